This is an optimization exercise on Yosys and OpenROAD, whose aim is small area, a short achievable clock period and few clock cycles, not a production implementation.
RTL that was checked went through simulation tests only; none was proved equivalent to the original.
The runs stand in the order in which they began. Some may have run side by side, so a run need not build on the results above it, and the first need not be the original design.
Some runs may be left out. An edit can pass the tests and still lose a function that they never use.
Function not checked in runs 8 to 10 and 19: the RTL went through the layout flow alone.

[flow/run.sh]
#!/bin/bash
# synth_recipe.tcl (not shown) runs the flow's synth.tcl, then flattens the netlist and writes it again
# the make line also repeats each setting of config.mk as NAME=value (left out here)
make -C /OpenROAD-flow-scripts/flow DESIGN_CONFIG=/design/flow/config.mk WORK_HOME=/design/flow/orfs CLKGATE_MAP_FILE= SYNTH_SCRIPT=/design/flow/synth_recipe.tcl finish
[flow/design.v]
package vnlp_pkg;
   typedef enum logic [1:0] {
      IDLE   = 2'd0,
      ISSUE  = 2'd1,
      WAIT   = 2'd2,
      DONE_S = 2'd3
   } state_e;
   localparam logic MODE_L2SQ = 1'b0;
   localparam logic MODE_L1   = 1'b1;
endpackage
module vnlp_mac #(
   parameter int DW   = 24,
   parameter int ACCW = 2*DW-1
) (
   input  logic                 clk,
   input  logic                 rst_n,
   input  logic                 clear_i,
   input  logic                 en_i,
   input  logic                 mode_i,
   input  logic signed [DW-1:0] data_i,
   output logic [ACCW-1:0]      acc_o,
   output logic                 sat_o
);
   localparam int TW = 2*DW;
   localparam int SW = (ACCW + 1 > TW) ? ACCW + 1 : TW + 1;
   logic [TW-1:0]   term_d, term_p1_q;
   logic            vld_p1_q;
   logic [ACCW-1:0] acc_q, acc_d;
   logic            sat_q, sat_d;
   function automatic logic [TW-1:0] f_square(input logic signed [DW-1:0] x);
      logic signed [TW-1:0] xe;
      xe = TW'(x);
      f_square = $unsigned(xe * xe);
   endfunction
   function automatic logic [TW-1:0] f_abs(input logic signed [DW-1:0] x);
      logic signed [DW:0] xe;
      xe = (DW+1)'(x);
      if (xe < 0) xe = -xe;
      f_abs = TW'($unsigned(xe));
   endfunction
   function automatic logic [SW-1:0] f_sum(input logic [ACCW-1:0] a,
                                           input logic [TW-1:0]   t);
      f_sum = SW'(a) + SW'(t);
   endfunction
   always_comb begin
      logic [SW-1:0] sum;
      term_d = '0;
      unique case (mode_i)
         vnlp_pkg::MODE_L2SQ: term_d = f_square(data_i);
         vnlp_pkg::MODE_L1:   term_d = f_abs(data_i);
         default:   term_d = '0;
      endcase
      acc_d = acc_q;
      sat_d = sat_q;
      sum   = f_sum(acc_q, term_p1_q);
      if (vld_p1_q && !sat_q) begin
         if (|sum[SW-1:ACCW]) begin
            acc_d = '1;
            sat_d = 1'b1;
         end else begin
            acc_d = sum[ACCW-1:0];
         end
      end
   end
   always_ff @(posedge clk or negedge rst_n) begin
      if (!rst_n) begin
         term_p1_q <= '0;
         vld_p1_q  <= 1'b0;
         acc_q     <= '0;
         sat_q     <= 1'b0;
      end else if (clear_i) begin
         term_p1_q <= '0;
         vld_p1_q  <= 1'b0;
         acc_q     <= '0;
         sat_q     <= 1'b0;
      end else begin
         term_p1_q <= term_d;
         vld_p1_q  <= en_i;
         acc_q     <= acc_d;
         sat_q     <= sat_d;
      end
   end
   assign acc_o = acc_q;
   assign sat_o = sat_q;
endmodule
module vnlp_engine #(
   parameter int DW      = 24,
   parameter int AW      = 9,
   parameter int NELEM   = 1,
   parameter int LW      = 7,
   parameter int ACCW    = 2*DW-1,
   parameter int LEN_MAX = 2**LW-1
) (
   input  logic                 clk,
   input  logic                 rst_n,
   input  logic                 START,
   input  logic [AW-1:0]        HEAD,
   input  logic                 NORM_MODE,
   output logic                 DONE,
   output logic [ACCW-1:0]      NORM2,
   output logic [LW-1:0]        LEN,
   output logic                 ERR,
   output logic                 SAT,
   output logic [AW-1:0]        rd_addr1,
   output logic [AW-1:0]        rd_addr2,
   input  logic [DW-1:0]        rd_data1,
   input  logic [DW-1:0]        rd_data2
);
   localparam int KW = (NELEM > 1) ? $clog2(NELEM) : 1;
   vnlp_pkg::state_e          state_q, state_d;
   logic [AW-1:0]   head_q, head_d;
   logic [AW-1:0]   addr1_q, addr1_d;
   logic [AW-1:0]   addr2_q, addr2_d;
   logic            mode_q, mode_d;
   logic [KW-1:0]   k_q, k_d;
   logic [LW-1:0]   len_q, len_d;
   logic            err_q, err_d;
   logic            done_q, done_d;
   logic            ivld_q;
   logic            start_ok;
   logic [AW-1:0]   link;
   logic [ACCW-1:0] mac_acc;
   logic            mac_sat;
   logic signed [DW-1:0] elem;
   assign link = rd_data1[AW-1:0];
   assign elem = rd_data2;
   generate
      if (DW > AW) begin : g_link_pad
         logic unused_link_hi;
         assign unused_link_hi = ^rd_data1[DW-1:AW];
      end
   endgenerate
   always_comb begin
      state_d  = state_q;
      head_d   = head_q;
      addr1_d  = addr1_q;
      addr2_d  = addr2_q;
      mode_d   = mode_q;
      k_d      = k_q;
      len_d    = len_q;
      err_d    = err_q;
      done_d   = done_q;
      start_ok = 1'b0;
      unique case (state_q)
         vnlp_pkg::IDLE, vnlp_pkg::DONE_S: begin
            if (START) begin
               start_ok = 1'b1;
               head_d   = HEAD;
               mode_d   = NORM_MODE;
               addr1_d  = HEAD;
               addr2_d  = HEAD + 1'b1;
               k_d      = '0;
               len_d    = '0;
               err_d    = 1'b0;
               done_d   = 1'b0;
               state_d  = vnlp_pkg::ISSUE;
            end else if (state_q == vnlp_pkg::DONE_S) begin
               done_d = 1'b1;
            end
         end
         vnlp_pkg::ISSUE: begin
            if (k_q == KW'(NELEM-1)) begin
               state_d = vnlp_pkg::WAIT;
            end else begin
               k_d     = k_q + 1'b1;
               addr2_d = addr2_q + 1'b1;
            end
         end
         vnlp_pkg::WAIT: begin
            len_d = len_q + 1'b1;
            if (link == head_q) begin
               err_d   = 1'b0;
               state_d = vnlp_pkg::DONE_S;
            end else if (({1'b0, len_q} + 1'b1) == (LW+1)'(LEN_MAX)) begin
               err_d   = 1'b1;
               state_d = vnlp_pkg::DONE_S;
            end else begin
               k_d     = '0;
               addr1_d = link;
               addr2_d = link + 1'b1;
               state_d = vnlp_pkg::ISSUE;
            end
         end
         default: state_d = vnlp_pkg::IDLE;
      endcase
   end
   always_ff @(posedge clk or negedge rst_n) begin
      if (!rst_n) begin
         state_q <= vnlp_pkg::IDLE;
         head_q  <= '0;
         addr1_q <= '0;
         addr2_q <= '0;
         mode_q  <= vnlp_pkg::MODE_L2SQ;
         k_q     <= '0;
         len_q   <= '0;
         err_q   <= 1'b0;
         done_q  <= 1'b0;
         ivld_q  <= 1'b0;
      end else begin
         state_q <= state_d;
         head_q  <= head_d;
         addr1_q <= addr1_d;
         addr2_q <= addr2_d;
         mode_q  <= mode_d;
         k_q     <= k_d;
         len_q   <= len_d;
         err_q   <= err_d;
         done_q  <= done_d;
         ivld_q  <= (state_q == vnlp_pkg::ISSUE);
      end
   end
   vnlp_mac #(
      .DW   (DW),
      .ACCW (ACCW)
   ) u_mac (
      .clk     (clk),
      .rst_n   (rst_n),
      .clear_i (start_ok),
      .en_i    (ivld_q),
      .mode_i  (mode_q),
      .data_i  (elem),
      .acc_o   (mac_acc),
      .sat_o   (mac_sat)
   );
   assign rd_addr1 = addr1_q;
   assign rd_addr2 = addr2_q;
   assign DONE     = done_q;
   assign NORM2    = mac_acc;
   assign LEN      = len_q;
   assign ERR      = err_q;
   assign SAT      = mac_sat;
endmodule
[flow/constraint.sdc]
create_clock -name core_clock -period 10.0 [get_ports {clk}]
set_input_delay 2.0000 -clock core_clock [delete_from_list [all_inputs] [get_ports {clk}]]
set_output_delay 2.0000 -clock core_clock [all_outputs]
set_load 0.01 [all_outputs]
[flow/config.mk]
export PLATFORM = sky130hd
export DESIGN_NAME = vnlp_engine
export DESIGN_NICKNAME = vnlp_engine
export VERILOG_FILES = /design/flow/design.v
export SDC_FILE = /design/flow/constraint.sdc
export NUM_CORES = 4
export LEC_CHECK = 0
export CAP_MARGIN = 20
export CORE_MARGIN = 2
export CORE_UTILIZATION = 40
export SLEW_MARGIN = 20
==> results of run 1 <==
[layer usage]
metal / track usage, % / routed length (um) / vias to the layer above / part of all wire [%]
met1: 27.5 / 30900 / 10100 / 45
met3: 2.52 / 3090 / 65 / 4.5
met5: 0 / 13 / - / 0.019
li1: - / - / 9411 / -
met4: 4.37 / 1340 / 2 / 1.9
met2: 34.4 / 34000 / 438 / 49
[cells in the mapped netlist, drive strengths merged, types with 56 or more instances]
library cell | count | area (um^2)
a21o | 64 | 480
a21oi | 131 | 659
and2 | 90 | 563
clkbuf | 106 | 398
dfrtp | 137 | 3430
fa | 557 | 11200
ha | 202 | 2530
inv | 695 | 2610
nand2 | 275 | 1030
nor2 | 170 | 641
o21ai | 65 | 329
xnor2 | 84 | 736
xor2 | 56 | 490
[worst max-delay path by stage]
stage	depth (start not counted)	start	end
after global routing	28	rd_data2[9]	u_mac.term_p1_q[47]
final	29	rd_data2[21]	u_mac.term_p1_q[47]
after detailed placement	26	rd_data2[9]	u_mac.term_p1_q[47]
after CTS	28	rd_data2[9]	u_mac.term_p1_q[47]
after floorplan	27	rd_data2[23]	u_mac.term_p1_q[44]
after global placement	28	rd_data2[9]	u_mac.term_p1_q[47]
[flip-flops by register name, indices dropped and copies added (netlist names)]
register / count
addr1_q: 9
u_mac.vld_p1_q: 1
u_mac.acc_q: 47
u_mac.sat_q: 1
len_q: 7
err_q: 1
state_q: 2
mode_q: 1
ivld_q: 1
head_q: 9
u_mac.term_p1_q: 48
addr2_q: 9
done_q: 1
[kinds of logic after synthesis]
group                      after synthesis  synth area share (%)
buffers and inverters                  818                  11.3
AOI/OAI and AO/OA                      420                  10.5
muxes                                   19                 0.702
xor gates and xnor gates               140                  4.44
and+or+nand+nor                        673                  11.1
DFF                                    137                  12.4
adders and majority gates              759                  49.5
[metrics by stage]
stage / instances / util (%) / cell area [um^2] / hold slack (ns)
finish: 3992 / 45.5 / 31100 / 0.453
global route: 3992 / 45.5 / 31100 / 0.465
CTS: 3990 / 45.4 / 31100 / 0.452
detailed placement: 3958 / 44.5 / 30500 / 0.442
global placement: 3958 / 44.5 / 30500 / 0.437
floorplan: 2966 / - / 27600 / 0.428
[placed cells by master (no fill, tap or decap), types with 7 or more instances in the layout]
cell type        Yosys  layout
inv_1              695     695
fa_1               557     557
nand2_1            275     275
ha_1               202     202
nor2_1             169     167
dfrtp_1            137     137
a21oi_1            130     130
clkdlybuf4s50_1      0     118
buf_4                0      98
and2_1              90      90
xnor2_1             84      84
a21o_1              64      64
o21ai_0             61      61
xor2_1              56      56
a221o_1             38      38
nand3_1             25      25
nand2b_1            22      22
nand4_1             18      18
a211oi_1            17      17
nor3_1              17      17
clkbuf_16            0      17
mux2i_1             16      16
buf_12               0      14
a22oi_1             12      12
and3_1              11      11
o211ai_1            10      10
o31ai_1             10      10
or2_2                9       9
o21bai_1             9       9
nor4_1               8       8
a31oi_1              8       8
nor2b_1              7       7
o21a_1               7       7
or3_1                7       7
[layout make-up]
type,count,area [um^2]
clock buffers,18,429
clock inverters,14,198
fillers,6592,37300
inverters,696,2610
multi-input cells,2011,21100
flip-flops and latches,137,3430
well taps,882,1100
repair buffers,234,2270
==> flow_summary.yaml, run 1 <==
detailed_routing:
  drc_errors: 0
  wirelength_um: 69300
  vias_per_cell: 5.02
  vias: 20100
  detail-route-antenna-nets: 0
  dr.pass1.iters: 5
  drtIter0Drc: 1229
  wl_per_cell_um: 17.4
cells_and_area:
  drive_gt1_share_pct: 5.72
  area_growth_pct: 12.7
  final_nets: 3917
  antenna_cells: 0
sta:
  clock_skew_ns: 0.0106
  worst_pin_slew_ns: 0.942
  drv_slew: 0
  min_period_ns: 9.31
  hold_viol: 0
  setup_ws_ns: 0.695
  rsz0062_at_grt: "no"
  relSlewSlack_pct: 37.2
  finalSetupTns_ns: 0
  max_freq_ghz: 0.107
  finalSetupViolCount: 0
  finalCritPeriodShare_pct: 93.1
worst_setup_path:
  required_ns: 10.26
  endpoint_kind: "register"
  path_buf_inv: 11
  r2r-start: "u_mac.term_p1_q[0]"
  critPathMaxStageDelay_ns: 0.66
  worst_ep_arrival_time_ns: 9.56
  r2r_slack_ns: 5.90
  ff2ff_path_depth: 13
  r2r-end: "u_mac.acc_q[8]"
  worst_setup_path_start_kind: "input pin"
  crit_path_max_fanout: 3
  crit_type: "in2reg"
  critPathTopFamily: "adder cells"
  slowest_stage: "clkdlybuf4s50_1"
floorplanning:
  rows: 96
  die_w_um: 267
  ios: 136
  fp.dieArea_mm2: 0.0712
  start_util_pct: 40.4
  core_mm2: 0.0685
  die_h_um: 267
clock_network:
  clk_pin_slew_ns: 0.06
  cts_tree: "built"
  clk_latency_ns: 0.42
  ctsResizeCount: 0
  cts_buffer_depth: 2
  numCtsBuffers: 17
  cts_max_level: 4
  cts_root_buffer: "clkbuf_16"
  cts_sinks: 137
  postCtsSetupBuffers: 0
  postCtsHoldBufs: 0
place:
  gp_congestion: 0.893
  dp_hpwl_um: 57000
  io_buffers: 120
  dp_slack_ns: 0.235
synthesis:
  ys_types: 75
  synth_area_mm2: 0.0276
  synth-seq-area-share_pct: 12.4
  synth_edf_count: 0
  yosys_most_used_dff: "dfrtp_1"
  synthCells: 2966
  avgSynthCellArea_um2: 9.31
  syn-num-nets: 3786
  ys_async_sr_fraction_pct: 100
  ys_warn_count: 2
  ys_ff_latch: 137
global_route:
  overflow: 0
  grt_pass1_vias: 21100
  antenna_found_initial: 1
  grt_pass1_wl_um: 113000
  grt_max_degree: 75
  grt_use_total_pct: 20.2
min_path:
  min_path_type: "reg2reg"
  min_from: "ivld_q"
  worstHoldEndpoint: "u_mac.vld_p1_q"
  hold_depth: 1
job:
  drv_cap: 0
run_status:
  outcome: "no timing/DRC/antenna violations"
Testbench counts, summed over its fixed seeds: cycles 51,140.
Power of run 1 is left out: the tool's default activity adds up to more than one toggle a clock period on the data nets, which glitch-free logic cannot reach.
==> run 2: changes to the inputs <==
==> flow/design.v (replaced) <==
package vnlp_pkg;
   localparam logic MODE_L2SQ = 1'b0;
   localparam logic MODE_L1   = 1'b1;
endpackage
module vnlp_fa (
   input  logic a,
   input  logic b,
   input  logic c,
   output logic s,
   output logic co
);
   assign s  = a ^ b ^ c;
   assign co = (a & b) | (a & c) | (b & c);
endmodule
module vnlp_ha (
   input  logic a,
   input  logic b,
   output logic s,
   output logic co
);
   assign s  = a ^ b;
   assign co = a & b;
endmodule
module vnlp_mac (
   input  logic [22:0] y_i,
   input  logic        s_i,
   input  logic        m2_i,
   input  logic        ml_i,
   input  logic        clr_i,
   input  logic [46:0] acc_i,
   output logic [47:0] sum_o
);
   logic [22:0] y2;
   logic [46:0] acc_g;
   logic [47:0] ra, rb;
   logic t0;
   logic t1;
   logic t2;
   logic t3;
   logic t4;
   logic t5;
   logic t6;
   logic t7;
   logic t8;
   logic t9;
   logic t10;
   logic t11;
   logic t12;
   logic t13;
   logic t14;
   logic t15;
   logic t16;
   logic t17;
   logic t18;
   logic t19;
   logic t20;
   logic t21;
   logic t22;
   logic t23;
   logic t24;
   logic t25;
   logic t26;
   logic t27;
   logic t28;
   logic t29;
   logic t30;
   logic t31;
   logic t32;
   logic t33;
   logic t34;
   logic t35;
   logic t36;
   logic t37;
   logic t38;
   logic t39;
   logic t40;
   logic t41;
   logic t42;
   logic t43;
   logic t44;
   logic t45;
   logic t46;
   logic t47;
   logic t48;
   logic t49;
   logic t50;
   logic t51;
   logic t52;
   logic t53;
   logic t54;
   logic t55;
   logic t56;
   logic t57;
   logic t58;
   logic t59;
   logic t60;
   logic t61;
   logic t62;
   logic t63;
   logic t64;
   logic t65;
   logic t66;
   logic t67;
   logic t68;
   logic t69;
   logic t70;
   logic t71;
   logic t72;
   logic t73;
   logic t74;
   logic t75;
   logic t76;
   logic t77;
   logic t78;
   logic t79;
   logic t80;
   logic t81;
   logic t82;
   logic t83;
   logic t84;
   logic t85;
   logic t86;
   logic t87;
   logic t88;
   logic t89;
   logic t90;
   logic t91;
   logic t92;
   logic t93;
   logic t94;
   logic t95;
   logic t96;
   logic t97;
   logic t98;
   logic t99;
   logic t100;
   logic t101;
   logic t102;
   logic t103;
   logic t104;
   logic t105;
   logic t106;
   logic t107;
   logic t108;
   logic t109;
   logic t110;
   logic t111;
   logic t112;
   logic t113;
   logic t114;
   logic t115;
   logic t116;
   logic t117;
   logic t118;
   logic t119;
   logic t120;
   logic t121;
   logic t122;
   logic t123;
   logic t124;
   logic t125;
   logic t126;
   logic t127;
   logic t128;
   logic t129;
   logic t130;
   logic t131;
   logic t132;
   logic t133;
   logic t134;
   logic t135;
   logic t136;
   logic t137;
   logic t138;
   logic t139;
   logic t140;
   logic t141;
   logic t142;
   logic t143;
   logic t144;
   logic t145;
   logic t146;
   logic t147;
   logic t148;
   logic t149;
   logic t150;
   logic t151;
   logic t152;
   logic t153;
   logic t154;
   logic t155;
   logic t156;
   logic t157;
   logic t158;
   logic t159;
   logic t160;
   logic t161;
   logic t162;
   logic t163;
   logic t164;
   logic t165;
   logic t166;
   logic t167;
   logic t168;
   logic t169;
   logic t170;
   logic t171;
   logic t172;
   logic t173;
   logic t174;
   logic t175;
   logic t176;
   logic t177;
   logic t178;
   logic t179;
   logic t180;
   logic t181;
   logic t182;
   logic t183;
   logic t184;
   logic t185;
   logic t186;
   logic t187;
   logic t188;
   logic t189;
   logic t190;
   logic t191;
   logic t192;
   logic t193;
   logic t194;
   logic t195;
   logic t196;
   logic t197;
   logic t198;
   logic t199;
   logic t200;
   logic t201;
   logic t202;
   logic t203;
   logic t204;
   logic t205;
   logic t206;
   logic t207;
   logic t208;
   logic t209;
   logic t210;
   logic t211;
   logic t212;
   logic t213;
   logic t214;
   logic t215;
   logic t216;
   logic t217;
   logic t218;
   logic t219;
   logic t220;
   logic t221;
   logic t222;
   logic t223;
   logic t224;
   logic t225;
   logic t226;
   logic t227;
   logic t228;
   logic t229;
   logic t230;
   logic t231;
   logic t232;
   logic t233;
   logic t234;
   logic t235;
   logic t236;
   logic t237;
   logic t238;
   logic t239;
   logic t240;
   logic t241;
   logic t242;
   logic t243;
   logic t244;
   logic t245;
   logic t246;
   logic t247;
   logic t248;
   logic t249;
   logic t250;
   logic t251;
   logic t252;
   logic t253;
   logic t254;
   logic t255;
   logic t256;
   logic t257;
   logic t258;
   logic t259;
   logic t260;
   logic t261;
   logic t262;
   logic t263;
   logic t264;
   logic t265;
   logic t266;
   logic t267;
   logic t268;
   logic t269;
   logic t270;
   logic t271;
   logic t272;
   logic t273;
   logic t274;
   logic t275;
   logic t276;
   logic t277;
   logic t278;
   logic t279;
   logic t280;
   logic t281;
   logic t282;
   logic t283;
   logic t284;
   logic t285;
   logic t286;
   logic t287;
   logic t288;
   logic t289;
   logic t290;
   logic t291;
   logic t292;
   logic t293;
   logic t294;
   logic t295;
   logic t296;
   logic t297;
   logic t298;
   logic t299;
   logic t300;
   logic t301;
   logic t302;
   logic t303;
   logic t304;
   logic t305;
   logic t306;
   logic t307;
   logic t308;
   logic t309;
   logic t310;
   logic t311;
   logic t312;
   logic t313;
   logic t314;
   logic t315;
   logic t316;
   logic t317;
   logic t318;
   logic t319;
   logic t320;
   logic t321;
   logic t322;
   logic t323;
   logic t324;
   logic t325;
   logic t326;
   logic t327;
   logic t328;
   logic t329;
   logic t330;
   logic t331;
   logic t332;
   logic t333;
   logic t334;
   logic t335;
   logic t336;
   logic t337;
   logic t338;
   logic t339;
   logic t340;
   logic t341;
   logic t342;
   logic t343;
   logic t344;
   logic t345;
   logic t346;
   logic t347;
   logic t348;
   logic t349;
   logic t350;
   logic t351;
   logic t352;
   logic t353;
   logic t354;
   logic t355;
   logic t356;
   logic t357;
   logic t358;
   logic t359;
   logic t360;
   logic t361;
   logic t362;
   logic t363;
   logic t364;
   logic t365;
   logic t366;
   logic t367;
   logic t368;
   logic t369;
   logic t370;
   logic t371;
   logic t372;
   logic t373;
   logic t374;
   logic t375;
   logic t376;
   logic t377;
   logic t378;
   logic t379;
   logic t380;
   logic t381;
   logic t382;
   logic t383;
   logic t384;
   logic t385;
   logic t386;
   logic t387;
   logic t388;
   logic t389;
   logic t390;
   logic t391;
   logic t392;
   logic t393;
   logic t394;
   logic t395;
   logic t396;
   logic t397;
   logic t398;
   logic t399;
   logic t400;
   logic t401;
   logic t402;
   logic t403;
   logic t404;
   logic t405;
   logic t406;
   logic t407;
   logic t408;
   logic t409;
   logic t410;
   logic t411;
   logic t412;
   logic t413;
   logic t414;
   logic t415;
   logic t416;
   logic t417;
   logic t418;
   logic t419;
   logic t420;
   logic t421;
   logic t422;
   logic t423;
   logic t424;
   logic t425;
   logic t426;
   logic t427;
   logic t428;
   logic t429;
   logic t430;
   logic t431;
   logic t432;
   logic t433;
   logic t434;
   logic t435;
   logic t436;
   logic t437;
   logic t438;
   logic t439;
   logic t440;
   logic t441;
   logic t442;
   logic t443;
   logic t444;
   logic t445;
   logic t446;
   logic t447;
   logic t448;
   logic t449;
   logic t450;
   logic t451;
   logic t452;
   logic t453;
   logic t454;
   logic t455;
   logic t456;
   logic t457;
   logic t458;
   logic t459;
   logic t460;
   logic t461;
   logic t462;
   logic t463;
   logic t464;
   logic t465;
   logic t466;
   logic t467;
   logic t468;
   logic t469;
   logic t470;
   logic t471;
   logic t472;
   logic t473;
   logic t474;
   logic t475;
   logic t476;
   logic t477;
   logic t478;
   logic t479;
   logic t480;
   logic t481;
   logic t482;
   logic t483;
   logic t484;
   logic t485;
   logic t486;
   logic t487;
   logic t488;
   logic t489;
   logic t490;
   logic t491;
   logic t492;
   logic t493;
   logic t494;
   logic t495;
   logic t496;
   logic t497;
   logic t498;
   logic t499;
   logic t500;
   logic t501;
   logic t502;
   logic t503;
   logic t504;
   logic t505;
   logic t506;
   logic t507;
   logic t508;
   logic t509;
   logic t510;
   logic t511;
   logic t512;
   logic t513;
   logic t514;
   logic t515;
   logic t516;
   logic t517;
   logic t518;
   logic t519;
   logic t520;
   logic t521;
   logic t522;
   logic t523;
   logic t524;
   logic t525;
   logic t526;
   logic t527;
   logic t528;
   logic t529;
   logic t530;
   logic t531;
   logic t532;
   logic t533;
   logic t534;
   logic t535;
   logic t536;
   logic t537;
   logic t538;
   logic t539;
   logic t540;
   logic t541;
   logic t542;
   logic t543;
   logic t544;
   logic t545;
   logic t546;
   logic t547;
   logic t548;
   logic t549;
   logic t550;
   logic t551;
   logic t552;
   logic t553;
   logic t554;
   logic t555;
   logic t556;
   logic t557;
   logic t558;
   logic t559;
   logic t560;
   logic t561;
   logic t562;
   logic t563;
   logic t564;
   logic t565;
   logic t566;
   logic t567;
   logic t568;
   logic t569;
   logic t570;
   logic t571;
   logic t572;
   logic t573;
   logic t574;
   logic t575;
   logic t576;
   logic t577;
   logic t578;
   logic t579;
   logic t580;
   logic t581;
   logic t582;
   logic t583;
   logic t584;
   logic t585;
   logic t586;
   logic t587;
   logic t588;
   logic t589;
   logic t590;
   logic t591;
   logic t592;
   logic t593;
   logic t594;
   logic t595;
   logic t596;
   logic t597;
   assign y2    = y_i & {23{m2_i}};
   assign acc_g = acc_i & {47{~clr_i}};
   vnlp_ha u_ha0 (.a(acc_g[22]), .b((y2[10] & y2[11])), .s(t0), .co(t1));
   vnlp_ha u_ha1 (.a(acc_g[23]), .b((y2[0] & y2[22])), .s(t2), .co(t3));
   vnlp_ha u_ha2 (.a(acc_g[24]), .b((y2[10] & y2[13])), .s(t4), .co(t5));
   vnlp_ha u_ha3 (.a(acc_g[14]), .b((y2[13] & s_i)), .s(t6), .co(t7));
   vnlp_ha u_ha4 (.a(acc_g[15]), .b((y2[14] & s_i)), .s(t8), .co(t9));
   vnlp_fa u_fa0 (.a(acc_g[16]), .b((y2[15] & s_i)), .c((y2[1] & y2[14])), .s(t10), .co(t11));
   vnlp_ha u_ha5 (.a((y2[2] & y2[13])), .b((y2[3] & y2[12])), .s(t12), .co(t13));
   vnlp_fa u_fa1 (.a(acc_g[17]), .b((y2[16] & s_i)), .c((y2[1] & y2[15])), .s(t14), .co(t15));
   vnlp_ha u_ha6 (.a((y2[2] & y2[14])), .b((y2[3] & y2[13])), .s(t16), .co(t17));
   vnlp_fa u_fa2 (.a(acc_g[18]), .b((y2[17] & s_i)), .c((y2[1] & y2[16])), .s(t18), .co(t19));
   vnlp_fa u_fa3 (.a((y2[2] & y2[15])), .b((y2[3] & y2[14])), .c((y2[4] & y2[13])), .s(t20), .co(t21));
   vnlp_ha u_ha7 (.a((y2[5] & y2[12])), .b((y2[6] & y2[11])), .s(t22), .co(t23));
   vnlp_fa u_fa4 (.a(acc_g[19]), .b((y2[18] & s_i)), .c((y2[1] & y2[17])), .s(t24), .co(t25));
   vnlp_fa u_fa5 (.a((y2[2] & y2[16])), .b((y2[3] & y2[15])), .c((y2[4] & y2[14])), .s(t26), .co(t27));
   vnlp_ha u_ha8 (.a((y2[5] & y2[13])), .b((y2[6] & y2[12])), .s(t28), .co(t29));
   vnlp_fa u_fa6 (.a(acc_g[20]), .b((y2[19] & s_i)), .c((y2[1] & y2[18])), .s(t30), .co(t31));
   vnlp_fa u_fa7 (.a((y2[2] & y2[17])), .b((y2[3] & y2[16])), .c((y2[4] & y2[15])), .s(t32), .co(t33));
   vnlp_fa u_fa8 (.a((y2[5] & y2[14])), .b((y2[6] & y2[13])), .c((y2[7] & y2[12])), .s(t34), .co(t35));
   vnlp_ha u_ha9 (.a((y2[8] & y2[11])), .b((y2[9] & y2[10])), .s(t36), .co(t37));
   vnlp_fa u_fa9 (.a(acc_g[21]), .b((y2[1] & y2[19])), .c((y2[20] & s_i)), .s(t38), .co(t39));
   vnlp_fa u_fa10 (.a((y2[2] & y2[18])), .b((y2[3] & y2[17])), .c((y2[4] & y2[16])), .s(t40), .co(t41));
   vnlp_fa u_fa11 (.a((y2[5] & y2[15])), .b((y2[6] & y2[14])), .c((y2[7] & y2[13])), .s(t42), .co(t43));
   vnlp_ha u_ha10 (.a((y2[8] & y2[12])), .b((y2[9] & y2[11])), .s(t44), .co(t45));
   vnlp_fa u_fa12 (.a((y2[1] & y2[20])), .b((y2[21] & s_i)), .c((y2[2] & y2[19])), .s(t46), .co(t47));
   vnlp_fa u_fa13 (.a((y2[3] & y2[18])), .b((y2[4] & y2[17])), .c((y2[5] & y2[16])), .s(t48), .co(t49));
   vnlp_fa u_fa14 (.a((y2[6] & y2[15])), .b((y2[7] & y2[14])), .c((y2[8] & y2[13])), .s(t50), .co(t51));
   vnlp_fa u_fa15 (.a((y2[9] & y2[12])), .b(y2[11]), .c(((y2[0] & y2[21]) | (y_i[22] & ml_i))), .s(t52), .co(t53));
   vnlp_fa u_fa16 (.a((y2[10] & y2[12])), .b((y2[1] & y2[21])), .c((y2[22] & s_i)), .s(t54), .co(t55));
   vnlp_fa u_fa17 (.a((y2[2] & y2[20])), .b((y2[3] & y2[19])), .c((y2[4] & y2[18])), .s(t56), .co(t57));
   vnlp_fa u_fa18 (.a((y2[5] & y2[17])), .b((y2[6] & y2[16])), .c((y2[7] & y2[15])), .s(t58), .co(t59));
   vnlp_fa u_fa19 (.a((y2[8] & y2[14])), .b((y2[9] & y2[13])), .c(t1), .s(t60), .co(t61));
   vnlp_fa u_fa20 (.a((y2[11] & y2[12])), .b((y2[1] & y2[22])), .c((y2[2] & y2[21])), .s(t62), .co(t63));
   vnlp_fa u_fa21 (.a((y2[3] & y2[20])), .b((y2[4] & y2[19])), .c((y2[5] & y2[18])), .s(t64), .co(t65));
   vnlp_fa u_fa22 (.a((y2[6] & y2[17])), .b((y2[7] & y2[16])), .c((y2[8] & y2[15])), .s(t66), .co(t67));
   vnlp_fa u_fa23 (.a((y2[9] & y2[14])), .b(y2[12]), .c(t3), .s(t68), .co(t69));
   vnlp_fa u_fa24 (.a(acc_g[25]), .b((y2[10] & y2[14])), .c((y2[11] & y2[13])), .s(t70), .co(t71));
   vnlp_fa u_fa25 (.a((y2[2] & y2[22])), .b((y2[3] & y2[21])), .c((y2[4] & y2[20])), .s(t72), .co(t73));
   vnlp_fa u_fa26 (.a((y2[5] & y2[19])), .b((y2[6] & y2[18])), .c((y2[7] & y2[17])), .s(t74), .co(t75));
   vnlp_ha u_ha11 (.a((y2[8] & y2[16])), .b((y2[9] & y2[15])), .s(t76), .co(t77));
   vnlp_fa u_fa27 (.a(acc_g[26]), .b((y2[10] & y2[15])), .c((y2[11] & y2[14])), .s(t78), .co(t79));
   vnlp_fa u_fa28 (.a((y2[12] & y2[13])), .b((y2[3] & y2[22])), .c((y2[4] & y2[21])), .s(t80), .co(t81));
   vnlp_fa u_fa29 (.a((y2[5] & y2[20])), .b((y2[6] & y2[19])), .c((y2[7] & y2[18])), .s(t82), .co(t83));
   vnlp_ha u_ha12 (.a((y2[8] & y2[17])), .b((y2[9] & y2[16])), .s(t84), .co(t85));
   vnlp_fa u_fa30 (.a(acc_g[27]), .b((y2[10] & y2[16])), .c((y2[11] & y2[15])), .s(t86), .co(t87));
   vnlp_fa u_fa31 (.a((y2[12] & y2[14])), .b((y2[4] & y2[22])), .c((y2[5] & y2[21])), .s(t88), .co(t89));
   vnlp_ha u_ha13 (.a((y2[6] & y2[20])), .b((y2[7] & y2[19])), .s(t90), .co(t91));
   vnlp_fa u_fa32 (.a(acc_g[28]), .b((y2[10] & y2[17])), .c((y2[11] & y2[16])), .s(t92), .co(t93));
   vnlp_fa u_fa33 (.a((y2[12] & y2[15])), .b((y2[13] & y2[14])), .c((y2[5] & y2[22])), .s(t94), .co(t95));
   vnlp_ha u_ha14 (.a((y2[6] & y2[21])), .b((y2[7] & y2[20])), .s(t96), .co(t97));
   vnlp_fa u_fa34 (.a(acc_g[29]), .b((y2[10] & y2[18])), .c((y2[11] & y2[17])), .s(t98), .co(t99));
   vnlp_ha u_ha15 (.a((y2[12] & y2[16])), .b((y2[13] & y2[15])), .s(t100), .co(t101));
   vnlp_fa u_fa35 (.a(acc_g[30]), .b((y2[10] & y2[19])), .c((y2[11] & y2[18])), .s(t102), .co(t103));
   vnlp_ha u_ha16 (.a((y2[12] & y2[17])), .b((y2[13] & y2[16])), .s(t104), .co(t105));
   vnlp_ha u_ha17 (.a(acc_g[31]), .b((y2[10] & y2[20])), .s(t106), .co(t107));
   vnlp_ha u_ha18 (.a(acc_g[32]), .b((y2[10] & y2[21])), .s(t108), .co(t109));
   vnlp_ha u_ha19 (.a(acc_g[8]), .b((y2[1] & y2[6])), .s(t110), .co(t111));
   vnlp_ha u_ha20 (.a(acc_g[9]), .b((y2[1] & y2[7])), .s(t112), .co(t113));
   vnlp_fa u_fa36 (.a(acc_g[10]), .b((y2[1] & y2[8])), .c((y2[2] & y2[7])), .s(t114), .co(t115));
   vnlp_ha u_ha21 (.a((y2[3] & y2[6])), .b((y2[4] & y2[5])), .s(t116), .co(t117));
   vnlp_fa u_fa37 (.a(acc_g[11]), .b((y2[10] & s_i)), .c((y2[1] & y2[9])), .s(t118), .co(t119));
   vnlp_ha u_ha22 (.a((y2[2] & y2[8])), .b((y2[3] & y2[7])), .s(t120), .co(t121));
   vnlp_fa u_fa38 (.a(acc_g[12]), .b((y2[11] & s_i)), .c((y2[1] & y2[10])), .s(t122), .co(t123));
   vnlp_fa u_fa39 (.a((y2[2] & y2[9])), .b((y2[3] & y2[8])), .c((y2[4] & y2[7])), .s(t124), .co(t125));
   vnlp_ha u_ha23 (.a((y2[5] & y2[6])), .b(y2[6]), .s(t126), .co(t127));
   vnlp_fa u_fa40 (.a(acc_g[13]), .b((y2[12] & s_i)), .c((y2[1] & y2[11])), .s(t128), .co(t129));
   vnlp_fa u_fa41 (.a((y2[2] & y2[10])), .b((y2[3] & y2[9])), .c((y2[4] & y2[8])), .s(t130), .co(t131));
   vnlp_ha u_ha24 (.a((y2[5] & y2[7])), .b(((y2[0] & y2[12]) | (y_i[13] & ml_i))), .s(t132), .co(t133));
   vnlp_fa u_fa42 (.a((y2[1] & y2[12])), .b((y2[2] & y2[11])), .c((y2[3] & y2[10])), .s(t134), .co(t135));
   vnlp_fa u_fa43 (.a((y2[4] & y2[9])), .b((y2[5] & y2[8])), .c((y2[6] & y2[7])), .s(t136), .co(t137));
   vnlp_fa u_fa44 (.a(y2[7]), .b(((y2[0] & y2[13]) | (y_i[14] & ml_i))), .c(t6), .s(t138), .co(t139));
   vnlp_fa u_fa45 (.a((y2[1] & y2[13])), .b((y2[2] & y2[12])), .c((y2[3] & y2[11])), .s(t140), .co(t141));
   vnlp_fa u_fa46 (.a((y2[4] & y2[10])), .b((y2[5] & y2[9])), .c((y2[6] & y2[8])), .s(t142), .co(t143));
   vnlp_fa u_fa47 (.a(((y2[0] & y2[14]) | (y_i[15] & ml_i))), .b(t7), .c(t8), .s(t144), .co(t145));
   vnlp_fa u_fa48 (.a((y2[4] & y2[11])), .b((y2[5] & y2[10])), .c((y2[6] & y2[9])), .s(t146), .co(t147));
   vnlp_fa u_fa49 (.a((y2[7] & y2[8])), .b(y2[8]), .c(((y2[0] & y2[15]) | (y_i[16] & ml_i))), .s(t148), .co(t149));
   vnlp_fa u_fa50 (.a(t9), .b(t12), .c(t10), .s(t150), .co(t151));
   vnlp_fa u_fa51 (.a((y2[4] & y2[12])), .b((y2[5] & y2[11])), .c((y2[6] & y2[10])), .s(t152), .co(t153));
   vnlp_fa u_fa52 (.a((y2[7] & y2[9])), .b(((y2[0] & y2[16]) | (y_i[17] & ml_i))), .c(t13), .s(t154), .co(t155));
   vnlp_fa u_fa53 (.a(t16), .b(t11), .c(t14), .s(t156), .co(t157));
   vnlp_fa u_fa54 (.a((y2[7] & y2[10])), .b((y2[8] & y2[9])), .c(y2[9]), .s(t158), .co(t159));
   vnlp_fa u_fa55 (.a(((y2[0] & y2[17]) | (y_i[18] & ml_i))), .b(t17), .c(t22), .s(t160), .co(t161));
   vnlp_fa u_fa56 (.a(t15), .b(t18), .c(t20), .s(t162), .co(t163));
   vnlp_fa u_fa57 (.a((y2[7] & y2[11])), .b((y2[8] & y2[10])), .c(((y2[0] & y2[18]) | (y_i[19] & ml_i))), .s(t164), .co(t165));
   vnlp_fa u_fa58 (.a(t23), .b(t28), .c(t19), .s(t166), .co(t167));
   vnlp_fa u_fa59 (.a(t21), .b(t24), .c(t26), .s(t168), .co(t169));
   vnlp_fa u_fa60 (.a(y2[10]), .b(((y2[0] & y2[19]) | (y_i[20] & ml_i))), .c(t29), .s(t170), .co(t171));
   vnlp_fa u_fa61 (.a(t36), .b(t25), .c(t27), .s(t172), .co(t173));
   vnlp_fa u_fa62 (.a(t30), .b(t32), .c(t34), .s(t174), .co(t175));
   vnlp_fa u_fa63 (.a(((y2[0] & y2[20]) | (y_i[21] & ml_i))), .b(t37), .c(t44), .s(t176), .co(t177));
   vnlp_fa u_fa64 (.a(t31), .b(t33), .c(t35), .s(t178), .co(t179));
   vnlp_fa u_fa65 (.a(t38), .b(t40), .c(t42), .s(t180), .co(t181));
   vnlp_fa u_fa66 (.a(t45), .b(t0), .c(t39), .s(t182), .co(t183));
   vnlp_fa u_fa67 (.a(t41), .b(t43), .c(t46), .s(t184), .co(t185));
   vnlp_fa u_fa68 (.a(t48), .b(t50), .c(t52), .s(t186), .co(t187));
   vnlp_fa u_fa69 (.a(t2), .b(t47), .c(t49), .s(t188), .co(t189));
   vnlp_fa u_fa70 (.a(t51), .b(t53), .c(t54), .s(t190), .co(t191));
   vnlp_fa u_fa71 (.a(t56), .b(t58), .c(t60), .s(t192), .co(t193));
   vnlp_fa u_fa72 (.a(t4), .b(t55), .c(t57), .s(t194), .co(t195));
   vnlp_fa u_fa73 (.a(t59), .b(t62), .c(t64), .s(t196), .co(t197));
   vnlp_fa u_fa74 (.a(t66), .b(t61), .c(t68), .s(t198), .co(t199));
   vnlp_fa u_fa75 (.a(t5), .b(t76), .c(t63), .s(t200), .co(t201));
   vnlp_fa u_fa76 (.a(t65), .b(t67), .c(t70), .s(t202), .co(t203));
   vnlp_fa u_fa77 (.a(t72), .b(t74), .c(t69), .s(t204), .co(t205));
   vnlp_fa u_fa78 (.a(y2[13]), .b(t77), .c(t84), .s(t206), .co(t207));
   vnlp_fa u_fa79 (.a(t71), .b(t73), .c(t75), .s(t208), .co(t209));
   vnlp_fa u_fa80 (.a(t78), .b(t80), .c(t82), .s(t210), .co(t211));
   vnlp_fa u_fa81 (.a((y2[8] & y2[18])), .b((y2[9] & y2[17])), .c(t85), .s(t212), .co(t213));
   vnlp_fa u_fa82 (.a(t90), .b(t79), .c(t81), .s(t214), .co(t215));
   vnlp_fa u_fa83 (.a(t83), .b(t86), .c(t88), .s(t216), .co(t217));
   vnlp_fa u_fa84 (.a((y2[8] & y2[19])), .b((y2[9] & y2[18])), .c(y2[14]), .s(t218), .co(t219));
   vnlp_fa u_fa85 (.a(t91), .b(t96), .c(t87), .s(t220), .co(t221));
   vnlp_fa u_fa86 (.a(t89), .b(t92), .c(t94), .s(t222), .co(t223));
   vnlp_fa u_fa87 (.a((y2[6] & y2[22])), .b((y2[7] & y2[21])), .c((y2[8] & y2[20])), .s(t224), .co(t225));
   vnlp_fa u_fa88 (.a((y2[9] & y2[19])), .b(t97), .c(t100), .s(t226), .co(t227));
   vnlp_fa u_fa89 (.a(t93), .b(t95), .c(t98), .s(t228), .co(t229));
   vnlp_fa u_fa90 (.a((y2[14] & y2[15])), .b((y2[7] & y2[22])), .c((y2[8] & y2[21])), .s(t230), .co(t231));
   vnlp_fa u_fa91 (.a((y2[9] & y2[20])), .b(y2[15]), .c(t101), .s(t232), .co(t233));
   vnlp_fa u_fa92 (.a(t104), .b(t99), .c(t102), .s(t234), .co(t235));
   vnlp_fa u_fa93 (.a((y2[11] & y2[19])), .b((y2[12] & y2[18])), .c((y2[13] & y2[17])), .s(t236), .co(t237));
   vnlp_fa u_fa94 (.a((y2[14] & y2[16])), .b((y2[8] & y2[22])), .c((y2[9] & y2[21])), .s(t238), .co(t239));
   vnlp_fa u_fa95 (.a(t105), .b(t106), .c(t103), .s(t240), .co(t241));
   vnlp_fa u_fa96 (.a((y2[11] & y2[20])), .b((y2[12] & y2[19])), .c((y2[13] & y2[18])), .s(t242), .co(t243));
   vnlp_fa u_fa97 (.a((y2[14] & y2[17])), .b((y2[15] & y2[16])), .c((y2[9] & y2[22])), .s(t244), .co(t245));
   vnlp_fa u_fa98 (.a(y2[16]), .b(t107), .c(t108), .s(t246), .co(t247));
   vnlp_fa u_fa99 (.a(acc_g[33]), .b((y2[10] & y2[22])), .c((y2[11] & y2[21])), .s(t248), .co(t249));
   vnlp_fa u_fa100 (.a((y2[12] & y2[20])), .b((y2[13] & y2[19])), .c((y2[14] & y2[18])), .s(t250), .co(t251));
   vnlp_ha u_ha25 (.a((y2[15] & y2[17])), .b(t109), .s(t252), .co(t253));
   vnlp_fa u_fa101 (.a(acc_g[34]), .b((y2[11] & y2[22])), .c((y2[12] & y2[21])), .s(t254), .co(t255));
   vnlp_fa u_fa102 (.a((y2[13] & y2[20])), .b((y2[14] & y2[19])), .c((y2[15] & y2[18])), .s(t256), .co(t257));
   vnlp_ha u_ha26 (.a((y2[16] & y2[17])), .b(y2[17]), .s(t258), .co(t259));
   vnlp_fa u_fa103 (.a(acc_g[35]), .b((y2[12] & y2[22])), .c((y2[13] & y2[21])), .s(t260), .co(t261));
   vnlp_ha u_ha27 (.a((y2[14] & y2[20])), .b((y2[15] & y2[19])), .s(t262), .co(t263));
   vnlp_fa u_fa104 (.a(acc_g[36]), .b((y2[13] & y2[22])), .c((y2[14] & y2[21])), .s(t264), .co(t265));
   vnlp_ha u_ha28 (.a((y2[15] & y2[20])), .b((y2[16] & y2[19])), .s(t266), .co(t267));
   vnlp_ha u_ha29 (.a(acc_g[37]), .b((y2[14] & y2[22])), .s(t268), .co(t269));
   vnlp_ha u_ha30 (.a(acc_g[38]), .b((y2[15] & y2[22])), .s(t270), .co(t271));
   vnlp_ha u_ha31 (.a(acc_g[4]), .b((y2[1] & y2[2])), .s(t272), .co(t273));
   vnlp_ha u_ha32 (.a(acc_g[5]), .b((y2[1] & y2[3])), .s(t274), .co(t275));
   vnlp_fa u_fa105 (.a(acc_g[6]), .b((y2[1] & y2[4])), .c((y2[2] & y2[3])), .s(t276), .co(t277));
   vnlp_ha u_ha33 (.a((y2[5] & s_i)), .b(y2[3]), .s(t278), .co(t279));
   vnlp_fa u_fa106 (.a(acc_g[7]), .b((y2[1] & y2[5])), .c((y2[2] & y2[4])), .s(t280), .co(t281));
   vnlp_ha u_ha34 (.a((y2[6] & s_i)), .b(((y2[0] & y2[6]) | (y_i[7] & ml_i))), .s(t282), .co(t283));
   vnlp_fa u_fa107 (.a((y2[2] & y2[5])), .b((y2[3] & y2[4])), .c((y2[7] & s_i)), .s(t284), .co(t285));
   vnlp_fa u_fa108 (.a(y2[4]), .b(((y2[0] & y2[7]) | (y_i[8] & ml_i))), .c(t110), .s(t286), .co(t287));
   vnlp_fa u_fa109 (.a((y2[2] & y2[6])), .b((y2[3] & y2[5])), .c((y2[8] & s_i)), .s(t288), .co(t289));
   vnlp_fa u_fa110 (.a(((y2[0] & y2[8]) | (y_i[9] & ml_i))), .b(t111), .c(t112), .s(t290), .co(t291));
   vnlp_fa u_fa111 (.a((y2[9] & s_i)), .b(y2[5]), .c(((y2[0] & y2[9]) | (y_i[10] & ml_i))), .s(t292), .co(t293));
   vnlp_fa u_fa112 (.a(t113), .b(t116), .c(t114), .s(t294), .co(t295));
   vnlp_fa u_fa113 (.a((y2[4] & y2[6])), .b(((y2[0] & y2[10]) | (y_i[11] & ml_i))), .c(t117), .s(t296), .co(t297));
   vnlp_fa u_fa114 (.a(t120), .b(t115), .c(t118), .s(t298), .co(t299));
   vnlp_fa u_fa115 (.a(((y2[0] & y2[11]) | (y_i[12] & ml_i))), .b(t121), .c(t126), .s(t300), .co(t301));
   vnlp_fa u_fa116 (.a(t119), .b(t122), .c(t124), .s(t302), .co(t303));
   vnlp_fa u_fa117 (.a(t127), .b(t123), .c(t125), .s(t304), .co(t305));
   vnlp_fa u_fa118 (.a(t132), .b(t128), .c(t130), .s(t306), .co(t307));
   vnlp_fa u_fa119 (.a(t129), .b(t131), .c(t133), .s(t308), .co(t309));
   vnlp_fa u_fa120 (.a(t134), .b(t136), .c(t138), .s(t310), .co(t311));
   vnlp_fa u_fa121 (.a(t135), .b(t137), .c(t140), .s(t312), .co(t313));
   vnlp_fa u_fa122 (.a(t142), .b(t139), .c(t144), .s(t314), .co(t315));
   vnlp_fa u_fa123 (.a(t141), .b(t143), .c(t146), .s(t316), .co(t317));
   vnlp_fa u_fa124 (.a(t148), .b(t145), .c(t150), .s(t318), .co(t319));
   vnlp_fa u_fa125 (.a(t147), .b(t149), .c(t152), .s(t320), .co(t321));
   vnlp_fa u_fa126 (.a(t154), .b(t151), .c(t156), .s(t322), .co(t323));
   vnlp_fa u_fa127 (.a(t153), .b(t158), .c(t155), .s(t324), .co(t325));
   vnlp_fa u_fa128 (.a(t160), .b(t157), .c(t162), .s(t326), .co(t327));
   vnlp_fa u_fa129 (.a(t159), .b(t164), .c(t161), .s(t328), .co(t329));
   vnlp_fa u_fa130 (.a(t166), .b(t163), .c(t168), .s(t330), .co(t331));
   vnlp_fa u_fa131 (.a(t165), .b(t167), .c(t170), .s(t332), .co(t333));
   vnlp_fa u_fa132 (.a(t172), .b(t169), .c(t174), .s(t334), .co(t335));
   vnlp_fa u_fa133 (.a(t171), .b(t173), .c(t176), .s(t336), .co(t337));
   vnlp_fa u_fa134 (.a(t178), .b(t175), .c(t180), .s(t338), .co(t339));
   vnlp_fa u_fa135 (.a(t177), .b(t179), .c(t182), .s(t340), .co(t341));
   vnlp_fa u_fa136 (.a(t181), .b(t184), .c(t186), .s(t342), .co(t343));
   vnlp_fa u_fa137 (.a(t183), .b(t188), .c(t185), .s(t344), .co(t345));
   vnlp_fa u_fa138 (.a(t187), .b(t190), .c(t192), .s(t346), .co(t347));
   vnlp_fa u_fa139 (.a(t189), .b(t194), .c(t191), .s(t348), .co(t349));
   vnlp_fa u_fa140 (.a(t196), .b(t193), .c(t198), .s(t350), .co(t351));
   vnlp_fa u_fa141 (.a(t195), .b(t200), .c(t197), .s(t352), .co(t353));
   vnlp_fa u_fa142 (.a(t202), .b(t204), .c(t199), .s(t354), .co(t355));
   vnlp_fa u_fa143 (.a(t201), .b(t206), .c(t208), .s(t356), .co(t357));
   vnlp_fa u_fa144 (.a(t203), .b(t210), .c(t205), .s(t358), .co(t359));
   vnlp_fa u_fa145 (.a(t207), .b(t209), .c(t212), .s(t360), .co(t361));
   vnlp_fa u_fa146 (.a(t214), .b(t211), .c(t216), .s(t362), .co(t363));
   vnlp_fa u_fa147 (.a(t218), .b(t213), .c(t215), .s(t364), .co(t365));
   vnlp_fa u_fa148 (.a(t220), .b(t217), .c(t222), .s(t366), .co(t367));
   vnlp_fa u_fa149 (.a(t219), .b(t224), .c(t221), .s(t368), .co(t369));
   vnlp_fa u_fa150 (.a(t226), .b(t223), .c(t228), .s(t370), .co(t371));
   vnlp_fa u_fa151 (.a(t225), .b(t230), .c(t227), .s(t372), .co(t373));
   vnlp_fa u_fa152 (.a(t232), .b(t229), .c(t234), .s(t374), .co(t375));
   vnlp_fa u_fa153 (.a(t231), .b(t236), .c(t238), .s(t376), .co(t377));
   vnlp_fa u_fa154 (.a(t233), .b(t240), .c(t235), .s(t378), .co(t379));
   vnlp_fa u_fa155 (.a(t237), .b(t239), .c(t242), .s(t380), .co(t381));
   vnlp_fa u_fa156 (.a(t244), .b(t241), .c(t246), .s(t382), .co(t383));
   vnlp_fa u_fa157 (.a(t243), .b(t245), .c(t248), .s(t384), .co(t385));
   vnlp_fa u_fa158 (.a(t250), .b(t252), .c(t247), .s(t386), .co(t387));
   vnlp_fa u_fa159 (.a(t258), .b(t249), .c(t251), .s(t388), .co(t389));
   vnlp_fa u_fa160 (.a(t254), .b(t256), .c(t253), .s(t390), .co(t391));
   vnlp_fa u_fa161 (.a((y2[16] & y2[18])), .b(t259), .c(t262), .s(t392), .co(t393));
   vnlp_fa u_fa162 (.a(t255), .b(t257), .c(t260), .s(t394), .co(t395));
   vnlp_fa u_fa163 (.a((y2[17] & y2[18])), .b(y2[18]), .c(t263), .s(t396), .co(t397));
   vnlp_fa u_fa164 (.a(t266), .b(t261), .c(t264), .s(t398), .co(t399));
   vnlp_fa u_fa165 (.a((y2[15] & y2[21])), .b((y2[16] & y2[20])), .c((y2[17] & y2[19])), .s(t400), .co(t401));
   vnlp_fa u_fa166 (.a(t267), .b(t268), .c(t265), .s(t402), .co(t403));
   vnlp_fa u_fa167 (.a((y2[16] & y2[21])), .b((y2[17] & y2[20])), .c((y2[18] & y2[19])), .s(t404), .co(t405));
   vnlp_fa u_fa168 (.a(y2[19]), .b(t269), .c(t270), .s(t406), .co(t407));
   vnlp_fa u_fa169 (.a(acc_g[39]), .b((y2[16] & y2[22])), .c((y2[17] & y2[21])), .s(t408), .co(t409));
   vnlp_ha u_ha35 (.a((y2[18] & y2[20])), .b(t271), .s(t410), .co(t411));
   vnlp_fa u_fa170 (.a(acc_g[40]), .b((y2[17] & y2[22])), .c((y2[18] & y2[21])), .s(t412), .co(t413));
   vnlp_ha u_ha36 (.a((y2[19] & y2[20])), .b(y2[20]), .s(t414), .co(t415));
   vnlp_ha u_ha37 (.a(acc_g[41]), .b((y2[18] & y2[22])), .s(t416), .co(t417));
   vnlp_ha u_ha38 (.a(acc_g[42]), .b((y2[19] & y2[22])), .s(t418), .co(t419));
   vnlp_ha u_ha39 (.a(acc_g[2]), .b((y2[1] & s_i)), .s(t420), .co(t421));
   vnlp_ha u_ha40 (.a(acc_g[3]), .b((y2[2] & s_i)), .s(t422), .co(t423));
   vnlp_fa u_fa171 (.a((y2[3] & s_i)), .b(y2[2]), .c(((y2[0] & y2[3]) | (y_i[4] & ml_i))), .s(t424), .co(t425));
   vnlp_fa u_fa172 (.a((y2[4] & s_i)), .b(((y2[0] & y2[4]) | (y_i[5] & ml_i))), .c(t273), .s(t426), .co(t427));
   vnlp_fa u_fa173 (.a(((y2[0] & y2[5]) | (y_i[6] & ml_i))), .b(t275), .c(t278), .s(t428), .co(t429));
   vnlp_fa u_fa174 (.a(t279), .b(t277), .c(t282), .s(t430), .co(t431));
   vnlp_fa u_fa175 (.a(t281), .b(t283), .c(t284), .s(t432), .co(t433));
   vnlp_fa u_fa176 (.a(t285), .b(t288), .c(t287), .s(t434), .co(t435));
   vnlp_fa u_fa177 (.a(t289), .b(t292), .c(t291), .s(t436), .co(t437));
   vnlp_fa u_fa178 (.a(t293), .b(t296), .c(t295), .s(t438), .co(t439));
   vnlp_fa u_fa179 (.a(t297), .b(t300), .c(t299), .s(t440), .co(t441));
   vnlp_fa u_fa180 (.a(t301), .b(t304), .c(t303), .s(t442), .co(t443));
   vnlp_fa u_fa181 (.a(t305), .b(t308), .c(t307), .s(t444), .co(t445));
   vnlp_fa u_fa182 (.a(t309), .b(t312), .c(t311), .s(t446), .co(t447));
   vnlp_fa u_fa183 (.a(t313), .b(t316), .c(t315), .s(t448), .co(t449));
   vnlp_fa u_fa184 (.a(t317), .b(t320), .c(t319), .s(t450), .co(t451));
   vnlp_fa u_fa185 (.a(t321), .b(t324), .c(t323), .s(t452), .co(t453));
   vnlp_fa u_fa186 (.a(t325), .b(t328), .c(t327), .s(t454), .co(t455));
   vnlp_fa u_fa187 (.a(t329), .b(t332), .c(t331), .s(t456), .co(t457));
   vnlp_fa u_fa188 (.a(t333), .b(t336), .c(t335), .s(t458), .co(t459));
   vnlp_fa u_fa189 (.a(t337), .b(t339), .c(t340), .s(t460), .co(t461));
   vnlp_fa u_fa190 (.a(t341), .b(t344), .c(t343), .s(t462), .co(t463));
   vnlp_fa u_fa191 (.a(t345), .b(t348), .c(t347), .s(t464), .co(t465));
   vnlp_fa u_fa192 (.a(t349), .b(t352), .c(t351), .s(t466), .co(t467));
   vnlp_fa u_fa193 (.a(t353), .b(t356), .c(t358), .s(t468), .co(t469));
   vnlp_fa u_fa194 (.a(t357), .b(t360), .c(t359), .s(t470), .co(t471));
   vnlp_fa u_fa195 (.a(t361), .b(t364), .c(t363), .s(t472), .co(t473));
   vnlp_fa u_fa196 (.a(t365), .b(t368), .c(t367), .s(t474), .co(t475));
   vnlp_fa u_fa197 (.a(t369), .b(t372), .c(t371), .s(t476), .co(t477));
   vnlp_fa u_fa198 (.a(t376), .b(t373), .c(t375), .s(t478), .co(t479));
   vnlp_fa u_fa199 (.a(t377), .b(t380), .c(t379), .s(t480), .co(t481));
   vnlp_fa u_fa200 (.a(t381), .b(t384), .c(t386), .s(t482), .co(t483));
   vnlp_fa u_fa201 (.a(t388), .b(t385), .c(t390), .s(t484), .co(t485));
   vnlp_fa u_fa202 (.a(t389), .b(t392), .c(t391), .s(t486), .co(t487));
   vnlp_fa u_fa203 (.a(t393), .b(t396), .c(t395), .s(t488), .co(t489));
   vnlp_fa u_fa204 (.a(t400), .b(t397), .c(t402), .s(t490), .co(t491));
   vnlp_fa u_fa205 (.a(t401), .b(t404), .c(t403), .s(t492), .co(t493));
   vnlp_fa u_fa206 (.a(t405), .b(t408), .c(t410), .s(t494), .co(t495));
   vnlp_fa u_fa207 (.a(t414), .b(t409), .c(t412), .s(t496), .co(t497));
   vnlp_fa u_fa208 (.a((y2[19] & y2[21])), .b(t415), .c(t416), .s(t498), .co(t499));
   vnlp_fa u_fa209 (.a((y2[20] & y2[21])), .b(y2[21]), .c(t417), .s(t500), .co(t501));
   vnlp_ha u_ha41 (.a(acc_g[43]), .b((y2[20] & y2[22])), .s(t502), .co(t503));
   vnlp_ha u_ha42 (.a(acc_g[44]), .b((y2[21] & y2[22])), .s(t504), .co(t505));
   vnlp_ha u_ha43 (.a(s_i), .b(acc_g[0]), .s(t506), .co(t507));
   vnlp_ha u_ha44 (.a(acc_g[1]), .b(((y2[0] & s_i) | (y_i[1] & ml_i))), .s(t508), .co(t509));
   vnlp_fa u_fa210 (.a(y2[1]), .b(((y2[0] & y2[1]) | (y_i[2] & ml_i))), .c(t420), .s(t510), .co(t511));
   vnlp_fa u_fa211 (.a(((y2[0] & y2[2]) | (y_i[3] & ml_i))), .b(t421), .c(t422), .s(t512), .co(t513));
   vnlp_fa u_fa212 (.a(t423), .b(t272), .c(t424), .s(t514), .co(t515));
   vnlp_fa u_fa213 (.a(t274), .b(t425), .c(t426), .s(t516), .co(t517));
   vnlp_fa u_fa214 (.a(t276), .b(t427), .c(t428), .s(t518), .co(t519));
   vnlp_fa u_fa215 (.a(t280), .b(t429), .c(t430), .s(t520), .co(t521));
   vnlp_fa u_fa216 (.a(t286), .b(t431), .c(t432), .s(t522), .co(t523));
   vnlp_fa u_fa217 (.a(t290), .b(t433), .c(t434), .s(t524), .co(t525));
   vnlp_fa u_fa218 (.a(t294), .b(t435), .c(t436), .s(t526), .co(t527));
   vnlp_fa u_fa219 (.a(t298), .b(t437), .c(t438), .s(t528), .co(t529));
   vnlp_fa u_fa220 (.a(t302), .b(t439), .c(t440), .s(t530), .co(t531));
   vnlp_fa u_fa221 (.a(t306), .b(t441), .c(t442), .s(t532), .co(t533));
   vnlp_fa u_fa222 (.a(t443), .b(t310), .c(t444), .s(t534), .co(t535));
   vnlp_fa u_fa223 (.a(t445), .b(t314), .c(t446), .s(t536), .co(t537));
   vnlp_fa u_fa224 (.a(t318), .b(t447), .c(t448), .s(t538), .co(t539));
   vnlp_fa u_fa225 (.a(t322), .b(t449), .c(t450), .s(t540), .co(t541));
   vnlp_fa u_fa226 (.a(t326), .b(t451), .c(t452), .s(t542), .co(t543));
   vnlp_fa u_fa227 (.a(t330), .b(t453), .c(t454), .s(t544), .co(t545));
   vnlp_fa u_fa228 (.a(t334), .b(t455), .c(t456), .s(t546), .co(t547));
   vnlp_fa u_fa229 (.a(t338), .b(t457), .c(t458), .s(t548), .co(t549));
   vnlp_fa u_fa230 (.a(t342), .b(t459), .c(t460), .s(t550), .co(t551));
   vnlp_fa u_fa231 (.a(t346), .b(t461), .c(t462), .s(t552), .co(t553));
   vnlp_fa u_fa232 (.a(t350), .b(t463), .c(t464), .s(t554), .co(t555));
   vnlp_fa u_fa233 (.a(t354), .b(t465), .c(t466), .s(t556), .co(t557));
   vnlp_fa u_fa234 (.a(t355), .b(t467), .c(t468), .s(t558), .co(t559));
   vnlp_fa u_fa235 (.a(t362), .b(t469), .c(t470), .s(t560), .co(t561));
   vnlp_fa u_fa236 (.a(t366), .b(t471), .c(t472), .s(t562), .co(t563));
   vnlp_fa u_fa237 (.a(t370), .b(t473), .c(t474), .s(t564), .co(t565));
   vnlp_fa u_fa238 (.a(t374), .b(t475), .c(t476), .s(t566), .co(t567));
   vnlp_fa u_fa239 (.a(t378), .b(t477), .c(t478), .s(t568), .co(t569));
   vnlp_fa u_fa240 (.a(t382), .b(t479), .c(t480), .s(t570), .co(t571));
   vnlp_fa u_fa241 (.a(t383), .b(t481), .c(t482), .s(t572), .co(t573));
   vnlp_fa u_fa242 (.a(t387), .b(t484), .c(t483), .s(t574), .co(t575));
   vnlp_fa u_fa243 (.a(t394), .b(t486), .c(t485), .s(t576), .co(t577));
   vnlp_fa u_fa244 (.a(t398), .b(t487), .c(t488), .s(t578), .co(t579));
   vnlp_fa u_fa245 (.a(t399), .b(t489), .c(t490), .s(t580), .co(t581));
   vnlp_fa u_fa246 (.a(t406), .b(t491), .c(t492), .s(t582), .co(t583));
   vnlp_fa u_fa247 (.a(t407), .b(t494), .c(t493), .s(t584), .co(t585));
   vnlp_fa u_fa248 (.a(t411), .b(t495), .c(t496), .s(t586), .co(t587));
   vnlp_fa u_fa249 (.a(t413), .b(t498), .c(t497), .s(t588), .co(t589));
   vnlp_fa u_fa250 (.a(t418), .b(t499), .c(t500), .s(t590), .co(t591));
   vnlp_fa u_fa251 (.a(t419), .b(t502), .c(t501), .s(t592), .co(t593));
   vnlp_fa u_fa252 (.a(y2[22]), .b(t503), .c(t504), .s(t594), .co(t595));
   vnlp_ha u_ha45 (.a(acc_g[45]), .b(t505), .s(t596), .co(t597));
   assign ra = {1'b0, acc_g[46], t596, t594, t592, t590, t587, t586, t583, t581, t579, t577, t576, t573, t571, t569, t567, t565, t563, t561, t559, t557, t555, t553, t551, t549, t547, t545, t543, t541, t539, t537, t535, t533, t531, t529, t527, t525, t523, t521, t519, t517, t515, t513, t511, t509, t507, (y2[0] | (y_i[0] & ml_i))};
   assign rb = {1'b0, t597, t595, t593, t591, t589, t588, t585, t584, t582, t580, t578, t575, t574, t572, t570, t568, t566, t564, t562, t560, t558, t556, t554, t552, t550, t548, t546, t544, t542, t540, t538, t536, t534, t532, t530, t528, t526, t524, t522, t520, t518, t516, t514, t512, t510, t508, t506};
   assign sum_o = ra + rb;
endmodule
module vnlp_engine #(
   parameter int DW      = 24,
   parameter int AW      = 9,
   parameter int LW      = 7,
   parameter int ACCW    = 2*DW-1,
   parameter int LEN_MAX = 2**LW-1
) (
   input  logic                 clk,
   input  logic                 rst_n,
   input  logic                 START,
   input  logic [AW-1:0]        HEAD,
   input  logic                 NORM_MODE,
   output logic                 DONE,
   output logic [ACCW-1:0]      NORM2,
   output logic [LW-1:0]        LEN,
   output logic                 ERR,
   output logic                 SAT,
   output logic [AW-1:0]        rd_addr1,
   output logic [AW-1:0]        rd_addr2,
   input  logic [DW-1:0]        rd_data1,
   input  logic [DW-1:0]        rd_data2
);
   logic            busy_q;      
   logic            v1_q;        
   logic            v2_q;        
   logic            done_q;
   logic [AW-1:0]   head_q;
   logic            mode_q;
   logic [LW-1:0]   len_q;
   logic            err_q;
   logic [AW-1:0]   p_q;         
   logic [DW-2:0]   y_q;
   logic            s_q, m2_q, ml_q;
   logic            clr_q;       
   logic [ACCW-1:0] acc_q;
   logic            sat_q;
   logic            start_ok, hit, last;
   logic [AW-1:0]   link;
   logic [ACCW:0]   sum;
   assign link     = rd_data1[AW-1:0];
   assign start_ok = START & ~busy_q & ~v1_q & ~v2_q;
   assign hit      = (link == head_q);
   assign last     = hit | (len_q == LW'(LEN_MAX-1));
   assign rd_addr1 = busy_q ? link : HEAD;
   assign rd_addr2 = p_q;
   always_ff @(posedge clk or negedge rst_n) begin
      if (!rst_n) begin
         busy_q <= 1'b0;
         v1_q   <= 1'b0;
         v2_q   <= 1'b0;
         done_q <= 1'b0;
      end else begin
         if (start_ok)    busy_q <= 1'b1;
         else if (last)   busy_q <= 1'b0;
         v1_q <= busy_q;
         v2_q <= v1_q;
         if (start_ok)              done_q <= 1'b0;
         else if (v2_q && !v1_q)    done_q <= 1'b1;
      end
   end
   always_ff @(posedge clk) begin
      p_q <= rd_addr1 + 1'b1;
      if (start_ok) begin
         head_q <= HEAD;
         mode_q <= NORM_MODE;
         len_q  <= '0;
      end else if (busy_q) begin
         len_q  <= len_q + 1'b1;
         err_q  <= ~hit;
      end
      y_q  <= rd_data2[DW-2:0] ^ {(DW-1){rd_data2[DW-1]}};
      s_q  <= rd_data2[DW-1] & v1_q;
      m2_q <= v1_q & (mode_q == vnlp_pkg::MODE_L2SQ);
      ml_q <= v1_q & (mode_q == vnlp_pkg::MODE_L1);
      if (start_ok)  clr_q <= 1'b1;
      else if (v2_q) clr_q <= 1'b0;
      acc_q <= sum[ACCW-1:0];
      sat_q <= (sat_q & ~clr_q) | sum[ACCW];
   end
   vnlp_mac u_mac (
      .y_i   (y_q),
      .s_i   (s_q),
      .m2_i  (m2_q),
      .ml_i  (ml_q),
      .clr_i (clr_q),
      .acc_i (acc_q),
      .sum_o (sum)
   );
   assign DONE  = done_q;
   assign NORM2 = acc_q | {ACCW{sat_q}};
   assign LEN   = len_q;
   assign ERR   = err_q;
   assign SAT   = sat_q;
endmodule
==> flow_summary.yaml, run 2 <==
run_status:
  outcome: "no timing/DRC/antenna violations"
sta:
  clock_skew_ns: 0.00940
  min_period_ns: 6.94
  max_freq_ghz: 0.144
  finalSetupViolCount: 0
  rsz0062_at_grt: "no"
  relSlewSlack_pct: 26.9
  finalSetupTns_ns: 0
  drv_slew: 0
  finalCritPeriodShare_pct: 69.4
  hold_viol: 0
  worst_pin_slew_ns: 1.10
  setup_ws_ns: 3.06
detailed_routing:
  dr.pass1.iters: 5
  drtIter0Drc: 774
  wirelength_um: 41400
  vias_per_cell: 5.34
  detail-route-antenna-nets: 0
  wl_per_cell_um: 19.2
  vias: 11600
  drc_errors: 0
clock_network:
  ctsResizeCount: 0
  postCtsHoldBufs: 0
  cts_sinks: 106
  cts_root_buffer: "clkbuf_16"
  numCtsBuffers: 9
  cts_tree: "built"
  cts_buffer_depth: 2
  clk_pin_slew_ns: 0.08
  cts_max_level: 3
  postCtsSetupBuffers: 0
  clk_latency_ns: 0.38
floorplanning:
  ios: 136
  fp.dieArea_mm2: 0.0388
  core_mm2: 0.0366
  start_util_pct: 40.7
  rows: 70
  die_h_um: 197
  die_w_um: 197
cells_and_area:
  largest_reg_flops: 47
  fillCellCount: 3598
  top_register: "acc_q"
  area_growth_pct: 12.3
  layout_common_cells: "inv_1, fa_1, and3_1"
  final_nets: 2095
  drive_gt1_share_pct: 6.08
  largestRegisters: "acc_q (47), y_q (23)"
  final_common_cell: "inv_1"
  antenna_cells: 0
worst_setup_path:
  crit_type: "reg2reg"
  worst_ep_arrival_time_ns: 7.25
  crit_path_max_fanout: 109
  ff2ff_path_depth: 20
  worst_setup_path_start_kind: "register"
  endpoint_kind: "register"
  required_ns: 10.31
synthesis:
  synth_commonest_cells: "inv_1, fa_1, and3_1"
  yosys.area.top_type: "fa_1"
  synth_area_mm2: 0.0149
  syn-num-nets: 2052
  ys_warn_count: 1
  synth_top_area_share_pct: 33.6
  yosysMostFrequentCell: "inv_1"
  ys_ff_latch: 106
  ys_async_sr_fraction_pct: 3.77
  synth_area_leaders: "fa_1, dfxtp_1, ha_1"
  ys_types: 56
  synth-seq-area-share_pct: 15.1
  synth_edf_count: 11
  avgSynthCellArea_um2: 9.05
  yosys_most_used_dff: "dfxtp_1"
  synthCells: 1647
global_route:
  grt_pass1_vias: 12100
  antenna_found_initial: 1
  grt_max_degree: 110
  overflow: 0
  grt_pass1_wl_um: 66200
  grt_use_total_pct: 22.2
min_path:
  min_path_type: "reg2reg"
  hold_depth: 1
place:
  dp_hpwl_um: 31000
  io_buffers: 120
  dp_slack_ns: 3.15
  gp_congestion: 0.842
job:
  drv_cap: 0
-- run 2: changes by cell type in the layout (fill, tap and decap cells not counted), sizes merged, moves of 108 or more --
cell,before,now
inv,696,287
fa,557,250
ha,202,94
dfrtp,137,4
nand2,275,114
and3,11,177
nor2,170,36
-- run 2: per-stage QoR --
step | hold slack, ns | cell area (um^2) | instances | utilization, %
floorplan | 0.352 | 14900 | 1647 | -
global placement | 0.400 | 16400 | 2147 | 44.9
detailed placement | 0.407 | 16400 | 2147 | 44.9
CTS | 0.420 | 16700 | 2163 | 45.7
global route | 0.471 | 16700 | 2163 | 45.7
finish | 0.425 | 16700 | 2163 | 45.7
-- run 2: path summary, 6_finish.rpt --
| path | start | end | slack, ns |
|---|---|---|---|
| worst min register to register | mode_q | m2_q | 0.42 |
| worst max-delay path | m2_q | acc_q[42] | 3.06 |
| max in group asynchronous | rst_n | v1_q | 8.02 |
| worst min-delay path | mode_q | m2_q | 0.42 |
| worst max register to register | m2_q | acc_q[42] | 3.06 |
| min in group asynchronous | rst_n | busy_q | 1.81 |
-- run 2: cell families (layout without fill, tap and decap cells) --
kind of cell               count (synthesis)  count (layout)  synth area share (%)
and+or+nand+nor                          505             505                  18.4
muxes                                     11              11                 0.781
xor gates and xnor gates                  92              92                  5.41
buffers and inverters                    397             445                  10.1
adders and majority gates                344             344                  41.5
DFF                                      106             106                  15.1
AOI/OAI and AO/OA                        192             192                  8.67
-- run 2: final cells by class --
class	count	area, um^2	area share, %
well taps	468	586	3.50
inverters	284	1070	6.37
flip-flops and latches	106	2260	13.5
repair buffers	145	1390	8.30
multi-input cells	1144	11100	66.6
clock inverters	7	71.3	0.426
clock buffers	9	225	1.35
-- run 2: metal layers --
metal / up-vias / part of all wire, % / global-route usage, %
li1: 5306 / - / -
met3: 65 / 7.4 / 4.64
met4: 2 / 2.5 / 7.07
met2: 393 / 47 / 36.4
met5: - / 0.019 / 0
met1: 5795 / 43 / 29.5
-- run 2: worst max-delay path, cell delays in order (launching register included) --
cell	delay [ns]
dfxtp_4	0.66
buf_4	0.77
and2_1	0.47
nand2_1	0.15
fa_1	0.50
fa_1	0.55
inv_1	0.05
fa_1	0.52
inv_1	0.06
fa_1	0.48
inv_1	0.05
ha_1	0.37
nand2_1	0.12
nor2_1	0.15
nand3_1	0.12
a31oi_1	0.38
o21ai_0	0.38
a21oi_1	0.41
o211ai_1	0.20
o21ai_0	0.25
xor2_1	0.19
Testbench counts for the RTL of run 2, summed over its fixed seeds: cycles 26,338.
Power of run 2 is left out for the same reason.
==> run 3: changes to the inputs <==
==> flow/design.v (replaced) <==
package vnlp_pkg;
   localparam logic MODE_L2SQ = 1'b0;
   localparam logic MODE_L1   = 1'b1;
endpackage
module vnlp_fa (
   input  logic a,
   input  logic b,
   input  logic c,
   output logic s,
   output logic co
);
   assign s  = a ^ b ^ c;
   assign co = (a & b) | (a & c) | (b & c);
endmodule
module vnlp_ha (
   input  logic a,
   input  logic b,
   output logic s,
   output logic co
);
   assign s  = a ^ b;
   assign co = a & b;
endmodule
module vnlp_mac (
   input  logic [23:0] u_i,
   input  logic        m2_i,
   input  logic        ml_i,
   input  logic [46:0] acc_i,
   input  logic [4:0]  cy_i,
   output logic [46:0] sum_o,
   output logic [4:0]  cy_o,
   output logic        ovf_o
);
   logic [23:0] u2;
   logic [46:0] ra, rb;
   logic t0;
   logic t1;
   logic t2;
   logic t3;
   logic t4;
   logic t5;
   logic t6;
   logic t7;
   logic t8;
   logic t9;
   logic t10;
   logic t11;
   logic t12;
   logic t13;
   logic t14;
   logic t15;
   logic t16;
   logic t17;
   logic t18;
   logic t19;
   logic t20;
   logic t21;
   logic t22;
   logic t23;
   logic t24;
   logic t25;
   logic t26;
   logic t27;
   logic t28;
   logic t29;
   logic t30;
   logic t31;
   logic t32;
   logic t33;
   logic t34;
   logic t35;
   logic t36;
   logic t37;
   logic t38;
   logic t39;
   logic t40;
   logic t41;
   logic t42;
   logic t43;
   logic t44;
   logic t45;
   logic t46;
   logic t47;
   logic t48;
   logic t49;
   logic t50;
   logic t51;
   logic t52;
   logic t53;
   logic t54;
   logic t55;
   logic t56;
   logic t57;
   logic t58;
   logic t59;
   logic t60;
   logic t61;
   logic t62;
   logic t63;
   logic t64;
   logic t65;
   logic t66;
   logic t67;
   logic t68;
   logic t69;
   logic t70;
   logic t71;
   logic t72;
   logic t73;
   logic t74;
   logic t75;
   logic t76;
   logic t77;
   logic t78;
   logic t79;
   logic t80;
   logic t81;
   logic t82;
   logic t83;
   logic t84;
   logic t85;
   logic t86;
   logic t87;
   logic t88;
   logic t89;
   logic t90;
   logic t91;
   logic t92;
   logic t93;
   logic t94;
   logic t95;
   logic t96;
   logic t97;
   logic t98;
   logic t99;
   logic t100;
   logic t101;
   logic t102;
   logic t103;
   logic t104;
   logic t105;
   logic t106;
   logic t107;
   logic t108;
   logic t109;
   logic t110;
   logic t111;
   logic t112;
   logic t113;
   logic t114;
   logic t115;
   logic t116;
   logic t117;
   logic t118;
   logic t119;
   logic t120;
   logic t121;
   logic t122;
   logic t123;
   logic t124;
   logic t125;
   logic t126;
   logic t127;
   logic t128;
   logic t129;
   logic t130;
   logic t131;
   logic t132;
   logic t133;
   logic t134;
   logic t135;
   logic t136;
   logic t137;
   logic t138;
   logic t139;
   logic t140;
   logic t141;
   logic t142;
   logic t143;
   logic t144;
   logic t145;
   logic t146;
   logic t147;
   logic t148;
   logic t149;
   logic t150;
   logic t151;
   logic t152;
   logic t153;
   logic t154;
   logic t155;
   logic t156;
   logic t157;
   logic t158;
   logic t159;
   logic t160;
   logic t161;
   logic t162;
   logic t163;
   logic t164;
   logic t165;
   logic t166;
   logic t167;
   logic t168;
   logic t169;
   logic t170;
   logic t171;
   logic t172;
   logic t173;
   logic t174;
   logic t175;
   logic t176;
   logic t177;
   logic t178;
   logic t179;
   logic t180;
   logic t181;
   logic t182;
   logic t183;
   logic t184;
   logic t185;
   logic t186;
   logic t187;
   logic t188;
   logic t189;
   logic t190;
   logic t191;
   logic t192;
   logic t193;
   logic t194;
   logic t195;
   logic t196;
   logic t197;
   logic t198;
   logic t199;
   logic t200;
   logic t201;
   logic t202;
   logic t203;
   logic t204;
   logic t205;
   logic t206;
   logic t207;
   logic t208;
   logic t209;
   logic t210;
   logic t211;
   logic t212;
   logic t213;
   logic t214;
   logic t215;
   logic t216;
   logic t217;
   logic t218;
   logic t219;
   logic t220;
   logic t221;
   logic t222;
   logic t223;
   logic t224;
   logic t225;
   logic t226;
   logic t227;
   logic t228;
   logic t229;
   logic t230;
   logic t231;
   logic t232;
   logic t233;
   logic t234;
   logic t235;
   logic t236;
   logic t237;
   logic t238;
   logic t239;
   logic t240;
   logic t241;
   logic t242;
   logic t243;
   logic t244;
   logic t245;
   logic t246;
   logic t247;
   logic t248;
   logic t249;
   logic t250;
   logic t251;
   logic t252;
   logic t253;
   logic t254;
   logic t255;
   logic t256;
   logic t257;
   logic t258;
   logic t259;
   logic t260;
   logic t261;
   logic t262;
   logic t263;
   logic t264;
   logic t265;
   logic t266;
   logic t267;
   logic t268;
   logic t269;
   logic t270;
   logic t271;
   logic t272;
   logic t273;
   logic t274;
   logic t275;
   logic t276;
   logic t277;
   logic t278;
   logic t279;
   logic t280;
   logic t281;
   logic t282;
   logic t283;
   logic t284;
   logic t285;
   logic t286;
   logic t287;
   logic t288;
   logic t289;
   logic t290;
   logic t291;
   logic t292;
   logic t293;
   logic t294;
   logic t295;
   logic t296;
   logic t297;
   logic t298;
   logic t299;
   logic t300;
   logic t301;
   logic t302;
   logic t303;
   logic t304;
   logic t305;
   logic t306;
   logic t307;
   logic t308;
   logic t309;
   logic t310;
   logic t311;
   logic t312;
   logic t313;
   logic t314;
   logic t315;
   logic t316;
   logic t317;
   logic t318;
   logic t319;
   logic t320;
   logic t321;
   logic t322;
   logic t323;
   logic t324;
   logic t325;
   logic t326;
   logic t327;
   logic t328;
   logic t329;
   logic t330;
   logic t331;
   logic t332;
   logic t333;
   logic t334;
   logic t335;
   logic t336;
   logic t337;
   logic t338;
   logic t339;
   logic t340;
   logic t341;
   logic t342;
   logic t343;
   logic t344;
   logic t345;
   logic t346;
   logic t347;
   logic t348;
   logic t349;
   logic t350;
   logic t351;
   logic t352;
   logic t353;
   logic t354;
   logic t355;
   logic t356;
   logic t357;
   logic t358;
   logic t359;
   logic t360;
   logic t361;
   logic t362;
   logic t363;
   logic t364;
   logic t365;
   logic t366;
   logic t367;
   logic t368;
   logic t369;
   logic t370;
   logic t371;
   logic t372;
   logic t373;
   logic t374;
   logic t375;
   logic t376;
   logic t377;
   logic t378;
   logic t379;
   logic t380;
   logic t381;
   logic t382;
   logic t383;
   logic t384;
   logic t385;
   logic t386;
   logic t387;
   logic t388;
   logic t389;
   logic t390;
   logic t391;
   logic t392;
   logic t393;
   logic t394;
   logic t395;
   logic t396;
   logic t397;
   logic t398;
   logic t399;
   logic t400;
   logic t401;
   logic t402;
   logic t403;
   logic t404;
   logic t405;
   logic t406;
   logic t407;
   logic t408;
   logic t409;
   logic t410;
   logic t411;
   logic t412;
   logic t413;
   logic t414;
   logic t415;
   logic t416;
   logic t417;
   logic t418;
   logic t419;
   logic t420;
   logic t421;
   logic t422;
   logic t423;
   logic t424;
   logic t425;
   logic t426;
   logic t427;
   logic t428;
   logic t429;
   logic t430;
   logic t431;
   logic t432;
   logic t433;
   logic t434;
   logic t435;
   logic t436;
   logic t437;
   logic t438;
   logic t439;
   logic t440;
   logic t441;
   logic t442;
   logic t443;
   logic t444;
   logic t445;
   logic t446;
   logic t447;
   logic t448;
   logic t449;
   logic t450;
   logic t451;
   logic t452;
   logic t453;
   logic t454;
   logic t455;
   logic t456;
   logic t457;
   logic t458;
   logic t459;
   logic t460;
   logic t461;
   logic t462;
   logic t463;
   logic t464;
   logic t465;
   logic t466;
   logic t467;
   logic t468;
   logic t469;
   logic t470;
   logic t471;
   logic t472;
   logic t473;
   logic t474;
   logic t475;
   logic t476;
   logic t477;
   logic t478;
   logic t479;
   logic t480;
   logic t481;
   logic t482;
   logic t483;
   logic t484;
   logic t485;
   logic t486;
   logic t487;
   logic t488;
   logic t489;
   logic t490;
   logic t491;
   logic t492;
   logic t493;
   logic t494;
   logic t495;
   logic t496;
   logic t497;
   logic t498;
   logic t499;
   logic t500;
   logic t501;
   logic t502;
   logic t503;
   logic t504;
   logic t505;
   assign u2 = u_i & {24{m2_i}};
   vnlp_ha u_ha0 (.a(acc_i[16]), .b((u2[1] & u2[14])), .s(t0), .co(t1));
   vnlp_ha u_ha1 (.a(acc_i[17]), .b((u2[1] & u2[15])), .s(t2), .co(t3));
   vnlp_fa u_fa0 (.a(acc_i[18]), .b((u2[1] & u2[16])), .c((u2[2] & u2[15])), .s(t4), .co(t5));
   vnlp_ha u_ha2 (.a((u2[3] & u2[14])), .b((u2[4] & u2[13])), .s(t6), .co(t7));
   vnlp_fa u_fa1 (.a(acc_i[19]), .b((u2[1] & u2[17])), .c((u2[2] & u2[16])), .s(t8), .co(t9));
   vnlp_ha u_ha3 (.a((u2[3] & u2[15])), .b((u2[4] & u2[14])), .s(t10), .co(t11));
   vnlp_fa u_fa2 (.a(acc_i[20]), .b((u2[1] & u2[18])), .c((u2[2] & u2[17])), .s(t12), .co(t13));
   vnlp_fa u_fa3 (.a((u2[3] & u2[16])), .b((u2[4] & u2[15])), .c((u2[5] & u2[14])), .s(t14), .co(t15));
   vnlp_ha u_ha4 (.a((u2[6] & u2[13])), .b((u2[7] & u2[12])), .s(t16), .co(t17));
   vnlp_fa u_fa4 (.a(acc_i[21]), .b((u2[1] & u2[19])), .c((u2[2] & u2[18])), .s(t18), .co(t19));
   vnlp_fa u_fa5 (.a((u2[3] & u2[17])), .b((u2[4] & u2[16])), .c((u2[5] & u2[15])), .s(t20), .co(t21));
   vnlp_ha u_ha5 (.a((u2[6] & u2[14])), .b((u2[7] & u2[13])), .s(t22), .co(t23));
   vnlp_fa u_fa6 (.a(acc_i[22]), .b((u2[10] & u2[11])), .c((u2[1] & u2[20])), .s(t24), .co(t25));
   vnlp_fa u_fa7 (.a((u2[2] & u2[19])), .b((u2[3] & u2[18])), .c((u2[4] & u2[17])), .s(t26), .co(t27));
   vnlp_fa u_fa8 (.a((u2[5] & u2[16])), .b((u2[6] & u2[15])), .c((u2[7] & u2[14])), .s(t28), .co(t29));
   vnlp_ha u_ha6 (.a((u2[8] & u2[13])), .b((u2[9] & u2[12])), .s(t30), .co(t31));
   vnlp_fa u_fa9 (.a(acc_i[23]), .b((u2[10] & u2[12])), .c((u2[1] & u2[21])), .s(t32), .co(t33));
   vnlp_fa u_fa10 (.a((u2[2] & u2[20])), .b((u2[3] & u2[19])), .c((u2[4] & u2[18])), .s(t34), .co(t35));
   vnlp_fa u_fa11 (.a((u2[5] & u2[17])), .b((u2[6] & u2[16])), .c((u2[7] & u2[15])), .s(t36), .co(t37));
   vnlp_ha u_ha7 (.a((u2[8] & u2[14])), .b((u2[9] & u2[13])), .s(t38), .co(t39));
   vnlp_fa u_fa12 (.a(acc_i[24]), .b((u2[10] & u2[13])), .c((u2[11] & u2[12])), .s(t40), .co(t41));
   vnlp_fa u_fa13 (.a((u2[1] & u2[22])), .b((u2[2] & u2[21])), .c((u2[3] & u2[20])), .s(t42), .co(t43));
   vnlp_fa u_fa14 (.a((u2[4] & u2[19])), .b((u2[5] & u2[18])), .c((u2[6] & u2[17])), .s(t44), .co(t45));
   vnlp_fa u_fa15 (.a((u2[7] & u2[16])), .b((u2[8] & u2[15])), .c((u2[9] & u2[14])), .s(t46), .co(t47));
   vnlp_fa u_fa16 (.a(acc_i[25]), .b((u2[10] & u2[14])), .c((u2[11] & u2[13])), .s(t48), .co(t49));
   vnlp_fa u_fa17 (.a((u2[2] & u2[22])), .b((u2[3] & u2[21])), .c((u2[4] & u2[20])), .s(t50), .co(t51));
   vnlp_fa u_fa18 (.a((u2[5] & u2[19])), .b((u2[6] & u2[18])), .c((u2[7] & u2[17])), .s(t52), .co(t53));
   vnlp_fa u_fa19 (.a(acc_i[26]), .b((u2[10] & u2[15])), .c((u2[11] & u2[14])), .s(t54), .co(t55));
   vnlp_fa u_fa20 (.a((u2[12] & u2[13])), .b((u2[3] & u2[22])), .c((u2[4] & u2[21])), .s(t56), .co(t57));
   vnlp_fa u_fa21 (.a((u2[5] & u2[20])), .b((u2[6] & u2[19])), .c((u2[7] & u2[18])), .s(t58), .co(t59));
   vnlp_fa u_fa22 (.a(acc_i[27]), .b((u2[10] & u2[16])), .c((u2[11] & u2[15])), .s(t60), .co(t61));
   vnlp_fa u_fa23 (.a((u2[12] & u2[14])), .b((u2[4] & u2[22])), .c((u2[5] & u2[21])), .s(t62), .co(t63));
   vnlp_fa u_fa24 (.a(acc_i[28]), .b((u2[10] & u2[17])), .c((u2[11] & u2[16])), .s(t64), .co(t65));
   vnlp_fa u_fa25 (.a((u2[12] & u2[15])), .b((u2[13] & u2[14])), .c((u2[5] & u2[22])), .s(t66), .co(t67));
   vnlp_fa u_fa26 (.a(acc_i[29]), .b((u2[10] & u2[18])), .c((u2[11] & u2[17])), .s(t68), .co(t69));
   vnlp_fa u_fa27 (.a(acc_i[30]), .b((u2[10] & u2[19])), .c((u2[11] & u2[18])), .s(t70), .co(t71));
   vnlp_ha u_ha8 (.a(acc_i[10]), .b((u2[1] & u2[8])), .s(t72), .co(t73));
   vnlp_ha u_ha9 (.a(acc_i[11]), .b((u2[1] & u2[9])), .s(t74), .co(t75));
   vnlp_fa u_fa28 (.a(acc_i[12]), .b((u2[1] & u2[10])), .c((u2[2] & u2[9])), .s(t76), .co(t77));
   vnlp_ha u_ha10 (.a((u2[3] & u2[8])), .b((u2[4] & u2[7])), .s(t78), .co(t79));
   vnlp_fa u_fa29 (.a(acc_i[13]), .b((u2[1] & u2[11])), .c((u2[2] & u2[10])), .s(t80), .co(t81));
   vnlp_ha u_ha11 (.a((u2[3] & u2[9])), .b((u2[4] & u2[8])), .s(t82), .co(t83));
   vnlp_fa u_fa30 (.a(acc_i[14]), .b((u2[1] & u2[12])), .c((u2[2] & u2[11])), .s(t84), .co(t85));
   vnlp_fa u_fa31 (.a((u2[3] & u2[10])), .b((u2[4] & u2[9])), .c((u2[5] & u2[8])), .s(t86), .co(t87));
   vnlp_ha u_ha12 (.a((u2[6] & u2[7])), .b(u2[7]), .s(t88), .co(t89));
   vnlp_fa u_fa32 (.a(acc_i[15]), .b((u2[1] & u2[13])), .c((u2[2] & u2[12])), .s(t90), .co(t91));
   vnlp_fa u_fa33 (.a((u2[3] & u2[11])), .b((u2[4] & u2[10])), .c((u2[5] & u2[9])), .s(t92), .co(t93));
   vnlp_ha u_ha13 (.a((u2[6] & u2[8])), .b(((u2[0] & u2[14]) | (u_i[15] & ml_i))), .s(t94), .co(t95));
   vnlp_fa u_fa34 (.a((u2[2] & u2[13])), .b((u2[3] & u2[12])), .c((u2[4] & u2[11])), .s(t96), .co(t97));
   vnlp_fa u_fa35 (.a((u2[5] & u2[10])), .b((u2[6] & u2[9])), .c((u2[7] & u2[8])), .s(t98), .co(t99));
   vnlp_fa u_fa36 (.a(u2[8]), .b(((u2[0] & u2[15]) | (u_i[16] & ml_i))), .c(t0), .s(t100), .co(t101));
   vnlp_fa u_fa37 (.a((u2[2] & u2[14])), .b((u2[3] & u2[13])), .c((u2[4] & u2[12])), .s(t102), .co(t103));
   vnlp_fa u_fa38 (.a((u2[5] & u2[11])), .b((u2[6] & u2[10])), .c((u2[7] & u2[9])), .s(t104), .co(t105));
   vnlp_fa u_fa39 (.a(((u2[0] & u2[16]) | (u_i[17] & ml_i))), .b(t1), .c(t2), .s(t106), .co(t107));
   vnlp_fa u_fa40 (.a((u2[5] & u2[12])), .b((u2[6] & u2[11])), .c((u2[7] & u2[10])), .s(t108), .co(t109));
   vnlp_fa u_fa41 (.a((u2[8] & u2[9])), .b(u2[9]), .c(((u2[0] & u2[17]) | (u_i[18] & ml_i))), .s(t110), .co(t111));
   vnlp_fa u_fa42 (.a(t3), .b(t6), .c(t4), .s(t112), .co(t113));
   vnlp_fa u_fa43 (.a((u2[5] & u2[13])), .b((u2[6] & u2[12])), .c((u2[7] & u2[11])), .s(t114), .co(t115));
   vnlp_fa u_fa44 (.a((u2[8] & u2[10])), .b(((u2[0] & u2[18]) | (u_i[19] & ml_i))), .c(t7), .s(t116), .co(t117));
   vnlp_fa u_fa45 (.a(t10), .b(t5), .c(t8), .s(t118), .co(t119));
   vnlp_fa u_fa46 (.a((u2[8] & u2[11])), .b((u2[9] & u2[10])), .c(u2[10]), .s(t120), .co(t121));
   vnlp_fa u_fa47 (.a(((u2[0] & u2[19]) | (u_i[20] & ml_i))), .b(t11), .c(t16), .s(t122), .co(t123));
   vnlp_fa u_fa48 (.a(t9), .b(t12), .c(t14), .s(t124), .co(t125));
   vnlp_fa u_fa49 (.a((u2[8] & u2[12])), .b((u2[9] & u2[11])), .c(((u2[0] & u2[20]) | (u_i[21] & ml_i))), .s(t126), .co(t127));
   vnlp_fa u_fa50 (.a(t17), .b(t22), .c(t13), .s(t128), .co(t129));
   vnlp_fa u_fa51 (.a(t15), .b(t18), .c(t20), .s(t130), .co(t131));
   vnlp_fa u_fa52 (.a(u2[11]), .b(((u2[0] & u2[21]) | (u_i[22] & ml_i))), .c(t23), .s(t132), .co(t133));
   vnlp_fa u_fa53 (.a(t30), .b(t19), .c(t21), .s(t134), .co(t135));
   vnlp_fa u_fa54 (.a(t24), .b(t26), .c(t28), .s(t136), .co(t137));
   vnlp_fa u_fa55 (.a(((u2[0] & u2[22]) | (u_i[23] & ml_i))), .b(t31), .c(t38), .s(t138), .co(t139));
   vnlp_fa u_fa56 (.a(t25), .b(t27), .c(t29), .s(t140), .co(t141));
   vnlp_fa u_fa57 (.a(t32), .b(t34), .c(t36), .s(t142), .co(t143));
   vnlp_fa u_fa58 (.a(u2[12]), .b(t39), .c(t33), .s(t144), .co(t145));
   vnlp_fa u_fa59 (.a(t35), .b(t37), .c(t40), .s(t146), .co(t147));
   vnlp_fa u_fa60 (.a(t42), .b(t44), .c(t46), .s(t148), .co(t149));
   vnlp_fa u_fa61 (.a((u2[8] & u2[16])), .b((u2[9] & u2[15])), .c(t41), .s(t150), .co(t151));
   vnlp_fa u_fa62 (.a(t43), .b(t45), .c(t47), .s(t152), .co(t153));
   vnlp_fa u_fa63 (.a(t48), .b(t50), .c(t52), .s(t154), .co(t155));
   vnlp_fa u_fa64 (.a((u2[8] & u2[17])), .b((u2[9] & u2[16])), .c(u2[13]), .s(t156), .co(t157));
   vnlp_fa u_fa65 (.a(t49), .b(t51), .c(t53), .s(t158), .co(t159));
   vnlp_fa u_fa66 (.a(t54), .b(t56), .c(t58), .s(t160), .co(t161));
   vnlp_fa u_fa67 (.a((u2[6] & u2[20])), .b((u2[7] & u2[19])), .c((u2[8] & u2[18])), .s(t162), .co(t163));
   vnlp_fa u_fa68 (.a((u2[9] & u2[17])), .b(t55), .c(t57), .s(t164), .co(t165));
   vnlp_fa u_fa69 (.a(t59), .b(t60), .c(t62), .s(t166), .co(t167));
   vnlp_fa u_fa70 (.a((u2[6] & u2[21])), .b((u2[7] & u2[20])), .c((u2[8] & u2[19])), .s(t168), .co(t169));
   vnlp_fa u_fa71 (.a((u2[9] & u2[18])), .b(u2[14]), .c(t61), .s(t170), .co(t171));
   vnlp_fa u_fa72 (.a(t63), .b(t64), .c(t66), .s(t172), .co(t173));
   vnlp_fa u_fa73 (.a((u2[12] & u2[16])), .b((u2[13] & u2[15])), .c((u2[6] & u2[22])), .s(t174), .co(t175));
   vnlp_fa u_fa74 (.a((u2[7] & u2[21])), .b((u2[8] & u2[20])), .c((u2[9] & u2[19])), .s(t176), .co(t177));
   vnlp_fa u_fa75 (.a(t65), .b(t67), .c(t68), .s(t178), .co(t179));
   vnlp_fa u_fa76 (.a((u2[12] & u2[17])), .b((u2[13] & u2[16])), .c((u2[14] & u2[15])), .s(t180), .co(t181));
   vnlp_fa u_fa77 (.a((u2[7] & u2[22])), .b((u2[8] & u2[21])), .c((u2[9] & u2[20])), .s(t182), .co(t183));
   vnlp_fa u_fa78 (.a(u2[15]), .b(t69), .c(t70), .s(t184), .co(t185));
   vnlp_fa u_fa79 (.a(acc_i[31]), .b((u2[10] & u2[20])), .c((u2[11] & u2[19])), .s(t186), .co(t187));
   vnlp_fa u_fa80 (.a((u2[12] & u2[18])), .b((u2[13] & u2[17])), .c((u2[14] & u2[16])), .s(t188), .co(t189));
   vnlp_fa u_fa81 (.a((u2[8] & u2[22])), .b((u2[9] & u2[21])), .c(t71), .s(t190), .co(t191));
   vnlp_fa u_fa82 (.a(acc_i[32]), .b((u2[10] & u2[21])), .c((u2[11] & u2[20])), .s(t192), .co(t193));
   vnlp_fa u_fa83 (.a((u2[12] & u2[19])), .b((u2[13] & u2[18])), .c((u2[14] & u2[17])), .s(t194), .co(t195));
   vnlp_fa u_fa84 (.a((u2[15] & u2[16])), .b((u2[9] & u2[22])), .c(u2[16]), .s(t196), .co(t197));
   vnlp_fa u_fa85 (.a(acc_i[33]), .b((u2[10] & u2[22])), .c((u2[11] & u2[21])), .s(t198), .co(t199));
   vnlp_fa u_fa86 (.a((u2[12] & u2[20])), .b((u2[13] & u2[19])), .c((u2[14] & u2[18])), .s(t200), .co(t201));
   vnlp_fa u_fa87 (.a(acc_i[34]), .b((u2[11] & u2[22])), .c((u2[12] & u2[21])), .s(t202), .co(t203));
   vnlp_fa u_fa88 (.a((u2[13] & u2[20])), .b((u2[14] & u2[19])), .c((u2[15] & u2[18])), .s(t204), .co(t205));
   vnlp_fa u_fa89 (.a(acc_i[35]), .b((u2[12] & u2[22])), .c((u2[13] & u2[21])), .s(t206), .co(t207));
   vnlp_fa u_fa90 (.a(acc_i[36]), .b((u2[13] & u2[22])), .c((u2[14] & u2[21])), .s(t208), .co(t209));
   vnlp_ha u_ha14 (.a(acc_i[6]), .b((u2[1] & u2[4])), .s(t210), .co(t211));
   vnlp_ha u_ha15 (.a(acc_i[7]), .b((u2[1] & u2[5])), .s(t212), .co(t213));
   vnlp_fa u_fa91 (.a(acc_i[8]), .b((u2[1] & u2[6])), .c((u2[2] & u2[5])), .s(t214), .co(t215));
   vnlp_ha u_ha16 (.a((u2[3] & u2[4])), .b(u2[4]), .s(t216), .co(t217));
   vnlp_fa u_fa92 (.a(acc_i[9]), .b((u2[1] & u2[7])), .c((u2[2] & u2[6])), .s(t218), .co(t219));
   vnlp_ha u_ha17 (.a((u2[3] & u2[5])), .b(((u2[0] & u2[8]) | (u_i[9] & ml_i))), .s(t220), .co(t221));
   vnlp_fa u_fa93 (.a((u2[2] & u2[7])), .b((u2[3] & u2[6])), .c((u2[4] & u2[5])), .s(t222), .co(t223));
   vnlp_fa u_fa94 (.a(u2[5]), .b(((u2[0] & u2[9]) | (u_i[10] & ml_i))), .c(t72), .s(t224), .co(t225));
   vnlp_fa u_fa95 (.a((u2[2] & u2[8])), .b((u2[3] & u2[7])), .c((u2[4] & u2[6])), .s(t226), .co(t227));
   vnlp_fa u_fa96 (.a(((u2[0] & u2[10]) | (u_i[11] & ml_i))), .b(t73), .c(t74), .s(t228), .co(t229));
   vnlp_fa u_fa97 (.a((u2[5] & u2[6])), .b(u2[6]), .c(((u2[0] & u2[11]) | (u_i[12] & ml_i))), .s(t230), .co(t231));
   vnlp_fa u_fa98 (.a(t75), .b(t78), .c(t76), .s(t232), .co(t233));
   vnlp_fa u_fa99 (.a((u2[5] & u2[7])), .b(((u2[0] & u2[12]) | (u_i[13] & ml_i))), .c(t79), .s(t234), .co(t235));
   vnlp_fa u_fa100 (.a(t82), .b(t77), .c(t80), .s(t236), .co(t237));
   vnlp_fa u_fa101 (.a(((u2[0] & u2[13]) | (u_i[14] & ml_i))), .b(t83), .c(t88), .s(t238), .co(t239));
   vnlp_fa u_fa102 (.a(t81), .b(t84), .c(t86), .s(t240), .co(t241));
   vnlp_fa u_fa103 (.a(t89), .b(t85), .c(t87), .s(t242), .co(t243));
   vnlp_fa u_fa104 (.a(t94), .b(t90), .c(t92), .s(t244), .co(t245));
   vnlp_fa u_fa105 (.a(t91), .b(t93), .c(t95), .s(t246), .co(t247));
   vnlp_fa u_fa106 (.a(t96), .b(t98), .c(t100), .s(t248), .co(t249));
   vnlp_fa u_fa107 (.a(t97), .b(t99), .c(t102), .s(t250), .co(t251));
   vnlp_fa u_fa108 (.a(t104), .b(t101), .c(t106), .s(t252), .co(t253));
   vnlp_fa u_fa109 (.a(t103), .b(t105), .c(t108), .s(t254), .co(t255));
   vnlp_fa u_fa110 (.a(t110), .b(t107), .c(t112), .s(t256), .co(t257));
   vnlp_fa u_fa111 (.a(t109), .b(t111), .c(t114), .s(t258), .co(t259));
   vnlp_fa u_fa112 (.a(t116), .b(t113), .c(t118), .s(t260), .co(t261));
   vnlp_fa u_fa113 (.a(t115), .b(t120), .c(t117), .s(t262), .co(t263));
   vnlp_fa u_fa114 (.a(t122), .b(t119), .c(t124), .s(t264), .co(t265));
   vnlp_fa u_fa115 (.a(t121), .b(t126), .c(t123), .s(t266), .co(t267));
   vnlp_fa u_fa116 (.a(t128), .b(t125), .c(t130), .s(t268), .co(t269));
   vnlp_fa u_fa117 (.a(t127), .b(t129), .c(t132), .s(t270), .co(t271));
   vnlp_fa u_fa118 (.a(t134), .b(t131), .c(t136), .s(t272), .co(t273));
   vnlp_fa u_fa119 (.a(t133), .b(t135), .c(t138), .s(t274), .co(t275));
   vnlp_fa u_fa120 (.a(t140), .b(t137), .c(t142), .s(t276), .co(t277));
   vnlp_fa u_fa121 (.a(t139), .b(t141), .c(t144), .s(t278), .co(t279));
   vnlp_fa u_fa122 (.a(t143), .b(t146), .c(t148), .s(t280), .co(t281));
   vnlp_fa u_fa123 (.a(t145), .b(t150), .c(t152), .s(t282), .co(t283));
   vnlp_fa u_fa124 (.a(t147), .b(t149), .c(t154), .s(t284), .co(t285));
   vnlp_fa u_fa125 (.a(t156), .b(t151), .c(t153), .s(t286), .co(t287));
   vnlp_fa u_fa126 (.a(t158), .b(t155), .c(t160), .s(t288), .co(t289));
   vnlp_fa u_fa127 (.a(t157), .b(t162), .c(t159), .s(t290), .co(t291));
   vnlp_fa u_fa128 (.a(t164), .b(t161), .c(t166), .s(t292), .co(t293));
   vnlp_fa u_fa129 (.a(t163), .b(t168), .c(t165), .s(t294), .co(t295));
   vnlp_fa u_fa130 (.a(t170), .b(t167), .c(t172), .s(t296), .co(t297));
   vnlp_fa u_fa131 (.a(t169), .b(t174), .c(t176), .s(t298), .co(t299));
   vnlp_fa u_fa132 (.a(t171), .b(t173), .c(t178), .s(t300), .co(t301));
   vnlp_fa u_fa133 (.a(t175), .b(t177), .c(t180), .s(t302), .co(t303));
   vnlp_fa u_fa134 (.a(t182), .b(t179), .c(t184), .s(t304), .co(t305));
   vnlp_fa u_fa135 (.a(t181), .b(t183), .c(t186), .s(t306), .co(t307));
   vnlp_fa u_fa136 (.a(t188), .b(t190), .c(t185), .s(t308), .co(t309));
   vnlp_fa u_fa137 (.a(t187), .b(t189), .c(t192), .s(t310), .co(t311));
   vnlp_fa u_fa138 (.a(t194), .b(t196), .c(t191), .s(t312), .co(t313));
   vnlp_fa u_fa139 (.a((u2[15] & u2[17])), .b(t193), .c(t195), .s(t314), .co(t315));
   vnlp_fa u_fa140 (.a(t197), .b(t198), .c(t200), .s(t316), .co(t317));
   vnlp_fa u_fa141 (.a((u2[16] & u2[17])), .b(u2[17]), .c(t199), .s(t318), .co(t319));
   vnlp_fa u_fa142 (.a(t201), .b(t202), .c(t204), .s(t320), .co(t321));
   vnlp_fa u_fa143 (.a((u2[14] & u2[20])), .b((u2[15] & u2[19])), .c((u2[16] & u2[18])), .s(t322), .co(t323));
   vnlp_fa u_fa144 (.a(t203), .b(t205), .c(t206), .s(t324), .co(t325));
   vnlp_fa u_fa145 (.a((u2[15] & u2[20])), .b((u2[16] & u2[19])), .c((u2[17] & u2[18])), .s(t326), .co(t327));
   vnlp_fa u_fa146 (.a(u2[18]), .b(t207), .c(t208), .s(t328), .co(t329));
   vnlp_fa u_fa147 (.a(acc_i[37]), .b((u2[14] & u2[22])), .c((u2[15] & u2[21])), .s(t330), .co(t331));
   vnlp_fa u_fa148 (.a((u2[16] & u2[20])), .b((u2[17] & u2[19])), .c(t209), .s(t332), .co(t333));
   vnlp_fa u_fa149 (.a(acc_i[38]), .b((u2[15] & u2[22])), .c((u2[16] & u2[21])), .s(t334), .co(t335));
   vnlp_fa u_fa150 (.a((u2[17] & u2[20])), .b((u2[18] & u2[19])), .c(u2[19]), .s(t336), .co(t337));
   vnlp_fa u_fa151 (.a(acc_i[39]), .b((u2[16] & u2[22])), .c((u2[17] & u2[21])), .s(t338), .co(t339));
   vnlp_fa u_fa152 (.a(acc_i[40]), .b((u2[17] & u2[22])), .c((u2[18] & u2[21])), .s(t340), .co(t341));
   vnlp_ha u_ha18 (.a(acc_i[4]), .b((u2[1] & u2[2])), .s(t342), .co(t343));
   vnlp_ha u_ha19 (.a(acc_i[5]), .b((u2[1] & u2[3])), .s(t344), .co(t345));
   vnlp_fa u_fa153 (.a((u2[2] & u2[3])), .b(u2[3]), .c(((u2[0] & u2[5]) | (u_i[6] & ml_i))), .s(t346), .co(t347));
   vnlp_fa u_fa154 (.a((u2[2] & u2[4])), .b(((u2[0] & u2[6]) | (u_i[7] & ml_i))), .c(t211), .s(t348), .co(t349));
   vnlp_fa u_fa155 (.a(((u2[0] & u2[7]) | (u_i[8] & ml_i))), .b(t213), .c(t216), .s(t350), .co(t351));
   vnlp_fa u_fa156 (.a(t217), .b(t215), .c(t220), .s(t352), .co(t353));
   vnlp_fa u_fa157 (.a(t219), .b(t221), .c(t222), .s(t354), .co(t355));
   vnlp_fa u_fa158 (.a(t223), .b(t226), .c(t225), .s(t356), .co(t357));
   vnlp_fa u_fa159 (.a(t227), .b(t230), .c(t229), .s(t358), .co(t359));
   vnlp_fa u_fa160 (.a(t231), .b(t234), .c(t233), .s(t360), .co(t361));
   vnlp_fa u_fa161 (.a(t235), .b(t238), .c(t237), .s(t362), .co(t363));
   vnlp_fa u_fa162 (.a(t239), .b(t242), .c(t241), .s(t364), .co(t365));
   vnlp_fa u_fa163 (.a(t243), .b(t246), .c(t245), .s(t366), .co(t367));
   vnlp_fa u_fa164 (.a(t247), .b(t250), .c(t249), .s(t368), .co(t369));
   vnlp_fa u_fa165 (.a(t251), .b(t254), .c(t253), .s(t370), .co(t371));
   vnlp_fa u_fa166 (.a(t255), .b(t258), .c(t257), .s(t372), .co(t373));
   vnlp_fa u_fa167 (.a(t259), .b(t262), .c(t261), .s(t374), .co(t375));
   vnlp_fa u_fa168 (.a(t263), .b(t266), .c(t265), .s(t376), .co(t377));
   vnlp_fa u_fa169 (.a(t267), .b(t270), .c(t269), .s(t378), .co(t379));
   vnlp_fa u_fa170 (.a(t271), .b(t274), .c(t273), .s(t380), .co(t381));
   vnlp_fa u_fa171 (.a(t275), .b(t277), .c(t278), .s(t382), .co(t383));
   vnlp_fa u_fa172 (.a(t279), .b(t281), .c(t282), .s(t384), .co(t385));
   vnlp_fa u_fa173 (.a(t283), .b(t286), .c(t285), .s(t386), .co(t387));
   vnlp_fa u_fa174 (.a(t287), .b(t290), .c(t289), .s(t388), .co(t389));
   vnlp_fa u_fa175 (.a(t291), .b(t294), .c(t293), .s(t390), .co(t391));
   vnlp_fa u_fa176 (.a(t298), .b(t295), .c(t297), .s(t392), .co(t393));
   vnlp_fa u_fa177 (.a(t299), .b(t302), .c(t301), .s(t394), .co(t395));
   vnlp_fa u_fa178 (.a(t303), .b(t306), .c(t305), .s(t396), .co(t397));
   vnlp_fa u_fa179 (.a(t307), .b(t310), .c(t312), .s(t398), .co(t399));
   vnlp_fa u_fa180 (.a(t314), .b(t311), .c(t316), .s(t400), .co(t401));
   vnlp_fa u_fa181 (.a(t315), .b(t318), .c(t317), .s(t402), .co(t403));
   vnlp_fa u_fa182 (.a(t322), .b(t319), .c(t321), .s(t404), .co(t405));
   vnlp_fa u_fa183 (.a(t323), .b(t326), .c(t325), .s(t406), .co(t407));
   vnlp_fa u_fa184 (.a(t327), .b(t330), .c(t332), .s(t408), .co(t409));
   vnlp_fa u_fa185 (.a(t331), .b(t334), .c(t336), .s(t410), .co(t411));
   vnlp_fa u_fa186 (.a((u2[18] & u2[20])), .b(t335), .c(t337), .s(t412), .co(t413));
   vnlp_fa u_fa187 (.a((u2[19] & u2[20])), .b(u2[20]), .c(t339), .s(t414), .co(t415));
   vnlp_fa u_fa188 (.a(acc_i[41]), .b((u2[18] & u2[22])), .c((u2[19] & u2[21])), .s(t416), .co(t417));
   vnlp_fa u_fa189 (.a(acc_i[42]), .b((u2[19] & u2[22])), .c((u2[20] & u2[21])), .s(t418), .co(t419));
   vnlp_ha u_ha20 (.a(acc_i[2]), .b(u2[1]), .s(t420), .co(t421));
   vnlp_ha u_ha21 (.a(acc_i[3]), .b(((u2[0] & u2[2]) | (u_i[3] & ml_i))), .s(t422), .co(t423));
   vnlp_fa u_fa190 (.a(u2[2]), .b(((u2[0] & u2[3]) | (u_i[4] & ml_i))), .c(t342), .s(t424), .co(t425));
   vnlp_fa u_fa191 (.a(((u2[0] & u2[4]) | (u_i[5] & ml_i))), .b(t343), .c(t344), .s(t426), .co(t427));
   vnlp_fa u_fa192 (.a(t345), .b(t210), .c(t346), .s(t428), .co(t429));
   vnlp_fa u_fa193 (.a(t212), .b(t347), .c(t348), .s(t430), .co(t431));
   vnlp_fa u_fa194 (.a(t214), .b(t349), .c(t350), .s(t432), .co(t433));
   vnlp_fa u_fa195 (.a(t218), .b(t351), .c(t352), .s(t434), .co(t435));
   vnlp_fa u_fa196 (.a(t224), .b(t353), .c(t354), .s(t436), .co(t437));
   vnlp_fa u_fa197 (.a(t228), .b(t355), .c(t356), .s(t438), .co(t439));
   vnlp_fa u_fa198 (.a(t232), .b(t357), .c(t358), .s(t440), .co(t441));
   vnlp_fa u_fa199 (.a(t236), .b(t359), .c(t360), .s(t442), .co(t443));
   vnlp_fa u_fa200 (.a(t240), .b(t361), .c(t362), .s(t444), .co(t445));
   vnlp_fa u_fa201 (.a(t244), .b(t363), .c(t364), .s(t446), .co(t447));
   vnlp_fa u_fa202 (.a(t365), .b(t248), .c(t366), .s(t448), .co(t449));
   vnlp_fa u_fa203 (.a(t367), .b(t252), .c(t368), .s(t450), .co(t451));
   vnlp_fa u_fa204 (.a(t256), .b(t369), .c(t370), .s(t452), .co(t453));
   vnlp_fa u_fa205 (.a(t260), .b(t371), .c(t372), .s(t454), .co(t455));
   vnlp_fa u_fa206 (.a(t264), .b(t373), .c(t374), .s(t456), .co(t457));
   vnlp_fa u_fa207 (.a(t268), .b(t375), .c(t376), .s(t458), .co(t459));
   vnlp_fa u_fa208 (.a(t272), .b(t377), .c(t378), .s(t460), .co(t461));
   vnlp_fa u_fa209 (.a(t276), .b(t379), .c(t380), .s(t462), .co(t463));
   vnlp_fa u_fa210 (.a(t280), .b(t381), .c(t382), .s(t464), .co(t465));
   vnlp_fa u_fa211 (.a(t284), .b(t383), .c(t384), .s(t466), .co(t467));
   vnlp_fa u_fa212 (.a(t288), .b(t385), .c(t386), .s(t468), .co(t469));
   vnlp_fa u_fa213 (.a(t292), .b(t387), .c(t388), .s(t470), .co(t471));
   vnlp_fa u_fa214 (.a(t296), .b(t389), .c(t390), .s(t472), .co(t473));
   vnlp_fa u_fa215 (.a(t300), .b(t391), .c(t392), .s(t474), .co(t475));
   vnlp_fa u_fa216 (.a(t304), .b(t393), .c(t394), .s(t476), .co(t477));
   vnlp_fa u_fa217 (.a(t308), .b(t395), .c(t396), .s(t478), .co(t479));
   vnlp_fa u_fa218 (.a(t309), .b(t397), .c(t398), .s(t480), .co(t481));
   vnlp_fa u_fa219 (.a(t313), .b(t400), .c(t399), .s(t482), .co(t483));
   vnlp_fa u_fa220 (.a(t320), .b(t401), .c(t402), .s(t484), .co(t485));
   vnlp_fa u_fa221 (.a(t324), .b(t403), .c(t404), .s(t486), .co(t487));
   vnlp_fa u_fa222 (.a(t328), .b(t405), .c(t406), .s(t488), .co(t489));
   vnlp_fa u_fa223 (.a(t329), .b(t407), .c(t408), .s(t490), .co(t491));
   vnlp_fa u_fa224 (.a(t333), .b(t410), .c(t409), .s(t492), .co(t493));
   vnlp_fa u_fa225 (.a(t338), .b(t412), .c(t411), .s(t494), .co(t495));
   vnlp_fa u_fa226 (.a(t340), .b(t413), .c(t414), .s(t496), .co(t497));
   vnlp_fa u_fa227 (.a(t341), .b(t416), .c(t415), .s(t498), .co(t499));
   vnlp_fa u_fa228 (.a(u2[21]), .b(t417), .c(t418), .s(t500), .co(t501));
   vnlp_fa u_fa229 (.a(acc_i[43]), .b((u2[20] & u2[22])), .c(t419), .s(t502), .co(t503));
   vnlp_fa u_fa230 (.a(acc_i[44]), .b((u2[21] & u2[22])), .c(u2[22]), .s(t504), .co(t505));
   assign ra = {acc_i[46], acc_i[45], t504, t502, t500, t497, t495, t494, t492, t489, t487, t485, t484, t481, t479, t477, t475, t473, t471, t469, t467, t465, t463, t461, t459, t457, t455, t453, t451, t449, t447, t445, t443, t441, t439, t437, t435, t433, t431, t429, t427, t425, t423, t421, ((u2[0] & u2[1]) | (u_i[2] & ml_i)), acc_i[1], acc_i[0]};
   assign rb = {u2[23], t505, t503, t501, t499, t498, t496, t493, t491, t490, t488, t486, t483, t482, t480, t478, t476, t474, t472, t470, t468, t466, t464, t462, t460, t458, t456, t454, t452, t450, t448, t446, t444, t442, t440, t438, t436, t434, t432, t430, t428, t426, t424, t422, t420, (u_i[1] & ml_i), (u2[0] | (u_i[0] & ml_i))};
   logic [8:0] blk0;
   assign blk0 = {1'b0, ra[7:0]} + {1'b0, rb[7:0]};
   assign sum_o[7:0] = blk0[7:0];
   logic [8:0] blk1;
   assign blk1 = {1'b0, ra[15:8]} + {1'b0, rb[15:8]} + {8'd0, cy_i[0]};
   assign sum_o[15:8] = blk1[7:0];
   logic [8:0] blk2;
   assign blk2 = {1'b0, ra[23:16]} + {1'b0, rb[23:16]} + {8'd0, cy_i[1]};
   assign sum_o[23:16] = blk2[7:0];
   logic [8:0] blk3;
   assign blk3 = {1'b0, ra[31:24]} + {1'b0, rb[31:24]} + {8'd0, cy_i[2]};
   assign sum_o[31:24] = blk3[7:0];
   logic [8:0] blk4;
   assign blk4 = {1'b0, ra[39:32]} + {1'b0, rb[39:32]} + {8'd0, cy_i[3]};
   assign sum_o[39:32] = blk4[7:0];
   logic [7:0] blk5;
   assign blk5 = {1'b0, ra[46:40]} + {1'b0, rb[46:40]} + {7'd0, cy_i[4]};
   assign sum_o[46:40] = blk5[6:0];
   assign cy_o = {blk4[8], blk3[8], blk2[8], blk1[8], blk0[8]};
   assign ovf_o = blk5[7];
endmodule
module vnlp_engine #(
   parameter int DW      = 24,
   parameter int AW      = 9,
   parameter int LW      = 7,
   parameter int ACCW    = 2*DW-1,
   parameter int LEN_MAX = 2**LW-1,
   parameter int NCY     = 5
) (
   input  logic                 clk,
   input  logic                 rst_n,
   input  logic                 START,
   input  logic [AW-1:0]        HEAD,
   input  logic                 NORM_MODE,
   output logic                 DONE,
   output logic [ACCW-1:0]      NORM2,
   output logic [LW-1:0]        LEN,
   output logic                 ERR,
   output logic                 SAT,
   output logic [AW-1:0]        rd_addr1,
   output logic [AW-1:0]        rd_addr2,
   input  logic [DW-1:0]        rd_data1,
   input  logic [DW-1:0]        rd_data2
);
   logic            busy_q;      
   logic            v1_q;        
   logic            v2_q;        
   logic            fin_q;       
   logic [NCY-1:0]  cy_q;        
   logic [AW-1:0]   head_q;
   logic            mode_q;
   logic [LW-1:0]   len_q;
   logic            err_q;
   logic [AW-1:0]   p_q;         
   logic [DW-1:0]   u_q;         
   logic            m2_q, ml_q;
   logic [ACCW-1:0] acc_q;
   logic            sat_q;
   logic            satd_q;      
   logic            start_ok, hit, last;
   logic [AW-1:0]   link;
   logic [DW-1:0]   mag;
   logic [ACCW-1:0] sum;
   logic [NCY-1:0]  cy;
   logic            ovf;
   assign link     = rd_data1[AW-1:0];
   assign start_ok = START & ~busy_q & ~v1_q & ~v2_q;
   assign hit      = (link == head_q);
   assign last     = hit | (len_q == LW'(LEN_MAX-1));
   assign mag      = rd_data2[DW-1] ? -rd_data2 : rd_data2;
   assign rd_addr1 = busy_q ? link : HEAD;
   assign rd_addr2 = p_q;
   always_ff @(posedge clk or negedge rst_n) begin
      if (!rst_n) begin
         busy_q <= 1'b0;
         v1_q   <= 1'b0;
         v2_q   <= 1'b0;
         fin_q  <= 1'b0;
         cy_q   <= '0;
      end else begin
         if (start_ok)    busy_q <= 1'b1;
         else if (last)   busy_q <= 1'b0;
         v1_q <= busy_q;
         v2_q <= v1_q;
         if (start_ok)              fin_q <= 1'b0;
         else if (v2_q && !v1_q)    fin_q <= 1'b1;
         cy_q <= cy & {NCY{~start_ok}};
      end
   end
   always_ff @(posedge clk) begin
      p_q <= rd_addr1 + 1'b1;
      if (start_ok) begin
         head_q <= HEAD;
         mode_q <= NORM_MODE;
         len_q  <= '0;
      end else if (busy_q) begin
         len_q  <= len_q + 1'b1;
         err_q  <= ~hit;
      end
      u_q  <= mag;
      m2_q <= v1_q & (mode_q == vnlp_pkg::MODE_L2SQ);
      ml_q <= v1_q & (mode_q == vnlp_pkg::MODE_L1);
      acc_q <= (sum | {ACCW{sat_q}}) & {ACCW{~start_ok}};
      sat_q <= (sat_q | ovf) & ~start_ok;
      satd_q <= sat_q & ~start_ok;
   end
   vnlp_mac u_mac (
      .u_i   (u_q),
      .m2_i  (m2_q),
      .ml_i  (ml_q),
      .acc_i (acc_q),
      .cy_i  (cy_q),
      .sum_o (sum),
      .cy_o  (cy),
      .ovf_o (ovf)
   );
   assign DONE  = fin_q & (sat_q ? satd_q : (cy_q == '0));
   assign NORM2 = acc_q;
   assign LEN   = len_q;
   assign ERR   = err_q;
   assign SAT   = sat_q;
endmodule
--- a/flow/config.mk
+++ b/flow/config.mk
@@ -9,3 +9,5 @@
 export CORE_MARGIN = 2
 export CORE_UTILIZATION = 40
+export SETUP_SLACK_MARGIN = 5
 export SLEW_MARGIN = 20
+export SYNTH_HIERARCHICAL = 1
==> flow_summary.yaml, run 3 <==
detailed_routing:
  drc_errors: 0
  vias: 9229
  dr.pass1.iters: 5
  detail-route-antenna-nets: 0
  wl_per_cell_um: 21.0
  vias_per_cell: 5.53
  wirelength_um: 35000
  drtIter0Drc: 642
clock_network:
  cts_max_level: 3
  clk_latency_ns: 0.38
  cts_buffer_depth: 2
  cts_root_buffer: "clkbuf_16"
  cts_tree: "built"
  postCtsHoldBufs: 0
  clk_pin_slew_ns: 0.09
  numCtsBuffers: 9
  cts_sinks: 111
synthesis:
  synth_area_leaders: "fa_1, dfxtp_1, and3_1"
  yosys.area.top_type: "fa_1"
  synth_area_mm2: 0.0126
  avgSynthCellArea_um2: 10.7
  synth_top_area_share_pct: 38.5
  ys_ff_latch: 111
  synth_commonest_cells: "fa_1, and3_1, nor2_1"
  syn-num-nets: 1552
  ys_types: 49
  synthCells: 1181
  yosysMostFrequentCell: "fa_1"
  yosys_most_used_dff: "dfxtp_1"
  synth_edf_count: 11
  synth-seq-area-share_pct: 18.9
  ys_async_sr_fraction_pct: 8.11
  ys_warn_count: 7
cells_and_area:
  largestRegisters: "acc_q (47), u_q (24)"
  top_register: "acc_q"
  antenna_cells: 0
  area_growth_pct: 19.7
  layout_common_cells: "fa_1, and3_1, nor2_1"
  drive_gt1_share_pct: 10.4
  largest_reg_flops: 47
  fin_util_pct: 48.9
  final_nets: 1639
  final_common_cell: "fa_1"
sta:
  finalSetupViolCount: 0
  hold_viol: 0
  finalSetupTns_ns: 0
  drv_slew: 0
  worst_pin_slew_ns: 0.994
  relSlewSlack_pct: 33.8
  clock_skew_ns: 0.0126
  max_freq_ghz: 0.200
  rsz0062_at_grt: "yes"
  finalCritPeriodShare_pct: 50.0
  setup_ws_ns: 5.00
  min_period_ns: 5.00
job:
  drv_cap: 0
floorplanning:
  fp.dieArea_mm2: 0.0329
  die_w_um: 181
  start_util_pct: 40.8
  core_mm2: 0.0308
  rows: 64
  ios: 136
  die_h_um: 181
global_route:
  grt_pass1_wl_um: 54200
  grt_use_total_pct: 21.2
  grt_max_degree: 67
  overflow: 0
  antenna_found_initial: 0
  grt_pass1_vias: 9720
run_status:
  outcome: "no timing/DRC/antenna violations"
worst_setup_path:
  worst_ep_arrival_time_ns: 5.24
  r2r-start: "u_q[3]"
  endpoint_kind: "register"
  crit_path_max_fanout: 15
  worst_setup_path_start_kind: "register"
  r2r_slack_ns: 5.00
  crit_type: "reg2reg"
  required_ns: 10.25
  r2r-end: "cy_q[3]"
  ff2ff_path_depth: 15
min_path:
  hold_depth: 1
  min_path_type: "reg2reg"
  min_from: "mode_q"
  worstHoldEndpoint: "m2_q"
place:
  io_buffers: 120
  gp_congestion: 0.816
  dp_hpwl_um: 23600
  dp_slack_ns: 3.75
==> run 3: cell type report <==
class	instances	area, um^2
multi-input cells	958	9890
repair buffers	169	1870
clock buffers	9	225
clock inverters	7	87.6
flip-flops and latches	111	2430
fillers	2791	15800
well taps	396	495
inverters	19	71.3
==> run 3: logic make-up (layout without fill, tap and decap cells) <==
logic type      after synthesis  count (layout)  synth area share (%)
fa+ha+maj                   310             310                  45.2
compound gates              121             121                  6.55
buf+inv                     112             204                  3.67
flops                       111             111                  18.9
simple gates                444             444                  19.8
xor+xnor                     76              76                  5.29
mux                           7               7                 0.606
==> run 3: repair_timing <==
item / CTS / global route
pin swaps: 1 / 17
resized for setup: 48 / 86
gates cloned: 1 / 5
setup endpoints to repair: 33 / 15
setup buffers: 8 / 14
==> run 3: worst max path at each step <==
stage	from	end	slack, ns	cells after the start
2_1_floorplan	m2_q	cy_q[3]	5.01	17
3_3_place_gp	m2_q	cy_q[3]	3.86	15
3_5_place_dp	m2_q	cy_q[3]	3.75	15
4_1_cts	m2_q	cy_q[3]	4.91	15
5_1_grt	m2_q	cy_q[3]	4.83	15
6_report	u_q[3]	cy_q[3]	5.00	15
==> run 3: metrics by stage <==
stage               hold WS, ns  area, um^2  instances
CTS                       0.421       14600       1650
detailed placement        0.407       14100       1625
finish                    0.423       15100       1669
global placement          0.409       14100       1625
global route              0.438       15100       1669
floorplan                 0.388       12600       1181
==> run 3: worst max-delay path: stages, from the launching register on <==
cell and delay [ns]:
dfxtp_4 0.37, buf_8 0.16, and3_1 0.20, fa_1 0.52
fa_1 0.46, fa_2 0.41, fa_1 0.47, fa_1 0.50
fa_2 0.42, fa_2 0.37, a21o_1 0.19, a21oi_4 0.18
o21ai_2 0.09, nor4_2 0.27, a21oi_1 0.10, nor2b_1 0.14
==> run 3: per-layer routing <==
metal / part of all wire (%) / up-vias / track usage, % / wire, um
li1: - / 4180 / - / -
met1: 45 / 4681 / 29.1 / 15600
met2: 47 / 316 / 34.1 / 16300
met3: 6.8 / 52 / 4.81 / 2370
met4: 2.2 / 0 / 5.20 / 778
met5: 0 / - / 0 / 0
==> run 3: modules after synthesis (local to each module, per instance) <==
module       cells inside  times used  area [um^2]
vnlp_engine           379           1         3950
vnlp_fa                 1         231         20.0
vnlp_ha                 1          22         12.5
vnlp_mac              549           1         3740
Testbench counts for the RTL of run 3, summed over its fixed seeds: cycles 26,505.
Power of run 3 is not shown: the default activity estimate is doubtful for this run.
==> run 4: changes to the inputs <==
--- a/flow/config.mk
+++ b/flow/config.mk
@@ -9,5 +9,4 @@
 export CORE_MARGIN = 2
 export CORE_UTILIZATION = 40
-export SETUP_SLACK_MARGIN = 5
 export SLEW_MARGIN = 20
 export SYNTH_HIERARCHICAL = 1
==> flow_summary.yaml, run 4 <==
cells_and_area:
  layout_common_cells: "fa_1, and3_1, clkdlybuf4s50_1"
  final_common_cell: "fa_1"
  area_growth_pct: 14.2
  largestRegisters: "acc_q (47), u_q (24)"
  drive_gt1_share_pct: 4.49
  antenna_cells: 0
  top_register: "acc_q"
  final_nets: 1613
  largest_reg_flops: 47
clock_network:
  cts_sinks: 111
  clk_pin_slew_ns: 0.09
  cts_buffer_depth: 2
  cts_root_buffer: "clkbuf_16"
  clk_latency_ns: 0.37
  postCtsHoldBufs: 0
  cts_max_level: 3
  numCtsBuffers: 9
  postCtsSetupBuffers: 0
  ctsResizeCount: 0
  cts_tree: "built"
worst_setup_path:
  r2r_slack_ns: 4.00
  r2r-start: "m2_q"
  crit_type: "reg2reg"
  critPathLaunch: "m2_q"
  worst_ep_arrival_time_ns: 6.24
  worst_setup_path_start_kind: "register"
  r2r-end: "cy_q[3]"
  crit_path_max_fanout: 89
  endpoint_kind: "register"
  required_ns: 10.23
  ff2ff_path_depth: 15
  crit_end: "cy_q[3]"
synthesis:
  synth_area_leaders: "fa_1, dfxtp_1, and3_1"
  synth-seq-area-share_pct: 18.9
  syn-num-nets: 1552
  ys_warn_count: 7
  yosys_most_used_dff: "dfxtp_1"
  synthCells: 1181
  synth_edf_count: 11
  ys_ff_latch: 111
  yosys.area.top_type: "fa_1"
  yosysMostFrequentCell: "fa_1"
  synth_top_area_share_pct: 38.5
  ys_types: 49
  ys_async_sr_fraction_pct: 8.11
  synth_commonest_cells: "fa_1, and3_1, nor2_1"
  synth_area_mm2: 0.0126
  avgSynthCellArea_um2: 10.7
sta:
  clock_skew_ns: 0.00918
  finalSetupViolCount: 0
  relSlewSlack_pct: 26.7
  hold_viol: 0
  drv_slew: 0
  max_freq_ghz: 0.167
  finalSetupTns_ns: 0
  finalCritPeriodShare_pct: 60.0
  rsz0062_at_grt: "no"
  min_period_ns: 6.00
  worst_pin_slew_ns: 1.10
detailed_routing:
  dr.pass1.iters: 5
  detail-route-antenna-nets: 0
  vias: 8996
  vias_per_cell: 5.48
  wirelength_um: 32800
  wl_per_cell_um: 20.0
  drtIter0Drc: 550
  drc_errors: 0
floorplanning:
  start_util_pct: 40.8
  core_mm2: 0.0308
  die_w_um: 181
  die_h_um: 181
  fp.dieArea_mm2: 0.0329
  rows: 64
  ios: 136
run_status:
  outcome: "no timing/DRC/antenna violations"
min_path:
  min_path_type: "reg2reg"
job:
  drv_cap: 0
global_route:
  grt_use_total_pct: 20.6
  overflow: 0
  grt_pass1_vias: 9516
  grt_max_degree: 94
  antenna_found_initial: 1
  grt_pass1_wl_um: 52800
place:
  gp_congestion: 0.804
  dp_hpwl_um: 23600
  io_buffers: 120
[run 4: cell counts after synthesis]
No cell type changed its count.
[run 4: cell type report]
| class | count | area [um^2] |
|---|---|---|
| fill | 2870 | 16400 |
| multi-input combinational | 958 | 9750 |
| sequential | 111 | 2380 |
| timing repair buffer | 143 | 1370 |
| tap | 396 | 495 |
| clock buffer | 9 | 225 |
| clock inverter | 7 | 82.6 |
| inverter | 19 | 71.3 |
[run 4: cells by family after synthesis]
| kind of cell | share of synthesized area (%) |
|---|---|
| AO/OA/AOI/OAI | 6.55 |
| XOR/XNOR | 5.29 |
| adder cells (fa/ha/maj) | 45.2 |
| buffers and inverters | 3.67 |
| flip-flops | 18.9 |
| multiplexers | 0.606 |
| AND/OR/NAND/NOR | 19.8 |
[run 4: stage by stage]
stage	hold slack, ns	worst slack (ns)	instances	utilization [%]	area (um^2)
5_1_grt	0.470	3.65	1643	46.6	14400
3_5_place_dp	0.424	3.99	1627	45.6	14100
4_1_cts	0.438	3.99	1643	46.6	14400
6_report	0.434	4.00	1643	46.6	14400
3_3_place_gp	0.407	4.04	1627	45.6	14100
2_1_floorplan	0.388	4.87	1181	-	12600
[run 4: Yosys stat by module (local to each module, per instance)]
module / copies in the design / area (um^2) / cells inside
vnlp_fa: 231 / 20.0 / 1
vnlp_ha: 22 / 12.5 / 1
vnlp_mac: 1 / 3740 / 549
vnlp_engine: 1 / 3950 / 379
[run 4: metal layers]
layer	track usage, %	vias up	part of all wire, %	routed length, um
li1	-	4118	-	-
met1	28.6	4587	46	14900
met2	33.4	264	47	15400
met3	3.95	27	6.1	2000
met4	4.68	0	1.5	483
met5	0	-	0	0
[run 4: how the worst min path moves through the flow]
| stage | from | cells after the start | slack (ns) | endpoint |
|---|---|---|---|---|
| detailed placement | mode_q | 1 | 0.42 | m2_q |
| floorplan | v1_q | 0 | 0.39 | v2_q |
| finish | mode_q | 1 | 0.43 | m2_q |
| global route | mode_q | 1 | 0.47 | m2_q |
| CTS | mode_q | 1 | 0.44 | m2_q |
| global placement | mode_q | 1 | 0.41 | m2_q |
[run 4: critical path, cell delays in order (launching register included)]
cell     delay, ns
dfxtp_4       0.70
buf_4         0.61
and3_1        0.28
fa_1          0.45
fa_1          0.51
fa_1          0.40
fa_1          0.53
fa_1          0.43
fa_1          0.46
fa_1          0.43
a21o_1        0.19
a21oi_1       0.23
o21ai_0       0.17
nor4_1        0.19
a21oi_1       0.11
nor2b_1       0.15
Power of run 4 is not shown: the default activity estimate is doubtful for this run.
==> run 5: changes to the inputs <==
==> flow/design.v (replaced) <==
package vnlp_pkg;
   localparam logic MODE_L2SQ = 1'b0;
   localparam logic MODE_L1   = 1'b1;
endpackage
module vnlp_fa (
   input  logic a,
   input  logic b,
   input  logic c,
   output logic s,
   output logic co
);
   assign s  = a ^ b ^ c;
   assign co = (a & b) | (a & c) | (b & c);
endmodule
module vnlp_ha (
   input  logic a,
   input  logic b,
   output logic s,
   output logic co
);
   assign s  = a ^ b;
   assign co = a & b;
endmodule
module vnlp_mac (
   input  logic [23:0] u_i,
   input  logic        m2_i,
   input  logic        ml_i,
   input  logic [46:0] acc_i,
   input  logic [4:0]  cy_i,
   output logic [46:0] sum_o,
   output logic [4:0]  cy_o,
   output logic        ovf_o
);
   logic [23:0] u2;
   logic [46:0] ra, rb;
   logic t0;
   logic t1;
   logic t2;
   logic t3;
   logic t4;
   logic t5;
   logic t6;
   logic t7;
   logic t8;
   logic t9;
   logic t10;
   logic t11;
   logic t12;
   logic t13;
   logic t14;
   logic t15;
   logic t16;
   logic t17;
   logic t18;
   logic t19;
   logic t20;
   logic t21;
   logic t22;
   logic t23;
   logic t24;
   logic t25;
   logic t26;
   logic t27;
   logic t28;
   logic t29;
   logic t30;
   logic t31;
   logic t32;
   logic t33;
   logic t34;
   logic t35;
   logic t36;
   logic t37;
   logic t38;
   logic t39;
   logic t40;
   logic t41;
   logic t42;
   logic t43;
   logic t44;
   logic t45;
   logic t46;
   logic t47;
   logic t48;
   logic t49;
   logic t50;
   logic t51;
   logic t52;
   logic t53;
   logic t54;
   logic t55;
   logic t56;
   logic t57;
   logic t58;
   logic t59;
   logic t60;
   logic t61;
   logic t62;
   logic t63;
   logic t64;
   logic t65;
   logic t66;
   logic t67;
   logic t68;
   logic t69;
   logic t70;
   logic t71;
   logic t72;
   logic t73;
   logic t74;
   logic t75;
   logic t76;
   logic t77;
   logic t78;
   logic t79;
   logic t80;
   logic t81;
   logic t82;
   logic t83;
   logic t84;
   logic t85;
   logic t86;
   logic t87;
   logic t88;
   logic t89;
   logic t90;
   logic t91;
   logic t92;
   logic t93;
   logic t94;
   logic t95;
   logic t96;
   logic t97;
   logic t98;
   logic t99;
   logic t100;
   logic t101;
   logic t102;
   logic t103;
   logic t104;
   logic t105;
   logic t106;
   logic t107;
   logic t108;
   logic t109;
   logic t110;
   logic t111;
   logic t112;
   logic t113;
   logic t114;
   logic t115;
   logic t116;
   logic t117;
   logic t118;
   logic t119;
   logic t120;
   logic t121;
   logic t122;
   logic t123;
   logic t124;
   logic t125;
   logic t126;
   logic t127;
   logic t128;
   logic t129;
   logic t130;
   logic t131;
   logic t132;
   logic t133;
   logic t134;
   logic t135;
   logic t136;
   logic t137;
   logic t138;
   logic t139;
   logic t140;
   logic t141;
   logic t142;
   logic t143;
   logic t144;
   logic t145;
   logic t146;
   logic t147;
   logic t148;
   logic t149;
   logic t150;
   logic t151;
   logic t152;
   logic t153;
   logic t154;
   logic t155;
   logic t156;
   logic t157;
   logic t158;
   logic t159;
   logic t160;
   logic t161;
   logic t162;
   logic t163;
   logic t164;
   logic t165;
   logic t166;
   logic t167;
   logic t168;
   logic t169;
   logic t170;
   logic t171;
   logic t172;
   logic t173;
   logic t174;
   logic t175;
   logic t176;
   logic t177;
   logic t178;
   logic t179;
   logic t180;
   logic t181;
   logic t182;
   logic t183;
   logic t184;
   logic t185;
   logic t186;
   logic t187;
   logic t188;
   logic t189;
   logic t190;
   logic t191;
   logic t192;
   logic t193;
   logic t194;
   logic t195;
   logic t196;
   logic t197;
   logic t198;
   logic t199;
   logic t200;
   logic t201;
   logic t202;
   logic t203;
   logic t204;
   logic t205;
   logic t206;
   logic t207;
   logic t208;
   logic t209;
   logic t210;
   logic t211;
   logic t212;
   logic t213;
   logic t214;
   logic t215;
   logic t216;
   logic t217;
   logic t218;
   logic t219;
   logic t220;
   logic t221;
   logic t222;
   logic t223;
   logic t224;
   logic t225;
   logic t226;
   logic t227;
   logic t228;
   logic t229;
   logic t230;
   logic t231;
   logic t232;
   logic t233;
   logic t234;
   logic t235;
   logic t236;
   logic t237;
   logic t238;
   logic t239;
   logic t240;
   logic t241;
   logic t242;
   logic t243;
   logic t244;
   logic t245;
   logic t246;
   logic t247;
   logic t248;
   logic t249;
   logic t250;
   logic t251;
   logic t252;
   logic t253;
   logic t254;
   logic t255;
   logic t256;
   logic t257;
   logic t258;
   logic t259;
   logic t260;
   logic t261;
   logic t262;
   logic t263;
   logic t264;
   logic t265;
   logic t266;
   logic t267;
   logic t268;
   logic t269;
   logic t270;
   logic t271;
   logic t272;
   logic t273;
   logic t274;
   logic t275;
   logic t276;
   logic t277;
   logic t278;
   logic t279;
   logic t280;
   logic t281;
   logic t282;
   logic t283;
   logic t284;
   logic t285;
   logic t286;
   logic t287;
   logic t288;
   logic t289;
   logic t290;
   logic t291;
   logic t292;
   logic t293;
   logic t294;
   logic t295;
   logic t296;
   logic t297;
   logic t298;
   logic t299;
   logic t300;
   logic t301;
   logic t302;
   logic t303;
   logic t304;
   logic t305;
   logic t306;
   logic t307;
   logic t308;
   logic t309;
   logic t310;
   logic t311;
   logic t312;
   logic t313;
   logic t314;
   logic t315;
   logic t316;
   logic t317;
   logic t318;
   logic t319;
   logic t320;
   logic t321;
   logic t322;
   logic t323;
   logic t324;
   logic t325;
   logic t326;
   logic t327;
   logic t328;
   logic t329;
   logic t330;
   logic t331;
   logic t332;
   logic t333;
   logic t334;
   logic t335;
   logic t336;
   logic t337;
   logic t338;
   logic t339;
   logic t340;
   logic t341;
   logic t342;
   logic t343;
   logic t344;
   logic t345;
   logic t346;
   logic t347;
   logic t348;
   logic t349;
   logic t350;
   logic t351;
   logic t352;
   logic t353;
   logic t354;
   logic t355;
   logic t356;
   logic t357;
   logic t358;
   logic t359;
   logic t360;
   logic t361;
   logic t362;
   logic t363;
   logic t364;
   logic t365;
   logic t366;
   logic t367;
   logic t368;
   logic t369;
   logic t370;
   logic t371;
   logic t372;
   logic t373;
   logic t374;
   logic t375;
   logic t376;
   logic t377;
   logic t378;
   logic t379;
   logic t380;
   logic t381;
   logic t382;
   logic t383;
   logic t384;
   logic t385;
   logic t386;
   logic t387;
   logic t388;
   logic t389;
   logic t390;
   logic t391;
   logic t392;
   logic t393;
   logic t394;
   logic t395;
   logic t396;
   logic t397;
   logic t398;
   logic t399;
   logic t400;
   logic t401;
   logic t402;
   logic t403;
   logic t404;
   logic t405;
   logic t406;
   logic t407;
   logic t408;
   logic t409;
   logic t410;
   logic t411;
   logic t412;
   logic t413;
   logic t414;
   logic t415;
   logic t416;
   logic t417;
   logic t418;
   logic t419;
   logic t420;
   logic t421;
   logic t422;
   logic t423;
   logic t424;
   logic t425;
   logic t426;
   logic t427;
   logic t428;
   logic t429;
   logic t430;
   logic t431;
   logic t432;
   logic t433;
   logic t434;
   logic t435;
   logic t436;
   logic t437;
   logic t438;
   logic t439;
   logic t440;
   logic t441;
   logic t442;
   logic t443;
   logic t444;
   logic t445;
   logic t446;
   logic t447;
   logic t448;
   logic t449;
   logic t450;
   logic t451;
   logic t452;
   logic t453;
   logic t454;
   logic t455;
   logic t456;
   logic t457;
   logic t458;
   logic t459;
   logic t460;
   logic t461;
   logic t462;
   logic t463;
   logic t464;
   logic t465;
   logic t466;
   logic t467;
   logic t468;
   logic t469;
   logic t470;
   logic t471;
   logic t472;
   logic t473;
   logic t474;
   logic t475;
   logic t476;
   logic t477;
   logic t478;
   logic t479;
   logic t480;
   logic t481;
   logic t482;
   logic t483;
   logic t484;
   logic t485;
   logic t486;
   logic t487;
   logic t488;
   logic t489;
   logic t490;
   logic t491;
   logic t492;
   logic t493;
   logic t494;
   logic t495;
   logic t496;
   logic t497;
   logic t498;
   logic t499;
   logic t500;
   logic t501;
   logic t502;
   logic t503;
   logic t504;
   logic t505;
   logic t506;
   logic t507;
   logic t508;
   logic t509;
   logic t510;
   logic t511;
   logic t512;
   logic t513;
   logic t514;
   logic t515;
   logic t516;
   logic t517;
   logic t518;
   logic t519;
   logic t520;
   logic t521;
   logic t522;
   logic t523;
   logic t524;
   logic t525;
   logic t526;
   logic t527;
   logic t528;
   logic t529;
   logic t530;
   logic t531;
   logic t532;
   logic t533;
   logic t534;
   logic t535;
   logic t536;
   logic t537;
   logic t538;
   logic t539;
   logic t540;
   logic t541;
   assign u2 = u_i & {24{m2_i}};
   vnlp_ha u_ha0 (.a(acc_i[16]), .b((u2[1] & u2[14])), .s(t0), .co(t1));
   vnlp_ha u_ha1 (.a(acc_i[17]), .b((u2[1] & u2[15])), .s(t2), .co(t3));
   vnlp_fa u_fa0 (.a(acc_i[18]), .b(cy_i[1]), .c((u2[1] & u2[16])), .s(t4), .co(t5));
   vnlp_fa u_fa1 (.a((u2[2] & u2[15])), .b((u2[3] & u2[14])), .c((u2[4] & u2[13])), .s(t6), .co(t7));
   vnlp_fa u_fa2 (.a(acc_i[19]), .b((u2[1] & u2[17])), .c((u2[2] & u2[16])), .s(t8), .co(t9));
   vnlp_ha u_ha2 (.a((u2[3] & u2[15])), .b((u2[4] & u2[14])), .s(t10), .co(t11));
   vnlp_fa u_fa3 (.a(acc_i[20]), .b((u2[1] & u2[18])), .c((u2[2] & u2[17])), .s(t12), .co(t13));
   vnlp_fa u_fa4 (.a((u2[3] & u2[16])), .b((u2[4] & u2[15])), .c((u2[5] & u2[14])), .s(t14), .co(t15));
   vnlp_ha u_ha3 (.a((u2[6] & u2[13])), .b((u2[7] & u2[12])), .s(t16), .co(t17));
   vnlp_fa u_fa5 (.a(acc_i[21]), .b((u2[1] & u2[19])), .c((u2[2] & u2[18])), .s(t18), .co(t19));
   vnlp_fa u_fa6 (.a((u2[3] & u2[17])), .b((u2[4] & u2[16])), .c((u2[5] & u2[15])), .s(t20), .co(t21));
   vnlp_ha u_ha4 (.a((u2[6] & u2[14])), .b((u2[7] & u2[13])), .s(t22), .co(t23));
   vnlp_fa u_fa7 (.a(acc_i[22]), .b((u2[10] & u2[11])), .c((u2[1] & u2[20])), .s(t24), .co(t25));
   vnlp_fa u_fa8 (.a((u2[2] & u2[19])), .b((u2[3] & u2[18])), .c((u2[4] & u2[17])), .s(t26), .co(t27));
   vnlp_fa u_fa9 (.a((u2[5] & u2[16])), .b((u2[6] & u2[15])), .c((u2[7] & u2[14])), .s(t28), .co(t29));
   vnlp_ha u_ha5 (.a((u2[8] & u2[13])), .b((u2[9] & u2[12])), .s(t30), .co(t31));
   vnlp_fa u_fa10 (.a(acc_i[23]), .b(cy_i[2]), .c((u2[10] & u2[12])), .s(t32), .co(t33));
   vnlp_fa u_fa11 (.a((u2[1] & u2[21])), .b((u2[2] & u2[20])), .c((u2[3] & u2[19])), .s(t34), .co(t35));
   vnlp_fa u_fa12 (.a((u2[4] & u2[18])), .b((u2[5] & u2[17])), .c((u2[6] & u2[16])), .s(t36), .co(t37));
   vnlp_fa u_fa13 (.a((u2[7] & u2[15])), .b((u2[8] & u2[14])), .c((u2[9] & u2[13])), .s(t38), .co(t39));
   vnlp_fa u_fa14 (.a(acc_i[24]), .b((u2[10] & u2[13])), .c((u2[11] & u2[12])), .s(t40), .co(t41));
   vnlp_fa u_fa15 (.a((u2[1] & u2[22])), .b((u2[2] & u2[21])), .c((u2[3] & u2[20])), .s(t42), .co(t43));
   vnlp_fa u_fa16 (.a((u2[4] & u2[19])), .b((u2[5] & u2[18])), .c((u2[6] & u2[17])), .s(t44), .co(t45));
   vnlp_fa u_fa17 (.a((u2[7] & u2[16])), .b((u2[8] & u2[15])), .c((u2[9] & u2[14])), .s(t46), .co(t47));
   vnlp_fa u_fa18 (.a(acc_i[25]), .b((u2[10] & u2[14])), .c((u2[11] & u2[13])), .s(t48), .co(t49));
   vnlp_fa u_fa19 (.a((u2[2] & u2[22])), .b((u2[3] & u2[21])), .c((u2[4] & u2[20])), .s(t50), .co(t51));
   vnlp_fa u_fa20 (.a((u2[5] & u2[19])), .b((u2[6] & u2[18])), .c((u2[7] & u2[17])), .s(t52), .co(t53));
   vnlp_fa u_fa21 (.a(acc_i[26]), .b((u2[10] & u2[15])), .c((u2[11] & u2[14])), .s(t54), .co(t55));
   vnlp_fa u_fa22 (.a((u2[12] & u2[13])), .b((u2[3] & u2[22])), .c((u2[4] & u2[21])), .s(t56), .co(t57));
   vnlp_fa u_fa23 (.a((u2[5] & u2[20])), .b((u2[6] & u2[19])), .c((u2[7] & u2[18])), .s(t58), .co(t59));
   vnlp_fa u_fa24 (.a(acc_i[27]), .b((u2[10] & u2[16])), .c((u2[11] & u2[15])), .s(t60), .co(t61));
   vnlp_fa u_fa25 (.a((u2[12] & u2[14])), .b((u2[4] & u2[22])), .c((u2[5] & u2[21])), .s(t62), .co(t63));
   vnlp_fa u_fa26 (.a(acc_i[28]), .b((u2[10] & u2[17])), .c((u2[11] & u2[16])), .s(t64), .co(t65));
   vnlp_fa u_fa27 (.a((u2[12] & u2[15])), .b((u2[13] & u2[14])), .c((u2[5] & u2[22])), .s(t66), .co(t67));
   vnlp_fa u_fa28 (.a(acc_i[29]), .b(cy_i[3]), .c((u2[10] & u2[18])), .s(t68), .co(t69));
   vnlp_ha u_ha6 (.a((u2[11] & u2[17])), .b((u2[12] & u2[16])), .s(t70), .co(t71));
   vnlp_fa u_fa29 (.a(acc_i[30]), .b((u2[10] & u2[19])), .c((u2[11] & u2[18])), .s(t72), .co(t73));
   vnlp_ha u_ha7 (.a((u2[12] & u2[17])), .b((u2[13] & u2[16])), .s(t74), .co(t75));
   vnlp_ha u_ha8 (.a(acc_i[31]), .b((u2[10] & u2[20])), .s(t76), .co(t77));
   vnlp_ha u_ha9 (.a(acc_i[32]), .b((u2[10] & u2[21])), .s(t78), .co(t79));
   vnlp_ha u_ha10 (.a(acc_i[10]), .b((u2[1] & u2[8])), .s(t80), .co(t81));
   vnlp_ha u_ha11 (.a(acc_i[11]), .b((u2[1] & u2[9])), .s(t82), .co(t83));
   vnlp_fa u_fa30 (.a(acc_i[12]), .b(cy_i[0]), .c((u2[1] & u2[10])), .s(t84), .co(t85));
   vnlp_fa u_fa31 (.a((u2[2] & u2[9])), .b((u2[3] & u2[8])), .c((u2[4] & u2[7])), .s(t86), .co(t87));
   vnlp_fa u_fa32 (.a(acc_i[13]), .b((u2[1] & u2[11])), .c((u2[2] & u2[10])), .s(t88), .co(t89));
   vnlp_ha u_ha12 (.a((u2[3] & u2[9])), .b((u2[4] & u2[8])), .s(t90), .co(t91));
   vnlp_fa u_fa33 (.a(acc_i[14]), .b((u2[1] & u2[12])), .c((u2[2] & u2[11])), .s(t92), .co(t93));
   vnlp_fa u_fa34 (.a((u2[3] & u2[10])), .b((u2[4] & u2[9])), .c((u2[5] & u2[8])), .s(t94), .co(t95));
   vnlp_ha u_ha13 (.a((u2[6] & u2[7])), .b(u2[7]), .s(t96), .co(t97));
   vnlp_fa u_fa35 (.a(acc_i[15]), .b((u2[1] & u2[13])), .c((u2[2] & u2[12])), .s(t98), .co(t99));
   vnlp_fa u_fa36 (.a((u2[3] & u2[11])), .b((u2[4] & u2[10])), .c((u2[5] & u2[9])), .s(t100), .co(t101));
   vnlp_ha u_ha14 (.a((u2[6] & u2[8])), .b(((u2[0] & u2[14]) | (u_i[15] & ml_i))), .s(t102), .co(t103));
   vnlp_fa u_fa37 (.a((u2[2] & u2[13])), .b((u2[3] & u2[12])), .c((u2[4] & u2[11])), .s(t104), .co(t105));
   vnlp_fa u_fa38 (.a((u2[5] & u2[10])), .b((u2[6] & u2[9])), .c((u2[7] & u2[8])), .s(t106), .co(t107));
   vnlp_fa u_fa39 (.a(u2[8]), .b(((u2[0] & u2[15]) | (u_i[16] & ml_i))), .c(t0), .s(t108), .co(t109));
   vnlp_fa u_fa40 (.a((u2[2] & u2[14])), .b((u2[3] & u2[13])), .c((u2[4] & u2[12])), .s(t110), .co(t111));
   vnlp_fa u_fa41 (.a((u2[5] & u2[11])), .b((u2[6] & u2[10])), .c((u2[7] & u2[9])), .s(t112), .co(t113));
   vnlp_fa u_fa42 (.a(((u2[0] & u2[16]) | (u_i[17] & ml_i))), .b(t1), .c(t2), .s(t114), .co(t115));
   vnlp_fa u_fa43 (.a((u2[5] & u2[12])), .b((u2[6] & u2[11])), .c((u2[7] & u2[10])), .s(t116), .co(t117));
   vnlp_fa u_fa44 (.a((u2[8] & u2[9])), .b(u2[9]), .c(((u2[0] & u2[17]) | (u_i[18] & ml_i))), .s(t118), .co(t119));
   vnlp_fa u_fa45 (.a(t3), .b(t4), .c(t6), .s(t120), .co(t121));
   vnlp_fa u_fa46 (.a((u2[5] & u2[13])), .b((u2[6] & u2[12])), .c((u2[7] & u2[11])), .s(t122), .co(t123));
   vnlp_fa u_fa47 (.a((u2[8] & u2[10])), .b(((u2[0] & u2[18]) | (u_i[19] & ml_i))), .c(t10), .s(t124), .co(t125));
   vnlp_fa u_fa48 (.a(t5), .b(t7), .c(t8), .s(t126), .co(t127));
   vnlp_fa u_fa49 (.a((u2[8] & u2[11])), .b((u2[9] & u2[10])), .c(u2[10]), .s(t128), .co(t129));
   vnlp_fa u_fa50 (.a(((u2[0] & u2[19]) | (u_i[20] & ml_i))), .b(t11), .c(t16), .s(t130), .co(t131));
   vnlp_fa u_fa51 (.a(t9), .b(t12), .c(t14), .s(t132), .co(t133));
   vnlp_fa u_fa52 (.a((u2[8] & u2[12])), .b((u2[9] & u2[11])), .c(((u2[0] & u2[20]) | (u_i[21] & ml_i))), .s(t134), .co(t135));
   vnlp_fa u_fa53 (.a(t17), .b(t22), .c(t13), .s(t136), .co(t137));
   vnlp_fa u_fa54 (.a(t15), .b(t18), .c(t20), .s(t138), .co(t139));
   vnlp_fa u_fa55 (.a(u2[11]), .b(((u2[0] & u2[21]) | (u_i[22] & ml_i))), .c(t23), .s(t140), .co(t141));
   vnlp_fa u_fa56 (.a(t30), .b(t19), .c(t21), .s(t142), .co(t143));
   vnlp_fa u_fa57 (.a(t24), .b(t26), .c(t28), .s(t144), .co(t145));
   vnlp_fa u_fa58 (.a(((u2[0] & u2[22]) | (u_i[23] & ml_i))), .b(t31), .c(t25), .s(t146), .co(t147));
   vnlp_fa u_fa59 (.a(t27), .b(t29), .c(t32), .s(t148), .co(t149));
   vnlp_fa u_fa60 (.a(t34), .b(t36), .c(t38), .s(t150), .co(t151));
   vnlp_fa u_fa61 (.a(u2[12]), .b(t33), .c(t35), .s(t152), .co(t153));
   vnlp_fa u_fa62 (.a(t37), .b(t39), .c(t40), .s(t154), .co(t155));
   vnlp_fa u_fa63 (.a(t42), .b(t44), .c(t46), .s(t156), .co(t157));
   vnlp_fa u_fa64 (.a((u2[8] & u2[16])), .b((u2[9] & u2[15])), .c(t41), .s(t158), .co(t159));
   vnlp_fa u_fa65 (.a(t43), .b(t45), .c(t47), .s(t160), .co(t161));
   vnlp_fa u_fa66 (.a(t48), .b(t50), .c(t52), .s(t162), .co(t163));
   vnlp_fa u_fa67 (.a((u2[8] & u2[17])), .b((u2[9] & u2[16])), .c(u2[13]), .s(t164), .co(t165));
   vnlp_fa u_fa68 (.a(t49), .b(t51), .c(t53), .s(t166), .co(t167));
   vnlp_fa u_fa69 (.a(t54), .b(t56), .c(t58), .s(t168), .co(t169));
   vnlp_fa u_fa70 (.a((u2[6] & u2[20])), .b((u2[7] & u2[19])), .c((u2[8] & u2[18])), .s(t170), .co(t171));
   vnlp_fa u_fa71 (.a((u2[9] & u2[17])), .b(t55), .c(t57), .s(t172), .co(t173));
   vnlp_fa u_fa72 (.a(t59), .b(t60), .c(t62), .s(t174), .co(t175));
   vnlp_fa u_fa73 (.a((u2[6] & u2[21])), .b((u2[7] & u2[20])), .c((u2[8] & u2[19])), .s(t176), .co(t177));
   vnlp_fa u_fa74 (.a((u2[9] & u2[18])), .b(u2[14]), .c(t61), .s(t178), .co(t179));
   vnlp_fa u_fa75 (.a(t63), .b(t64), .c(t66), .s(t180), .co(t181));
   vnlp_fa u_fa76 (.a((u2[13] & u2[15])), .b((u2[6] & u2[22])), .c((u2[7] & u2[21])), .s(t182), .co(t183));
   vnlp_fa u_fa77 (.a((u2[8] & u2[20])), .b((u2[9] & u2[19])), .c(t70), .s(t184), .co(t185));
   vnlp_fa u_fa78 (.a(t65), .b(t67), .c(t68), .s(t186), .co(t187));
   vnlp_fa u_fa79 (.a((u2[14] & u2[15])), .b((u2[7] & u2[22])), .c((u2[8] & u2[21])), .s(t188), .co(t189));
   vnlp_fa u_fa80 (.a((u2[9] & u2[20])), .b(u2[15]), .c(t71), .s(t190), .co(t191));
   vnlp_fa u_fa81 (.a(t74), .b(t69), .c(t72), .s(t192), .co(t193));
   vnlp_fa u_fa82 (.a((u2[11] & u2[19])), .b((u2[12] & u2[18])), .c((u2[13] & u2[17])), .s(t194), .co(t195));
   vnlp_fa u_fa83 (.a((u2[14] & u2[16])), .b((u2[8] & u2[22])), .c((u2[9] & u2[21])), .s(t196), .co(t197));
   vnlp_fa u_fa84 (.a(t75), .b(t76), .c(t73), .s(t198), .co(t199));
   vnlp_fa u_fa85 (.a((u2[11] & u2[20])), .b((u2[12] & u2[19])), .c((u2[13] & u2[18])), .s(t200), .co(t201));
   vnlp_fa u_fa86 (.a((u2[14] & u2[17])), .b((u2[15] & u2[16])), .c((u2[9] & u2[22])), .s(t202), .co(t203));
   vnlp_fa u_fa87 (.a(u2[16]), .b(t77), .c(t78), .s(t204), .co(t205));
   vnlp_fa u_fa88 (.a(acc_i[33]), .b((u2[10] & u2[22])), .c((u2[11] & u2[21])), .s(t206), .co(t207));
   vnlp_fa u_fa89 (.a((u2[12] & u2[20])), .b((u2[13] & u2[19])), .c((u2[14] & u2[18])), .s(t208), .co(t209));
   vnlp_ha u_ha15 (.a((u2[15] & u2[17])), .b(t79), .s(t210), .co(t211));
   vnlp_fa u_fa90 (.a(acc_i[34]), .b((u2[11] & u2[22])), .c((u2[12] & u2[21])), .s(t212), .co(t213));
   vnlp_fa u_fa91 (.a((u2[13] & u2[20])), .b((u2[14] & u2[19])), .c((u2[15] & u2[18])), .s(t214), .co(t215));
   vnlp_ha u_ha16 (.a((u2[16] & u2[17])), .b(u2[17]), .s(t216), .co(t217));
   vnlp_fa u_fa92 (.a(acc_i[35]), .b(cy_i[4]), .c((u2[12] & u2[22])), .s(t218), .co(t219));
   vnlp_fa u_fa93 (.a((u2[13] & u2[21])), .b((u2[14] & u2[20])), .c((u2[15] & u2[19])), .s(t220), .co(t221));
   vnlp_fa u_fa94 (.a(acc_i[36]), .b((u2[13] & u2[22])), .c((u2[14] & u2[21])), .s(t222), .co(t223));
   vnlp_ha u_ha17 (.a((u2[15] & u2[20])), .b((u2[16] & u2[19])), .s(t224), .co(t225));
   vnlp_ha u_ha18 (.a(acc_i[37]), .b((u2[14] & u2[22])), .s(t226), .co(t227));
   vnlp_ha u_ha19 (.a(acc_i[38]), .b((u2[15] & u2[22])), .s(t228), .co(t229));
   vnlp_ha u_ha20 (.a(acc_i[6]), .b((u2[1] & u2[4])), .s(t230), .co(t231));
   vnlp_ha u_ha21 (.a(acc_i[7]), .b((u2[1] & u2[5])), .s(t232), .co(t233));
   vnlp_fa u_fa95 (.a(acc_i[8]), .b((u2[1] & u2[6])), .c((u2[2] & u2[5])), .s(t234), .co(t235));
   vnlp_ha u_ha22 (.a((u2[3] & u2[4])), .b(u2[4]), .s(t236), .co(t237));
   vnlp_fa u_fa96 (.a(acc_i[9]), .b((u2[1] & u2[7])), .c((u2[2] & u2[6])), .s(t238), .co(t239));
   vnlp_ha u_ha23 (.a((u2[3] & u2[5])), .b(((u2[0] & u2[8]) | (u_i[9] & ml_i))), .s(t240), .co(t241));
   vnlp_fa u_fa97 (.a((u2[2] & u2[7])), .b((u2[3] & u2[6])), .c((u2[4] & u2[5])), .s(t242), .co(t243));
   vnlp_fa u_fa98 (.a(u2[5]), .b(((u2[0] & u2[9]) | (u_i[10] & ml_i))), .c(t80), .s(t244), .co(t245));
   vnlp_fa u_fa99 (.a((u2[2] & u2[8])), .b((u2[3] & u2[7])), .c((u2[4] & u2[6])), .s(t246), .co(t247));
   vnlp_fa u_fa100 (.a(((u2[0] & u2[10]) | (u_i[11] & ml_i))), .b(t81), .c(t82), .s(t248), .co(t249));
   vnlp_fa u_fa101 (.a((u2[5] & u2[6])), .b(u2[6]), .c(((u2[0] & u2[11]) | (u_i[12] & ml_i))), .s(t250), .co(t251));
   vnlp_fa u_fa102 (.a(t83), .b(t84), .c(t86), .s(t252), .co(t253));
   vnlp_fa u_fa103 (.a((u2[5] & u2[7])), .b(((u2[0] & u2[12]) | (u_i[13] & ml_i))), .c(t90), .s(t254), .co(t255));
   vnlp_fa u_fa104 (.a(t85), .b(t87), .c(t88), .s(t256), .co(t257));
   vnlp_fa u_fa105 (.a(((u2[0] & u2[13]) | (u_i[14] & ml_i))), .b(t91), .c(t96), .s(t258), .co(t259));
   vnlp_fa u_fa106 (.a(t89), .b(t92), .c(t94), .s(t260), .co(t261));
   vnlp_fa u_fa107 (.a(t97), .b(t93), .c(t95), .s(t262), .co(t263));
   vnlp_fa u_fa108 (.a(t102), .b(t100), .c(t98), .s(t264), .co(t265));
   vnlp_fa u_fa109 (.a(t101), .b(t103), .c(t99), .s(t266), .co(t267));
   vnlp_fa u_fa110 (.a(t104), .b(t106), .c(t108), .s(t268), .co(t269));
   vnlp_fa u_fa111 (.a(t105), .b(t107), .c(t110), .s(t270), .co(t271));
   vnlp_fa u_fa112 (.a(t112), .b(t109), .c(t114), .s(t272), .co(t273));
   vnlp_fa u_fa113 (.a(t111), .b(t113), .c(t116), .s(t274), .co(t275));
   vnlp_fa u_fa114 (.a(t118), .b(t115), .c(t120), .s(t276), .co(t277));
   vnlp_fa u_fa115 (.a(t117), .b(t119), .c(t122), .s(t278), .co(t279));
   vnlp_fa u_fa116 (.a(t124), .b(t121), .c(t126), .s(t280), .co(t281));
   vnlp_fa u_fa117 (.a(t123), .b(t128), .c(t125), .s(t282), .co(t283));
   vnlp_fa u_fa118 (.a(t130), .b(t127), .c(t132), .s(t284), .co(t285));
   vnlp_fa u_fa119 (.a(t129), .b(t134), .c(t131), .s(t286), .co(t287));
   vnlp_fa u_fa120 (.a(t136), .b(t133), .c(t138), .s(t288), .co(t289));
   vnlp_fa u_fa121 (.a(t135), .b(t137), .c(t140), .s(t290), .co(t291));
   vnlp_fa u_fa122 (.a(t142), .b(t139), .c(t144), .s(t292), .co(t293));
   vnlp_fa u_fa123 (.a(t141), .b(t143), .c(t146), .s(t294), .co(t295));
   vnlp_fa u_fa124 (.a(t145), .b(t148), .c(t150), .s(t296), .co(t297));
   vnlp_fa u_fa125 (.a(t147), .b(t152), .c(t149), .s(t298), .co(t299));
   vnlp_fa u_fa126 (.a(t151), .b(t154), .c(t156), .s(t300), .co(t301));
   vnlp_fa u_fa127 (.a(t153), .b(t158), .c(t160), .s(t302), .co(t303));
   vnlp_fa u_fa128 (.a(t155), .b(t157), .c(t162), .s(t304), .co(t305));
   vnlp_fa u_fa129 (.a(t164), .b(t159), .c(t161), .s(t306), .co(t307));
   vnlp_fa u_fa130 (.a(t166), .b(t163), .c(t168), .s(t308), .co(t309));
   vnlp_fa u_fa131 (.a(t165), .b(t170), .c(t167), .s(t310), .co(t311));
   vnlp_fa u_fa132 (.a(t172), .b(t169), .c(t174), .s(t312), .co(t313));
   vnlp_fa u_fa133 (.a(t171), .b(t176), .c(t173), .s(t314), .co(t315));
   vnlp_fa u_fa134 (.a(t178), .b(t175), .c(t180), .s(t316), .co(t317));
   vnlp_fa u_fa135 (.a(t177), .b(t182), .c(t179), .s(t318), .co(t319));
   vnlp_fa u_fa136 (.a(t184), .b(t181), .c(t186), .s(t320), .co(t321));
   vnlp_fa u_fa137 (.a(t183), .b(t188), .c(t185), .s(t322), .co(t323));
   vnlp_fa u_fa138 (.a(t190), .b(t187), .c(t192), .s(t324), .co(t325));
   vnlp_fa u_fa139 (.a(t189), .b(t194), .c(t196), .s(t326), .co(t327));
   vnlp_fa u_fa140 (.a(t191), .b(t198), .c(t193), .s(t328), .co(t329));
   vnlp_fa u_fa141 (.a(t195), .b(t197), .c(t200), .s(t330), .co(t331));
   vnlp_fa u_fa142 (.a(t202), .b(t199), .c(t204), .s(t332), .co(t333));
   vnlp_fa u_fa143 (.a(t201), .b(t203), .c(t206), .s(t334), .co(t335));
   vnlp_fa u_fa144 (.a(t208), .b(t210), .c(t205), .s(t336), .co(t337));
   vnlp_fa u_fa145 (.a(t216), .b(t207), .c(t209), .s(t338), .co(t339));
   vnlp_fa u_fa146 (.a(t212), .b(t214), .c(t211), .s(t340), .co(t341));
   vnlp_fa u_fa147 (.a((u2[16] & u2[18])), .b(t217), .c(t213), .s(t342), .co(t343));
   vnlp_fa u_fa148 (.a(t215), .b(t218), .c(t220), .s(t344), .co(t345));
   vnlp_fa u_fa149 (.a((u2[17] & u2[18])), .b(u2[18]), .c(t224), .s(t346), .co(t347));
   vnlp_fa u_fa150 (.a(t219), .b(t221), .c(t222), .s(t348), .co(t349));
   vnlp_fa u_fa151 (.a((u2[15] & u2[21])), .b((u2[16] & u2[20])), .c((u2[17] & u2[19])), .s(t350), .co(t351));
   vnlp_fa u_fa152 (.a(t225), .b(t226), .c(t223), .s(t352), .co(t353));
   vnlp_fa u_fa153 (.a((u2[16] & u2[21])), .b((u2[17] & u2[20])), .c((u2[18] & u2[19])), .s(t354), .co(t355));
   vnlp_fa u_fa154 (.a(u2[19]), .b(t227), .c(t228), .s(t356), .co(t357));
   vnlp_fa u_fa155 (.a(acc_i[39]), .b((u2[16] & u2[22])), .c((u2[17] & u2[21])), .s(t358), .co(t359));
   vnlp_ha u_ha24 (.a((u2[18] & u2[20])), .b(t229), .s(t360), .co(t361));
   vnlp_fa u_fa156 (.a(acc_i[40]), .b((u2[17] & u2[22])), .c((u2[18] & u2[21])), .s(t362), .co(t363));
   vnlp_ha u_ha25 (.a((u2[19] & u2[20])), .b(u2[20]), .s(t364), .co(t365));
   vnlp_ha u_ha26 (.a(acc_i[41]), .b((u2[18] & u2[22])), .s(t366), .co(t367));
   vnlp_ha u_ha27 (.a(acc_i[42]), .b((u2[19] & u2[22])), .s(t368), .co(t369));
   vnlp_ha u_ha28 (.a(acc_i[4]), .b((u2[1] & u2[2])), .s(t370), .co(t371));
   vnlp_ha u_ha29 (.a(acc_i[5]), .b((u2[1] & u2[3])), .s(t372), .co(t373));
   vnlp_fa u_fa157 (.a((u2[2] & u2[3])), .b(u2[3]), .c(((u2[0] & u2[5]) | (u_i[6] & ml_i))), .s(t374), .co(t375));
   vnlp_fa u_fa158 (.a((u2[2] & u2[4])), .b(((u2[0] & u2[6]) | (u_i[7] & ml_i))), .c(t231), .s(t376), .co(t377));
   vnlp_fa u_fa159 (.a(((u2[0] & u2[7]) | (u_i[8] & ml_i))), .b(t233), .c(t236), .s(t378), .co(t379));
   vnlp_fa u_fa160 (.a(t237), .b(t235), .c(t240), .s(t380), .co(t381));
   vnlp_fa u_fa161 (.a(t239), .b(t241), .c(t242), .s(t382), .co(t383));
   vnlp_fa u_fa162 (.a(t243), .b(t246), .c(t245), .s(t384), .co(t385));
   vnlp_fa u_fa163 (.a(t247), .b(t250), .c(t249), .s(t386), .co(t387));
   vnlp_fa u_fa164 (.a(t251), .b(t254), .c(t253), .s(t388), .co(t389));
   vnlp_fa u_fa165 (.a(t255), .b(t258), .c(t257), .s(t390), .co(t391));
   vnlp_fa u_fa166 (.a(t259), .b(t262), .c(t261), .s(t392), .co(t393));
   vnlp_fa u_fa167 (.a(t263), .b(t266), .c(t265), .s(t394), .co(t395));
   vnlp_fa u_fa168 (.a(t267), .b(t270), .c(t269), .s(t396), .co(t397));
   vnlp_fa u_fa169 (.a(t271), .b(t274), .c(t273), .s(t398), .co(t399));
   vnlp_fa u_fa170 (.a(t275), .b(t278), .c(t277), .s(t400), .co(t401));
   vnlp_fa u_fa171 (.a(t279), .b(t282), .c(t281), .s(t402), .co(t403));
   vnlp_fa u_fa172 (.a(t283), .b(t286), .c(t285), .s(t404), .co(t405));
   vnlp_fa u_fa173 (.a(t287), .b(t290), .c(t289), .s(t406), .co(t407));
   vnlp_fa u_fa174 (.a(t291), .b(t293), .c(t294), .s(t408), .co(t409));
   vnlp_fa u_fa175 (.a(t295), .b(t297), .c(t298), .s(t410), .co(t411));
   vnlp_fa u_fa176 (.a(t299), .b(t301), .c(t302), .s(t412), .co(t413));
   vnlp_fa u_fa177 (.a(t303), .b(t306), .c(t305), .s(t414), .co(t415));
   vnlp_fa u_fa178 (.a(t307), .b(t310), .c(t309), .s(t416), .co(t417));
   vnlp_fa u_fa179 (.a(t311), .b(t314), .c(t313), .s(t418), .co(t419));
   vnlp_fa u_fa180 (.a(t315), .b(t318), .c(t317), .s(t420), .co(t421));
   vnlp_fa u_fa181 (.a(t319), .b(t322), .c(t321), .s(t422), .co(t423));
   vnlp_fa u_fa182 (.a(t326), .b(t323), .c(t325), .s(t424), .co(t425));
   vnlp_fa u_fa183 (.a(t327), .b(t330), .c(t329), .s(t426), .co(t427));
   vnlp_fa u_fa184 (.a(t331), .b(t334), .c(t336), .s(t428), .co(t429));
   vnlp_fa u_fa185 (.a(t338), .b(t335), .c(t340), .s(t430), .co(t431));
   vnlp_fa u_fa186 (.a(t339), .b(t342), .c(t341), .s(t432), .co(t433));
   vnlp_fa u_fa187 (.a(t343), .b(t346), .c(t345), .s(t434), .co(t435));
   vnlp_fa u_fa188 (.a(t350), .b(t347), .c(t352), .s(t436), .co(t437));
   vnlp_fa u_fa189 (.a(t351), .b(t354), .c(t353), .s(t438), .co(t439));
   vnlp_fa u_fa190 (.a(t355), .b(t358), .c(t360), .s(t440), .co(t441));
   vnlp_fa u_fa191 (.a(t364), .b(t359), .c(t362), .s(t442), .co(t443));
   vnlp_fa u_fa192 (.a((u2[19] & u2[21])), .b(t365), .c(t366), .s(t444), .co(t445));
   vnlp_fa u_fa193 (.a((u2[20] & u2[21])), .b(u2[21]), .c(t367), .s(t446), .co(t447));
   vnlp_ha u_ha30 (.a(acc_i[43]), .b((u2[20] & u2[22])), .s(t448), .co(t449));
   vnlp_ha u_ha31 (.a(acc_i[44]), .b((u2[21] & u2[22])), .s(t450), .co(t451));
   vnlp_ha u_ha32 (.a(acc_i[2]), .b(u2[1]), .s(t452), .co(t453));
   vnlp_ha u_ha33 (.a(acc_i[3]), .b(((u2[0] & u2[2]) | (u_i[3] & ml_i))), .s(t454), .co(t455));
   vnlp_fa u_fa194 (.a(u2[2]), .b(((u2[0] & u2[3]) | (u_i[4] & ml_i))), .c(t370), .s(t456), .co(t457));
   vnlp_fa u_fa195 (.a(((u2[0] & u2[4]) | (u_i[5] & ml_i))), .b(t371), .c(t372), .s(t458), .co(t459));
   vnlp_fa u_fa196 (.a(t373), .b(t230), .c(t374), .s(t460), .co(t461));
   vnlp_fa u_fa197 (.a(t232), .b(t375), .c(t376), .s(t462), .co(t463));
   vnlp_fa u_fa198 (.a(t234), .b(t377), .c(t378), .s(t464), .co(t465));
   vnlp_fa u_fa199 (.a(t238), .b(t379), .c(t380), .s(t466), .co(t467));
   vnlp_fa u_fa200 (.a(t244), .b(t381), .c(t382), .s(t468), .co(t469));
   vnlp_fa u_fa201 (.a(t248), .b(t383), .c(t384), .s(t470), .co(t471));
   vnlp_fa u_fa202 (.a(t252), .b(t385), .c(t386), .s(t472), .co(t473));
   vnlp_fa u_fa203 (.a(t256), .b(t387), .c(t388), .s(t474), .co(t475));
   vnlp_fa u_fa204 (.a(t260), .b(t389), .c(t390), .s(t476), .co(t477));
   vnlp_fa u_fa205 (.a(t264), .b(t391), .c(t392), .s(t478), .co(t479));
   vnlp_fa u_fa206 (.a(t393), .b(t268), .c(t394), .s(t480), .co(t481));
   vnlp_fa u_fa207 (.a(t395), .b(t272), .c(t396), .s(t482), .co(t483));
   vnlp_fa u_fa208 (.a(t276), .b(t397), .c(t398), .s(t484), .co(t485));
   vnlp_fa u_fa209 (.a(t280), .b(t399), .c(t400), .s(t486), .co(t487));
   vnlp_fa u_fa210 (.a(t284), .b(t401), .c(t402), .s(t488), .co(t489));
   vnlp_fa u_fa211 (.a(t288), .b(t403), .c(t404), .s(t490), .co(t491));
   vnlp_fa u_fa212 (.a(t292), .b(t405), .c(t406), .s(t492), .co(t493));
   vnlp_fa u_fa213 (.a(t296), .b(t407), .c(t408), .s(t494), .co(t495));
   vnlp_fa u_fa214 (.a(t300), .b(t409), .c(t410), .s(t496), .co(t497));
   vnlp_fa u_fa215 (.a(t304), .b(t411), .c(t412), .s(t498), .co(t499));
   vnlp_fa u_fa216 (.a(t308), .b(t413), .c(t414), .s(t500), .co(t501));
   vnlp_fa u_fa217 (.a(t312), .b(t415), .c(t416), .s(t502), .co(t503));
   vnlp_fa u_fa218 (.a(t316), .b(t417), .c(t418), .s(t504), .co(t505));
   vnlp_fa u_fa219 (.a(t320), .b(t419), .c(t420), .s(t506), .co(t507));
   vnlp_fa u_fa220 (.a(t324), .b(t421), .c(t422), .s(t508), .co(t509));
   vnlp_fa u_fa221 (.a(t328), .b(t423), .c(t424), .s(t510), .co(t511));
   vnlp_fa u_fa222 (.a(t332), .b(t425), .c(t426), .s(t512), .co(t513));
   vnlp_fa u_fa223 (.a(t333), .b(t427), .c(t428), .s(t514), .co(t515));
   vnlp_fa u_fa224 (.a(t337), .b(t430), .c(t429), .s(t516), .co(t517));
   vnlp_fa u_fa225 (.a(t344), .b(t432), .c(t431), .s(t518), .co(t519));
   vnlp_fa u_fa226 (.a(t348), .b(t433), .c(t434), .s(t520), .co(t521));
   vnlp_fa u_fa227 (.a(t349), .b(t435), .c(t436), .s(t522), .co(t523));
   vnlp_fa u_fa228 (.a(t356), .b(t437), .c(t438), .s(t524), .co(t525));
   vnlp_fa u_fa229 (.a(t357), .b(t440), .c(t439), .s(t526), .co(t527));
   vnlp_fa u_fa230 (.a(t361), .b(t441), .c(t442), .s(t528), .co(t529));
   vnlp_fa u_fa231 (.a(t363), .b(t444), .c(t443), .s(t530), .co(t531));
   vnlp_fa u_fa232 (.a(t368), .b(t445), .c(t446), .s(t532), .co(t533));
   vnlp_fa u_fa233 (.a(t369), .b(t448), .c(t447), .s(t534), .co(t535));
   vnlp_fa u_fa234 (.a(u2[22]), .b(t449), .c(t450), .s(t536), .co(t537));
   vnlp_ha u_ha34 (.a(acc_i[45]), .b(t451), .s(t538), .co(t539));
   vnlp_ha u_ha35 (.a(acc_i[46]), .b(u2[23]), .s(t540), .co(t541));
   assign ra = {t540, t538, t536, t534, t532, t529, t528, t525, t523, t521, t519, t518, t515, t513, t511, t509, t507, t505, t503, t501, t499, t497, t495, t493, t491, t489, t487, t485, t483, t481, t479, t477, t475, t473, t471, t469, t467, t465, t463, t461, t459, t457, t455, t453, ((u2[0] & u2[1]) | (u_i[2] & ml_i)), acc_i[1], acc_i[0]};
   assign rb = {t539, t537, t535, t533, t531, t530, t527, t526, t524, t522, t520, t517, t516, t514, t512, t510, t508, t506, t504, t502, t500, t498, t496, t494, t492, t490, t488, t486, t484, t482, t480, t478, t476, t474, t472, t470, t468, t466, t464, t462, t460, t458, t456, t454, t452, (u_i[1] & ml_i), (u2[0] | (u_i[0] & ml_i))};
   logic [12:0] blk0;
   assign blk0 = {1'b0, ra[11:0]} + {1'b0, rb[11:0]};
   assign sum_o[11:0] = blk0[11:0];
   logic [6:0] blk1;
   assign blk1 = {1'b0, ra[17:12]} + {1'b0, rb[17:12]};
   assign sum_o[17:12] = blk1[5:0];
   logic [5:0] blk2;
   assign blk2 = {1'b0, ra[22:18]} + {1'b0, rb[22:18]};
   assign sum_o[22:18] = blk2[4:0];
   logic [6:0] blk3;
   assign blk3 = {1'b0, ra[28:23]} + {1'b0, rb[28:23]};
   assign sum_o[28:23] = blk3[5:0];
   logic [6:0] blk4;
   assign blk4 = {1'b0, ra[34:29]} + {1'b0, rb[34:29]};
   assign sum_o[34:29] = blk4[5:0];
   logic [12:0] blk5;
   assign blk5 = {1'b0, ra[46:35]} + {1'b0, rb[46:35]};
   assign sum_o[46:35] = blk5[11:0];
   assign cy_o = {blk4[6], blk3[6], blk2[5], blk1[6], blk0[12]};
   assign ovf_o = blk5[12] | t541;
endmodule
module vnlp_engine #(
   parameter int DW      = 24,
   parameter int AW      = 9,
   parameter int LW      = 7,
   parameter int ACCW    = 2*DW-1,
   parameter int LEN_MAX = 2**LW-1,
   parameter int NCY     = 5
) (
   input  logic                 clk,
   input  logic                 rst_n,
   input  logic                 START,
   input  logic [AW-1:0]        HEAD,
   input  logic                 NORM_MODE,
   output logic                 DONE,
   output logic [ACCW-1:0]      NORM2,
   output logic [LW-1:0]        LEN,
   output logic                 ERR,
   output logic                 SAT,
   output logic [AW-1:0]        rd_addr1,
   output logic [AW-1:0]        rd_addr2,
   input  logic [DW-1:0]        rd_data1,
   input  logic [DW-1:0]        rd_data2
);
   logic            busy_q;      
   logic            v1_q;        
   logic            v2_q;        
   logic            fin_q;       
   logic [NCY-1:0]  cy_q;        
   logic [AW-1:0]   head_q;
   logic            mode_q;
   logic [LW-1:0]   len_q;
   logic            err_q;
   logic [AW-1:0]   p_q;         
   logic [DW-1:0]   u_q;         
   logic            m2_q, ml_q;
   logic [ACCW-1:0] acc_q;
   logic            sat_q;
   logic            satd_q;      
   logic            start_ok, hit, last;
   logic [AW-1:0]   link;
   logic [DW-1:0]   mag;
   logic [ACCW-1:0] sum;
   logic [NCY-1:0]  cy;
   logic            ovf;
   assign link     = rd_data1[AW-1:0];
   assign start_ok = START & ~busy_q & ~v1_q & ~v2_q;
   assign hit      = (link == head_q);
   assign last     = hit | (len_q == LW'(LEN_MAX-1));
   assign mag      = rd_data2[DW-1] ? -rd_data2 : rd_data2;
   assign rd_addr1 = busy_q ? link : HEAD;
   assign rd_addr2 = p_q;
   always_ff @(posedge clk or negedge rst_n) begin
      if (!rst_n) begin
         busy_q <= 1'b0;
         v1_q   <= 1'b0;
         v2_q   <= 1'b0;
         fin_q  <= 1'b0;
         cy_q   <= '0;
      end else begin
         if (start_ok)    busy_q <= 1'b1;
         else if (last)   busy_q <= 1'b0;
         v1_q <= busy_q;
         v2_q <= v1_q;
         if (start_ok)              fin_q <= 1'b0;
         else if (v2_q && !v1_q)    fin_q <= 1'b1;
         cy_q <= cy & {NCY{~start_ok}};
      end
   end
   always_ff @(posedge clk) begin
      p_q <= rd_addr1 + 1'b1;
      if (start_ok) begin
         head_q <= HEAD;
         mode_q <= NORM_MODE;
         len_q  <= '0;
      end else if (busy_q) begin
         len_q  <= len_q + 1'b1;
         err_q  <= ~hit;
      end
      u_q  <= mag;
      m2_q <= v1_q & (mode_q == vnlp_pkg::MODE_L2SQ);
      ml_q <= v1_q & (mode_q == vnlp_pkg::MODE_L1);
      acc_q <= (sum | {ACCW{sat_q}}) & {ACCW{~start_ok}};
      sat_q <= (sat_q | ovf) & ~start_ok;
      satd_q <= sat_q & ~start_ok;
   end
   vnlp_mac u_mac (
      .u_i   (u_q),
      .m2_i  (m2_q),
      .ml_i  (ml_q),
      .acc_i (acc_q),
      .cy_i  (cy_q),
      .sum_o (sum),
      .cy_o  (cy),
      .ovf_o (ovf)
   );
   assign DONE  = fin_q & (sat_q ? satd_q : (cy_q == '0));
   assign NORM2 = acc_q;
   assign LEN   = len_q;
   assign ERR   = err_q;
   assign SAT   = sat_q;
endmodule
==> flow/flow/run.sh (new file) <==
#!/bin/bash
set -euo pipefail
MARGIN=$(cat flow/margin.txt)
bash standard.sh SETUP_SLACK_MARGIN=$MARGIN finish > standard_flow.log 2>&1
==> flow/flow/margin.txt (new file) <==
5.7
==> flow/standard.sh (new file) <==
#!/bin/bash
# synth_recipe.tcl (not shown) runs the flow's synth.tcl, then flattens the netlist and writes it again
# the make line also repeats each setting of config.mk as NAME=value (left out here)
make -C /OpenROAD-flow-scripts/flow DESIGN_CONFIG=/design/flow/config.mk WORK_HOME=/design/flow/orfs CLKGATE_MAP_FILE= SYNTH_SCRIPT=/design/flow/synth_recipe.tcl "${@:-finish}"
removed: flow/run.sh
==> flow_summary.yaml, run 5 <==
floorplanning:
  die_w_um: 185
  core_mm2: 0.0324
  die_h_um: 185
  start_util_pct: 40.3
  rows: 66
  fp.dieArea_mm2: 0.0341
  ios: 136
sta:
  worst_pin_slew_ns: 1.08
  drv_slew: 0
  hold_ws_ns: 0.419
  clock_skew_ns: 0.0121
  rsz0062_at_grt: "yes"
  hold_viol: 0
  max_freq_ghz: 0.218
  relSlewSlack_pct: 27.9
  setup_ws_ns: 5.41
  finalCritPeriodShare_pct: 45.9
  finalSetupTns_ns: 0
  min_period_ns: 4.59
  finalSetupViolCount: 0
synthesis:
  synth_area_leaders: "fa_1, dfxtp_1, and3_1"
  synth_edf_count: 11
  synth_area_mm2: 0.0131
  synth_commonest_cells: "fa_1, and3_1, nor2_1"
  ys_types: 58
  yosys_most_used_dff: "dfxtp_1"
  syn-num-nets: 1639
  avgSynthCellArea_um2: 10.4
  synthCells: 1250
  ys_ff_latch: 111
  synth-seq-area-share_pct: 18.2
  synth_top_area_share_pct: 37.0
  ys_warn_count: 7
  yosys.area.top_type: "fa_1"
  yosysMostFrequentCell: "fa_1"
  ys_async_sr_fraction_pct: 8.11
global_route:
  grt_pass1_wl_um: 59300
  antenna_found_initial: 1
  grt_max_degree: 71
  grt_pass1_vias: 10500
  grt_use_total_pct: 22.9
  overflow: 0
cells_and_area:
  largestRegisters: "acc_q (47), u_q (24)"
  largest_reg_flops: 47
  final_nets: 1762
  finalNonFillerCells: 1820
  final_common_cell: "and3_1"
  layout_common_cells: "and3_1, fa_1, nor2_1"
  antenna_cells: 0
  area_growth_pct: 25.2
  top_register: "acc_q"
  drive_gt1_share_pct: 19.4
detailed_routing:
  dr.pass1.iters: 5
  drtIter0Drc: 628
  vias: 9984
  detail-route-antenna-nets: 0
  drc_errors: 0
  vias_per_cell: 5.49
  wl_per_cell_um: 21.1
  wirelength_um: 38500
clock_network:
  clk_latency_ns: 0.38
  cts_tree: "built"
  cts_buffer_depth: 2
  cts_max_level: 3
  numCtsBuffers: 9
  cts_root_buffer: "clkbuf_16"
  clk_pin_slew_ns: 0.09
  cts_sinks: 111
place:
  dp_cells: 1735
  dp_slack_ns: 4.16
  dp_hpwl_um: 24500
  gp_congestion: 0.851
  io_buffers: 120
run_status:
  outcome: "no timing/DRC/antenna violations"
worst_setup_path:
  crit_type: "reg2reg"
  worst_ep_arrival_time_ns: 4.83
  endpoint_kind: "register"
  crit_path_max_fanout: 17
  worst_setup_path_start_kind: "register"
  required_ns: 10.24
job:
  drv_cap: 0
min_path:
  min_path_type: "reg2reg"
-- run 5: cell count changes in the layout (fill, tap and decap cells not counted), sizes merged, moves of 6 or more --
cell,previous run,this run
clkdlybuf4s50,120,92
buf,23,104
a21o,13,19
clkbuf,9,17
xor2,27,21
ha,68,87
nand2,20,26
inv,22,41
-- run 5: worst max-delay path, cell delays in order (launching register included) --
cell	delay, ns
dfxtp_4	0.37
buf_6	0.13
buf_12	0.14
bufbuf_16	0.29
and3_1	0.16
ha_1	0.29
fa_1	0.41
fa_1	0.42
fa_1	0.47
fa_1	0.50
ha_2	0.24
inv_2	0.05
fa_2	0.20
inv_2	0.04
a21oi_2	0.13
o21bai_2	0.08
a21o_1	0.18
a21o_1	0.21
nor2b_1	0.13
-- run 5: cell type report --
cell class / count / area, um^2
inverter: 37 / 139
fill: 2961 / 16000
timing repair buffer: 206 / 2270
clock buffer: 9 / 225
tap: 442 / 553
multi-input combinational: 1008 / 10600
sequential: 111 / 2420
clock inverter: 7 / 82.6
-- run 5: final timing paths --
kind                       startpoint      end  slack, ns  cells past startpoint
setup / recovery                 m2_q  cy_q[3]       5.41                     18
hold / removal                 mode_q     m2_q       0.42                      1
setup reg to reg                 m2_q  cy_q[3]       5.41                     18
hold reg to reg                mode_q     m2_q       0.42                      1
max in group asynchronous       rst_n   busy_q       7.43                      1
min in group asynchronous       rst_n    fin_q       2.06                      1
-- run 5: layer usage --
layer  up-vias  part of all wire (%)  GRT usage [%]
met4         2                   1.9           6.06
met1      5093                    43           31.0
li1       4504                     -              -
met2       334                    48           37.4
met3        51                   7.2           4.86
met5         -                 0.034              0
-- run 5: Yosys stat by module, one instance, submodules excluded --
module       area (um^2)  flops+latches  copies in the design
vnlp_engine         3950            111                     1
vnlp_mac            3950              0                     1
vnlp_fa             20.0              0                   235
vnlp_ha             12.5              0                    36
-- run 5: cell families after synthesis --
logic type,count (synthesis),share of synthesized area [%]
AO/OA/AOI/OAI,134,7.10
adder cells (fa/ha/maj),328,45.3
AND/OR/NAND/NOR,466,20.0
flip-flops,111,18.2
buffers and inverters,132,3.95
XOR/XNOR,71,4.76
multiplexers,8,0.671
-- run 5: stage by stage --
stage          area [um^2]  utilization (%)
3_3_place_gp         14600             45.2
5_1_grt              16300             50.5
2_1_floorplan        13200                -
6_report             16300             50.5
3_5_place_dp         14600             45.2
4_1_cts              15600             48.2
-- run 5: what timing repair did --
| action | CTS | global route |
|---|---|---|
| gates resized for setup | 200 | 102 |
| gates cloned | 4 | 9 |
| hold buffers | 0 | 0 |
| setup buffers | 40 | 16 |
| pin swaps | 24 | 39 |
| endpoints found under the setup margin | 65 | 43 |
Testbench counts for the RTL of run 5, summed over its fixed seeds: cycles 26,468.
Power of run 5 is not shown: the default activity estimate is doubtful for this run.
==> run 6: changes to the inputs <==
==> flow/flow/margin.txt (replaced) <==
5.4
==> flow_summary.yaml, run 6 <==
sta:
  finalCritPeriodShare_pct: 45.9
  rsz0062_at_grt: "yes"
  max_freq_ghz: 0.218
  min_period_ns: 4.59
  relSlewSlack_pct: 27.5
  clock_skew_ns: 0.0180
  hold_viol: 0
  drv_slew: 0
  finalSetupViolCount: 0
  worst_pin_slew_ns: 1.08
  finalSetupTns_ns: 0
synthesis:
  synth_simple_gate_area_share_pct: 20.0
  synth_compound_area_share_pct: 7.10
  synthAdderAreaFrac_pct: 45.3
  ys_async_sr_fraction_pct: 8.11
  synthXorXnorAreaFrac_pct: 4.76
  synth-seq-area-share_pct: 18.2
  yosysMostFrequentCell: "fa_1"
  yosys_most_used_dff: "dfxtp_1"
  yosys.area.top_type: "fa_1"
  syn-num-nets: 1639
  synth_edf_count: 11
  synth_top_area_share_pct: 37.0
  synth_area_leaders: "fa_1, dfxtp_1, and3_1"
  synth_commonest_cells: "fa_1, and3_1, nor2_1"
  synth_area_mm2: 0.0131
  synth_comb_area_leader: "adder cells"
  synthCells: 1250
  synthMuxAreaShare_pct: 0.671
  ys_ff_latch: 111
  avgSynthCellArea_um2: 10.4
  ys_types: 58
  ys_warn_count: 7
worst_setup_path:
  crit_path_max_fanout: 2
  r2r_slack_ns: 5.43
  r2r-end: "cy_q[3]"
  worst_ep_arrival_time_ns: 2.59
  r2r-start: "m2_q"
  worst_setup_path_start_kind: "register"
  required_ns: 8.00
  endpoint_kind: "output port"
  crit_type: "reg2out"
  ff2ff_path_depth: 17
cells_and_area:
  final_common_cell: "and3_1"
  fin_util_pct: 48.4
  multi_input_area_mm2: 0.0104
  fillCellCount: 3005
  largest_reg_flops: 47
  final_nets: 1738
  largestRegisters: "acc_q (47), u_q (24)"
  regArea_mm2: 0.00243
  fin_area_mm2: 0.0157
  top_register: "acc_q"
  area_growth_pct: 20.2
  antenna_cells: 0
  layout_common_cells: "and3_1, fa_1, nor2_1"
  drive_gt1_share_pct: 15.1
clock_network:
  cts_sinks: 111
  cts_root_buffer: "clkbuf_16"
  cts_buffer_depth: 2
  cts_tree: "built"
  cts_max_level: 3
  clk_pin_slew_ns: 0.09
  numCtsBuffers: 9
  clk_latency_ns: 0.38
global_route:
  grt_max_degree: 80
  grt_use_total_pct: 22.6
  overflow: 0
  grt_pass1_vias: 10600
  grt_pass1_wl_um: 59100
  antenna_found_initial: 2
min_path:
  worstHoldEndpoint: "m2_q"
  min_from: "mode_q"
  hold_depth: 1
  min_path_type: "reg2reg"
floorplanning:
  die_h_um: 185
  ios: 136
  start_util_pct: 40.3
  fp.dieArea_mm2: 0.0341
  rows: 66
  die_w_um: 185
  core_mm2: 0.0324
place:
  place_area_mm2: 0.0146
  gp_congestion: 0.826
  io_buffers: 120
  dp_hpwl_um: 24800
detailed_routing:
  wirelength_um: 37200
  vias: 9864
  wl_per_cell_um: 20.7
  dr.pass1.iters: 5
  drc_errors: 0
  detail-route-antenna-nets: 0
  vias_per_cell: 5.49
  drtIter0Drc: 713
run_status:
  outcome: "no timing/DRC/antenna violations"
job:
  drv_cap: 0
==> run 6: area by class of cell <==
cell class                 count  share of cell area (%)
clock inverter                 6                   0.463
tap                          442                    3.53
multi-input combinational   1007                    66.5
sequential                   111                    15.5
clock buffer                  10                    1.46
inverter                      37                   0.886
timing repair buffer         183                    11.7
==> run 6: layer usage <==
metal | part of all wire (%) | global-route usage, % | vias up
li1 | - | - | 4448
met2 | 48 | 37.6 | 327
met3 | 7.4 | 4.76 | 34
met5 | 0 | 0 | -
met4 | 1.2 | 4.32 | 0
met1 | 44 | 30.8 | 5055
==> run 6: metrics by stage <==
| stage | hold WS (ns) | worst slack (ns) | std cells |
|---|---|---|---|
| 6_report | 0.414 | 5.41 | 1796 |
| 5_1_grt | 0.448 | 5.29 | 1796 |
| 4_1_cts | 0.418 | 5.35 | 1785 |
| 3_5_place_dp | 0.404 | 4.11 | 1735 |
| 3_3_place_gp | 0.398 | 4.24 | 1735 |
| 2_1_floorplan | 0.388 | 5.40 | 1250 |
==> run 6: Yosys stat by module, one instance, submodules excluded <==
module	copies in the design	flops+latches	area, um^2
vnlp_fa	235	0	20.0
vnlp_engine	1	111	3950
vnlp_mac	1	0	3950
vnlp_ha	36	0	12.5
==> run 6: logic make-up after synthesis <==
kind of cell,after synthesis
DFF,111
buffers and inverters,132
xor gates and xnor gates,71
muxes,8
and+or+nand+nor,466
adders and majority gates,328
AOI/OAI and AO/OA,134
==> run 6: worst max-delay path, stage by stage (launching register included) <==
cell and delay [ns]:
dfrtp_1 0.45, or4_1 0.60, nor3_1 0.30, a21oi_1 0.11
nor2b_1 0.16, clkdlybuf4s50_1 0.59
==> run 6: worst max path at each step <==
| stage | slack, ns | endpoint | from | depth (start not counted) |
|---|---|---|---|---|
| after floorplan | 5.40 | cy_q[4] | m2_q | 18 |
| after global placement | 4.24 | cy_q[3] | m2_q | 16 |
| after detailed placement | 4.11 | cy_q[4] | m2_q | 16 |
| after CTS | 5.35 | cy_q[3] | m2_q | 16 |
| after global routing | 5.29 | cy_q[4] | m2_q | 17 |
| final | 5.41 | DONE | cy_q[0] | 5 |
==> run 6: timing repair <==
action | in CTS | in global routing
setup buffers | 31 | 6
hold buffers | 0 | 0
resized for setup | 166 | 69
setup endpoints to repair | 47 | 33
gates cloned | 3 | 5
pin swaps | 12 | 34
Power of run 6 is not shown: the default activity estimate is doubtful for this run.
==> run 7: changes to the inputs <==
==> flow/flow/run.sh (replaced) <==
#!/bin/bash
set -euo pipefail
MARGIN=$(cat flow/margin.txt)
PORTBUF=$(cat flow/portbuf.txt)
bash standard.sh SETUP_SLACK_MARGIN=$MARGIN "BUFFER_PORTS_ARGS=-buffer_cell $PORTBUF" finish > standard_flow.log 2>&1
==> flow/flow/portbuf.txt (new file) <==
sky130_fd_sc_hd__buf_1
==> flow_summary.yaml, run 7 <==
run_status:
  outcome: "no timing/DRC/antenna violations"
floorplanning:
  start_util_pct: 40.3
  ios: 136
  die_h_um: 185
  fp.dieArea_mm2: 0.0341
  core_mm2: 0.0324
  rows: 66
  die_w_um: 185
sta:
  finalSetupViolCount: 0
  finalCritPeriodShare_pct: 47.2
  min_period_ns: 4.72
  worst_pin_slew_ns: 1.01
  hold_viol: 0
  clock_skew_ns: 0.0169
  finalSetupTns_ns: 0
  hold_ws_ns: 0.417
  rsz0062_at_grt: "yes"
  relSlewSlack_pct: 32.8
  drv_slew: 0
  max_freq_ghz: 0.212
synthesis:
  synth_commonest_cells: "fa_1, and3_1, nor2_1"
  yosys.area.top_type: "fa_1"
  synth-seq-area-share_pct: 18.2
  syn-num-nets: 1639
  yosys_most_used_dff: "dfxtp_1"
  synth_area_leaders: "fa_1, dfxtp_1, and3_1"
  synthCells: 1250
  yosysMostFrequentCell: "fa_1"
  synth_edf_count: 11
  synth_area_mm2: 0.0131
  ys_async_sr_fraction_pct: 8.11
  ys_types: 58
  avgSynthCellArea_um2: 10.4
  ys_warn_count: 7
  ys_ff_latch: 111
  synth_top_area_share_pct: 37.0
clock_network:
  numCtsBuffers: 9
  cts_sinks: 111
  cts_tree: "built"
  cts_max_level: 3
  cts_root_buffer: "clkbuf_16"
  cts_buffer_depth: 2
  clk_pin_slew_ns: 0.08
  postCtsHoldBufs: 0
  clk_latency_ns: 0.38
worst_setup_path:
  crit_type: "reg2reg"
  slowest_stage: "fa_1"
  crit_chain: "buf_12 > buf_6 > and3_4 > fa_1 > fa_2 > fa_2 > fa_1 > fa_1 > ha_2 > inv_2 > fa_2 > inv_2 > a21oi_2 > o21bai_2 > a21o_1 > a21o_1 > nor2b_2"
  required_ns: 10.30
  critPathMaxStageDelay_ns: 0.57
  endpoint_kind: "register"
  worst_setup_path_start_kind: "register"
  worst_ep_arrival_time_ns: 5.01
  crit_path_max_fanout: 6
cells_and_area:
  final_nets: 1729
  final_common_cell: "and3_1"
  fin_util_pct: 46.1
  largestRegisters: "acc_q (47), u_q (24)"
  drive_gt1_share_pct: 11.9
  largest_reg_flops: 47
  layout_common_cells: "and3_1, fa_1, buf_1"
  antenna_cells: 0
  area_growth_pct: 14.4
  top_register: "acc_q"
global_route:
  grt_pass1_wl_um: 56200
  overflow: 0
  grt_pass1_vias: 10200
  grt_max_degree: 72
  grt_use_total_pct: 21.6
  antenna_found_initial: 1
detailed_routing:
  vias_per_cell: 5.50
  dr.pass1.iters: 5
  drc_errors: 0
  vias: 9830
  detail-route-antenna-nets: 0
  drtIter0Drc: 624
  wirelength_um: 36400
  wl_per_cell_um: 20.3
place:
  io_buffers: 120
  gp_congestion: 0.886
  dp_hpwl_um: 25000
job:
  drv_cap: 0
min_path:
  min_path_type: "reg2reg"
==> run 7: cell counts after synthesis <==
No cell type changed its count.
==> run 7: final cells by class <==
type	count	area, um^2
flip-flops and latches	111	2420
well taps	442	553
multi-input cells	1007	10300
clock inverters	6	72.6
clock buffers	10	229
fillers	3079	17400
inverters	37	139
repair buffers	174	1180
==> run 7: logic make-up after synthesis <==
| group | synth area share, % |
|---|---|
| XOR/XNOR | 4.76 |
| AND/OR/NAND/NOR | 20.0 |
| flip-flops | 18.2 |
| multiplexers | 0.671 |
| adder cells (fa/ha/maj) | 45.3 |
| buffers and inverters | 3.95 |
| AO/OA/AOI/OAI | 7.10 |
==> run 7: per-layer routing <==
layer | track usage [%] | wire (um) | vias to the layer above
met5 | 0 | 0 | -
met1 | 29.3 | 15900 | 5029
met4 | 6.16 | 627 | 0
met3 | 4.13 | 2410 | 42
li1 | - | - | 4436
met2 | 35.4 | 17400 | 323
==> run 7: path summary, 6_finish.rpt <==
check                        from      end  slack (ns)  cells past startpoint
setup / recovery             m2_q  cy_q[3]        5.28                     17
hold / removal             mode_q     m2_q        0.42                      1
setup reg to reg             m2_q  cy_q[3]        5.28                     17
hold reg to reg            mode_q     m2_q        0.42                      1
max in group asynchronous   rst_n    fin_q        7.75                      1
min in group asynchronous   rst_n  cy_q[1]        1.71                      1
==> run 7: through the flow <==
step | worst slack [ns] | area (um^2) | std cells
2_1_floorplan | 5.40 | 13100 | 1250
3_3_place_gp | 4.16 | 13800 | 1736
3_5_place_dp | 4.09 | 13800 | 1736
4_1_cts | 5.37 | 14400 | 1765
5_1_grt | 5.17 | 14900 | 1787
6_report | 5.28 | 14900 | 1787
==> run 7: modules after synthesis (local to each module, per instance) <==
module / flops+latches / cells / cell area (um^2) / times used
vnlp_engine: 111 / 379 / 3950 / 1
vnlp_ha: 0 / 1 / 12.5 / 36
vnlp_fa: 0 / 1 / 20.0 / 235
vnlp_mac: 0 / 600 / 3950 / 1
==> run 7: timing repair <==
item / CTS / global route
gates cloned: 2 / 5
pin swaps: 6 / 23
setup buffers: 11 / 17
setup endpoints to repair: 40 / 19
gates resized for setup: 47 / 67
==> run 7: critical path: cells and delay by family (launching register included) <==
family,cells,cell delay (ns)
DFF,1,0.36
and+or+nand+nor,2,0.30
adders and majority gates,7,3.13
buffers and inverters,4,0.36
AOI/OAI and AO/OA,4,0.47
Power of run 7 is not shown: the default activity estimate is doubtful for this run.
==> run 8: changes to the inputs <==
--- a/flow/design.v
+++ b/flow/design.v
@@ -871,4 +871,14 @@
    assign ovf_o = blk5[12] | t541;
 endmodule
+module vnlp_amux #(
+   parameter int W = 9
+) (
+   input  logic         sel_i,
+   input  logic [W-1:0] a_i,
+   input  logic [W-1:0] b_i,
+   output logic [W-1:0] y_o
+);
+   assign y_o = sel_i ? a_i : b_i;
+endmodule
 module vnlp_engine #(
    parameter int DW      = 24,
@@ -920,5 +930,5 @@
    assign last     = hit | (len_q == LW'(LEN_MAX-1));
    assign mag      = rd_data2[DW-1] ? -rd_data2 : rd_data2;
-   assign rd_addr1 = busy_q ? link : HEAD;
+   vnlp_amux #(.W(AW)) u_amux (.sel_i(busy_q), .a_i(link), .b_i(HEAD), .y_o(rd_addr1));
    assign rd_addr2 = p_q;
    always_ff @(posedge clk or negedge rst_n) begin
==> flow_summary.yaml, run 8 <==
floorplanning:
  ios: 136
  die_w_um: 184
  core_mm2: 0.0323
  rows: 66
  start_util_pct: 40.3
  die_h_um: 184
  fp.dieArea_mm2: 0.0340
place:
  place_area_mm2: 0.0138
  io_buffers: 120
  dp_slack_ns: 4.00
  dp_hpwl_um: 23800
  gp_congestion: 0.824
worst_setup_path:
  r2r-start: "m2_q"
  ff2ff_path_depth: 17
  required_ns: 10.23
  endpoint_kind: "register"
  crit_type: "reg2reg"
  crit_path_max_fanout: 19
  worst_path_most_repeated_cell: "fa_1"
  worst_setup_path_start_kind: "register"
  slowest_stage: "fa_1"
  critPathMaxStageDelay_ns: 0.45
  critPathLaunch: "m2_q"
  crit_chain: "buf_4 > clkbuf_16 > and3_1 > ha_1 > fa_1 > fa_1 > fa_1 > fa_1 > ha_2 > fa_2 > a21o_1 > a22o_4 > o22ai_4 > o31ai_1 > a211o_1 > nor2_1 > nor2_1"
  worst_ep_arrival_time_ns: 4.79
synthesis:
  ys_warn_count: 7
  synth_area_leaders: "fa_1, dfxtp_1, and3_1"
  synth_commonest_cells: "fa_1, and3_1, nor2_1"
  yosys_most_used_dff: "dfxtp_1"
  synth-seq-area-share_pct: 18.3
  syn-num-nets: 1623
  avgSynthCellArea_um2: 10.5
  synth_top_area_share_pct: 37.1
  synth_edf_count: 11
  ys_async_sr_fraction_pct: 8.11
  yosysMostFrequentCell: "fa_1"
  synth_area_mm2: 0.0130
  yosys.area.top_type: "fa_1"
  synthCells: 1234
  ys_types: 49
  ys_ff_latch: 111
global_route:
  grt_use_total_pct: 21.4
  overflow: 0
  grt_pass1_vias: 10100
  grt_max_degree: 76
  grt_pass1_wl_um: 55800
  antenna_found_initial: 1
cells_and_area:
  layout_common_cells: "and3_1, fa_1, buf_1"
  fillCellCount: 3062
  largestRegisters: "acc_q (47), u_q (24)"
  largest_reg_flops: 47
  fin_area_mm2: 0.0146
  top_register: "acc_q"
  area_growth_pct: 12.4
  fin_util_pct: 45.3
  final_nets: 1689
  final_common_cell: "and3_1"
  drive_gt1_share_pct: 9.04
sta:
  rsz0062_at_grt: "yes"
  finalSetupViolCount: 0
  finalSetupTns_ns: 0
  relSlewSlack_pct: 42.5
  finalCritPeriodShare_pct: 45.5
  max_freq_ghz: 0.220
  clock_skew_ns: 0.0174
  setup_ws_ns: 5.45
  min_period_ns: 4.55
  worst_pin_slew_ns: 0.862
  drv_slew: 0
  hold_viol: 0
detailed_routing:
  wirelength_um: 35100
  detail-route-antenna-nets: 0
  vias_per_cell: 5.45
  vias: 9530
  drtIter0Drc: 595
  wl_per_cell_um: 20.1
  dr.pass1.iters: 5
  drc_errors: 0
clock_network:
  clk_latency_ns: 0.38
  cts_max_level: 3
  cts_buffer_depth: 2
  postCtsHoldBufs: 0
  clk_pin_slew_ns: 0.08
  cts_tree: "built"
  cts_root_buffer: "clkbuf_16"
  numCtsBuffers: 9
  cts_sinks: 111
job:
  drv_cap: 0
min_path:
  hold_depth: 1
  min_path_type: "reg2reg"
  min_from: "mode_q"
run_status:
  outcome: "no timing/DRC/antenna violations"
-- run 8: cell types whose count changed in the layout (fill, tap and decap cells not counted), sizes merged, moves of 7 or more --
cell   delta
nor3      -7
nand2     -8
nand3     +7
o21ai     -8
buf      -23
-- run 8: final cells by class --
class	count	area, um^2	area share (%)
inverter	36	135	0.924
tap	442	553	3.78
clock buffer	11	254	1.74
timing repair buffer	152	953	6.52
sequential	111	2420	16.6
multi-input combinational	990	10300	70.1
clock inverter	5	46.3	0.317
antenna	1	2.50	0.0171
-- run 8: cell families (layout without fill, tap and decap cells) --
logic type / Yosys count / after routing / share of synthesized area (%)
AND/OR/NAND/NOR: 452 / 452 / 19.3
AO/OA/AOI/OAI: 128 / 128 / 7.07
other: 0 / 1 / 0
XOR/XNOR: 73 / 73 / 4.91
flip-flops: 111 / 111 / 18.3
buffers and inverters: 133 / 204 / 3.98
adder cells (fa/ha/maj): 328 / 328 / 45.4
multiplexers: 9 / 9 / 1.04
-- run 8: final timing paths --
check / to / slack (ns)
worst max-delay path: sat_q / 5.45
worst min-delay path: m2_q / 0.42
worst max register to register: sat_q / 5.45
worst min register to register: m2_q / 0.42
max in group asynchronous: cy_q[4] / 7.81
min in group asynchronous: cy_q[3] / 1.68
-- run 8: repair_timing --
item,in CTS,in global routing
resized for setup,36,46
pin swaps,1,13
gates cloned,2,7
setup endpoints to repair,36,12
setup buffers,5,3
-- run 8: routing by layer --
metal	global-route usage (%)	wire [um]
met5	0	0
met4	3.78	311
met3	3.38	2080
met2	34.9	16500
met1	30.4	16200
-- run 8: metrics by stage --
step | hold slack (ns) | cells
finish | 0.425 | 1748
global route | 0.438 | 1747
CTS | 0.420 | 1737
detailed placement | 0.407 | 1714
global placement | 0.395 | 1714
floorplan | 0.388 | 1234
-- run 8: modules after synthesis (local to each module, per instance), excerpt --
module | area (um^2) | times used | cells | flops+latches
vnlp_engine | 3760 | 1 | 361 | 111
vnlp_ha | 12.5 | 36 | 1 | 0
vnlp_fa | 20.0 | 235 | 1 | 0
vnlp_mac | 3950 | 1 | 592 | 0
-- run 8: worst max-delay path: cells and delay by family (launching register included) --
kind	cells	cell delay (ns)
buffers and inverters	2	0.37
flip-flops	1	0.40
AO/OA/AOI/OAI	5	0.97
AND/OR/NAND/NOR	3	0.28
adder cells (fa/ha/maj)	7	2.38
Power of run 8 is not shown: the default activity estimate is doubtful for this run.
==> run 9: changes to the inputs <==
--- a/flow/design.v
+++ b/flow/design.v
@@ -871,4 +871,13 @@
    assign ovf_o = blk5[12] | t541;
 endmodule
+module vnlp_nand2 #(
+   parameter int W = 9
+) (
+   input  logic [W-1:0] a_i,
+   input  logic [W-1:0] b_i,
+   output logic [W-1:0] y_o
+);
+   assign y_o = ~(a_i & b_i);
+endmodule
 module vnlp_amux #(
    parameter int W = 9
@@ -879,5 +888,8 @@
    output logic [W-1:0] y_o
 );
-   assign y_o = sel_i ? a_i : b_i;
+   logic [W-1:0] na, nb;
+   vnlp_nand2 #(.W(W)) u_na (.a_i(a_i), .b_i({W{sel_i}}),  .y_o(na));
+   vnlp_nand2 #(.W(W)) u_nb (.a_i(b_i), .b_i({W{~sel_i}}), .y_o(nb));
+   vnlp_nand2 #(.W(W)) u_ny (.a_i(na),  .b_i(nb),          .y_o(y_o));
 endmodule
 module vnlp_engine #(
@@ -908,5 +920,4 @@
    logic            v2_q;        
    logic            fin_q;       
-   logic [NCY-1:0]  cy_q;        
    logic [AW-1:0]   head_q;
    logic            mode_q;
@@ -917,6 +928,7 @@
    logic            m2_q, ml_q;
    logic [ACCW-1:0] acc_q;
+   logic [NCY-1:0]  cy_q;        
    logic            sat_q;
-   logic            satd_q;      
+   logic            fresh_q;     
    logic            start_ok, hit, last;
    logic [AW-1:0]   link;
@@ -938,5 +950,4 @@
          v2_q   <= 1'b0;
          fin_q  <= 1'b0;
-         cy_q   <= '0;
       end else begin
          if (start_ok)    busy_q <= 1'b1;
@@ -946,5 +957,4 @@
          if (start_ok)              fin_q <= 1'b0;
          else if (v2_q && !v1_q)    fin_q <= 1'b1;
-         cy_q <= cy & {NCY{~start_ok}};
       end
    end
@@ -962,7 +972,8 @@
       m2_q <= v1_q & (mode_q == vnlp_pkg::MODE_L2SQ);
       ml_q <= v1_q & (mode_q == vnlp_pkg::MODE_L1);
-      acc_q <= (sum | {ACCW{sat_q}}) & {ACCW{~start_ok}};
-      sat_q <= (sat_q | ovf) & ~start_ok;
-      satd_q <= sat_q & ~start_ok;
+      fresh_q <= start_ok;
+      acc_q   <= sum;
+      cy_q    <= cy;
+      sat_q   <= (sat_q & ~fresh_q) | ovf;
    end
    vnlp_mac u_mac (
@@ -970,12 +981,12 @@
       .m2_i  (m2_q),
       .ml_i  (ml_q),
-      .acc_i (acc_q),
-      .cy_i  (cy_q),
+      .acc_i (acc_q & {ACCW{~fresh_q}}),
+      .cy_i  (cy_q & {NCY{~fresh_q}}),
       .sum_o (sum),
       .cy_o  (cy),
       .ovf_o (ovf)
    );
-   assign DONE  = fin_q & (sat_q ? satd_q : (cy_q == '0));
-   assign NORM2 = acc_q;
+   assign DONE  = fin_q & (sat_q | (cy_q == '0));
+   assign NORM2 = acc_q | {ACCW{sat_q}};
    assign LEN   = len_q;
    assign ERR   = err_q;
==> flow_summary.yaml, run 9 <==
detailed_routing:
  wl_per_cell_um: 19.8
  drc_errors: 0
  dr_wl_met2_um: 16800
  dr.pass1.iters: 5
  vias_per_cell: 5.45
  detail-route-antenna-nets: 0
  highest_layer: "met4"
  wirelength_um: 35100
  wl_met1_um: 15500
  vias: 9650
  dr_wl_met3_um: 2250
  drtIter0Drc: 592
cells_and_area:
  top_register: "acc_q"
  layout_common_cells: "fa_1, and3_1, buf_1"
  multi_input_area_mm2: 0.0104
  final_nets: 1713
  largest_reg_flops: 47
  area_growth_pct: 10.8
  final_common_cell: "fa_1"
  drive_gt1_share_pct: 10.4
  antenna_cells: 0
  regArea_mm2: 0.00241
  largestRegisters: "acc_q (47), u_q (24)"
  fin_area_mm2: 0.0147
  fin_util_pct: 45.0
  fillCellCount: 3140
clock_network:
  postCtsHoldBufs: 0
  clk_latency_ns: 0.38
  cts_sinks: 111
  cts_root_buffer: "clkbuf_16"
  cts_tree: "built"
  clk_pin_slew_ns: 0.09
  cts_buffer_depth: 2
  numCtsBuffers: 9
  cts_max_level: 3
place:
  dp_hpwl_um: 24000
  gp_congestion: 0.845
  io_buffers: 120
  place_area_mm2: 0.0140
min_path:
  worstHoldEndpoint: "m2_q"
  min_from: "mode_q"
  hold_depth: 1
  min_path_type: "reg2reg"
floorplanning:
  die_h_um: 186
  die_w_um: 186
  fp.dieArea_mm2: 0.0345
  ios: 136
  rows: 66
  start_util_pct: 40.7
  core_mm2: 0.0325
worst_setup_path:
  r2r_slack_ns: 5.53
  worst_setup_path_start_kind: "input pin"
  crit_path_max_fanout: 4
  crit_type: "in2out"
  r2r-start: "m2_q"
  required_ns: 8.00
  ff2ff_path_depth: 14
  r2r-end: "acc_q[45]"
  endpoint_kind: "output port"
  worst_ep_arrival_time_ns: 2.58
global_route:
  grt_pass1_wl_um: 56100
  grt_max_degree: 72
  grt_pass1_vias: 10200
  grt_use_total_pct: 21.2
  overflow: 0
  antenna_found_initial: 0
sta:
  relSlewSlack_pct: 27.0
  finalSetupTns_ns: 0
  min_period_ns: 4.58
  drv_slew: 0
  finalSetupViolCount: 0
  hold_viol: 0
  finalCritPeriodShare_pct: 45.8
  max_freq_ghz: 0.218
  rsz0062_at_grt: "yes"
  worst_pin_slew_ns: 1.09
  clock_skew_ns: 0.0148
synthesis:
  synth_area_mm2: 0.0132
  synth-seq-area-share_pct: 17.8
  ys_async_sr_fraction_pct: 3.60
  avgSynthCellArea_um2: 10.5
  synth_top_area_share_pct: 36.5
  ys_ff_latch: 111
  yosysMostFrequentCell: "fa_1"
  synth_edf_count: 11
  yosys_most_used_dff: "dfxtp_1"
  synth_commonest_cells: "fa_1, and3_1, dfxtp_1"
  yosys.area.top_type: "fa_1"
  ys_types: 53
  synth_area_leaders: "fa_1, dfxtp_1, and3_1"
  ys_warn_count: 7
  synthCells: 1260
  syn-num-nets: 1649
job:
  drv_cap: 0
run_status:
  outcome: "no timing/DRC/antenna violations"
[run 9: cell count changes after synthesis, moves of 37 or more]
| cell | previous run | this run |
|---|---|---|
| nor2b_1 | 10 | 55 |
| nor2_1 | 114 | 26 |
| nand2_1 | 18 | 55 |
| or2_2 | 0 | 47 |
[run 9: worst max path at each step]
stage                     slack [ns]           to  cells past startpoint         from
after floorplan                 5.45      cy_q[3]                     17         m2_q
after CTS                       5.40  rd_addr1[0]                      4  rd_data1[0]
final                           5.42  rd_addr1[3]                      4  rd_data1[3]
after global placement          4.35      cy_q[3]                     15         m2_q
after detailed placement        4.26      cy_q[3]                     15         m2_q
after global routing            5.33      cy_q[4]                     16         m2_q
[run 9: worst max-delay path, stage by stage]
cell and delay (ns):
buf_1 0.13, nand2_1 0.07, nand2_1 0.20, buf_1 0.18
[run 9: repair_timing]
| item | in CTS | in global routing |
|---|---|---|
| cloned | 1 | 2 |
| resized for setup | 19 | 40 |
| setup buffers | 4 | 6 |
| pin swaps | 0 | 4 |
| endpoints found under the setup margin | 30 | 15 |
[run 9: through the flow]
step	std cells	worst slack [ns]	hold WS (ns)
after floorplan	1260	5.45	0.396
after global placement	1742	4.35	0.417
after detailed placement	1742	4.26	0.420
after CTS	1763	5.40	0.447
after global routing	1771	5.33	0.465
final	1771	5.42	0.437
[run 9: kinds of logic (layout without fill, tap and decap cells)]
group	Yosys count	in the layout	share of synthesized area [%]
AOI/OAI and AO/OA	128	128	6.83
buffers and inverters	129	198	3.74
DFF	111	111	17.8
adders and majority gates	328	328	44.7
and+or+nand+nor	490	490	22.0
muxes	1	1	0.0851
xor gates and xnor gates	73	73	4.83
[run 9: per-layer routing]
layer	track usage, %	vias up
li1	-	4398
met1	28.7	4930
met2	35.0	288
met3	3.82	34
met4	5.48	0
met5	0	-
[run 9: per-module statistics from Yosys (local to each module, per instance), a selection]
module / times used / area, um^2
vnlp_engine: 1 / 4020
vnlp_fa: 235 / 20.0
vnlp_ha: 36 / 12.5
vnlp_mac: 1 / 3950
[run 9: layout make-up]
type,instances,area share (%)
clock buffer,10,1.56
clock inverter,6,0.495
timing repair buffer,145,5.56
multi-input combinational,1020,71.2
tap,442,3.77
sequential,111,16.5
inverter,37,0.948
Power of run 9 is not shown: the default activity estimate is doubtful for this run.
==> run 10: changes to the inputs <==
==> flow/flow/margin.txt (replaced) <==
5.6
--- a/flow/config.mk
+++ b/flow/config.mk
@@ -8,5 +8,5 @@
 export CAP_MARGIN = 20
 export CORE_MARGIN = 2
-export CORE_UTILIZATION = 40
+export CORE_UTILIZATION = 55
 export SLEW_MARGIN = 20
 export SYNTH_HIERARCHICAL = 1
==> flow_summary.yaml, run 10 <==
global_route:
  grt_pass1_wl_um: 56500
  grt_use_total_pct: 28.4
  grt_pass1_vias: 10200
  antenna_found_initial: 2
  grt_max_degree: 48
  overflow: 0
sta:
  drv_slew: 0
  clock_skew_ns: 0.0104
  relSlewSlack_pct: 32.0
  rsz0062_at_grt: "yes"
  worst_pin_slew_ns: 1.02
  hold_viol: 0
  max_freq_ghz: 0.227
  finalCritPeriodShare_pct: 44.0
  finalSetupTns_ns: 0
  min_period_ns: 4.40
  finalSetupViolCount: 0
synthesis:
  synth-seq-area-share_pct: 17.8
  synth_area_mm2: 0.0132
  ys_warn_count: 7
  synth_area_leaders: "fa_1, dfxtp_1, and3_1"
  yosysMostFrequentCell: "fa_1"
  synthCells: 1260
  ys_async_sr_fraction_pct: 3.60
  synth_commonest_cells: "fa_1, and3_1, dfxtp_1"
  ys_ff_latch: 111
  ys_types: 53
  syn-num-nets: 1649
  synth_top_area_share_pct: 36.5
  yosys.area.top_type: "fa_1"
  synth_edf_count: 11
  avgSynthCellArea_um2: 10.5
  yosys_most_used_dff: "dfxtp_1"
worst_setup_path:
  ff2ff_path_depth: 16
  required_ns: 8.00
  worst_setup_path_start_kind: "input pin"
  crit_path_max_fanout: 2
  endpoint_kind: "output port"
  r2r_slack_ns: 5.61
  crit_type: "in2out"
  worst_ep_arrival_time_ns: 2.40
floorplanning:
  fp.dieArea_mm2: 0.0253
  start_util_pct: 56.2
  core_mm2: 0.0235
  die_w_um: 159
  die_h_um: 159
  rows: 56
  ios: 136
cells_and_area:
  largest_reg_flops: 47
  layout_common_cells: "and3_1, fa_1, buf_1"
  top_register: "acc_q"
  area_growth_pct: 16.1
  multi_input_area_mm2: 0.0107
  largestRegisters: "acc_q (47), u_q (24)"
  fillCellCount: 1934
  regArea_mm2: 0.00240
  final_common_cell: "and3_1"
  drive_gt1_share_pct: 19.5
  final_nets: 1759
run_status:
  outcome: "no timing/DRC/antenna violations"
detailed_routing:
  wirelength_um: 35800
  detail-route-antenna-nets: 0
  vias: 9942
  dr.pass1.iters: 5
  wl_per_cell_um: 21.1
  vias_per_cell: 5.87
  drtIter0Drc: 677
  drc_errors: 0
clock_network:
  cts_tree: "built"
  cts_sinks: 111
  cts_max_level: 3
  postCtsHoldBufs: 0
  cts_root_buffer: "clkbuf_16"
  cts_buffer_depth: 2
  clk_latency_ns: 0.38
  clk_pin_slew_ns: 0.10
  numCtsBuffers: 9
place:
  gp_congestion: 0.845
  dp_hpwl_um: 23900
  io_buffers: 120
min_path:
  hold_depth: 1
  min_path_type: "reg2reg"
job:
  drv_cap: 0
## run 10: cell counts after synthesis
No cell type changed its count.
## run 10: area by class of cell
class / instances / share of cell area, %
multi-input cells: 1020 / 69.4
flip-flops and latches: 111 / 15.6
diodes: 1 / 0.0163
repair buffers: 191 / 9.26
inverters: 37 / 0.905
well taps: 319 / 2.60
clock inverters: 7 / 0.701
clock buffers: 9 / 1.47
## run 10: final timing paths
check,startpoint,end
max,HEAD[5],rd_addr1[5]
min,mode_q,m2_q
max reg2reg,m2_q,cy_q[4]
min reg2reg,mode_q,m2_q
max in group asynchronous,rst_n,v2_q
min in group asynchronous,rst_n,busy_q
## run 10: critical path: stages
cell,delay [ns]
clkbuf_2,0.10
nand2_1,0.10
nand2_2,0.08
buf_6,0.12
## run 10: stage by stage
stage	instances	hold WS (ns)	setup WS (ns)	area (um^2)	util, %
4_1_cts	1674	0.408	5.54	14800	62.7
3_5_place_dp	1626	0.404	4.75	13900	58.9
5_1_grt	1694	0.439	5.49	15300	65.2
2_1_floorplan	1260	0.396	5.58	13200	-
6_report	1695	0.409	5.60	15300	65.2
3_3_place_gp	1626	0.409	4.84	13900	58.9
## run 10: cells by family (layout without fill, tap and decap cells)
| kind of cell | after synthesis | in the layout | share of synthesized area [%] |
|---|---|---|---|
| AOI/OAI and AO/OA | 128 | 128 | 6.83 |
| other | 0 | 1 | 0 |
| muxes | 1 | 1 | 0.0851 |
| and+or+nand+nor | 490 | 490 | 22.0 |
| xor gates and xnor gates | 73 | 73 | 4.83 |
| buffers and inverters | 129 | 244 | 3.74 |
| adders and majority gates | 328 | 328 | 44.7 |
| DFF | 111 | 111 | 17.8 |
## run 10: routing by layer
metal  wire length (um)  track usage [%]  up-vias
met4                759             7.64        2
li1                   -                -     4503
met5                  7                0        -
met2              17200             46.3      329
met1              15700             40.0     5053
met3               2170             4.22       55
## run 10: Yosys stat by module (local to each module, per instance), a selection
module	flip-flops and latches	cell area, um^2
vnlp_ha	0	12.5
vnlp_mac	0	3950
vnlp_engine	111	4020
vnlp_fa	0	20.0
## run 10: timing repair
item	4_1_cts	5_1_grt
gates cloned	3	5
setup buffers	29	15
endpoints found under the hold margin	0	0
gates resized for setup	77	96
pin swaps	15	45
endpoints found under the setup margin	40	24
Power of run 10 is not shown: the default activity estimate is doubtful for this run.
==> run 11: changes to the inputs <==
--- a/flow/design.v
+++ b/flow/design.v
@@ -871,13 +871,4 @@
    assign ovf_o = blk5[12] | t541;
 endmodule
-module vnlp_nand2 #(
-   parameter int W = 9
-) (
-   input  logic [W-1:0] a_i,
-   input  logic [W-1:0] b_i,
-   output logic [W-1:0] y_o
-);
-   assign y_o = ~(a_i & b_i);
-endmodule
 module vnlp_amux #(
    parameter int W = 9
@@ -888,8 +879,5 @@
    output logic [W-1:0] y_o
 );
-   logic [W-1:0] na, nb;
-   vnlp_nand2 #(.W(W)) u_na (.a_i(a_i), .b_i({W{sel_i}}),  .y_o(na));
-   vnlp_nand2 #(.W(W)) u_nb (.a_i(b_i), .b_i({W{~sel_i}}), .y_o(nb));
-   vnlp_nand2 #(.W(W)) u_ny (.a_i(na),  .b_i(nb),          .y_o(y_o));
+   assign y_o = sel_i ? a_i : b_i;
 endmodule
 module vnlp_engine #(
==> flow/flow/margin.txt (replaced) <==
5.4
--- a/flow/config.mk
+++ b/flow/config.mk
@@ -8,5 +8,5 @@
 export CAP_MARGIN = 20
 export CORE_MARGIN = 2
-export CORE_UTILIZATION = 55
+export CORE_UTILIZATION = 40
 export SLEW_MARGIN = 20
 export SYNTH_HIERARCHICAL = 1
==> flow_summary.yaml, run 11 <==
floorplanning:
  rows: 66
  core_mm2: 0.0326
  fp.dieArea_mm2: 0.0346
  die_h_um: 186
  ios: 136
  die_w_um: 186
  start_util_pct: 40.7
synthesis:
  ys_ff_latch: 111
  synthCells: 1242
  ys_async_sr_fraction_pct: 3.60
  synth_edf_count: 11
  synth_area_mm2: 0.0133
  synth_top_area_share_pct: 36.4
  synth_commonest_cells: "fa_1, and3_1, dfxtp_1"
  avgSynthCellArea_um2: 10.7
  synth-seq-area-share_pct: 17.7
  yosys_most_used_dff: "dfxtp_1"
  yosys.area.top_type: "fa_1"
  synth_area_leaders: "fa_1, dfxtp_1, and3_1"
  syn-num-nets: 1631
  yosysMostFrequentCell: "fa_1"
  ys_warn_count: 7
  ys_types: 55
detailed_routing:
  detail-route-antenna-nets: 0
  vias_per_cell: 5.45
  wl_per_cell_um: 19.7
  wirelength_um: 34600
  drtIter0Drc: 589
  dr.pass1.iters: 5
  vias: 9582
  drc_errors: 0
sta:
  drv_slew: 0
  finalCritPeriodShare_pct: 45.4
  relSlewSlack_pct: 42.3
  hold_viol: 0
  max_freq_ghz: 0.220
  min_period_ns: 4.54
  rsz0062_at_grt: "yes"
  clock_skew_ns: 0.0163
  worst_pin_slew_ns: 0.865
  finalSetupTns_ns: 0
  finalSetupViolCount: 0
cells_and_area:
  final_common_cell: "fa_1"
  regArea_mm2: 0.00240
  final_nets: 1700
  layout_common_cells: "fa_1, and3_1, buf_1"
  fin_area_mm2: 0.0147
  fin_util_pct: 45.1
  fillCellCount: 3080
  largest_reg_flops: 47
  largestRegisters: "acc_q (47), u_q (24)"
  antenna_cells: 0
  multi_input_area_mm2: 0.0104
  drive_gt1_share_pct: 10.5
  top_register: "acc_q"
  area_growth_pct: 10.8
global_route:
  antenna_found_initial: 0
  overflow: 0
  grt_use_total_pct: 21.0
  grt_pass1_wl_um: 56000
  grt_pass1_vias: 10300
  grt_max_degree: 67
run_status:
  outcome: "no timing/DRC/antenna violations"
min_path:
  min_from: "mode_q"
  hold_depth: 1
  min_path_type: "reg2reg"
worst_setup_path:
  crit_path_max_fanout: 6
  required_ns: 8.00
  endpoint_kind: "output port"
  r2r-start: "m2_q"
  worst_setup_path_start_kind: "input pin"
  worst_ep_arrival_time_ns: 2.54
  crit_type: "in2out"
  ff2ff_path_depth: 15
  critPathLaunch: "rd_data1[0]"
clock_network:
  cts_root_buffer: "clkbuf_16"
  cts_sinks: 111
  clk_pin_slew_ns: 0.09
  numCtsBuffers: 9
  clk_latency_ns: 0.38
  cts_buffer_depth: 2
  cts_tree: "built"
  cts_max_level: 3
  postCtsHoldBufs: 0
place:
  place_area_mm2: 0.0141
  io_buffers: 120
  gp_congestion: 0.846
  dp_hpwl_um: 24000
job:
  drv_cap: 0
==> run 11: final timing paths <==
| check | endpoint | slack [ns] |
|---|---|---|
| min in group asynchronous | busy_q | 1.43 |
| min | m2_q | 0.41 |
| max | rd_addr1[0] | 5.46 |
| min reg2reg | m2_q | 0.41 |
| max reg2reg | cy_q[3] | 5.55 |
| max in group asynchronous | fin_q | 8.39 |
==> run 11: repair_timing <==
action	4_1_cts	5_1_grt
gates resized for setup	18	25
pin swaps	0	4
gates cloned	1	2
setup buffers	5	3
endpoints found under the setup margin	33	9
==> run 11: layout make-up <==
type                       count  area share, %
multi-input combinational   1002           71.0
sequential                   111           16.3
timing repair buffer         151           5.83
tap                          442           3.76
clock buffer                   9           1.53
inverter                      36          0.919
clock inverter                 7          0.655
==> run 11: critical path, stage by stage <==
cell and delay (ns):
buf_1 0.10, mux2_4 0.30, buf_1 0.14
==> run 11: through the flow <==
step	hold slack, ns	std cells	setup WS (ns)
finish	0.409	1758	5.46
global route	0.429	1758	5.35
CTS	0.412	1752	5.41
detailed placement	0.400	1730	4.24
global placement	0.402	1730	4.34
floorplan	0.393	1242	5.45
==> run 11: logic make-up after synthesis <==
| group | Yosys count | share of synthesized area [%] |
|---|---|---|
| AOI/OAI and AO/OA | 128 | 6.81 |
| muxes | 10 | 1.10 |
| adders and majority gates | 328 | 44.6 |
| buffers and inverters | 129 | 3.78 |
| and+or+nand+nor | 463 | 21.2 |
| DFF | 111 | 17.7 |
| xor gates and xnor gates | 73 | 4.82 |
==> run 11: modules after synthesis (local to each module, per instance), excerpt <==
module | cells | cell area, um^2 | flops+latches
vnlp_engine | 361 | 4020 | 111
vnlp_mac | 600 | 3950 | 0
vnlp_ha | 1 | 12.5 | 0
vnlp_fa | 1 | 20.0 | 0
==> run 11: layer usage <==
metal	up-vias	global-route usage, %	wire [um]	part of all wire (%)
met5	-	0	0	0
met3	41	3.40	2140	6.2
met2	296	34.6	16400	48
met1	4878	28.9	15400	45
met4	0	5.20	590	1.7
li1	4367	-	-	-
Testbench counts for the RTL of run 11, summed over its fixed seeds: cycles 26,468.
Power of run 11 is not shown: the default activity estimate is doubtful for this run.
==> run 12: changes to the inputs <==
==> flow/design.v (replaced) <==
package vnlp_pkg;
   localparam logic MODE_L2SQ = 1'b0;
   localparam logic MODE_L1   = 1'b1;
endpackage
module vnlp_fa (
   input  logic a,
   input  logic b,
   input  logic c,
   output logic s,
   output logic co
);
   assign s  = a ^ b ^ c;
   assign co = (a & b) | (a & c) | (b & c);
endmodule
module vnlp_ha (
   input  logic a,
   input  logic b,
   output logic s,
   output logic co
);
   assign s  = a ^ b;
   assign co = a & b;
endmodule
module vnlp_mac (
   input  logic [23:0] u_i,
   input  logic        m2_i,
   input  logic        ml_i,
   input  logic [46:0] acc_i,
   input  logic [7:0]  cy_i,
   output logic [46:0] sum_o,
   output logic [7:0]  cy_o,
   output logic        ovf_o
);
   logic [23:0] u2;
   logic [46:0] ra, rb;
   logic t0;
   logic t1;
   logic t2;
   logic t3;
   logic t4;
   logic t5;
   logic t6;
   logic t7;
   logic t8;
   logic t9;
   logic t10;
   logic t11;
   logic t12;
   logic t13;
   logic t14;
   logic t15;
   logic t16;
   logic t17;
   logic t18;
   logic t19;
   logic t20;
   logic t21;
   logic t22;
   logic t23;
   logic t24;
   logic t25;
   logic t26;
   logic t27;
   logic t28;
   logic t29;
   logic t30;
   logic t31;
   logic t32;
   logic t33;
   logic t34;
   logic t35;
   logic t36;
   logic t37;
   logic t38;
   logic t39;
   logic t40;
   logic t41;
   logic t42;
   logic t43;
   logic t44;
   logic t45;
   logic t46;
   logic t47;
   logic t48;
   logic t49;
   logic t50;
   logic t51;
   logic t52;
   logic t53;
   logic t54;
   logic t55;
   logic t56;
   logic t57;
   logic t58;
   logic t59;
   logic t60;
   logic t61;
   logic t62;
   logic t63;
   logic t64;
   logic t65;
   logic t66;
   logic t67;
   logic t68;
   logic t69;
   logic t70;
   logic t71;
   logic t72;
   logic t73;
   logic t74;
   logic t75;
   logic t76;
   logic t77;
   logic t78;
   logic t79;
   logic t80;
   logic t81;
   logic t82;
   logic t83;
   logic t84;
   logic t85;
   logic t86;
   logic t87;
   logic t88;
   logic t89;
   logic t90;
   logic t91;
   logic t92;
   logic t93;
   logic t94;
   logic t95;
   logic t96;
   logic t97;
   logic t98;
   logic t99;
   logic t100;
   logic t101;
   logic t102;
   logic t103;
   logic t104;
   logic t105;
   logic t106;
   logic t107;
   logic t108;
   logic t109;
   logic t110;
   logic t111;
   logic t112;
   logic t113;
   logic t114;
   logic t115;
   logic t116;
   logic t117;
   logic t118;
   logic t119;
   logic t120;
   logic t121;
   logic t122;
   logic t123;
   logic t124;
   logic t125;
   logic t126;
   logic t127;
   logic t128;
   logic t129;
   logic t130;
   logic t131;
   logic t132;
   logic t133;
   logic t134;
   logic t135;
   logic t136;
   logic t137;
   logic t138;
   logic t139;
   logic t140;
   logic t141;
   logic t142;
   logic t143;
   logic t144;
   logic t145;
   logic t146;
   logic t147;
   logic t148;
   logic t149;
   logic t150;
   logic t151;
   logic t152;
   logic t153;
   logic t154;
   logic t155;
   logic t156;
   logic t157;
   logic t158;
   logic t159;
   logic t160;
   logic t161;
   logic t162;
   logic t163;
   logic t164;
   logic t165;
   logic t166;
   logic t167;
   logic t168;
   logic t169;
   logic t170;
   logic t171;
   logic t172;
   logic t173;
   logic t174;
   logic t175;
   logic t176;
   logic t177;
   logic t178;
   logic t179;
   logic t180;
   logic t181;
   logic t182;
   logic t183;
   logic t184;
   logic t185;
   logic t186;
   logic t187;
   logic t188;
   logic t189;
   logic t190;
   logic t191;
   logic t192;
   logic t193;
   logic t194;
   logic t195;
   logic t196;
   logic t197;
   logic t198;
   logic t199;
   logic t200;
   logic t201;
   logic t202;
   logic t203;
   logic t204;
   logic t205;
   logic t206;
   logic t207;
   logic t208;
   logic t209;
   logic t210;
   logic t211;
   logic t212;
   logic t213;
   logic t214;
   logic t215;
   logic t216;
   logic t217;
   logic t218;
   logic t219;
   logic t220;
   logic t221;
   logic t222;
   logic t223;
   logic t224;
   logic t225;
   logic t226;
   logic t227;
   logic t228;
   logic t229;
   logic t230;
   logic t231;
   logic t232;
   logic t233;
   logic t234;
   logic t235;
   logic t236;
   logic t237;
   logic t238;
   logic t239;
   logic t240;
   logic t241;
   logic t242;
   logic t243;
   logic t244;
   logic t245;
   logic t246;
   logic t247;
   logic t248;
   logic t249;
   logic t250;
   logic t251;
   logic t252;
   logic t253;
   logic t254;
   logic t255;
   logic t256;
   logic t257;
   logic t258;
   logic t259;
   logic t260;
   logic t261;
   logic t262;
   logic t263;
   logic t264;
   logic t265;
   logic t266;
   logic t267;
   logic t268;
   logic t269;
   logic t270;
   logic t271;
   logic t272;
   logic t273;
   logic t274;
   logic t275;
   logic t276;
   logic t277;
   logic t278;
   logic t279;
   logic t280;
   logic t281;
   logic t282;
   logic t283;
   logic t284;
   logic t285;
   logic t286;
   logic t287;
   logic t288;
   logic t289;
   logic t290;
   logic t291;
   logic t292;
   logic t293;
   logic t294;
   logic t295;
   logic t296;
   logic t297;
   logic t298;
   logic t299;
   logic t300;
   logic t301;
   logic t302;
   logic t303;
   logic t304;
   logic t305;
   logic t306;
   logic t307;
   logic t308;
   logic t309;
   logic t310;
   logic t311;
   logic t312;
   logic t313;
   logic t314;
   logic t315;
   logic t316;
   logic t317;
   logic t318;
   logic t319;
   logic t320;
   logic t321;
   logic t322;
   logic t323;
   logic t324;
   logic t325;
   logic t326;
   logic t327;
   logic t328;
   logic t329;
   logic t330;
   logic t331;
   logic t332;
   logic t333;
   logic t334;
   logic t335;
   logic t336;
   logic t337;
   logic t338;
   logic t339;
   logic t340;
   logic t341;
   logic t342;
   logic t343;
   logic t344;
   logic t345;
   logic t346;
   logic t347;
   logic t348;
   logic t349;
   logic t350;
   logic t351;
   logic t352;
   logic t353;
   logic t354;
   logic t355;
   logic t356;
   logic t357;
   logic t358;
   logic t359;
   logic t360;
   logic t361;
   logic t362;
   logic t363;
   logic t364;
   logic t365;
   logic t366;
   logic t367;
   logic t368;
   logic t369;
   logic t370;
   logic t371;
   logic t372;
   logic t373;
   logic t374;
   logic t375;
   logic t376;
   logic t377;
   logic t378;
   logic t379;
   logic t380;
   logic t381;
   logic t382;
   logic t383;
   logic t384;
   logic t385;
   logic t386;
   logic t387;
   logic t388;
   logic t389;
   logic t390;
   logic t391;
   logic t392;
   logic t393;
   logic t394;
   logic t395;
   logic t396;
   logic t397;
   logic t398;
   logic t399;
   logic t400;
   logic t401;
   logic t402;
   logic t403;
   logic t404;
   logic t405;
   logic t406;
   logic t407;
   logic t408;
   logic t409;
   logic t410;
   logic t411;
   logic t412;
   logic t413;
   logic t414;
   logic t415;
   logic t416;
   logic t417;
   logic t418;
   logic t419;
   logic t420;
   logic t421;
   logic t422;
   logic t423;
   logic t424;
   logic t425;
   logic t426;
   logic t427;
   logic t428;
   logic t429;
   logic t430;
   logic t431;
   logic t432;
   logic t433;
   logic t434;
   logic t435;
   logic t436;
   logic t437;
   logic t438;
   logic t439;
   logic t440;
   logic t441;
   logic t442;
   logic t443;
   logic t444;
   logic t445;
   logic t446;
   logic t447;
   logic t448;
   logic t449;
   logic t450;
   logic t451;
   logic t452;
   logic t453;
   logic t454;
   logic t455;
   logic t456;
   logic t457;
   logic t458;
   logic t459;
   logic t460;
   logic t461;
   logic t462;
   logic t463;
   logic t464;
   logic t465;
   logic t466;
   logic t467;
   logic t468;
   logic t469;
   logic t470;
   logic t471;
   logic t472;
   logic t473;
   logic t474;
   logic t475;
   logic t476;
   logic t477;
   logic t478;
   logic t479;
   logic t480;
   logic t481;
   logic t482;
   logic t483;
   logic t484;
   logic t485;
   logic t486;
   logic t487;
   logic t488;
   logic t489;
   logic t490;
   logic t491;
   logic t492;
   logic t493;
   logic t494;
   logic t495;
   logic t496;
   logic t497;
   logic t498;
   logic t499;
   logic t500;
   logic t501;
   logic t502;
   logic t503;
   logic t504;
   logic t505;
   logic t506;
   logic t507;
   logic t508;
   logic t509;
   logic t510;
   logic t511;
   logic t512;
   logic t513;
   logic t514;
   logic t515;
   logic t516;
   logic t517;
   logic t518;
   logic t519;
   logic t520;
   logic t521;
   logic t522;
   logic t523;
   logic t524;
   logic t525;
   logic t526;
   logic t527;
   logic t528;
   logic t529;
   logic t530;
   logic t531;
   logic t532;
   logic t533;
   logic t534;
   logic t535;
   logic t536;
   logic t537;
   logic t538;
   logic t539;
   logic t540;
   logic t541;
   logic t542;
   logic t543;
   logic t544;
   logic t545;
   assign u2 = u_i & {24{m2_i}};
   vnlp_ha u_ha0 (.a(acc_i[16]), .b((u2[1] & u2[14])), .s(t0), .co(t1));
   vnlp_ha u_ha1 (.a(acc_i[17]), .b((u2[1] & u2[15])), .s(t2), .co(t3));
   vnlp_fa u_fa0 (.a(acc_i[18]), .b((u2[1] & u2[16])), .c((u2[2] & u2[15])), .s(t4), .co(t5));
   vnlp_ha u_ha2 (.a((u2[3] & u2[14])), .b((u2[4] & u2[13])), .s(t6), .co(t7));
   vnlp_fa u_fa1 (.a(acc_i[19]), .b(cy_i[2]), .c((u2[1] & u2[17])), .s(t8), .co(t9));
   vnlp_fa u_fa2 (.a((u2[2] & u2[16])), .b((u2[3] & u2[15])), .c((u2[4] & u2[14])), .s(t10), .co(t11));
   vnlp_fa u_fa3 (.a(acc_i[20]), .b((u2[1] & u2[18])), .c((u2[2] & u2[17])), .s(t12), .co(t13));
   vnlp_fa u_fa4 (.a((u2[3] & u2[16])), .b((u2[4] & u2[15])), .c((u2[5] & u2[14])), .s(t14), .co(t15));
   vnlp_ha u_ha3 (.a((u2[6] & u2[13])), .b((u2[7] & u2[12])), .s(t16), .co(t17));
   vnlp_fa u_fa5 (.a(acc_i[21]), .b((u2[1] & u2[19])), .c((u2[2] & u2[18])), .s(t18), .co(t19));
   vnlp_fa u_fa6 (.a((u2[3] & u2[17])), .b((u2[4] & u2[16])), .c((u2[5] & u2[15])), .s(t20), .co(t21));
   vnlp_ha u_ha4 (.a((u2[6] & u2[14])), .b((u2[7] & u2[13])), .s(t22), .co(t23));
   vnlp_fa u_fa7 (.a(acc_i[22]), .b((u2[10] & u2[11])), .c((u2[1] & u2[20])), .s(t24), .co(t25));
   vnlp_fa u_fa8 (.a((u2[2] & u2[19])), .b((u2[3] & u2[18])), .c((u2[4] & u2[17])), .s(t26), .co(t27));
   vnlp_fa u_fa9 (.a((u2[5] & u2[16])), .b((u2[6] & u2[15])), .c((u2[7] & u2[14])), .s(t28), .co(t29));
   vnlp_ha u_ha5 (.a((u2[8] & u2[13])), .b((u2[9] & u2[12])), .s(t30), .co(t31));
   vnlp_fa u_fa10 (.a(acc_i[23]), .b(cy_i[3]), .c((u2[10] & u2[12])), .s(t32), .co(t33));
   vnlp_fa u_fa11 (.a((u2[1] & u2[21])), .b((u2[2] & u2[20])), .c((u2[3] & u2[19])), .s(t34), .co(t35));
   vnlp_fa u_fa12 (.a((u2[4] & u2[18])), .b((u2[5] & u2[17])), .c((u2[6] & u2[16])), .s(t36), .co(t37));
   vnlp_fa u_fa13 (.a((u2[7] & u2[15])), .b((u2[8] & u2[14])), .c((u2[9] & u2[13])), .s(t38), .co(t39));
   vnlp_fa u_fa14 (.a(acc_i[24]), .b((u2[10] & u2[13])), .c((u2[11] & u2[12])), .s(t40), .co(t41));
   vnlp_fa u_fa15 (.a((u2[1] & u2[22])), .b((u2[2] & u2[21])), .c((u2[3] & u2[20])), .s(t42), .co(t43));
   vnlp_fa u_fa16 (.a((u2[4] & u2[19])), .b((u2[5] & u2[18])), .c((u2[6] & u2[17])), .s(t44), .co(t45));
   vnlp_fa u_fa17 (.a((u2[7] & u2[16])), .b((u2[8] & u2[15])), .c((u2[9] & u2[14])), .s(t46), .co(t47));
   vnlp_fa u_fa18 (.a(acc_i[25]), .b((u2[10] & u2[14])), .c((u2[11] & u2[13])), .s(t48), .co(t49));
   vnlp_fa u_fa19 (.a((u2[2] & u2[22])), .b((u2[3] & u2[21])), .c((u2[4] & u2[20])), .s(t50), .co(t51));
   vnlp_fa u_fa20 (.a((u2[5] & u2[19])), .b((u2[6] & u2[18])), .c((u2[7] & u2[17])), .s(t52), .co(t53));
   vnlp_fa u_fa21 (.a(acc_i[26]), .b((u2[10] & u2[15])), .c((u2[11] & u2[14])), .s(t54), .co(t55));
   vnlp_fa u_fa22 (.a((u2[12] & u2[13])), .b((u2[3] & u2[22])), .c((u2[4] & u2[21])), .s(t56), .co(t57));
   vnlp_fa u_fa23 (.a((u2[5] & u2[20])), .b((u2[6] & u2[19])), .c((u2[7] & u2[18])), .s(t58), .co(t59));
   vnlp_fa u_fa24 (.a(acc_i[27]), .b(cy_i[4]), .c((u2[10] & u2[16])), .s(t60), .co(t61));
   vnlp_fa u_fa25 (.a((u2[11] & u2[15])), .b((u2[12] & u2[14])), .c((u2[4] & u2[22])), .s(t62), .co(t63));
   vnlp_ha u_ha6 (.a((u2[5] & u2[21])), .b((u2[6] & u2[20])), .s(t64), .co(t65));
   vnlp_fa u_fa26 (.a(acc_i[28]), .b((u2[10] & u2[17])), .c((u2[11] & u2[16])), .s(t66), .co(t67));
   vnlp_fa u_fa27 (.a((u2[12] & u2[15])), .b((u2[13] & u2[14])), .c((u2[5] & u2[22])), .s(t68), .co(t69));
   vnlp_ha u_ha7 (.a((u2[6] & u2[21])), .b((u2[7] & u2[20])), .s(t70), .co(t71));
   vnlp_fa u_fa28 (.a(acc_i[29]), .b((u2[10] & u2[18])), .c((u2[11] & u2[17])), .s(t72), .co(t73));
   vnlp_ha u_ha8 (.a((u2[12] & u2[16])), .b((u2[13] & u2[15])), .s(t74), .co(t75));
   vnlp_fa u_fa29 (.a(acc_i[30]), .b((u2[10] & u2[19])), .c((u2[11] & u2[18])), .s(t76), .co(t77));
   vnlp_ha u_ha9 (.a((u2[12] & u2[17])), .b((u2[13] & u2[16])), .s(t78), .co(t79));
   vnlp_fa u_fa30 (.a(acc_i[31]), .b(cy_i[5]), .c((u2[10] & u2[20])), .s(t80), .co(t81));
   vnlp_ha u_ha10 (.a(acc_i[32]), .b((u2[10] & u2[21])), .s(t82), .co(t83));
   vnlp_fa u_fa31 (.a(acc_i[10]), .b(cy_i[0]), .c((u2[1] & u2[8])), .s(t84), .co(t85));
   vnlp_ha u_ha11 (.a(acc_i[11]), .b((u2[1] & u2[9])), .s(t86), .co(t87));
   vnlp_fa u_fa32 (.a(acc_i[12]), .b((u2[1] & u2[10])), .c((u2[2] & u2[9])), .s(t88), .co(t89));
   vnlp_ha u_ha12 (.a((u2[3] & u2[8])), .b((u2[4] & u2[7])), .s(t90), .co(t91));
   vnlp_fa u_fa33 (.a(acc_i[13]), .b((u2[1] & u2[11])), .c((u2[2] & u2[10])), .s(t92), .co(t93));
   vnlp_ha u_ha13 (.a((u2[3] & u2[9])), .b((u2[4] & u2[8])), .s(t94), .co(t95));
   vnlp_fa u_fa34 (.a(acc_i[14]), .b((u2[1] & u2[12])), .c((u2[2] & u2[11])), .s(t96), .co(t97));
   vnlp_fa u_fa35 (.a((u2[3] & u2[10])), .b((u2[4] & u2[9])), .c((u2[5] & u2[8])), .s(t98), .co(t99));
   vnlp_ha u_ha14 (.a((u2[6] & u2[7])), .b(u2[7]), .s(t100), .co(t101));
   vnlp_fa u_fa36 (.a(acc_i[15]), .b(cy_i[1]), .c((u2[1] & u2[13])), .s(t102), .co(t103));
   vnlp_fa u_fa37 (.a((u2[2] & u2[12])), .b((u2[3] & u2[11])), .c((u2[4] & u2[10])), .s(t104), .co(t105));
   vnlp_fa u_fa38 (.a((u2[5] & u2[9])), .b((u2[6] & u2[8])), .c(((u2[0] & u2[14]) | (u_i[15] & ml_i))), .s(t106), .co(t107));
   vnlp_fa u_fa39 (.a((u2[2] & u2[13])), .b((u2[3] & u2[12])), .c((u2[4] & u2[11])), .s(t108), .co(t109));
   vnlp_fa u_fa40 (.a((u2[5] & u2[10])), .b((u2[6] & u2[9])), .c((u2[7] & u2[8])), .s(t110), .co(t111));
   vnlp_fa u_fa41 (.a(u2[8]), .b(((u2[0] & u2[15]) | (u_i[16] & ml_i))), .c(t0), .s(t112), .co(t113));
   vnlp_fa u_fa42 (.a((u2[2] & u2[14])), .b((u2[3] & u2[13])), .c((u2[4] & u2[12])), .s(t114), .co(t115));
   vnlp_fa u_fa43 (.a((u2[5] & u2[11])), .b((u2[6] & u2[10])), .c((u2[7] & u2[9])), .s(t116), .co(t117));
   vnlp_fa u_fa44 (.a(((u2[0] & u2[16]) | (u_i[17] & ml_i))), .b(t1), .c(t2), .s(t118), .co(t119));
   vnlp_fa u_fa45 (.a((u2[5] & u2[12])), .b((u2[6] & u2[11])), .c((u2[7] & u2[10])), .s(t120), .co(t121));
   vnlp_fa u_fa46 (.a((u2[8] & u2[9])), .b(u2[9]), .c(((u2[0] & u2[17]) | (u_i[18] & ml_i))), .s(t122), .co(t123));
   vnlp_fa u_fa47 (.a(t3), .b(t6), .c(t4), .s(t124), .co(t125));
   vnlp_fa u_fa48 (.a((u2[5] & u2[13])), .b((u2[6] & u2[12])), .c((u2[7] & u2[11])), .s(t126), .co(t127));
   vnlp_fa u_fa49 (.a((u2[8] & u2[10])), .b(((u2[0] & u2[18]) | (u_i[19] & ml_i))), .c(t7), .s(t128), .co(t129));
   vnlp_fa u_fa50 (.a(t5), .b(t10), .c(t8), .s(t130), .co(t131));
   vnlp_fa u_fa51 (.a((u2[8] & u2[11])), .b((u2[9] & u2[10])), .c(u2[10]), .s(t132), .co(t133));
   vnlp_fa u_fa52 (.a(((u2[0] & u2[19]) | (u_i[20] & ml_i))), .b(t16), .c(t11), .s(t134), .co(t135));
   vnlp_fa u_fa53 (.a(t9), .b(t12), .c(t14), .s(t136), .co(t137));
   vnlp_fa u_fa54 (.a((u2[8] & u2[12])), .b((u2[9] & u2[11])), .c(((u2[0] & u2[20]) | (u_i[21] & ml_i))), .s(t138), .co(t139));
   vnlp_fa u_fa55 (.a(t17), .b(t22), .c(t13), .s(t140), .co(t141));
   vnlp_fa u_fa56 (.a(t15), .b(t18), .c(t20), .s(t142), .co(t143));
   vnlp_fa u_fa57 (.a(u2[11]), .b(((u2[0] & u2[21]) | (u_i[22] & ml_i))), .c(t23), .s(t144), .co(t145));
   vnlp_fa u_fa58 (.a(t30), .b(t19), .c(t21), .s(t146), .co(t147));
   vnlp_fa u_fa59 (.a(t24), .b(t26), .c(t28), .s(t148), .co(t149));
   vnlp_fa u_fa60 (.a(((u2[0] & u2[22]) | (u_i[23] & ml_i))), .b(t31), .c(t25), .s(t150), .co(t151));
   vnlp_fa u_fa61 (.a(t27), .b(t29), .c(t32), .s(t152), .co(t153));
   vnlp_fa u_fa62 (.a(t34), .b(t36), .c(t38), .s(t154), .co(t155));
   vnlp_fa u_fa63 (.a(u2[12]), .b(t33), .c(t35), .s(t156), .co(t157));
   vnlp_fa u_fa64 (.a(t37), .b(t39), .c(t40), .s(t158), .co(t159));
   vnlp_fa u_fa65 (.a(t42), .b(t44), .c(t46), .s(t160), .co(t161));
   vnlp_fa u_fa66 (.a((u2[8] & u2[16])), .b((u2[9] & u2[15])), .c(t41), .s(t162), .co(t163));
   vnlp_fa u_fa67 (.a(t43), .b(t45), .c(t47), .s(t164), .co(t165));
   vnlp_fa u_fa68 (.a(t48), .b(t50), .c(t52), .s(t166), .co(t167));
   vnlp_fa u_fa69 (.a((u2[8] & u2[17])), .b((u2[9] & u2[16])), .c(u2[13]), .s(t168), .co(t169));
   vnlp_fa u_fa70 (.a(t49), .b(t51), .c(t53), .s(t170), .co(t171));
   vnlp_fa u_fa71 (.a(t54), .b(t56), .c(t58), .s(t172), .co(t173));
   vnlp_fa u_fa72 (.a((u2[7] & u2[19])), .b((u2[8] & u2[18])), .c((u2[9] & u2[17])), .s(t174), .co(t175));
   vnlp_fa u_fa73 (.a(t64), .b(t55), .c(t57), .s(t176), .co(t177));
   vnlp_fa u_fa74 (.a(t59), .b(t60), .c(t62), .s(t178), .co(t179));
   vnlp_fa u_fa75 (.a((u2[8] & u2[19])), .b((u2[9] & u2[18])), .c(u2[14]), .s(t180), .co(t181));
   vnlp_fa u_fa76 (.a(t65), .b(t70), .c(t61), .s(t182), .co(t183));
   vnlp_fa u_fa77 (.a(t63), .b(t66), .c(t68), .s(t184), .co(t185));
   vnlp_fa u_fa78 (.a((u2[6] & u2[22])), .b((u2[7] & u2[21])), .c((u2[8] & u2[20])), .s(t186), .co(t187));
   vnlp_fa u_fa79 (.a((u2[9] & u2[19])), .b(t71), .c(t74), .s(t188), .co(t189));
   vnlp_fa u_fa80 (.a(t67), .b(t69), .c(t72), .s(t190), .co(t191));
   vnlp_fa u_fa81 (.a((u2[14] & u2[15])), .b((u2[7] & u2[22])), .c((u2[8] & u2[21])), .s(t192), .co(t193));
   vnlp_fa u_fa82 (.a((u2[9] & u2[20])), .b(u2[15]), .c(t75), .s(t194), .co(t195));
   vnlp_fa u_fa83 (.a(t78), .b(t73), .c(t76), .s(t196), .co(t197));
   vnlp_fa u_fa84 (.a((u2[11] & u2[19])), .b((u2[12] & u2[18])), .c((u2[13] & u2[17])), .s(t198), .co(t199));
   vnlp_fa u_fa85 (.a((u2[14] & u2[16])), .b((u2[8] & u2[22])), .c((u2[9] & u2[21])), .s(t200), .co(t201));
   vnlp_fa u_fa86 (.a(t79), .b(t77), .c(t80), .s(t202), .co(t203));
   vnlp_fa u_fa87 (.a((u2[11] & u2[20])), .b((u2[12] & u2[19])), .c((u2[13] & u2[18])), .s(t204), .co(t205));
   vnlp_fa u_fa88 (.a((u2[14] & u2[17])), .b((u2[15] & u2[16])), .c((u2[9] & u2[22])), .s(t206), .co(t207));
   vnlp_fa u_fa89 (.a(u2[16]), .b(t82), .c(t81), .s(t208), .co(t209));
   vnlp_fa u_fa90 (.a(acc_i[33]), .b((u2[10] & u2[22])), .c((u2[11] & u2[21])), .s(t210), .co(t211));
   vnlp_fa u_fa91 (.a((u2[12] & u2[20])), .b((u2[13] & u2[19])), .c((u2[14] & u2[18])), .s(t212), .co(t213));
   vnlp_ha u_ha15 (.a((u2[15] & u2[17])), .b(t83), .s(t214), .co(t215));
   vnlp_fa u_fa92 (.a(acc_i[34]), .b((u2[11] & u2[22])), .c((u2[12] & u2[21])), .s(t216), .co(t217));
   vnlp_fa u_fa93 (.a((u2[13] & u2[20])), .b((u2[14] & u2[19])), .c((u2[15] & u2[18])), .s(t218), .co(t219));
   vnlp_ha u_ha16 (.a((u2[16] & u2[17])), .b(u2[17]), .s(t220), .co(t221));
   vnlp_fa u_fa94 (.a(acc_i[35]), .b(cy_i[6]), .c((u2[12] & u2[22])), .s(t222), .co(t223));
   vnlp_fa u_fa95 (.a((u2[13] & u2[21])), .b((u2[14] & u2[20])), .c((u2[15] & u2[19])), .s(t224), .co(t225));
   vnlp_fa u_fa96 (.a(acc_i[36]), .b((u2[13] & u2[22])), .c((u2[14] & u2[21])), .s(t226), .co(t227));
   vnlp_ha u_ha17 (.a((u2[15] & u2[20])), .b((u2[16] & u2[19])), .s(t228), .co(t229));
   vnlp_ha u_ha18 (.a(acc_i[37]), .b((u2[14] & u2[22])), .s(t230), .co(t231));
   vnlp_ha u_ha19 (.a(acc_i[38]), .b((u2[15] & u2[22])), .s(t232), .co(t233));
   vnlp_ha u_ha20 (.a(acc_i[6]), .b((u2[1] & u2[4])), .s(t234), .co(t235));
   vnlp_ha u_ha21 (.a(acc_i[7]), .b((u2[1] & u2[5])), .s(t236), .co(t237));
   vnlp_fa u_fa97 (.a(acc_i[8]), .b((u2[1] & u2[6])), .c((u2[2] & u2[5])), .s(t238), .co(t239));
   vnlp_ha u_ha22 (.a((u2[3] & u2[4])), .b(u2[4]), .s(t240), .co(t241));
   vnlp_fa u_fa98 (.a(acc_i[9]), .b((u2[1] & u2[7])), .c((u2[2] & u2[6])), .s(t242), .co(t243));
   vnlp_ha u_ha23 (.a((u2[3] & u2[5])), .b(((u2[0] & u2[8]) | (u_i[9] & ml_i))), .s(t244), .co(t245));
   vnlp_fa u_fa99 (.a((u2[2] & u2[7])), .b((u2[3] & u2[6])), .c((u2[4] & u2[5])), .s(t246), .co(t247));
   vnlp_fa u_fa100 (.a(u2[5]), .b(((u2[0] & u2[9]) | (u_i[10] & ml_i))), .c(t84), .s(t248), .co(t249));
   vnlp_fa u_fa101 (.a((u2[2] & u2[8])), .b((u2[3] & u2[7])), .c((u2[4] & u2[6])), .s(t250), .co(t251));
   vnlp_fa u_fa102 (.a(((u2[0] & u2[10]) | (u_i[11] & ml_i))), .b(t86), .c(t85), .s(t252), .co(t253));
   vnlp_fa u_fa103 (.a((u2[5] & u2[6])), .b(u2[6]), .c(((u2[0] & u2[11]) | (u_i[12] & ml_i))), .s(t254), .co(t255));
   vnlp_fa u_fa104 (.a(t87), .b(t90), .c(t88), .s(t256), .co(t257));
   vnlp_fa u_fa105 (.a((u2[5] & u2[7])), .b(((u2[0] & u2[12]) | (u_i[13] & ml_i))), .c(t91), .s(t258), .co(t259));
   vnlp_fa u_fa106 (.a(t94), .b(t89), .c(t92), .s(t260), .co(t261));
   vnlp_fa u_fa107 (.a(((u2[0] & u2[13]) | (u_i[14] & ml_i))), .b(t95), .c(t100), .s(t262), .co(t263));
   vnlp_fa u_fa108 (.a(t93), .b(t96), .c(t98), .s(t264), .co(t265));
   vnlp_fa u_fa109 (.a(t101), .b(t97), .c(t99), .s(t266), .co(t267));
   vnlp_fa u_fa110 (.a(t102), .b(t104), .c(t106), .s(t268), .co(t269));
   vnlp_fa u_fa111 (.a(t103), .b(t105), .c(t107), .s(t270), .co(t271));
   vnlp_fa u_fa112 (.a(t108), .b(t110), .c(t112), .s(t272), .co(t273));
   vnlp_fa u_fa113 (.a(t109), .b(t111), .c(t114), .s(t274), .co(t275));
   vnlp_fa u_fa114 (.a(t116), .b(t113), .c(t118), .s(t276), .co(t277));
   vnlp_fa u_fa115 (.a(t115), .b(t117), .c(t120), .s(t278), .co(t279));
   vnlp_fa u_fa116 (.a(t122), .b(t119), .c(t124), .s(t280), .co(t281));
   vnlp_fa u_fa117 (.a(t121), .b(t123), .c(t126), .s(t282), .co(t283));
   vnlp_fa u_fa118 (.a(t128), .b(t125), .c(t130), .s(t284), .co(t285));
   vnlp_fa u_fa119 (.a(t127), .b(t132), .c(t129), .s(t286), .co(t287));
   vnlp_fa u_fa120 (.a(t134), .b(t131), .c(t136), .s(t288), .co(t289));
   vnlp_fa u_fa121 (.a(t133), .b(t138), .c(t135), .s(t290), .co(t291));
   vnlp_fa u_fa122 (.a(t140), .b(t137), .c(t142), .s(t292), .co(t293));
   vnlp_fa u_fa123 (.a(t139), .b(t141), .c(t144), .s(t294), .co(t295));
   vnlp_fa u_fa124 (.a(t146), .b(t143), .c(t148), .s(t296), .co(t297));
   vnlp_fa u_fa125 (.a(t145), .b(t147), .c(t150), .s(t298), .co(t299));
   vnlp_fa u_fa126 (.a(t149), .b(t152), .c(t154), .s(t300), .co(t301));
   vnlp_fa u_fa127 (.a(t151), .b(t156), .c(t153), .s(t302), .co(t303));
   vnlp_fa u_fa128 (.a(t155), .b(t158), .c(t160), .s(t304), .co(t305));
   vnlp_fa u_fa129 (.a(t157), .b(t162), .c(t164), .s(t306), .co(t307));
   vnlp_fa u_fa130 (.a(t159), .b(t161), .c(t166), .s(t308), .co(t309));
   vnlp_fa u_fa131 (.a(t168), .b(t163), .c(t165), .s(t310), .co(t311));
   vnlp_fa u_fa132 (.a(t170), .b(t167), .c(t172), .s(t312), .co(t313));
   vnlp_fa u_fa133 (.a(t169), .b(t174), .c(t171), .s(t314), .co(t315));
   vnlp_fa u_fa134 (.a(t176), .b(t173), .c(t178), .s(t316), .co(t317));
   vnlp_fa u_fa135 (.a(t175), .b(t180), .c(t177), .s(t318), .co(t319));
   vnlp_fa u_fa136 (.a(t182), .b(t179), .c(t184), .s(t320), .co(t321));
   vnlp_fa u_fa137 (.a(t181), .b(t186), .c(t183), .s(t322), .co(t323));
   vnlp_fa u_fa138 (.a(t188), .b(t185), .c(t190), .s(t324), .co(t325));
   vnlp_fa u_fa139 (.a(t187), .b(t192), .c(t189), .s(t326), .co(t327));
   vnlp_fa u_fa140 (.a(t194), .b(t191), .c(t196), .s(t328), .co(t329));
   vnlp_fa u_fa141 (.a(t193), .b(t198), .c(t200), .s(t330), .co(t331));
   vnlp_fa u_fa142 (.a(t195), .b(t197), .c(t202), .s(t332), .co(t333));
   vnlp_fa u_fa143 (.a(t199), .b(t201), .c(t204), .s(t334), .co(t335));
   vnlp_fa u_fa144 (.a(t206), .b(t208), .c(t203), .s(t336), .co(t337));
   vnlp_fa u_fa145 (.a(t205), .b(t207), .c(t210), .s(t338), .co(t339));
   vnlp_fa u_fa146 (.a(t212), .b(t214), .c(t209), .s(t340), .co(t341));
   vnlp_fa u_fa147 (.a(t220), .b(t211), .c(t213), .s(t342), .co(t343));
   vnlp_fa u_fa148 (.a(t216), .b(t218), .c(t215), .s(t344), .co(t345));
   vnlp_fa u_fa149 (.a((u2[16] & u2[18])), .b(t221), .c(t217), .s(t346), .co(t347));
   vnlp_fa u_fa150 (.a(t219), .b(t222), .c(t224), .s(t348), .co(t349));
   vnlp_fa u_fa151 (.a((u2[17] & u2[18])), .b(u2[18]), .c(t228), .s(t350), .co(t351));
   vnlp_fa u_fa152 (.a(t223), .b(t225), .c(t226), .s(t352), .co(t353));
   vnlp_fa u_fa153 (.a((u2[15] & u2[21])), .b((u2[16] & u2[20])), .c((u2[17] & u2[19])), .s(t354), .co(t355));
   vnlp_fa u_fa154 (.a(t229), .b(t230), .c(t227), .s(t356), .co(t357));
   vnlp_fa u_fa155 (.a((u2[16] & u2[21])), .b((u2[17] & u2[20])), .c((u2[18] & u2[19])), .s(t358), .co(t359));
   vnlp_fa u_fa156 (.a(u2[19]), .b(t231), .c(t232), .s(t360), .co(t361));
   vnlp_fa u_fa157 (.a(acc_i[39]), .b((u2[16] & u2[22])), .c((u2[17] & u2[21])), .s(t362), .co(t363));
   vnlp_ha u_ha24 (.a((u2[18] & u2[20])), .b(t233), .s(t364), .co(t365));
   vnlp_fa u_fa158 (.a(acc_i[40]), .b(cy_i[7]), .c((u2[17] & u2[22])), .s(t366), .co(t367));
   vnlp_fa u_fa159 (.a((u2[18] & u2[21])), .b((u2[19] & u2[20])), .c(u2[20]), .s(t368), .co(t369));
   vnlp_ha u_ha25 (.a(acc_i[41]), .b((u2[18] & u2[22])), .s(t370), .co(t371));
   vnlp_ha u_ha26 (.a(acc_i[42]), .b((u2[19] & u2[22])), .s(t372), .co(t373));
   vnlp_ha u_ha27 (.a(acc_i[4]), .b((u2[1] & u2[2])), .s(t374), .co(t375));
   vnlp_ha u_ha28 (.a(acc_i[5]), .b((u2[1] & u2[3])), .s(t376), .co(t377));
   vnlp_fa u_fa160 (.a((u2[2] & u2[3])), .b(u2[3]), .c(((u2[0] & u2[5]) | (u_i[6] & ml_i))), .s(t378), .co(t379));
   vnlp_fa u_fa161 (.a((u2[2] & u2[4])), .b(((u2[0] & u2[6]) | (u_i[7] & ml_i))), .c(t235), .s(t380), .co(t381));
   vnlp_fa u_fa162 (.a(((u2[0] & u2[7]) | (u_i[8] & ml_i))), .b(t237), .c(t240), .s(t382), .co(t383));
   vnlp_fa u_fa163 (.a(t241), .b(t239), .c(t244), .s(t384), .co(t385));
   vnlp_fa u_fa164 (.a(t243), .b(t245), .c(t246), .s(t386), .co(t387));
   vnlp_fa u_fa165 (.a(t247), .b(t250), .c(t252), .s(t388), .co(t389));
   vnlp_fa u_fa166 (.a(t251), .b(t254), .c(t253), .s(t390), .co(t391));
   vnlp_fa u_fa167 (.a(t255), .b(t258), .c(t257), .s(t392), .co(t393));
   vnlp_fa u_fa168 (.a(t259), .b(t262), .c(t261), .s(t394), .co(t395));
   vnlp_fa u_fa169 (.a(t263), .b(t266), .c(t265), .s(t396), .co(t397));
   vnlp_fa u_fa170 (.a(t267), .b(t269), .c(t270), .s(t398), .co(t399));
   vnlp_fa u_fa171 (.a(t271), .b(t274), .c(t273), .s(t400), .co(t401));
   vnlp_fa u_fa172 (.a(t275), .b(t278), .c(t277), .s(t402), .co(t403));
   vnlp_fa u_fa173 (.a(t279), .b(t282), .c(t281), .s(t404), .co(t405));
   vnlp_fa u_fa174 (.a(t283), .b(t286), .c(t285), .s(t406), .co(t407));
   vnlp_fa u_fa175 (.a(t287), .b(t290), .c(t289), .s(t408), .co(t409));
   vnlp_fa u_fa176 (.a(t291), .b(t294), .c(t293), .s(t410), .co(t411));
   vnlp_fa u_fa177 (.a(t295), .b(t297), .c(t298), .s(t412), .co(t413));
   vnlp_fa u_fa178 (.a(t299), .b(t301), .c(t302), .s(t414), .co(t415));
   vnlp_fa u_fa179 (.a(t303), .b(t305), .c(t306), .s(t416), .co(t417));
   vnlp_fa u_fa180 (.a(t307), .b(t310), .c(t309), .s(t418), .co(t419));
   vnlp_fa u_fa181 (.a(t311), .b(t314), .c(t313), .s(t420), .co(t421));
   vnlp_fa u_fa182 (.a(t315), .b(t318), .c(t317), .s(t422), .co(t423));
   vnlp_fa u_fa183 (.a(t319), .b(t322), .c(t321), .s(t424), .co(t425));
   vnlp_fa u_fa184 (.a(t323), .b(t326), .c(t325), .s(t426), .co(t427));
   vnlp_fa u_fa185 (.a(t330), .b(t327), .c(t329), .s(t428), .co(t429));
   vnlp_fa u_fa186 (.a(t331), .b(t334), .c(t333), .s(t430), .co(t431));
   vnlp_fa u_fa187 (.a(t335), .b(t338), .c(t340), .s(t432), .co(t433));
   vnlp_fa u_fa188 (.a(t342), .b(t339), .c(t344), .s(t434), .co(t435));
   vnlp_fa u_fa189 (.a(t343), .b(t346), .c(t345), .s(t436), .co(t437));
   vnlp_fa u_fa190 (.a(t347), .b(t350), .c(t349), .s(t438), .co(t439));
   vnlp_fa u_fa191 (.a(t354), .b(t351), .c(t356), .s(t440), .co(t441));
   vnlp_fa u_fa192 (.a(t355), .b(t358), .c(t357), .s(t442), .co(t443));
   vnlp_fa u_fa193 (.a(t359), .b(t362), .c(t364), .s(t444), .co(t445));
   vnlp_fa u_fa194 (.a(t363), .b(t366), .c(t368), .s(t446), .co(t447));
   vnlp_fa u_fa195 (.a((u2[19] & u2[21])), .b(t370), .c(t367), .s(t448), .co(t449));
   vnlp_fa u_fa196 (.a((u2[20] & u2[21])), .b(u2[21]), .c(t371), .s(t450), .co(t451));
   vnlp_ha u_ha29 (.a(acc_i[43]), .b((u2[20] & u2[22])), .s(t452), .co(t453));
   vnlp_ha u_ha30 (.a(acc_i[44]), .b((u2[21] & u2[22])), .s(t454), .co(t455));
   vnlp_ha u_ha31 (.a(acc_i[2]), .b(u2[1]), .s(t456), .co(t457));
   vnlp_ha u_ha32 (.a(acc_i[3]), .b(((u2[0] & u2[2]) | (u_i[3] & ml_i))), .s(t458), .co(t459));
   vnlp_fa u_fa197 (.a(u2[2]), .b(((u2[0] & u2[3]) | (u_i[4] & ml_i))), .c(t374), .s(t460), .co(t461));
   vnlp_fa u_fa198 (.a(((u2[0] & u2[4]) | (u_i[5] & ml_i))), .b(t375), .c(t376), .s(t462), .co(t463));
   vnlp_fa u_fa199 (.a(t377), .b(t234), .c(t378), .s(t464), .co(t465));
   vnlp_fa u_fa200 (.a(t236), .b(t379), .c(t380), .s(t466), .co(t467));
   vnlp_fa u_fa201 (.a(t238), .b(t381), .c(t382), .s(t468), .co(t469));
   vnlp_fa u_fa202 (.a(t242), .b(t383), .c(t384), .s(t470), .co(t471));
   vnlp_fa u_fa203 (.a(t385), .b(t248), .c(t386), .s(t472), .co(t473));
   vnlp_fa u_fa204 (.a(t249), .b(t387), .c(t388), .s(t474), .co(t475));
   vnlp_fa u_fa205 (.a(t256), .b(t389), .c(t390), .s(t476), .co(t477));
   vnlp_fa u_fa206 (.a(t260), .b(t391), .c(t392), .s(t478), .co(t479));
   vnlp_fa u_fa207 (.a(t264), .b(t393), .c(t394), .s(t480), .co(t481));
   vnlp_fa u_fa208 (.a(t268), .b(t395), .c(t396), .s(t482), .co(t483));
   vnlp_fa u_fa209 (.a(t397), .b(t272), .c(t398), .s(t484), .co(t485));
   vnlp_fa u_fa210 (.a(t276), .b(t399), .c(t400), .s(t486), .co(t487));
   vnlp_fa u_fa211 (.a(t280), .b(t401), .c(t402), .s(t488), .co(t489));
   vnlp_fa u_fa212 (.a(t284), .b(t403), .c(t404), .s(t490), .co(t491));
   vnlp_fa u_fa213 (.a(t288), .b(t405), .c(t406), .s(t492), .co(t493));
   vnlp_fa u_fa214 (.a(t292), .b(t407), .c(t408), .s(t494), .co(t495));
   vnlp_fa u_fa215 (.a(t296), .b(t409), .c(t410), .s(t496), .co(t497));
   vnlp_fa u_fa216 (.a(t300), .b(t411), .c(t412), .s(t498), .co(t499));
   vnlp_fa u_fa217 (.a(t304), .b(t413), .c(t414), .s(t500), .co(t501));
   vnlp_fa u_fa218 (.a(t308), .b(t415), .c(t416), .s(t502), .co(t503));
   vnlp_fa u_fa219 (.a(t312), .b(t417), .c(t418), .s(t504), .co(t505));
   vnlp_fa u_fa220 (.a(t316), .b(t419), .c(t420), .s(t506), .co(t507));
   vnlp_fa u_fa221 (.a(t320), .b(t421), .c(t422), .s(t508), .co(t509));
   vnlp_fa u_fa222 (.a(t324), .b(t423), .c(t424), .s(t510), .co(t511));
   vnlp_fa u_fa223 (.a(t328), .b(t425), .c(t426), .s(t512), .co(t513));
   vnlp_fa u_fa224 (.a(t332), .b(t427), .c(t428), .s(t514), .co(t515));
   vnlp_fa u_fa225 (.a(t336), .b(t429), .c(t430), .s(t516), .co(t517));
   vnlp_fa u_fa226 (.a(t337), .b(t431), .c(t432), .s(t518), .co(t519));
   vnlp_fa u_fa227 (.a(t341), .b(t434), .c(t433), .s(t520), .co(t521));
   vnlp_fa u_fa228 (.a(t348), .b(t436), .c(t435), .s(t522), .co(t523));
   vnlp_fa u_fa229 (.a(t352), .b(t437), .c(t438), .s(t524), .co(t525));
   vnlp_fa u_fa230 (.a(t353), .b(t439), .c(t440), .s(t526), .co(t527));
   vnlp_fa u_fa231 (.a(t360), .b(t441), .c(t442), .s(t528), .co(t529));
   vnlp_fa u_fa232 (.a(t361), .b(t444), .c(t443), .s(t530), .co(t531));
   vnlp_fa u_fa233 (.a(t365), .b(t445), .c(t446), .s(t532), .co(t533));
   vnlp_fa u_fa234 (.a(t369), .b(t448), .c(t447), .s(t534), .co(t535));
   vnlp_fa u_fa235 (.a(t372), .b(t449), .c(t450), .s(t536), .co(t537));
   vnlp_fa u_fa236 (.a(t373), .b(t452), .c(t451), .s(t538), .co(t539));
   vnlp_fa u_fa237 (.a(u2[22]), .b(t453), .c(t454), .s(t540), .co(t541));
   vnlp_ha u_ha33 (.a(acc_i[45]), .b(t455), .s(t542), .co(t543));
   vnlp_ha u_ha34 (.a(acc_i[46]), .b(u2[23]), .s(t544), .co(t545));
   assign ra = {t544, t542, t540, t538, t536, t533, t532, t529, t527, t525, t523, t522, t519, t517, t515, t513, t511, t509, t507, t505, t503, t501, t499, t497, t495, t493, t491, t489, t487, t485, t483, t481, t479, t477, t475, t473, t471, t469, t467, t465, t463, t461, t459, t457, ((u2[0] & u2[1]) | (u_i[2] & ml_i)), acc_i[1], acc_i[0]};
   assign rb = {t543, t541, t539, t537, t535, t534, t531, t530, t528, t526, t524, t521, t520, t518, t516, t514, t512, t510, t508, t506, t504, t502, t500, t498, t496, t494, t492, t490, t488, t486, t484, t482, t480, t478, t476, t474, t472, t470, t468, t466, t464, t462, t460, t458, t456, (u_i[1] & ml_i), (u2[0] | (u_i[0] & ml_i))};
   logic [10:0] blk0;
   assign blk0 = {1'b0, ra[9:0]} + {1'b0, rb[9:0]};
   assign sum_o[9:0] = blk0[9:0];
   logic [5:0] blk1;
   assign blk1 = {1'b0, ra[14:10]} + {1'b0, rb[14:10]};
   assign sum_o[14:10] = blk1[4:0];
   logic [4:0] blk2;
   assign blk2 = {1'b0, ra[18:15]} + {1'b0, rb[18:15]};
   assign sum_o[18:15] = blk2[3:0];
   logic [4:0] blk3;
   assign blk3 = {1'b0, ra[22:19]} + {1'b0, rb[22:19]};
   assign sum_o[22:19] = blk3[3:0];
   logic [4:0] blk4;
   assign blk4 = {1'b0, ra[26:23]} + {1'b0, rb[26:23]};
   assign sum_o[26:23] = blk4[3:0];
   logic [4:0] blk5;
   assign blk5 = {1'b0, ra[30:27]} + {1'b0, rb[30:27]};
   assign sum_o[30:27] = blk5[3:0];
   logic [4:0] blk6;
   assign blk6 = {1'b0, ra[34:31]} + {1'b0, rb[34:31]};
   assign sum_o[34:31] = blk6[3:0];
   logic [5:0] blk7;
   assign blk7 = {1'b0, ra[39:35]} + {1'b0, rb[39:35]};
   assign sum_o[39:35] = blk7[4:0];
   logic [7:0] blk8;
   assign blk8 = {1'b0, ra[46:40]} + {1'b0, rb[46:40]};
   assign sum_o[46:40] = blk8[6:0];
   assign cy_o = {blk7[5], blk6[4], blk5[4], blk4[4], blk3[4], blk2[4], blk1[5], blk0[10]};
   assign ovf_o = blk8[7] | t545;
endmodule
module vnlp_nand2 #(
   parameter int W = 9
) (
   input  logic [W-1:0] a_i,
   input  logic [W-1:0] b_i,
   output logic [W-1:0] y_o
);
   assign y_o = ~(a_i & b_i);
endmodule
module vnlp_amux #(
   parameter int W = 9
) (
   input  logic         sel_i,
   input  logic [W-1:0] a_i,
   input  logic [W-1:0] b_i,
   output logic [W-1:0] y_o
);
   logic [W-1:0] na, nb;
   vnlp_nand2 #(.W(W)) u_na (.a_i(a_i), .b_i({W{sel_i}}),  .y_o(na));
   vnlp_nand2 #(.W(W)) u_nb (.a_i(b_i), .b_i({W{~sel_i}}), .y_o(nb));
   vnlp_nand2 #(.W(W)) u_ny (.a_i(na),  .b_i(nb),          .y_o(y_o));
endmodule
module vnlp_engine #(
   parameter int DW      = 24,
   parameter int AW      = 9,
   parameter int LW      = 7,
   parameter int ACCW    = 2*DW-1,
   parameter int LEN_MAX = 2**LW-1,
   parameter int NCY     = 8
) (
   input  logic                 clk,
   input  logic                 rst_n,
   input  logic                 START,
   input  logic [AW-1:0]        HEAD,
   input  logic                 NORM_MODE,
   output logic                 DONE,
   output logic [ACCW-1:0]      NORM2,
   output logic [LW-1:0]        LEN,
   output logic                 ERR,
   output logic                 SAT,
   output logic [AW-1:0]        rd_addr1,
   output logic [AW-1:0]        rd_addr2,
   input  logic [DW-1:0]        rd_data1,
   input  logic [DW-1:0]        rd_data2
);
   logic            busy_q;      
   logic            v1_q;        
   logic            v2_q;        
   logic            fin_q;       
   logic [AW-1:0]   head_q;
   logic            mode_q;
   logic [LW-1:0]   len_q;
   logic            err_q;
   logic [AW-1:0]   p_q;         
   logic [DW-1:0]   u_q;         
   logic            m2_q, ml_q;
   logic [ACCW-1:0] acc_q;
   logic [NCY-1:0]  cy_q;        
   logic            sat_q;
   logic            fresh_q;     
   logic            start_ok, hit, last;
   logic [AW-1:0]   link;
   logic [DW-1:0]   mag;
   logic [ACCW-1:0] sum;
   logic [NCY-1:0]  cy;
   logic            ovf;
   assign link     = rd_data1[AW-1:0];
   assign start_ok = START & ~busy_q & ~v1_q & ~v2_q;
   assign hit      = (link == head_q);
   assign last     = hit | (len_q == LW'(LEN_MAX-1));
   assign mag      = rd_data2[DW-1] ? -rd_data2 : rd_data2;
   vnlp_amux #(.W(AW)) u_amux (.sel_i(busy_q), .a_i(link), .b_i(HEAD), .y_o(rd_addr1));
   assign rd_addr2 = p_q;
   always_ff @(posedge clk or negedge rst_n) begin
      if (!rst_n) begin
         busy_q <= 1'b0;
         v1_q   <= 1'b0;
         v2_q   <= 1'b0;
         fin_q  <= 1'b0;
      end else begin
         if (start_ok)    busy_q <= 1'b1;
         else if (last)   busy_q <= 1'b0;
         v1_q <= busy_q;
         v2_q <= v1_q;
         if (start_ok)              fin_q <= 1'b0;
         else if (v2_q && !v1_q)    fin_q <= 1'b1;
      end
   end
   always_ff @(posedge clk) begin
      p_q <= rd_addr1 + 1'b1;
      if (start_ok) begin
         head_q <= HEAD;
         mode_q <= NORM_MODE;
         len_q  <= '0;
      end else if (busy_q) begin
         len_q  <= len_q + 1'b1;
         err_q  <= ~hit;
      end
      u_q  <= mag;
      m2_q <= v1_q & (mode_q == vnlp_pkg::MODE_L2SQ);
      ml_q <= v1_q & (mode_q == vnlp_pkg::MODE_L1);
      fresh_q <= start_ok;
      acc_q   <= sum;
      cy_q    <= cy;
      sat_q   <= (sat_q & ~fresh_q) | ovf;
   end
   vnlp_mac u_mac (
      .u_i   (u_q),
      .m2_i  (m2_q),
      .ml_i  (ml_q),
      .acc_i (acc_q & {ACCW{~fresh_q}}),
      .cy_i  (cy_q & {NCY{~fresh_q}}),
      .sum_o (sum),
      .cy_o  (cy),
      .ovf_o (ovf)
   );
   assign DONE  = fin_q & (sat_q | (cy_q == '0));
   assign NORM2 = acc_q | {ACCW{sat_q}};
   assign LEN   = len_q;
   assign ERR   = err_q;
   assign SAT   = sat_q;
endmodule
==> flow/flow/margin.txt (replaced) <==
5.5
==> flow_summary.yaml, run 12 <==
run_status:
  outcome: "no timing/DRC/antenna violations"
synthesis:
  ys_warn_count: 7
  yosys_most_used_dff: "dfxtp_1"
  synth_area_mm2: 0.0132
  avgSynthCellArea_um2: 10.6
  syn-num-nets: 1638
  ys_async_sr_fraction_pct: 3.51
  synth_edf_count: 11
  synth-seq-area-share_pct: 18.3
  synth_area_leaders: "fa_1, dfxtp_1, and3_1"
  yosysMostFrequentCell: "fa_1"
  synth_top_area_share_pct: 37.5
  synthCells: 1244
  yosys.area.top_type: "fa_1"
  ys_types: 43
  synth_commonest_cells: "fa_1, and3_1, dfxtp_1"
  ys_ff_latch: 114
sta:
  finalSetupTns_ns: 0
  worst_pin_slew_ns: 0.960
  relSlewSlack_pct: 36.0
  min_period_ns: 4.48
  finalCritPeriodShare_pct: 44.8
  hold_viol: 0
  rsz0062_at_grt: "no"
  drv_slew: 0
  clock_skew_ns: 0.0113
  max_freq_ghz: 0.223
  finalSetupViolCount: 0
  setup_ws_ns: 5.52
clock_network:
  numCtsBuffers: 17
  clk_latency_ns: 0.42
  cts_buffer_depth: 2
  cts_root_buffer: "clkbuf_16"
  clk_pin_slew_ns: 0.06
  cts_max_level: 4
  postCtsHoldBufs: 0
  cts_sinks: 114
  cts_tree: "built"
cells_and_area:
  largest_reg_flops: 47
  top_register: "acc_q"
  final_nets: 1723
  area_growth_pct: 12.3
  drive_gt1_share_pct: 11.3
  largestRegisters: "acc_q (47), u_q (24)"
  final_common_cell: "fa_1"
  layout_common_cells: "fa_1, and3_1, buf_1"
  fin_area_mm2: 0.0148
detailed_routing:
  vias: 9522
  vias_per_cell: 5.33
  drtIter0Drc: 583
  wirelength_um: 34500
  detail-route-antenna-nets: 0
  wl_per_cell_um: 19.3
  drc_errors: 0
  dr.pass1.iters: 4
min_path:
  min_path_type: "reg2reg"
place:
  dp_hpwl_um: 23700
  io_buffers: 120
  place_area_mm2: 0.0140
  dp_slack_ns: 4.66
  gp_congestion: 0.846
floorplanning:
  ios: 136
  die_w_um: 185
  die_h_um: 185
  start_util_pct: 40.6
  fp.dieArea_mm2: 0.0344
  core_mm2: 0.0325
  rows: 66
job:
  drv_cap: 0
worst_setup_path:
  required_ns: 8.00
  endpoint_kind: "output port"
  r2r_slack_ns: 5.68
  worst_ep_arrival_time_ns: 2.48
  crit_path_max_fanout: 3
  crit_type: "in2out"
  worst_setup_path_start_kind: "input pin"
global_route:
  grt_pass1_vias: 10200
  antenna_found_initial: 2
  grt_pass1_wl_um: 54800
  grt_use_total_pct: 20.8
  overflow: 0
  grt_max_degree: 136
-- run 12: modules after synthesis, one instance, submodules excluded, excerpt --
module,cells,cell area (um^2),flip-flops and latches
vnlp_engine,371,4040,114
vnlp_mac,572,3830,0
vnlp_fa,1,20.0,0
vnlp_ha,1,12.5,0
-- run 12: final cells by class --
class | instances | area, um^2
inverters | 50 | 188
clock buffers | 20 | 457
flip-flops and latches | 114 | 2430
repair buffers | 157 | 828
fillers | 3047 | 17700
diodes | 2 | 5.00
well taps | 442 | 553
multi-input cells | 989 | 10200
clock inverters | 12 | 96.3
-- run 12: cell families (layout without fill, tap and decap cells) --
family	count (synthesis)	count (layout)	synth area share, %
adders and majority gates	333	333	45.7
xor gates and xnor gates	71	71	4.72
DFF	114	114	18.3
and+or+nand+nor	488	488	21.9
buffers and inverters	141	239	4.18
AOI/OAI and AO/OA	97	97	5.23
other	0	2	0
-- run 12: path summary, 6_finish.rpt --
path                              from     endpoint  cells past startpoint
max in group asynchronous        rst_n         v2_q                      1
min in group asynchronous        rst_n        fin_q                      1
min reg2reg                     mode_q         m2_q                      1
max                        rd_data1[5]  rd_addr1[5]                      4
min                             mode_q         m2_q                      1
max reg2reg                     u_q[8]      cy_q[4]                     13
-- run 12: per-layer routing --
metal  vias up  global-route usage (%)  share of wire [%]
met4         0                    5.75                1.7
met3        37                    3.27                5.8
li1       4314                       -                  -
met2       287                    34.2                 48
met1      4884                    28.6                 45
met5         -                       0                  0
-- run 12: repair_timing --
item,4_1_cts,5_1_grt
cloned,0,1
pin swaps,5,4
setup buffers,7,10
gates resized for setup,22,11
setup endpoints to repair,41,19
-- run 12: metrics by stage --
stage	hold WS (ns)	util, %	cells
after floorplan	0.396	-	1244
after global placement	0.400	43.0	1734
after detailed placement	0.410	43.0	1734
after CTS	0.412	45.2	1773
after global routing	0.443	45.6	1786
final	0.423	45.6	1786
-- run 12: worst max-delay path: stages --
cell and delay (ns):
buf_1 0.13, nand2_1 0.08, nand2_2 0.13, buf_2 0.13
Testbench counts for the RTL of run 12, summed over its fixed seeds: cycles 26,523.
Power of run 12 is not shown: the default activity estimate is doubtful for this run.
==> run 13: changes to the inputs <==
==> flow/flow/run.sh (replaced) <==
#!/bin/bash
set -euo pipefail
MARGIN=$(cat flow/margin.txt)
PORTBUF=$(cat flow/portbuf.txt)
bash standard.sh SETUP_SLACK_MARGIN=$MARGIN RECOVER_POWER=$(cat flow/recover.txt) "BUFFER_PORTS_ARGS=-buffer_cell $PORTBUF" finish > standard_flow.log 2>&1
==> flow/flow/recover.txt (new file) <==
100
==> flow_summary.yaml, run 13 <==
run_status:
  outcome: "complete, but fails checks"
  violations: "max-capacitance violations, max-slew violations"
worst_setup_path:
  worst_setup_path_start_kind: "register"
  required_ns: 10.36
  worst_ep_arrival_time_ns: 6.70
  endpoint_kind: "register"
  crit_type: "reg2reg"
  crit_path_max_fanout: 60
sta:
  hold_viol: 0
  worst_pin_slew_ns: 2.04
  rsz0062_at_grt: "no"
  relSlewSlack_pct: -35.8
  finalSetupViolCount: 0
  setup_ws_ns: 3.66
  drv_slew: 180
  hold_ws_ns: 0.437
  finalSetupTns_ns: 0
  min_period_ns: 6.34
  finalCritPeriodShare_pct: 63.4
  max_freq_ghz: 0.158
  clock_skew_ns: 0.00994
clock_network:
  cts_root_buffer: "clkbuf_16"
  clk_pin_slew_ns: 0.06
  postCtsHoldBufs: 0
  numCtsBuffers: 17
  clk_latency_ns: 0.42
  cts_tree: "built"
  cts_max_level: 4
  cts_buffer_depth: 2
  cts_sinks: 114
cells_and_area:
  final_common_cell: "fa_1"
  fin_util_pct: 45.2
  drive_gt1_share_pct: 9.84
  largestRegisters: "acc_q (47), u_q (24)"
  area_growth_pct: 11.3
  layout_common_cells: "fa_1, and3_1, buf_1"
  fillCellCount: 3076
  final_nets: 1723
  top_register: "acc_q"
  largest_reg_flops: 47
place:
  io_buffers: 120
  dp_hpwl_um: 23700
  gp_congestion: 0.846
  dp_slack_ns: 4.66
floorplanning:
  core_mm2: 0.0325
  rows: 66
  start_util_pct: 40.6
  die_w_um: 185
  fp.dieArea_mm2: 0.0344
  ios: 136
  die_h_um: 185
synthesis:
  synth_edf_count: 11
  yosys_most_used_dff: "dfxtp_1"
  ys_warn_count: 7
  ys_types: 43
  syn-num-nets: 1638
  synth-seq-area-share_pct: 18.3
  ys_async_sr_fraction_pct: 3.51
  ys_ff_latch: 114
  yosys.area.top_type: "fa_1"
  synth_area_leaders: "fa_1, dfxtp_1, and3_1"
  synthCells: 1244
  synth_top_area_share_pct: 37.5
  synth_commonest_cells: "fa_1, and3_1, dfxtp_1"
  yosysMostFrequentCell: "fa_1"
  avgSynthCellArea_um2: 10.6
  synth_area_mm2: 0.0132
min_path:
  min_path_type: "reg2reg"
detailed_routing:
  drtIter0Drc: 626
  vias: 9507
  wl_per_cell_um: 19.3
  detail-route-antenna-nets: 0
  vias_per_cell: 5.32
  wirelength_um: 34500
  dr.pass1.iters: 5
  drc_errors: 0
global_route:
  grt_pass1_vias: 10200
  grt_max_degree: 136
  overflow: 0
  grt_pass1_wl_um: 54800
  antenna_found_initial: 2
  grt_use_total_pct: 20.8
job:
  drv_cap: 3
run 13: cell counts after synthesis:
Identical to the previous run, type by type.
run 13: cell type report:
cell class | count | area, um^2 | area share [%]
Antenna cell | 2 | 5.00 | 0.0341
Clock buffer | 20 | 457 | 3.11
Clock inverter | 12 | 96.3 | 0.657
Inverter | 50 | 188 | 1.28
Multi-Input combinational cell | 989 | 10200 | 69.5
Sequential cell | 114 | 2430 | 16.5
Tap cell | 442 | 553 | 3.77
Timing Repair Buffer | 157 | 751 | 5.12
run 13: worst paths after layout:
| kind | startpoint | end | slack [ns] | cells past startpoint |
|---|---|---|---|---|
| max reg2reg | m2_q | cy_q[3] | 3.66 | 14 |
| min in group asynchronous | rst_n | fin_q | 1.39 | 1 |
| max in group asynchronous | rst_n | v2_q | 8.42 | 1 |
| min | mode_q | m2_q | 0.44 | 1 |
| max | m2_q | cy_q[3] | 3.66 | 14 |
| min reg2reg | mode_q | m2_q | 0.44 | 1 |
run 13: per-module statistics from Yosys (local to each module, per instance), excerpt:
module | cells inside | cell area, um^2 | copies in the design
vnlp_ha | 1 | 12.5 | 35
vnlp_mac | 572 | 3830 | 1
vnlp_engine | 371 | 4040 | 1
vnlp_fa | 1 | 20.0 | 238
run 13: cells by family after synthesis:
logic type               after synthesis  synth area share [%]
AND/OR/NAND/NOR                      488                  21.9
adder cells (fa/ha/maj)              333                  45.7
buffers and inverters                141                  4.18
flip-flops                           114                  18.3
AO/OA/AOI/OAI                         97                  5.23
XOR/XNOR                              71                  4.72
run 13: repair_timing:
action / CTS / global route
setup buffers: 7 / 10
gates cloned: 0 / 1
gates resized for setup: 22 / 11
pin swaps: 5 / 4
setup endpoints to repair: 41 / 19
run 13: per-layer routing:
layer  track usage [%]  wire (um)
met1              28.6      15400
met2              34.2      16500
met3              3.27       2050
met4              5.75        576
met5                 0          0
run 13: worst max-delay path: stages, from the launching register on:
cell and delay, ns:
dfxtp_1 0.67, clkbuf_1 0.14, clkbuf_1 0.88, clkbuf_1 1.44
and3_1 0.38, fa_1 0.42, fa_1 0.42, fa_1 0.46
fa_1 0.52, ha_1 0.16, inv_1 0.05, fa_1 0.39
nor2b_1 0.13, o21ai_0 0.09, nand2b_1 0.08
run 13: stage by stage:
step / cell area [um^2] / std cells
2_1_floorplan: 13200 / 1244
3_3_place_gp: 14000 / 1734
3_5_place_dp: 14000 / 1734
4_1_cts: 14700 / 1773
5_1_grt: 14700 / 1786
6_report: 14700 / 1786
Power of run 13 is not shown: the default activity estimate is doubtful for this run.
==> run 14: changes to the inputs <==
==> flow/flow/run.sh (replaced) <==
#!/bin/bash
set -euo pipefail
MARGIN=$(cat flow/margin.txt)
PORTBUF=$(cat flow/portbuf.txt)
bash standard.sh SETUP_SLACK_MARGIN=$MARGIN "BUFFER_PORTS_ARGS=-buffer_cell $PORTBUF" finish > standard_flow.log 2>&1
--- a/flow/config.mk
+++ b/flow/config.mk
@@ -8,5 +8,5 @@
 export CAP_MARGIN = 20
 export CORE_MARGIN = 2
-export CORE_UTILIZATION = 40
+export CORE_UTILIZATION = 70
 export SLEW_MARGIN = 20
 export SYNTH_HIERARCHICAL = 1
removed: flow/flow/recover.txt
==> flow_summary.yaml, run 14 <==
cells_and_area:
  multi_input_area_mm2: 0.0102
  layout_common_cells: "fa_1, and3_1, buf_1"
  antenna_cells: 0
  top_register: "acc_q"
  final_common_cell: "fa_1"
  regArea_mm2: 0.00244
  area_growth_pct: 9.73
  final_nets: 1708
  fillCellCount: 1290
  fin_area_mm2: 0.0145
  drive_gt1_share_pct: 11.2
  largestRegisters: "acc_q (47), u_q (24)"
  largest_reg_flops: 47
sta:
  drv_slew: 0
  hold_ws_ns: 0.429
  worst_pin_slew_ns: 1.01
  finalSetupViolCount: 0
  finalCritPeriodShare_pct: 44.8
  setup_ws_ns: 5.52
  rsz0062_at_grt: "yes"
  min_period_ns: 4.48
  clock_skew_ns: 0.00901
  relSlewSlack_pct: 32.6
  hold_viol: 0
  finalSetupTns_ns: 0
  max_freq_ghz: 0.223
worst_setup_path:
  ff2ff_path_depth: 12
  endpoint_kind: "output port"
  slowest_stage: "nand2_2"
  worst_ep_arrival_time_ns: 2.48
  crit_path_max_fanout: 4
  r2r-end: "cy_q[4]"
  r2r_slack_ns: 5.63
  crit_chain: "buf_2 > nand2_1 > nand2_2 > buf_6"
  required_ns: 8.00
  worst_setup_path_start_kind: "input pin"
  crit_type: "in2out"
  r2r-start: "u_q[9]"
  critPathTopFamily: "simple AND/OR/NAND/NOR gates"
  critPathMaxStageDelay_ns: 0.17
  path_buf_inv: 2
synthesis:
  ys_async_sr_fraction_pct: 3.51
  synth_top_area_share_pct: 37.5
  ys_warn_count: 7
  avgSynthCellArea_um2: 10.6
  synth_area_leaders: "fa_1, dfxtp_1, and3_1"
  synth_edf_count: 11
  ys_types: 43
  yosys.area.top_type: "fa_1"
  syn-num-nets: 1638
  synth_area_mm2: 0.0132
  yosys_most_used_dff: "dfxtp_1"
  synth_commonest_cells: "fa_1, and3_1, dfxtp_1"
  yosysMostFrequentCell: "fa_1"
  synth-seq-area-share_pct: 18.3
  ys_ff_latch: 114
  synthCells: 1244
clock_network:
  cts_buffer_depth: 2
  clk_pin_slew_ns: 0.07
  numCtsBuffers: 17
  cts_max_level: 4
  cts_root_buffer: "clkbuf_16"
  cts_sinks: 114
  cts_tree: "built"
  clk_latency_ns: 0.43
  postCtsHoldBufs: 0
global_route:
  overflow: 0
  grt_use_total_pct: 35.1
  antenna_found_initial: 0
  grt_max_degree: 73
  grt_pass1_vias: 10300
  grt_pass1_wl_um: 53600
detailed_routing:
  drc_errors: 0
  detail-route-antenna-nets: 0
  drtIter0Drc: 763
  wirelength_um: 32900
  wl_per_cell_um: 21.1
  dr.pass1.iters: 5
  vias: 9629
  vias_per_cell: 6.17
place:
  io_buffers: 120
  place_area_mm2: 0.0136
  dp_slack_ns: 4.60
  gp_congestion: 0.869
  dp_hpwl_um: 22400
min_path:
  hold_depth: 1
  min_from: "mode_q"
  worstHoldEndpoint: "m2_q"
  min_path_type: "reg2reg"
floorplanning:
  ios: 136
  start_util_pct: 70.9
  die_h_um: 141
  fp.dieArea_mm2: 0.0199
  rows: 50
  core_mm2: 0.0186
  die_w_um: 141
run_status:
  outcome: "no timing/DRC/antenna violations"
job:
  drv_cap: 0
## run 14: cell count changes in the layout (fill, tap and decap cells not counted), moves of 3 or more
cell / change
dfxtp_2: +12
inv_8: +5
nand2_2: +5
and2_1: +3
clkbuf_1: -13
clkbuf_2: +3
and2_0: -3
buf_4: -8
dfxtp_1: -13
nand2_1: -5
## run 14: area by class of cell
| cell class | count | area share, % |
|---|---|---|
| Inverter | 50 | 1.30 |
| Clock inverter | 15 | 1.13 |
| Clock buffer | 17 | 2.94 |
| Timing Repair Buffer | 142 | 4.91 |
| Multi-Input combinational cell | 989 | 70.8 |
| Sequential cell | 114 | 16.9 |
| Tap cell | 234 | 2.03 |
## run 14: through the flow
stage / utilization (%) / std cells
2_1_floorplan: - / 1244
3_3_place_gp: 73.2 / 1513
3_5_place_dp: 73.2 / 1513
4_1_cts: 77.2 / 1551
5_1_grt: 77.8 / 1561
6_report: 77.8 / 1561
## run 14: cell families (layout without fill, tap and decap cells)
kind of cell / count (synthesis) / in the layout / share of synthesized area [%]
buf+inv: 141 / 224 / 4.18
simple gates: 488 / 488 / 21.9
fa+ha+maj: 333 / 333 / 45.7
flops: 114 / 114 / 18.3
xor+xnor: 71 / 71 / 4.72
compound gates: 97 / 97 / 5.23
## run 14: worst max path at each step
stage	from	to	cells after the start
2_1_floorplan	m2_q	cy_q[4]	15
3_3_place_gp	m2_q	cy_q[4]	13
6_report	rd_data1[6]	rd_addr1[6]	4
4_1_cts	u_q[10]	cy_q[4]	12
5_1_grt	fresh_q	cy_q[4]	13
3_5_place_dp	m2_q	cy_q[4]	13
## run 14: worst reg2reg max path: cells and delay by family, from the launching register on
| family | cells | cell delay, ns |
|---|---|---|
| fa+ha+maj | 7 | 2.80 |
| compound gates | 1 | 0.10 |
| simple gates | 3 | 0.48 |
| buf+inv | 1 | 0.06 |
| flops | 1 | 0.87 |
## run 14: repair_timing
| action | CTS | global route |
|---|---|---|
| pin swaps | 5 | 6 |
| gates cloned | 1 | 0 |
| endpoints found under the hold margin | 0 | 0 |
| gates resized for setup | 25 | 21 |
| setup buffers | 5 | 10 |
| endpoints found under the setup margin | 41 | 24 |
## run 14: routing by layer
metal	track usage, %	vias to the layer above	share of wire, %
met2	57.0	429	48
li1	-	4302	-
met3	8.49	61	8.1
met5	0	-	0
met1	46.9	4837	41
met4	11.8	0	2.8
## run 14: per-module statistics from Yosys, one instance, submodules excluded, excerpt
module       area, um^2  copies in the design
vnlp_engine        4040                     1
vnlp_ha            12.5                    35
vnlp_fa            20.0                   238
vnlp_mac           3830                     1
Power of run 14 is not shown: the default activity estimate is doubtful for this run.
==> run 15: changes to the inputs <==
--- a/flow/config.mk
+++ b/flow/config.mk
@@ -8,5 +8,5 @@
 export CAP_MARGIN = 20
 export CORE_MARGIN = 2
-export CORE_UTILIZATION = 70
+export CORE_UTILIZATION = 60
 export SLEW_MARGIN = 20
 export SYNTH_HIERARCHICAL = 1
==> flow_summary.yaml, run 15 <==
run_status:
  outcome: "no timing/DRC/antenna violations"
detailed_routing:
  wl_per_cell_um: 20.3
  drc_errors: 0
  vias_per_cell: 5.83
  dr.pass1.iters: 5
  vias: 9409
  wirelength_um: 32700
  detail-route-antenna-nets: 0
  drtIter0Drc: 623
sta:
  finalSetupTns_ns: 0
  clock_skew_ns: 0.00946
  worst_pin_slew_ns: 0.970
  finalCritPeriodShare_pct: 44.7
  relSlewSlack_pct: 35.4
  drv_slew: 0
  finalSetupViolCount: 0
  rsz0062_at_grt: "no"
  min_period_ns: 4.47
  max_freq_ghz: 0.224
  hold_viol: 0
cells_and_area:
  area_growth_pct: 10.4
  drive_gt1_share_pct: 11.6
  largest_reg_flops: 47
  largestRegisters: "acc_q (47), u_q (24)"
  final_common_cell: "fa_1"
  top_register: "acc_q"
  layout_common_cells: "fa_1, and3_1, buf_1"
  final_nets: 1713
synthesis:
  synth-seq-area-share_pct: 18.3
  ys_async_sr_fraction_pct: 3.51
  synth_commonest_cells: "fa_1, and3_1, dfxtp_1"
  yosysMostFrequentCell: "fa_1"
  synth_top_area_share_pct: 37.5
  synthXorXnorAreaFrac_pct: 4.72
  synth_edf_count: 11
  yosys.area.top_type: "fa_1"
  syn-num-nets: 1638
  synthMuxAreaShare_pct: 0
  synthCells: 1244
  ys_ff_latch: 114
  synth_area_mm2: 0.0132
  ys_types: 43
  synth_comb_area_leader: "adder cells"
  synth_area_leaders: "fa_1, dfxtp_1, and3_1"
  synth_compound_area_share_pct: 5.23
  ys_warn_count: 7
  synth_simple_gate_area_share_pct: 21.9
  yosys_most_used_dff: "dfxtp_1"
  synthAdderAreaFrac_pct: 45.7
  avgSynthCellArea_um2: 10.6
worst_setup_path:
  r2r_slack_ns: 5.76
  crit_path_max_fanout: 3
  path_buf_inv: 2
  worst_setup_path_start_kind: "input pin"
  crit_chain: "buf_1 > nand2_1 > nand2_2 > clkbuf_2"
  critPathTopFamily: "buffers and inverters"
  critPathMaxStageDelay_ns: 0.14
  endpoint_kind: "output port"
  slowest_stage: "clkbuf_2"
  worst_ep_arrival_time_ns: 2.47
  required_ns: 8.00
  r2r-start: "fresh_q"
  ff2ff_path_depth: 13
  crit_type: "in2out"
  r2r-end: "cy_q[3]"
job:
  drv_cap: 0
clock_network:
  numCtsBuffers: 17
  cts_tree: "built"
  clk_latency_ns: 0.42
  cts_sinks: 114
  cts_max_level: 4
  cts_buffer_depth: 2
  clk_pin_slew_ns: 0.07
  cts_root_buffer: "clkbuf_16"
floorplanning:
  start_util_pct: 60.7
  die_w_um: 152
  die_h_um: 152
  fp.dieArea_mm2: 0.0232
  core_mm2: 0.0217
  ios: 136
  rows: 54
global_route:
  grt_max_degree: 142
  grt_use_total_pct: 29.6
  grt_pass1_wl_um: 53500
  grt_pass1_vias: 9928
  antenna_found_initial: 0
  overflow: 0
min_path:
  worstHoldEndpoint: "m2_q"
  hold_depth: 1
  min_path_type: "reg2reg"
  min_from: "mode_q"
place:
  gp_congestion: 0.829
  dp_hpwl_um: 22400
  io_buffers: 120
==> run 15: cells by family (layout without fill, tap and decap cells) <==
family / after synthesis / count (layout)
buffers and inverters: 141 / 229
other: 0 / 1
AO/OA/AOI/OAI: 97 / 97
AND/OR/NAND/NOR: 488 / 488
adder cells (fa/ha/maj): 333 / 333
XOR/XNOR: 71 / 71
flip-flops: 114 / 114
==> run 15: cell type report <==
cell class / count / area, um^2
flip-flops and latches: 114 / 2440
clock buffers: 17 / 425
repair buffers: 147 / 742
inverters: 50 / 188
diodes: 1 / 2.50
fillers: 1756 / 7140
clock inverters: 15 / 161
well taps: 280 / 350
multi-input cells: 989 / 10200
==> run 15: metal layers <==
layer / routed length (um) / share of wire [%] / up-vias / GRT usage, %
met4: 562 / 1.7 / 0 / 7.79
met2: 15500 / 47 / 319 / 46.8
li1: - / - / 4307 / -
met3: 2190 / 6.7 / 45 / 5.60
met5: 0 / 0 / - / 0
met1: 14400 / 44 / 4738 / 42.5
==> run 15: how the worst max path moves through the flow <==
stage	startpoint	to	slack [ns]	cells past startpoint
after floorplan	m2_q	cy_q[4]	5.74	15
after global placement	m2_q	cy_q[4]	4.69	13
after detailed placement	m2_q	cy_q[4]	4.62	13
after CTS	u_q[20]	cy_q[4]	5.50	12
after global routing	rd_data1[4]	rd_addr1[4]	5.50	4
final	rd_data1[4]	rd_addr1[4]	5.53	4
==> run 15: modules after synthesis (local to each module, per instance), excerpt <==
module | cells inside | flops+latches | times used
vnlp_ha | 1 | 0 | 35
vnlp_mac | 572 | 0 | 1
vnlp_fa | 1 | 0 | 238
vnlp_engine | 371 | 114 | 1
==> run 15: metrics by stage <==
step	setup slack, ns	cell area (um^2)	instances	hold slack, ns	util (%)
after floorplan	5.74	13200	1244	0.396	-
after global placement	4.69	13700	1564	0.400	63.2
after detailed placement	4.62	13700	1564	0.405	63.2
after CTS	5.50	14400	1600	0.406	66.4
after global routing	5.50	14500	1612	0.461	67.1
final	5.53	14500	1613	0.412	67.1
==> run 15: repair_timing <==
action,in CTS,in global routing
hold buffers,0,0
endpoints found under the hold margin,0,0
gates resized for setup,21,24
setup buffers,4,11
cloned,0,1
setup endpoints to repair,41,24
pin swaps,4,7
Power of run 15 is not shown: the default activity estimate is doubtful for this run.
==> run 16: changes to the inputs <==
--- a/flow/config.mk
+++ b/flow/config.mk
@@ -9,4 +9,5 @@
 export CORE_MARGIN = 2
 export CORE_UTILIZATION = 60
+export CTS_BUF_LIST = sky130_fd_sc_hd__clkbuf_8 sky130_fd_sc_hd__clkbuf_16
 export SLEW_MARGIN = 20
 export SYNTH_HIERARCHICAL = 1
==> flow_summary.yaml, run 16 <==
global_route:
  grt_pass1_wl_um: 53500
  grt_use_total_pct: 29.6
  antenna_found_initial: 0
  top_usage_layer: "met2"
  overflow: 0
  grtUsageMet3_pct: 5.60
  grt_pass1_vias: 9928
  grt_max_degree: 142
  use_met2_pct: 46.8
  met1_usage_pct: 42.5
synthesis:
  yosysMostFrequentCell: "fa_1"
  synth-seq-area-share_pct: 18.3
  synth_area_mm2: 0.0132
  synth_area_leaders: "fa_1, dfxtp_1, and3_1"
  ys_ff_latch: 114
  syn-num-nets: 1638
  synthCells: 1244
  ys_warn_count: 7
  yosys_most_used_dff: "dfxtp_1"
  synth_top_area_share_pct: 37.5
  synth_edf_count: 11
  avgSynthCellArea_um2: 10.6
  ys_types: 43
  synth_commonest_cells: "fa_1, and3_1, dfxtp_1"
  yosys.area.top_type: "fa_1"
  ys_async_sr_fraction_pct: 3.51
floorplanning:
  die_h_um: 152
  rows: 54
  die_w_um: 152
  start_util_pct: 60.7
  fp.dieArea_mm2: 0.0232
  ios: 136
  core_mm2: 0.0217
cells_and_area:
  fin_util_pct: 67.1
  drive_gt1_share_pct: 11.6
  layout_common_cells: "fa_1, and3_1, buf_1"
  regArea_mm2: 0.00244
  fillCellCount: 1756
  top_register: "acc_q"
  largestRegisters: "acc_q (47), u_q (24)"
  largest_reg_flops: 47
  area_growth_pct: 10.4
  final_nets: 1713
  multi_input_area_mm2: 0.0102
  final_common_cell: "fa_1"
worst_setup_path:
  required_ns: 8.00
  crit_path_max_fanout: 3
  crit_chain: "buf_1 > nand2_1 > nand2_2 > clkbuf_2"
  r2r-start: "fresh_q"
  crit_type: "in2out"
  worst_setup_path_start_kind: "input pin"
  r2r_slack_ns: 5.76
  critPathMaxStageDelay_ns: 0.14
  r2r-end: "cy_q[3]"
  worst_ep_arrival_time_ns: 2.47
  endpoint_kind: "output port"
  ff2ff_path_depth: 13
  slowest_stage: "clkbuf_2"
min_path:
  min_from: "mode_q"
  hold_depth: 1
  worstHoldEndpoint: "m2_q"
  min_path_type: "reg2reg"
sta:
  drv_slew: 0
  finalSetupTns_ns: 0
  worst_pin_slew_ns: 0.970
  clock_skew_ns: 0.00946
  finalSetupViolCount: 0
  hold_viol: 0
  finalCritPeriodShare_pct: 44.7
  relSlewSlack_pct: 35.4
  min_period_ns: 4.47
  max_freq_ghz: 0.224
  rsz0062_at_grt: "no"
clock_network:
  cts_sinks: 114
  postCtsHoldBufs: 0
  cts_root_buffer: "clkbuf_16"
  cts_max_level: 4
  numCtsBuffers: 17
  clk_latency_ns: 0.42
  cts_buffer_depth: 2
  cts_tree: "built"
  clk_pin_slew_ns: 0.07
detailed_routing:
  wl_per_cell_um: 20.3
  dr.pass1.iters: 5
  drtIter0Drc: 623
  vias: 9409
  vias_per_cell: 5.83
  wirelength_um: 32700
  drc_errors: 0
  detail-route-antenna-nets: 0
run_status:
  outcome: "no timing/DRC/antenna violations"
place:
  dp_hpwl_um: 22400
  io_buffers: 120
  gp_congestion: 0.829
job:
  drv_cap: 0
## run 16: cell counts after synthesis
No cell type changed its count.
## run 16: per-module statistics from Yosys (local to each module, per instance), excerpt
module,flip-flops and latches,cell area [um^2],copies in the design
vnlp_engine,114,4040,1
vnlp_fa,0,20.0,238
vnlp_ha,0,12.5,35
vnlp_mac,0,3830,1
## run 16: how the worst max path moves through the flow
stage / start / depth (start not counted) / slack, ns / endpoint
2_1_floorplan: m2_q / 15 / 5.74 / cy_q[4]
3_3_place_gp: m2_q / 13 / 4.69 / cy_q[4]
3_5_place_dp: m2_q / 13 / 4.62 / cy_q[4]
4_1_cts: u_q[20] / 12 / 5.50 / cy_q[4]
5_1_grt: rd_data1[4] / 4 / 5.50 / rd_addr1[4]
6_report: rd_data1[4] / 4 / 5.53 / rd_addr1[4]
## run 16: kinds of logic (layout without fill, tap and decap cells)
logic type / count (synthesis) / in the layout / synth area share (%)
xor gates and xnor gates: 71 / 71 / 4.72
buffers and inverters: 141 / 229 / 4.18
DFF: 114 / 114 / 18.3
other: 0 / 1 / 0
AOI/OAI and AO/OA: 97 / 97 / 5.23
and+or+nand+nor: 488 / 488 / 21.9
adders and majority gates: 333 / 333 / 45.7
## run 16: routing by layer
metal,vias to the layer above,wire length (um)
met1,4738,14400
met5,-,0
met2,319,15500
met4,0,562
li1,4307,-
met3,45,2190
## run 16: stage by stage
step | worst slack, ns | instance area [um^2] | hold WS, ns | std cells
after floorplan | 5.74 | 13200 | 0.396 | 1244
after global placement | 4.69 | 13700 | 0.400 | 1564
after detailed placement | 4.62 | 13700 | 0.405 | 1564
after CTS | 5.50 | 14400 | 0.406 | 1600
after global routing | 5.50 | 14500 | 0.461 | 1612
final | 5.53 | 14500 | 0.412 | 1613
## run 16: timing repair
action | 4_1_cts | 5_1_grt
setup endpoints to repair | 41 | 24
setup buffers | 4 | 11
resized for setup | 21 | 24
pin swaps | 4 | 7
cloned | 0 | 1
## run 16: critical path: cells and delay by family
family	cells	cell delay, ns
buffers and inverters	2	0.25
AND/OR/NAND/NOR	2	0.21
## run 16: layout make-up
type | count | share of cell area [%]
Clock inverter | 15 | 1.11
Clock buffer | 17 | 2.92
Antenna cell | 1 | 0.0172
Tap cell | 280 | 2.41
Sequential cell | 114 | 16.8
Multi-Input combinational cell | 989 | 70.4
Timing Repair Buffer | 147 | 5.10
Inverter | 50 | 1.29
Power of run 16 is not shown: the default activity estimate is doubtful for this run.
==> run 17: changes to the inputs <==
==> flow/run.sh (new file) <==
#!/bin/bash
# synth_recipe.tcl (not shown) runs the flow's synth.tcl, then flattens the netlist and writes it again
# the make line also repeats each setting of config.mk as NAME=value (left out here)
make -C /OpenROAD-flow-scripts/flow DESIGN_CONFIG=/design/flow/config.mk WORK_HOME=/design/flow/orfs CLKGATE_MAP_FILE= SYNTH_SCRIPT=/design/flow/synth_recipe.tcl finish
--- a/flow/config.mk
+++ b/flow/config.mk
@@ -9,5 +9,5 @@
 export CORE_MARGIN = 2
 export CORE_UTILIZATION = 60
-export CTS_BUF_LIST = sky130_fd_sc_hd__clkbuf_8 sky130_fd_sc_hd__clkbuf_16
+export SETUP_SLACK_MARGIN = 5
 export SLEW_MARGIN = 20
 export SYNTH_HIERARCHICAL = 1
removed: flow/flow/run.sh
removed: flow/flow/margin.txt
removed: flow/flow/portbuf.txt
removed: flow/standard.sh
==> flow_summary.yaml, run 17 <==
clock_network:
  cts_buffer_depth: 2
  clk_latency_ns: 0.43
  cts_tree: "built"
  clk_pin_slew_ns: 0.06
  cts_root_buffer: "clkbuf_16"
  cts_max_level: 4
  cts_sinks: 114
  numCtsBuffers: 17
  postCtsHoldBufs: 0
sta:
  worst_pin_slew_ns: 1.04
  drv_slew: 0
  clock_skew_ns: 0.0120
  relSlewSlack_pct: 30.8
  finalCritPeriodShare_pct: 49.5
  min_period_ns: 4.95
  max_freq_ghz: 0.202
  rsz0062_at_grt: "no"
  hold_viol: 0
  finalSetupTns_ns: 0
  finalSetupViolCount: 0
worst_setup_path:
  slowest_stage: "clkdlybuf4s50_1"
  critPathMaxStageDelay_ns: 0.50
  worst_setup_path_start_kind: "input pin"
  crit_path_max_fanout: 3
  endpoint_kind: "output port"
  crit_type: "in2out"
  worst_ep_arrival_time_ns: 2.95
  required_ns: 8.00
  crit_chain: "clkdlybuf4s50_1 > nand2_1 > nand2_2 > dlygate4sd2_1"
place:
  gp_congestion: 0.854
  io_buffers: 120
  dp_hpwl_um: 22900
synthesis:
  synth_area_mm2: 0.0132
  synth-seq-area-share_pct: 18.3
  synth_top_area_share_pct: 37.5
  avgSynthCellArea_um2: 10.6
  ys_async_sr_fraction_pct: 3.51
  ys_types: 43
  synthCells: 1244
  synth_commonest_cells: "fa_1, and3_1, dfxtp_1"
  ys_warn_count: 7
  ys_ff_latch: 114
  synth_area_leaders: "fa_1, dfxtp_1, and3_1"
  syn-num-nets: 1638
  yosys_most_used_dff: "dfxtp_1"
  yosysMostFrequentCell: "fa_1"
  synth_edf_count: 11
  yosys.area.top_type: "fa_1"
global_route:
  overflow: 0
  grt_max_degree: 126
  antenna_found_initial: 0
  grt_use_total_pct: 29.4
  grt_pass1_wl_um: 53600
  grt_pass1_vias: 10100
cells_and_area:
  largestRegisters: "acc_q (47), u_q (24)"
  final_nets: 1702
  antenna_cells: 0
  final_common_cell: "fa_1"
  layout_common_cells: "fa_1, and3_1, clkdlybuf4s50_1"
  largest_reg_flops: 47
  area_growth_pct: 14.7
  top_register: "acc_q"
  drive_gt1_share_pct: 8.86
min_path:
  min_path_type: "reg2reg"
detailed_routing:
  wirelength_um: 32600
  vias_per_cell: 5.92
  detail-route-antenna-nets: 0
  drc_errors: 0
  vias: 9483
  drtIter0Drc: 694
  wl_per_cell_um: 20.4
  dr.pass1.iters: 5
run_status:
  outcome: "no timing/DRC/antenna violations"
floorplanning:
  die_w_um: 152
  fp.dieArea_mm2: 0.0232
  die_h_um: 152
  rows: 54
  ios: 136
  core_mm2: 0.0217
  start_util_pct: 60.7
job:
  drv_cap: 0
run 17: layer usage:
metal | track usage [%] | share of wire, % | up-vias
met5 | 0 | 0 | -
met4 | 8.68 | 2.3 | 0
met3 | 6.31 | 7.5 | 60
met2 | 47.4 | 48 | 362
met1 | 40.7 | 42 | 4765
li1 | - | - | 4296
run 17: final cells by class:
cell class              count  area, um^2
repair buffers            136        1330
fillers                  1655        6580
multi-input cells         989       10200
inverters                  50         188
clock inverters            14         136
clock buffers              18         450
well taps                 280         350
flip-flops and latches    114        2420
run 17: final timing paths:
check	startpoint	to	slack (ns)	cells past startpoint
worst max-delay path	rd_data1[5]	rd_addr1[5]	5.05	4
worst min-delay path	mode_q	m2_q	0.42	1
worst max register to register	m2_q	cy_q[6]	5.33	13
worst min register to register	mode_q	m2_q	0.42	1
max in group asynchronous	rst_n	v1_q	8.07	1
min in group asynchronous	rst_n	busy_q	1.76	1
run 17: stage by stage:
step | std cells | util, % | setup slack [ns] | cell area, um^2 | hold slack [ns]
floorplan | 1244 | - | 5.74 | 13200 | 0.396
global placement | 1561 | 66.5 | 4.63 | 14400 | 0.401
detailed placement | 1561 | 66.5 | 4.60 | 14400 | 0.404
CTS | 1598 | 69.5 | 4.74 | 15100 | 0.413
global route | 1601 | 69.7 | 5.00 | 15100 | 0.432
finish | 1601 | 69.7 | 5.05 | 15100 | 0.415
run 17: cell families after synthesis:
group / Yosys count / share of synthesized area (%)
simple gates: 488 / 21.9
fa+ha+maj: 333 / 45.7
buf+inv: 141 / 4.18
flops: 114 / 18.3
compound gates: 97 / 5.23
xor+xnor: 71 / 4.72
run 17: timing repair:
item / CTS / global route
endpoints found under the setup margin: 28 / 12
hold endpoints to repair: 0 / 0
gates resized for setup: 18 / 12
setup buffers: 5 / 3
pin swaps: 5 / 2
run 17: worst max-delay path: cells and delay by family:
kind | cells | cell delay (ns)
simple gates | 2 | 0.19
buf+inv | 2 | 0.77
run 17: per-module statistics from Yosys, one instance, submodules excluded, a selection:
module       cell area (um^2)  flops+latches  cells
vnlp_engine              4040            114    371
vnlp_fa                  20.0              0      1
vnlp_ha                  12.5              0      1
vnlp_mac                 3830              0    572
Power of run 17 is not shown: the default activity estimate is doubtful for this run.
==> run 18: changes to the inputs <==
--- a/flow/design.v
+++ b/flow/design.v
@@ -23,5 +23,5 @@
 endmodule
 module vnlp_mac (
-   input  logic [23:0] u_i,
+   input  logic [23:0] un_i,      
    input  logic        m2_i,
    input  logic        ml_i,
@@ -32,5 +32,5 @@
    output logic        ovf_o
 );
-   logic [23:0] u2;
+   logic [23:0] u_i, u2;
    logic [46:0] ra, rb;
    logic t0;
@@ -580,5 +580,6 @@
    logic t544;
    logic t545;
-   assign u2 = u_i & {24{m2_i}};
+   assign u_i = ~un_i;
+   assign u2  = u_i & {24{m2_i}};
    vnlp_ha u_ha0 (.a(acc_i[16]), .b((u2[1] & u2[14])), .s(t0), .co(t1));
    vnlp_ha u_ha1 (.a(acc_i[17]), .b((u2[1] & u2[15])), .s(t2), .co(t3));
@@ -940,5 +941,5 @@
    logic            err_q;
    logic [AW-1:0]   p_q;         
-   logic [DW-1:0]   u_q;         
+   logic [DW-1:0]   un_q;        
    logic            m2_q, ml_q;
    logic [ACCW-1:0] acc_q;
@@ -984,5 +985,5 @@
          err_q  <= ~hit;
       end
-      u_q  <= mag;
+      un_q <= ~mag;
       m2_q <= v1_q & (mode_q == vnlp_pkg::MODE_L2SQ);
       ml_q <= v1_q & (mode_q == vnlp_pkg::MODE_L1);
@@ -993,5 +994,5 @@
    end
    vnlp_mac u_mac (
-      .u_i   (u_q),
+      .un_i  (un_q),
       .m2_i  (m2_q),
       .ml_i  (ml_q),
==> flow/flow/run.sh (new file) <==
#!/bin/bash
set -euo pipefail
MARGIN=$(cat flow/margin.txt)
PORTBUF=$(cat flow/portbuf.txt)
bash standard.sh SETUP_SLACK_MARGIN=$MARGIN "BUFFER_PORTS_ARGS=-buffer_cell $PORTBUF" finish > standard_flow.log 2>&1
==> flow/flow/margin.txt (new file) <==
5.5
==> flow/flow/portbuf.txt (new file) <==
sky130_fd_sc_hd__buf_1
==> flow/standard.sh (new file) <==
#!/bin/bash
# synth_recipe.tcl (not shown) runs the flow's synth.tcl, then flattens the netlist and writes it again
# the make line also repeats each setting of config.mk as NAME=value (left out here)
make -C /OpenROAD-flow-scripts/flow DESIGN_CONFIG=/design/flow/config.mk WORK_HOME=/design/flow/orfs CLKGATE_MAP_FILE= SYNTH_SCRIPT=/design/flow/synth_recipe.tcl "${@:-finish}"
--- a/flow/config.mk
+++ b/flow/config.mk
@@ -9,5 +9,4 @@
 export CORE_MARGIN = 2
 export CORE_UTILIZATION = 60
-export SETUP_SLACK_MARGIN = 5
 export SLEW_MARGIN = 20
 export SYNTH_HIERARCHICAL = 1
removed: flow/run.sh
==> flow_summary.yaml, run 18 <==
worst_setup_path:
  worst_setup_path_start_kind: "input pin"
  crit_chain: "buf_1 > nand2_1 > nand2_2 > clkbuf_2"
  required_ns: 8.00
  slowest_stage: "nand2_2"
  crit_type: "in2out"
  crit_path_max_fanout: 3
  worst_ep_arrival_time_ns: 2.47
  endpoint_kind: "output port"
  critPathMaxStageDelay_ns: 0.14
cells_and_area:
  fin_area_mm2: 0.0140
  final_common_cell: "nor2_1"
  antenna_cells: 0
  final_nets: 1729
  drive_gt1_share_pct: 11.6
  largestRegisters: "acc_q (47), un_q (24)"
  largest_reg_flops: 47
  fillCellCount: 1685
  fin_util_pct: 68.9
  layout_common_cells: "nor2_1, fa_1, buf_1"
  top_register: "acc_q"
  finalNonFillerCells: 1618
  area_growth_pct: 11.7
sta:
  relSlewSlack_pct: 34.5
  min_period_ns: 4.47
  drv_slew: 0
  hold_viol: 0
  finalSetupViolCount: 0
  rsz0062_at_grt: "yes"
  clock_skew_ns: 0.0128
  finalCritPeriodShare_pct: 44.7
  finalSetupTns_ns: 0
  max_freq_ghz: 0.223
  worst_pin_slew_ns: 0.982
floorplanning:
  die_w_um: 149
  fp.dieArea_mm2: 0.0221
  start_util_pct: 61.7
  die_h_um: 149
  ios: 136
  core_mm2: 0.0204
  rows: 52
synthesis:
  ys_ff_latch: 114
  avgSynthCellArea_um2: 10.1
  synth_area_mm2: 0.0126
  synth_top_area_share_pct: 39.4
  yosysMostFrequentCell: "nor2_1"
  synth_area_leaders: "fa_1, dfxtp_1, ha_1"
  synth-seq-area-share_pct: 19.2
  ys_async_sr_fraction_pct: 3.51
  yosys.area.top_type: "fa_1"
  synthCells: 1239
  ys_warn_count: 7
  yosys_most_used_dff: "dfxtp_1"
  syn-num-nets: 1633
  synth_commonest_cells: "nor2_1, fa_1, dfxtp_1"
  ys_types: 50
  synth_edf_count: 11
place:
  gp_congestion: 0.862
  dp_hpwl_um: 22600
  dp_cells: 1576
  io_buffers: 120
  place_area_mm2: 0.0132
global_route:
  grt_pass1_wl_um: 50500
  antenna_found_initial: 1
  overflow: 0
  grt_max_degree: 46
  grt_pass1_vias: 9733
  grt_use_total_pct: 29.8
run_status:
  outcome: "no timing/DRC/antenna violations"
clock_network:
  postCtsHoldBufs: 0
  clk_latency_ns: 0.43
  cts_tree: "built"
  cts_root_buffer: "clkbuf_16"
  cts_buffer_depth: 2
  numCtsBuffers: 17
  cts_max_level: 4
  clk_pin_slew_ns: 0.06
  cts_sinks: 114
detailed_routing:
  drtIter0Drc: 558
  wirelength_um: 30300
  dr.pass1.iters: 5
  drc_errors: 0
  detail-route-antenna-nets: 0
  wl_per_cell_um: 18.7
  vias_per_cell: 5.58
  vias: 9031
min_path:
  min_path_type: "reg2reg"
job:
  drv_cap: 0
run 18: changes by cell type after synthesis, moves of 10 or more:
cell / before / now
nor2_1: 19 / 254
and3_1: 233 / 3
and2_1: 25 / 1
a22o_1: 22 / 0
o22ai_1: 0 / 22
nand2b_1: 11 / 31
xnor2_1: 63 / 43
xor2_1: 8 / 28
inv_1: 50 / 68
clkbuf_1: 74 / 57
buf_2: 17 / 7
run 18: timing repair:
| item | in CTS | in global routing |
|---|---|---|
| setup buffers | 4 | 6 |
| gates resized for setup | 30 | 25 |
| endpoints found under the hold margin | 0 | 0 |
| setup endpoints to repair | 38 | 17 |
| pin swaps | 4 | 5 |
run 18: area by class of cell:
type / count / area [um^2] / area share (%)
Clock buffer: 17 / 425 / 3.03
Clock inverter: 15 / 188 / 1.34
Inverter: 68 / 255 / 1.82
Multi-Input combinational cell: 989 / 9720 / 69.3
Sequential cell: 114 / 2440 / 17.4
Tap cell: 270 / 338 / 2.41
Timing Repair Buffer: 145 / 662 / 4.72
run 18: metal layers:
layer	vias to the layer above	track usage (%)	wire length, um
met5	-	0	11
met4	2	7.62	566
met3	52	7.91	2500
met2	370	47.1	14300
met1	4509	41.6	12900
li1	4098	-	-
run 18: per-stage QoR:
step                hold WS [ns]  worst slack, ns
finish                     0.423             5.53
global placement           0.407             4.79
floorplan                  0.396             5.76
detailed placement         0.427             4.75
CTS                        0.427             5.48
global route               0.446             5.42
run 18: path summary, 6_finish.rpt:
path                             start     endpoint  slack [ns]  cells after the start
max in group asynchronous        rst_n        fin_q        8.41                      1
min                             mode_q         m2_q        0.42                      1
min reg2reg                     mode_q         m2_q        0.42                      1
min in group asynchronous        rst_n       busy_q        1.39                      1
max reg2reg                       m2_q      cy_q[4]        5.63                     14
max                        rd_data1[5]  rd_addr1[5]        5.53                      4
run 18: modules after synthesis, one instance, submodules excluded, a selection:
module       copies in the design  flip-flops and latches  area [um^2]  cells inside
vnlp_ha                        35                       0         12.5             1
vnlp_mac                        1                       0         3160           569
vnlp_fa                       238                       0         20.0             1
vnlp_engine                     1                     114         4090           369
run 18: kinds of logic (layout without fill, tap and decap cells):
| family | count (synthesis) | in the layout | synth area share [%] |
|---|---|---|---|
| and+or+nand+nor | 490 | 490 | 18.8 |
| adders and majority gates | 333 | 333 | 48.0 |
| buffers and inverters | 136 | 245 | 4.16 |
| DFF | 114 | 114 | 19.2 |
| AOI/OAI and AO/OA | 94 | 94 | 4.89 |
| xor gates and xnor gates | 71 | 71 | 4.95 |
| muxes | 1 | 1 | 0.0797 |
run 18: critical path: cells and delay by family:
family / cells / cell delay, ns
buf+inv: 2 / 0.26
simple gates: 2 / 0.22
Testbench counts for the RTL of run 18, summed over its fixed seeds: cycles 26,523.
Power of run 18 is not shown: the default activity estimate is doubtful for this run.
==> run 19: changes to the inputs <==
--- a/flow/design.v
+++ b/flow/design.v
@@ -28,5 +28,5 @@
    input  logic [46:0] acc_i,
    input  logic [7:0]  cy_i,
-   output logic [46:0] sum_o,
+   output logic [46:0] sumn_o,    
    output logic [7:0]  cy_o,
    output logic        ovf_o
@@ -859,29 +859,29 @@
    logic [10:0] blk0;
    assign blk0 = {1'b0, ra[9:0]} + {1'b0, rb[9:0]};
-   assign sum_o[9:0] = blk0[9:0];
+   assign sumn_o[9:0] = ~blk0[9:0];
    logic [5:0] blk1;
    assign blk1 = {1'b0, ra[14:10]} + {1'b0, rb[14:10]};
-   assign sum_o[14:10] = blk1[4:0];
+   assign sumn_o[14:10] = ~blk1[4:0];
    logic [4:0] blk2;
    assign blk2 = {1'b0, ra[18:15]} + {1'b0, rb[18:15]};
-   assign sum_o[18:15] = blk2[3:0];
+   assign sumn_o[18:15] = ~blk2[3:0];
    logic [4:0] blk3;
    assign blk3 = {1'b0, ra[22:19]} + {1'b0, rb[22:19]};
-   assign sum_o[22:19] = blk3[3:0];
+   assign sumn_o[22:19] = ~blk3[3:0];
    logic [4:0] blk4;
    assign blk4 = {1'b0, ra[26:23]} + {1'b0, rb[26:23]};
-   assign sum_o[26:23] = blk4[3:0];
+   assign sumn_o[26:23] = ~blk4[3:0];
    logic [4:0] blk5;
    assign blk5 = {1'b0, ra[30:27]} + {1'b0, rb[30:27]};
-   assign sum_o[30:27] = blk5[3:0];
+   assign sumn_o[30:27] = ~blk5[3:0];
    logic [4:0] blk6;
    assign blk6 = {1'b0, ra[34:31]} + {1'b0, rb[34:31]};
-   assign sum_o[34:31] = blk6[3:0];
+   assign sumn_o[34:31] = ~blk6[3:0];
    logic [5:0] blk7;
    assign blk7 = {1'b0, ra[39:35]} + {1'b0, rb[39:35]};
-   assign sum_o[39:35] = blk7[4:0];
+   assign sumn_o[39:35] = ~blk7[4:0];
    logic [7:0] blk8;
    assign blk8 = {1'b0, ra[46:40]} + {1'b0, rb[46:40]};
-   assign sum_o[46:40] = blk8[6:0];
+   assign sumn_o[46:40] = ~blk8[6:0];
    assign cy_o = {blk7[5], blk6[4], blk5[4], blk4[4], blk3[4], blk2[4], blk1[5], blk0[10]};
    assign ovf_o = blk8[7] | t545;
@@ -943,5 +943,5 @@
    logic [DW-1:0]   un_q;        
    logic            m2_q, ml_q;
-   logic [ACCW-1:0] acc_q;
+   logic [ACCW-1:0] accn_q;      
    logic [NCY-1:0]  cy_q;        
    logic            sat_q;
@@ -950,5 +950,5 @@
    logic [AW-1:0]   link;
    logic [DW-1:0]   mag;
-   logic [ACCW-1:0] sum;
+   logic [ACCW-1:0] sumn;
    logic [NCY-1:0]  cy;
    logic            ovf;
@@ -989,5 +989,5 @@
       ml_q <= v1_q & (mode_q == vnlp_pkg::MODE_L1);
       fresh_q <= start_ok;
-      acc_q   <= sum;
+      accn_q  <= sumn;
       cy_q    <= cy;
       sat_q   <= (sat_q & ~fresh_q) | ovf;
@@ -997,12 +997,12 @@
       .m2_i  (m2_q),
       .ml_i  (ml_q),
-      .acc_i (acc_q & {ACCW{~fresh_q}}),
+      .acc_i (~accn_q & {ACCW{~fresh_q}}),
       .cy_i  (cy_q & {NCY{~fresh_q}}),
-      .sum_o (sum),
+      .sumn_o(sumn),
       .cy_o  (cy),
       .ovf_o (ovf)
    );
    assign DONE  = fin_q & (sat_q | (cy_q == '0));
-   assign NORM2 = acc_q | {ACCW{sat_q}};
+   assign NORM2 = ~accn_q | {ACCW{sat_q}};
    assign LEN   = len_q;
    assign ERR   = err_q;
==> flow_summary.yaml, run 19 <==
run_status:
  outcome: "no timing/DRC/antenna violations"
clock_network:
  clk_latency_ns: 0.43
  cts_root_buffer: "clkbuf_16"
  numCtsBuffers: 17
  postCtsHoldBufs: 0
  cts_tree: "built"
  cts_max_level: 4
  clk_pin_slew_ns: 0.06
  cts_sinks: 114
  cts_buffer_depth: 2
cells_and_area:
  final_nets: 1706
  regArea_mm2: 0.00244
  area_growth_pct: 13.4
  layout_common_cells: "nor2_1, fa_1, buf_1"
  finalNonFillerCells: 1596
  top_register: "accn_q"
  largest_reg_flops: 47
  fillCellCount: 1596
  largestRegisters: "accn_q (47), un_q (24)"
  fin_area_mm2: 0.0140
  drive_gt1_share_pct: 11.5
  final_common_cell: "nor2_1"
  multi_input_area_mm2: 0.00958
worst_setup_path:
  endpoint_kind: "output port"
  r2r_slack_ns: 5.59
  required_ns: 8.00
  worst_setup_path_start_kind: "input pin"
  crit_type: "in2out"
  worst_ep_arrival_time_ns: 2.48
  crit_path_max_fanout: 3
floorplanning:
  rows: 52
  ios: 136
  start_util_pct: 61.0
  fp.dieArea_mm2: 0.0217
  die_w_um: 147
  die_h_um: 147
  core_mm2: 0.0202
detailed_routing:
  detail-route-antenna-nets: 0
  wl_per_cell_um: 19.1
  wirelength_um: 30600
  vias_per_cell: 5.61
  drc_errors: 0
  drtIter0Drc: 620
  dr.pass1.iters: 5
  vias: 8950
min_path:
  min_path_type: "reg2reg"
global_route:
  overflow: 0
  antenna_found_initial: 2
  grt_pass1_vias: 9585
  grt_pass1_wl_um: 50000
  grt_max_degree: 57
  grt_use_total_pct: 29.9
place:
  gp_congestion: 0.871
  place_area_mm2: 0.0129
  dp_cells: 1542
  io_buffers: 120
  dp_hpwl_um: 22700
synthesis:
  synth_simple_gate_area_share_pct: 17.3
  ys_ff_latch: 114
  ys_types: 48
  synthAdderAreaFrac_pct: 48.9
  synth_area_mm2: 0.0123
  synthMuxAreaShare_pct: 0.0813
  yosys.area.top_type: "fa_1"
  synth-seq-area-share_pct: 19.6
  ys_warn_count: 7
  synthCells: 1206
  ys_async_sr_fraction_pct: 3.51
  yosys_most_used_dff: "dfxtp_1"
  synth_comb_area_leader: "adder cells"
  synth_commonest_cells: "nor2_1, fa_1, dfxtp_1"
  synth_compound_area_share_pct: 5.37
  synth_area_leaders: "fa_1, dfxtp_1, nor2_1"
  synth_edf_count: 11
  yosysMostFrequentCell: "nor2_1"
  synthXorXnorAreaFrac_pct: 5.12
  avgSynthCellArea_um2: 10.2
  syn-num-nets: 1600
  synth_top_area_share_pct: 40.2
sta:
  rsz0062_at_grt: "yes"
  finalSetupTns_ns: 0
  min_period_ns: 4.48
  clock_skew_ns: 0.0137
  relSlewSlack_pct: 33.9
  finalSetupViolCount: 0
  worst_pin_slew_ns: 0.991
  hold_viol: 0
  drv_slew: 0
  max_freq_ghz: 0.223
  finalCritPeriodShare_pct: 44.8
job:
  drv_cap: 0
==> run 19: cell types whose count changed after synthesis, moves of 11 or more <==
cell / delta
xor2_1: +13
nand2b_1: +42
inv_2: +20
a21o_1: +13
xnor2_1: -12
nor2b_1: -55
o21ai_0: -11
or2_2: -46
inv_1: -40
nor2_1: +41
==> run 19: worst paths after layout <==
kind,cells past startpoint,end,startpoint
hold / removal,1,m2_q,mode_q
min in group asynchronous,1,busy_q,rst_n
setup / recovery,4,rd_addr1[6],rd_data1[6]
hold reg to reg,1,m2_q,mode_q
setup reg to reg,11,cy_q[4],un_q[19]
max in group asynchronous,1,v2_q,rst_n
==> run 19: per-layer routing <==
| layer | global-route usage, % | share of wire (%) | up-vias | wire length (um) |
|---|---|---|---|---|
| li1 | - | - | 4051 | - |
| met1 | 41.3 | 42 | 4504 | 13000 |
| met2 | 48.3 | 48 | 328 | 14500 |
| met3 | 6.46 | 7.3 | 63 | 2240 |
| met4 | 8.85 | 2.5 | 4 | 757 |
| met5 | 0 | 0.079 | - | 24 |
==> run 19: final cells by class <==
| cell class | count | area share (%) |
|---|---|---|
| diodes | 1 | 0.0179 |
| clock inverters | 15 | 1.36 |
| clock buffers | 17 | 3.05 |
| well taps | 270 | 2.42 |
| flip-flops and latches | 114 | 17.5 |
| repair buffers | 155 | 5.73 |
| multi-input cells | 976 | 68.6 |
| inverters | 48 | 1.29 |
==> run 19: cell families (layout without fill, tap and decap cells) <==
kind of cell / count (synthesis) / after routing
buffers and inverters: 116 / 235
AND/OR/NAND/NOR: 470 / 470
XOR/XNOR: 72 / 72
AO/OA/AOI/OAI: 100 / 100
multiplexers: 1 / 1
adder cells (fa/ha/maj): 333 / 333
other: 0 / 1
flip-flops: 114 / 114
==> run 19: repair_timing <==
item	4_1_cts	5_1_grt
cloned	0	1
gates resized for setup	37	46
pin swaps	4	5
setup endpoints to repair	41	15
setup buffers	8	12
==> run 19: critical path: stages <==
cell and delay [ns]:
buf_1 0.13, nand2_1 0.09, nand2_2 0.13, clkbuf_2 0.14
==> run 19: metrics by stage <==
stage / utilization [%] / setup slack, ns / hold WS (ns)
after floorplan: - / 5.62 / 0.396
after global placement: 64.2 / 4.67 / 0.406
after detailed placement: 64.2 / 4.62 / 0.420
after CTS: 68.0 / 5.43 / 0.422
after global routing: 69.2 / 5.48 / 0.429
final: 69.2 / 5.52 / 0.421
==> run 19: per-module statistics from Yosys, one instance, submodules excluded, excerpt <==
module	flops+latches	area [um^2]	copies in the design	cells inside
vnlp_engine	114	3970	1	369
vnlp_mac	0	3030	1	536
vnlp_fa	0	20.0	238	1
vnlp_ha	0	12.5	35	1
Power of run 19 is not shown: the default activity estimate is doubtful for this run.
==> run 20: changes to the inputs <==
--- a/flow/design.v
+++ b/flow/design.v
@@ -945,5 +945,5 @@
    logic [ACCW-1:0] accn_q;      
    logic [NCY-1:0]  cy_q;        
-   logic            sat_q;
+   logic            satn_q;      
    logic            fresh_q;     
    logic            start_ok, hit, last;
@@ -991,5 +991,5 @@
       accn_q  <= sumn;
       cy_q    <= cy;
-      sat_q   <= (sat_q & ~fresh_q) | ovf;
+      satn_q  <= ~((~satn_q & ~fresh_q) | ovf);
    end
    vnlp_mac u_mac (
@@ -1003,8 +1003,8 @@
       .ovf_o (ovf)
    );
-   assign DONE  = fin_q & (sat_q | (cy_q == '0));
-   assign NORM2 = ~accn_q | {ACCW{sat_q}};
+   assign DONE  = fin_q & (~satn_q | (cy_q == '0));
+   assign NORM2 = ~(accn_q & {ACCW{satn_q}});
    assign LEN   = len_q;
    assign ERR   = err_q;
-   assign SAT   = sat_q;
+   assign SAT   = ~satn_q;
 endmodule
==> flow/flow/margin.txt (replaced) <==
5.62
==> flow_summary.yaml, run 20 <==
synthesis:
  ys_ff_latch: 114
  ys_types: 49
  avgSynthCellArea_um2: 10.1
  ys_async_sr_fraction_pct: 3.51
  synth_commonest_cells: "nor2_1, fa_1, dfxtp_1"
  synthCells: 1206
  yosysMostFrequentCell: "nor2_1"
  ys_warn_count: 7
  synth_edf_count: 11
  synth-seq-area-share_pct: 19.8
  yosys.area.top_type: "fa_1"
  synth_area_leaders: "fa_1, dfxtp_1, nor2_1"
  synth_area_mm2: 0.0122
  synth_top_area_share_pct: 40.6
  syn-num-nets: 1600
  yosys_most_used_dff: "dfxtp_1"
sta:
  min_period_ns: 4.50
  hold_viol: 0
  relSlewSlack_pct: 35.2
  worst_pin_slew_ns: 0.972
  clock_skew_ns: 0.0143
  finalSetupViolCount: 0
  max_freq_ghz: 0.222
  finalSetupTns_ns: 0
  finalCritPeriodShare_pct: 45.0
  drv_slew: 0
  rsz0062_at_grt: "yes"
detailed_routing:
  drc_errors: 0
  vias_per_cell: 5.61
  detail-route-antenna-nets: 0
  vias: 9227
  wirelength_um: 32800
  wl_per_cell_um: 19.9
  drtIter0Drc: 644
  dr.pass1.iters: 5
cells_and_area:
  final_common_cell: "nor2_1"
  regArea_mm2: 0.00246
  multi_input_area_mm2: 0.00953
  fillCellCount: 1504
  drive_gt1_share_pct: 16.9
  fin_util_pct: 71.9
  top_register: "accn_q"
  largestRegisters: "accn_q (47), un_q (24)"
  largest_reg_flops: 47
  layout_common_cells: "nor2_1, fa_1, buf_1"
  area_growth_pct: 18.6
  finalNonFillerCells: 1644
  final_nets: 1751
worst_setup_path:
  critPathMaxStageDelay_ns: 0.13
  crit_path_max_fanout: 2
  worst_ep_arrival_time_ns: 4.82
  worst_setup_path_start_kind: "input pin"
  crit_chain: "buf_6 > nand2_4 > nand2_4 > buf_4 > buf_4 > buf_4 > buf_4 > buf_4 > buf_4 > buf_4 > buf_4 > buf_4 > buf_6 > buf_4 > buf_4 > buf_4 > buf_4 > buf_4 > buf_4 > buf_4 > buf_6 > buf_6 > buf_6 > xnor2_2"
  endpoint_kind: "register"
  worst_path_most_repeated_cell: "buf_4"
  crit_type: "in2reg"
  slowest_stage: "buf_4"
  required_ns: 10.31
min_path:
  min_path_type: "reg2reg"
place:
  io_buffers: 120
  dp_cells: 1540
  dp_hpwl_um: 22300
  gp_congestion: 0.856
floorplanning:
  die_w_um: 146
  start_util_pct: 60.6
  core_mm2: 0.0201
  rows: 52
  fp.dieArea_mm2: 0.0215
  ios: 136
  die_h_um: 146
clock_network:
  numCtsBuffers: 17
  cts_root_buffer: "clkbuf_16"
  cts_buffer_depth: 2
  cts_tree: "built"
  cts_sinks: 114
  cts_max_level: 4
  clk_pin_slew_ns: 0.07
  clk_latency_ns: 0.43
global_route:
  grt_pass1_vias: 9615
  overflow: 0
  grt_use_total_pct: 30.6
  grt_pass1_wl_um: 50500
  grt_max_degree: 50
  antenna_found_initial: 5
job:
  drv_cap: 0
run_status:
  outcome: "no timing/DRC/antenna violations"
==> run 20: through the flow <==
step,instance area [um^2],setup WS (ns),hold WS [ns]
2_1_floorplan,12200,5.64,0.396
3_3_place_gp,12800,4.65,0.413
5_1_grt,14400,5.51,0.429
6_report,14400,5.50,0.419
4_1_cts,13900,5.60,0.423
3_5_place_dp,12800,4.64,0.422
==> run 20: per-layer routing <==
metal | part of all wire, % | track usage (%) | vias up
li1 | - | - | 4135
met1 | 41 | 41.5 | 4682
met2 | 49 | 50.0 | 351
met3 | 7.0 | 7.75 | 55
met4 | 2.1 | 7.57 | 4
met5 | 0.067 | 0 | -
==> run 20: kinds of logic (layout without fill, tap and decap cells) <==
logic type	after synthesis	after routing	share of synthesized area (%)
adder cells (fa/ha/maj)	333	333	49.4
other	0	4	0
multiplexers	1	1	0.0822
flip-flops	114	114	19.8
XOR/XNOR	72	72	5.18
AND/OR/NAND/NOR	469	471	16.3
buffers and inverters	116	278	3.68
AO/OA/AOI/OAI	101	101	5.50
==> run 20: worst paths after layout <==
check,from,endpoint,slack [ns],depth (start not counted)
setup reg to reg,ml_q,cy_q[4],5.68,10
min in group asynchronous,rst_n,busy_q,1.40,1
setup / recovery,HEAD[8],p_q[8],5.50,24
hold reg to reg,mode_q,m2_q,0.42,1
hold / removal,mode_q,m2_q,0.42,1
max in group asynchronous,rst_n,fin_q,8.42,1
==> run 20: critical path: cells and delay by family <==
family                    cells  cell delay, ns
buffers and inverters        21            2.53
and+or+nand+nor               2            0.13
xor gates and xnor gates      1            0.13
==> run 20: layout make-up <==
| class | instances | area share, % |
|---|---|---|
| multi-input combinational | 978 | 66.0 |
| sequential | 114 | 17.0 |
| timing repair buffer | 198 | 9.24 |
| clock buffer | 17 | 2.94 |
| tap | 270 | 2.34 |
| inverter | 48 | 1.27 |
| clock inverter | 15 | 1.12 |
| antenna | 4 | 0.0693 |
==> run 20: Yosys stat by module (local to each module, per instance), a selection <==
module,cells,flip-flops and latches,cell area [um^2]
vnlp_ha,1,0,12.5
vnlp_engine,369,114,3840
vnlp_fa,1,0,20.0
vnlp_mac,536,0,3030
==> run 20: timing repair <==
action / in CTS / in global routing
pin swaps: 9 / 11
setup endpoints to repair: 42 / 23
hold buffers: 0 / 0
resized for setup: 77 / 79
setup buffers: 44 / 21
gates cloned: 0 / 3
Testbench counts for the RTL of run 20, summed over its fixed seeds: cycles 26,523.
Power of run 20 is not shown: the default activity estimate is doubtful for this run.
==> run 21: changes to the inputs <==
==> flow/flow/margin.txt (replaced) <==
5.5
==> flow_summary.yaml, run 21 <==
synthesis:
  ys_ff_latch: 114
  syn-num-nets: 1600
  synth_edf_count: 11
  ys_async_sr_fraction_pct: 3.51
  synth_commonest_cells: "nor2_1, fa_1, dfxtp_1"
  ys_types: 49
  yosysMostFrequentCell: "nor2_1"
  synth_area_mm2: 0.0122
  yosys_most_used_dff: "dfxtp_1"
  yosys.area.top_type: "fa_1"
  avgSynthCellArea_um2: 10.1
  synth-seq-area-share_pct: 19.8
  synthCells: 1206
  synth_area_leaders: "fa_1, dfxtp_1, nor2_1"
  ys_warn_count: 7
  synth_top_area_share_pct: 40.6
worst_setup_path:
  slowest_stage: "buf_1"
  r2r-end: "cy_q[4]"
  path_buf_inv: 2
  crit_chain: "buf_1 > nand2_1 > nand2_2 > clkbuf_2"
  endpoint_kind: "output port"
  critPathMaxStageDelay_ns: 0.14
  worst_setup_path_start_kind: "input pin"
  ff2ff_path_depth: 12
  worst_ep_arrival_time_ns: 2.47
  crit_type: "in2out"
  crit_path_max_fanout: 2
  r2r-start: "m2_q"
  required_ns: 8.00
  r2r_slack_ns: 5.57
  critPathTopFamily: "buffers and inverters"
global_route:
  grt_use_total_pct: 29.8
  grt_pass1_vias: 9532
  grt_pass1_wl_um: 49300
  antenna_found_initial: 3
  overflow: 0
  grt_max_degree: 50
sta:
  worst_pin_slew_ns: 1.01
  finalSetupTns_ns: 0
  rsz0062_at_grt: "yes"
  hold_viol: 0
  finalSetupViolCount: 0
  relSlewSlack_pct: 32.7
  min_period_ns: 4.47
  max_freq_ghz: 0.224
  hold_ws_ns: 0.414
  drv_slew: 0
  finalCritPeriodShare_pct: 44.7
  clock_skew_ns: 0.0143
floorplanning:
  die_h_um: 146
  die_w_um: 146
  core_mm2: 0.0201
  ios: 136
  start_util_pct: 60.6
  rows: 52
  fp.dieArea_mm2: 0.0215
clock_network:
  numCtsBuffers: 17
  cts_root_buffer: "clkbuf_16"
  clk_latency_ns: 0.44
  cts_sinks: 114
  cts_tree: "built"
  clk_pin_slew_ns: 0.06
  cts_max_level: 4
  postCtsHoldBufs: 0
  cts_buffer_depth: 2
place:
  io_buffers: 120
  dp_hpwl_um: 22400
  gp_congestion: 0.861
cells_and_area:
  area_growth_pct: 12.3
  drive_gt1_share_pct: 10.7
  final_nets: 1699
  final_common_cell: "nor2_1"
  largest_reg_flops: 47
  layout_common_cells: "nor2_1, fa_1, buf_1"
  top_register: "accn_q"
  fin_util_pct: 68.0
  largestRegisters: "accn_q (47), un_q (24)"
detailed_routing:
  vias_per_cell: 5.55
  drc_errors: 0
  vias: 8824
  dr.pass1.iters: 5
  drtIter0Drc: 391
  wirelength_um: 29800
  wl_per_cell_um: 18.7
  detail-route-antenna-nets: 0
min_path:
  min_from: "mode_q"
  hold_depth: 1
  min_path_type: "reg2reg"
  worstHoldEndpoint: "m2_q"
run_status:
  outcome: "no timing/DRC/antenna violations"
job:
  drv_cap: 0
==> run 21: cell counts after synthesis <==
Identical to the previous run, type by type.
==> run 21: metrics by stage <==
| stage | instance area [um^2] | std cells | setup slack, ns |
|---|---|---|---|
| after floorplan | 12200 | 1206 | 5.62 |
| after global placement | 12800 | 1540 | 4.66 |
| after detailed placement | 12800 | 1540 | 4.65 |
| after CTS | 13500 | 1577 | 5.45 |
| after global routing | 13700 | 1588 | 5.42 |
| final | 13700 | 1591 | 5.53 |
==> run 21: cell type report <==
cell class	count	area, um^2
Clock buffer	17	425
Clock inverter	15	166
Sequential cell	114	2460
Fill cell	1654	6430
Tap cell	270	338
Timing Repair Buffer	148	693
Multi-Input combinational cell	976	9410
Inverter	48	180
Antenna cell	3	7.51
==> run 21: worst max-delay path by stage <==
stage / from / to / slack, ns / cells after the start
after global routing: m2_q / cy_q[4] / 5.42 / 12
after floorplan: un_q[10] / cy_q[4] / 5.62 / 13
after CTS: un_q[17] / cy_q[4] / 5.45 / 11
after detailed placement: m2_q / cy_q[4] / 4.65 / 11
after global placement: m2_q / cy_q[4] / 4.66 / 11
final: rd_data1[7] / rd_addr1[7] / 5.53 / 4
==> run 21: worst reg2reg max path, stage by stage, from the launching register on <==
cell	delay (ns)
dfxtp_4	0.43
buf_4	0.21
nand2b_2	0.19
nor2_1	0.23
fa_1	0.45
fa_1	0.48
fa_1	0.40
fa_1	0.53
fa_1	0.42
ha_1	0.23
fa_1	0.40
a21o_1	0.18
a21o_1	0.17
==> run 21: repair_timing <==
action | in CTS | in global routing
pin swaps | 4 | 6
endpoints found under the setup margin | 39 | 16
setup buffers | 5 | 11
gates resized for setup | 39 | 29
==> run 21: cell families (layout without fill, tap and decap cells) <==
family | count (synthesis) | after routing | share of synthesized area [%]
AO/OA/AOI/OAI | 101 | 101 | 5.50
adder cells (fa/ha/maj) | 333 | 333 | 49.4
AND/OR/NAND/NOR | 469 | 469 | 16.3
multiplexers | 1 | 1 | 0.0822
buffers and inverters | 116 | 228 | 3.68
XOR/XNOR | 72 | 72 | 5.18
other | 0 | 3 | 0
flip-flops | 114 | 114 | 19.8
==> run 21: metal layers <==
metal  track usage, %  up-vias  wire, um
met2             47.7      314     14100
met3             7.63       52      2340
met4             10.3        2       720
li1                 -     4032         -
met5                0        -        13
met1             40.1     4424     12700
==> run 21: per-module statistics from Yosys, one instance, submodules excluded, a selection <==
module / copies in the design / cells inside / cell area [um^2] / flip-flops and latches
vnlp_mac: 1 / 536 / 3030 / 0
vnlp_ha: 35 / 1 / 12.5 / 0
vnlp_engine: 1 / 369 / 3840 / 114
vnlp_fa: 238 / 1 / 20.0 / 0
Power of run 21 is not shown: the default activity estimate is doubtful for this run.
==> run 22: changes to the inputs <==
--- a/flow/config.mk
+++ b/flow/config.mk
@@ -6,4 +6,5 @@
 export NUM_CORES = 4
 export LEC_CHECK = 0
+export ABC_AREA = 1
 export CAP_MARGIN = 20
 export CORE_MARGIN = 2
==> flow_summary.yaml, run 22 <==
synthesis:
  avgSynthCellArea_um2: 9.11
  synth_top_area_share_pct: 38.7
  ys_types: 37
  syn-num-nets: 1796
  ys_async_sr_fraction_pct: 3.51
  ys_ff_latch: 114
  synth-seq-area-share_pct: 18.9
  yosys_most_used_dff: "dfxtp_1"
  ys_warn_count: 7
  synth_edf_count: 11
  yosysMostFrequentCell: "nor2_1"
  synth_area_leaders: "fa_1, dfxtp_1, nor2_1"
  synth_commonest_cells: "nor2_1, fa_1, nand2_1"
  synth_area_mm2: 0.0128
  yosys.area.top_type: "fa_1"
  synthCells: 1402
floorplanning:
  rows: 53
  die_h_um: 150
  ios: 136
  start_util_pct: 61.0
  die_w_um: 150
clock_network:
  cts_buffer_depth: 2
  cts_sinks: 114
  cts_max_level: 4
  numCtsBuffers: 17
  postCtsHoldBufs: 0
  cts_root_buffer: "clkbuf_16"
run_status:
  tool.error: "Error: un_q\\[14\\] 3 pin not visited #guides = 145"
  outcome: "aborted with a tool error"
  lastStage: "detailed routing"
place:
  io_buffers: 120
  dp_slack_ns: 4.94
  gp_congestion: 0.905
  dp_hpwl_um: 23600
  dp_cells: 1746
sta:
  worst_path_end_type: "register input"
  grt_repair_worst_endpoint: "cy_q[4]$_DFF_P_/D"
global_route:
  grt_pass1_wl_um: 53100
  grt_pass1_vias: 10200
  grt_use_total_pct: 30.9
  antenna_found_initial: 0
  overflow: 0
  grt_max_degree: 51
run 22: what timing repair did:
item                                    4_1_cts  5_1_grt
gates cloned                                  0        1
pin swaps                                     0        2
endpoints found under the setup margin       20       19
gates resized for setup                      24       52
setup buffers                                 0        7
hold endpoints to repair                      0        0
run 22: per-layer routing:
layer and GRT usage (%):
met4 6.51, met3 6.71, met5 0, met1 44.4, met2 48.9
run 22: worst max path at each step:
stage           startpoint     endpoint  slack, ns  cells past startpoint
2_1_floorplan  rd_data1[5]  rd_addr1[5]       5.79                      2
3_3_place_gp          m2_q      cy_q[4]       4.94                     13
3_5_place_dp          m2_q      cy_q[4]       4.94                     13
4_1_cts           un_q[19]      cy_q[4]       5.49                     12
5_1_grt               m2_q      cy_q[4]       5.40                     13
run 22: per-module statistics from Yosys, one instance, submodules excluded, a selection:
module | flip-flops and latches | copies in the design | cells inside | area (um^2)
vnlp_mac | 0 | 1 | 595 | 3270
vnlp_engine | 114 | 1 | 506 | 4200
vnlp_ha | 0 | 35 | 1 | 12.5
vnlp_fa | 0 | 238 | 1 | 20.0
run 22: cells by family after synthesis:
logic type,Yosys count,share of synthesized area (%)
AOI/OAI and AO/OA,77,3.48
buffers and inverters,185,6.32
xor gates and xnor gates,46,3.21
DFF,114,18.9
and+or+nand+nor,647,21.0
adders and majority gates,333,47.1
run 22: per-stage QoR:
step           instance area, um^2  utilization, %
4_1_cts                      13900            66.5
2_1_floorplan                12800               -
5_1_grt                      14200            67.6
3_5_place_dp                 13300            63.5
3_3_place_gp                 13300            63.5
==> run 23: changes to the inputs <==
==> flow/flow/margin.txt (replaced) <==
5.45
--- a/flow/config.mk
+++ b/flow/config.mk
@@ -6,5 +6,4 @@
 export NUM_CORES = 4
 export LEC_CHECK = 0
-export ABC_AREA = 1
 export CAP_MARGIN = 20
 export CORE_MARGIN = 2
==> flow_summary.yaml, run 23 <==
synthesis:
  ys_async_sr_fraction_pct: 3.51
  synth_area_leaders: "fa_1, dfxtp_1, nor2_1"
  syn-num-nets: 1600
  ys_warn_count: 7
  yosys.area.top_type: "fa_1"
  yosysMostFrequentCell: "nor2_1"
  synthCells: 1206
  ys_types: 49
  ys_ff_latch: 114
  avgSynthCellArea_um2: 10.1
  synth_top_area_share_pct: 40.6
  synth_edf_count: 11
  synth_commonest_cells: "nor2_1, fa_1, dfxtp_1"
  synth_area_mm2: 0.0122
  yosys_most_used_dff: "dfxtp_1"
  synth-seq-area-share_pct: 19.8
worst_setup_path:
  ff2ff_path_depth: 11
  crit_path_max_fanout: 4
  slowest_stage: "buf_1"
  path_buf_inv: 2
  crit_chain: "buf_1 > nand2_1 > nand2_2 > clkbuf_2"
  critPathTopFamily: "buffers and inverters"
  cp_num_cells: 4
  worst_setup_path_start_kind: "input pin"
  required_ns: 8.00
  critPathMaxStageDelay_ns: 0.14
  crit_type: "in2out"
  endpoint_kind: "output port"
  worst_ep_arrival_time_ns: 2.50
floorplanning:
  ios: 136
  die_h_um: 146
  core_mm2: 0.0201
  start_util_pct: 60.6
  rows: 52
  die_w_um: 146
  fp.dieArea_mm2: 0.0215
detailed_routing:
  detail-route-antenna-nets: 0
  drtIter0Drc: 457
  wirelength_um: 29700
  wl_per_cell_um: 18.8
  drc_errors: 0
  vias_per_cell: 5.59
  dr.pass1.iters: 5
  vias: 8838
cells_and_area:
  top_register: "accn_q"
  drive_gt1_share_pct: 9.32
  final_common_cell: "nor2_1"
  area_growth_pct: 11.5
  largestRegisters: "accn_q (47), un_q (24)"
  fillCellCount: 1671
  fin_util_pct: 67.5
  largest_reg_flops: 47
  layout_common_cells: "nor2_1, fa_1, buf_1"
  multi_input_area_mm2: 0.00939
  regArea_mm2: 0.00245
  final_nets: 1690
  fin_area_mm2: 0.0136
sta:
  worst_pin_slew_ns: 1.01
  hold_viol: 0
  finalCritPeriodShare_pct: 45.0
  finalSetupViolCount: 0
  rsz0062_at_grt: "yes"
  finalSetupTns_ns: 0
  drv_slew: 0
  clock_skew_ns: 0.0141
  max_freq_ghz: 0.222
  relSlewSlack_pct: 32.6
  min_period_ns: 4.50
global_route:
  grt_pass1_wl_um: 49100
  grt_pass1_vias: 9488
  grt_max_degree: 50
  overflow: 0
  antenna_found_initial: 3
  grt_use_total_pct: 29.7
place:
  io_buffers: 120
  gp_congestion: 0.861
  place_area_mm2: 0.0128
  dp_hpwl_um: 22400
clock_network:
  numCtsBuffers: 17
  cts_tree: "built"
  clk_latency_ns: 0.43
  cts_sinks: 114
  clk_pin_slew_ns: 0.06
  cts_root_buffer: "clkbuf_16"
  cts_buffer_depth: 2
  cts_max_level: 4
job:
  drv_cap: 0
min_path:
  min_path_type: "reg2reg"
  hold_depth: 1
run_status:
  outcome: "no timing/DRC/antenna violations"
## run 23: layer usage
layer / GRT usage, % / part of all wire, %
met2: 47.3 / 47
met1: 39.9 / 42
met5: 0 / 0.044
met3: 7.63 / 7.8
met4: 10.4 / 2.9
## run 23: Yosys stat by module, one instance, submodules excluded, excerpt
module,flops+latches,area [um^2],cells
vnlp_ha,0,12.5,1
vnlp_mac,0,3030,536
vnlp_fa,0,20.0,1
vnlp_engine,114,3840,369
## run 23: cell families after synthesis
kind of cell,share of synthesized area [%]
simple gates,16.3
fa+ha+maj,49.4
buf+inv,3.68
flops,19.8
compound gates,5.50
xor+xnor,5.18
mux,0.0822
## run 23: final cells by class
type	instances	share of cell area, %
tap	270	2.49
timing repair buffer	139	4.53
inverter	48	1.33
sequential	114	18.0
antenna	2	0.0369
multi-input combinational	976	69.2
clock buffer	17	3.13
clock inverter	15	1.23
## run 23: path summary, 6_finish.rpt
path / from / end / slack, ns
max reg2reg: un_q[20] / cy_q[4] / 5.53
min: mode_q / m2_q / 0.41
min in group asynchronous: rst_n / v1_q / 1.39
max in group asynchronous: rst_n / busy_q / 8.43
max: rd_data1[6] / rd_addr1[6] / 5.50
min reg2reg: mode_q / m2_q / 0.41
## run 23: through the flow
stage	worst slack, ns	std cells	hold slack [ns]
6_report	5.50	1581	0.414
5_1_grt	5.39	1579	0.448
4_1_cts	5.40	1573	0.419
3_5_place_dp	4.65	1540	0.417
3_3_place_gp	4.66	1540	0.412
2_1_floorplan	5.62	1206	0.396
## run 23: what timing repair did
action / in CTS / in global routing
gates resized for setup: 30 / 24
endpoints found under the setup margin: 33 / 17
setup buffers: 1 / 6
hold buffers: 0 / 0
pin swaps: 0 / 5
Power of run 23 is not shown: the default activity estimate is doubtful for this run.

-- static timing again, ports no longer ideal --
In the flow no input, the clock included, has a driving cell. The finished layouts below were timed again as built, in two steps.
Step 1 assumes that a clkbuf_16 drives the clock port and a buf_2 every other input.
Step 2 times the ports against the registers' clock, not the clock port: input delays grow and output delays shrink by t, the midpoint of the rising clock arrivals with the driver on.
Three values: ideal, step 1, step 2; two values: the first two.
run	t (ns)	slack for setup (ns)	worst setup path after step 2	clock arrival spread, ns	worst data-port slew with drivers (ns)
run 1	0.459	0.695 / 0.715 / 0.256	input to register	0.011 / 0.011	0.09
run 2	0.431	3.060 / 3.060 / 3.060	register to register	0.010 / 0.009	0.05
run 3	0.419	5.003 / 5.003 / 5.003	register to register	0.014 / 0.014	0.06
run 4	0.413	3.999 / 3.999 / 3.999	register to register	0.011 / 0.010	0.06
run 5	0.424	5.414 / 5.414 / 5.317	input to register	0.013 / 0.013	0.07
run 6	0.417	5.408 / 5.359 / 5.044	input to register	0.018 / 0.018	0.07
run 7	0.422	5.285 / 5.285 / 5.285	register to register	0.017 / 0.017	0.08
run 8	0.408	5.447 / 5.433 / 5.433	input to output	0.017 / 0.018	0.04
run 9	0.418	5.418 / 5.395 / 5.395	input to output	0.015 / 0.015	0.06
run 10	0.424	5.601 / 5.571 / 5.571	input to output	0.014 / 0.014	0.07
run 11	0.425	5.457 / 5.428 / 5.428	input to output	0.016 / 0.016	0.06
run 12	0.467	5.524 / 5.501 / 5.501	input to output	0.012 / 0.012	0.08
run 13	0.467	3.659 / 3.659 / 3.659	register to register	0.010 / 0.010	0.08
run 14	0.472	5.520 / 5.490 / 5.490	input to output	0.010 / 0.010	0.06
run 15	0.470	5.532 / 5.507 / 5.507	input to output	0.014 / 0.014	0.07
run 16	0.470	5.532 / 5.507 / 5.507	input to output	0.014 / 0.014	0.07
run 17	0.473	5.051 / 5.029 / 5.029	input to output	0.013 / 0.014	0.07
run 18	0.476	5.526 / 5.504 / 5.504	input to output	0.016 / 0.016	0.07
run 19	0.469	5.523 / 5.495 / 5.495	input to output	0.014 / 0.015	0.07
run 20	0.468	5.497 / 5.475 / 5.026	input to register	0.016 / 0.016	0.09
run 21	0.475	5.531 / 5.507 / 5.507	input to output	0.018 / 0.018	0.07
run 23	0.473	5.498 / 5.472 / 5.472	input to output	0.016 / 0.015	0.07
The setup slack of run 20, which loses most, moves by -0.022 ns with the drivers and by -0.471 ns with both steps.
